This design comes from an exercise in tuning for small area and a short achievable clock period on the open sky130 flow, not from production work.
RTL that was checked went through simulation tests only; none was proved equivalent to the original.
Order is by start time. A run may have started before the one above it ended, and the first run may already hold edits.
Not every run is shown, and edits may drop behaviour that the tests do not exercise.
The RTL of runs 17 to 19, 31 and 35 was laid out without a check of its function.
Power is estimated from default activity; no workload was simulated.

==> flow/design.v <==
module tag_wb_buffer #(
    parameter int AW    = 32,
    parameter int DW    = 128,
    parameter int DEPTH = 4
) (
    input  logic                     clk,
    input  logic                     rst,
    input  logic                     wb_valid,
    output logic                     wb_ready,
    input  logic [AW-1:0]            wb_addr,
    input  logic [DW-1:0]            wb_data,
    output logic                     mem_valid,
    input  logic                     mem_ready,
    output logic [AW-1:0]            mem_addr,
    output logic [DW-1:0]            mem_data,
    input  logic                     lk_valid,
    input  logic [AW-1:0]            lk_addr,
    output logic                     lk_rsp,
    output logic                     lk_hit,
    output logic [DW-1:0]            lk_data,
    output logic [$clog2(DEPTH):0]   count
);
    localparam int PW = $clog2(DEPTH);
    localparam int CW = PW + 1;
    localparam logic [CW-1:0] FULL = CW'(DEPTH);
    logic [AW-1:0] addr_q [DEPTH];
    logic [DW-1:0] data_q [DEPTH];
    logic [PW-1:0] head, tail;
    logic          wb_acc, alloc, retire;
    logic          co_hit;
    logic [PW-1:0] co_idx, co_scan, wr_idx, lk_scan;
    logic          lk_hit_c;
    logic [DW-1:0] lk_data_c;
    always_comb begin
        wb_ready  = (count != FULL);
        mem_valid = (count != '0);
        mem_addr  = addr_q[head];
        mem_data  = data_q[head];
        wb_acc    = wb_valid && wb_ready;
        retire    = mem_valid && mem_ready;
        alloc     = wb_acc && !co_hit;
        wr_idx    = co_hit ? co_idx : tail;
    end
    always_comb begin
        co_hit  = 1'b0;
        co_idx  = head;
        co_scan = head;
        for (int i = 1; i < DEPTH; i++) begin
            co_scan = head + PW'(i);
            if (CW'(i) < count && addr_q[co_scan] == wb_addr) begin
                co_hit = 1'b1;
                co_idx = co_scan;
            end
        end
    end
    always_comb begin
        lk_hit_c  = 1'b0;
        lk_data_c = '0;
        lk_scan   = head;
        for (int i = 0; i < DEPTH; i++) begin
            lk_scan = head + PW'(i);
            if (CW'(i) < count && addr_q[lk_scan] == lk_addr) begin
                lk_hit_c  = 1'b1;
                lk_data_c = data_q[lk_scan];
            end
        end
        if (wb_acc && wb_addr == lk_addr) begin
            lk_hit_c  = 1'b1;
            lk_data_c = wb_data;
        end
    end
    always_ff @(posedge clk) begin
        if (rst) begin
            head    <= '0;
            tail    <= '0;
            count   <= '0;
            lk_rsp  <= 1'b0;
            lk_hit  <= 1'b0;
            lk_data <= '0;
        end else begin
            if (alloc) tail <= tail + 1'b1;
            if (retire) head <= head + 1'b1;
            case ({alloc, retire})
                2'b10:   count <= count + 1'b1;
                2'b01:   count <= count - 1'b1;
                default: count <= count;
            endcase
            lk_rsp  <= lk_valid;
            lk_hit  <= lk_valid && lk_hit_c;
            lk_data <= (lk_valid && lk_hit_c) ? lk_data_c : '0;
        end
    end
    always_ff @(posedge clk) begin
        if (wb_acc) begin
            addr_q[wr_idx] <= wb_addr;
            data_q[wr_idx] <= wb_data;
        end
    end
endmodule
==> flow/run.sh <==
#!/bin/bash
# synth_recipe.tcl (not shown) runs the flow's synth.tcl, then flattens the netlist and writes it again
# the make line also repeats each setting of config.mk as NAME=value (left out here)
make -C /OpenROAD-flow-scripts/flow DESIGN_CONFIG=/design/flow/config.mk WORK_HOME=/design/flow/orfs CLKGATE_MAP_FILE= SYNTH_SCRIPT=/design/flow/synth_recipe.tcl finish
==> flow/config.mk <==
export PLATFORM = sky130hd
export DESIGN_NAME = tag_wb_buffer
export DESIGN_NICKNAME = tag_wb_buffer
export VERILOG_FILES = /design/flow/design.v
export SDC_FILE = /design/flow/constraint.sdc
export NUM_CORES = 4
export LEC_CHECK = 0
export CAP_MARGIN = 20
export CORE_MARGIN = 2
export CORE_UTILIZATION = 40
export SLEW_MARGIN = 20
==> flow/constraint.sdc <==
create_clock -name core_clock -period 5.5 [get_ports {clk}]
set_input_delay 1.1000 -clock core_clock [delete_from_list [all_inputs] [get_ports {clk}]]
set_output_delay 1.1000 -clock core_clock [all_outputs]
set_load 0.01 [all_outputs]
==> reports/summary.md, run 1 <==
Leaving out fill and tap cells, the most frequent cells in the layout are sky130_fd_sc_hd__edfxtp_1, sky130_fd_sc_hd__clkdlybuf4s50_1, sky130_fd_sc_hd__mux2i_1. The number of setup buffers added after CTS is 0. The number of cells on the worst reg-to-reg path was 11; the number of hold-slack violations in the final timing report was 0. For this design the total switching power over the nets is 9.64 mW. The average instance in the mapped netlist occupies 11.5 um^2. sky130_fd_sc_hd__edfxtp_1 takes more of the synthesized area than any other cell. Number of sinks handled by clock tree synthesis: 779. Entering global routing, the biggest net connects 256 pins.

From bottom edge to top edge, the die measures 350 um. CTS built an H-tree with a depth of 3. The starting DRC count in detailed routing was 3670; the final count of negative-setup-slack endpoints was 0.

Clock latency on the worst-skew pair, taken at its later pin, is 0.72 ns. Walking the worst path, the cells encountered are mux4_2, xnor2_1, nand4_1, a2111oi_2, nand4_1, o211ai_1, a211oi_2, a211oi_4, nor3b_4, buf_12, buf_12. In this run the count of I/O pins placed on the die edge is 492. The number of buffers and inverters on the critical path is 2.

Before antenna repair, the detailed router went through 6 iterations. Setup repair after global routing left no endpoint under its margin. The die span in x came out at 350 um. After detailed routing, the number of remaining DRC violations is 0. For the final database, setup skew stands at 0.0354 ns.

The cell family with the largest share of critical-path delay is compound AO/OA/AOI/OAI gates. The tools report the via count of the first global-routing pass as 36000. For this run, the leading register cell type out of synthesis is sky130_fd_sc_hd__edfxtp_1.

The worst-case IR drop observed on VDD is 0.459 mV. The core region is 0.118 mm^2. The netlist uses 89 different library cells. The synthesis warning total was 1; the via count was 37500.

The number of gates resized after CTS is 0. The share of total power dissipated in sequential elements is 31.6%. The effective utilization at floorplan came out at 40.5%. The global-route wire length before repair was 246000 um.

Leaving out fill and tap cells, the most frequent cell in the layout is sky130_fd_sc_hd__edfxtp_1. Compared with the post-synthesis result, the final layout area differs by 22.6%. The number of antenna violations at the first check in global routing was 15. The tool flagged a number of max-cap violations equal to 0. The tools report the leakage power of the design as 18.6 nW. The standard cell with the maximum stage delay on the critical path is sky130_fd_sc_hd__dfxtp_4. The critical path startpoint category was a register. The minimum clock period works out to 5.20 ns.

The internal power of the cells totals 16.4 mW. For the final setup TNS, the log shows 0 ns. For this run, the register share of the synthesized area comes to 45.9%.

In this run the clock root is driven by a sky130_fd_sc_hd__clkbuf_16. For the worst setup path, the data arrival time is 5.60 ns. The setup check on the worst reg-to-reg path leaves a slack of 0.30 ns. Maximum frequency from static timing analysis: 192 MHz. After synthesis, the share of flip-flops with an asynchronous set or reset is 0%. The flow ran to the end and the layout has no timing, DRC or antenna violations.

Dividing the detail-routed via count by the number of cells gives 6.01. In this run the worst path has a maximum fanout of 39. The critical path in this run is classified as register to register.

After synthesis, the cell types taking the most area are sky130_fd_sc_hd__edfxtp_1, sky130_fd_sc_hd__mux4_2, sky130_fd_sc_hd__mux2i_1. Global routing used 27.0% of the available tracks across all layers. OpenSTA, run right after detailed placement, puts the worst setup slack at 0.242 ns.

At the pin with the least slew margin, the transition time is 1.28 ns. The startpoint identified for the worst register-to-register timing path is head[0]$_SDFFE_PP0P_. For the post-layout total power, the log shows 26.0 mW.

The startpoint identified for the worst hold timing path is tail[0]$_SDFFE_PP0P_. Measured against its own limit, the worst slew margin works out to 14.8%. For the final weighted congestion in routability-driven placement, the log shows 1.03. The count of hold-fix buffers inserted at cts came out at 0. The share of power burned in combinational logic was 44.3%. STA classifies the critical path endpoint as a register. In this run the cell area of the synthesized design comes to 0.0479 mm^2.

The fraction of layout instances using a drive strength above 1 was 17.8%; the wire length after detailed routing was 169000 um. Fraction of power spent switching nets: 37.1%. The run gives 4166 as the number of cells produced by synthesis.

TritonCTS built the clock tree. The tools report the remaining antenna violation count after routing as 0. Counting instances, the worst hold path has a depth of 2. Buffers inserted during clock tree synthesis total 91. The path class of the lowest-slack min-delay path is register to register.

The count of buffers added on input and output ports is 491. The worst path uses 94.5% of the clock period. After global routing the overflow that remains totals 0. For the count of pins over their slew limit, the log shows 0. The number of enable flip-flop cells after synthesis is 640, and the number of buffers on the longest clock path is 3.

The run gives 5.90 ns as the critical path required time. After legalization and detailed placement, the total HPWL measured 114000 um. Summed over its instances, the top area cell type makes up 40.1% of the synthesized netlist area.

The largest incremental delay on the critical path is 0.87 ns. Row generation in the floorplan step produced 126 rows. The terminus of the critical flop-to-flop path is data_q[3][46]$_DFFE_PP_. For hold timing, the worst endpoint is tail[0]$_SDFFE_PP0P_.

Clock-pin slew was measured on the worst setup and hold paths at 0.06 ns. The power density over cell area was 443 mW/mm^2. The die footprint was 0.123 mm^2; the final setup slack of the worst path was 0.301 ns. The synthesized design contains 779 register bits.

At the end of the flow the core is filled with cells to 49.6%. The final net count is 4756, and the average wire per cell in the routed design is 27.2 um. The share of total power dissipated in the clock network is 24.1%.
==> power groups by stage <==
| stage | logic, mW | registers (mW) | clock network [mW] |
|---|---|---|---|
| floorplan | 7.35 | 8.05 | 0 |
| global placement | 11.4 | 8.28 | 0 |
| detailed placement | 11.4 | 8.32 | 0 |
| CTS | 11.5 | 8.21 | 6.40 |
| global route | 12.3 | 8.33 | 6.61 |
| finish | 11.5 | 8.22 | 6.27 |
==> registers in the layout, summed over array words and instances, names as in the netlist, named ones only <==
| signal | count |
|---|---|
| count | 3 |
| tail | 2 |
| data_q | 512 |
| lk_rsp | 1 |
| lk_data | 128 |
| addr_q | 128 |
| head | 2 |
| lk_hit | 1 |
==> per-stage QoR <==
stage	cell area [um^2]	instances	hold WS (ns)
6_report	58700	6234	0.592
5_1_grt	58700	6231	0.631
4_1_cts	58700	6230	0.586
3_5_place_dp	55600	6060	0.555
3_3_place_gp	55600	6060	0.574
2_1_floorplan	48100	4166	0.503
==> cell families (layout without fill, tap and decap cells) <==
family	Yosys count	after routing	synth area share, %
buffers and inverters	422	887	3.83
other	0	3	0
adder cells (fa/ha/maj)	5	5	0.131
flip-flops	779	779	45.9
AND/OR/NAND/NOR	752	752	7.04
XOR/XNOR	218	218	3.98
AO/OA/AOI/OAI	1099	1099	13.9
multiplexers	891	891	25.2
==> layer usage <==
metal,vias to the layer above,track usage [%],routed length (um)
li1,16800,-,-
met1,18700,37.3,72000
met2,1627,42.4,77700
met3,275,6.24,14700
met4,20,7.68,4700
met5,-,0,134
==> area by class of cell <==
type | instances | area [um^2]
multi-input combinational | 2965 | 24200
timing repair buffer | 692 | 7290
clock inverter | 56 | 616
fill | 10400 | 59700
inverter | 25 | 98.8
antenna | 3 | 7.51
tap | 1600 | 2000
clock buffer | 114 | 2470
sequential | 779 | 22000
==> worst min-delay path, cell delays in order (launching register included) <==
cell and delay (ns):
sky130_fd_sc_hd__dfxtp_1 0.39, sky130_fd_sc_hd__xor2_1 0.09, sky130_fd_sc_hd__nor2_1 0.07
==> cells in the mapped netlist, types with 7 or more instances <==
| library cell | n |
|---|---|
| sky130_fd_sc_hd__edfxtp_1 | 640 |
| sky130_fd_sc_hd__mux2i_1 | 452 |
| sky130_fd_sc_hd__a21oi_1 | 403 |
| sky130_fd_sc_hd__nand2_1 | 286 |
| sky130_fd_sc_hd__nor2_1 | 274 |
| sky130_fd_sc_hd__clkbuf_1 | 269 |
| sky130_fd_sc_hd__o21ai_0 | 260 |
| sky130_fd_sc_hd__mux4_2 | 231 |
| sky130_fd_sc_hd__mux2_2 | 205 |
| sky130_fd_sc_hd__xnor2_1 | 169 |
| sky130_fd_sc_hd__dfxtp_1 | 139 |
| sky130_fd_sc_hd__o211ai_1 | 134 |
| sky130_fd_sc_hd__a211oi_1 | 122 |
| sky130_fd_sc_hd__nor2b_1 | 63 |
| sky130_fd_sc_hd__a31oi_1 | 62 |
| sky130_fd_sc_hd__buf_1 | 49 |
| sky130_fd_sc_hd__xor2_1 | 49 |
| sky130_fd_sc_hd__buf_2 | 40 |
| sky130_fd_sc_hd__nand4_1 | 33 |
| sky130_fd_sc_hd__inv_1 | 23 |
| sky130_fd_sc_hd__nand3_1 | 20 |
| sky130_fd_sc_hd__buf_6 | 16 |
| sky130_fd_sc_hd__buf_4 | 15 |
| sky130_fd_sc_hd__nand2b_1 | 13 |
| sky130_fd_sc_hd__o22ai_1 | 13 |
| sky130_fd_sc_hd__nor3_1 | 11 |
| sky130_fd_sc_hd__nor4_1 | 11 |
| sky130_fd_sc_hd__a2bb2oi_1 | 9 |
| sky130_fd_sc_hd__a221oi_1 | 8 |
| sky130_fd_sc_hd__a2111oi_0 | 7 |
| sky130_fd_sc_hd__clkbuf_2 | 7 |
| sky130_fd_sc_hd__o21a_1 | 7 |
| sky130_fd_sc_hd__or4_1 | 7 |
==> worst max-delay path by stage <==
stage                     cells after the start                 endpoint            startpoint
final                                        11  data_q[3][46]$_DFFE_PP_  head[0]$_SDFFE_PP0P_
after global routing                         11  data_q[3][52]$_DFFE_PP_  head[0]$_SDFFE_PP0P_
after CTS                                    11  data_q[3][46]$_DFFE_PP_  head[0]$_SDFFE_PP0P_
after detailed placement                     14   lk_data[97]$_SDFF_PP0_           lk_addr[27]
after global placement                       14   lk_data[87]$_SDFF_PP0_           lk_addr[27]
after floorplan                               9   addr_q[3][0]$_DFFE_PP_           wb_addr[23]
==> inputs of run 2 (changes only) <==
==> flow/design.v (replaced) <==
module tag_wb_buffer #(
    parameter int AW    = 32,
    parameter int DW    = 128,
    parameter int DEPTH = 4
) (
    input  logic                     clk,
    input  logic                     rst,
    input  logic                     wb_valid,
    output logic                     wb_ready,
    input  logic [AW-1:0]            wb_addr,
    input  logic [DW-1:0]            wb_data,
    output logic                     mem_valid,
    input  logic                     mem_ready,
    output logic [AW-1:0]            mem_addr,
    output logic [DW-1:0]            mem_data,
    input  logic                     lk_valid,
    input  logic [AW-1:0]            lk_addr,
    output logic                     lk_rsp,
    output logic                     lk_hit,
    output logic [DW-1:0]            lk_data,
    output logic [$clog2(DEPTH):0]   count
);
    localparam int CW = $clog2(DEPTH) + 1;
    localparam logic [CW-1:0] FULL = CW'(DEPTH);
    logic [AW-1:0]    addr_q [DEPTH];
    logic [DW-1:0]    data_q [DEPTH];
    logic [DEPTH-1:0] v;                
    logic [DEPTH-1:0] q [DEPTH];        
    logic [DEPTH-1:0] lk_sel;           
    logic [DEPTH-1:0] ws;               
    logic [DEPTH-1:0] co_m, lk_m;
    logic             wb_acc, retire, co_hit, alloc, wb_lk;
    logic             lk_nh;
    logic [DEPTH-1:0] q1 [DEPTH+1];
    logic [DEPTH-1:0] q2 [DEPTH];
    logic [DEPTH-1:0] v_n, sel_n;
    logic [AW-1:0]    ma;
    logic [DW-1:0]    md, ld;
    always_comb begin
        wb_ready  = (count != FULL);
        mem_valid = (count != '0);
        wb_acc    = wb_valid && wb_ready;
        retire    = mem_valid && mem_ready;
        ws = '0;
        for (int j = DEPTH - 1; j >= 0; j--) begin
            if (!v[j]) begin
                ws    = '0;
                ws[j] = 1'b1;
            end
        end
        for (int j = 0; j < DEPTH; j++) begin
            co_m[j] = v[j] && !q[0][j] && (addr_q[j] == wb_addr);
            lk_m[j] = v[j] && (addr_q[j] == lk_addr);
        end
        co_hit = wb_acc && (co_m != '0);
        alloc  = wb_acc && !co_hit;
        wb_lk  = wb_acc && (wb_addr == lk_addr);
        lk_nh  = (lk_m & ~q[0]) != '0;
        for (int k = 0; k < DEPTH; k++) begin
            q1[k] = (co_hit && (q[k] & co_m) != '0) ? ws : q[k];
            if (alloc && count == CW'(k)) q1[k] = ws;
        end
        q1[DEPTH] = ws;
        for (int k = 0; k < DEPTH; k++) q2[k] = retire ? q1[k+1] : q1[k];
        v_n = v;
        if (co_hit) v_n = v_n & ~co_m;
        if (retire) v_n = v_n & ~q[0];
        if (wb_acc) v_n = v_n | ws;
        if (wb_lk) sel_n = ws;
        else       sel_n = lk_m & (lk_nh ? ~q[0] : q[0]);
        if (!lk_valid) sel_n = '0;
        ma = '0;
        md = '0;
        ld = '0;
        for (int j = 0; j < DEPTH; j++) begin
            ma = ma | (addr_q[j] & {AW{q[0][j]}});
            md = md | (data_q[j] & {DW{q[0][j]}});
            ld = ld | (data_q[j] & {DW{lk_sel[j]}});
        end
        mem_addr = ma;
        mem_data = md;
        lk_data  = ld;
    end
    always_ff @(posedge clk) begin
        if (rst) begin
            v      <= '0;
            count  <= '0;
            lk_rsp <= 1'b0;
            lk_hit <= 1'b0;
            lk_sel <= '0;
        end else begin
            v <= v_n;
            case ({alloc, retire})
                2'b10:   count <= count + 1'b1;
                2'b01:   count <= count - 1'b1;
                default: count <= count;
            endcase
            lk_rsp <= lk_valid;
            lk_hit <= lk_valid && (wb_lk || lk_m != '0);
            lk_sel <= sel_n;
        end
    end
    always_ff @(posedge clk) begin
        for (int k = 0; k < DEPTH; k++) q[k] <= q2[k];
    end
    always_ff @(posedge clk) begin
        for (int j = 0; j < DEPTH; j++) begin
            if (ws[j]) begin
                addr_q[j] <= wb_addr;
                data_q[j] <= wb_data;
            end
        end
    end
endmodule
==> run 2 against run 1 <==
Effect of this change: still clean; global-route usage is 0.40 points higher; clock power is 23% lower; fmax is 20% higher; clock skew hardly changed; sequential power is 22% lower; synthesized cell count is 45% lower; register-to-register slack better by 1.7 ns; power is 38% lower; utilization is 1.9 points higher; worst setup slack better by 0.87 ns; sequential cell count is 110 lower; final cell count is 40% lower; critical endpoint is now mem_data[127]; highest routed layer unchanged.
==> reports/summary.md, run 2 <==
The slew at the pin with the worst max-slew slack is 1.19 ns (-0.0864 ns), and the remaining antenna violation count after routing is 0 (unchanged). The data arrival time of the critical path was 3.23 ns (-2.37 ns). The count of hold-fix buffers inserted at cts came out at 0 (unchanged). The final weighted congestion in routability-driven placement was 0.932 (-9.6%).

The flip-flop count of the largest register after layout was 512 (unchanged). The minimum clock period was 4.33 ns (-0.867 ns); the global-route wire length before repair was 157000 um (-36%). Worst slew slack as a fraction of its limit: 20.5% (+5.8 points).

The number of top-level pins was 492 (unchanged); the average wire per cell in the routed design was 29.5 um (+8.6%). The post-route clock period utilization was 78.8% (-16 points); the post-synthesis sequential area ratio was 65.6% (+20 points). The logs give 0 (unchanged) for the final count of negative-setup-slack endpoints and 0.00955 mm^2 (-61%) for the combined area of the multi-input logic cells.

The run finished with no timing, DRC or antenna violations. The run gives 0.0779 mm^2 (-36%) as the die footprint. By count the netlist is led by sky130_fd_sc_hd__edfxtp_1, sky130_fd_sc_hd__a22oi_1, sky130_fd_sc_hd__nand2_1.

Count of buffers inserted at the top-level ports: 491 (unchanged). STA classifies the critical path endpoint as a primary output. The starting DRC count in detailed routing is 2034 (-45%), and the cell area after layout is 0.0385 mm^2 (-34%). For the wire length after detailed routing, the log shows 110000 um (-35%).

The min-delay analysis places its worst path in the category register to register. The area share of the leading cell type in the synthesized netlist came out at 63.9% (+24 points). For the synthesized area, the log shows 0.0303 mm^2 (-37%). The number of placed instances with taps included was 3576 (-41%); the number of enable flip-flop cells after synthesis was 644 (+0.63%). The most used flip-flop cell after synthesis was sky130_fd_sc_hd__edfxtp_1. The fraction of layout instances using a drive strength above 1 is 6.06% (-12 points), and the via count is 22000 (-41%). Critical path start-end classification: register to primary output. The post-synthesis average cell area is 13.3 um^2 (+16%). The tree is rooted in a sky130_fd_sc_hd__clkbuf_16. The run gives 40.5% (+0.049 points) as the effective utilization at floorplan. The critical path required time came out at 4.40 ns (-1.50 ns). The worst supply voltage drop on vdd is 0.373 mV (-19%). The number of standard cells in the final layout excluding fillers is 3720 (-40%). The iteration count of the initial detailed-routing pass was 5 (-1); the die span in x was 279 um (-20%). Clock transition at the register clock pins on the worst setup and hold paths after CTS: 0.06 ns (about the same). The largest register by flop count is data_q. The aggregate global routing overflow was 0 (unchanged); the final worst hold slack was 0.508 ns (-0.0841 ns). The leakage power of the design was 13.2 nW (-29%). The number of sinks handled by clock tree synthesis is 669 (-14%), and the number of gates resized after CTS is 0 (unchanged). Total area of sequential cells: 0.0199 mm^2 (-9.8%). The maximum frequency from static timing analysis is 231 MHz (+20%).

Largest area contributor in the synthesized netlist: sky130_fd_sc_hd__edfxtp_1. The number of antenna violations at the first check in global routing was 14 (-1). The cell area reported after detailed placement came out at 0.0361 mm^2 (-35%). The number of cells produced by synthesis is 2273 (-45%), and the number of buffers on the longest clock path is 3 (unchanged). Setup repair after global routing left no endpoint under its margin.

The largest registers in the layout are data_q (512), addr_q (128), q (16). For the post-route clock skew, the log shows 0.0357 ns (+0.000333 ns). The run gives 70900 um (-38%) as the half-perimeter wire length after placement. The tools report the maximum number of pins on one net before global-route repair as 165 (-36%).

The number of hold-slack violations in the final timing report is 0 (unchanged), and the synthesis warning total is 6 (+5). The tools report the clock latency on the worst-skew pair as 0.63 ns (-0.09 ns). The number of design rule violations left after detail routing is 0 (unchanged), and the fraction of synthesis flops using an asynchronous set or reset pin is 0% (unchanged). Leading cell type in the layout, fill and taps excluded: sky130_fd_sc_hd__edfxtp_1.

The total global routing track utilization was 27.4% (+0.40 points); the count of pins over their slew limit was 0 (unchanged). By area the synthesized netlist is led by sky130_fd_sc_hd__edfxtp_1, sky130_fd_sc_hd__a22oi_1, sky130_fd_sc_hd__xnor2_1. For the max-capacitance violation count, the log shows 0 (unchanged). The height of the die was 279 um (-20%). TritonCTS built the clock tree. The number of setup buffers added after CTS came out at 0 (unchanged). The library cells used most frequently in the layout, excluding fill and tap cells, are sky130_fd_sc_hd__edfxtp_1, sky130_fd_sc_hd__a22oi_1, sky130_fd_sc_hd__clkdlybuf4s50_1. Power density over cell area: 420 mW/mm^2 (-5.2%). The critical path startpoint category was a register. The highest net fanout along the worst path came out at 22 (-44%).

Number of fill cells: 6391 (-39%). The post-synthesis cell type count came out at 55 (-38%). The count of state elements after synthesis was 669 (-14%); the deepest level of the CTS H-tree was 3 (unchanged). sky130_fd_sc_hd__edfxtp_1 is the most common cell in the netlist.

The final net count is 2889 (-39%), and the area growth from synthesis to layout is 27.2%. The logs give 51.5% (+1.9 points) for the final core utilization and 0.0747 mm^2 (-37%) for the core box area. The average vias per placed instance was 5.92 (-1.6%). The run gives 100 (-21%) as the cell row count. The tools report the number of buffers created by CTS as 76 (-16%).

Via count of the first global-routing pass: 22400 (-38%).
-- run 2: cell type report --
cell class	instances	area share, %
Timing Repair Buffer	530	14.0
Tap cell	969	3.15
Inverter	22	0.224
Clock buffer	103	5.31
Multi-Input combinational cell	1386	24.8
Sequential cell	669	51.6
Antenna cell	11	0.0715
Clock inverter	30	0.809
-- run 2: path summary, 6_finish.rpt --
check                               from                 to  slack, ns  depth (start not counted)
setup / recovery       q[0][1]$_DFFE_PP_      mem_data[127]       1.17                          4
hold / removal           v[0]$_SDFF_PP0_    q[1][0]$_DFF_P_       0.51                          1
setup reg to reg  addr_q[2][0]$_DFFE_PP_  q[0][3]$_DFFE_PP_       2.00                          9
hold reg to reg          v[0]$_SDFF_PP0_    q[1][0]$_DFF_P_       0.51                          1
-- run 2: cell families (layout without fill, tap and decap cells) --
kind of cell             Yosys count  after routing  share of synthesized area (%)
other                              0             11                              0
buffers and inverters            218            685                           2.99
AO/OA/AOI/OAI                    631            631                           15.7
flip-flops                       669            669                           65.6
AND/OR/NAND/NOR                  454            454                           6.84
XOR/XNOR                         273            273                           7.90
multiplexers                      21             21                          0.777
adder cells (fa/ha/maj)            7              7                          0.289
-- run 2: worst max-delay path, cell delays in order, from the launching register on --
cell and delay (ns):
sky130_fd_sc_hd__edfxtp_1 1.14, sky130_fd_sc_hd__buf_4 0.48, sky130_fd_sc_hd__a22oi_1 0.12, sky130_fd_sc_hd__nand2_1 0.25
sky130_fd_sc_hd__clkdlybuf4s50_1 0.61
-- run 2: power by group --
part	switching [mW]	leakage (nW)	internal (mW)
Clock	2.04	1.15	2.81
Combinational	2.87	5.83	2.00
Sequential	0.328	6.25	6.11
-- run 2: per-layer routing --
layer	routed length, um	global-route usage, %	vias up	share of wire (%)
met2	53100	45.0	1008	48
li1	-	-	9674	-
met1	44200	35.9	11200	40
met3	9430	6.68	147	8.6
met4	2910	8.38	12	2.7
met5	76	0	-	0.069
-- run 2: per-stage QoR --
step / setup slack, ns / power (mW) / setup TNS, ns
finish: 1.17 / 16.2 / 0
global route: 1.06 / 16.8 / 0
CTS: 1.16 / 16.3 / 0
detailed placement: 0.701 / 11.4 / 0
global placement: 0.755 / 11.4 / 0
floorplan: -5.43 / 8.81 / -856.30
==> inputs of run 3 (changes only) <==
==> flow/flow/run.sh (new file) <==
#!/bin/bash
# Standard ORFS layout, except that the port buffers are buf_1 cells rather than the
# resizer's default pick (clkdlybuf4s50_1), which is larger and slower.
set -euo pipefail
bash standard.sh "BUFFER_PORTS_ARGS=-buffer_cell sky130_fd_sc_hd__buf_1" finish > make.log 2>&1
==> flow/standard.sh (new file) <==
#!/bin/bash
# synth_recipe.tcl (not shown) runs the flow's synth.tcl, then flattens the netlist and writes it again
# the make line also repeats each setting of config.mk as NAME=value (left out here)
make -C /OpenROAD-flow-scripts/flow DESIGN_CONFIG=/design/flow/config.mk WORK_HOME=/design/flow/orfs CLKGATE_MAP_FILE= SYNTH_SCRIPT=/design/flow/synth_recipe.tcl "${@:-finish}"
--- a/flow/config.mk
+++ b/flow/config.mk
@@ -8,4 +8,5 @@
 export CAP_MARGIN = 20
 export CORE_MARGIN = 2
 export CORE_UTILIZATION = 40
+export SETUP_SLACK_MARGIN = 2.5
 export SLEW_MARGIN = 20
removed: flow/run.sh
==> run 3 against run 2 <==
Effect of this change: combinational power increased by 38%; hold slack improved by 0.053 ns; worst setup slack improved by 1.1 ns; clock-buffer cell count decreased by 4; sequential power about the same; first-iteration DRC count increased by 31%; sequential cell count unchanged; cell area increased by 4.7%; clock skew decreased by 0.0094 ns; final cell count increased by 3.2%; critical endpoint is now mem_addr[3]; largest cell class unchanged; largest power group is now combinational cells; highest routed layer unchanged.
==> reports/summary.md, run 3 <==
The cell at the root of the clock tree is sky130_fd_sc_hd__clkbuf_16. The area share of the leading cell type in the synthesized netlist is 63.9% (unchanged), and the worst hold path stage count is 2 (+1). The tools report the via count as 23800 (+8.0%). The tools report the total global routing track utilization as 29.7% (+2.4 points).

The average vias per placed instance came out at 6.19 (+4.6%). The die footprint was 0.0779 mm^2 (unchanged). The worst register-to-register path begins at count[0]$_SDFFE_PP0P_. The origin of the worst setup path is q[0][0]$_DFFE_PP_. Relative to the synthesized area, the layout overhead comes to 33.1%.

The data arrival time of the critical path is 2.09 ns (-1.14 ns), and the number of design rule violations left after detail routing is 0 (unchanged). The clock transition at the register clock pins on the worst setup and hold paths after CTS was 0.06 ns (about the same). The number of buffers on the longest clock path is 3 (unchanged). The number of placed instances with taps included is 3565 (-0.31%), and the effective utilization at floorplan is 40.5% (unchanged).

After synthesis, the most frequently instantiated cells are sky130_fd_sc_hd__edfxtp_1, sky130_fd_sc_hd__a22oi_1, sky130_fd_sc_hd__nand2_1. The core box area was 0.0747 mm^2 (unchanged). The logs give 0 (unchanged) for the remaining antenna violation count after routing and 0.986 (+5.8%) for the final weighted congestion in routability-driven placement.

The fraction of layout instances using a drive strength above 1 was 28.5% (+22 points). The global-route wire length before repair was 168000 um (+7.0%). The flow ran to the end and the layout has no timing, DRC or antenna violations. Worst-case hold path end point: q[2][0]$_DFF_P_. The tools report the post-route clock skew as 0.0263 ns (-0.00940 ns). The number of buffers created by CTS came out at 75 (-1.3%).

On the critical path, the stage with the largest delay is an instance of sky130_fd_sc_hd__edfxtp_1. The number of cells on the worst reg-to-reg path was 10 (+1); the slew at the pin with the worst max-slew slack was 1.12 ns (-0.0728 ns). The cell family with the largest share of critical-path delay was buffers and inverters. The worst setup path is of the register to primary output kind. The final count of negative-setup-slack endpoints was 0 (unchanged).

The maximum number of pins on one net before global-route repair was 145 (-12%); the number of buffers and inverters on the critical path was 4 (+2). The endpoint identified for the worst register-to-register timing path is lk_sel[3]$_SDFF_PP0_. For the max-capacitance violation count, the log shows 0 (unchanged). The wire length after detailed routing is 126000 um (+15%). The height of the die came out at 279 um (unchanged). The register-to-register setup slack came out at 2.49 ns (+0.49 ns). Number of cells produced by synthesis: 2273 (unchanged).

Post-synthesis sequential area ratio: 65.6% (unchanged). STA classifies the critical path endpoint as a primary output. The iteration count of the initial detailed-routing pass is 5 (unchanged), and the number of hold-slack violations in the final timing report is 0 (unchanged).

Largest incremental delay on the critical path: 0.40 ns (-0.74 ns). The power density over cell area was 449 mW/mm^2 (+7.1%). The run gives 6114 (-4.3%) as the number of fill cells.

The biggest area contributor in the post-synthesis netlist is sky130_fd_sc_hd__edfxtp_1. The final net count came out at 3010 (+4.2%). The fraction of synthesis flops using an asynchronous set or reset pin is 0% (unchanged). The tools report the count of hold-fix buffers inserted at cts as 0 (unchanged). The run gives 65700 um (-7.2%) as the half-perimeter wire length after placement. The maximum frequency from static timing analysis was 313 MHz (+36%); the die span in x was 279 um (unchanged). The path class of the lowest-slack min-delay path is register to register. The library cells used most frequently in the layout, excluding fill and tap cells, are sky130_fd_sc_hd__edfxtp_1, sky130_fd_sc_hd__a22oi_1, sky130_fd_sc_hd__nand2_1.

Post-route clock period utilization: 58.1% (-21 points). The tools report the clock latency on the worst-skew pair as 0.66 ns (+0.03 ns). The startpoint identified for the worst hold timing path is q[2][0]$_DFF_P_. For the deepest level of the CTS H-tree, the log shows 3 (unchanged). The tools report the cell area after layout as 0.0403 mm^2 (+4.7%). TritonCTS built the clock tree.

The library cell with the highest instance count after synthesis was sky130_fd_sc_hd__edfxtp_1. Setup repair after global routing could not meet its margin everywhere. The worst setup path is launched from a register. The number of antenna violations at the first check in global routing is 12 (-2), and the synthesis warning total is 6 (unchanged). The critical path required time was 4.40 ns (about the same).

The highest net fanout along the worst path was 11 (-50%). The number of enable flip-flop cells after synthesis was 644 (unchanged). The post-synthesis cell type count is 55 (unchanged), and the number of standard cells in the final layout excluding fillers is 3840 (+3.2%). The tools report the cell row count as 100 (unchanged). The flip-flop count of the largest register after layout is 512 (unchanged).

For the starting DRC count in detailed routing, the log shows 2671 (+31%). The average wire per cell in the routed design is 32.9 um (+11%), and the worst slew slack as a fraction of its limit is 25.4% (+4.9 points). The aggregate global routing overflow was 0 (unchanged); the number of sinks handled by clock tree synthesis was 669 (unchanged). In the synthesized netlist the dominant register cell turns out to be sky130_fd_sc_hd__edfxtp_1.

The synthesized area was 0.0303 mm^2 (unchanged). The signal on the critical path passes through buf_6, buf_12, buf_16, a22oi_1, nand2_1, buf_2. Minimum clock period: 3.19 ns (-1.14 ns).

The count of buffers inserted at the top-level ports was 491 (unchanged). In the final layout, the registers with the most flip-flops are data_q (512), addr_q (128), q (16). The run gives 492 (unchanged) as the number of top-level pins. The logs give 0.0330 mm^2 (-8.7%) for the cell area reported after detailed placement and 0.332 mV (-11%) for the worst supply voltage drop on vdd. The count of state elements after synthesis is 669 (unchanged). After synthesis, the cell types taking the most area are sky130_fd_sc_hd__edfxtp_1, sky130_fd_sc_hd__a22oi_1, sky130_fd_sc_hd__xnor2_1. The post-synthesis average cell area came out at 13.3 um^2 (unchanged). The library cell used most frequently in the layout, excluding fill and tap cells, is sky130_fd_sc_hd__edfxtp_1. The via count of the first global-routing pass is 23600 (+5.3%), and the leakage power of the design is 14.1 nW (+6.5%). For the count of pins over their slew limit, the log shows 0 (unchanged). data_q holds more flip-flops than any other register.
-- run 3: kinds of logic after synthesis --
group	share of synthesized area, %
xor gates and xnor gates	7.90
and+or+nand+nor	6.84
muxes	0.777
buffers and inverters	2.99
DFF	65.6
adders and majority gates	0.289
AOI/OAI and AO/OA	15.7
-- run 3: worst register-to-register path: cells and delay by family (launching register included) --
family                     cells  cell delay [ns]
and+or+nand+nor                6             1.71
DFF                            1             0.44
buffers and inverters          2             0.35
adders and majority gates      1             0.25
muxes                          1             0.16
-- run 3: how the worst max path moves through the flow --
stage	to	cells after the start
after global placement	q[0][0]$_DFFE_PP_	10
after detailed placement	q[0][0]$_DFFE_PP_	10
final	mem_addr[3]	6
after global routing	mem_addr[3]	6
after floorplan	q[1][1]$_DFF_P_	4
after CTS	mem_addr[22]	5
-- run 3: power by group --
| group | internal (mW) | switching, mW |
|---|---|---|
| Sequential | 6.11 | 0.342 |
| Combinational | 2.76 | 3.95 |
| Clock | 2.83 | 2.12 |
| Total | 11.7 | 6.41 |
-- run 3: through the flow --
| step | utilization [%] | setup slack [ns] | TNS (ns) | total power, mW | hold WS [ns] |
|---|---|---|---|---|---|
| 3_3_place_gp | 44.1 | 1.04 | 0 | 10.5 | 0.497 |
| 4_1_cts | 50.8 | 2.38 | 0 | 16.9 | 0.516 |
| 5_1_grt | 53.9 | 2.23 | 0 | 18.7 | 0.581 |
| 3_5_place_dp | 44.1 | 0.879 | 0 | 10.5 | 0.502 |
| 6_report | 53.9 | 2.31 | 0 | 18.1 | 0.561 |
| 2_1_floorplan | - | -5.43 | -856.30 | 8.81 | 0.466 |
-- run 3: area by class of cell --
type	count	area (um^2)	area share (%)
Antenna cell	8	20.0	0.0497
Clock buffer	99	2000	4.96
Clock inverter	35	413	1.03
Inverter	22	98.8	0.245
Multi-Input combinational cell	1386	11200	27.8
Sequential cell	669	19900	49.3
Tap cell	969	1210	3.01
Timing Repair Buffer	652	5500	13.6
-- run 3: per-layer routing --
metal	vias up	global-route usage [%]	part of all wire, %
met3	287	7.25	9.4
met1	12200	38.7	39
met5	-	0	0.043
li1	9944	-	-
met2	1345	48.4	48
met4	8	10.8	4.0
-- run 3: timing repair --
action                                  CTS  global route
pin swaps                                60           107
hold endpoints to repair                  0             0
gates cloned                             32            29
endpoints found under the setup margin  316           252
resized for setup                       327           452
setup buffers                            59            12
==> inputs of run 4 (changes only) <==
--- a/flow/config.mk
+++ b/flow/config.mk
@@ -8,5 +8,4 @@
 export CAP_MARGIN = 20
 export CORE_MARGIN = 2
 export CORE_UTILIZATION = 40
-export SETUP_SLACK_MARGIN = 2.5
 export SLEW_MARGIN = 20
==> run 4 against run 3 <==
Effect of this change: still clean; clock skew is 0.0049 ns higher; clock power hardly changed; hold slack worse by 0.052 ns; non-clock buffer count is 130 lower; wire length is 16% lower; final cell count is 3.2% lower; sequential share of layout area is 6.8 points higher; sequential cell count stayed put; via count is 6.5% lower; sequential power is 0.9% lower; critical path type is now primary input to register.
==> reports/summary.md, run 4 <==
The via count of the first global-routing pass was 22500 (-4.7%); the number of fill cells was 6724 (+10%). The critical path start-end classification was primary input to register. The average vias per placed instance was 5.98 (-3.4%).

The final count of negative-setup-slack endpoints is 0 (unchanged), and the count of buffers inserted at the top-level ports is 491 (unchanged). For the synthesized area, the log shows 0.0303 mm^2 (unchanged). For the leakage power of the design, the log shows 11.9 nW (-16%). In the post-synthesis netlist, the biggest area contributors are sky130_fd_sc_hd__edfxtp_1, sky130_fd_sc_hd__a22oi_1, sky130_fd_sc_hd__xnor2_1. The starting DRC count in detailed routing came out at 1980 (-26%).

TritonCTS built the clock tree. The post-synthesis sequential area ratio came out at 65.6% (unchanged). The area growth from synthesis to layout is 16.9%.

The maximum frequency from static timing analysis was 250 MHz (-20%). The tools report the half-perimeter wire length after placement as 68100 um (+3.6%). The number of setup buffers added after CTS came out at 0 (-100%). The logs give 669 (unchanged) for the number of sinks handled by clock tree synthesis and 0.0313 ns (+0.00493 ns) for the post-route clock skew.

The run gives 0 (unchanged) as the number of hold-slack violations in the final timing report. The tools report the cell area after layout as 0.0354 mm^2 (-12%). The number of gates resized after CTS came out at 0 (-100%). The synthesis warning total was 6 (unchanged).

The count of hold-fix buffers inserted at cts is 0 (unchanged). The commonest cells after synthesis are sky130_fd_sc_hd__edfxtp_1, sky130_fd_sc_hd__a22oi_1, sky130_fd_sc_hd__nand2_1. The number of antenna violations at the first check in global routing was 18 (+6).

The worst supply voltage drop on vdd came out at 0.680 mV (+100%). Leading cell type in the layout, fill and taps excluded: sky130_fd_sc_hd__edfxtp_1. The critical path required time is 5.87 ns (+1.47 ns), and the data arrival time of the critical path is 4.37 ns (+2.28 ns). The die span in x was 279 um (unchanged).

The number of placed instances with taps included was 3568 (+0.084%). Among all flip-flop cells after synthesis, the most frequent one is sky130_fd_sc_hd__edfxtp_1. Register-to-register setup slack: 1.95 ns (-0.54 ns). The clock transition at the register clock pins on the worst setup and hold paths after CTS was 0.06 ns (about the same); the die footprint was 0.0779 mm^2 (unchanged). The height of the die came out at 279 um (unchanged).

The run gives 51200 um (-16%) as the routed length on met2. The core box area was 0.0747 mm^2 (unchanged). The final net count came out at 2881 (-4.3%). The worst hold path begins at v[0]$_SDFF_PP0_. Number of design rule violations left after detail routing: 0 (unchanged). The average wire per cell in the routed design came out at 28.7 um (-13%). For the final setup TNS, the log shows 0 ns (unchanged). The total area of sequential cells is 0.0199 mm^2 (unchanged), and the post-route clock period utilization is 72.8% (+15 points).

For the number of cells produced by synthesis, the log shows 2273 (unchanged). The worst slew slack as a fraction of its limit is 22.4% (-3.0 points). The final worst hold slack came out at 0.508 ns (-0.0524 ns). The run gives 3 (unchanged) as the number of buffers on the longest clock path.

The tools report the number of top-level pins as 492 (unchanged). The logs give 107000 um (-16%) for the wire length after detailed routing and 43200 um (-11%) for the met1 routed wirelength after detailed routing. STA classifies the critical path startpoint as a primary input. The minimum clock period is 4.00 ns (+0.808 ns). The deepest level of the CTS H-tree is 3 (unchanged). Library cell with the highest instance count after synthesis: sky130_fd_sc_hd__edfxtp_1.

The highest net fanout along the worst path is 9 (-2). For the total global routing track utilization, the log shows 26.5% (-3.2 points). For hold timing, the worst endpoint is q[1][0]$_DFF_P_. For the aggregate global routing overflow, the log shows 0 (unchanged).

The global-route wire length before repair is 153000 um (-9.1%). Slew at the pin with the worst max-slew slack: 1.16 ns (+0.0445 ns). The type of element capturing the critical path is a register. The run gives 47.4% (-6.6 points) as the final core utilization. The run finished with no timing, DRC or antenna violations. CTS placed an instance of sky130_fd_sc_hd__clkbuf_16 at the clock tree root. The number of enable flip-flop cells after synthesis is 644 (unchanged). The clock latency on the worst-skew pair is 0.63 ns (-0.03 ns), and the area share of the leading cell type in the synthesized netlist is 63.9% (unchanged). Number of standard cells in the final layout excluding fillers: 3717 (-3.2%). The count of state elements after synthesis works out to 669 (unchanged). The routed length on met3 is 8270 um (-30%). The tools report the post-synthesis cell type count as 55 (unchanged).

The maximum number of pins on one net before global-route repair is 165 (+14%), and the cell area reported after detailed placement is 0.0329 mm^2 (-0.21%). The max-capacitance violation count is 0 (unchanged), and the post-synthesis average cell area is 13.3 um^2 (unchanged). The run gives 7 (+2) as the iteration count of the initial detailed-routing pass. In this run the critical register-to-register path is captured at q[0][2]$_DFFE_PP_. Setup repair after global routing left no endpoint under its margin. Largest register by flop count: data_q. The flip-flop count of the largest register after layout was 512 (unchanged). Signal routing reaches up to met5.

The number of cells on the worst reg-to-reg path came out at 9 (-1). Power density over cell area: 434 mW/mm^2 (-3.5%). In this run the critical register-to-register path is launched from addr_q[3][27]$_DFFE_PP_.

The top cell types in the final layout, fill and taps aside, are sky130_fd_sc_hd__edfxtp_1, sky130_fd_sc_hd__a22oi_1, sky130_fd_sc_hd__buf_1. The effective utilization at floorplan is 40.5% (unchanged), and the number of buffers created by CTS is 76 (+1.3%). The run gives 0 (unchanged) as the remaining antenna violation count after routing. For the cell row count, the log shows 100 (unchanged).

In the final layout, the registers with the most flip-flops are data_q (512), addr_q (128), q (16). Largest area contributor in the synthesized netlist: sky130_fd_sc_hd__edfxtp_1. The via count came out at 22200 (-6.5%). The fraction of synthesis flops using an asynchronous set or reset pin is 0% (unchanged), and the combined area of the multi-input logic cells is 0.00955 mm^2 (-15%). The min-delay analysis places its worst path in the category register to register. Count of pins over their slew limit: 0 (unchanged). The worst hold path stage count works out to 1 (-1).

The fraction of layout instances using a drive strength above 1 is 5.81% (-23 points). For the final weighted congestion in routability-driven placement, the log shows 0.967 (-1.9%).
## run 4: cell counts after synthesis
Identical to the previous run, type by type.
## run 4: cells by family (layout without fill, tap and decap cells)
kind of cell / Yosys count / in the layout / synth area share [%]
XOR/XNOR: 273 / 273 / 7.90
multiplexers: 21 / 21 / 0.777
AND/OR/NAND/NOR: 454 / 454 / 6.84
adder cells (fa/ha/maj): 7 / 7 / 0.289
buffers and inverters: 218 / 682 / 2.99
other: 0 / 11 / 0
flip-flops: 669 / 669 / 65.6
AO/OA/AOI/OAI: 631 / 631 / 15.7
## run 4: area by class of cell
class / count / area share [%]
clock buffers: 95 / 5.58
inverters: 22 / 0.244
clock inverters: 43 / 1.32
well taps: 969 / 3.43
multi-input cells: 1386 / 27.0
diodes: 11 / 0.0778
repair buffers: 522 / 6.22
flip-flops and latches: 669 / 56.1
## run 4: how the worst max path moves through the flow
stage                     slack (ns)              start  cells past startpoint                end
final                           1.50        wb_addr[25]                     10  q[0][2]$_DFFE_PP_
after global routing            1.35        wb_addr[25]                     10  q[0][0]$_DFFE_PP_
after CTS                       1.62  q[0][3]$_DFFE_PP_                      5       mem_data[77]
after detailed placement        0.97        wb_addr[25]                     10  q[0][2]$_DFFE_PP_
after global placement          1.05        wb_addr[25]                     11  q[0][1]$_DFFE_PP_
after floorplan                -5.43    v[0]$_SDFF_PP0_                      4    q[1][1]$_DFF_P_
## run 4: metrics by stage
stage	setup slack [ns]	power (mW)
finish	1.50	15.3
global route	1.35	15.9
CTS	1.62	15.4
detailed placement	0.974	10.5
global placement	1.05	10.4
floorplan	-5.43	8.81
## run 4: where the power goes
part / internal, mW / leakage [nW] / switching, mW / total [mW]
logic: 1.14 / 4.48 / 2.86 / 4.01
clock network: 2.83 / 1.17 / 2.12 / 4.95
registers: 6.11 / 6.25 / 0.289 / 6.39
total: 10.1 / 11.9 / 5.27 / 15.3
## run 4: routing by layer
layer	vias to the layer above	global-route usage, %
met1	11300	34.5
met4	16	9.84
met5	-	0
li1	9639	-
met2	1030	43.5
met3	206	5.82
## run 4: worst max-delay path: stages
cell	delay [ns]
sky130_fd_sc_hd__buf_1	0.55
sky130_fd_sc_hd__xor2_1	0.16
sky130_fd_sc_hd__nor4_1	0.58
sky130_fd_sc_hd__nand3_1	0.34
sky130_fd_sc_hd__nor3_2	0.34
sky130_fd_sc_hd__nor4_2	0.14
sky130_fd_sc_hd__a31oi_1	0.34
sky130_fd_sc_hd__nand2b_1	0.26
sky130_fd_sc_hd__nand2_1	0.17
sky130_fd_sc_hd__mux2_1	0.38
==> inputs of run 5 (changes only) <==
--- a/flow/config.mk
+++ b/flow/config.mk
@@ -7,5 +7,6 @@
 export LEC_CHECK = 0
 export CAP_MARGIN = 20
 export CORE_MARGIN = 2
-export CORE_UTILIZATION = 40
+export CORE_UTILIZATION = 60
+export SETUP_SLACK_MARGIN = 2.5
 export SLEW_MARGIN = 20
==> run 5 against run 4 <==
Effect of this change: still clean; utilization is 30 points higher; power rose by 16%; final cell count decreased by 4.9%; first-iteration DRC count up 81%; clock-buffer cell count fell by 8; synthesized cell count did not move; non-clock buffer count up 124; sequential power up 1%; sequential share of layout area down 5.0 points; via count increased by 11%; clock power decreased by 1%; critical path type is now register to primary output.
==> reports/summary.md, run 5 <==
The tools report the remaining antenna violation count after routing as 0 (unchanged). The tools report the aggregate global routing overflow as 0 (unchanged). TritonCTS built the clock tree.

The post-synthesis average cell area was 13.3 um^2 (unchanged). Largest area contributor in the synthesized netlist: sky130_fd_sc_hd__edfxtp_1. The count of state elements after synthesis was 669 (unchanged); the height of the die was 229 um (-18%).

The final setup TNS is 0 ns (unchanged). The number of sinks handled by clock tree synthesis was 669 (unchanged); the post-layout total power was 17.8 mW (+16%). Leaving out fill and tap cells, the most frequent cells in the layout are sky130_fd_sc_hd__edfxtp_1, sky130_fd_sc_hd__a22oi_1, sky130_fd_sc_hd__buf_1.

The via count was 24600 (+11%); the max-capacitance violation count was 0 (unchanged). The most used flip-flop cell after synthesis is sky130_fd_sc_hd__edfxtp_1. For the post-synthesis sequential area ratio, the log shows 65.6% (unchanged). The iteration count of the initial detailed-routing pass was 6 (-1). The effective utilization at floorplan is 60.6% (+20 points), and the data arrival time of the critical path is 2.03 ns (-2.34 ns).

The average vias per placed instance was 6.95 (+16%); the final net count was 3001 (+4.2%). The clock transition at the register clock pins on the worst setup and hold paths after CTS is 0.06 ns (about the same). Post-placement setup slack: 0.985 ns (+0.0107 ns). Among all cell types in the netlist, the one instantiated most often is sky130_fd_sc_hd__edfxtp_1. The run gives 0.991 (+2.4%) as the final weighted congestion in routability-driven placement.

Path class of the lowest-slack min-delay path: register to register. The die footprint was 0.0523 mm^2 (-33%); the power density over cell area was 459 mW/mm^2 (+5.9%). The global-route wire length before repair is 159000 um (+4.5%). Final count of negative-setup-slack endpoints: 0 (unchanged). The slew at the pin with the worst max-slew slack came out at 1.15 ns (-0.0112 ns).

For the worst supply voltage drop on vdd, the log shows 0.310 mV (-54%). By area the synthesized netlist is led by sky130_fd_sc_hd__edfxtp_1, sky130_fd_sc_hd__a22oi_1, sky130_fd_sc_hd__xnor2_1. The highest net fanout along the worst path is 14 (+5), and the number of antenna violations at the first check in global routing is 11 (-7). The synthesized area was 0.0303 mm^2 (unchanged); the final setup slack of the worst path was 2.37 ns (+0.870 ns). Critical path start-end classification: register to primary output. The run gives 55 (unchanged) as the post-synthesis cell type count. The maximum number of pins on one net before global-route repair was 139 (-16%).

The cell sitting at the root of the clock tree is a sky130_fd_sc_hd__clkbuf_16. The fraction of layout instances using a drive strength above 1 was 20.7% (+15 points). The critical path required time came out at 4.40 ns (-1.47 ns). The worst setup path is captured at a primary output. The half-perimeter wire length after placement was 62900 um (-7.7%). The synthesis warning total is 6 (unchanged). The die span in x is 229 um (-18%), and the leakage power of the design is 13.5 nW (+14%). The post-route clock period utilization was 56.9% (-16 points); the cell row count was 82 (-18%). Count of buffers inserted at the top-level ports: 491 (unchanged). The logs give 492 (unchanged) for the number of top-level pins and 319 MHz (+28%) for the maximum frequency from static timing analysis.

The core box area is 0.0500 mm^2 (-33%), and the worst slew slack as a fraction of its limit is 23.1% (+0.66 points). The logs give 3 (unchanged) for the deepest level of the CTS H-tree and 3592 (+81%) for the starting DRC count in detailed routing. The run finished with no timing, DRC or antenna violations. The number of design rule violations left after detail routing came out at 0 (unchanged). Area growth from synthesis to layout: 28.4%.

The tools report the cell area reported after detailed placement as 0.0325 mm^2 (-1.1%). The run gives 122000 um (+15%) as the wire length after detailed routing. data_q holds more flip-flops than any other register. The number of enable flip-flop cells after synthesis works out to 644 (unchanged). The flip-flop count of the largest register after layout was 512 (unchanged); the number of cells produced by synthesis was 2273 (unchanged).

The minimum clock period was 3.13 ns (-0.870 ns); the number of buffers on the longest clock path was 3 (unchanged). The number of buffers created by CTS was 71 (-6.6%). Sorting the synthesized cells by how often they occur yields sky130_fd_sc_hd__edfxtp_1, sky130_fd_sc_hd__a22oi_1, sky130_fd_sc_hd__nand2_1. The area share of the leading cell type in the synthesized netlist works out to 63.9% (unchanged).

The library cell used most frequently in the layout, excluding fill and tap cells, is sky130_fd_sc_hd__edfxtp_1. The largest registers in the layout are data_q (512), addr_q (128), q (16). The via count of the first global-routing pass was 23400 (+3.9%); the average wire per cell in the routed design was 34.6 um (+21%).

The fraction of synthesis flops using an asynchronous set or reset pin came out at 0% (unchanged). The count of pins over their slew limit was 0 (unchanged). STA classifies the critical path startpoint as a register.

The total global routing track utilization came out at 42.2% (+16 points). The run gives 0.62 ns (about the same) as the clock latency on the worst-skew pair. The number of hold-slack violations in the final timing report is 0 (unchanged). Setup repair after global routing could not meet its margin everywhere.

The run gives 0.0389 mm^2 (+9.8%) as the cell area after layout. Post-route clock skew: 0.0138 ns (-0.0174 ns).
==> run 5: cell counts after synthesis <==
Identical to the previous run, type by type.
==> run 5: path summary, 6_finish.rpt <==
path | startpoint | to | slack [ns] | cells after the start
worst min register to register | q[3][0]$_DFF_P_ | q[3][0]$_DFF_P_ | 0.56 | 1
worst max-delay path | lk_sel[2]$_SDFF_PP0_ | lk_data[8] | 2.37 | 4
worst min-delay path | q[3][0]$_DFF_P_ | q[3][0]$_DFF_P_ | 0.56 | 1
worst max register to register | addr_q[0][4]$_DFFE_PN_ | q[0][2]$_DFFE_PP_ | 2.48 | 11
==> run 5: cell type report <==
class                           instances  area, um^2
Antenna cell                           14        35.0
Clock buffer                           87        1920
Clock inverter                         38         425
Fill cell                            2972       11100
Inverter                               22        86.3
Multi-Input combinational cell       1386       10800
Sequential cell                       669       19900
Tap cell                              672         841
Timing Repair Buffer                  646        4870
Timing Repair inverter                  1        5.00
==> run 5: logic make-up (layout without fill, tap and decap cells) <==
group,count (synthesis),in the layout,synth area share (%)
DFF,669,669,65.6
AOI/OAI and AO/OA,631,631,15.7
and+or+nand+nor,454,454,6.84
xor gates and xnor gates,273,273,7.90
buffers and inverters,218,794,2.99
muxes,21,21,0.777
adders and majority gates,7,7,0.289
other,0,14,0
==> run 5: per-stage QoR <==
| stage | hold slack, ns | utilization [%] | std cells |
|---|---|---|---|
| floorplan | 0.466 | - | 2273 |
| global placement | 0.497 | 65.1 | 3270 |
| detailed placement | 0.500 | 65.1 | 3270 |
| CTS | 0.533 | 73.4 | 3464 |
| global route | 0.580 | 77.7 | 3524 |
| finish | 0.560 | 77.8 | 3535 |
==> run 5: power breakdown <==
group	switching (mW)	internal, mW
clock	1.98	2.91
combinational	4.03	2.46
sequential	0.353	6.11
total	6.37	11.5
==> run 5: timing repair <==
| action | CTS | global route |
|---|---|---|
| hold buffers | 0 | 0 |
| gates cloned | 22 | 36 |
| setup buffers | 47 | 20 |
| setup endpoints to repair | 316 | 188 |
| pin swaps | 23 | 45 |
| hold endpoints to repair | 0 | 0 |
| gates resized for setup | 166 | 330 |
==> run 5: metal layers <==
metal	wire length (um)	global-route usage (%)	up-vias
met5	24	0	-
met2	55100	65.1	2059
met3	17100	11.2	464
met1	41200	55.3	12100
met4	9070	22.1	4
li1	-	-	9925
==> run 5: critical path, cell delays in order, from the launching register on <==
cell                      delay [ns]
sky130_fd_sc_hd__dfxtp_4        0.44
sky130_fd_sc_hd__buf_4          0.29
sky130_fd_sc_hd__a22oi_1        0.13
sky130_fd_sc_hd__nand2_1        0.10
sky130_fd_sc_hd__buf_1          0.46
==> inputs of run 6 (changes only) <==
--- a/flow/config.mk
+++ b/flow/config.mk
@@ -5,6 +5,7 @@
 export SDC_FILE = /design/flow/constraint.sdc
 export NUM_CORES = 4
 export LEC_CHECK = 0
+export ABC_CLOCK_PERIOD_IN_PS = 2500
 export CAP_MARGIN = 20
 export CORE_MARGIN = 2
 export CORE_UTILIZATION = 60
==> run 6 against run 5 <==
Effect of this change: clock power about the same; largest cell class unchanged; register-to-register slack about the same; first-iteration DRC count unchanged; utilization unchanged; via count unchanged; highest routed layer unchanged.
==> reports/summary.md, run 6 <==
TritonCTS built the clock tree. The commonest cells after synthesis are sky130_fd_sc_hd__edfxtp_1, sky130_fd_sc_hd__a22oi_1, sky130_fd_sc_hd__nand2_1. Dominant combinational cell family by area after synthesis: compound AO/OA/AOI/OAI gates. The average wire per cell in the routed design came out at 34.6 um (unchanged). For the number of placed instances with taps included, the log shows 3270 (unchanged). The count of pins over their slew limit is 0 (unchanged). On the critical path the largest part of the delay comes from buffers and inverters. The critical path goes through buf_4, a22oi_1, nand2_1, buf_1. Area growth from synthesis to layout: 28.4% (unchanged).

The via count of the first global-routing pass is 23400 (unchanged), and the clock network fraction of total power is 27.4% (about the same). Leading cell type in the layout, fill and taps excluded: sky130_fd_sc_hd__edfxtp_1. The iteration count of the initial detailed-routing pass was 6 (unchanged); the die footprint was 0.0523 mm^2 (unchanged).

Clock transition at the register clock pins on the worst setup and hold paths after CTS: 0.06 ns (about the same). The tools report the combined area of the multi-input logic cells as 0.0108 mm^2 (unchanged). The post-layout total power was 17.8 mW (unchanged).

The global-route wire length before repair is 159000 um (unchanged). The total global routing track utilization is 42.2% (unchanged), and the mux contribution to synthesized area is 0.777% (unchanged). Among all stages on the critical path, the largest delay is contributed by sky130_fd_sc_hd__buf_1. Via count: 24600 (unchanged). Count of hold-fix buffers inserted at cts: 0 (unchanged).

Number of fill cells: 2972 (unchanged). The data arrival time of the critical path is 2.03 ns (about the same), and the register-to-register setup slack is 2.48 ns (about the same). The worst slew slack as a fraction of its limit was 23.1% (unchanged). The area share of the leading cell type in the synthesized netlist came out at 63.9% (unchanged). The root buffer cell chosen for the clock tree is sky130_fd_sc_hd__clkbuf_16. The largest register by flop count is data_q. The run gives 62900 um (unchanged) as the half-perimeter wire length after placement.

Setup repair after global routing could not meet its margin everywhere. The run gives 0 (unchanged) as the number of hold-slack violations in the final timing report. The met1 demand-to-capacity share in global routing is 55.3% (unchanged), and the adder and majority gate portion of the synthesized area is 0.289% (unchanged). The internal power was 11.5 mW (unchanged).

The tools report the share of power burned in combinational logic as 36.4% (about the same). The count of buffers inserted at the top-level ports is 491 (unchanged). The final count of negative-setup-slack endpoints is 0 (unchanged), and the maximum frequency from static timing analysis is 319 MHz (unchanged). The worst setup path is of the register to primary output kind. The final weighted congestion in routability-driven placement came out at 0.991 (unchanged). The tools report the cell row count as 82 (unchanged). The die span in x was 229 um (unchanged). The number of cells produced by synthesis is 2273 (unchanged).

The flow ran to the end and the layout has no timing, DRC or antenna violations. The core box area came out at 0.0500 mm^2 (unchanged). The post-synthesis average cell area was 13.3 um^2 (unchanged); the number of antenna violations at the first check in global routing was 11 (unchanged). The run gives 65.6% (unchanged) as the post-synthesis sequential area ratio.

The run gives 3535 (unchanged) as the number of standard cells in the final layout excluding fillers. The aggregate global routing overflow is 0 (unchanged). Relative contribution of sequential cells to total power: 36.2% (about the same). In the layout the commonest cells are sky130_fd_sc_hd__edfxtp_1, sky130_fd_sc_hd__a22oi_1, sky130_fd_sc_hd__buf_1.

The synthesis warning total was 6 (unchanged). Power density over cell area: 459 mW/mm^2 (unchanged). The cell area after layout was 0.0389 mm^2 (unchanged).

The minimum clock period was 3.13 ns (unchanged); the final setup TNS was 0 ns (unchanged). In the final layout, the registers with the most flip-flops are data_q (512), addr_q (128), q (16). The starting DRC count in detailed routing was 3592 (unchanged). The logs give 0.0199 mm^2 (unchanged) for the total area of sequential cells and 0 (unchanged) for the remaining antenna violation count after routing. The run gives 60.6% (unchanged) as the effective utilization at floorplan.

The fraction of layout instances using a drive strength above 1 is 20.7% (unchanged). The number of buffers on the longest clock path is 3 (unchanged), and the post-synthesis share of cell area spent on xor and xnor gates is 7.90% (unchanged). The flip-flop count of the largest register after layout was 512 (unchanged). For the final worst hold slack, the log shows 0.560 ns (unchanged). Cell area reported after detailed placement: 0.0325 mm^2 (unchanged).

Critical path required time: 4.40 ns (about the same). The tools report the fraction of met3 tracks used by global routing as 11.2% (unchanged). The layer flagged by global routing as most heavily used is met2.

The post-synthesis share of cell area spent on and, or, nand and nor gates was 6.84% (unchanged); the synthesized area was 0.0303 mm^2 (unchanged). For the number of top-level pins, the log shows 492 (unchanged). Compound-cell area share of the yosys netlist: 15.7% (unchanged).

Of all cell types, the one taking the most synthesized area is sky130_fd_sc_hd__edfxtp_1. The global-route met2 utilization was 65.1% (unchanged); the largest incremental delay on the critical path was 0.46 ns (about the same). The average vias per placed instance was 6.95 (unchanged). The number of buffers and inverters on the critical path is 2 (unchanged), and the post-route clock period utilization is 56.9% (unchanged).

The number of enable flip-flop cells after synthesis came out at 644 (unchanged). Most used flip-flop cell after synthesis: sky130_fd_sc_hd__edfxtp_1. The leakage power of the design came out at 13.5 nW (unchanged). The height of the die was 229 um (unchanged). For the deepest level of the CTS H-tree, the log shows 3 (unchanged). The post-route clock skew was 0.0138 ns (unchanged). Max-capacitance violation count: 0 (unchanged). The count of state elements after synthesis was 669 (unchanged).

The path class of the lowest-slack min-delay path is register to register. For the final net count, the log shows 3001 (unchanged). The highest net fanout along the worst path came out at 14 (unchanged). The number of design rule violations left after detail routing came out at 0 (unchanged).

The worst setup path is launched from a register. The type of element capturing the critical path is a primary output. The fraction of power spent switching nets works out to 35.7% (unchanged). Fraction of synthesis flops using an asynchronous set or reset pin: 0% (unchanged).

After synthesis, the cell types taking the most area are sky130_fd_sc_hd__edfxtp_1, sky130_fd_sc_hd__a22oi_1, sky130_fd_sc_hd__xnor2_1. The post-synthesis cell type count is 55 (unchanged), and the slew at the pin with the worst max-slew slack is 1.15 ns (unchanged). The tools report the clock latency on the worst-skew pair as 0.62 ns (about the same).

The maximum number of pins on one net before global-route repair was 139 (unchanged); the number of buffers created by CTS was 71 (unchanged). The library cell with the highest instance count after synthesis was sky130_fd_sc_hd__edfxtp_1. The number of sinks handled by clock tree synthesis is 669 (unchanged). Switching component of the power: 6.37 mW (unchanged). The tools report the wire length after detailed routing as 122000 um (unchanged).

Worst supply voltage drop on vdd: 0.310 mV (unchanged).
## run 6: cell type report
class	count	area share, %
clock buffers	87	4.95
inverters	22	0.222
repair buffers	646	12.5
multi-input cells	1386	27.8
well taps	672	2.16
repair inverters	1	0.0129
flip-flops and latches	669	51.1
diodes	14	0.0902
clock inverters	38	1.09
## run 6: path summary, 6_finish.rpt
path | depth (start not counted) | start | endpoint
max | 4 | lk_sel[2]$_SDFF_PP0_ | lk_data[8]
min reg2reg | 1 | q[3][0]$_DFF_P_ | q[3][0]$_DFF_P_
max reg2reg | 11 | addr_q[0][4]$_DFFE_PN_ | q[0][2]$_DFFE_PP_
min | 1 | q[3][0]$_DFF_P_ | q[3][0]$_DFF_P_
## run 6: metal layers
layer  vias to the layer above  wire length (um)
met3                       464             17100
met1                     12100             41200
met5                         -                24
li1                       9925                 -
met2                      2059             55100
met4                         4              9070
## run 6: what timing repair did
action	in CTS	in global routing
endpoints found under the setup margin	316	188
setup buffers	47	20
pin swaps	23	45
gates resized for setup	166	330
cloned	22	36
## run 6: logic make-up (layout without fill, tap and decap cells)
group,count (synthesis),after routing
AO/OA/AOI/OAI,631,631
XOR/XNOR,273,273
adder cells (fa/ha/maj),7,7
buffers and inverters,218,794
flip-flops,669,669
multiplexers,21,21
other,0,14
AND/OR/NAND/NOR,454,454
## run 6: stage by stage
stage,utilization [%],worst slack [ns]
after floorplan,-,-5.43
after global placement,65.1,1.04
after detailed placement,65.1,0.985
after CTS,73.4,2.41
after global routing,77.7,2.34
final,77.8,2.37
## run 6: power by group through the flow
| stage | Combinational, mW | Clock (mW) | Sequential, mW |
|---|---|---|---|
| floorplan | 2.34 | 0 | 6.47 |
| global placement | 3.81 | 0 | 6.49 |
| detailed placement | 3.83 | 0 | 6.52 |
| CTS | 4.95 | 4.88 | 6.40 |
| global route | 6.59 | 5.09 | 6.50 |
| finish | 6.49 | 4.89 | 6.46 |
==> inputs of run 7 (changes only) <==
--- a/flow/config.mk
+++ b/flow/config.mk
@@ -5,9 +5,10 @@
 export SDC_FILE = /design/flow/constraint.sdc
 export NUM_CORES = 4
 export LEC_CHECK = 0
-export ABC_CLOCK_PERIOD_IN_PS = 2500
 export CAP_MARGIN = 20
 export CORE_MARGIN = 2
 export CORE_UTILIZATION = 60
+export CTS_CLUSTER_DIAMETER = 80
+export CTS_CLUSTER_SIZE = 30
 export SETUP_SLACK_MARGIN = 2.5
 export SLEW_MARGIN = 20
==> run 7 against run 6 <==
Effect of this change: sequential power about the same; first-iteration DRC count down 2.2%; combinational power up 3%; critical path type unchanged.
==> reports/summary.md, run 7 <==
The run finished with no timing, DRC or antenna violations. The maximum number of pins on one net before global-route repair is 139 (unchanged), and the leakage power of the design is 13.1 nW (-3.3%). The die footprint was 0.0523 mm^2 (unchanged). The post-route clock period utilization is 56.5% (-0.47 points). The max-capacitance violation count was 0 (unchanged). From synthesis to final layout, the design area changed by 25.7%.

The total global routing track utilization was 41.8% (-0.38 points); the height of the die was 229 um (unchanged). Count of buffers inserted at the top-level ports: 491 (unchanged). The fraction of power spent switching nets was 37.5% (+1.8 points); the fraction of synthesis flops using an asynchronous set or reset pin was 0% (unchanged).

Number of buffers and inverters on the critical path: 3 (+1). The tools report the type of element capturing the critical path as a primary output. Post-synthesis sequential area ratio: 65.6% (unchanged). The power density over cell area was 424 mW/mm^2 (-7.6%); the aggregate global routing overflow was 0 (unchanged).

The effective utilization at floorplan was 60.6% (unchanged). The internal power was 10.1 mW (-12%). The minimum clock period works out to 3.11 ns (-0.0258 ns). The largest incremental delay on the critical path was 0.47 ns (about the same). sky130_fd_sc_hd__edfxtp_1 takes more of the synthesized area than any other cell.

The relative contribution of sequential cells to total power was 40.0% (+3.8 points). The logs give 322 MHz (+0.83%) for the maximum frequency from static timing analysis and 24100 (-1.9%) for the via count. The run gives 0.0303 mm^2 (unchanged) as the synthesized area. The deepest level of the CTS H-tree was 2 (-1); the worst slew slack as a fraction of its limit was 24.2% (+1.1 points). The number of standard cells in the final layout excluding fillers came out at 3463 (-2.0%).

The post-synthesis average cell area was 13.3 um^2 (unchanged). For the number of fill cells, the log shows 3073 (+3.4%). The run gives 3 (unchanged) as the number of buffers on the longest clock path.

The final weighted congestion in routability-driven placement was 0.991 (unchanged); the starting DRC count in detailed routing was 3513 (-2.2%). TritonCTS built the clock tree. The worst supply voltage drop on vdd was 0.417 mV (+35%); the area share of the leading cell type in the synthesized netlist was 63.9% (unchanged).

The number of hold-slack violations in the final timing report came out at 0 (unchanged). Flip-flop count of the largest register after layout: 512 (unchanged). In the post-synthesis netlist, the biggest area contributors are sky130_fd_sc_hd__edfxtp_1, sky130_fd_sc_hd__a22oi_1, sky130_fd_sc_hd__xnor2_1.

For the count of pins over their slew limit, the log shows 0 (unchanged). Walking the worst path, the cells encountered are buf_12, buf_16, a22oi_1, nand2_1, buf_1. Number of buffers created by CTS: 34 (-52%). The number of cells produced by synthesis is 2273 (unchanged).

Among all flip-flop cells after synthesis, the most frequent one is sky130_fd_sc_hd__edfxtp_1. The library cell used most frequently in the layout, excluding fill and tap cells, is sky130_fd_sc_hd__edfxtp_1. The run gives 0.0500 mm^2 (unchanged) as the core box area. The worst setup path is of the register to primary output kind. The highest net fanout along the worst path is 21 (+7), and the die span in x is 229 um (unchanged).

The largest individual stage delay along the critical path comes from the cell sky130_fd_sc_hd__edfxtp_1. Iteration count of the initial detailed-routing pass: 8 (+2). The post-placement setup slack is 0.985 ns (unchanged), and the number of enable flip-flop cells after synthesis is 644 (unchanged). The critical path startpoint category was a register. The clock network fraction of total power was 18.7% (-8.7 points); the fraction of layout instances using a drive strength above 1 was 22.3% (+1.6 points). The logs give 2.39 ns (+0.0258 ns) for the final setup slack of the worst path and 118000 um (-3.5%) for the wire length after detailed routing. The clock transition at the register clock pins on the worst setup and hold paths after CTS was 0.10 ns (+0.04 ns); the synthesis warning total was 6 (unchanged). The post-synthesis cell type count came out at 55 (unchanged).

For the total area of sequential cells, the log shows 0.0199 mm^2 (unchanged). The combined area of the multi-input logic cells was 0.0111 mm^2 (+2.2%); the cell row count was 82 (unchanged). The run gives 0 (unchanged) as the count of hold-fix buffers inserted at cts. The final net count came out at 2962 (-1.3%). The tools report the number of antenna violations at the first check in global routing as 8 (-3). The critical path required time is 4.40 ns (about the same). The path class of the lowest-slack min-delay path is register to register. The count of state elements after synthesis is 669 (unchanged), and the remaining antenna violation count after routing is 0 (unchanged).

Among cell families on the critical path, the largest total delay comes from buffers and inverters. The slew at the pin with the worst max-slew slack works out to 1.14 ns (-0.0165 ns). The post-layout total power is 16.1 mW (-9.5%). The library cell with the highest instance count after synthesis is sky130_fd_sc_hd__edfxtp_1. The final count of negative-setup-slack endpoints was 0 (unchanged). The tools report the share of power burned in combinational logic as 41.3% (+4.9 points). The tools report the number of design rule violations left after detail routing as 0 (unchanged). Counting flops per register, the top entry is data_q. The tools report the number of sinks handled by clock tree synthesis as 669 (unchanged). The half-perimeter wire length after placement was 62900 um (unchanged); the number of placed instances with taps included was 3270 (unchanged). Setup repair after global routing could not meet its margin everywhere.

In the synthesized netlist, the cells that appear most often are sky130_fd_sc_hd__edfxtp_1, sky130_fd_sc_hd__a22oi_1, sky130_fd_sc_hd__nand2_1. Switching component of the power: 6.05 mW (-5.0%). The library cells used most frequently in the layout, excluding fill and tap cells, are sky130_fd_sc_hd__edfxtp_1, sky130_fd_sc_hd__a22oi_1, sky130_fd_sc_hd__buf_1. The number of top-level pins came out at 492 (unchanged).

The tree is rooted in a sky130_fd_sc_hd__clkbuf_16. The logs give 2.01 ns (-0.02 ns) for the data arrival time of the critical path and 23000 (-1.7%) for the via count of the first global-routing pass. Clock latency on the worst-skew pair: 0.59 ns (-0.03 ns). The largest registers in the layout are data_q (512), addr_q (128), q (16).

Average wire per cell in the routed design: 34.1 um (-1.5%). The post-route clock skew was 0.0265 ns (+0.0127 ns); the average vias per placed instance was 6.96 (+0.18%). The global-route wire length before repair came out at 158000 um (-0.91%).
[run 7: through the flow]
stage / area [um^2] / hold WS, ns / utilization, % / TNS, ns
3_5_place_dp: 32500 / 0.500 / 65.1 / 0
4_1_cts: 35600 / 0.527 / 71.2 / 0
5_1_grt: 38000 / 0.579 / 76.1 / 0
3_3_place_gp: 32500 / 0.497 / 65.1 / 0
6_report: 38000 / 0.551 / 76.2 / 0
2_1_floorplan: 30300 / 0.466 / - / -856.30
[run 7: cell type report]
class / count / area share (%)
multi-input cells: 1386 / 29.0
repair inverters: 1 / 0.0197
flip-flops and latches: 669 / 52.2
well taps: 672 / 2.21
inverters: 22 / 0.227
diodes: 15 / 0.0987
clock inverters: 17 / 0.595
repair buffers: 644 / 13.3
clock buffers: 37 / 2.32
[run 7: timing repair]
action	4_1_cts	5_1_grt
setup buffers	50	21
pin swaps	26	91
setup endpoints to repair	316	189
gates resized for setup	200	472
cloned	24	29
[run 7: path summary, 6_finish.rpt]
kind / cells past startpoint / endpoint / slack [ns] / start
max reg2reg: 13 / q[0][0]$_DFFE_PP_ / 2.51 / q[0][0]$_DFFE_PP_
min: 1 / q[3][0]$_DFF_P_ / 0.55 / q[3][0]$_DFF_P_
min reg2reg: 1 / q[3][0]$_DFF_P_ / 0.55 / q[3][0]$_DFF_P_
max: 5 / mem_addr[23] / 2.39 / q[0][0]$_DFFE_PP_
[run 7: worst reg2reg max path: cells and delay by family, from the launching register on]
kind / cells / cell delay, ns
AO/OA/AOI/OAI: 3 / 0.52
buffers and inverters: 4 / 0.62
flip-flops: 1 / 0.47
multiplexers: 1 / 0.31
AND/OR/NAND/NOR: 5 / 0.82
[run 7: per-layer routing]
layer  up-vias  global-route usage (%)  routed length (um)
met5         -                       0                   0
met3       388                    10.7               15300
li1       9802                       -                   -
met4         0                    20.1                7270
met1     12100                    55.1               40600
met2      1865                    65.2               55100
[run 7: cell families after synthesis]
kind of cell             share of synthesized area, %
AO/OA/AOI/OAI                                    15.7
AND/OR/NAND/NOR                                  6.84
adder cells (fa/ha/maj)                         0.289
buffers and inverters                            2.99
XOR/XNOR                                         7.90
multiplexers                                    0.777
flip-flops                                       65.6
[run 7: power by group through the flow]
stage                     Combinational (mW)  Clock [mW]  Sequential [mW]
after CTS                               5.04        3.01             6.38
final                                   6.67        3.02             6.45
after floorplan                         2.34           0             6.47
after detailed placement                3.83           0             6.52
after global placement                  3.81           0             6.49
after global routing                    6.78        3.18             6.49
==> inputs of run 8 (changes only) <==
--- a/flow/config.mk
+++ b/flow/config.mk
@@ -8,7 +8,7 @@
 export CAP_MARGIN = 20
 export CORE_MARGIN = 2
 export CORE_UTILIZATION = 60
-export CTS_CLUSTER_DIAMETER = 80
-export CTS_CLUSTER_SIZE = 30
+export CTS_BUF_LIST = sky130_fd_sc_hd__clkbuf_4 sky130_fd_sc_hd__clkbuf_8
+export CTS_CLUSTER_SIZE = 20
 export SETUP_SLACK_MARGIN = 2.5
 export SLEW_MARGIN = 20
==> run 8 against run 7 <==
Effect of this change: combinational power shrank 3.6%; critical path depth grew 1; clock-buffer cell count grew 112; clock skew grew 0.0047 ns; cell area grew 4.8%; fmax shrank 5.0%; utilization grew 3.7 points.
==> reports/summary.md, run 8 <==
The run finished with no timing, DRC or antenna violations. The worst slew slack as a fraction of its limit was 22.7% (-1.5 points). The number of buffers on the longest clock path is 3 (unchanged).

Leaving out fill and tap cells, the most frequent cells in the layout are sky130_fd_sc_hd__edfxtp_1, sky130_fd_sc_hd__a22oi_1, sky130_fd_sc_hd__nand2_1. The synthesis warning total was 6 (unchanged); the leakage power of the design was 14.2 nW (+8.7%). Critical path required time: 4.40 ns (about the same). The run gives 62900 um (unchanged) as the half-perimeter wire length after placement. The clock transition at the register clock pins on the worst setup and hold paths after CTS works out to 0.06 ns (-0.04 ns).

The starting DRC count in detailed routing is 3815 (+8.6%), and the post-synthesis cell type count is 55 (unchanged). The logs give 82 (unchanged) for the cell row count and 0.322 mV (-23%) for the worst supply voltage drop on vdd. For the die footprint, the log shows 0.0523 mm^2 (unchanged). The tightest min-delay check is of the register to register type. The core box area was 0.0500 mm^2 (unchanged); the count of buffers inserted at the top-level ports was 491 (unchanged).

The leading cell type in the layout, fill and taps excluded is sky130_fd_sc_hd__edfxtp_1. The largest incremental delay on the critical path works out to 0.41 ns (-0.06 ns). The total global routing track utilization came out at 43.2% (+1.4 points).

The maximum number of pins on one net before global-route repair was 139 (unchanged); the area growth from synthesis to layout was 31.8%. Type of element capturing the critical path: a primary output. The most used flip-flop cell after synthesis is sky130_fd_sc_hd__edfxtp_1. The cell area after layout came out at 0.0399 mm^2 (+4.8%).

The iteration count of the initial detailed-routing pass is 6 (-2), and the effective utilization at floorplan is 60.6% (unchanged). Among all stages on the critical path, the largest delay is contributed by sky130_fd_sc_hd__edfxtp_1. The number of enable flip-flop cells after synthesis is 644 (unchanged). The height of the die was 229 um (unchanged). The total area of sequential cells is 0.0199 mm^2 (about the same), and the flip-flop count of the largest register after layout is 512 (unchanged). The aggregate global routing overflow was 0 (unchanged). The signal on the critical path passes through buf_8, buf_16, buf_16, a22oi_1, nand2_1, clkbuf_2. The count of hold-fix buffers inserted at cts was 0 (unchanged). The slew at the pin with the worst max-slew slack is 1.16 ns (+0.0220 ns).

The post-synthesis average cell area came out at 13.3 um^2 (unchanged). For the final net count, the log shows 3046 (+2.8%). By area the synthesized netlist is led by sky130_fd_sc_hd__edfxtp_1, sky130_fd_sc_hd__a22oi_1, sky130_fd_sc_hd__xnor2_1.

The remaining antenna violation count after routing was 0 (unchanged); the cell area reported after detailed placement was 0.0325 mm^2 (unchanged). The post-route clock period utilization was 59.5% (+3.0 points). The average wire per cell in the routed design was 35.8 um (+4.8%). Among cell families on the critical path, the largest total delay comes from buffers and inverters. The minimum clock period works out to 3.27 ns (+0.163 ns). The combined area of the multi-input logic cells is 0.0113 mm^2 (+2.6%). The max-capacitance violation count came out at 0 (unchanged).

The largest registers in the layout are data_q (512), addr_q (128), q (16). The post-route clock skew was 0.0312 ns (+0.00469 ns). Number of cells produced by synthesis: 2273 (unchanged). The register with the most flip-flops in the final layout is data_q. Number of standard cells in the final layout excluding fillers: 3606 (+4.1%). Yosys instantiated no cell more often than sky130_fd_sc_hd__edfxtp_1. The via count of the first global-routing pass was 24200 (+5.0%); the number of buffers created by CTS was 106 (+210%).

The wire length after detailed routing came out at 129000 um (+9.1%). Setup repair after global routing could not meet its margin everywhere. The tools report the deepest level of the CTS H-tree as 3 (+1).

After synthesis, the most frequently instantiated cells are sky130_fd_sc_hd__edfxtp_1, sky130_fd_sc_hd__a22oi_1, sky130_fd_sc_hd__nand2_1. The number of buffers and inverters on the critical path works out to 4 (+1). The post-synthesis sequential area ratio was 65.6% (unchanged).

The most numerous cell type found on the critical path is sky130_fd_sc_hd__buf_16. The logs give 2.17 ns (+0.16 ns) for the data arrival time of the critical path and 2749 (-11%) for the number of fill cells. The highest net fanout along the worst path is 9 (-57%), and the global-route wire length before repair is 164000 um (+3.7%).

The final setup slack of the worst path is 2.23 ns (-0.163 ns), and the maximum frequency from static timing analysis is 306 MHz (-5.0%). For the clock latency on the worst-skew pair, the log shows 0.74 ns (+0.15 ns). Fraction of synthesis flops using an asynchronous set or reset pin: 0% (unchanged). Of all cell types, the one taking the most synthesized area is sky130_fd_sc_hd__edfxtp_1. The final core utilization was 79.8% (+3.7 points). For the final weighted congestion in routability-driven placement, the log shows 0.991 (unchanged). The area share of the leading cell type in the synthesized netlist is 63.9% (unchanged), and the synthesized area is 0.0303 mm^2 (unchanged). The tools report the number of antenna violations at the first check in global routing as 12 (+4).

Via count: 25500 (+5.6%). In this run the clock root is driven by a sky130_fd_sc_hd__clkbuf_8. TritonCTS built the clock tree. The power density over cell area is 429 mW/mm^2 (+1.1%). The average vias per placed instance is 7.06 (+1.4%), and the number of design rule violations left after detail routing is 0 (unchanged).

For the number of placed instances with taps included, the log shows 3270 (unchanged). By startpoint and endpoint, the worst setup path is classified as register to primary output. The final setup TNS is 0 ns (unchanged), and the count of state elements after synthesis is 669 (unchanged). The tools report the final count of negative-setup-slack endpoints as 0 (unchanged). The count of pins over their slew limit is 0 (unchanged). The critical path startpoint category was a register. The post-placement setup slack was 0.985 ns (unchanged); the number of hold-slack violations in the final timing report was 0 (unchanged). The number of top-level pins is 492 (unchanged). The die span in x was 229 um (unchanged); the fraction of layout instances using a drive strength above 1 was 32.1% (+9.8 points).

The number of sinks handled by clock tree synthesis came out at 669 (unchanged).
## run 8: cell counts after synthesis
No cell type changed its count.
## run 8: power by group
part	total, mW	switching (mW)	internal (mW)
Sequential	6.47	0.356	6.11
Combinational	6.43	4.05	2.39
Clock	4.21	2.02	2.20
## run 8: metrics by stage
step	hold slack (ns)	total power, mW
finish	0.542	17.1
global route	0.581	17.4
CTS	0.533	15.5
detailed placement	0.500	10.4
global placement	0.497	10.3
floorplan	0.466	8.81
## run 8: cell type report
class / instances / area share (%)
well taps: 672 / 2.11
repair inverters: 1 / 0.0188
diodes: 14 / 0.0878
clock buffers: 149 / 4.59
clock inverters: 37 / 0.587
multi-input cells: 1386 / 28.4
flip-flops and latches: 669 / 49.8
repair buffers: 656 / 14.2
inverters: 22 / 0.216
## run 8: kinds of logic (layout without fill, tap and decap cells)
logic type	Yosys count	count (layout)	share of synthesized area [%]
mux	21	21	0.777
flops	669	669	65.6
xor+xnor	273	273	7.90
other cells	0	14	0
fa+ha+maj	7	7	0.289
compound gates	631	631	15.7
simple gates	454	454	6.84
buf+inv	218	865	2.99
## run 8: final timing paths
| path | start | to | slack, ns | cells after the start |
|---|---|---|---|---|
| min | q[3][0]$_DFF_P_ | q[3][0]$_DFF_P_ | 0.54 | 1 |
| max reg2reg | q[0][1]$_DFFE_PP_ | q[3][1]$_DFF_P_ | 2.42 | 13 |
| min reg2reg | q[3][0]$_DFF_P_ | q[3][0]$_DFF_P_ | 0.54 | 1 |
| max | q[0][1]$_DFFE_PP_ | mem_data[97] | 2.23 | 6 |
## run 8: repair_timing
item                                    4_1_cts  5_1_grt
endpoints found under the setup margin      316      311
setup buffers                                48       18
resized for setup                           378      464
gates cloned                                 33       37
hold endpoints to repair                      0        0
pin swaps                                    29       60
## run 8: metal layers
layer  global-route usage, %  vias to the layer above  wire [um]
met1                    55.2                    12400      42500
met4                    22.1                        6      10100
met3                    14.4                      647      18800
met2                    66.3                     2377      57500
met5                       0                        -         36
li1                        -                    10000          -
==> inputs of run 9 (changes only) <==
--- a/flow/design.v
+++ b/flow/design.v
@@ -57,8 +57,8 @@
         wb_lk  = wb_acc && (wb_addr == lk_addr);
         lk_nh  = (lk_m & ~q[0]) != '0;
         for (int k = 0; k < DEPTH; k++) begin
-            q1[k] = (co_hit && (q[k] & co_m) != '0) ? ws : q[k];
-            if (alloc && count == CW'(k)) q1[k] = ws;
+            q1[k] = (wb_acc && (q[k] & co_m) != '0) ? ws : q[k];
+            if (count == CW'(k)) q1[k] = ws;
         end
         q1[DEPTH] = ws;
         for (int k = 0; k < DEPTH; k++) q2[k] = retire ? q1[k+1] : q1[k];
==> flow/config.mk (replaced) <==
export PLATFORM = sky130hd
export DESIGN_NAME = tag_wb_buffer
export DESIGN_NICKNAME = tag_wb_buffer
export VERILOG_FILES = /design/flow/design.v
export SDC_FILE = /design/flow/constraint.sdc
export NUM_CORES = 4
export LEC_CHECK = 0
export ABC_CLOCK_PERIOD_IN_PS = 1000
export CAP_MARGIN = 20
export CORE_MARGIN = 2
export CORE_UTILIZATION = 60
export CTS_CLUSTER_DIAMETER = 80
export CTS_CLUSTER_SIZE = 30
export SETUP_SLACK_MARGIN = 2.5
export SLEW_MARGIN = 20
==> run 9 against run 8 <==
Effect of this change: utilization fell by 7.2 points; via count down 6.0%; synthesized cell count increased by 2.1%; first-iteration DRC count is 16% lower; largest cell class unchanged; largest power group unchanged; highest routed layer unchanged.
==> reports/summary.md, run 9 <==
The aggregate global routing overflow came out at 0 (unchanged). TritonCTS built the clock tree. The post-placement setup slack is 1.47 ns (+0.482 ns). The tools report the leakage power of the design as 12.6 nW (-11%). The worst hold path stage count works out to 2 (+1).

The average vias per placed instance came out at 6.90 (-2.3%). The power density over cell area was 401 mW/mm^2 (-6.5%). The highest net fanout along the worst path came out at 32 (+23).

The critical path in this run is classified as register to primary output. Largest area contributor in the synthesized netlist: sky130_fd_sc_hd__edfxtp_1. The clock transition at the register clock pins on the worst setup and hold paths after CTS was 0.11 ns (+0.05 ns); the combined area of the multi-input logic cells was 0.0106 mm^2 (-6.6%). The run gives 2.02 ns (-0.15 ns) as the data arrival time of the critical path. The total global routing track utilization was 39.5% (-3.7 points). The deepest level of the CTS H-tree was 1 (-2). The hold path startpoint was q[3][0]$_DFF_P_.

The iteration count of the initial detailed-routing pass is 5 (-1). The effective utilization at floorplan is 60.8% (+0.24 points), and the wire length after detailed routing is 113000 um (-12%). The fraction of synthesis flops using an asynchronous set or reset pin is 0% (unchanged), and the post-route clock period utilization is 56.7% (-2.8 points). The number of hold-slack violations in the final timing report came out at 0 (unchanged).

The top cell types in the final layout, fill and taps aside, are sky130_fd_sc_hd__edfxtp_1, sky130_fd_sc_hd__a22oi_1, sky130_fd_sc_hd__buf_1. The number of enable flip-flop cells after synthesis works out to 644 (unchanged). The tools report the final count of negative-setup-slack endpoints as 0 (unchanged). The tools report the core box area as 0.0503 mm^2 (+0.62%).

The area growth from synthesis to layout is 19.5%. The worst slew slack as a fraction of its limit is 25.2% (+2.5 points), and the post-route clock skew is 0.0309 ns (-0.000306 ns). The global-route wire length before repair is 152000 um (-7.1%). The number of buffers created by CTS is 31 (-71%), and the maximum frequency from static timing analysis is 321 MHz (+4.9%). The library cell used most frequently in the layout, excluding fill and tap cells, is sky130_fd_sc_hd__edfxtp_1. The post-synthesis average cell area was 13.2 um^2 (-1.1%).

In the final layout, the registers with the most flip-flops are data_q (512), addr_q (128), q (16). The worst supply voltage drop on vdd was 0.388 mV (+21%). In this run the worst hold path is classified as register to register. Die span in x: 230 um (+0.50%). The logs give 3472 (-3.7%) for the number of standard cells in the final layout excluding fillers and 4.40 ns (about the same) for the critical path required time. For the register-to-register setup slack, the log shows 2.63 ns (+0.21 ns).

The synthesis warning total came out at 6 (unchanged). The tools report the final setup slack of the worst path as 2.38 ns (+0.152 ns). The final core utilization came out at 72.7% (-7.2 points). Final weighted congestion in routability-driven placement: 0.988 (-0.24%). The run gives 63 (+15%) as the post-synthesis cell type count. Type of element capturing the critical path: a primary output.

The cell row count was 82 (unchanged); the fraction of layout instances using a drive strength above 1 was 16.9% (-15 points). The flip-flop count of the largest register after layout is 512 (unchanged). In this run the clock root is driven by a sky130_fd_sc_hd__clkbuf_16. The final net count is 2970 (-2.5%), and the number of cells on the worst reg-to-reg path is 9 (-4). The number of top-level pins came out at 492 (unchanged).

The count of state elements after synthesis works out to 669 (unchanged). STA classifies the critical path startpoint as a register. The run finished with no timing, DRC or antenna violations. The most used flip-flop cell after synthesis is sky130_fd_sc_hd__edfxtp_1. The area share of the leading cell type in the synthesized netlist was 63.3% (-0.64 points). The half-perimeter wire length after placement is 64600 um (+2.7%), and the number of fill cells is 3341 (+22%). Ranked by flip-flop count, first place goes to data_q. Minimum clock period: 3.12 ns (-0.152 ns).

The via count is 23900 (-6.0%), and the starting DRC count in detailed routing is 3216 (-16%). The final setup TNS was 0 ns (unchanged); the count of pins over their slew limit was 0 (unchanged). For the number of cells produced by synthesis, the log shows 2321 (+2.1%). The library cell with the highest instance count after synthesis was sky130_fd_sc_hd__edfxtp_1. The tools report the worst-case hold path end point as q[3][0]$_DFF_P_. The height of the die works out to 230 um (+0.50%).

Average wire per cell in the routed design: 32.6 um (-8.7%). The tools report the number of antenna violations at the first check in global routing as 14 (+2). The die footprint is 0.0528 mm^2 (+1.0%), and the via count of the first global-routing pass is 22800 (-5.8%).

The number of sinks handled by clock tree synthesis was 669 (unchanged). Post-layout total power: 14.7 mW (-14%). For the number of buffers on the longest clock path, the log shows 3 (unchanged).

The run gives 0.0306 mm^2 (+1.0%) as the synthesized area. The maximum number of pins on one net before global-route repair is 145 (+4.3%), and the number of design rule violations left after detail routing is 0 (unchanged). In this run the critical register-to-register path is launched from q[0][1]$_DFFE_PP_.

The post-synthesis sequential area ratio is 64.9% (-0.66 points), and the count of buffers inserted at the top-level ports is 491 (unchanged). The number of placed instances with taps included is 3326 (+1.7%). In this run the critical register-to-register path is captured at q[0][1]$_DFFE_PP_. The total area of sequential cells is 0.0199 mm^2 (about the same), and the slew at the pin with the worst max-slew slack is 1.12 ns (-0.0356 ns). Setup repair after global routing could not meet its margin everywhere.

The run gives 0.67 ns (-0.07 ns) as the clock latency on the worst-skew pair. For the max-capacitance violation count, the log shows 0 (unchanged). Ranked by instance count, the synthesized netlist is headed by sky130_fd_sc_hd__edfxtp_1, sky130_fd_sc_hd__a22oi_1, sky130_fd_sc_hd__nand2_1.

Sorting the synthesized cells by area gives the leading types as sky130_fd_sc_hd__edfxtp_1, sky130_fd_sc_hd__a22oi_1, sky130_fd_sc_hd__xor2_1. For the remaining antenna violation count after routing, the log shows 0 (unchanged).
[run 9: worst max path at each step]
stage	startpoint	end	slack, ns	cells after the start
finish	q[0][2]$_DFFE_PP_	mem_data[40]	2.38	5
global route	q[0][2]$_DFFE_PP_	mem_data[40]	2.33	5
CTS	q[0][2]$_DFFE_PP_	mem_addr[25]	2.42	5
detailed placement	wb_addr[27]	q[0][0]$_DFFE_PP_	1.47	8
global placement	wb_addr[27]	q[0][0]$_DFFE_PP_	1.53	8
floorplan	v[0]$_SDFF_PP0_	q[0][0]$_DFFE_PP_	0.91	6
[run 9: cell type report]
type                       count  share of cell area (%)
sequential                   669                    54.4
multi-input combinational   1432                    29.0
timing repair buffer         606                    11.1
tap                          672                    2.30
clock buffer                  35                    2.16
clock inverter                18                   0.675
inverter                      26                   0.308
antenna                       14                  0.0959
[run 9: critical path, stage by stage, from the launching register on]
cell	delay [ns]
sky130_fd_sc_hd__edfxtp_1	0.46
sky130_fd_sc_hd__buf_12	0.20
sky130_fd_sc_hd__buf_16	0.21
sky130_fd_sc_hd__a22oi_1	0.26
sky130_fd_sc_hd__nand2_1	0.09
sky130_fd_sc_hd__buf_1	0.13
[run 9: metrics by stage]
stage          hold WS, ns  area, um^2
6_report             0.496       36500
2_1_floorplan        0.442       30600
3_3_place_gp         0.470       32900
5_1_grt              0.522       36500
3_5_place_dp         0.481       32900
4_1_cts              0.498       35300
[run 9: cell families (layout without fill, tap and decap cells)]
group	after synthesis	count (layout)	synth area share (%)
adder cells (fa/ha/maj)	7	7	0.286
flip-flops	669	669	64.9
AO/OA/AOI/OAI	624	624	15.4
XOR/XNOR	282	282	8.13
AND/OR/NAND/NOR	511	511	8.01
other	0	14	0
multiplexers	8	8	0.286
buffers and inverters	220	685	2.95
[run 9: repair_timing]
| action | CTS | global route |
|---|---|---|
| setup buffers | 40 | 7 |
| pin swaps | 9 | 17 |
| resized for setup | 159 | 201 |
| setup endpoints to repair | 307 | 291 |
| hold buffers | 0 | 0 |
| cloned | 16 | 16 |
[run 9: where the power goes]
group	total (mW)	switching [mW]	internal (mW)
Combinational	5.35	3.47	1.88
Sequential	6.42	0.316	6.10
Clock	2.88	1.72	1.17
Total	14.7	5.51	9.14
[run 9: layer usage]
layer  vias to the layer above  global-route usage (%)  wire length (um)  share of wire, %
met4                         8                    15.8              6110               5.4
met5                         -                       0                57             0.050
met3                       315                    10.0             14300                13
met1                     11900                    53.0             40700                36
li1                       9922                       -                 -                 -
met2                      1809                    62.4             52200                46
==> inputs of run 10 (changes only) <==
--- a/flow/config.mk
+++ b/flow/config.mk
@@ -5,7 +5,6 @@
 export SDC_FILE = /design/flow/constraint.sdc
 export NUM_CORES = 4
 export LEC_CHECK = 0
-export ABC_CLOCK_PERIOD_IN_PS = 1000
 export CAP_MARGIN = 20
 export CORE_MARGIN = 2
 export CORE_UTILIZATION = 60
==> run 10 against run 9 <==
Effect of this change: still clean on timing, DRC and antenna; sequential share of layout area stayed put; wire length did not move; cell area is the same; via count unchanged; critical path depth stayed put; power stayed put; die area unchanged; combinational power barely moved; global-route usage is the same; synthesized area did not move; register-to-register slack hardly changed; hold slack stayed put.
==> reports/summary.md, run 10 <==
The half-perimeter wire length after placement was 64600 um (unchanged). The tools report the worst slew slack as a fraction of its limit as 25.2% (unchanged). The wire length after detailed routing was 113000 um (unchanged); the data arrival time of the critical path was 2.02 ns (about the same). The maximum frequency from static timing analysis was 321 MHz (unchanged); the fraction of layout instances using a drive strength above 1 was 16.9% (unchanged). Setup repair after global routing could not meet its margin everywhere. The cell row count was 82 (unchanged). Largest area contributor in the synthesized netlist: sky130_fd_sc_hd__edfxtp_1. The run gives 669 (unchanged) as the number of sinks handled by clock tree synthesis. The via count came out at 23900 (unchanged). The area growth from synthesis to layout is 19.5% (unchanged).

The post-route clock period utilization was 56.7% (unchanged). Sorting the synthesized cells by how often they occur yields sky130_fd_sc_hd__edfxtp_1, sky130_fd_sc_hd__a22oi_1, sky130_fd_sc_hd__nand2_1. The tools report the maximum number of pins on one net before global-route repair as 145 (unchanged). The largest registers in the layout are data_q (512), addr_q (128), q (16).

The post-synthesis average cell area is 13.2 um^2 (unchanged). TritonCTS built the clock tree. The count of state elements after synthesis works out to 669 (unchanged). The clock transition at the register clock pins on the worst setup and hold paths after CTS works out to 0.11 ns (about the same).

The compound-cell area share of the yosys netlist is 15.4% (unchanged), and the post-synthesis sequential area ratio is 64.9% (unchanged). The remaining antenna violation count after routing came out at 0 (unchanged). The final worst hold slack is 0.496 ns (unchanged). The number of design rule violations left after detail routing was 0 (unchanged); the post-synthesis share of cell area spent on xor and xnor gates was 8.13% (unchanged). The highest net fanout along the worst path is 32 (unchanged), and the post-layout total power is 14.7 mW (unchanged). The tools report the number of antenna violations at the first check in global routing as 14 (unchanged). The die span in x is 230 um (unchanged), and the final core utilization is 72.7% (unchanged). The register-to-register setup slack was 2.63 ns (about the same).

The flip-flop count of the largest register after layout works out to 512 (unchanged). The post-synthesis share of cell area spent on and, or, nand and nor gates was 8.01% (unchanged). Yosys attributes the largest share of cell area to sky130_fd_sc_hd__edfxtp_1, sky130_fd_sc_hd__a22oi_1, sky130_fd_sc_hd__xor2_1. In the post-synthesis netlist, the cell with the most instances is sky130_fd_sc_hd__edfxtp_1. The average wire per cell in the routed design is 32.6 um (unchanged). The most used flip-flop cell after synthesis is sky130_fd_sc_hd__edfxtp_1. Post-route clock skew: 0.0309 ns (unchanged). Average vias per placed instance: 6.90 (unchanged).

The path class of the lowest-slack min-delay path was register to register. The type of element capturing the critical path is a primary output. The tools report the effective utilization at floorplan as 60.8% (unchanged). The slew at the pin with the worst max-slew slack was 1.12 ns (unchanged). The register with the most flip-flops in the final layout is data_q. The via count of the first global-routing pass was 22800 (unchanged). The number of cells produced by synthesis is 2321 (unchanged). The mux contribution to synthesized area is 0.286% (unchanged), and the number of hold-slack violations in the final timing report is 0 (unchanged).

The tools report the final weighted congestion in routability-driven placement as 0.988 (unchanged). Dominant combinational cell family by area after synthesis: compound AO/OA/AOI/OAI gates. The count of hold-fix buffers inserted at cts was 0 (unchanged); the number of buffers created by CTS was 31 (unchanged). The final count of negative-setup-slack endpoints was 0 (unchanged); the adder and majority gate portion of the synthesized area was 0.286% (unchanged). The height of the die works out to 230 um (unchanged). Power density over cell area: 401 mW/mm^2 (unchanged). The synthesized area came out at 0.0306 mm^2 (unchanged).

The leading cell type in the layout, fill and taps excluded was sky130_fd_sc_hd__edfxtp_1. The post-synthesis cell type count was 63 (unchanged). The tools report the clock latency on the worst-skew pair as 0.67 ns (about the same). The synthesis warning total is 6 (unchanged).

Core box area: 0.0503 mm^2 (unchanged). The tools report the number of top-level pins as 492 (unchanged). By startpoint and endpoint, the worst setup path is classified as register to primary output. The cell at the root of the clock tree was sky130_fd_sc_hd__clkbuf_16.

The tools report the number of standard cells in the final layout excluding fillers as 3472 (unchanged). The tools report the global-route wire length before repair as 152000 um (unchanged). The logs give 12.6 nW (unchanged) for the leakage power of the design and 0.0528 mm^2 (unchanged) for the die footprint. Number of placed instances with taps included: 3326 (unchanged). The tools report the final net count as 2970 (unchanged).

The starting DRC count in detailed routing is 3216 (unchanged). The critical path required time is 4.40 ns (about the same). Count of buffers inserted at the top-level ports: 491 (unchanged). The number of buffers on the longest clock path was 3 (unchanged); the area share of the leading cell type in the synthesized netlist was 63.3% (unchanged). STA classifies the critical path startpoint as a register. The final setup TNS is 0 ns (unchanged), and the worst supply voltage drop on vdd is 0.388 mV (unchanged). The flow ran to the end and the layout has no timing, DRC or antenna violations.

The tools report the deepest level of the CTS H-tree as 1 (unchanged). The aggregate global routing overflow was 0 (unchanged). Total global routing track utilization: 39.5% (unchanged). The library cells used most frequently in the layout, excluding fill and tap cells, are sky130_fd_sc_hd__edfxtp_1, sky130_fd_sc_hd__a22oi_1, sky130_fd_sc_hd__buf_1.

The minimum clock period was 3.12 ns (unchanged). The fraction of synthesis flops using an asynchronous set or reset pin was 0% (unchanged); the number of fill cells was 3341 (unchanged). The run gives 0 (unchanged) as the max-capacitance violation count. The run gives 5 (unchanged) as the iteration count of the initial detailed-routing pass. The count of pins over their slew limit is 0 (unchanged). Number of enable flip-flop cells after synthesis: 644 (unchanged).
run 10: cell counts in the layout (fill, tap and decap cells not counted):
No cell type changed its count.
run 10: per-stage QoR:
stage	cell area (um^2)	setup slack, ns
final	36500	2.38
after global routing	36500	2.33
after CTS	35300	2.42
after detailed placement	32900	1.47
after global placement	32900	1.53
after floorplan	30600	0.914
run 10: power by group:
| group | switching (mW) | leakage, nW | internal, mW |
|---|---|---|---|
| logic | 3.47 | 5.88 | 1.88 |
| registers | 0.316 | 6.26 | 6.10 |
| clock network | 1.72 | 0.506 | 1.17 |
| total | 5.51 | 12.6 | 9.14 |
run 10: what timing repair did:
action	CTS	global route
gates resized for setup	159	201
setup buffers	40	7
cloned	16	16
pin swaps	9	17
endpoints found under the setup margin	307	291
run 10: path summary, 6_finish.rpt:
check                                        from                end  cells after the start
worst min register to register    q[3][0]$_DFF_P_    q[3][0]$_DFF_P_                      2
worst max register to register  q[0][1]$_DFFE_PP_  q[0][1]$_DFFE_PP_                      9
worst max-delay path            q[0][2]$_DFFE_PP_       mem_data[40]                      5
worst min-delay path              q[3][0]$_DFF_P_    q[3][0]$_DFF_P_                      2
run 10: routing by layer:
layer	part of all wire, %	vias to the layer above	global-route usage [%]
li1	-	9922	-
met1	36	11900	53.0
met2	46	1809	62.4
met3	13	315	10.0
met4	5.4	8	15.8
met5	0.050	-	0
run 10: final cells by class:
type,instances,area (um^2),area share (%)
multi-input cells,1432,10600,29.0
clock inverters,18,246,0.675
repair buffers,606,4050,11.1
flip-flops and latches,669,19900,54.4
inverters,26,113,0.308
diodes,14,35.0,0.0959
well taps,672,841,2.30
clock buffers,35,791,2.16
run 10: worst max-delay path: stages, from the launching register on:
cell and delay (ns):
sky130_fd_sc_hd__edfxtp_1 0.46, sky130_fd_sc_hd__buf_12 0.20, sky130_fd_sc_hd__buf_16 0.21, sky130_fd_sc_hd__a22oi_1 0.26, sky130_fd_sc_hd__nand2_1 0.09, sky130_fd_sc_hd__buf_1 0.13
run 10: logic make-up (layout without fill, tap and decap cells):
logic type      after synthesis  after routing
compound gates              624            624
other cells                   0             14
buf+inv                     220            685
flops                       669            669
mux                           8              8
simple gates                511            511
fa+ha+maj                     7              7
xor+xnor                    282            282
==> inputs of run 11 (changes only) <==
--- a/flow/config.mk
+++ b/flow/config.mk
@@ -5,6 +5,7 @@
 export SDC_FILE = /design/flow/constraint.sdc
 export NUM_CORES = 4
 export LEC_CHECK = 0
+export ABC_AREA = 1
 export CAP_MARGIN = 20
 export CORE_MARGIN = 2
 export CORE_UTILIZATION = 60
==> run 11 against run 10 <==
Effect of this change: the flow now stops in global routing; synthesized area is 3.9% higher; synthesized cell count increased by 37%.
==> reports/summary.md, run 11 <==
The flow did not finish. The flow halted during global routing. The tool reported: "[ERROR GRT-0232] Routing congestion too high. Check the congestion heatmap in the GUI". The fraction of synthesis flops using an asynchronous set or reset pin came out at 0% (unchanged). Largest area contributor in the synthesized netlist: sky130_fd_sc_hd__edfxtp_1. The number of top-level pins was 492 (unchanged). The post-synthesis sequential area ratio is 62.4% (-2.5 points), and the die span in x is 234 um (+1.9%).

Among all cell types in the netlist, the one instantiated most often is sky130_fd_sc_hd__edfxtp_1. The synthesis warning total came out at 6 (unchanged). The logs give 669 (unchanged) for the number of sinks handled by clock tree synthesis and 44 (-30%) for the post-synthesis cell type count.

Height of the die: 234 um (+1.9%). For this run, the leading register cell type out of synthesis is sky130_fd_sc_hd__edfxtp_1. The number of buffers created by CTS was 35 (+13%); the post-placement setup slack was 1.76 ns (+0.295 ns). Half-perimeter wire length after placement: 76600 um (+19%).

Ranked by total cell area, the synthesized netlist is headed by sky130_fd_sc_hd__edfxtp_1, sky130_fd_sc_hd__o21ai_0, sky130_fd_sc_hd__inv_1. The worst endpoint left by the global-route repair_timing run is mem_data[100]. The number of enable flip-flop cells after synthesis came out at 644 (unchanged).

The aggregate global routing overflow is 17. Global routing used 64.9% of the available tracks across all layers. The post-synthesis average cell area was 9.97 um^2 (-24%); the maximum number of pins on one net before global-route repair was 127. For the final weighted congestion in routability-driven placement, the log shows 1.04 (+5.6%). The run gives 3 (unchanged) as the number of buffers on the longest clock path.

The synthesized area came out at 0.0318 mm^2 (+3.9%). The number of cells produced by synthesis came out at 3187 (+37%). Number of placed instances with taps included: 4241 (+28%).

The kind of the worst endpoint is a primary output. The commonest cells after synthesis are sky130_fd_sc_hd__edfxtp_1, sky130_fd_sc_hd__inv_1, sky130_fd_sc_hd__nand2_1. The count of hold-fix buffers inserted at cts was 0 (unchanged).

Deepest level of the CTS H-tree: 2 (+1). The effective utilization at floorplan is 60.6% (-0.23 points). The area share of the leading cell type in the synthesized netlist works out to 60.9% (-2.4 points).

CTS placed an instance of sky130_fd_sc_hd__clkbuf_16 at the clock tree root. The tools report the cell row count as 84 (+2.4%). Count of buffers inserted at the top-level ports: 491 (unchanged). The count of state elements after synthesis works out to 669 (unchanged).
==> run 11: per-layer routing <==
metal  overflow  track usage (%)
met5          0             15.3
met2          8             84.7
met3          1             41.7
met4          7             60.4
met1          1             69.3
==> run 11: power groups by stage <==
stage / clock, mW / combinational [mW] / sequential [mW]
4_1_cts: 3.13 / 6.61 / 6.43
3_5_place_dp: 0 / 4.35 / 6.54
3_3_place_gp: 0 / 4.28 / 6.52
2_1_floorplan: 0 / 2.49 / 6.52
==> run 11: stage by stage <==
stage	util [%]	TNS, ns	power [mW]	area (um^2)
after global placement	65.2	0	10.8	34200
after detailed placement	65.2	0	10.9	34200
after CTS	73.2	0	16.2	38400
after floorplan	-	-868.41	9.00	31800
==> run 11: how the worst max path moves through the flow <==
stage / end / depth (start not counted) / slack, ns / from
after floorplan: q[0][1]$_DFFE_PP_ / 6 / -5.65 / v[0]$_SDFF_PP0_
after detailed placement: mem_addr[22] / 6 / 1.76 / q[0][3]$_DFFE_PP_
after CTS: mem_addr[23] / 5 / 2.23 / q[0][3]$_DFFE_PP_
after global placement: mem_addr[22] / 6 / 1.72 / q[0][3]$_DFFE_PP_
==> run 11: cells by family after synthesis <==
kind of cell,share of synthesized area (%)
flip-flops,62.4
AND/OR/NAND/NOR,9.47
AO/OA/AOI/OAI,17.0
buffers and inverters,8.29
adder cells (fa/ha/maj),0.276
XOR/XNOR,2.48
==> run 11: repair_timing <==
action,4_1_cts
gates resized for setup,518
setup buffers,58
setup endpoints to repair,344
gates cloned,51
pin swaps,20
==> inputs of run 12 (changes only) <==
--- a/flow/config.mk
+++ b/flow/config.mk
@@ -5,11 +5,10 @@
 export SDC_FILE = /design/flow/constraint.sdc
 export NUM_CORES = 4
 export LEC_CHECK = 0
-export ABC_AREA = 1
 export CAP_MARGIN = 20
 export CORE_MARGIN = 2
 export CORE_UTILIZATION = 60
 export CTS_CLUSTER_DIAMETER = 80
 export CTS_CLUSTER_SIZE = 30
-export SETUP_SLACK_MARGIN = 2.5
+export SETUP_SLACK_MARGIN = 2.0
 export SLEW_MARGIN = 20
==> run 12 against run 11 <==
Effect of this change: the run now finishes clean; synthesized area fell by 3.8%; synthesized cell count shrank 27%.
==> reports/summary.md, run 12 <==
The run finished with no timing, DRC or antenna violations. The maximum frequency from static timing analysis is 289 MHz. The run gives 132 as the maximum number of pins on one net before global-route repair.

Dividing total power by cell area gives a power density of 394 mW/mm^2. Per report_power, the clock group accounts for 21.8% of the total. Number of top-level pins: 492 (unchanged). The count of pins over their slew limit is 0.

The run gives 82 (-2.4%) as the cell row count. The number of standard cells in the final layout excluding fillers is 3393, and the worst slew slack as a fraction of its limit is 29.3%. The first global-routing pass estimated 143000 um of wire. For the number of sinks handled by clock tree synthesis, the log shows 669 (unchanged). The fraction of power spent switching nets is 36.1%, and the remaining antenna violation count after routing is 0. The run gives 21900 as the via count of the first global-routing pass. The post-synthesis average cell area was 13.2 um^2 (+32%); the average vias per placed instance was 6.65. The height of the die was 230 um (-1.9%). The largest registers in the layout are data_q (512), addr_q (128), q (16). The post-placement setup slack is 1.49 ns (-0.272 ns).

Number of design rule violations left after detail routing: 0. Effective utilization at floorplan: 60.8% (+0.23 points). The path class of the lowest-slack min-delay path is register to register. Minimum clock period: 3.46 ns.

Dividing the detail-routed wire length by the instance count gives 29.1 um. The type of element capturing the critical path is a primary output. For the number of buffers on the longest clock path, the log shows 3 (unchanged).

The die span in x is 230 um (-1.9%), and the post-synthesis cell type count is 63 (+43%). The number of buffers created by CTS was 34 (-2.9%). Cell area reported after detailed placement: 0.0329 mm^2 (-3.8%). The logs give 2.56 ns for the register-to-register setup slack and 2.04 ns for the final setup slack of the worst path. The tree is rooted in a sky130_fd_sc_hd__clkbuf_16.

The area share of the leading cell type in the synthesized netlist is 63.3% (+2.4 points), and the clock latency on the worst-skew pair is 0.61 ns. The largest register by flop count was data_q. The tightest hold path in the finished design has a slack of 0.497 ns. The clock transition at the register clock pins on the worst setup and hold paths after CTS was 0.09 ns. STA classifies the critical path startpoint as a register. The deepest level of the CTS H-tree was 2 (unchanged); the count of hold-fix buffers inserted at cts was 0 (unchanged).

The first TritonRoute pass finished after 6 iterations. With fillers left out, the area of the finished cells amounts to 0.0341 mm^2. The count of buffers inserted at the top-level ports works out to 491 (unchanged). For the worst setup path, the data arrival time is 2.36 ns.

The library cell used most frequently in the layout, excluding fill and tap cells, is sky130_fd_sc_hd__edfxtp_1. The largest total area in the synthesized netlist belongs to sky130_fd_sc_hd__edfxtp_1. Of the total power, combinational logic draws 30.6%.

The final weighted congestion in routability-driven placement is 1.05 (+0.90%), and the count of state elements after synthesis is 669 (unchanged). TritonCTS built the clock tree. The fraction of layout instances using a drive strength above 1 works out to 4.94%.

Wires add up to 98600 um. The flip-flop count of the largest register after layout is 512. After the first detailed-routing iteration, the DRC count stood at 2520. The area growth from synthesis to layout was 11.7%; the number of cells on the worst reg-to-reg path was 7. The synthesis warning total is 6 (unchanged). Of the available clock period, the critical path in the final layout requires 63.0%. The number of placed instances with taps included came out at 3320 (-22%). The highest net fanout along the worst path is 76.

The logs give 63800 um (-17%) for the half-perimeter wire length after placement and 64.9% (+2.5 points) for the post-synthesis sequential area ratio. Leaving out fill and tap cells, the most frequent cells in the layout are sky130_fd_sc_hd__edfxtp_1, sky130_fd_sc_hd__a22oi_1, sky130_fd_sc_hd__buf_1. The most used flip-flop cell after synthesis is sky130_fd_sc_hd__edfxtp_1. Counting instances, the worst hold path has a depth of 2.

The die covers 0.0528 mm^2. Setup violations remaining at the end of the flow were counted as 0. The library cell with the highest instance count after synthesis is sky130_fd_sc_hd__edfxtp_1. The slew at the pin with the worst max-slew slack works out to 1.06 ns. Global routing finished with a remaining overflow of 0. The fraction of synthesis flops using an asynchronous set or reset pin came out at 0% (unchanged). At the worst endpoint, the required time is 4.40 ns. Sorting the synthesized cells by area gives the leading types as sky130_fd_sc_hd__edfxtp_1, sky130_fd_sc_hd__a22oi_1, sky130_fd_sc_hd__xor2_1. The worst supply voltage drop on vdd is 0.446 mV. In the final design database the tool counted 2898 nets. The core box area was 0.0503 mm^2; the synthesized area was 0.0306 mm^2 (-3.8%). The run gives 2321 (-27%) as the number of cells produced by synthesis. The max-capacitance violation count came out at 0. The logs give 11.5 nW for the leakage power of the design and 22600 for the via count.

The relative contribution of sequential cells to total power was 47.5%; the switching component of the power was 4.85 mW. In the final timing run, aggregate negative setup slack is 0 ns. Setup repair after global routing could not meet its margin everywhere. The critical path in this run is classified as register to primary output. The number of fill cells is 3627. By count the netlist is led by sky130_fd_sc_hd__edfxtp_1, sky130_fd_sc_hd__a22oi_1, sky130_fd_sc_hd__nand2_1. The internal portion of the total power is 8.59 mW.

Number of enable flip-flop cells after synthesis: 644 (unchanged). The number of hold-slack violations in the final timing report is 0. On the final layout, the worst clock skew is 0.0282 ns. The number of antenna violations at the first check in global routing was 14; the total global routing track utilization was 36.5%.
-- run 12: logic make-up after synthesis --
group / synth area share [%]
fa+ha+maj: 0.286
xor+xnor: 8.13
mux: 0.286
compound gates: 15.4
simple gates: 8.01
flops: 64.9
buf+inv: 2.95
-- run 12: path summary, 6_finish.rpt --
| check | endpoint | start |
|---|---|---|
| max | mem_addr[23] | q[0][0]$_DFFE_PP_ |
| min | q[3][0]$_DFF_P_ | q[3][0]$_DFF_P_ |
| max reg2reg | q[0][0]$_DFFE_PP_ | addr_q[3][6]$_DFFE_PP_ |
| min reg2reg | q[3][0]$_DFF_P_ | q[3][0]$_DFF_P_ |
-- run 12: critical path, stage by stage (launching register included) --
cell,delay (ns)
sky130_fd_sc_hd__edfxtp_1,0.41
sky130_fd_sc_hd__buf_6,0.51
sky130_fd_sc_hd__a22oi_1,0.20
sky130_fd_sc_hd__nand2_1,0.26
sky130_fd_sc_hd__buf_1,0.19
-- run 12: layout make-up --
cell class	count	area, um^2	share of cell area, %
Sequential cell	669	19900	58.2
Multi-Input combinational cell	1432	9860	28.9
Timing Repair Buffer	531	2370	6.94
Clock buffer	36	880	2.58
Tap cell	672	841	2.46
Clock inverter	20	206	0.605
Inverter	26	113	0.330
Antenna cell	7	17.5	0.0513
-- run 12: repair_timing --
| action | 4_1_cts | 5_1_grt |
|---|---|---|
| setup buffers | 10 | 0 |
| resized for setup | 4 | 4 |
| setup endpoints to repair | 242 | 34 |
| cloned | 0 | 0 |
-- run 12: per-layer routing --
layer / routed length, um / track usage (%) / up-vias
li1: - / - / 9738
met1: 36900 / 48.9 / 11300
met2: 47100 / 58.5 / 1282
met3: 10500 / 8.88 / 207
met4: 3940 / 13.5 / 14
met5: 92 / 0 / -
-- run 12: metrics by stage --
stage	utilization, %	power [mW]
5_1_grt	67.9	13.9
2_1_floorplan	-	8.81
3_3_place_gp	65.4	10.4
4_1_cts	67.9	13.4
6_report	67.9	13.4
3_5_place_dp	65.4	10.5
-- run 12: power by group through the flow --
stage | clock network, mW | registers [mW] | logic [mW]
after detailed placement | 0 | 6.55 | 3.93
after global routing | 3.12 | 6.43 | 4.37
after CTS | 2.95 | 6.38 | 4.06
final | 2.94 | 6.39 | 4.12
after floorplan | 0 | 6.44 | 2.37
after global placement | 0 | 6.51 | 3.91
==> inputs of run 13 (changes only) <==
--- a/flow/config.mk
+++ b/flow/config.mk
@@ -8,7 +8,7 @@
 export CAP_MARGIN = 20
 export CORE_MARGIN = 2
 export CORE_UTILIZATION = 60
-export CTS_CLUSTER_DIAMETER = 80
-export CTS_CLUSTER_SIZE = 30
-export SETUP_SLACK_MARGIN = 2.0
+export CTS_CLUSTER_DIAMETER = 60
+export CTS_CLUSTER_SIZE = 20
+export SETUP_SLACK_MARGIN = 2.5
 export SLEW_MARGIN = 20
==> run 13 against run 12 <==
Effect of this change: highest routed layer unchanged; sequential cell count unchanged; fmax up 13%; global-route usage up 2.8 points; die area unchanged; largest cell class unchanged; non-clock buffer count up 66; synthesized cell count unchanged; cell area up 7.9%; critical path type unchanged; critical endpoint is now mem_addr[29].
==> reports/summary.md, run 13 <==
The fraction of layout instances using a drive strength above 1 is 16.7% (+12 points), and the area share of the leading cell type in the synthesized netlist is 63.3% (unchanged). The run gives 60.8% (unchanged) as the effective utilization at floorplan. The fraction of power spent switching nets works out to 36.3% (+0.19 points).

The fraction of synthesis flops using an asynchronous set or reset pin is 0% (unchanged). The run gives 5.58 mW (+15%) as the switching component of the power. For the final weighted congestion in routability-driven placement, the log shows 0.988 (-6.1%).

In the synthesized netlist the dominant register cell turns out to be sky130_fd_sc_hd__edfxtp_1. The path class of the lowest-slack min-delay path is register to register. In the layout the commonest cells are sky130_fd_sc_hd__edfxtp_1, sky130_fd_sc_hd__a22oi_1, sky130_fd_sc_hd__buf_1. The max-capacitance violation count came out at 0 (unchanged). The count of hold-fix buffers inserted at cts is 0 (unchanged), and the number of sinks handled by clock tree synthesis is 669 (unchanged). Via count: 24100 (+6.7%). The layer flagged by global routing as most heavily used is met2. The run gives 62.7% (+4.2 points) as the global-route met2 utilization. The post-synthesis average cell area was 13.2 um^2 (unchanged); the core box area was 0.0503 mm^2 (unchanged). The clock latency on the worst-skew pair was 0.62 ns (about the same); the average wire per cell in the routed design was 32.5 um (+12%). The logs give 23.9% (+2.1 points) for the clock network fraction of total power and 2.63 ns (+0.07 ns) for the register-to-register setup slack. The total area of sequential cells is 0.0199 mm^2 (about the same). The starting DRC count in detailed routing is 3356 (+33%). The number of hold-slack violations in the final timing report came out at 0 (unchanged). The synthesized design spends more area on one cell type than any other, namely sky130_fd_sc_hd__edfxtp_1. From synthesis to final layout, the design area changed by 20.5%. The number of fill cells is 3290 (-9.3%), and the highest net fanout along the worst path is 37 (-51%). The run gives 0.0306 mm^2 (unchanged) as the synthesized area.

Wire length after detailed routing: 113000 um (+15%). The worst setup path is launched from a register. The post-route clock skew is 0.0262 ns (-0.00203 ns). Post-route clock period utilization: 55.5% (-7.5 points). Hold path startpoint: q[3][0]$_DFF_P_. The number of enable flip-flop cells after synthesis was 644 (unchanged). Count of state elements after synthesis: 669 (unchanged).

The run finished with no timing, DRC or antenna violations. The terminus of the critical flop-to-flop path was q[1][0]$_DFF_P_. The number of design rule violations left after detail routing is 0 (unchanged), and the number of antenna violations at the first check in global routing is 17 (+3). The capturing element of the worst setup path was mem_addr[29]. The logs give 82 (unchanged) for the cell row count and 12.8 nW (+11%) for the leakage power of the design. The average vias per placed instance is 6.89 (+3.7%). Flip-flop count of the largest register after layout: 512 (unchanged). TritonCTS built the clock tree.

The aggregate global routing overflow was 0 (unchanged); the number of placed instances with taps included was 3326 (+0.18%). The power density over cell area was 417 mW/mm^2 (+5.9%); the iteration count of the initial detailed-routing pass was 6 (unchanged). The combined area of the multi-input logic cells came out at 0.0106 mm^2 (+7.8%). The final setup TNS is 0 ns (unchanged), and the share of power burned in combinational logic is 34.3% (+3.7 points).

The critical path start-end classification is register to primary output. Origin of the worst setup path: q[0][2]$_DFFE_PP_. The logs give 0 (unchanged) for the remaining antenna violation count after routing and 64600 um (+1.1%) for the half-perimeter wire length after placement. The logs give 15.4 mW (+14%) for the post-layout total power and 53.2% (+4.3 points) for the met1 demand-to-capacity share in global routing. The relative contribution of sequential cells to total power is 41.8% (-5.7 points). The largest register by flop count was data_q. The post-synthesis cell type count came out at 63 (unchanged). The maximum frequency from static timing analysis is 328 MHz (+13%). For the internal power, the log shows 9.78 mW (+14%). The number of buffers on the longest clock path is 3 (unchanged).

The logs give 22800 (+4.1%) for the via count of the first global-routing pass and 46 (+35%) for the number of buffers created by CTS. The run gives 64.9% (unchanged) as the post-synthesis sequential area ratio. For the number of top-level pins, the log shows 492 (unchanged). Minimum clock period: 3.05 ns (-0.411 ns). The die span in x works out to 230 um (unchanged). The startpoint identified for the worst register-to-register timing path is q[0][1]$_DFFE_PP_. Setup repair after global routing could not meet its margin everywhere.

The maximum number of pins on one net before global-route repair is 145 (+9.8%). Among all cell types in the netlist, the one instantiated most often is sky130_fd_sc_hd__edfxtp_1. The commonest cells after synthesis are sky130_fd_sc_hd__edfxtp_1, sky130_fd_sc_hd__a22oi_1, sky130_fd_sc_hd__nand2_1. The logs give 9.09% (+0.21 points) for the fraction of met3 tracks used by global routing and 3491 (+2.9%) for the number of standard cells in the final layout excluding fillers. The height of the die came out at 230 um (unchanged).

In the final layout, the registers with the most flip-flops are data_q (512), addr_q (128), q (16). Final net count: 2976 (+2.7%). The cell at the root of the clock tree was sky130_fd_sc_hd__clkbuf_16.

The count of pins over their slew limit came out at 0 (unchanged). Deepest level of the CTS H-tree: 2 (unchanged). The global-route wire length before repair is 152000 um (+6.4%). The run gives 1.95 ns (-0.41 ns) as the data arrival time of the critical path.

Leaving out fill and tap cells, the most frequent cell in the layout is sky130_fd_sc_hd__edfxtp_1. The synthesis warning total came out at 6 (unchanged). By area the synthesized netlist is led by sky130_fd_sc_hd__edfxtp_1, sky130_fd_sc_hd__a22oi_1, sky130_fd_sc_hd__xor2_1.

The critical path required time was 4.40 ns (about the same); the clock transition at the register clock pins on the worst setup and hold paths after CTS was 0.08 ns (about the same). The final count of negative-setup-slack endpoints is 0 (unchanged). The worst supply voltage drop on vdd was 0.354 mV (-21%); the number of cells produced by synthesis was 2321 (unchanged). The count of buffers inserted at the top-level ports was 491 (unchanged); the die footprint was 0.0528 mm^2 (unchanged). The slew at the pin with the worst max-slew slack was 1.15 ns (+0.0931 ns); the total global routing track utilization was 39.4% (+2.8 points). The number of cells on the worst reg-to-reg path works out to 9 (+2). The worst slew slack as a fraction of its limit came out at 23.1% (-6.2 points). The type of element capturing the critical path is a primary output.
==> run 13: cell counts after synthesis <==
Identical to the previous run, type by type.
==> run 13: final cells by class <==
cell class / count / share of cell area [%]
Inverter: 26 / 0.306
Sequential cell: 669 / 53.9
Clock buffer: 55 / 3.30
Antenna cell: 14 / 0.0951
Tap cell: 672 / 2.28
Clock inverter: 26 / 0.947
Timing Repair Buffer: 597 / 10.3
Multi-Input combinational cell: 1432 / 28.8
==> run 13: critical path, cell delays in order, from the launching register on <==
cell and delay, ns:
sky130_fd_sc_hd__edfxtp_1 0.40, sky130_fd_sc_hd__buf_4 0.21, sky130_fd_sc_hd__buf_16 0.19, sky130_fd_sc_hd__a22oi_1 0.20
sky130_fd_sc_hd__nand2_1 0.14, sky130_fd_sc_hd__buf_2 0.17
==> run 13: routing by layer <==
| metal | vias up | routed length (um) |
|---|---|---|
| met5 | - | 72 |
| met4 | 10 | 5520 |
| met3 | 347 | 14900 |
| met2 | 1849 | 52500 |
| met1 | 11900 | 40400 |
| li1 | 9950 | - |
==> run 13: through the flow <==
stage	area [um^2]	hold WS [ns]	utilization, %	worst slack, ns
3_3_place_gp	32900	0.470	65.4	1.53
5_1_grt	36800	0.516	73.3	2.40
6_report	36800	0.494	73.3	2.45
3_5_place_dp	32900	0.481	65.4	1.47
2_1_floorplan	30600	0.442	-	0.914
4_1_cts	35600	0.494	70.7	2.47
==> run 13: cell families after synthesis <==
group | Yosys count | share of synthesized area, %
muxes | 8 | 0.286
DFF | 669 | 64.9
adders and majority gates | 7 | 0.286
buffers and inverters | 220 | 2.95
AOI/OAI and AO/OA | 624 | 15.4
and+or+nand+nor | 511 | 8.01
xor gates and xnor gates | 282 | 8.13
==> run 13: repair_timing <==
item	4_1_cts	5_1_grt
setup buffers	36	4
gates cloned	12	18
pin swaps	7	16
endpoints found under the setup margin	307	240
resized for setup	105	221
==> run 13: worst min path at each step <==
stage,cells after the start,end
2_1_floorplan,2,q[3][1]$_DFF_P_
6_report,2,q[3][0]$_DFF_P_
3_3_place_gp,2,q[3][0]$_DFF_P_
4_1_cts,2,q[3][0]$_DFF_P_
5_1_grt,2,q[3][0]$_DFF_P_
3_5_place_dp,2,q[3][0]$_DFF_P_
==> run 13: power groups by stage <==
stage	registers (mW)	clock network, mW	logic (mW)
after global placement	6.50	0	3.90
final	6.42	3.67	5.27
after CTS	6.38	3.66	4.50
after detailed placement	6.54	0	3.93
after global routing	6.45	3.84	5.43
after floorplan	6.44	0	2.37
==> inputs of run 14 (changes only) <==
--- a/flow/design.v
+++ b/flow/design.v
@@ -26,7 +26,14 @@
     logic [DW-1:0]    data_q [DEPTH];
     logic [DEPTH-1:0] v;                
     logic [DEPTH-1:0] q [DEPTH];        
-    logic [DEPTH-1:0] lk_sel;           
+    localparam int GB  = 32;            
+    localparam int NMA = AW / GB;
+    localparam int NMD = DW / GB;
+    localparam int NLD = DW / GB;
+    logic [DEPTH-1:0] ma_sel [NMA];     
+    logic [DEPTH-1:0] md_sel [NMD];     
+    logic [DEPTH-1:0] lk_sel [NLD];     
+    logic [DEPTH-1:0] sel_d;
     logic [DEPTH-1:0] ws;               
     logic [DEPTH-1:0] co_m, lk_m;
     logic             wb_acc, retire, co_hit, alloc, wb_lk;
@@ -69,13 +76,16 @@
         if (wb_lk) sel_n = ws;
         else       sel_n = lk_m & (lk_nh ? ~q[0] : q[0]);
         if (!lk_valid) sel_n = '0;
+        sel_d = rst ? '0 : sel_n;
         ma = '0;
         md = '0;
         ld = '0;
         for (int j = 0; j < DEPTH; j++) begin
-            ma = ma | (addr_q[j] & {AW{q[0][j]}});
-            md = md | (data_q[j] & {DW{q[0][j]}});
-            ld = ld | (data_q[j] & {DW{lk_sel[j]}});
+            for (int b = 0; b < AW; b++) ma[b] = ma[b] | (addr_q[j][b] & ma_sel[b / GB][j]);
+            for (int b = 0; b < DW; b++) begin
+                md[b] = md[b] | (data_q[j][b] & md_sel[b / GB][j]);
+                ld[b] = ld[b] | (data_q[j][b] & lk_sel[b / GB][j]);
+            end
         end
         mem_addr = ma;
         mem_data = md;
@@ -87,7 +97,6 @@
             count  <= '0;
             lk_rsp <= 1'b0;
             lk_hit <= 1'b0;
-            lk_sel <= '0;
         end else begin
             v <= v_n;
             case ({alloc, retire})
@@ -97,11 +106,19 @@
             endcase
             lk_rsp <= lk_valid;
             lk_hit <= lk_valid && (wb_lk || lk_m != '0);
-            lk_sel <= sel_n;
         end
     end
     always_ff @(posedge clk) begin
         for (int k = 0; k < DEPTH; k++) q[k] <= q2[k];
+    end
+    for (genvar g = 0; g < NMA; g++) begin : g_ma
+        tag_wb_buffer_sel #(.W(DEPTH)) u_sel (.clk(clk), .d(q2[0]), .q(ma_sel[g]));
+    end
+    for (genvar g = 0; g < NMD; g++) begin : g_md
+        tag_wb_buffer_sel #(.W(DEPTH)) u_sel (.clk(clk), .d(q2[0]), .q(md_sel[g]));
+    end
+    for (genvar g = 0; g < NLD; g++) begin : g_lk
+        tag_wb_buffer_sel #(.W(DEPTH)) u_sel (.clk(clk), .d(sel_d), .q(lk_sel[g]));
     end
     always_ff @(posedge clk) begin
         for (int j = 0; j < DEPTH; j++) begin
@@ -112,3 +129,12 @@
         end
     end
 endmodule
+module tag_wb_buffer_sel #(
+    parameter int W = 4
+) (
+    input  logic         clk,
+    input  logic [W-1:0] d,
+    output logic [W-1:0] q
+);
+    always_ff @(posedge clk) q <= d;
+endmodule
--- a/flow/config.mk
+++ b/flow/config.mk
@@ -10,5 +10,7 @@
 export CORE_UTILIZATION = 60
 export CTS_CLUSTER_DIAMETER = 60
 export CTS_CLUSTER_SIZE = 20
-export SETUP_SLACK_MARGIN = 2.5
+export SETUP_SLACK_MARGIN = 2.8
 export SLEW_MARGIN = 20
+export SYNTH_HIERARCHICAL = 1
+export SYNTH_MINIMUM_KEEP_SIZE = 0
==> run 14 against run 13 <==
Effect of this change: worst setup slack got worse by 0.022 ns; largest power group unchanged; die area increased by 0.65%; critical endpoint is now q[1][0]$_DFF_P_; final cell count increased by 2.6%; hold slack improved by 0.067 ns.
==> reports/summary.md, run 14 <==
The flow ran to the end and the layout has no timing, DRC or antenna violations. The tools report the post-synthesis sequential area ratio as 66.4% (+1.5 points). The post-synthesis share of cell area spent on xor and xnor gates came out at 8.00% (-0.13 points). For the final setup slack of the worst path, the log shows 2.43 ns (-0.0216 ns).

The half-perimeter wire length after placement is 63500 um (-1.7%). The tools report the max-capacitance violation count as 0 (unchanged). The average vias per placed instance is 7.01 (+1.7%). The number of standard cells in the final layout excluding fillers was 3581 (+2.6%).

Count of hold-fix buffers inserted at cts: 0 (unchanged). The effective utilization at floorplan is 60.4% (-0.46 points), and the register-to-register setup slack is 2.50 ns (-0.13 ns). The post-route clock period utilization was 55.9% (+0.39 points).

The fraction of synthesis flops using an asynchronous set or reset pin works out to 0% (unchanged). By area, the combinational part of the netlist is dominated by compound AO/OA/AOI/OAI gates. The largest total area in the synthesized netlist belongs to sky130_fd_sc_hd__edfxtp_1. The run gives 0.62 ns (about the same) as the clock latency on the worst-skew pair. The tools report the wire length after detailed routing as 121000 um (+6.8%).

Sorting the synthesized cells by area gives the leading types as sky130_fd_sc_hd__edfxtp_1, sky130_fd_sc_hd__a22oi_1, sky130_fd_sc_hd__xnor2_1. The highest net fanout along the worst path came out at 9 (-76%). STA classifies the critical path endpoint as a register. The most common cell in the synthesized netlist is sky130_fd_sc_hd__edfxtp_1. Worst supply voltage drop on vdd: 0.356 mV (+0.68%). Switching component of the power: 6.18 mW (+11%). The largest incremental delay on the critical path is 0.42 ns (+0.02 ns), and the total global routing track utilization is 39.9% (+0.52 points). The commonest cells after synthesis are sky130_fd_sc_hd__edfxtp_1, sky130_fd_sc_hd__a22oi_1, sky130_fd_sc_hd__nand2_1.

The most used flip-flop cell after synthesis is sky130_fd_sc_hd__edfxtp_1. TritonCTS built the clock tree. The area growth from synthesis to layout was 38.4%; the number of design rule violations left after detail routing was 0 (unchanged).

The share of power burned in combinational logic is 37.4% (+3.1 points). The slowest stage of the critical path is the sky130_fd_sc_hd__xor2_1 cell. The maximum frequency from static timing analysis was 325 MHz (-0.70%); the iteration count of the initial detailed-routing pass was 6 (unchanged).

The post-placement setup slack was 1.54 ns (+0.0751 ns); the relative contribution of sequential cells to total power was 41.8% (about the same). The path class of the tightest hold or removal check is register to register. The final weighted congestion in routability-driven placement was 1.09 (+10%). The minimum clock period was 3.07 ns (+0.0216 ns). The logs give 0 (unchanged) for the number of hold-slack violations in the final timing report and 0.0510 mm^2 (+1.4%) for the core box area. The number of top-level pins was 492 (unchanged); the count of state elements after synthesis was 701 (+4.8%). The largest register by flop count was data_q. Setup repair after global routing could not meet its margin everywhere.

The tools report the number of buffers created by CTS as 46 (unchanged). The final net count came out at 3054 (+2.6%). The clock transition at the register clock pins on the worst setup and hold paths after CTS came out at 0.09 ns (about the same).

The synthesis warning total was 21 (+15); the internal power was 10.9 mW (+12%). Adder and majority gate portion of the synthesized area: 0.285% (-0.0019 points). The maximum number of pins on one net before global-route repair is 133 (-8.3%), and the compound-cell area share of the yosys netlist is 15.3% (-0.20 points). The via count is 25100 (+4.3%), and the average wire per cell in the routed design is 33.8 um (+4.2%). Post-route clock skew: 0.0294 ns (+0.00326 ns). The die span in x came out at 230 um (+0.33%). The post-synthesis cell type count is 50 (-21%).

The fraction of layout instances using a drive strength above 1 came out at 44.3% (+28 points). The count of buffers inserted at the top-level ports was 491 (unchanged). Cell family with the largest share of critical-path delay: compound AO/OA/AOI/OAI gates. The die footprint was 0.0531 mm^2 (+0.65%).

Power density over cell area: 402 mW/mm^2 (-3.7%). The tools report the data arrival time of the critical path as 3.54 ns (+1.59 ns). The area share of the leading cell type in the synthesized netlist was 62.4% (-0.81 points). The leading cell type in the layout, fill and taps excluded is sky130_fd_sc_hd__edfxtp_1. The logs give 83 (+1.2%) for the cell row count and 33.4% (+10 points) for the worst slew slack as a fraction of its limit. The number of placed instances with taps included was 3304 (-0.66%); the flip-flop count of the largest register after layout was 512 (unchanged). Number of cells produced by synthesis: 2289 (-1.4%). The logs give 3382 (+0.77%) for the starting DRC count in detailed routing and 701 (+4.8%) for the number of sinks handled by clock tree synthesis. The library cells used most frequently in the layout, excluding fill and tap cells, are sky130_fd_sc_hd__edfxtp_1, sky130_fd_sc_hd__a22oi_2, sky130_fd_sc_hd__nand2_1.

Cell at the root of the clock tree: sky130_fd_sc_hd__clkbuf_16. STA classifies the critical path startpoint as a primary input. The tools report the count of pins over their slew limit as 0 (unchanged). The number of buffers and inverters on the critical path is 2 (-1), and the post-synthesis share of cell area spent on and, or, nand and nor gates is 6.72% (-1.3 points). The final setup TNS is 0 ns (unchanged). The number of enable flip-flop cells after synthesis is 640 (-0.62%). Critical path start-end classification: primary input to register. The synthesized area was 0.0308 mm^2 (+0.66%); the leakage power of the design was 15.1 nW (+18%). The mux contribution to synthesized area is 0.634% (+0.35 points).

The run gives 23100 (+1.2%) as the via count of the first global-routing pass. The signal on the critical path passes through clkbuf_4, xor2_1, nor3_1, and3_4, a22o_1, a211oi_4, buf_6, mux2i_4, mux2i_1. The cell area reported after detailed placement is 0.0332 mm^2 (+0.80%). Final count of negative-setup-slack endpoints: 0 (unchanged).

The global-route wire length before repair is 155000 um (+2.5%), and the slew at the pin with the worst max-slew slack is 0.999 ns (-0.154 ns). The post-synthesis average cell area came out at 13.4 um^2 (+2.1%). The largest registers in the layout are data_q (512), addr_q (128). The remaining antenna violation count after routing is 0 (unchanged). The number of antenna violations at the first check in global routing was 15 (-2); the clock network fraction of total power was 20.8% (-3.1 points). The logs give 0.0426 mm^2 (+16%) for the cell area after layout and 0 (unchanged) for the aggregate global routing overflow.

The height of the die was 230 um (+0.33%); the deepest level of the CTS H-tree was 2 (unchanged). Final worst hold slack: 0.562 ns (+0.0671 ns). The fraction of power spent switching nets was 36.1% (-0.17 points); the critical path required time was 5.96 ns (+1.56 ns).

The tools report the number of buffers on the longest clock path as 3 (unchanged).
-- run 14: changes by cell type after synthesis, sizes merged, moves of 6 or more --
cell	delta
dfxtp	+36
o311ai	-6
nand2b	-11
nand4	+28
xor2	-123
xnor2	+122
buf	-11
nand3	-21
clkbuf	-6
nor4	-29
nand2	-6
mux2i	+13
-- run 14: cell families after synthesis --
| family | Yosys count |
|---|---|
| compound gates | 623 |
| xor+xnor | 281 |
| fa+ha+maj | 7 |
| buf+inv | 205 |
| flops | 701 |
| mux | 18 |
| simple gates | 454 |
-- run 14: final timing paths --
kind | endpoint | cells past startpoint | startpoint
max | q[1][0]$_DFF_P_ | 9 | wb_addr[14]
min | count[1]$_SDFFE_PP0P_ | 2 | count[1]$_SDFFE_PP0P_
min reg2reg | count[1]$_SDFFE_PP0P_ | 2 | count[1]$_SDFFE_PP0P_
max reg2reg | q[1][0]$_DFF_P_ | 10 | addr_q[3][29]$_DFFE_PP_
-- run 14: power by group through the flow --
stage	registers, mW	clock network (mW)	logic [mW]
global placement	7.36	0	3.23
finish	7.14	3.56	6.40
global route	7.17	3.72	6.53
CTS	6.92	3.50	5.02
floorplan	6.78	0	2.30
detailed placement	7.36	0	3.27
-- run 14: layer usage --
metal	up-vias	wire [um]	global-route usage [%]
met4	12	8090	15.8
met1	12300	41600	53.9
met2	2166	56200	63.2
met5	-	73	0
li1	10000	-	-
met3	541	15200	9.14
-- run 14: final cells by class --
cell class | count | area [um^2]
Sequential cell | 701 | 20600
Fill cell | 2524 | 8400
Multi-Input combinational cell | 1383 | 13200
Antenna cell | 16 | 40.0
Timing Repair Buffer | 690 | 6380
Clock inverter | 21 | 210
Clock buffer | 62 | 1230
Inverter | 28 | 115
Tap cell | 680 | 851
-- run 14: worst min-delay path, delay by kind of cell (launching register included) --
family                 cells  cell delay (ns)
AO/OA/AOI/OAI              1             0.09
buffers and inverters      1             0.10
flip-flops                 1             0.33
-- run 14: repair_timing --
item                       in CTS  in global routing
gates cloned                   14                 29
pin swaps                     110                269
gates resized for setup       558                851
setup endpoints to repair     408                411
setup buffers                 101                 34
-- run 14: metrics by stage --
stage | total power, mW | util, %
final | 17.1 | 83.5
after floorplan | 9.09 | -
after global routing | 17.4 | 83.5
after global placement | 10.6 | 65.0
after detailed placement | 10.6 | 65.0
after CTS | 15.4 | 75.2
==> inputs of run 15 (changes only) <==
--- a/flow/config.mk
+++ b/flow/config.mk
@@ -10,7 +10,7 @@
 export CORE_UTILIZATION = 60
 export CTS_CLUSTER_DIAMETER = 60
 export CTS_CLUSTER_SIZE = 20
-export SETUP_SLACK_MARGIN = 2.8
+export SETUP_SLACK_MARGIN = 2.65
 export SLEW_MARGIN = 20
 export SYNTH_HIERARCHICAL = 1
 export SYNTH_MINIMUM_KEEP_SIZE = 0
==> run 15 against run 14 <==
Effect of this change: combinational power decreased by 27%; synthesized area is the same; critical path depth fell by 5; final cell count down 2.4%; global-route usage shrank 1.2 points; largest cell class unchanged; largest power group unchanged.
==> reports/summary.md, run 15 <==
After synthesis, the cell types taking the most area are sky130_fd_sc_hd__edfxtp_1, sky130_fd_sc_hd__a22oi_1, sky130_fd_sc_hd__xnor2_1. The core box area is 0.0510 mm^2 (unchanged), and the number of buffers on the longest clock path is 3 (unchanged). The post-synthesis average cell area was 13.4 um^2 (unchanged); the worst hold path stage count was 2 (unchanged).

The synthesized area was 0.0308 mm^2 (unchanged). The height of the die was 230 um (unchanged). The root buffer cell chosen for the clock tree is sky130_fd_sc_hd__clkbuf_16. The flow ran to the end and the layout has no timing, DRC or antenna violations.

The number of cells on the worst reg-to-reg path came out at 10 (unchanged). Broken down by cell family, the worst path's largest delay share belongs to flip-flops. The tools report the iteration count of the initial detailed-routing pass as 8 (+2).

More flip-flops sit in one register than any other, and that register is data_q. The worst hold path belongs to the class register to register. The mux contribution to synthesized area is 0.634% (unchanged), and the die span in x is 230 um (unchanged).

Post-layout total power: 15.2 mW (-11%). The commonest cells after synthesis are sky130_fd_sc_hd__edfxtp_1, sky130_fd_sc_hd__a22oi_1, sky130_fd_sc_hd__nand2_1. The post-route clock period utilization was 52.9% (-3.1 points). For the number of design rule violations left after detail routing, the log shows 0 (unchanged).

The leading cell type in the layout, fill and taps excluded was sky130_fd_sc_hd__edfxtp_1. The area share of the leading cell type in the synthesized netlist was 62.4% (unchanged); the remaining antenna violation count after routing was 0 (unchanged). Number of hold-slack violations in the final timing report: 0 (unchanged).

The setup path with the least slack is of type register to primary output. The number of sinks handled by clock tree synthesis was 701 (unchanged); the clock transition at the register clock pins on the worst setup and hold paths after CTS was 0.09 ns (about the same). The slowest stage of the critical path is the sky130_fd_sc_hd__dfxtp_4 cell. From synthesis to final layout, the design area changed by 20.0%. The critical path startpoint category is a register. The tools report the via count as 23600 (-6.0%). The maximum frequency from static timing analysis is 344 MHz (+5.8%). The logs give 44 (-4.3%) for the number of buffers created by CTS and 0.0341 ns (+0.00471 ns) for the post-route clock skew. Most used flip-flop cell after synthesis: sky130_fd_sc_hd__edfxtp_1. The via count of the first global-routing pass came out at 22700 (-1.9%). The largest incremental delay on the critical path came out at 0.39 ns (-0.03 ns).

For the final setup TNS, the log shows 0 ns (unchanged). The minimum clock period is 2.91 ns (-0.168 ns). The count of state elements after synthesis is 701 (unchanged). The fraction of synthesis flops using an asynchronous set or reset pin works out to 0% (unchanged).

Highest net fanout along the worst path: 7 (-2). Synthesis warning total: 21 (unchanged). The number of cells produced by synthesis is 2289 (unchanged). The logs give 63600 um (+0.27%) for the half-perimeter wire length after placement and 0 (unchanged) for the aggregate global routing overflow. In this run the critical register-to-register path is launched from addr_q[3][20]$_DFFE_PP_. The final count of negative-setup-slack endpoints came out at 0 (unchanged). The number of top-level pins is 492 (unchanged).

The fraction of layout instances using a drive strength above 1 is 13.4% (-31 points), and the power density over cell area is 411 mW/mm^2 (+2.4%). For the clock latency on the worst-skew pair, the log shows 0.63 ns (about the same). The adder and majority gate portion of the synthesized area was 0.285% (unchanged). Setup repair after global routing could not meet its margin everywhere.

The critical path goes through buf_12, a22oi_1, nand2_1, clkbuf_2. The max-capacitance violation count came out at 0 (unchanged). The endpoint identified for the worst register-to-register timing path is g_ma[0].u_sel.q[0]$_DFF_P_. The tools report the leakage power of the design as 12.8 nW (-15%). Deepest level of the CTS H-tree: 2 (unchanged). The cell row count came out at 83 (unchanged). The logs give 50 (unchanged) for the post-synthesis cell type count and 0.0531 mm^2 (unchanged) for the die footprint. The dominant combinational cell family by area after synthesis is compound AO/OA/AOI/OAI gates. The library cells used most frequently in the layout, excluding fill and tap cells, are sky130_fd_sc_hd__edfxtp_1, sky130_fd_sc_hd__a22oi_1, sky130_fd_sc_hd__buf_1. The number of antenna violations at the first check in global routing is 11 (-4). The flip-flop count of the largest register after layout was 512 (unchanged). TritonCTS built the clock tree. By instance count, the leading cell after synthesis is sky130_fd_sc_hd__edfxtp_1. The compound-cell area share of the yosys netlist is 15.3% (unchanged), and the number of fill cells is 3378 (+34%).

The average vias per placed instance was 6.75 (-3.7%). In the final layout, the registers with the most flip-flops are data_q (512), addr_q (128). STA classifies the critical path endpoint as a primary output. The slew at the pin with the worst max-slew slack was 1.04 ns (+0.0387 ns); the count of buffers inserted at the top-level ports was 491 (unchanged). The wire length after detailed routing was 107000 um (-12%). The data arrival time of the critical path is 1.81 ns (-1.73 ns). The worst hold path begins at q[3][0]$_DFF_P_. The global-route wire length before repair was 151000 um (-3.0%); the post-synthesis share of cell area spent on and, or, nand and nor gates was 6.72% (unchanged). The logs give 115 (-14%) for the maximum number of pins on one net before global-route repair and 60.4% (unchanged) for the effective utilization at floorplan. The average wire per cell in the routed design is 30.6 um (-9.6%), and the register-to-register setup slack is 2.76 ns (+0.26 ns). The post-synthesis share of cell area spent on xor and xnor gates was 8.00% (unchanged). The total global routing track utilization is 38.7% (-1.2 points), and the number of buffers and inverters on the critical path is 2 (unchanged). The run gives 0 (unchanged) as the count of pins over their slew limit. The post-synthesis sequential area ratio was 66.4% (unchanged).

The final net count is 2977 (-2.5%). The critical path required time is 4.40 ns (-1.56 ns). The tools report the worst slew slack as a fraction of its limit as 30.6% (-2.7 points). Number of enable flip-flop cells after synthesis: 640 (unchanged). For the final weighted congestion in routability-driven placement, the log shows 1.02 (-5.9%). The run gives 3005 (-11%) as the starting DRC count in detailed routing. The largest area contributor in the synthesized netlist is sky130_fd_sc_hd__edfxtp_1.

The worst hold path terminates at q[3][0]$_DFF_P_. The run gives 0.319 mV (-10%) as the worst supply voltage drop on vdd.
-- run 15: metrics by stage --
step	setup slack [ns]	hold slack, ns	utilization (%)	cell area (um^2)	std cells
2_1_floorplan	0.433	0.453	-	31000	2289
3_3_place_gp	1.61	0.498	64.9	33100	3296
3_5_place_dp	1.54	0.508	64.9	33100	3296
4_1_cts	2.65	0.514	70.6	36000	3445
5_1_grt	2.60	0.530	72.4	36900	3490
6_report	2.59	0.530	72.4	36900	3495
-- run 15: worst max-delay path by stage --
| stage | cells after the start | from | endpoint |
|---|---|---|---|
| 3_5_place_dp | 9 | wb_addr[4] | g_md[0].u_sel.q[1]$_DFF_P_ |
| 6_report | 4 | g_lk[2].u_sel.q[2]$_DFF_P_ | lk_data[71] |
| 3_3_place_gp | 10 | wb_addr[20] | g_md[2].u_sel.q[1]$_DFF_P_ |
| 4_1_cts | 8 | wb_addr[22] | g_md[3].u_sel.q[0]$_DFF_P_ |
| 2_1_floorplan | 4 | v[1]$_SDFF_PP0_ | q[2][3]$_DFF_P_ |
| 5_1_grt | 4 | g_lk[2].u_sel.q[3]$_DFF_P_ | lk_data[66] |
-- run 15: what timing repair did --
item / CTS / global route
endpoints found under the setup margin: 345 / 182
setup buffers: 71 / 40
resized for setup: 105 / 78
hold buffers: 0 / 0
pin swaps: 8 / 18
-- run 15: kinds of logic after synthesis --
family / after synthesis
AOI/OAI and AO/OA: 623
buffers and inverters: 205
adders and majority gates: 7
muxes: 18
and+or+nand+nor: 454
DFF: 701
xor gates and xnor gates: 281
-- run 15: area by class of cell --
| class | count | area [um^2] | share of cell area, % |
|---|---|---|---|
| Antenna cell | 10 | 25.0 | 0.0678 |
| Clock buffer | 60 | 1210 | 3.27 |
| Clock inverter | 18 | 231 | 0.627 |
| Inverter | 28 | 119 | 0.322 |
| Multi-Input combinational cell | 1383 | 10100 | 27.3 |
| Sequential cell | 701 | 20600 | 55.7 |
| Tap cell | 680 | 851 | 2.30 |
| Timing Repair Buffer | 615 | 3820 | 10.3 |
-- run 15: power by group --
part | internal (mW) | switching, mW
clock | 1.76 | 1.80
combinational | 1.73 | 2.96
sequential | 6.43 | 0.511
total | 9.93 | 5.26
-- run 15: routing by layer --
metal | vias up | track usage [%] | part of all wire (%)
met5 | - | 0 | 0.063
met1 | 11700 | 53.2 | 36
li1 | 9856 | - | -
met2 | 1702 | 60.1 | 46
met4 | 10 | 15.4 | 5.0
met3 | 298 | 9.20 | 12
-- run 15: worst reg2reg max path: cells and delay by family (launching register included) --
kind	cells	cell delay (ns)
AOI/OAI and AO/OA	4	0.71
xor gates and xnor gates	1	0.27
buffers and inverters	2	0.32
DFF	1	0.55
and+or+nand+nor	3	0.77
==> inputs of run 16 (changes only) <==
--- a/flow/config.mk
+++ b/flow/config.mk
@@ -10,7 +10,7 @@
 export CORE_UTILIZATION = 60
 export CTS_CLUSTER_DIAMETER = 60
 export CTS_CLUSTER_SIZE = 20
-export SETUP_SLACK_MARGIN = 2.65
+export SETUP_SLACK_MARGIN = 2.5
 export SLEW_MARGIN = 20
 export SYNTH_HIERARCHICAL = 1
 export SYNTH_MINIMUM_KEEP_SIZE = 0
==> run 16 against run 15 <==
Effect of this change: clock power rose by 7.6%; final cell count fell by 1.8%; sequential cell count did not move; global-route usage fell by 1.8 points; wire length fell by 5.2%; worst setup slack got worse by 0.082 ns; sequential power rose by 3%; fmax fell by 2.8%; clock-buffer cell count rose by 11; largest cell class unchanged.
==> reports/summary.md, run 16 <==
Setup repair after global routing left no endpoint under its margin. Average wire per cell in the routed design: 29.5 um (-3.5%). For the count of pins over their slew limit, the log shows 0 (unchanged).

In this run the critical register-to-register path is launched from addr_q[1][2]$_DFFE_PP_. The path class of the lowest-slack min-delay path was register to register. The run gives 5.99 ns (+1.59 ns) as the critical path required time. Post-route clock period utilization: 54.3% (+1.5 points). The library cell with the highest instance count after synthesis was sky130_fd_sc_hd__edfxtp_1. The number of top-level pins is 492 (unchanged), and the die span in x is 230 um (unchanged). The signal on the critical path passes through buf_1, xnor2_1, nand4_1, nor4_1, nand4_1, or4_4, o22ai_2, o21ai_1, a32o_1. The tools report the remaining antenna violation count after routing as 0 (unchanged). For the final net count, the log shows 2905 (-2.4%). Combined area of the multi-input logic cells: 0.00984 mm^2 (-2.5%). Aggregate global routing overflow: 0 (unchanged). The count of state elements after synthesis came out at 701 (unchanged). Leading cell type in the layout, fill and taps excluded: sky130_fd_sc_hd__edfxtp_1. The fraction of synthesis flops using an asynchronous set or reset pin was 0% (unchanged).

The final setup TNS was 0 ns (unchanged); the relative contribution of sequential cells to total power was 48.4% (+2.7 points). The synthesized area was 0.0308 mm^2 (unchanged). The flow ran to the end and the layout has no timing, DRC or antenna violations. The number of enable flip-flop cells after synthesis was 640 (unchanged).

Number of sinks handled by clock tree synthesis: 701 (unchanged). The post-synthesis average cell area is 13.4 um^2 (unchanged). The largest registers in the layout are data_q (512), addr_q (128).

The critical path startpoint category was a primary input. For the effective utilization at floorplan, the log shows 60.4% (unchanged). The flip-flop count of the largest register after layout came out at 512 (unchanged). The logs give 12.1 nW (-5.5%) for the leakage power of the design and 21 (unchanged) for the synthesis warning total.

The largest register by flop count is data_q. The wire length after detailed routing was 101000 um (-5.2%). Summed over all instances, the cell type with the most area after synthesis is sky130_fd_sc_hd__edfxtp_1. The post-synthesis cell type count is 50 (unchanged). For the post-synthesis sequential area ratio, the log shows 66.4% (unchanged). For the post-placement setup slack, the log shows 1.47 ns (-0.0715 ns).

The tools report the number of hold-slack violations in the final timing report as 0 (unchanged). The area share of the leading cell type in the synthesized netlist works out to 62.4% (unchanged). STA classifies the critical path endpoint as a register.

The most numerous cell type found on the critical path is sky130_fd_sc_hd__nand4_1. The deepest level of the CTS H-tree came out at 2 (unchanged). The number of buffers created by CTS came out at 50 (+14%).

The logs give 0.328 mV (+2.7%) for the worst supply voltage drop on vdd and 5.17 mW (-1.8%) for the switching component of the power. The number of cells produced by synthesis was 2289 (unchanged). Yosys attributes the largest share of cell area to sky130_fd_sc_hd__edfxtp_1, sky130_fd_sc_hd__a22oi_1, sky130_fd_sc_hd__xnor2_1. The logs give 0.0331 mm^2 (+0.21%) for the cell area reported after detailed placement and 125 (+8.7%) for the maximum number of pins on one net before global-route repair. Most used flip-flop cell after synthesis: sky130_fd_sc_hd__edfxtp_1.

The origin of the worst setup path was lk_addr[14]. The worst setup path is of the primary input to register kind. The total area of sequential cells came out at 0.0205 mm^2 (-0.28%). The clock transition at the register clock pins on the worst setup and hold paths after CTS came out at 0.08 ns (about the same). In the layout the commonest cells are sky130_fd_sc_hd__edfxtp_1, sky130_fd_sc_hd__a22oi_1, sky130_fd_sc_hd__buf_1. Clock network fraction of total power: 26.0% (+2.6 points).

The logs give 0.0510 mm^2 (unchanged) for the core box area and 335 MHz (-2.8%) for the maximum frequency from static timing analysis. The run gives 25.6% (-5.3 points) as the share of power burned in combinational logic. The worst slew slack as a fraction of its limit was 30.5% (-0.14 points); the cell area after layout was 0.0354 mm^2 (-4.0%). The average vias per placed instance is 6.67 (-1.2%), and the iteration count of the initial detailed-routing pass is 6 (-2). The register-to-register setup slack is 2.71 ns (-0.05 ns), and the die footprint is 0.0531 mm^2 (unchanged). The count of hold-fix buffers inserted at cts is 0 (unchanged), and the number of fill cells is 3599 (+6.5%). The tools report the cell row count as 83 (unchanged). After synthesis, the most frequently instantiated cells are sky130_fd_sc_hd__edfxtp_1, sky130_fd_sc_hd__a22oi_1, sky130_fd_sc_hd__nand2_1. The highest net fanout along the worst path is 5 (-2). The starting DRC count in detailed routing came out at 3031 (+0.87%).

For the clock latency on the worst-skew pair, the log shows 0.62 ns (about the same). The run gives 66600 um (+4.6%) as the half-perimeter wire length after placement. The fraction of layout instances using a drive strength above 1 was 9.27% (-4.1 points); the area growth from synthesis to layout was 15.1%. The run gives 36.8% (-1.8 points) as the total global routing track utilization. Global-route wire length before repair: 144000 um (-4.4%). The via count came out at 22900 (-3.0%). The final weighted congestion in routability-driven placement came out at 0.984 (-3.9%).

The minimum clock period is 2.99 ns (+0.0823 ns). The via count of the first global-routing pass came out at 21700 (-4.1%). The internal power came out at 9.57 mW (-3.6%). The tools report the data arrival time of the critical path as 3.48 ns (+1.67 ns). The largest incremental delay on the critical path was 0.52 ns (+0.13 ns).

The number of design rule violations left after detail routing is 0 (unchanged), and the power density over cell area is 416 mW/mm^2 (+1.1%). Post-route clock skew: 0.0273 ns (-0.00684 ns). The number of buffers on the longest clock path came out at 3 (unchanged).

The worst hold path begins at q[3][0]$_DFF_P_. TritonCTS built the clock tree. The height of the die is 230 um (unchanged), and the max-capacitance violation count is 0 (unchanged). The run gives 2.51 ns (-0.0823 ns) as the final setup slack of the worst path. The cell at the root of the clock tree was sky130_fd_sc_hd__clkbuf_16.

Standard cell with the maximum stage delay on the critical path: sky130_fd_sc_hd__or4_4. The fraction of power spent switching nets works out to 35.1% (+0.43 points). The final core utilization was 69.5% (-2.9 points); the slew at the pin with the worst max-slew slack was 1.04 ns (+0.00449 ns).

The final count of negative-setup-slack endpoints is 0 (unchanged). The number of antenna violations at the first check in global routing was 15 (+4). Count of buffers inserted at the top-level ports: 491 (unchanged).
run 16: stage by stage:
stage,power (mW),hold slack (ns),std cells
4_1_cts,14.5,0.515,3410
6_report,14.7,0.523,3433
3_3_place_gp,10.6,0.503,3317
3_5_place_dp,10.7,0.503,3317
2_1_floorplan,9.07,0.453,2289
5_1_grt,15.2,0.553,3431
run 16: timing repair:
item | 4_1_cts | 5_1_grt
gates cloned | 1 | 0
setup endpoints to repair | 255 | 99
hold endpoints to repair | 0 | 0
pin swaps | 1 | 12
setup buffers | 0 | 11
gates resized for setup | 82 | 61
run 16: critical path, delay by kind of cell:
family | cells | cell delay, ns
buf+inv | 1 | 0.38
xor+xnor | 1 | 0.20
compound gates | 3 | 0.56
simple gates | 4 | 1.23
run 16: final timing paths:
path	end	depth (start not counted)
max	g_lk[3].u_sel.q[0]$_DFF_P_	9
max reg2reg	g_lk[3].u_sel.q[0]$_DFF_P_	8
min reg2reg	q[3][0]$_DFF_P_	2
min	q[3][0]$_DFF_P_	2
run 16: power by group through the flow:
stage / Clock, mW / Combinational (mW) / Sequential, mW
after floorplan: 0 / 2.29 / 6.78
after global placement: 0 / 3.43 / 7.20
after detailed placement: 0 / 3.47 / 7.23
after CTS: 3.84 / 3.52 / 7.13
after global routing: 4.04 / 3.98 / 7.17
final: 3.83 / 3.78 / 7.13
run 16: logic make-up after synthesis:
kind of cell	after synthesis	synth area share, %
flip-flops	701	66.4
AO/OA/AOI/OAI	623	15.3
AND/OR/NAND/NOR	454	6.72
XOR/XNOR	281	8.00
buffers and inverters	205	2.69
multiplexers	18	0.634
adder cells (fa/ha/maj)	7	0.285
run 16: cell type report:
class | count | share of cell area (%)
Sequential cell | 701 | 57.9
Clock inverter | 21 | 0.629
Clock buffer | 71 | 4.05
Timing Repair Buffer | 536 | 6.83
Antenna cell | 12 | 0.0847
Multi-Input combinational cell | 1384 | 27.8
Inverter | 28 | 0.318
Tap cell | 680 | 2.40
run 16: metal layers:
layer / part of all wire [%] / GRT usage, % / wire, um / vias to the layer above
met1: 38 / 52.2 / 38600 / 11500
met2: 47 / 57.4 / 47300 / 1474
li1: - / - / - / 9719
met3: 11 / 7.19 / 10900 / 213
met4: 4.3 / 13.2 / 4380 / 6
met5: 0.041 / 0 / 42 / -
==> inputs of run 17 (changes only) <==
--- a/flow/design.v
+++ b/flow/design.v
@@ -37,7 +37,9 @@
     logic [DEPTH-1:0] ws;               
     logic [DEPTH-1:0] co_m, lk_m;
     logic             wb_acc, retire, co_hit, alloc, wb_lk;
-    logic             lk_nh;
+    logic             hdup;             
+    logic             hdup_n;
+    logic [DEPTH-1:0] wb_eq;
     logic [DEPTH-1:0] q1 [DEPTH+1];
     logic [DEPTH-1:0] q2 [DEPTH];
     logic [DEPTH-1:0] v_n, sel_n;
@@ -56,13 +58,14 @@
             end
         end
         for (int j = 0; j < DEPTH; j++) begin
-            co_m[j] = v[j] && !q[0][j] && (addr_q[j] == wb_addr);
+            wb_eq[j] = (addr_q[j] == wb_addr);
+            co_m[j] = v[j] && !q[0][j] && wb_eq[j];
             lk_m[j] = v[j] && (addr_q[j] == lk_addr);
         end
         co_hit = wb_acc && (co_m != '0);
         alloc  = wb_acc && !co_hit;
         wb_lk  = wb_acc && (wb_addr == lk_addr);
-        lk_nh  = (lk_m & ~q[0]) != '0;
+        hdup_n = !retire && (hdup || (alloc && (wb_eq & v & q[0]) != '0));
         for (int k = 0; k < DEPTH; k++) begin
             q1[k] = (wb_acc && (q[k] & co_m) != '0) ? ws : q[k];
             if (count == CW'(k)) q1[k] = ws;
@@ -74,7 +77,7 @@
         if (retire) v_n = v_n & ~q[0];
         if (wb_acc) v_n = v_n | ws;
         if (wb_lk) sel_n = ws;
-        else       sel_n = lk_m & (lk_nh ? ~q[0] : q[0]);
+        else       sel_n = lk_m & (hdup ? ~q[0] : {DEPTH{1'b1}});
         if (!lk_valid) sel_n = '0;
         sel_d = rst ? '0 : sel_n;
         ma = '0;
@@ -94,11 +97,13 @@
     always_ff @(posedge clk) begin
         if (rst) begin
             v      <= '0;
+            hdup   <= 1'b0;
             count  <= '0;
             lk_rsp <= 1'b0;
             lk_hit <= 1'b0;
         end else begin
             v <= v_n;
+            hdup <= hdup_n;
             case ({alloc, retire})
                 2'b10:   count <= count + 1'b1;
                 2'b01:   count <= count - 1'b1;
==> run 17 against run 16 <==
Effect of this change: still clean; worst setup slack lost 0.0064 ns; register-to-register slack about the same; critical path depth rose by 3; first-iteration DRC count shrank 14%; sequential cell count is 1 higher; utilization is 0.27 points lower; die area barely moved; power down 1.5%; cell area fell by 0.40%; fmax shrank 0.21%; critical path type unchanged; largest power group unchanged.
==> reports/summary.md, run 17 <==
The run finished with no timing, DRC or antenna violations. The worst setup path is of the primary input to register kind. The flip-flop count of the largest register after layout works out to 512 (unchanged). The fraction of layout instances using a drive strength above 1 is 8.71% (-0.55 points).

The average vias per placed instance is 6.60 (-1.1%). By count the netlist is led by sky130_fd_sc_hd__edfxtp_1, sky130_fd_sc_hd__a22oi_1, sky130_fd_sc_hd__nand2_1. The run gives 21600 (-0.64%) as the via count of the first global-routing pass. Setup repair after global routing could not meet its margin everywhere. The slowest stage of the critical path belongs to the cell sky130_fd_sc_hd__nor4_4.

The fraction of synthesis flops using an asynchronous set or reset pin works out to 0% (unchanged). In the final layout, the registers with the most flip-flops are data_q (512), addr_q (128). The die footprint is 0.0532 mm^2 (about the same). The signal on the critical path passes through buf_1, buf_4, xnor2_4, nand4_1, nor4_4, nand2_2, o211a_1, nand2_1, ha_4, xor2_1, nor2_1, a211oi_1.

The leading cell type in the layout, fill and taps excluded was sky130_fd_sc_hd__edfxtp_1. The tools report the clock network fraction of total power as 26.0% (about the same). The synthesis warning total was 21 (unchanged). Count of pins over their slew limit: 0 (unchanged).

The starting DRC count in detailed routing came out at 2620 (-14%). In the layout the commonest cells are sky130_fd_sc_hd__edfxtp_1, sky130_fd_sc_hd__a22oi_1, sky130_fd_sc_hd__buf_1. TritonCTS built the clock tree.

The tools report the final core utilization as 69.2% (-0.27 points). Post-route clock period utilization: 54.5% (+0.12 points). For the number of hold-slack violations in the final timing report, the log shows 0 (unchanged). Maximum number of pins on one net before global-route repair: 136 (+8.8%). Terminus of the critical flop-to-flop path: g_lk[0].u_sel.q[2]$_DFF_P_. For the internal power, the log shows 9.56 mW (-0.10%). The register-to-register setup slack came out at 2.70 ns (about the same).

The tools report the post-layout total power as 14.5 mW (-1.5%). The area share of the leading cell type in the synthesized netlist was 62.4% (about the same); the leakage power of the design was 11.9 nW (-1.8%). The clock latency on the worst-skew pair is 0.62 ns (about the same). The worst setup path is launched from a primary input.

The number of buffers on the longest clock path was 3 (unchanged); the highest net fanout along the worst path was 9 (+4). The worst slew slack as a fraction of its limit is 34.0% (+3.5 points), and the area growth from synthesis to layout is 14.6%. Origin of the worst setup path: wb_addr[20]. The logs give 0.0284 ns (+0.00114 ns) for the post-route clock skew and 2 (unchanged) for the deepest level of the CTS H-tree.

The number of cells on the worst reg-to-reg path is 7 (-1), and the via count is 22600 (-1.4%). The fraction of power spent switching nets came out at 34.2% (-0.92 points). For the total global routing track utilization, the log shows 35.1% (-1.7 points). Final net count: 2901 (-0.14%).

The register with the most flip-flops in the final layout is data_q. The worst flop-to-flop path startpoint is addr_q[2][3]$_DFFE_PP_. The power density over cell area works out to 411 mW/mm^2 (-1.1%). The share of power burned in combinational logic is 23.7% (-1.9 points). The clock transition at the register clock pins on the worst setup and hold paths after CTS came out at 0.08 ns (about the same). The aggregate global routing overflow is 0 (unchanged), and the critical path required time is 6.00 ns (about the same).

Capturing element of the worst setup path: count[1]$_SDFFE_PP0P_. In the synthesized netlist the dominant register cell turns out to be sky130_fd_sc_hd__edfxtp_1. The tools report the number of top-level pins as 492 (unchanged). The tools report the number of sinks handled by clock tree synthesis as 702 (+0.14%).

The tightest min-delay check is of the register to register type. The count of hold-fix buffers inserted at cts is 0 (unchanged), and the average wire per cell in the routed design is 28.1 um (-4.7%). The count of buffers inserted at the top-level ports was 491 (unchanged); the number of cells produced by synthesis was 2299 (+0.44%).

The data arrival time of the critical path was 3.49 ns (about the same); the number of antenna violations at the first check in global routing was 15 (unchanged). The worst setup path is captured at a register. The logs give 0.0353 mm^2 (-0.40%) for the cell area after layout and 83 (unchanged) for the cell row count. By area the synthesized netlist is led by sky130_fd_sc_hd__edfxtp_1, sky130_fd_sc_hd__a22oi_1, sky130_fd_sc_hd__xnor2_1. The final count of negative-setup-slack endpoints is 0 (unchanged), and the largest incremental delay on the critical path is 0.48 ns (-0.04 ns).

Effective utilization at floorplan: 60.4% (about the same). The tools report the synthesized area as 0.0308 mm^2 (about the same). The number of enable flip-flop cells after synthesis is 640 (unchanged), and the wire length after detailed routing is 96200 um (-5.0%). The count of state elements after synthesis is 702 (+0.14%). Half-perimeter wire length after placement: 62700 um (-5.9%).

The max-capacitance violation count is 0 (unchanged). Number of buffers created by CTS: 48 (-4.0%). Number of fill cells: 3669 (+1.9%).

The number of design rule violations left after detail routing was 0 (unchanged); the post-synthesis average cell area was 13.4 um^2 (-0.36%). The tools report the final setup TNS as 0 ns (unchanged). The remaining antenna violation count after routing is 0 (unchanged), and the iteration count of the initial detailed-routing pass is 6 (unchanged). The slew at the pin with the worst max-slew slack is 0.990 ns (-0.0523 ns). Largest area contributor in the synthesized netlist: sky130_fd_sc_hd__edfxtp_1. Final weighted congestion in routability-driven placement: 1.00 (+1.9%).

The total area of sequential cells is 0.0206 mm^2 (+0.20%). The relative contribution of sequential cells to total power was 50.3% (+1.9 points); the maximum frequency from static timing analysis was 334 MHz (-0.21%). The height of the die works out to 231 um (about the same). The logs give 139000 um (-3.6%) for the global-route wire length before repair and 47 (-6.0%) for the post-synthesis cell type count. The cell area reported after detailed placement was 0.0331 mm^2 (-0.10%). The tools report the post-synthesis sequential area ratio as 66.4% (about the same).

Switching component of the power: 4.96 mW (-4.1%). The root buffer cell chosen for the clock tree is sky130_fd_sc_hd__clkbuf_16. The logs give 0.00989 mm^2 (+0.48%) for the combined area of the multi-input logic cells and 0.0510 mm^2 (unchanged) for the core box area. By instance count, the leading cell after synthesis is sky130_fd_sc_hd__edfxtp_1. The die span in x was 231 um (about the same).

The worst supply voltage drop on vdd is 0.362 mV (+10%). The minimum clock period is 3.00 ns (+0.00639 ns).
run 17: kinds of logic after synthesis:
| family | count (synthesis) | share of synthesized area (%) |
|---|---|---|
| AO/OA/AOI/OAI | 616 | 14.9 |
| flip-flops | 702 | 66.4 |
| AND/OR/NAND/NOR | 475 | 6.92 |
| adder cells (fa/ha/maj) | 7 | 0.284 |
| XOR/XNOR | 290 | 8.25 |
| multiplexers | 20 | 0.678 |
| buffers and inverters | 189 | 2.50 |
run 17: area by class of cell:
cell class,count,share of cell area (%)
Clock inverter,23,0.822
Antenna cell,11,0.0780
Timing Repair Buffer,525,6.55
Tap cell,680,2.41
Inverter,12,0.138
Sequential cell,702,58.3
Multi-Input combinational cell,1408,28.0
Clock buffer,61,3.72
run 17: per-layer routing:
metal  track usage (%)  share of wire [%]  wire length [um]  up-vias
li1                  -                  -                 -     9708
met1              48.9                 38             37000    11300
met2              55.4                 47             45300     1354
met3              8.13                 11             10600      186
met4              11.0                3.3              3180       18
met5                 0               0.12               120        -
run 17: worst max-delay path, delay by kind of cell:
| family | cells | cell delay (ns) |
|---|---|---|
| AO/OA/AOI/OAI | 2 | 0.52 |
| XOR/XNOR | 2 | 0.40 |
| adder cells (fa/ha/maj) | 1 | 0.16 |
| buffers and inverters | 2 | 0.25 |
| AND/OR/NAND/NOR | 5 | 1.05 |
run 17: how the worst min path moves through the flow:
stage / cells past startpoint / slack, ns / start / endpoint
after global routing: 2 / 0.57 / q[3][0]$_DFF_P_ / q[3][0]$_DFF_P_
after global placement: 2 / 0.50 / q[3][0]$_DFF_P_ / q[3][0]$_DFF_P_
after CTS: 2 / 0.53 / q[3][0]$_DFF_P_ / q[3][0]$_DFF_P_
after detailed placement: 2 / 0.51 / q[3][0]$_DFF_P_ / q[3][0]$_DFF_P_
final: 2 / 0.53 / q[3][0]$_DFF_P_ / q[3][0]$_DFF_P_
after floorplan: 2 / 0.47 / q[3][0]$_DFF_P_ / q[3][0]$_DFF_P_
run 17: stage by stage:
stage,instances,hold slack (ns),setup slack [ns]
2_1_floorplan,2299,0.475,-5.48
3_3_place_gp,3319,0.497,1.34
3_5_place_dp,3320,0.514,1.24
4_1_cts,3405,0.532,2.50
5_1_grt,3414,0.569,2.42
6_report,3422,0.529,2.50
run 17: power by group through the flow:
stage	Sequential, mW	Combinational (mW)	Clock (mW)
floorplan	6.84	2.25	0
global placement	7.42	3.12	0
detailed placement	7.43	3.16	0
CTS	7.31	3.24	3.80
global route	7.35	3.66	3.99
finish	7.30	3.44	3.78
run 17: timing repair:
item	CTS	global route
setup endpoints to repair	312	72
resized for setup	89	42
setup buffers	1	6
pin swaps	1	5
cloned	0	0
endpoints found under the hold margin	0	0
==> inputs of run 18 (changes only) <==
--- a/flow/design.v
+++ b/flow/design.v
@@ -26,7 +26,7 @@
     logic [DW-1:0]    data_q [DEPTH];
     logic [DEPTH-1:0] v;                
     logic [DEPTH-1:0] q [DEPTH];        
-    localparam int GB  = 32;            
+    localparam int GB  = 16;            
     localparam int NMA = AW / GB;
     localparam int NMD = DW / GB;
     localparam int NLD = DW / GB;
@@ -43,6 +43,7 @@
     logic [DEPTH-1:0] q1 [DEPTH+1];
     logic [DEPTH-1:0] q2 [DEPTH];
     logic [DEPTH-1:0] v_n, sel_n;
+    logic [CW-1:0]    cnt_ap, cnt_co;
     logic [AW-1:0]    ma;
     logic [DW-1:0]    md, ld;
     always_comb begin
@@ -64,6 +65,8 @@
         end
         co_hit = wb_acc && (co_m != '0);
         alloc  = wb_acc && !co_hit;
+        cnt_co = retire ? count - 1'b1 : count;
+        cnt_ap = (wb_acc && !retire) ? count + 1'b1 : (!wb_acc && retire) ? count - 1'b1 : count;
         wb_lk  = wb_acc && (wb_addr == lk_addr);
         hdup_n = !retire && (hdup || (alloc && (wb_eq & v & q[0]) != '0));
         for (int k = 0; k < DEPTH; k++) begin
@@ -104,11 +107,7 @@
         end else begin
             v <= v_n;
             hdup <= hdup_n;
-            case ({alloc, retire})
-                2'b10:   count <= count + 1'b1;
-                2'b01:   count <= count - 1'b1;
-                default: count <= count;
-            endcase
+            count <= co_hit ? cnt_co : cnt_ap;
             lk_rsp <= lk_valid;
             lk_hit <= lk_valid && (wb_lk || lk_m != '0);
         end
==> run 18 against run 17 <==
Effect of this change: still clean on timing, DRC and antenna; sequential cell count is 36 higher; critical path depth stayed put; wire length is 4.1% higher; critical path type unchanged; critical endpoint is now g_md[5].u_sel.q[2]$_DFF_P_; largest power group unchanged.
==> reports/summary.md, run 18 <==
The run gives 0.0102 mm^2 (+2.9%) as the combined area of the multi-input logic cells. After synthesis, the most frequently instantiated cells are sky130_fd_sc_hd__edfxtp_1, sky130_fd_sc_hd__a22oi_1, sky130_fd_sc_hd__nand2_1. The logs give 0 (unchanged) for the aggregate global routing overflow and 142000 um (+2.0%) for the global-route wire length before repair.

For the final weighted congestion in routability-driven placement, the log shows 1.04 (+3.6%). The max-capacitance violation count was 0 (unchanged); the power density over cell area was 431 mW/mm^2 (+4.9%). The fraction of synthesis flops using an asynchronous set or reset pin works out to 0% (unchanged). sky130_fd_sc_hd__edfxtp_1 takes more of the synthesized area than any other cell. The tools report the number of hold-slack violations in the final timing report as 0 (unchanged). The die span in x came out at 234 um (+1.5%).

The flip-flop count of the largest register after layout is 512 (unchanged). The number of fill cells was 3716 (+1.3%). The logs give 2.37 ns (-0.139 ns) for the final setup slack of the worst path and 2.50 ns (-0.20 ns) for the register-to-register setup slack. The run gives 0.340 mV (-6.1%) as the worst supply voltage drop on vdd. Half-perimeter wire length after placement: 67200 um (+7.2%). In the post-synthesis netlist, the biggest area contributors are sky130_fd_sc_hd__edfxtp_1, sky130_fd_sc_hd__a22oi_1, sky130_fd_sc_hd__dfxtp_1.

Post-route clock period utilization: 57.0% (+2.5 points). The logs give 6 (unchanged) for the iteration count of the initial detailed-routing pass and 22800 (+0.98%) for the via count. The library cell used most frequently in the layout, excluding fill and tap cells, is sky130_fd_sc_hd__edfxtp_1. The run gives 21700 (+0.66%) as the via count of the first global-routing pass. TritonCTS built the clock tree.

The area share of the leading cell type in the synthesized netlist is 60.5% (-1.9 points), and the number of buffers on the longest clock path is 3 (unchanged). The effective utilization at floorplan was 60.6% (+0.16 points); the count of state elements after synthesis was 738 (+5.1%). The run finished with no timing, DRC or antenna violations.

The logs give 69.4% (+0.21 points) for the final core utilization and 12.4 nW (+4.1%) for the leakage power of the design. Maximum frequency from static timing analysis: 319 MHz (-4.4%). The fraction of layout instances using a drive strength above 1 is 11.6% (+2.9 points), and the synthesized area is 0.0318 mm^2 (+3.1%). For the clock latency on the worst-skew pair, the log shows 0.62 ns (about the same).

After detailed routing, no signal wire sits above met5. The number of sinks handled by clock tree synthesis was 738 (+5.1%); the worst slew slack as a fraction of its limit was 21.4% (-13 points). Final setup TNS: 0 ns (unchanged). Slew at the pin with the worst max-slew slack: 1.18 ns (+0.189 ns). The logs give 84 (+1.2%) for the cell row count and 10400 um (-2.1%) for the routed length on met3. The post-synthesis average cell area is 13.3 um^2 (-0.55%), and the post-placement setup slack is 1.08 ns (-0.158 ns). The run gives 0.0160 ns (-0.0125 ns) as the post-route clock skew. The height of the die works out to 234 um (+1.5%). Largest register by flop count: data_q. Average wire per cell in the routed design: 28.7 um (+2.2%).

STA classifies the critical path startpoint as a primary input. For the routed length on met2, the log shows 47800 um (+5.6%). The most common cell in the synthesized netlist is sky130_fd_sc_hd__edfxtp_1.

The setup path with the least slack is of type primary input to register. The worst hold path stage count was 2 (unchanged). The clock transition at the register clock pins on the worst setup and hold paths after CTS came out at 0.09 ns (about the same). Among all flip-flop cells after synthesis, the most frequent one is sky130_fd_sc_hd__edfxtp_1. The final net count was 2956 (+1.9%). For the number of buffers created by CTS, the log shows 48 (unchanged).

Met1 routed wirelength after detailed routing: 38700 um (+4.5%). Path class of the lowest-slack min-delay path: register to register. The minimum clock period is 3.13 ns (+0.139 ns), and the highest net fanout along the worst path is 9 (unchanged). The number of enable flip-flop cells after synthesis came out at 640 (unchanged).

The largest registers in the layout are data_q (512), addr_q (128). The area growth from synthesis to layout is 14.6% (about the same). The die footprint came out at 0.0548 mm^2 (+3.1%). The tools report the cell at the root of the clock tree as sky130_fd_sc_hd__clkbuf_16. The synthesis warning total was 21 (unchanged). The logs give 492 (unchanged) for the number of top-level pins and 0.505 ns (-0.0240 ns) for the final worst hold slack. The wire length after detailed routing came out at 100000 um (+4.1%).

The tools report the count of pins over their slew limit as 0 (unchanged). The post-layout total power was 15.7 mW (+8.2%); the total area of sequential cells was 0.0213 mm^2 (+3.5%). The starting DRC count in detailed routing is 2540 (-3.1%). The critical path required time was 6.06 ns (+0.06 ns); the deepest level of the CTS H-tree was 2 (unchanged). Type of element capturing the critical path: a register. The number of cells produced by synthesis came out at 2384 (+3.7%). The core box area is 0.0524 mm^2 (+2.9%).

The logs give 3.69 ns (+0.20 ns) for the data arrival time of the critical path and 35.5% (+0.35 points) for the total global routing track utilization. The logs give 165 (+21%) for the maximum number of pins on one net before global-route repair and 12 (-3) for the number of antenna violations at the first check in global routing. The run gives 66 (+40%) as the post-synthesis cell type count. In the layout the commonest cells are sky130_fd_sc_hd__edfxtp_1, sky130_fd_sc_hd__a22oi_1, sky130_fd_sc_hd__buf_1. For the final count of negative-setup-slack endpoints, the log shows 0 (unchanged). Setup repair after global routing could not meet its margin everywhere.

The logs give 66.7% (+0.26 points) for the post-synthesis sequential area ratio and 0 (unchanged) for the number of design rule violations left after detail routing. The average vias per placed instance came out at 6.54 (-0.84%). The remaining antenna violation count after routing is 0 (unchanged), and the number of cells on the worst reg-to-reg path is 10 (+3). The count of buffers inserted at the top-level ports is 491 (unchanged).
## run 18: path summary, 6_finish.rpt
kind | start | to
worst max register to register | addr_q[1][18]$_DFFE_PP_ | g_md[5].u_sel.q[2]$_DFF_P_
worst min-delay path | q[3][2]$_DFF_P_ | q[3][2]$_DFF_P_
worst min register to register | q[3][2]$_DFF_P_ | q[3][2]$_DFF_P_
worst max-delay path | wb_addr[19] | g_md[5].u_sel.q[2]$_DFF_P_
## run 18: cell type report
class,instances,share of cell area (%)
clock buffer,73,3.93
multi-input combinational,1418,27.9
sequential,738,58.4
tap,688,2.36
timing repair buffer,534,6.65
antenna,6,0.0412
inverter,13,0.168
clock inverter,15,0.474
## run 18: per-stage QoR
step	instances	area [um^2]
floorplan	2384	31800
global placement	3362	33800
detailed placement	3362	33800
CTS	3468	36000
global route	3481	36400
finish	3485	36400
## run 18: cell families (layout without fill, tap and decap cells)
family | after synthesis | after routing | synth area share, %
AO/OA/AOI/OAI | 631 | 634 | 14.9
AND/OR/NAND/NOR | 481 | 481 | 6.93
flip-flops | 738 | 738 | 66.7
other | 0 | 6 | 0
adder cells (fa/ha/maj) | 6 | 6 | 0.236
buffers and inverters | 231 | 635 | 2.98
XOR/XNOR | 291 | 291 | 8.10
multiplexers | 6 | 6 | 0.201
## run 18: worst max-delay path: stages
cell and delay (ns):
sky130_fd_sc_hd__buf_2 0.17, sky130_fd_sc_hd__xnor2_1 0.35, sky130_fd_sc_hd__nand4_1 0.21, sky130_fd_sc_hd__nor4_2 0.36, sky130_fd_sc_hd__buf_4 0.22, sky130_fd_sc_hd__nand4_1 0.22
sky130_fd_sc_hd__o2111ai_4 0.16, sky130_fd_sc_hd__a22o_4 0.17, sky130_fd_sc_hd__buf_6 0.10, sky130_fd_sc_hd__and4bb_2 0.26, sky130_fd_sc_hd__nor3_4 0.22, sky130_fd_sc_hd__buf_6 0.15
## run 18: power by group
group / switching (mW) / total [mW] / internal (mW)
logic: 2.28 / 3.68 / 1.40
clock network: 1.88 / 3.80 / 1.91
registers: 1.36 / 8.23 / 6.87
total: 5.52 / 15.7 / 10.2
## run 18: what timing repair did
action	4_1_cts	5_1_grt
pin swaps	22	24
gates cloned	3	1
gates resized for setup	171	64
setup buffers	15	10
endpoints found under the setup margin	381	91
hold buffers	0	0
## run 18: layer usage
layer / up-vias / GRT usage [%]
met4: 14 / 10.4
met3: 204 / 7.60
met1: 11400 / 48.9
met5: - / 0
li1: 9910 / -
met2: 1311 / 57.1
==> inputs of run 19 (changes only) <==
--- a/flow/config.mk
+++ b/flow/config.mk
@@ -10,7 +10,7 @@
 export CORE_UTILIZATION = 60
 export CTS_CLUSTER_DIAMETER = 60
 export CTS_CLUSTER_SIZE = 20
-export SETUP_SLACK_MARGIN = 2.5
+export SETUP_SLACK_MARGIN = 2.7
 export SLEW_MARGIN = 20
 export SYNTH_HIERARCHICAL = 1
 export SYNTH_MINIMUM_KEEP_SIZE = 0
==> run 19 against run 18 <==
Effect of this change: critical path type unchanged; hold slack gained 0.017 ns; largest cell class unchanged; sequential cell count stayed put; synthesized area stayed put; still clean.
==> reports/summary.md, run 19 <==
Setup repair after global routing could not meet its margin everywhere. For the number of hold-slack violations in the final timing report, the log shows 0 (unchanged). The logs give 0 ns (unchanged) for the final setup TNS and 0.0524 mm^2 (unchanged) for the core box area.

The tools report the maximum frequency from static timing analysis as 319 MHz (-0.16%). The via count was 23000 (+0.86%). The tools report the post-route clock skew as 0.0151 ns (-0.000857 ns).

The number of sinks handled by clock tree synthesis was 738 (unchanged); the count of hold-fix buffers inserted at cts was 0 (unchanged). The flow ran to the end and the layout has no timing, DRC or antenna violations. For the max-capacitance violation count, the log shows 0 (unchanged). The starting DRC count in detailed routing was 2487 (-2.1%). The clock latency on the worst-skew pair was 0.62 ns (about the same). By instance count, the leading cell after synthesis is sky130_fd_sc_hd__edfxtp_1.

The tools report the final count of negative-setup-slack endpoints as 0 (unchanged). The fraction of layout instances using a drive strength above 1 was 14.0% (+2.4 points). The clock transition at the register clock pins on the worst setup and hold paths after CTS was 0.08 ns (about the same); the wire length after detailed routing was 101000 um (+0.85%). TritonCTS built the clock tree.

The worst slew slack as a fraction of its limit is 23.2% (+1.8 points). The final core utilization was 70.8% (+1.4 points). The number of buffers on the longest clock path was 3 (unchanged); the die footprint was 0.0548 mm^2 (unchanged). By area the synthesized netlist is led by sky130_fd_sc_hd__edfxtp_1, sky130_fd_sc_hd__a22oi_1, sky130_fd_sc_hd__dfxtp_1. The cell row count is 84 (unchanged), and the area growth from synthesis to layout is 16.9%.

The synthesized design spends more area on one cell type than any other, namely sky130_fd_sc_hd__edfxtp_1. For the remaining antenna violation count after routing, the log shows 0 (unchanged). The worst hold path belongs to the class register to register. The deepest level of the CTS H-tree is 2 (unchanged), and the fraction of synthesis flops using an asynchronous set or reset pin is 0% (unchanged).

Worst hold path stage count: 2 (unchanged). Die span in x: 234 um (unchanged). The number of cells produced by synthesis was 2384 (unchanged); the worst supply voltage drop on vdd was 0.359 mV (+5.7%). The most used flip-flop cell after synthesis was sky130_fd_sc_hd__edfxtp_1.

The number of cells on the worst reg-to-reg path is 10 (unchanged). The top cell types in the final layout, fill and taps aside, are sky130_fd_sc_hd__edfxtp_1, sky130_fd_sc_hd__a22oi_1, sky130_fd_sc_hd__buf_1. The power density over cell area is 426 mW/mm^2 (-1.1%), and the leakage power of the design is 12.7 nW (+2.6%). The global-route wire length before repair was 143000 um (+0.56%). The number of enable flip-flop cells after synthesis works out to 640 (unchanged). The minimum clock period works out to 3.14 ns (+0.00508 ns). The via count of the first global-routing pass was 21800 (+0.27%); the area share of the leading cell type in the synthesized netlist was 60.5% (unchanged). The final net count was 2975 (+0.64%); the count of state elements after synthesis was 738 (unchanged).

The run gives 21 (unchanged) as the synthesis warning total. The average vias per placed instance is 6.56 (+0.34%), and the height of the die is 234 um (unchanged). The count of buffers inserted at the top-level ports works out to 491 (unchanged). For the post-synthesis sequential area ratio, the log shows 66.7% (unchanged). More flip-flops sit in one register than any other, and that register is data_q. The effective utilization at floorplan is 60.6% (unchanged). Traced cell by cell, the critical path runs through buf_12, buf_8, xor2_1, nor4_1, nand4_1, buf_6, or4_4, o2111ai_4, a22o_4, and4bb_2, nor3_4, buf_6, buf_16. The final worst hold slack is 0.522 ns (+0.0175 ns).

The tools report the post-synthesis cell type count as 66 (unchanged). Post-synthesis average cell area: 13.3 um^2 (unchanged). The tools report the number of antenna violations at the first check in global routing as 11 (-1). Data arrival time of the critical path: 3.70 ns (about the same).

The number of top-level pins is 492 (unchanged), and the slew at the pin with the worst max-slew slack is 1.15 ns (-0.0263 ns). The half-perimeter wire length after placement is 67200 um (unchanged). The highest net fanout along the worst path came out at 5 (-4).

The leading cell type in the layout, fill and taps excluded is sky130_fd_sc_hd__edfxtp_1. The iteration count of the initial detailed-routing pass was 9 (+3); the total global routing track utilization was 35.7% (+0.20 points). The slowest stage of the critical path belongs to the cell sky130_fd_sc_hd__or4_4. The logs give 0.0318 mm^2 (unchanged) for the synthesized area and 1.04 (unchanged) for the final weighted congestion in routability-driven placement. Post-layout total power: 15.8 mW (+0.79%).

The root buffer cell chosen for the clock tree is sky130_fd_sc_hd__clkbuf_16. The worst setup path is launched from a primary input. The number of design rule violations left after detail routing is 0 (unchanged), and the number of buffers created by CTS is 48 (unchanged). The tools report the type of element capturing the critical path as a register. Ranked by instance count, the synthesized netlist is headed by sky130_fd_sc_hd__edfxtp_1, sky130_fd_sc_hd__a22oi_1, sky130_fd_sc_hd__nand2_1. The maximum number of pins on one net before global-route repair is 165 (unchanged), and the critical path required time is 6.06 ns (about the same).

The flip-flop count of the largest register after layout came out at 512 (unchanged). In the final layout, the registers with the most flip-flops are data_q (512), addr_q (128). Critical path start-end classification: primary input to register.

The average wire per cell in the routed design was 28.8 um (+0.34%). For the aggregate global routing overflow, the log shows 0 (unchanged). The count of pins over their slew limit was 0 (unchanged); the post-route clock period utilization was 57.1% (+0.092 points).

The cell seen most often among critical-path stages is sky130_fd_sc_hd__buf_6. Largest incremental delay on the critical path: 0.50 ns (+0.14 ns).
run 19: cell counts after synthesis:
No cell type changed its count.
run 19: kinds of logic after synthesis:
logic type                 count (synthesis)  synth area share [%]
adders and majority gates                  6                 0.236
xor gates and xnor gates                 291                  8.10
AOI/OAI and AO/OA                        631                  14.9
muxes                                      6                 0.201
DFF                                      738                  66.7
and+or+nand+nor                          481                  6.93
buffers and inverters                    231                  2.98
run 19: worst paths after layout:
| check | slack, ns | end | start |
|---|---|---|---|
| worst min-delay path | 0.52 | q[3][2]$_DFF_P_ | q[3][2]$_DFF_P_ |
| worst max register to register | 2.45 | g_md[4].u_sel.q[1]$_DFF_P_ | addr_q[1][18]$_DFFE_PP_ |
| worst min register to register | 0.52 | q[3][2]$_DFF_P_ | q[3][2]$_DFF_P_ |
| worst max-delay path | 2.36 | g_md[4].u_sel.q[1]$_DFF_P_ | wb_addr[26] |
run 19: repair_timing:
| action | 4_1_cts | 5_1_grt |
|---|---|---|
| setup endpoints to repair | 385 | 251 |
| gates cloned | 4 | 0 |
| pin swaps | 45 | 33 |
| resized for setup | 272 | 122 |
| setup buffers | 24 | 20 |
| endpoints found under the hold margin | 0 | 0 |
run 19: layout make-up:
type / instances / area, um^2
sequential: 738 / 21400
fill: 3621 / 15300
multi-input combinational: 1418 / 10500
timing repair buffer: 553 / 2700
clock buffer: 73 / 1430
tap: 688 / 861
clock inverter: 15 / 173
inverter: 13 / 65.1
antenna: 5 / 12.5
run 19: critical path, delay by kind of cell:
| kind | cells | cell delay, ns |
|---|---|---|
| compound gates | 2 | 0.30 |
| buf+inv | 5 | 0.65 |
| xor+xnor | 1 | 0.16 |
| simple gates | 5 | 1.48 |
run 19: metal layers:
metal	vias to the layer above	routed length [um]	GRT usage [%]
met5	-	92	0
met4	14	3530	11.0
met3	232	10600	7.90
met2	1328	48200	57.1
met1	11500	38600	49.1
li1	9947	-	-
run 19: per-stage QoR:
stage / std cells / area (um^2) / setup slack [ns]
final: 3503 / 37100 / 2.36
after global placement: 3362 / 33800 / 1.18
after floorplan: 2384 / 31800 / 0.0643
after global routing: 3500 / 37100 / 2.34
after detailed placement: 3362 / 33800 / 1.08
after CTS: 3478 / 36500 / 2.52
run 19: power breakdown:
part / internal [mW] / total, mW / switching, mW
clock: 1.91 / 3.80 / 1.89
combinational: 1.46 / 3.76 / 2.31
sequential: 6.90 / 8.26 / 1.36
total: 10.3 / 15.8 / 5.56
==> inputs of run 20 (changes only) <==
--- a/flow/design.v
+++ b/flow/design.v
@@ -69,10 +69,9 @@
         cnt_ap = (wb_acc && !retire) ? count + 1'b1 : (!wb_acc && retire) ? count - 1'b1 : count;
         wb_lk  = wb_acc && (wb_addr == lk_addr);
         hdup_n = !retire && (hdup || (alloc && (wb_eq & v & q[0]) != '0));
-        for (int k = 0; k < DEPTH; k++) begin
-            q1[k] = (wb_acc && (q[k] & co_m) != '0) ? ws : q[k];
-            if (count == CW'(k)) q1[k] = ws;
-        end
+        q1[0] = (count == '0) ? ws : q[0];
+        for (int k = 1; k < DEPTH; k++)
+            q1[k] = (count == CW'(k) || (wb_acc && (q[k] & wb_eq) != '0)) ? ws : q[k];
         q1[DEPTH] = ws;
         for (int k = 0; k < DEPTH; k++) q2[k] = retire ? q1[k+1] : q1[k];
         v_n = v;
--- a/flow/config.mk
+++ b/flow/config.mk
@@ -10,7 +10,7 @@
 export CORE_UTILIZATION = 60
 export CTS_CLUSTER_DIAMETER = 60
 export CTS_CLUSTER_SIZE = 20
-export SETUP_SLACK_MARGIN = 2.7
+export SETUP_SLACK_MARGIN = 2.5
 export SLEW_MARGIN = 20
 export SYNTH_HIERARCHICAL = 1
 export SYNTH_MINIMUM_KEEP_SIZE = 0
==> run 20 against run 19 <==
Effect of this change: non-clock buffer count is 35 lower; fmax up 3.7%; sequential power fell by 0.5%; still clean; clock power increased by 2%.
==> reports/summary.md, run 20 <==
The flow ran to the end and the layout has no timing, DRC or antenna violations. The clock network fraction of total power is 24.6% (+0.6 points), and the final net count is 2910 (-2.2%). Leakage power of the design: 12.2 nW (-4.4%). The worst slew slack as a fraction of its limit was 30.9% (+7.7 points); the count of state elements after synthesis was 738 (unchanged). The average vias per placed instance came out at 6.57 (+0.11%). The run gives 136 (-18%) as the maximum number of pins on one net before global-route repair. For the number of buffers on the longest clock path, the log shows 3 (unchanged). sky130_fd_sc_hd__edfxtp_1 takes more of the synthesized area than any other cell. The run gives 0 (unchanged) as the number of design rule violations left after detail routing. The minimum clock period is 3.03 ns (-0.111 ns).

Worst-case hold path end point: q[3][0]$_DFF_P_. The switching component of the power was 5.56 mW (about the same). STA classifies the critical path endpoint as a register. The clock transition at the register clock pins on the worst setup and hold paths after CTS came out at 0.08 ns (about the same). The setup path with the least slack is of type register to register. The max-capacitance violation count came out at 0 (unchanged).

The critical path goes through clkinvlp_4, nor2_4, buf_4. Relative contribution of sequential cells to total power: 52.4% (+0.2 points). The flip-flop count of the largest register after layout was 512 (unchanged). The min-delay analysis places its worst path in the category register to register.

The logs give 1.07 (+2.8%) for the final weighted congestion in routability-driven placement and 49 (+2.1%) for the number of buffers created by CTS. For the number of top-level pins, the log shows 492 (unchanged). Setup repair after global routing could not meet its margin everywhere. The via count was 22600 (-1.5%); the height of the die was 234 um (about the same). The worst register-to-register path ends at data_q[1][25]$_DFFE_PP_. The most used flip-flop cell after synthesis is sky130_fd_sc_hd__edfxtp_1. The slew at the pin with the worst max-slew slack works out to 1.03 ns (-0.121 ns). The tree is rooted in a sky130_fd_sc_hd__clkbuf_16.

The tools report the maximum frequency from static timing analysis as 330 MHz (+3.7%). The critical path starts at v[0]$_SDFF_PP0_. The run gives 8 (-1) as the iteration count of the initial detailed-routing pass. The logs give 0 (unchanged) for the count of pins over their slew limit and 2 (unchanged) for the deepest level of the CTS H-tree. The wire length after detailed routing is 99800 um (-1.2%). Largest register by flop count: data_q.

The critical path required time came out at 5.74 ns (-0.32 ns). The starting DRC count in detailed routing came out at 2667 (+7.2%). The fraction of layout instances using a drive strength above 1 is 10.4% (-3.6 points).

The total global routing track utilization came out at 35.4% (-0.27 points). The number of enable flip-flop cells after synthesis came out at 640 (unchanged). Die footprint: 0.0549 mm^2 (+0.11%). The worst supply voltage drop on vdd was 0.334 mV (-7.1%). By area the synthesized netlist is led by sky130_fd_sc_hd__edfxtp_1, sky130_fd_sc_hd__a22oi_1, sky130_fd_sc_hd__xnor2_1. The logs give 3331 (-0.92%) for the number of placed instances with taps included and 22.9% (-0.9 points) for the share of power burned in combinational logic. For the post-synthesis cell type count, the log shows 50 (-24%). The number of cells produced by synthesis is 2351 (-1.4%), and the number of cells on the worst reg-to-reg path is 3 (-7). Worst hold path stage count: 2 (unchanged). Critical path startpoint category: a register.

The post-route clock period utilization came out at 55.1% (-2.0 points). The library cell with the highest instance count after synthesis was sky130_fd_sc_hd__edfxtp_1. In the layout the commonest cells are sky130_fd_sc_hd__edfxtp_1, sky130_fd_sc_hd__a22oi_1, sky130_fd_sc_hd__buf_1.

In the final layout, the registers with the most flip-flops are data_q (512), addr_q (128). The largest incremental delay on the critical path came out at 0.73 ns (+0.23 ns). TritonCTS built the clock tree. Core box area: 0.0524 mm^2 (unchanged).

The effective utilization at floorplan is 60.6% (+0.067 points). Leading cell type in the layout, fill and taps excluded: sky130_fd_sc_hd__edfxtp_1. The worst hold path begins at q[3][0]$_DFF_P_. Ranked by instance count, the synthesized netlist is headed by sky130_fd_sc_hd__edfxtp_1, sky130_fd_sc_hd__a22oi_1, sky130_fd_sc_hd__nand2_1.

The register-to-register setup slack was 2.47 ns (+0.02 ns); the aggregate global routing overflow was 0 (unchanged). Count of buffers inserted at the top-level ports: 491 (unchanged). The area growth from synthesis to layout is 13.0%.

For the data arrival time of the critical path, the log shows 3.27 ns (-0.43 ns). The post-synthesis sequential area ratio is 66.6% (-0.073 points), and the die span in x is 234 um (about the same). Standard cell with the maximum stage delay on the critical path: sky130_fd_sc_hd__buf_4. The fraction of synthesis flops using an asynchronous set or reset pin is 0% (unchanged), and the area share of the leading cell type in the synthesized netlist is 60.4% (-0.067 points). The run gives 21 (unchanged) as the synthesis warning total.

The run gives 84 (unchanged) as the cell row count. The highest net fanout along the worst path was 51 (+46). The synthesized area is 0.0318 mm^2 (+0.11%), and the post-synthesis average cell area is 13.5 um^2 (+1.5%). The run gives 0.535 ns (+0.0129 ns) as the final worst hold slack. The count of hold-fix buffers inserted at cts is 0 (unchanged), and the remaining antenna violation count after routing is 0 (unchanged). The clock latency on the worst-skew pair is 0.64 ns (+0.02 ns), and the half-perimeter wire length after placement is 66200 um (-1.4%). The power density over cell area was 436 mW/mm^2 (+2.3%).

The average wire per cell in the routed design came out at 29.0 um (+0.49%). The fraction of power spent switching nets was 35.5% (+0.39 points). The global-route wire length before repair came out at 142000 um (-0.74%). The final count of negative-setup-slack endpoints was 0 (unchanged). The post-route clock skew is 0.0362 ns (+0.0211 ns). For the number of sinks handled by clock tree synthesis, the log shows 738 (unchanged). For the internal power, the log shows 10.1 mW (-1.6%). In this run the critical register-to-register path is launched from v[0]$_SDFF_PP0_. Number of antenna violations at the first check in global routing: 14 (+3).

The tools report the via count of the first global-routing pass as 21600 (-0.68%). The number of standard cells in the final layout excluding fillers came out at 3445 (-1.7%). The run gives 0 (unchanged) as the number of hold-slack violations in the final timing report.
-- run 20: cell types whose count changed in the layout (fill, tap and decap cells not counted), moves of 10 or more --
cell / before / now
sky130_fd_sc_hd__buf_1: 428 / 438
sky130_fd_sc_hd__buf_6: 29 / 0
sky130_fd_sc_hd__dfxtp_4: 58 / 3
sky130_fd_sc_hd__nand4_1: 52 / 65
sky130_fd_sc_hd__dfxtp_2: 17 / 71
sky130_fd_sc_hd__xnor2_1: 165 / 240
sky130_fd_sc_hd__clkbuf_2: 6 / 29
sky130_fd_sc_hd__buf_4: 46 / 20
sky130_fd_sc_hd__xnor2_2: 33 / 3
sky130_fd_sc_hd__xor2_1: 83 / 48
-- run 20: critical path, delay by kind of cell, from the launching register on --
kind | cells | cell delay (ns)
buf+inv | 2 | 1.35
simple gates | 1 | 0.64
flops | 1 | 0.60
-- run 20: power groups by stage --
stage	sequential (mW)	clock (mW)	combinational, mW
global route	8.26	4.10	3.87
floorplan	7.28	0	2.65
finish	8.22	3.86	3.59
detailed placement	8.25	0	3.39
global placement	8.22	0	3.36
CTS	8.16	3.89	3.52
-- run 20: layout make-up --
cell class / count / area, um^2
sequential: 738 / 21300
timing repair inverter: 1 / 5.00
clock buffer: 73 / 1460
antenna: 9 / 22.5
timing repair buffer: 518 / 2200
clock inverter: 19 / 191
fill: 3731 / 16500
tap: 688 / 861
multi-input combinational: 1391 / 9870
inverter: 8 / 33.8
-- run 20: per-layer routing --
metal	share of wire (%)	global-route usage (%)	up-vias	wire length, um
met4	4.0	12.6	14	3970
li1	-	-	9759	-
met1	38	49.2	11200	38100
met2	46	54.7	1391	46200
met3	11	8.62	238	11400
met5	0.089	0	-	89
-- run 20: through the flow --
| step | power [mW] | cell area (um^2) | worst slack, ns | TNS, ns | utilization, % |
|---|---|---|---|---|---|
| 3_3_place_gp | 11.6 | 33700 | 1.30 | 0 | 64.4 |
| 6_report | 15.7 | 35900 | 2.47 | 0 | 68.5 |
| 4_1_cts | 15.6 | 35700 | 2.50 | 0 | 68.2 |
| 3_5_place_dp | 11.6 | 33700 | 1.17 | 0 | 64.4 |
| 2_1_floorplan | 9.93 | 31800 | -5.74 | -963.46 | - |
| 5_1_grt | 16.2 | 35900 | 2.45 | 0 | 68.5 |
-- run 20: repair_timing --
action                                  in CTS  in global routing
endpoints found under the setup margin     524                193
hold endpoints to repair                     0                  0
pin swaps                                    6                  5
setup buffers                                6                  5
cloned                                       2                  0
gates resized for setup                    117                 42
-- run 20: cells by family (layout without fill, tap and decap cells) --
| logic type | count (synthesis) | after routing | synth area share [%] |
|---|---|---|---|
| adders and majority gates | 6 | 6 | 0.236 |
| muxes | 14 | 14 | 0.519 |
| other | 0 | 9 | 0 |
| buffers and inverters | 223 | 619 | 3.12 |
| AOI/OAI and AO/OA | 617 | 617 | 14.7 |
| and+or+nand+nor | 462 | 463 | 6.81 |
| DFF | 738 | 738 | 66.6 |
| xor gates and xnor gates | 291 | 291 | 8.02 |
-- run 20: worst max-delay path by stage --
stage                                             to  slack (ns)  depth (start not counted)
after floorplan           g_ma[0].u_sel.q[1]$_DFF_P_       -5.74                          5
after global placement    g_md[4].u_sel.q[2]$_DFF_P_        1.30                          9
after detailed placement  g_lk[7].u_sel.q[1]$_DFF_P_        1.17                          9
after CTS                                mem_addr[5]        2.50                          3
after global routing         data_q[1][88]$_DFFE_PP_        2.45                          3
final                        data_q[1][25]$_DFFE_PP_        2.47                          3
==> inputs of run 21 (changes only) <==
--- a/flow/config.mk
+++ b/flow/config.mk
@@ -10,7 +10,7 @@
 export CORE_UTILIZATION = 60
 export CTS_CLUSTER_DIAMETER = 60
 export CTS_CLUSTER_SIZE = 20
-export SETUP_SLACK_MARGIN = 2.5
+export SETUP_SLACK_MARGIN = 2.9
 export SLEW_MARGIN = 20
 export SYNTH_HIERARCHICAL = 1
 export SYNTH_MINIMUM_KEEP_SIZE = 0
==> run 21 against run 20 <==
Effect of this change: still clean; cell area is 24% higher; wire length is 27% higher; sequential cell count stayed put; power is 23% higher; combinational power is 110% higher; clock skew is 0.014 ns higher; first-iteration DRC count is 27% higher; worst setup slack worse by 0.079 ns; global-route usage is 4.6 points higher; via count is 16% higher; critical path depth is 3 higher; synthesized cell count stayed put; largest power group unchanged.
==> reports/summary.md, run 21 <==
The run finished with no timing, DRC or antenna violations. The area share of the leading cell type in the synthesized netlist was 60.4% (unchanged). The final worst hold slack is 0.566 ns (+0.0302 ns). The number of buffers created by CTS is 49 (unchanged). By startpoint and endpoint, the worst setup path is classified as register to register. By area the synthesized netlist is led by sky130_fd_sc_hd__edfxtp_1, sky130_fd_sc_hd__a22oi_1, sky130_fd_sc_hd__xnor2_1. The maximum number of pins on one net before global-route repair is 136 (unchanged). The post-synthesis average cell area came out at 13.5 um^2 (unchanged). The post-synthesis sequential area ratio was 66.6% (unchanged); the maximum frequency from static timing analysis was 322 MHz (-2.6%). For the final weighted congestion in routability-driven placement, the log shows 1.07 (unchanged). The average vias per placed instance was 7.02 (+6.8%); the slew at the pin with the worst max-slew slack was 1.07 ns (+0.0358 ns). The cell at the root of the clock tree was sky130_fd_sc_hd__clkbuf_16.

Leakage power of the design: 15.9 nW (+30%). The power density over cell area works out to 433 mW/mm^2 (-0.73%). The cell row count is 84 (unchanged).

Leading cell type in the layout, fill and taps excluded: sky130_fd_sc_hd__edfxtp_1. Leaving out fill and tap cells, the most frequent cells in the layout are sky130_fd_sc_hd__edfxtp_1, sky130_fd_sc_hd__a22oi_2, sky130_fd_sc_hd__nand2_1. The average wire per cell in the routed design is 33.9 um (+17%), and the highest net fanout along the worst path is 48 (-5.9%). The minimum clock period is 3.11 ns (+0.0794 ns). The deepest level of the CTS H-tree is 2 (unchanged), and the height of the die is 234 um (unchanged).

The logs give 26300 (+16%) for the via count and 127000 um (+27%) for the wire length after detailed routing. For the final setup TNS, the log shows 0 ns (unchanged). The aggregate global routing overflow was 0 (unchanged). The count of buffers inserted at the top-level ports was 491 (unchanged); the iteration count of the initial detailed-routing pass was 7 (-1). The effective utilization at floorplan is 60.6% (unchanged).

The logs give 3208 (+10%) for the final net count and 0 (unchanged) for the remaining antenna violation count after routing. The fraction of synthesis flops using an asynchronous set or reset pin was 0% (unchanged). The total global routing track utilization came out at 40.0% (+4.6 points). Compared with the post-synthesis result, the final layout area differs by 40.4%. The max-capacitance violation count was 0 (unchanged); the half-perimeter wire length after placement was 66200 um (unchanged).

The worst supply voltage drop on vdd was 0.357 mV (+6.9%); the synthesis warning total was 21 (unchanged). The post-route clock period utilization is 56.5% (+1.4 points). The number of placed instances with taps included came out at 3331 (unchanged). For the post-route clock skew, the log shows 0.0501 ns (+0.0139 ns). The die footprint is 0.0549 mm^2 (unchanged).

The most used flip-flop cell after synthesis is sky130_fd_sc_hd__edfxtp_1. STA classifies the critical path endpoint as a register. The fraction of layout instances using a drive strength above 1 is 49.3% (+39 points). The tools report the core box area as 0.0524 mm^2 (unchanged). Global-route wire length before repair: 159000 um (+12%).

After synthesis, the most frequently instantiated cells are sky130_fd_sc_hd__edfxtp_1, sky130_fd_sc_hd__a22oi_1, sky130_fd_sc_hd__nand2_1. The die span in x was 234 um (unchanged). For the number of design rule violations left after detail routing, the log shows 0 (unchanged). The tools report the via count of the first global-routing pass as 24200 (+12%). TritonCTS built the clock tree. The clock transition at the register clock pins on the worst setup and hold paths after CTS came out at 0.09 ns (about the same). For the worst slew slack as a fraction of its limit, the log shows 28.5% (-2.4 points).

Setup repair after global routing could not meet its margin everywhere. Number of cells produced by synthesis: 2351 (unchanged). The number of enable flip-flop cells after synthesis works out to 640 (unchanged). The final count of negative-setup-slack endpoints was 0 (unchanged); the post-synthesis cell type count was 50 (unchanged). The number of hold-slack violations in the final timing report is 0 (unchanged), and the number of antenna violations at the first check in global routing is 18 (+4). The worst setup path is launched from a register. The tools report the data arrival time of the critical path as 3.67 ns (+0.40 ns). The run gives 3380 (+27%) as the starting DRC count in detailed routing. In this run the worst hold path is classified as register to register. The flip-flop count of the largest register after layout is 512 (unchanged), and the clock latency on the worst-skew pair is 0.67 ns (+0.03 ns). The count of pins over their slew limit was 0 (unchanged); the number of sinks handled by clock tree synthesis was 738 (unchanged).

The critical path required time was 6.07 ns (+0.33 ns). Largest area contributor in the synthesized netlist: sky130_fd_sc_hd__edfxtp_1. The run gives 3 (unchanged) as the number of buffers on the longest clock path. The library cell with the highest instance count after synthesis is sky130_fd_sc_hd__edfxtp_1. The count of state elements after synthesis was 738 (unchanged).

The synthesized area was 0.0318 mm^2 (unchanged); the number of top-level pins was 492 (unchanged). Ranked by flip-flop count, first place goes to data_q. The largest registers in the layout are data_q (512), addr_q (128). The tools report the final core utilization as 85.1% (+17 points). The number of standard cells in the final layout excluding fillers came out at 3748 (+8.8%).
[run 21: final cells by class]
class                   instances  area [um^2]
flip-flops and latches        738        21500
multi-input cells            1392        13200
fillers                      2402         7800
repair buffers                815         7340
clock buffers                  73         1460
well taps                     688          861
clock inverters                19          191
inverters                       8         38.8
diodes                         14         35.0
repair inverters                1         5.00
[run 21: per-layer routing]
metal | GRT usage, % | share of wire (%) | vias to the layer above
met5 | 0 | 0.091 | -
met4 | 18.1 | 7.1 | 18
met3 | 10.5 | 14 | 677
met2 | 62.8 | 45 | 2406
met1 | 52.6 | 34 | 12800
li1 | - | - | 10400
[run 21: path summary, 6_finish.rpt]
kind,from,end,slack [ns],depth (start not counted)
setup reg to reg,v[1]$_SDFF_PP0_,g_md[4].u_sel.q[3]$_DFF_P_,2.39,6
hold reg to reg,q[3][2]$_DFF_P_,q[3][2]$_DFF_P_,0.57,1
setup / recovery,v[1]$_SDFF_PP0_,g_md[4].u_sel.q[3]$_DFF_P_,2.39,6
hold / removal,q[3][2]$_DFF_P_,q[3][2]$_DFF_P_,0.57,1
[run 21: where the power goes]
part           total (mW)  switching [mW]  internal [mW]  leakage, nW
Combinational        7.48            4.04           3.45         8.19
Clock                4.00            2.09           1.91        0.810
Sequential           7.85           0.929           6.92         6.86
Total                19.3            7.05           12.3         15.9
[run 21: worst max-delay path, cell delays in order (launching register included)]
cell and delay (ns):
sky130_fd_sc_hd__dfxtp_1 0.70, sky130_fd_sc_hd__nand2_1 0.50, sky130_fd_sc_hd__nor3b_4 0.46, sky130_fd_sc_hd__buf_4 0.73, sky130_fd_sc_hd__o22ai_1 0.23, sky130_fd_sc_hd__a21oi_4 0.24, sky130_fd_sc_hd__buf_12 0.17
[run 21: stage by stage]
stage	setup WS (ns)	power, mW	area, um^2
5_1_grt	2.45	19.7	44600
6_report	2.39	19.3	44600
4_1_cts	2.71	17.6	40900
3_5_place_dp	1.17	11.6	33700
3_3_place_gp	1.30	11.6	33700
2_1_floorplan	-5.74	9.93	31800
[run 21: kinds of logic after synthesis]
group / share of synthesized area [%]
AOI/OAI and AO/OA: 14.7
xor gates and xnor gates: 8.02
adders and majority gates: 0.236
buffers and inverters: 3.12
DFF: 66.6
muxes: 0.519
and+or+nand+nor: 6.81
[run 21: timing repair]
action,in CTS,in global routing
setup endpoints to repair,547,574
setup buffers,197,110
gates resized for setup,945,774
hold buffers,0,0
pin swaps,268,351
cloned,3,1
==> inputs of run 22 (changes only) <==
--- a/flow/config.mk
+++ b/flow/config.mk
@@ -10,7 +10,7 @@
 export CORE_UTILIZATION = 60
 export CTS_CLUSTER_DIAMETER = 60
 export CTS_CLUSTER_SIZE = 20
-export SETUP_SLACK_MARGIN = 2.9
+export SETUP_SLACK_MARGIN = 3.1
 export SLEW_MARGIN = 20
 export SYNTH_HIERARCHICAL = 1
 export SYNTH_MINIMUM_KEEP_SIZE = 0
==> run 22 against run 21 <==
Effect of this change: power hardly changed; global-route usage up 0.19 points; highest routed layer unchanged; sequential cell count did not move; combinational power is 0.9% higher; critical path depth grew 5; still clean on timing, DRC and antenna; worst setup slack got worse by 0.045 ns; synthesized cell count is the same; final cell count is essentially flat.
==> reports/summary.md, run 22 <==
The hold path startpoint was q[3][2]$_DFF_P_. The fraction of synthesis flops using an asynchronous set or reset pin works out to 0% (unchanged). The wire length after detailed routing is 126000 um (-1.1%). Setup repair after global routing could not meet its margin everywhere. The number of buffers created by CTS was 49 (unchanged); the data arrival time of the critical path was 3.66 ns (about the same).

The path with the worst hold slack has its endpoint at q[3][2]$_DFF_P_. In the final layout, the registers with the most flip-flops are data_q (512), addr_q (128). The synthesized design spends more area on one cell type than any other, namely sky130_fd_sc_hd__edfxtp_1.

The deepest level of the CTS H-tree is 2 (unchanged). The minimum clock period came out at 3.15 ns (+0.0452 ns). The cell at the root of the clock tree is sky130_fd_sc_hd__clkbuf_16. For the final count of negative-setup-slack endpoints, the log shows 0 (unchanged). The tools report the register-to-register setup slack as 2.43 ns (+0.04 ns). The max-capacitance violation count came out at 0 (unchanged). For the cell area after layout, the log shows 0.0450 mm^2 (+0.81%). Largest incremental delay on the critical path: 0.39 ns (-0.34 ns). Worst hold path stage count: 1 (unchanged). The die footprint was 0.0549 mm^2 (unchanged).

Final net count: 3212 (+0.12%). Leaving out fill and tap cells, the most frequent cells in the layout are sky130_fd_sc_hd__edfxtp_1, sky130_fd_sc_hd__a22oi_2, sky130_fd_sc_hd__nand2_1. Among all flip-flop cells after synthesis, the most frequent one is sky130_fd_sc_hd__edfxtp_1. The post-synthesis sequential area ratio was 66.6% (unchanged); the starting DRC count in detailed routing was 3764 (+11%).

The final weighted congestion in routability-driven placement is 1.07 (unchanged), and the synthesis warning total is 21 (unchanged). Post-placement setup slack: 1.17 ns (unchanged). The flow ran to the end and the layout has no timing, DRC or antenna violations. The aggregate global routing overflow is 0 (unchanged). The tightest min-delay check is of the register to register type.

The cell area reported after detailed placement was 0.0337 mm^2 (unchanged); the clock transition at the register clock pins on the worst setup and hold paths after CTS was 0.09 ns (about the same). The final setup TNS was 0 ns (unchanged). The number of buffers on the longest clock path is 3 (unchanged), and the synthesized area is 0.0318 mm^2 (unchanged). The final setup slack of the worst path was 2.35 ns (-0.0452 ns); the post-route clock period utilization was 57.3% (+0.82 points).

The kind of cell with the highest combined delay along the critical path is simple AND/OR/NAND/NOR gates. The half-perimeter wire length after placement was 66200 um (unchanged). For the post-route clock skew, the log shows 0.0403 ns (-0.00979 ns). Leaving out fill and tap cells, the most frequent cell in the layout is sky130_fd_sc_hd__edfxtp_1.

The worst supply voltage drop on vdd was 0.357 mV (+0.18%); the number of top-level pins was 492 (unchanged). The count of state elements after synthesis is 738 (unchanged). The flip-flop count of the largest register after layout was 512 (unchanged); the number of sinks handled by clock tree synthesis was 738 (unchanged). Library cell with the highest instance count after synthesis: sky130_fd_sc_hd__edfxtp_1.

The remaining antenna violation count after routing was 0 (unchanged). The post-layout total power is 19.3 mW (about the same), and the highest net fanout along the worst path is 7 (-85%). The logs give 50 (unchanged) for the post-synthesis cell type count and 0 (unchanged) for the number of hold-slack violations in the final timing report.

The die span in x is 234 um (unchanged), and the number of cells on the worst reg-to-reg path is 8 (+2). The endpoint identified for the worst register-to-register timing path is q[1][0]$_DFF_P_. The logs give 159000 um (+0.38%) for the global-route wire length before repair and 136 (unchanged) for the maximum number of pins on one net before global-route repair. The run gives 84 (unchanged) as the cell row count. The run gives 8 (+1) as the iteration count of the initial detailed-routing pass.

The core box area is 0.0524 mm^2 (unchanged). The average wire per cell in the routed design came out at 33.5 um (-1.1%). Number of antenna violations at the first check in global routing: 13 (-5). Leakage power of the design: 16.1 nW (+1.4%). The count of pins over their slew limit is 0 (unchanged), and the total global routing track utilization is 40.2% (+0.19 points).

The run gives 317 MHz (-1.4%) as the maximum frequency from static timing analysis. The tools report the clock latency on the worst-skew pair as 0.65 ns (-0.02 ns). The height of the die was 234 um (unchanged). The area share of the leading cell type in the synthesized netlist is 60.4% (unchanged), and the count of buffers inserted at the top-level ports is 491 (unchanged).

The number of enable flip-flop cells after synthesis works out to 640 (unchanged). Traced cell by cell, the critical path runs through buf_12, buf_12, xnor2_2, nand4_1, nor4_4, buf_6, nand3_1, a41oi_2, a21oi_4, mux2_4, o221a_1. The average vias per placed instance was 7.00 (-0.25%); the effective utilization at floorplan was 60.6% (unchanged). The critical path required time is 6.01 ns (-0.06 ns). The most numerous cell type found on the critical path is sky130_fd_sc_hd__buf_12. Relative to the synthesized area, the layout overhead comes to 41.5%.

The register with the most flip-flops in the final layout is data_q. For the number of fill cells, the log shows 2371 (-1.3%). The tools report the type of element capturing the critical path as a register. Post-synthesis average cell area: 13.5 um^2 (unchanged). After synthesis, the cell types taking the most area are sky130_fd_sc_hd__edfxtp_1, sky130_fd_sc_hd__a22oi_1, sky130_fd_sc_hd__xnor2_1. The run gives 2351 (unchanged) as the number of cells produced by synthesis. Fraction of layout instances using a drive strength above 1: 49.9% (+0.66 points). The startpoint identified for the worst register-to-register timing path is addr_q[2][0]$_DFFE_PP_.

The number of design rule violations left after detail routing came out at 0 (unchanged). The critical path is of the primary input to register type. The worst setup path is launched from a primary input. By count the netlist is led by sky130_fd_sc_hd__edfxtp_1, sky130_fd_sc_hd__a22oi_1, sky130_fd_sc_hd__nand2_1. Among all stages on the critical path, the largest delay is contributed by sky130_fd_sc_hd__a41oi_2. The number of buffers and inverters on the critical path was 3 (+1).

Worst slew slack as a fraction of its limit: 28.7% (+0.26 points). TritonCTS built the clock tree. The via count was 26200 (-0.22%); the via count of the first global-routing pass was 24100 (-0.39%). The slew at the pin with the worst max-slew slack was 1.06 ns (-0.00391 ns); the power density over cell area was 430 mW/mm^2 (-0.74%).
## run 22: cell counts after synthesis
Identical to the previous run, type by type.
## run 22: worst max-delay path by stage
stage / startpoint / cells after the start / slack (ns) / end
floorplan: v[0]$_SDFF_PP0_ / 5 / -5.74 / g_ma[0].u_sel.q[1]$_DFF_P_
global placement: wb_addr[28] / 9 / 1.30 / g_md[4].u_sel.q[2]$_DFF_P_
detailed placement: wb_addr[12] / 9 / 1.17 / g_lk[7].u_sel.q[1]$_DFF_P_
CTS: lk_addr[16] / 10 / 2.71 / g_lk[0].u_sel.q[0]$_DFF_P_
global route: wb_addr[0] / 9 / 2.38 / q[1][0]$_DFF_P_
finish: wb_addr[16] / 11 / 2.35 / q[1][0]$_DFF_P_
## run 22: worst reg2reg max path, cell delays in order (launching register included)
cell	delay, ns
sky130_fd_sc_hd__edfxtp_1	0.53
sky130_fd_sc_hd__xnor2_4	0.31
sky130_fd_sc_hd__nand4_1	0.24
sky130_fd_sc_hd__nor4_4	0.47
sky130_fd_sc_hd__nand3_1	0.37
sky130_fd_sc_hd__a41oi_2	0.39
sky130_fd_sc_hd__a21oi_4	0.11
sky130_fd_sc_hd__mux2_4	0.32
sky130_fd_sc_hd__o221a_1	0.23
## run 22: power by group
part / total, mW / internal, mW / switching [mW]
Combinational: 7.55 / 3.51 / 4.04
Sequential: 7.82 / 6.92 / 0.904
Clock: 3.97 / 1.91 / 2.06
Total: 19.3 / 12.3 / 7.00
## run 22: through the flow
stage	cells	utilization (%)	hold slack, ns
3_3_place_gp	3331	64.4	0.518
3_5_place_dp	3331	64.4	0.518
2_1_floorplan	2351	-	0.473
5_1_grt	3743	85.8	0.581
6_report	3749	85.8	0.569
4_1_cts	3632	78.4	0.534
## run 22: kinds of logic (layout without fill, tap and decap cells)
| logic type | after synthesis | after routing | synth area share, % |
|---|---|---|---|
| other | 0 | 11 | 0 |
| AO/OA/AOI/OAI | 617 | 618 | 14.7 |
| adder cells (fa/ha/maj) | 6 | 6 | 0.236 |
| buffers and inverters | 223 | 919 | 3.12 |
| XOR/XNOR | 291 | 291 | 8.02 |
| flip-flops | 738 | 738 | 66.6 |
| multiplexers | 14 | 14 | 0.519 |
| AND/OR/NAND/NOR | 462 | 464 | 6.81 |
## run 22: timing repair
item,in CTS,in global routing
hold buffers,0,0
setup buffers,205,104
resized for setup,985,773
gates cloned,4,2
setup endpoints to repair,635,517
pin swaps,273,327
## run 22: cell type report
| type | instances | area, um^2 | area share [%] |
|---|---|---|---|
| inverter | 8 | 38.8 | 0.0862 |
| timing repair buffer | 818 | 7430 | 16.5 |
| antenna | 11 | 27.5 | 0.0612 |
| sequential | 738 | 21500 | 47.7 |
| clock inverter | 19 | 191 | 0.425 |
| multi-input combinational | 1393 | 13500 | 30.1 |
| tap | 688 | 861 | 1.91 |
| clock buffer | 73 | 1460 | 3.25 |
| timing repair inverter | 1 | 5.00 | 0.0111 |
## run 22: routing by layer
layer	part of all wire, %	up-vias	track usage (%)
met5	0.060	-	0
met1	34	12900	52.4
met2	45	2327	63.1
met4	7.1	10	18.1
met3	13	607	11.2
li1	-	10400	-
==> inputs of run 23 (changes only) <==
--- a/flow/config.mk
+++ b/flow/config.mk
@@ -10,7 +10,8 @@
 export CORE_UTILIZATION = 60
 export CTS_CLUSTER_DIAMETER = 60
 export CTS_CLUSTER_SIZE = 20
-export SETUP_SLACK_MARGIN = 3.1
+export SETUP_SLACK_MARGIN = 2.9
 export SLEW_MARGIN = 20
 export SYNTH_HIERARCHICAL = 1
 export SYNTH_MINIMUM_KEEP_SIZE = 0
+export TNS_END_PERCENT = 0
==> run 23 against run 22 <==
Effect of this change: die area stayed put; clock power shrank 5%; critical path depth decreased by 2; highest routed layer unchanged; first-iteration DRC count is 30% lower; register-to-register slack gained 0.28 ns; critical path type unchanged; fmax is 11% higher; still clean on timing, DRC and antenna.
==> reports/summary.md, run 23 <==
The run finished with no timing, DRC or antenna violations. Number of buffers and inverters on the critical path: 2 (-1). The final count of negative-setup-slack endpoints is 0 (unchanged).

The signal on the critical path passes through buf_1, xor2_1, nor4_1, nand4_1, nor4_2, nand2_1, mux2_4, nor2_4, buf_12. Setup repair after global routing could not meet its margin everywhere. The synthesized area was 0.0318 mm^2 (unchanged). The number of enable flip-flop cells after synthesis was 640 (unchanged). The run gives 2941 (-8.4%) as the final net count.

Deepest level of the CTS H-tree: 2 (unchanged). The worst setup path is of the primary input to register kind. The origin of the worst setup path is lk_addr[18]. Yosys instantiated no cell more often than sky130_fd_sc_hd__edfxtp_1. Count of state elements after synthesis: 738 (unchanged).

The cell family contributing the most delay on the critical path is simple AND/OR/NAND/NOR gates. Standard cell with the maximum stage delay on the critical path: sky130_fd_sc_hd__nor4_2. The number of hold-slack violations in the final timing report was 0 (unchanged). The tools report the total global routing track utilization as 34.9% (-5.3 points).

The largest incremental delay on the critical path is 0.48 ns (+0.09 ns). The area growth from synthesis to layout is 15.2%, and the starting DRC count in detailed routing is 2638 (-30%). The largest area contributor in the synthesized netlist was sky130_fd_sc_hd__edfxtp_1. Effective utilization at floorplan: 60.6% (unchanged). The number of sinks handled by clock tree synthesis was 738 (unchanged).

The average vias per placed instance was 6.56 (-6.3%). The largest registers in the layout are data_q (512), addr_q (128). The logs give 3 (unchanged) for the number of buffers on the longest clock path and 21 (unchanged) for the synthesis warning total. Average wire per cell in the routed design: 28.4 um (-15%). The tools report the final worst hold slack as 0.544 ns (-0.0250 ns). Number of design rule violations left after detail routing: 0 (unchanged). TritonCTS built the clock tree.

The clock transition at the register clock pins on the worst setup and hold paths after CTS was 0.07 ns (-0.02 ns); the routed length on met3 was 11100 um (-35%). The post-route clock period utilization is 51.7% (-5.6 points). The tools report the worst flop-to-flop path startpoint as count[0]$_SDFFE_PP0P_.

For the number of buffers created by CTS, the log shows 50 (+2.0%). The post-synthesis sequential area ratio is 66.6% (unchanged). CTS placed an instance of sky130_fd_sc_hd__clkbuf_16 at the clock tree root. The global-route wire length before repair came out at 140000 um (-12%). The logs give 352 MHz (+11%) for the maximum frequency from static timing analysis and 0.64 ns (about the same) for the clock latency on the worst-skew pair. The fraction of synthesis flops using an asynchronous set or reset pin is 0% (unchanged), and the wire length after detailed routing is 99000 um (-21%). The flip-flop count of the largest register after layout came out at 512 (unchanged).

The iteration count of the initial detailed-routing pass is 6 (-2). The height of the die is 234 um (unchanged), and the maximum number of pins on one net before global-route repair is 134 (-1.5%). The logs give 37000 um (-13%) for the met1 routed wirelength after detailed routing and 2351 (unchanged) for the number of cells produced by synthesis.

The aggregate global routing overflow came out at 0 (unchanged). The power density over cell area was 431 mW/mm^2 (+0.19%). The logs give 0 (unchanged) for the max-capacitance violation count and 0.982 (-7.9%) for the final weighted congestion in routability-driven placement.

The startpoint identified for the worst hold timing path is q[3][1]$_DFF_P_. The library cell used most frequently in the layout, excluding fill and tap cells, is sky130_fd_sc_hd__edfxtp_1. For the number of antenna violations at the first check in global routing, the log shows 18 (+5).

Path class of the lowest-slack min-delay path: register to register. The worst setup path is launched from a primary input. The count of buffers inserted at the top-level ports was 491 (unchanged). The worst slew slack as a fraction of its limit was 17.0% (-12 points); the die span in x was 234 um (unchanged). The tools report the critical path required time as 6.05 ns (+0.04 ns).

Post-synthesis average cell area: 13.5 um^2 (unchanged). Yosys attributes the largest share of cell area to sky130_fd_sc_hd__edfxtp_1, sky130_fd_sc_hd__a22oi_1, sky130_fd_sc_hd__xnor2_1. The tools report the post-route clock skew as 0.0327 ns (-0.00762 ns). The logs give 0 (unchanged) for the remaining antenna violation count after routing and 22800 (-13%) for the via count. The via count of the first global-routing pass is 21600 (-10%), and the data arrival time of the critical path is 3.39 ns (-0.27 ns). Largest register by flop count: data_q.

The tools report the post-synthesis cell type count as 50 (unchanged). The highest metal layer with signal wires is met5. The area share of the leading cell type in the synthesized netlist is 60.4% (unchanged). The worst setup path is captured at a register. In the synthesized netlist the dominant register cell turns out to be sky130_fd_sc_hd__edfxtp_1. The routed length on met2 was 46800 um (-18%).

The highest net fanout along the worst path came out at 5 (-2). The final core utilization is 69.9% (-16 points). Slew at the pin with the worst max-slew slack: 1.24 ns (+0.181 ns). The minimum clock period was 2.84 ns (-0.309 ns); the number of top-level pins was 492 (unchanged). The count of pins over their slew limit was 0 (unchanged).

In the layout the commonest cells are sky130_fd_sc_hd__edfxtp_1, sky130_fd_sc_hd__a22oi_1, sky130_fd_sc_hd__buf_1. Ranked by instance count, the synthesized netlist is headed by sky130_fd_sc_hd__edfxtp_1, sky130_fd_sc_hd__a22oi_1, sky130_fd_sc_hd__nand2_1. The leakage power of the design came out at 12.5 nW (-22%).

The cell row count is 84 (unchanged). The logs give 65100 um (-1.8%) for the half-perimeter wire length after placement and 0.303 mV (-15%) for the worst supply voltage drop on vdd. The logs give 3732 (+57%) for the number of fill cells and 0.0549 mm^2 (unchanged) for the die footprint. The core box area is 0.0524 mm^2 (unchanged), and the fraction of layout instances using a drive strength above 1 is 12.8% (-37 points).
[run 23: power by group]
part	total [mW]	switching [mW]	internal, mW	leakage [nW]
clock	3.78	1.97	1.82	0.773
sequential	8.12	1.21	6.91	6.86
combinational	3.88	2.40	1.47	4.84
total	15.8	5.58	10.2	12.5
[run 23: cell type report]
class | count | area (um^2) | area share, %
Antenna cell | 13 | 32.5 | 0.0888
Clock buffer | 72 | 1380 | 3.76
Clock inverter | 22 | 220 | 0.601
Inverter | 8 | 33.8 | 0.0922
Multi-Input combinational cell | 1390 | 10100 | 27.5
Sequential cell | 738 | 21400 | 58.5
Tap cell | 688 | 861 | 2.35
Timing Repair Buffer | 549 | 2570 | 7.03
Timing Repair inverter | 1 | 5.00 | 0.0137
[run 23: metal layers]
metal,global-route usage [%],vias to the layer above
met3,8.49,239
met4,13.7,14
met1,48.0,11400
met5,0,-
li1,-,9847
met2,54.0,1377
[run 23: cell families (layout without fill, tap and decap cells)]
| logic type | count (synthesis) | after routing | synth area share [%] |
|---|---|---|---|
| compound gates | 617 | 617 | 14.7 |
| xor+xnor | 291 | 291 | 8.02 |
| fa+ha+maj | 6 | 6 | 0.236 |
| buf+inv | 223 | 652 | 3.12 |
| flops | 738 | 738 | 66.6 |
| mux | 14 | 14 | 0.519 |
| other cells | 0 | 13 | 0 |
| simple gates | 462 | 462 | 6.81 |
[run 23: worst paths after layout]
path	endpoint	slack [ns]	depth (start not counted)
min reg2reg	q[3][1]$_DFF_P_	0.54	1
min	q[3][1]$_DFF_P_	0.54	1
max reg2reg	g_lk[2].u_sel.q[0]$_DFF_P_	2.71	12
max	g_lk[2].u_sel.q[0]$_DFF_P_	2.66	9
[run 23: repair_timing]
action | in CTS | in global routing
gates resized for setup | 263 | 22
setup buffers | 41 | 3
pin swaps | 22 | 9
endpoints found under the setup margin | 547 | 425
hold buffers | 0 | 0
cloned | 1 | 0
[run 23: metrics by stage]
step	instances	TNS, ns	worst slack (ns)	total power [mW]	cell area, um^2
2_1_floorplan	2351	-1805.92	-5.74	9.93	31800
3_3_place_gp	3329	0	1.16	11.6	33700
4_1_cts	3465	0	2.74	15.7	36500
5_1_grt	3476	0	2.60	16.3	36600
6_report	3481	0	2.66	15.8	36600
3_5_place_dp	3329	0	1.08	11.6	33700
==> inputs of run 24 (changes only) <==
--- a/flow/config.mk
+++ b/flow/config.mk
@@ -10,7 +10,7 @@
 export CORE_UTILIZATION = 60
 export CTS_CLUSTER_DIAMETER = 60
 export CTS_CLUSTER_SIZE = 20
-export SETUP_SLACK_MARGIN = 2.9
+export SETUP_SLACK_MARGIN = 2.7
 export SLEW_MARGIN = 20
 export SYNTH_HIERARCHICAL = 1
 export SYNTH_MINIMUM_KEEP_SIZE = 0
==> run 24 against run 23 <==
Effect of this change: critical path type unchanged; sequential cell count unchanged; utilization down 1.1 points; clock power about the same; register-to-register slack worse by 0.08 ns; critical path depth up 2; sequential share of layout area up 0.60 points; synthesized area unchanged.
==> reports/summary.md, run 24 <==
The run finished with no timing, DRC or antenna violations. In this run the worst setup path begins at lk_addr[16]. The remaining antenna violation count after routing is 0 (unchanged). The run gives 2487 (-5.7%) as the starting DRC count in detailed routing.

Wire length after detailed routing: 98300 um (-0.71%). The run gives 738 (unchanged) as the number of sinks handled by clock tree synthesis. The highest net fanout along the worst path is 5 (unchanged), and the worst supply voltage drop on vdd is 0.301 mV (-0.45%). The leakage power of the design was 12.2 nW (-2.3%); the cell area after layout was 0.0360 mm^2 (-1.6%). For the number of hold-slack violations in the final timing report, the log shows 0 (unchanged). Dominant combinational cell family by area after synthesis: compound AO/OA/AOI/OAI gates.

The die span in x was 234 um (unchanged). Number of design rule violations left after detail routing: 0 (unchanged). The setup path with the least slack is of type primary input to register.

The number of enable flip-flop cells after synthesis was 640 (unchanged). For the number of placed instances with taps included, the log shows 3329 (unchanged). Summed over all instances, the cell type with the most area after synthesis is sky130_fd_sc_hd__edfxtp_1. The post-synthesis share of cell area spent on and, or, nand and nor gates is 6.81% (unchanged). The post-synthesis average cell area works out to 13.5 um^2 (unchanged). The most common cell in the synthesized netlist is sky130_fd_sc_hd__edfxtp_1. Most used flip-flop cell after synthesis: sky130_fd_sc_hd__edfxtp_1. The worst hold path begins at q[3][3]$_DFF_P_. The iteration count of the initial detailed-routing pass was 6 (unchanged). In the synthesized netlist, the cells that appear most often are sky130_fd_sc_hd__edfxtp_1, sky130_fd_sc_hd__a22oi_1, sky130_fd_sc_hd__nand2_1. The total global routing track utilization came out at 34.7% (-0.20 points). The clock latency on the worst-skew pair was 0.63 ns (about the same). The critical path required time was 6.05 ns (about the same). The tools report the cell at the root of the clock tree as sky130_fd_sc_hd__clkbuf_16. Setup repair after global routing could not meet its margin everywhere.

The worst flop-to-flop path startpoint is count[0]$_SDFFE_PP0P_. The number of antenna violations at the first check in global routing is 16 (-2). In the final layout, the registers with the most flip-flops are data_q (512), addr_q (128).

Number of buffers on the longest clock path: 3 (unchanged). The count of state elements after synthesis was 738 (unchanged). The post-route clock period utilization came out at 53.4% (+1.7 points). For the number of buffers created by CTS, the log shows 50 (unchanged). The logs give 0.0318 mm^2 (unchanged) for the synthesized area and 2351 (unchanged) for the number of cells produced by synthesis. The fraction of layout instances using a drive strength above 1 is 10.8% (-2.0 points), and the synthesis warning total is 21 (unchanged).

Post-route clock skew: 0.0242 ns (-0.00848 ns). The type of element capturing the critical path is a register. The effective utilization at floorplan is 60.6% (unchanged). The area growth from synthesis to layout is 13.3%. Global-route wire length before repair: 139000 um (-0.69%). Largest register by flop count: data_q. Final net count: 2920 (-0.71%). Height of the die: 234 um (unchanged). The tools report the final core utilization as 68.7% (-1.1 points). The run gives 21500 (-0.50%) as the via count of the first global-routing pass. The number of fill cells is 3784 (+1.4%).

The aggregate global routing overflow came out at 0 (unchanged). In the layout the commonest cells are sky130_fd_sc_hd__edfxtp_1, sky130_fd_sc_hd__a22oi_1, sky130_fd_sc_hd__buf_1. The power density over cell area is 431 mW/mm^2 (+0.13%), and the adder and majority gate portion of the synthesized area is 0.236% (unchanged).

The compound-cell area share of the yosys netlist was 14.7% (unchanged). The average wire per cell in the routed design is 28.4 um (-0.14%), and the mux contribution to synthesized area is 0.519% (unchanged). Sorting the synthesized cells by area gives the leading types as sky130_fd_sc_hd__edfxtp_1, sky130_fd_sc_hd__a22oi_1, sky130_fd_sc_hd__xnor2_1. The flip-flop count of the largest register after layout was 512 (unchanged). The die footprint was 0.0549 mm^2 (unchanged); the count of hold-fix buffers inserted at cts was 0 (unchanged).

For the final worst hold slack, the log shows 0.551 ns (+0.00684 ns). The core box area was 0.0524 mm^2 (unchanged); the count of buffers inserted at the top-level ports was 491 (unchanged). The deepest level of the CTS H-tree was 2 (unchanged); the average vias per placed instance was 6.52 (-0.65%).

The run gives 65100 um (unchanged) as the half-perimeter wire length after placement. The max-capacitance violation count was 0 (unchanged); the post-synthesis share of cell area spent on xor and xnor gates was 8.02% (unchanged). For the number of standard cells in the final layout excluding fillers, the log shows 3461 (-0.57%). Number of top-level pins: 492 (unchanged). The minimum clock period was 2.94 ns (+0.0910 ns); the area share of the leading cell type in the synthesized netlist was 60.4% (unchanged).

The logs give 0.0337 mm^2 (unchanged) for the cell area reported after detailed placement and 0 (unchanged) for the final count of negative-setup-slack endpoints. The run gives 3.48 ns (+0.09 ns) as the data arrival time of the critical path. The library cell used most frequently in the layout, excluding fill and tap cells, is sky130_fd_sc_hd__edfxtp_1.

The count of pins over their slew limit is 0 (unchanged). The path class of the lowest-slack min-delay path is register to register. The final weighted congestion in routability-driven placement is 0.982 (unchanged).

STA classifies the critical path startpoint as a primary input. The post-synthesis sequential area ratio is 66.6% (unchanged), and the maximum frequency from static timing analysis is 341 MHz (-3.1%). The clock transition at the register clock pins on the worst setup and hold paths after CTS is 0.07 ns (about the same). The post-synthesis cell type count came out at 50 (unchanged). TritonCTS built the clock tree.

The worst slew slack as a fraction of its limit is 19.9% (+2.9 points), and the fraction of synthesis flops using an asynchronous set or reset pin is 0% (unchanged). The slew at the pin with the worst max-slew slack is 1.20 ns (-0.0435 ns). The cell row count was 84 (unchanged).

The logs give 134 (unchanged) for the maximum number of pins on one net before global-route repair and 22600 (-1.2%) for the via count.
## run 24: cell counts after synthesis
No cell type changed its count.
## run 24: cell type report
| class | instances | area (um^2) | share of cell area [%] |
|---|---|---|---|
| clock buffer | 72 | 1380 | 3.82 |
| inverter | 8 | 33.8 | 0.0937 |
| sequential | 738 | 21300 | 59.1 |
| clock inverter | 22 | 220 | 0.611 |
| timing repair buffer | 528 | 2300 | 6.37 |
| tap | 688 | 861 | 2.39 |
| timing repair inverter | 1 | 5.00 | 0.0139 |
| antenna | 14 | 35.0 | 0.0972 |
| multi-input combinational | 1390 | 9900 | 27.5 |
## run 24: final timing paths
kind | endpoint | slack (ns) | cells past startpoint
max | g_lk[2].u_sel.q[0]$_DFF_P_ | 2.56 | 11
min | q[3][3]$_DFF_P_ | 0.55 | 1
max reg2reg | g_lk[2].u_sel.q[0]$_DFF_P_ | 2.63 | 12
min reg2reg | q[3][3]$_DFF_P_ | 0.55 | 1
## run 24: metrics by stage
step | setup WS [ns] | power, mW | setup TNS [ns]
floorplan | -5.74 | 9.93 | -1805.92
global placement | 1.16 | 11.6 | 0
detailed placement | 1.08 | 11.6 | 0
CTS | 2.60 | 15.5 | 0
global route | 2.51 | 16.1 | 0
finish | 2.56 | 15.5 | 0
## run 24: report_power, final
group | switching [mW] | internal (mW)
clock | 1.95 | 1.82
combinational | 2.27 | 1.31
sequential | 1.31 | 6.88
## run 24: logic make-up (layout without fill, tap and decap cells)
family	after synthesis	count (layout)
flops	738	738
compound gates	617	617
simple gates	462	462
xor+xnor	291	291
buf+inv	223	631
mux	14	14
fa+ha+maj	6	6
other cells	0	14
## run 24: layer usage
metal	track usage (%)	vias up	wire, um
met5	0	-	73
li1	-	9797	-
met3	8.78	232	10900
met4	14.3	12	4080
met2	53.4	1330	46100
met1	47.5	11200	37100
## run 24: worst max-delay path, cell delays in order
cell,delay (ns)
sky130_fd_sc_hd__buf_12,0.12
sky130_fd_sc_hd__xor2_4,0.18
sky130_fd_sc_hd__nor4_4,0.33
sky130_fd_sc_hd__nand4_1,0.21
sky130_fd_sc_hd__nor4_2,0.31
sky130_fd_sc_hd__nand4_1,0.19
sky130_fd_sc_hd__nor4_4,0.30
sky130_fd_sc_hd__buf_6,0.15
sky130_fd_sc_hd__mux2_4,0.31
sky130_fd_sc_hd__nor2_4,0.13
sky130_fd_sc_hd__buf_12,0.15
## run 24: what timing repair did
action	CTS	global route
pin swaps	8	14
setup buffers	12	11
setup endpoints to repair	446	351
resized for setup	162	36
gates cloned	1	0
==> inputs of run 25 (changes only) <==
--- a/flow/config.mk
+++ b/flow/config.mk
@@ -14,4 +14,3 @@
 export SLEW_MARGIN = 20
 export SYNTH_HIERARCHICAL = 1
 export SYNTH_MINIMUM_KEEP_SIZE = 0
-export TNS_END_PERCENT = 0
==> run 25 against run 24 <==
Effect of this change: largest power group unchanged; non-clock buffer count rose by 17; via count rose by 1.6%; sequential power barely moved; still clean; combinational power rose by 8.1%; critical endpoint is now g_lk[0].u_sel.q[0]$_DFF_P_; largest cell class unchanged.
==> reports/summary.md, run 25 <==
The switching component of the power came out at 5.64 mW (+1.9%). The minimum clock period was 2.83 ns (-0.101 ns); the worst slew slack as a fraction of its limit was 23.7% (+3.8 points). The average wire per cell in the routed design was 29.1 um (+2.4%); the post-synthesis average cell area was 13.5 um^2 (unchanged). The maximum number of pins on one net before global-route repair was 136 (+1.5%). Yosys instantiated no cell more often than sky130_fd_sc_hd__edfxtp_1. For the remaining antenna violation count after routing, the log shows 0 (unchanged). The final net count was 2938 (+0.62%); the number of antenna violations at the first check in global routing was 15 (-1). The half-perimeter wire length after placement came out at 66200 um (+1.8%). The largest incremental delay on the critical path is 0.35 ns (+0.02 ns), and the height of the die is 234 um (unchanged). The total global routing track utilization was 35.6% (+0.91 points). The run gives 492 (unchanged) as the number of top-level pins. Aggregate global routing overflow: 0 (unchanged). The average vias per placed instance works out to 6.60 (+1.3%). The logs give 1.17 ns (+0.0880 ns) for the post-placement setup slack and 22900 (+1.6%) for the via count. Among all stages on the critical path, the largest delay is contributed by sky130_fd_sc_hd__nor4_2.

The power density over cell area is 433 mW/mm^2 (+0.32%), and the max-capacitance violation count is 0 (unchanged). Sorting the synthesized cells by how often they occur yields sky130_fd_sc_hd__edfxtp_1, sky130_fd_sc_hd__a22oi_1, sky130_fd_sc_hd__nand2_1. The critical path is of the primary input to register type. The run gives 0.0318 mm^2 (unchanged) as the synthesized area. Data arrival time of the critical path: 3.33 ns (-0.15 ns).

The path class of the tightest hold or removal check is register to register. data_q holds more flip-flops than any other register. The total area of sequential cells came out at 0.0215 mm^2 (+0.68%).

The iteration count of the initial detailed-routing pass came out at 6 (unchanged). The fraction of power spent switching nets is 35.3% (-0.26 points), and the worst hold path stage count is 2 (+1). The endpoint identified for the worst register-to-register timing path is data_q[2][52]$_DFFE_PP_.

Slew at the pin with the worst max-slew slack: 1.14 ns (-0.0568 ns). Traced cell by cell, the critical path runs through buf_12, xor2_2, nor4_2, nand4_1, nor4_2, nand4_1, nor4_4, buf_6, mux2_4, nor2_4. Of all cell types, the one taking the most synthesized area is sky130_fd_sc_hd__edfxtp_1.

Final setup TNS: 0 ns (unchanged). The worst setup path is launched from a primary input. The logs give 0.0549 mm^2 (unchanged) for the die footprint and 0 (unchanged) for the number of hold-slack violations in the final timing report. The die span in x is 234 um (unchanged), and the number of placed instances with taps included is 3331 (+0.060%). The effective utilization at floorplan is 60.6% (unchanged), and the number of enable flip-flop cells after synthesis is 640 (unchanged). The post-synthesis sequential area ratio was 66.6% (unchanged). The highest net fanout along the worst path came out at 9 (+4).

The post-route clock skew was 0.0372 ns (+0.0130 ns). The number of cells produced by synthesis was 2351 (unchanged); the flip-flop count of the largest register after layout was 512 (unchanged). The tools report the wire length after detailed routing as 101000 um (+2.7%). Final setup slack of the worst path: 2.67 ns (+0.101 ns). The maximum frequency from static timing analysis was 353 MHz (+3.6%); the final weighted congestion in routability-driven placement was 1.07 (+8.6%). The number of design rule violations left after detail routing was 0 (unchanged). The number of buffers created by CTS was 49 (-2.0%). The tools report the cell area after layout as 0.0369 mm^2 (+2.3%). The starting DRC count in detailed routing was 2975 (+20%). The leading cell type in the layout, fill and taps excluded was sky130_fd_sc_hd__edfxtp_1.

The largest registers in the layout are data_q (512), addr_q (128). The number of cells on the worst reg-to-reg path was 3 (-9). The internal power came out at 10.3 mW (+3.1%). The run gives 84 (unchanged) as the cell row count. In the synthesized netlist the dominant register cell turns out to be sky130_fd_sc_hd__edfxtp_1. The clock network fraction of total power was 24.2% (about the same). Setup repair after global routing could not meet its margin everywhere. The run gives 51.4% (-1.3 points) as the relative contribution of sequential cells to total power.

The tools report the cell area reported after detailed placement as 0.0337 mm^2 (about the same). The count of buffers inserted at the top-level ports is 491 (unchanged). The tools report the worst flop-to-flop path startpoint as v[1]$_SDFF_PP0_.

The tools report the origin of the worst setup path as wb_addr[10]. The post-route clock period utilization came out at 51.5% (-1.8 points). Combined area of the multi-input logic cells: 0.0102 mm^2 (+3.5%).

The tools report the number of fill cells as 3639 (-3.8%). The hold path startpoint was q[3][0]$_DFF_P_. The register-to-register setup slack was 2.79 ns (+0.16 ns).

The deepest level of the CTS H-tree is 2 (unchanged). The tools report the synthesis warning total as 21 (unchanged). The area share of the leading cell type in the synthesized netlist is 60.4% (unchanged). The core box area is 0.0524 mm^2 (unchanged). After synthesis, the cell types taking the most area are sky130_fd_sc_hd__edfxtp_1, sky130_fd_sc_hd__a22oi_1, sky130_fd_sc_hd__xnor2_1. TritonCTS built the clock tree. The global-route wire length before repair was 143000 um (+2.6%); the number of buffers on the longest clock path was 3 (unchanged). The tools report the critical path required time as 6.00 ns (-0.05 ns). The run gives 0.64 ns (about the same) as the clock latency on the worst-skew pair. The logs give 21700 (+1.0%) for the via count of the first global-routing pass and 0 (unchanged) for the final count of negative-setup-slack endpoints. The run gives 0 (unchanged) as the count of pins over their slew limit. The fraction of synthesis flops using an asynchronous set or reset pin works out to 0% (unchanged).

The leakage power of the design is 12.6 nW (+3.2%). For the number of sinks handled by clock tree synthesis, the log shows 738 (unchanged). The tree is rooted in a sky130_fd_sc_hd__clkbuf_16. The post-synthesis cell type count is 50 (unchanged). STA classifies the critical path endpoint as a register. The worst supply voltage drop on vdd came out at 0.334 mV (+11%).

The clock transition at the register clock pins on the worst setup and hold paths after CTS is 0.08 ns (about the same). The fraction of layout instances using a drive strength above 1 is 13.7% (+2.9 points). Compared with the post-synthesis result, the final layout area differs by 16.0%.

The number of standard cells in the final layout excluding fillers is 3473 (+0.35%). The count of state elements after synthesis works out to 738 (unchanged). The worst-case hold path end point is q[3][0]$_DFF_P_. The library cells used most frequently in the layout, excluding fill and tap cells, are sky130_fd_sc_hd__edfxtp_1, sky130_fd_sc_hd__a22oi_1, sky130_fd_sc_hd__buf_1. The share of power burned in combinational logic is 24.3% (+1.2 points). The run finished with no timing, DRC or antenna violations.
-- run 25: cell counts after synthesis --
No cell type changed its count.
-- run 25: power groups by stage --
stage | clock (mW) | sequential, mW | combinational [mW]
3_3_place_gp | 0 | 8.22 | 3.36
5_1_grt | 4.10 | 8.26 | 4.16
6_report | 3.87 | 8.20 | 3.88
2_1_floorplan | 0 | 7.28 | 2.65
3_5_place_dp | 0 | 8.25 | 3.39
4_1_cts | 3.89 | 8.17 | 3.66
-- run 25: metrics by stage --
step	hold WS (ns)	utilization (%)	total power, mW
after global placement	0.518	64.4	11.6
after floorplan	0.473	-	9.93
final	0.532	70.3	16.0
after CTS	0.534	69.2	15.7
after detailed placement	0.518	64.4	11.6
after global routing	0.562	70.3	16.5
-- run 25: what timing repair did --
action	4_1_cts	5_1_grt
hold buffers	0	0
pin swaps	19	25
cloned	2	1
endpoints found under the hold margin	0	0
setup buffers	18	20
resized for setup	252	86
endpoints found under the setup margin	529	273
-- run 25: area by class of cell --
cell class	count	share of cell area, %
Inverter	8	0.102
Clock inverter	19	0.519
Timing Repair Buffer	545	7.03
Tap cell	688	2.33
Multi-Input combinational cell	1392	27.8
Antenna cell	9	0.0611
Timing Repair inverter	1	0.0136
Clock buffer	73	3.96
Sequential cell	738	58.2
-- run 25: cell families (layout without fill, tap and decap cells) --
group | count (synthesis) | after routing | synth area share (%)
xor gates and xnor gates | 291 | 291 | 8.02
adders and majority gates | 6 | 6 | 0.236
buffers and inverters | 223 | 646 | 3.12
and+or+nand+nor | 462 | 463 | 6.81
other | 0 | 9 | 0
muxes | 14 | 14 | 0.519
DFF | 738 | 738 | 66.6
AOI/OAI and AO/OA | 617 | 618 | 14.7
-- run 25: worst max-delay path by stage --
stage / cells past startpoint / to / slack (ns)
CTS: 10 / g_lk[0].u_sel.q[0]$_DFF_P_ / 2.70
finish: 10 / g_lk[0].u_sel.q[0]$_DFF_P_ / 2.67
global placement: 9 / g_md[4].u_sel.q[2]$_DFF_P_ / 1.30
floorplan: 5 / g_ma[0].u_sel.q[1]$_DFF_P_ / -5.74
detailed placement: 9 / g_lk[7].u_sel.q[1]$_DFF_P_ / 1.17
global route: 10 / g_lk[0].u_sel.q[0]$_DFF_P_ / 2.54
-- run 25: per-layer routing --
layer,track usage [%],routed length (um),vias to the layer above
met5,0,83,-
met2,55.4,47000,1442
li1,-,-,9821
met3,8.54,11300,225
met1,49.6,38700,11400
met4,12.3,3880,12
-- run 25: worst max-delay path: cells and delay by family --
family / cells / cell delay, ns
buffers and inverters: 2 / 0.29
xor gates and xnor gates: 1 / 0.18
muxes: 1 / 0.31
and+or+nand+nor: 6 / 1.43
==> inputs of run 26 (changes only) <==
--- a/flow/design.v
+++ b/flow/design.v
@@ -39,7 +39,8 @@
     logic             wb_acc, retire, co_hit, alloc, wb_lk;
     logic             hdup;             
     logic             hdup_n;
-    logic [DEPTH-1:0] wb_eq;
+    logic [DEPTH-1:0] wb_eq, lk_eq;     
+    logic             wl_eq;            
     logic [DEPTH-1:0] q1 [DEPTH+1];
     logic [DEPTH-1:0] q2 [DEPTH];
     logic [DEPTH-1:0] v_n, sel_n;
@@ -59,15 +60,14 @@
             end
         end
         for (int j = 0; j < DEPTH; j++) begin
-            wb_eq[j] = (addr_q[j] == wb_addr);
             co_m[j] = v[j] && !q[0][j] && wb_eq[j];
-            lk_m[j] = v[j] && (addr_q[j] == lk_addr);
+            lk_m[j] = v[j] && lk_eq[j];
         end
         co_hit = wb_acc && (co_m != '0);
         alloc  = wb_acc && !co_hit;
         cnt_co = retire ? count - 1'b1 : count;
         cnt_ap = (wb_acc && !retire) ? count + 1'b1 : (!wb_acc && retire) ? count - 1'b1 : count;
-        wb_lk  = wb_acc && (wb_addr == lk_addr);
+        wb_lk  = wb_acc && wl_eq;
         hdup_n = !retire && (hdup || (alloc && (wb_eq & v & q[0]) != '0));
         q1[0] = (count == '0) ? ws : q[0];
         for (int k = 1; k < DEPTH; k++)
@@ -114,6 +114,11 @@
     always_ff @(posedge clk) begin
         for (int k = 0; k < DEPTH; k++) q[k] <= q2[k];
     end
+    for (genvar j = 0; j < DEPTH; j++) begin : g_cmp
+        tag_wb_buffer_eq #(.W(AW)) u_wb (.a(addr_q[j]), .b(wb_addr), .eq(wb_eq[j]));
+        tag_wb_buffer_eq #(.W(AW)) u_lk (.a(addr_q[j]), .b(lk_addr), .eq(lk_eq[j]));
+    end
+    tag_wb_buffer_eq #(.W(AW)) u_wl (.a(wb_addr), .b(lk_addr), .eq(wl_eq));
     for (genvar g = 0; g < NMA; g++) begin : g_ma
         tag_wb_buffer_sel #(.W(DEPTH)) u_sel (.clk(clk), .d(q2[0]), .q(ma_sel[g]));
     end
@@ -141,3 +146,12 @@
 );
     always_ff @(posedge clk) q <= d;
 endmodule
+module tag_wb_buffer_eq #(
+    parameter int W = 32
+) (
+    input  logic [W-1:0] a,
+    input  logic [W-1:0] b,
+    output logic         eq
+);
+    assign eq = (a == b);
+endmodule
--- a/flow/config.mk
+++ b/flow/config.mk
@@ -10,7 +10,7 @@
 export CORE_UTILIZATION = 60
 export CTS_CLUSTER_DIAMETER = 60
 export CTS_CLUSTER_SIZE = 20
-export SETUP_SLACK_MARGIN = 2.7
+export SETUP_SLACK_MARGIN = 2.9
 export SLEW_MARGIN = 20
 export SYNTH_HIERARCHICAL = 1
 export SYNTH_MINIMUM_KEEP_SIZE = 0
==> run 26 against run 25 <==
Effect of this change: still clean; synthesized cell count decreased by 2.3%; power up 19%; synthesized area is 1.6% lower; largest cell class unchanged; sequential power is 5.1% lower; first-iteration DRC count is 3.1% higher.
==> reports/summary.md, run 26 <==
The count of state elements after synthesis came out at 738 (unchanged). The tools report the maximum number of pins on one net before global-route repair as 164 (+21%). The most used flip-flop cell after synthesis was sky130_fd_sc_hd__edfxtp_1.

The logs give 738 (unchanged) for the number of sinks handled by clock tree synthesis and 143000 um (-0.11%) for the global-route wire length before repair. The number of design rule violations left after detail routing is 0 (unchanged). The minimum clock period came out at 2.96 ns (+0.130 ns). TritonCTS built the clock tree. The largest registers in the layout are data_q (512), addr_q (128).

Area share of the leading cell type in the synthesized netlist: 61.4% (+0.97 points). In this run the critical register-to-register path is launched from addr_q[2][6]$_DFFE_PP_. The final net count was 3187 (+8.5%). For the post-route clock skew, the log shows 0.0438 ns (+0.00655 ns). Setup repair after global routing could not meet its margin everywhere. The tools report the synthesis warning total as 21 (unchanged). Ranked by total cell area, the synthesized netlist is headed by sky130_fd_sc_hd__edfxtp_1, sky130_fd_sc_hd__a22oi_1, sky130_fd_sc_hd__xor2_1.

The run gives 60.9% (+0.25 points) as the effective utilization at floorplan. The tools report the post-synthesis cell type count as 52 (+4.0%). The terminus of the critical flop-to-flop path was g_md[2].u_sel.q[0]$_DFF_P_.

The core box area is 0.0514 mm^2 (-2.0%). The die span in x is 232 um (-0.78%). The path class of the lowest-slack min-delay path is register to register. For the cell row count, the log shows 83 (-1.2%). The fraction of synthesis flops using an asynchronous set or reset pin was 0% (unchanged); the remaining antenna violation count after routing was 0 (unchanged). The highest net fanout along the worst path is 6 (-3), and the routed length on met3 is 12600 um (+12%). The worst slew slack as a fraction of its limit was 26.0% (+2.3 points); the synthesized area was 0.0313 mm^2 (-1.6%). The flow ran to the end and the layout has no timing, DRC or antenna violations. The number of placed instances with taps included was 3331 (unchanged). Following the worst setup path forward leads to its endpoint at mem_data[70].

The logs give 2298 (-2.3%) for the number of cells produced by synthesis and 3066 (+3.1%) for the starting DRC count in detailed routing. Critical path startpoint category: a register. The number of top-level pins is 492 (unchanged), and the power density over cell area is 440 mW/mm^2 (+1.8%). The half-perimeter wire length after placement is 58200 um (-12%). The post-route clock period utilization came out at 53.9% (+2.4 points).

The routed length on met2 was 53200 um (+13%). The post-synthesis average cell area is 13.6 um^2 (+0.70%), and the critical path required time is 4.40 ns (-1.60 ns). The number of enable flip-flop cells after synthesis came out at 640 (unchanged). Cell area after layout: 0.0431 mm^2 (+17%). The leakage power of the design came out at 15.6 nW (+24%). By count the netlist is led by sky130_fd_sc_hd__edfxtp_1, sky130_fd_sc_hd__a22oi_1, sky130_fd_sc_hd__nand2_1.

The number of antenna violations at the first check in global routing was 15 (unchanged). The count of buffers inserted at the top-level ports works out to 491 (unchanged). The number of fill cells was 2510 (-31%). The slew at the pin with the worst max-slew slack is 1.11 ns (-0.0348 ns), and the number of cells on the worst reg-to-reg path is 12 (+9).

The logs give 0 (unchanged) for the count of hold-fix buffers inserted at cts and 1.86 ns (-1.47 ns) for the data arrival time of the critical path. The run gives 35.2% (-0.40 points) as the total global routing track utilization. The average wire per cell in the routed design works out to 30.1 um (+3.4%).

The fraction of layout instances using a drive strength above 1 was 45.0% (+31 points). The final count of negative-setup-slack endpoints was 0 (unchanged); the maximum frequency from static timing analysis was 337 MHz (-4.4%). Die footprint: 0.0540 mm^2 (-1.5%). Register-to-register setup slack: 2.59 ns (-0.20 ns).

The via count came out at 25000 (+9.0%). The most critical setup path has its startpoint at g_md[4].u_sel.q[0]$_DFF_P_. Leaving out fill and tap cells, the most frequent cells in the layout are sky130_fd_sc_hd__edfxtp_1, sky130_fd_sc_hd__a22oi_2, sky130_fd_sc_hd__nand2_1. The area growth from synthesis to layout is 37.8%. The iteration count of the initial detailed-routing pass was 6 (unchanged). The logs give 23200 (+6.8%) for the via count of the first global-routing pass and 0.64 ns (about the same) for the clock latency on the worst-skew pair. In this run the top signal layer used is met5. The deepest level of the CTS H-tree is 2 (unchanged). The library cell with the highest instance count after synthesis is sky130_fd_sc_hd__edfxtp_1. Met1 routed wirelength after detailed routing: 38900 um (+0.52%). The number of standard cells in the final layout excluding fillers was 3712 (+6.9%).

Largest register by flop count: data_q. The root buffer cell chosen for the clock tree is sky130_fd_sc_hd__clkbuf_16. The flip-flop count of the largest register after layout came out at 512 (unchanged).

The library cell used most frequently in the layout, excluding fill and tap cells, is sky130_fd_sc_hd__edfxtp_1. The biggest area contributor in the post-synthesis netlist is sky130_fd_sc_hd__edfxtp_1. The tools report the type of element capturing the critical path as a primary output. The average vias per placed instance was 6.73 (+2.0%). The worst supply voltage drop on vdd was 0.352 mV (+5.3%); the count of pins over their slew limit was 0 (unchanged).

Number of buffers on the longest clock path: 3 (unchanged). The aggregate global routing overflow came out at 0 (unchanged). The max-capacitance violation count is 0 (unchanged). The clock transition at the register clock pins on the worst setup and hold paths after CTS works out to 0.09 ns (about the same). The critical path start-end classification was register to primary output.

Final weighted congestion in routability-driven placement: 0.875 (-18%). The tools report the post-synthesis sequential area ratio as 67.7% (+1.1 points). The final setup TNS was 0 ns (unchanged). The wire length after detailed routing was 112000 um (+11%); the number of buffers created by CTS was 46 (-6.1%). The number of hold-slack violations in the final timing report came out at 0 (unchanged). The height of the die was 232 um (-0.78%); the cell area reported after detailed placement was 0.0336 mm^2 (-0.52%).
## run 26: cell types whose count changed in the layout (fill, tap and decap cells not counted), moves of 41 or more
cell / delta
sky130_fd_sc_hd__clkbuf_2: +76
sky130_fd_sc_hd__nand4_1: -41
sky130_fd_sc_hd__buf_4: +103
sky130_fd_sc_hd__buf_12: +90
sky130_fd_sc_hd__xor2_1: +237
sky130_fd_sc_hd__a22oi_1: -474
sky130_fd_sc_hd__xnor2_1: -210
sky130_fd_sc_hd__buf_1: -267
sky130_fd_sc_hd__buf_2: +93
sky130_fd_sc_hd__buf_6: +144
sky130_fd_sc_hd__a22oi_2: +477
## run 26: area by class of cell
class / count / area (um^2) / area share (%)
diodes: 10 / 25.0 / 0.0580
clock buffers: 71 / 1340 / 3.11
clock inverters: 15 / 151 / 0.351
inverters: 10 / 53.8 / 0.125
multi-input cells: 1400 / 12500 / 28.9
flip-flops and latches: 738 / 21500 / 49.8
well taps: 680 / 851 / 1.97
repair buffers: 788 / 6780 / 15.7
## run 26: worst min path at each step
stage / startpoint / endpoint / slack [ns] / depth (start not counted)
CTS: q[3][0]$_DFF_P_ / q[3][0]$_DFF_P_ / 0.51 / 2
detailed placement: q[3][0]$_DFF_P_ / q[3][0]$_DFF_P_ / 0.49 / 2
global placement: q[3][0]$_DFF_P_ / q[3][0]$_DFF_P_ / 0.48 / 2
global route: q[3][0]$_DFF_P_ / q[3][0]$_DFF_P_ / 0.56 / 2
floorplan: q[3][0]$_DFF_P_ / q[3][0]$_DFF_P_ / 0.45 / 2
finish: q[3][0]$_DFF_P_ / q[3][0]$_DFF_P_ / 0.52 / 2
## run 26: per-stage QoR
step                      util, %  setup slack (ns)  total power [mW]  hold WS [ns]
after floorplan                 -             -5.84              9.95         0.448
after global placement       65.3              1.46              11.6         0.479
after detailed placement     65.3              1.34              11.6         0.489
after CTS                    75.3              2.81              16.9         0.515
after global routing         83.9              2.49              19.5         0.564
final                        83.9              2.54              19.0         0.516
## run 26: cells by family (layout without fill, tap and decap cells)
family / Yosys count / after routing / share of synthesized area (%)
DFF: 738 / 738 / 67.7
AOI/OAI and AO/OA: 637 / 639 / 15.2
and+or+nand+nor: 456 / 456 / 6.44
xor gates and xnor gates: 291 / 291 / 8.14
buffers and inverters: 162 / 884 / 2.02
adders and majority gates: 7 / 7 / 0.276
muxes: 7 / 7 / 0.236
other: 0 / 10 / 0
## run 26: critical path: stages, from the launching register on
cell,delay [ns]
sky130_fd_sc_hd__dfxtp_4,0.40
sky130_fd_sc_hd__clkbuf_2,0.18
sky130_fd_sc_hd__a22oi_1,0.24
sky130_fd_sc_hd__nand2_1,0.22
sky130_fd_sc_hd__clkbuf_2,0.20
## run 26: repair_timing
item | 4_1_cts | 5_1_grt
setup buffers | 127 | 153
resized for setup | 682 | 850
endpoints found under the hold margin | 0 | 0
endpoints found under the setup margin | 385 | 466
pin swaps | 179 | 286
gates cloned | 4 | 1
## run 26: routing by layer
| layer | GRT usage, % | vias up |
|---|---|---|
| met5 | 0 | - |
| met4 | 16.2 | 12 |
| met3 | 8.25 | 469 |
| met2 | 56.5 | 1807 |
| met1 | 45.8 | 12400 |
| li1 | - | 10300 |
## run 26: power breakdown
part | internal [mW] | switching, mW | leakage (nW)
Clock | 1.78 | 1.93 | 0.735
Combinational | 3.43 | 4.08 | 8.04
Sequential | 6.93 | 0.844 | 6.86
==> inputs of run 27 (changes only) <==
--- a/flow/config.mk
+++ b/flow/config.mk
@@ -10,7 +10,7 @@
 export CORE_UTILIZATION = 60
 export CTS_CLUSTER_DIAMETER = 60
 export CTS_CLUSTER_SIZE = 20
-export SETUP_SLACK_MARGIN = 2.9
+export SETUP_SLACK_MARGIN = 3.1
 export SLEW_MARGIN = 20
 export SYNTH_HIERARCHICAL = 1
 export SYNTH_MINIMUM_KEEP_SIZE = 0
==> run 27 against run 26 <==
Effect of this change: still clean on timing, DRC and antenna; cell area up 0.70%; synthesized cell count is the same; critical path depth rose by 8; wire length shrank 0.21%; clock skew fell by 0.0058 ns; clock-buffer cell count unchanged; register-to-register slack better by 0.11 ns; sequential cell count did not move; via count down 0.16%; sequential share of layout area shrank 0.34 points; clock power about the same; largest cell class unchanged; largest power group unchanged.
==> reports/summary.md, run 27 <==
The final worst hold slack was 0.517 ns (+0.000617 ns); the number of cells produced by synthesis was 2298 (unchanged). For the number of antenna violations at the first check in global routing, the log shows 15 (unchanged). TritonCTS built the clock tree.

For the data arrival time of the critical path, the log shows 3.36 ns (+1.50 ns). The core box area is 0.0514 mm^2 (unchanged), and the number of buffers on the longest clock path is 3 (unchanged). The remaining antenna violation count after routing is 0 (unchanged). Largest register by flop count: data_q. The tools report the starting DRC count in detailed routing as 2711 (-12%). CTS placed an instance of sky130_fd_sc_hd__clkbuf_16 at the clock tree root.

The cell family with the largest share of critical-path delay was simple AND/OR/NAND/NOR gates. Terminus of the critical flop-to-flop path: q[2][3]$_DFF_P_. The number of enable flip-flop cells after synthesis came out at 640 (unchanged). Post-synthesis average cell area: 13.6 um^2 (unchanged).

Setup repair after global routing could not meet its margin everywhere. The via count is 24900 (-0.16%), and the synthesized area is 0.0313 mm^2 (unchanged). The biggest area contributor in the post-synthesis netlist is sky130_fd_sc_hd__edfxtp_1. The register-to-register setup slack is 2.70 ns (+0.11 ns). The iteration count of the initial detailed-routing pass was 5 (-1); the number of top-level pins was 492 (unchanged).

The number of fill cells was 2414 (-3.8%). The worst flop-to-flop path startpoint is addr_q[0][0]$_DFFE_PN_. The number of stages on the worst setup path was 12 (+8).

The average wire per cell in the routed design is 29.9 um (-0.50%). The tools report the aggregate global routing overflow as 0 (unchanged). The global-route wire length before repair is 143000 um (+0.33%). Minimum clock period: 2.88 ns (-0.0809 ns).

Maximum frequency from static timing analysis: 347 MHz (+2.8%). The number of buffers created by CTS is 46 (unchanged). Final core utilization: 84.5% (+0.59 points). The final weighted congestion in routability-driven placement is 0.875 (unchanged), and the post-route clock skew is 0.0380 ns (-0.00579 ns). The worst hold path stage count works out to 2 (unchanged).

In the synthesized netlist the dominant register cell turns out to be sky130_fd_sc_hd__edfxtp_1. The run gives 164 (unchanged) as the maximum number of pins on one net before global-route repair. The run gives 23300 (+0.33%) as the via count of the first global-routing pass. The leakage power of the design was 15.7 nW (+0.70%); the number of cells on the worst reg-to-reg path was 11 (-1). The worst slew slack as a fraction of its limit is 21.2% (-4.8 points), and the synthesis warning total is 21 (unchanged).

Cell area reported after detailed placement: 0.0336 mm^2 (unchanged). The logs give 738 (unchanged) for the number of sinks handled by clock tree synthesis and 0.0540 mm^2 (unchanged) for the die footprint. For the half-perimeter wire length after placement, the log shows 58200 um (unchanged). The cell row count was 83 (unchanged). The number of buffers and inverters on the critical path came out at 3 (+1). The total global routing track utilization was 35.3% (+0.081 points). The run finished with no timing, DRC or antenna violations.

The largest incremental delay on the critical path came out at 0.34 ns (-0.06 ns). The leading cell type in the layout, fill and taps excluded was sky130_fd_sc_hd__edfxtp_1. The count of hold-fix buffers inserted at cts is 0 (unchanged), and the cell area after layout is 0.0434 mm^2 (+0.70%). In the post-synthesis netlist, the cell with the most instances is sky130_fd_sc_hd__edfxtp_1. Average vias per placed instance: 6.70 (-0.46%).

The post-synthesis sequential area ratio is 67.7% (unchanged). The highest net fanout along the worst path is 5 (-1). Origin of the worst setup path: wb_addr[0].

The deepest level of the CTS H-tree is 2 (unchanged), and the die span in x is 232 um (unchanged). By count the netlist is led by sky130_fd_sc_hd__edfxtp_1, sky130_fd_sc_hd__a22oi_1, sky130_fd_sc_hd__nand2_1. The capturing element of the worst setup path is q[2][3]$_DFF_P_. The critical path is of the primary input to register type.

The fraction of synthesis flops using an asynchronous set or reset pin was 0% (unchanged); the number of hold-slack violations in the final timing report was 0 (unchanged). The run gives 5.98 ns (+1.58 ns) as the critical path required time. For the wire length after detailed routing, the log shows 111000 um (-0.21%). In the final layout, the registers with the most flip-flops are data_q (512), addr_q (128).

The number of design rule violations left after detail routing is 0 (unchanged), and the height of the die is 232 um (unchanged). The final net count was 3195 (+0.25%). By area the synthesized netlist is led by sky130_fd_sc_hd__edfxtp_1, sky130_fd_sc_hd__a22oi_1, sky130_fd_sc_hd__xor2_1.

The area growth from synthesis to layout came out at 38.8%. The fraction of layout instances using a drive strength above 1 was 46.5% (+1.5 points); the count of buffers inserted at the top-level ports was 491 (unchanged). The signal on the critical path passes through buf_12, xor2_2, nor4_2, nand4_1, nor2_4, buf_6, buf_6, a22oi_2, a21boi_2, or2_4, mux2i_1, mux2i_1. STA classifies the critical path startpoint as a primary input. The count of pins over their slew limit is 0 (unchanged). The count of state elements after synthesis was 738 (unchanged).

The clock transition at the register clock pins on the worst setup and hold paths after CTS came out at 0.09 ns (about the same). For the post-synthesis cell type count, the log shows 52 (unchanged). The worst hold path belongs to the class register to register. On the critical path, the stage with the largest delay is an instance of sky130_fd_sc_hd__nor4_2. The tools report the clock latency on the worst-skew pair as 0.63 ns (about the same).

In the layout the commonest cells are sky130_fd_sc_hd__edfxtp_1, sky130_fd_sc_hd__a22oi_2, sky130_fd_sc_hd__nand2_1. The effective utilization at floorplan came out at 60.9% (unchanged). The area share of the leading cell type in the synthesized netlist was 61.4% (unchanged). The worst setup path is captured at a register.

The tools report the max-capacitance violation count as 0 (unchanged). The post-route clock period utilization is 52.4% (-1.5 points), and the final count of negative-setup-slack endpoints is 0 (unchanged). The slew at the pin with the worst max-slew slack is 1.18 ns (+0.0719 ns), and the power density over cell area is 438 mW/mm^2 (-0.53%). The worst supply voltage drop on vdd was 0.353 mV (+0.39%). The flip-flop count of the largest register after layout was 512 (unchanged).
[run 27: cell counts after synthesis]
No cell type changed its count.
[run 27: per-layer routing]
| metal | part of all wire (%) | global-route usage [%] | wire (um) |
|---|---|---|---|
| met5 | 0.063 | 0 | 70 |
| met4 | 5.8 | 15.4 | 6440 |
| met2 | 48 | 56.9 | 53400 |
| met1 | 35 | 46.2 | 38900 |
| met3 | 11 | 7.87 | 12500 |
[run 27: what timing repair did]
item / CTS / global route
endpoints found under the hold margin: 0 / 0
pin swaps: 191 / 297
endpoints found under the setup margin: 477 / 477
cloned: 4 / 2
resized for setup: 732 / 866
setup buffers: 136 / 151
[run 27: power by group]
part | internal [mW] | switching [mW] | total, mW | leakage (nW)
clock | 1.77 | 1.93 | 3.71 | 0.735
combinational | 3.44 | 4.06 | 7.50 | 8.15
sequential | 6.94 | 0.886 | 7.82 | 6.86
total | 12.1 | 6.88 | 19.0 | 15.7
[run 27: how the worst min path moves through the flow]
stage	start	end	slack (ns)
after floorplan	q[3][0]$_DFF_P_	q[3][0]$_DFF_P_	0.45
after global placement	q[3][0]$_DFF_P_	q[3][0]$_DFF_P_	0.48
after detailed placement	q[3][0]$_DFF_P_	q[3][0]$_DFF_P_	0.49
after CTS	q[3][0]$_DFF_P_	q[3][0]$_DFF_P_	0.51
after global routing	q[3][0]$_DFF_P_	q[3][0]$_DFF_P_	0.57
final	q[3][0]$_DFF_P_	q[3][0]$_DFF_P_	0.52
[run 27: tightest hold or removal path, delay by kind of cell (launching register included)]
kind	cells	cell delay [ns]
flops	1	0.34
compound gates	1	0.07
simple gates	1	0.06
[run 27: through the flow]
step	power [mW]	cells	TNS [ns]	setup WS [ns]
final	19.0	3723	0	2.62
after global routing	19.5	3717	0	2.53
after CTS	17.0	3557	0	2.81
after detailed placement	11.6	3331	0	1.34
after global placement	11.6	3331	0	1.46
after floorplan	9.95	2298	-960.75	-5.84
[run 27: cell type report]
type                       instances  area, um^2  share of cell area, %
sequential                       738       21500                   49.4
multi-input combinational       1400       12600                   29.1
timing repair buffer             796        6910                   15.9
clock buffer                      71        1340                   3.09
tap                              680         851                   1.96
clock inverter                    15         151                  0.349
inverter                          10        53.8                  0.124
antenna                           13        32.5                 0.0749
[run 27: cell families (layout without fill, tap and decap cells)]
group / Yosys count / after routing / share of synthesized area (%)
compound gates: 637 / 639 / 15.2
xor+xnor: 291 / 291 / 8.14
fa+ha+maj: 7 / 7 / 0.276
buf+inv: 162 / 892 / 2.02
flops: 738 / 738 / 67.7
mux: 7 / 7 / 0.236
other cells: 0 / 13 / 0
simple gates: 456 / 456 / 6.44
==> inputs of run 28 (changes only) <==
--- a/flow/config.mk
+++ b/flow/config.mk
@@ -10,7 +10,7 @@
 export CORE_UTILIZATION = 60
 export CTS_CLUSTER_DIAMETER = 60
 export CTS_CLUSTER_SIZE = 20
-export SETUP_SLACK_MARGIN = 3.1
+export SETUP_SLACK_MARGIN = 2.7
 export SLEW_MARGIN = 20
 export SYNTH_HIERARCHICAL = 1
 export SYNTH_MINIMUM_KEEP_SIZE = 0
==> run 28 against run 27 <==
Effect of this change: power is 19% lower; utilization is 15 points lower; largest power group unchanged; still clean on timing, DRC and antenna; synthesized area stayed put; synthesized cell count stayed put; fmax is 4.0% higher; via count is 11% lower; register-to-register slack better by 0.20 ns; wire length is 19% lower; non-clock buffer count is 278 lower; sequential power is 6.4% higher; sequential share of layout area is 10 points higher; first-iteration DRC count is 25% lower.
==> reports/summary.md, run 28 <==
The count of state elements after synthesis came out at 738 (unchanged). The deepest level of the CTS H-tree is 2 (unchanged). Die span in x: 232 um (unchanged). Walking the worst path, the cells encountered are a22oi_1, nand2_1, buf_1.

For the final setup slack of the worst path, the log shows 2.73 ns (+0.110 ns). The area share of the leading cell type in the synthesized netlist was 61.4% (unchanged); the post-synthesis cell type count was 52 (unchanged). The run finished with no timing, DRC or antenna violations. The tools report the half-perimeter wire length after placement as 58200 um (unchanged). The number of placed instances with taps included is 3331 (unchanged). The data arrival time of the critical path came out at 1.67 ns (-1.69 ns). The run gives 69.9% (-15 points) as the final core utilization. The power density over cell area was 431 mW/mm^2 (-1.7%).

The root buffer cell chosen for the clock tree is sky130_fd_sc_hd__clkbuf_16. The number of design rule violations left after detail routing is 0 (unchanged). The clock transition at the register clock pins on the worst setup and hold paths after CTS was 0.08 ns (about the same). The run gives 46 (unchanged) as the number of buffers created by CTS. Yosys attributes the largest share of cell area to sky130_fd_sc_hd__edfxtp_1, sky130_fd_sc_hd__a22oi_1, sky130_fd_sc_hd__xor2_1.

The run gives 12 (-3) as the number of antenna violations at the first check in global routing. Max-capacitance violation count: 0 (unchanged). The maximum frequency from static timing analysis was 361 MHz (+4.0%); the synthesized area was 0.0313 mm^2 (unchanged). For the final weighted congestion in routability-driven placement, the log shows 0.875 (unchanged). The kind of cell with the highest combined delay along the critical path is flip-flops.

The largest registers in the layout are data_q (512), addr_q (128). The number of enable flip-flop cells after synthesis is 640 (unchanged). By count the netlist is led by sky130_fd_sc_hd__edfxtp_1, sky130_fd_sc_hd__a22oi_1, sky130_fd_sc_hd__nand2_1.

For the wire length after detailed routing, the log shows 90600 um (-19%). The worst setup path is of the register to primary output kind. Largest incremental delay on the critical path: 0.55 ns (+0.21 ns). TritonCTS built the clock tree. The total global routing track utilization is 32.7% (-2.6 points), and the area growth from synthesis to layout is 14.9%. Library cell with the highest instance count after synthesis: sky130_fd_sc_hd__edfxtp_1. The fraction of layout instances using a drive strength above 1 was 10.0% (-36 points).

In the layout the commonest cells are sky130_fd_sc_hd__edfxtp_1, sky130_fd_sc_hd__a22oi_1, sky130_fd_sc_hd__buf_1. Number of standard cells in the final layout excluding fillers: 3445 (-7.5%). The number of buffers and inverters on the critical path came out at 1 (-2).

The logs give 2298 (unchanged) for the number of cells produced by synthesis and 21 (unchanged) for the synthesis warning total. The run gives 0 (unchanged) as the count of pins over their slew limit. The core box area came out at 0.0514 mm^2 (unchanged).

The type of element capturing the critical path is a primary output. The average wire per cell in the routed design was 26.3 um (-12%). Final net count: 2917 (-8.7%). The average vias per placed instance works out to 6.42 (-4.1%). The tools report the clock latency on the worst-skew pair as 0.61 ns (-0.02 ns). The number of sinks handled by clock tree synthesis is 738 (unchanged). The count of buffers inserted at the top-level ports was 491 (unchanged); the height of the die was 232 um (unchanged). The tools report the post-synthesis sequential area ratio as 67.7% (unchanged). The global-route wire length before repair is 133000 um (-7.1%).

Setup repair after global routing could not meet its margin everywhere. The starting DRC count in detailed routing was 2033 (-25%); the post-layout total power was 15.5 mW (-19%). The logs give 164 (unchanged) for the maximum number of pins on one net before global-route repair and 0 (unchanged) for the final count of negative-setup-slack endpoints. The run gives 22100 (-11%) as the via count. The number of top-level pins was 492 (unchanged); the leakage power of the design was 12.4 nW (-21%). The effective utilization at floorplan was 60.9% (unchanged). Summed over all instances, the cell type with the most area after synthesis is sky130_fd_sc_hd__edfxtp_1.

The post-synthesis average cell area works out to 13.6 um^2 (unchanged). The aggregate global routing overflow is 0 (unchanged). Post-route clock skew: 0.0222 ns (-0.0158 ns).

The tools report the critical path startpoint category as a register. The logs give 3 (unchanged) for the number of buffers on the longest clock path and 4.40 ns (-1.58 ns) for the critical path required time. The path class of the lowest-slack min-delay path was register to register. The register with the most flip-flops in the final layout is data_q.

The run gives 21.0% (-0.25 points) as the worst slew slack as a fraction of its limit. The minimum clock period was 2.77 ns (-0.110 ns). Leaving out fill and tap cells, the most frequent cell in the layout is sky130_fd_sc_hd__edfxtp_1. For the final worst hold slack, the log shows 0.506 ns (-0.0106 ns).

The cell row count was 83 (unchanged); the fraction of synthesis flops using an asynchronous set or reset pin was 0% (unchanged). The post-route clock period utilization is 50.4% (-2.0 points), and the die footprint is 0.0540 mm^2 (unchanged). The slowest stage of the critical path belongs to the cell sky130_fd_sc_hd__dfxtp_4.

Among all flip-flop cells after synthesis, the most frequent one is sky130_fd_sc_hd__edfxtp_1. The slew at the pin with the worst max-slew slack is 1.19 ns (+0.00375 ns), and the via count of the first global-routing pass is 21900 (-5.7%). The highest net fanout along the worst path is 16 (+11), and the register-to-register setup slack is 2.90 ns (+0.20 ns).

For the post-placement setup slack, the log shows 1.34 ns (unchanged). Flip-flop count of the largest register after layout: 512 (unchanged). The remaining antenna violation count after routing came out at 0 (unchanged). The worst supply voltage drop on vdd is 0.344 mV (-2.6%), and the iteration count of the initial detailed-routing pass is 6 (+1). The tools report the number of hold-slack violations in the final timing report as 0 (unchanged).
-- run 28: worst register-to-register path, stage by stage (launching register included) --
cell	delay, ns
sky130_fd_sc_hd__edfxtp_1	0.49
sky130_fd_sc_hd__xor2_2	0.20
sky130_fd_sc_hd__nor4_4	0.32
sky130_fd_sc_hd__nand4_1	0.26
sky130_fd_sc_hd__nor2_4	0.27
sky130_fd_sc_hd__nand2_2	0.08
sky130_fd_sc_hd__o221ai_2	0.25
sky130_fd_sc_hd__nor2_4	0.09
sky130_fd_sc_hd__maj3_2	0.32
sky130_fd_sc_hd__a221oi_2	0.23
-- run 28: cells by family after synthesis --
logic type,count (synthesis),synth area share (%)
DFF,738,67.7
AOI/OAI and AO/OA,637,15.2
and+or+nand+nor,456,6.44
xor gates and xnor gates,291,8.14
buffers and inverters,162,2.02
muxes,7,0.236
adders and majority gates,7,0.276
-- run 28: area by class of cell --
class	count	area, um^2
Sequential cell	738	21500
Fill cell	3674	15500
Multi-Input combinational cell	1400	9900
Timing Repair Buffer	518	2170
Clock buffer	71	1340
Tap cell	680	851
Clock inverter	15	151
Inverter	10	51.3
Antenna cell	13	32.5
-- run 28: power by group --
| group | internal [mW] | leakage, nW | total, mW | switching, mW |
|---|---|---|---|---|
| clock network | 1.77 | 0.735 | 3.60 | 1.83 |
| registers | 6.93 | 6.86 | 8.32 | 1.39 |
| logic | 1.33 | 4.84 | 3.56 | 2.23 |
| total | 10.0 | 12.4 | 15.5 | 5.44 |
-- run 28: metal layers --
layer	wire length (um)	track usage, %	part of all wire [%]	vias to the layer above
li1	-	-	-	9771
met1	34600	43.0	38	11000
met2	43700	52.5	48	1129
met3	8530	7.38	9.4	218
met4	3660	13.9	4.0	10
met5	69	0	0.076	-
-- run 28: path summary, 6_finish.rpt --
| kind | startpoint | to | cells after the start |
|---|---|---|---|
| worst max-delay path | g_ma[0].u_sel.q[0]$_DFF_P_ | mem_addr[4] | 3 |
| worst min-delay path | q[3][0]$_DFF_P_ | q[3][0]$_DFF_P_ | 2 |
| worst max register to register | addr_q[0][2]$_DFFE_PN_ | count[1]$_SDFFE_PP0P_ | 9 |
| worst min register to register | q[3][0]$_DFF_P_ | q[3][0]$_DFF_P_ | 2 |
-- run 28: metrics by stage --
stage / cell area [um^2] / setup TNS (ns)
6_report: 35900 / 0
5_1_grt: 35900 / 0
4_1_cts: 35600 / 0
3_5_place_dp: 33600 / 0
3_3_place_gp: 33600 / 0
2_1_floorplan: 31300 / -960.75
-- run 28: what timing repair did --
item	in CTS	in global routing
cloned	1	1
hold buffers	0	0
endpoints found under the setup margin	382	154
gates resized for setup	194	83
setup buffers	6	7
pin swaps	12	24
endpoints found under the hold margin	0	0
==> inputs of run 29 (changes only) <==
--- a/flow/config.mk
+++ b/flow/config.mk
@@ -10,7 +10,7 @@
 export CORE_UTILIZATION = 60
 export CTS_CLUSTER_DIAMETER = 60
 export CTS_CLUSTER_SIZE = 20
-export SETUP_SLACK_MARGIN = 2.7
+export SETUP_SLACK_MARGIN = 2.8
 export SLEW_MARGIN = 20
 export SYNTH_HIERARCHICAL = 1
 export SYNTH_MINIMUM_KEEP_SIZE = 0
==> run 29 against run 28 <==
Effect of this change: still clean on timing, DRC and antenna; sequential cell count stayed put; register-to-register slack worse by 0.04 ns; synthesized cell count stayed put; die area stayed put; power is 7.1% higher; worst setup slack better by 0.034 ns; critical endpoint is now q[1][2]$_DFF_P_; largest power group unchanged.
==> reports/summary.md, run 29 <==
The flow ran to the end and the layout has no timing, DRC or antenna violations. The tools report the die footprint as 0.0540 mm^2 (unchanged). The average vias per placed instance is 6.45 (+0.49%), and the die span in x is 232 um (unchanged). The count of state elements after synthesis was 738 (unchanged).

By area the synthesized netlist is led by sky130_fd_sc_hd__edfxtp_1, sky130_fd_sc_hd__a22oi_1, sky130_fd_sc_hd__xor2_1. The tools report the deepest level of the CTS H-tree as 2 (unchanged). For the post-placement setup slack, the log shows 1.34 ns (unchanged). The max-capacitance violation count was 0 (unchanged). The tools report the cell at the root of the clock tree as sky130_fd_sc_hd__clkbuf_16. Average wire per cell in the routed design: 26.7 um (+1.6%). The origin of the worst setup path was wb_addr[14]. The number of cells produced by synthesis is 2298 (unchanged), and the post-synthesis average cell area is 13.6 um^2 (unchanged).

Setup repair after global routing could not meet its margin everywhere. The critical path required time was 5.99 ns (+1.59 ns). The run gives 365 MHz (+1.3%) as the maximum frequency from static timing analysis. In the final layout, the registers with the most flip-flops are data_q (512), addr_q (128). The area growth from synthesis to layout is 20.7%. For the data arrival time of the critical path, the log shows 3.23 ns (+1.56 ns). The run gives 0 (unchanged) as the aggregate global routing overflow.

The tools report the synthesized area as 0.0313 mm^2 (unchanged). The post-synthesis sequential area ratio is 67.7% (unchanged). The tools report the total global routing track utilization as 33.4% (+0.73 points). Fraction of synthesis flops using an asynchronous set or reset pin: 0% (unchanged).

The slew at the pin with the worst max-slew slack was 1.28 ns (+0.0983 ns); the number of antenna violations at the first check in global routing was 14 (+2). The wire length after detailed routing is 94300 um (+4.1%), and the worst supply voltage drop on vdd is 0.344 mV (about the same). The clock transition at the register clock pins on the worst setup and hold paths after CTS works out to 0.08 ns (about the same). The commonest cells after synthesis are sky130_fd_sc_hd__edfxtp_1, sky130_fd_sc_hd__a22oi_1, sky130_fd_sc_hd__nand2_1. The highest net fanout along the worst path works out to 9 (-7).

The via count of the first global-routing pass was 22300 (+1.5%); the flip-flop count of the largest register after layout was 512 (unchanged). The critical path start-end classification is primary input to register. The run gives 0.0514 mm^2 (unchanged) as the core box area. The height of the die is 232 um (unchanged), and the synthesis warning total is 21 (unchanged). Summed over all instances, the cell type with the most area after synthesis is sky130_fd_sc_hd__edfxtp_1.

The number of sinks handled by clock tree synthesis is 738 (unchanged), and the post-layout total power is 16.6 mW (+7.1%). The cell row count was 83 (unchanged). The most used flip-flop cell after synthesis is sky130_fd_sc_hd__edfxtp_1. The half-perimeter wire length after placement was 58200 um (unchanged). sky130_fd_sc_hd__edfxtp_1 is the most common cell in the netlist. STA classifies the critical path startpoint as a primary input.

The run gives 0 (unchanged) as the count of hold-fix buffers inserted at cts. The startpoint identified for the worst register-to-register timing path is addr_q[0][27]$_DFFE_PN_. The worst slew slack as a fraction of its limit was 14.4% (-6.6 points). The run gives 46 (unchanged) as the number of buffers created by CTS.

Count of buffers inserted at the top-level ports: 491 (unchanged). The effective utilization at floorplan was 60.9% (unchanged); the number of buffers on the longest clock path was 3 (unchanged). For the post-route clock skew, the log shows 0.0301 ns (+0.00791 ns). Final setup slack of the worst path: 2.76 ns (+0.0344 ns).

STA classifies the critical path endpoint as a register. The leakage power of the design is 13.2 nW (+6.5%), and the fraction of layout instances using a drive strength above 1 is 19.2% (+9.1 points). The startpoint identified for the worst hold timing path is q[3][0]$_DFF_P_.

Count of pins over their slew limit: 0 (unchanged). The path class of the tightest hold or removal check is register to register. The largest register by flop count is data_q. For the remaining antenna violation count after routing, the log shows 0 (unchanged).

TritonCTS built the clock tree. The number of enable flip-flop cells after synthesis came out at 640 (unchanged). The run gives 0.875 (unchanged) as the final weighted congestion in routability-driven placement.

The library cells used most frequently in the layout, excluding fill and tap cells, are sky130_fd_sc_hd__edfxtp_1, sky130_fd_sc_hd__a22oi_1, sky130_fd_sc_hd__buf_1. The logs give 2159 (+6.2%) for the starting DRC count in detailed routing and 5 (-1) for the iteration count of the initial detailed-routing pass. The run gives 492 (unchanged) as the number of top-level pins. Final count of negative-setup-slack endpoints: 0 (unchanged). Clock latency on the worst-skew pair: 0.62 ns (about the same). The final net count is 3002 (+2.9%), and the minimum clock period is 2.74 ns (-0.0344 ns).

Power density over cell area: 439 mW/mm^2 (+1.9%). The number of hold-slack violations in the final timing report was 0 (unchanged); the number of design rule violations left after detail routing was 0 (unchanged). The tools report the post-synthesis cell type count as 52 (unchanged). The area share of the leading cell type in the synthesized netlist is 61.4% (unchanged).

The tools report the maximum number of pins on one net before global-route repair as 164 (unchanged). The leading cell type in the layout, fill and taps excluded was sky130_fd_sc_hd__edfxtp_1. The via count was 22800 (+2.9%); the post-route clock period utilization was 49.8% (-0.63 points).

For the global-route wire length before repair, the log shows 136000 um (+2.0%).
run 29: final cells by class:
| cell class | count | area [um^2] |
|---|---|---|
| Inverter | 10 | 53.8 |
| Timing Repair Buffer | 602 | 3360 |
| Antenna cell | 12 | 30.0 |
| Clock inverter | 15 | 151 |
| Multi-Input combinational cell | 1401 | 10500 |
| Clock buffer | 71 | 1340 |
| Tap cell | 680 | 851 |
| Fill cell | 3461 | 13600 |
| Sequential cell | 738 | 21500 |
run 29: worst paths after layout:
check | endpoint | slack, ns | depth (start not counted)
hold reg to reg | q[3][0]$_DFF_P_ | 0.51 | 2
setup / recovery | q[1][2]$_DFF_P_ | 2.76 | 11
setup reg to reg | g_md[5].u_sel.q[3]$_DFF_P_ | 2.86 | 9
hold / removal | q[3][0]$_DFF_P_ | 0.51 | 2
run 29: per-stage QoR:
step,hold WS [ns],instances,setup TNS [ns],utilization [%],area [um^2]
6_report,0.510,3529,0,73.5,37800
5_1_grt,0.550,3524,0,73.5,37800
4_1_cts,0.503,3481,0,71.0,36500
3_5_place_dp,0.489,3331,0,65.3,33600
3_3_place_gp,0.479,3331,0,65.3,33600
2_1_floorplan,0.448,2298,-960.75,-,31300
run 29: cell families (layout without fill, tap and decap cells):
kind of cell | Yosys count | count (layout) | synth area share [%]
AO/OA/AOI/OAI | 637 | 640 | 15.2
other | 0 | 12 | 0
XOR/XNOR | 291 | 291 | 8.14
AND/OR/NAND/NOR | 456 | 456 | 6.44
adder cells (fa/ha/maj) | 7 | 7 | 0.276
multiplexers | 7 | 7 | 0.236
buffers and inverters | 162 | 698 | 2.02
flip-flops | 738 | 738 | 67.7
run 29: per-layer routing:
layer  vias to the layer above  share of wire (%)  routed length [um]  track usage (%)
met5                         -              0.086                  81                0
met4                        12                4.3                4080             14.6
met3                       236                9.8                9250             7.32
met2                      1287                 48               45500             53.8
met1                     11300                 38               35400             43.9
li1                       9946                  -                   -                -
run 29: repair_timing:
item | 4_1_cts | 5_1_grt
endpoints found under the setup margin | 383 | 219
pin swaps | 26 | 55
gates resized for setup | 276 | 254
setup buffers | 61 | 35
cloned | 3 | 1
run 29: critical path, stage by stage:
cell and delay, ns:
sky130_fd_sc_hd__buf_2 0.18, sky130_fd_sc_hd__xor2_1 0.19, sky130_fd_sc_hd__nor4_2 0.30, sky130_fd_sc_hd__nand4_1 0.28
sky130_fd_sc_hd__nor2_4 0.26, sky130_fd_sc_hd__buf_6 0.13, sky130_fd_sc_hd__a22o_1 0.13, sky130_fd_sc_hd__o21ai_2 0.09
sky130_fd_sc_hd__nand3b_1 0.23, sky130_fd_sc_hd__o21ai_2 0.11, sky130_fd_sc_hd__o21ba_2 0.22
run 29: where the power goes:
group,switching [mW],leakage (nW),total [mW],internal [mW]
sequential,1.10,6.86,8.03,6.93
clock,1.84,0.735,3.61,1.77
combinational,2.91,5.65,4.94,2.03
==> inputs of run 30 (changes only) <==
--- a/flow/config.mk
+++ b/flow/config.mk
@@ -7,10 +7,10 @@
 export LEC_CHECK = 0
 export CAP_MARGIN = 20
 export CORE_MARGIN = 2
-export CORE_UTILIZATION = 60
+export CORE_UTILIZATION = 70
 export CTS_CLUSTER_DIAMETER = 60
 export CTS_CLUSTER_SIZE = 20
-export SETUP_SLACK_MARGIN = 2.8
+export SETUP_SLACK_MARGIN = 2.7
 export SLEW_MARGIN = 20
 export SYNTH_HIERARCHICAL = 1
 export SYNTH_MINIMUM_KEEP_SIZE = 0
==> run 30 against run 29 <==
Effect of this change: synthesized cell count stayed put; sequential power increased by 2.7%; clock power barely moved; final cell count down 4.5%; worst setup slack got worse by 0.071 ns; hold slack better by 0.023 ns; sequential cell count is the same; wire length decreased by 3.3%; non-clock buffer count fell by 72; combinational power down 23%; die area decreased by 14%; critical path type unchanged.
==> reports/summary.md, run 30 <==
The run finished with no timing, DRC or antenna violations. Cell at the root of the clock tree: sky130_fd_sc_hd__clkbuf_16. The wire length after detailed routing is 91200 um (-3.3%). The slew at the pin with the worst max-slew slack was 1.27 ns (-0.00882 ns). The minimum clock period is 2.81 ns (+0.0708 ns), and the maximum frequency from static timing analysis is 356 MHz (-2.5%). The cell area reported after detailed placement came out at 0.0335 mm^2 (-0.34%).

The tools report the die footprint as 0.0464 mm^2 (-14%). Traced cell by cell, the critical path runs through buf_6, xor2_1, nor4_2, nand4_1, nor2_4, buf_6, nand2_4, o221ai_4, nor2_4, maj3_2, a221oi_2. The final core utilization was 81.6% (+8.0 points); the post-route clock period utilization was 51.1% (+1.3 points). The number of cells produced by synthesis came out at 2298 (unchanged). The library cell used most frequently in the layout, excluding fill and tap cells, is sky130_fd_sc_hd__edfxtp_1. The run gives 0.0361 mm^2 (-4.6%) as the cell area after layout.

The run gives 0 (unchanged) as the remaining antenna violation count after routing. Setup repair after global routing could not meet its margin everywhere. The count of state elements after synthesis works out to 738 (unchanged).

For the via count of the first global-routing pass, the log shows 22100 (-0.79%). The library cell with the highest instance count after synthesis was sky130_fd_sc_hd__edfxtp_1. Met1 routed wirelength after detailed routing: 31800 um (-10%). The iteration count of the initial detailed-routing pass is 8 (+3), and the power density over cell area is 436 mW/mm^2 (-0.62%). The most used flip-flop cell after synthesis is sky130_fd_sc_hd__edfxtp_1. The fraction of synthesis flops using an asynchronous set or reset pin is 0% (unchanged), and the fraction of layout instances using a drive strength above 1 is 10.5% (-8.7 points).

The logs give 15.0% (+0.59 points) for the worst slew slack as a fraction of its limit and 3.35 ns (+0.12 ns) for the data arrival time of the critical path. The final weighted congestion in routability-driven placement was 0.946 (+8.0%); the maximum number of pins on one net before global-route repair was 164 (unchanged). The core box area is 0.0442 mm^2 (-14%), and the number of design rule violations left after detail routing is 0 (unchanged).

The final net count came out at 2929 (-2.4%). The cell row count came out at 77 (-7.2%). The logs give 0 (unchanged) for the count of pins over their slew limit and 37.5% (+4.2 points) for the total global routing track utilization. Critical path startpoint category: a primary input. Highest net fanout along the worst path: 9 (unchanged). Counting instances in the post-synthesis netlist gives the leading cell types as sky130_fd_sc_hd__edfxtp_1, sky130_fd_sc_hd__a22oi_1, sky130_fd_sc_hd__nand2_1.

The post-layout total power is 15.7 mW (-5.1%), and the count of buffers inserted at the top-level ports is 491 (unchanged). The height of the die was 215 um (-7.3%). The routed length on met2 was 44600 um (-2.0%); the worst supply voltage drop on vdd was 0.383 mV (+11%).

In the layout the commonest cells are sky130_fd_sc_hd__edfxtp_1, sky130_fd_sc_hd__a22oi_1, sky130_fd_sc_hd__buf_1. The path class of the tightest hold or removal check is register to register. Max-capacitance violation count: 0 (unchanged). The largest incremental delay on the critical path came out at 0.38 ns (+0.08 ns). The post-synthesis sequential area ratio was 67.7% (unchanged). Largest area contributor in the synthesized netlist: sky130_fd_sc_hd__edfxtp_1. The tools report the type of element capturing the critical path as a register. The highest metal layer carrying signal wires in the routed design is met5. The post-route clock skew is 0.0264 ns (-0.00375 ns). The global-route wire length before repair was 133000 um (-2.3%); the average vias per placed instance was 6.87 (+6.5%).

The tools report the count of hold-fix buffers inserted at cts as 0 (unchanged). The aggregate global routing overflow was 0 (unchanged); the number of enable flip-flop cells after synthesis was 640 (unchanged). The post-synthesis average cell area works out to 13.6 um^2 (unchanged). For the clock latency on the worst-skew pair, the log shows 0.62 ns (about the same). The post-synthesis cell type count was 52 (unchanged). The die span in x works out to 215 um (-7.3%). The area share of the leading cell type in the synthesized netlist was 61.4% (unchanged); the effective utilization at floorplan was 70.8% (+9.9 points). On the critical path, the stage with the largest delay is an instance of sky130_fd_sc_hd__nor4_2. The average wire per cell in the routed design came out at 27.1 um (+1.2%). The largest registers in the layout are data_q (512), addr_q (128). The final count of negative-setup-slack endpoints came out at 0 (unchanged). The number of buffers created by CTS was 47 (+2.2%). The critical path required time is 6.04 ns (+0.05 ns), and the synthesis warning total is 21 (unchanged). The half-perimeter wire length after placement is 56600 um (-2.6%), and the starting DRC count in detailed routing is 3676 (+70%).

The synthesized area is 0.0313 mm^2 (unchanged). The run gives 3 (unchanged) as the number of buffers on the longest clock path. Counting flops per register, the top entry is data_q. By area the synthesized netlist is led by sky130_fd_sc_hd__edfxtp_1, sky130_fd_sc_hd__a22oi_1, sky130_fd_sc_hd__xor2_1.

The number of hold-slack violations in the final timing report is 0 (unchanged). Clock transition at the register clock pins on the worst setup and hold paths after CTS: 0.09 ns (about the same). The tools report the number of top-level pins as 492 (unchanged). The flip-flop count of the largest register after layout was 512 (unchanged); the area growth from synthesis to layout was 15.2%. The number of antenna violations at the first check in global routing came out at 18 (+4). Via count: 23200 (+1.8%). The number of sinks handled by clock tree synthesis is 738 (unchanged).

TritonCTS built the clock tree. The final setup TNS came out at 0 ns (unchanged). The critical path start-end classification was primary input to register. The leakage power of the design was 12.5 nW (-5.3%).

The deepest level of the CTS H-tree was 2 (unchanged). For the routed length on met3, the log shows 10400 um (+12%).
run 30: cell counts after synthesis:
Identical to the previous run, type by type.
run 30: kinds of logic after synthesis:
kind of cell / after synthesis / synth area share, %
flops: 738 / 67.7
xor+xnor: 291 / 8.14
simple gates: 456 / 6.44
mux: 7 / 0.236
fa+ha+maj: 7 / 0.276
compound gates: 637 / 15.2
buf+inv: 162 / 2.02
run 30: layout make-up:
| cell class | instances | area [um^2] |
|---|---|---|
| Inverter | 10 | 46.3 |
| Sequential cell | 738 | 21400 |
| Fill cell | 2411 | 8160 |
| Timing Repair Buffer | 530 | 2370 |
| Clock inverter | 11 | 130 |
| Antenna cell | 15 | 37.5 |
| Tap cell | 592 | 741 |
| Clock buffer | 76 | 1370 |
| Multi-Input combinational cell | 1399 | 9940 |
run 30: power breakdown:
group	internal [mW]	switching, mW	total [mW]	leakage [nW]
Clock	1.78	1.87	3.64	0.737
Sequential	6.92	1.33	8.25	6.86
Combinational	1.44	2.38	3.82	4.95
Total	10.1	5.58	15.7	12.5
run 30: critical path, delay by kind of cell:
family	cells	cell delay, ns
and+or+nand+nor	5	0.97
buffers and inverters	2	0.27
xor gates and xnor gates	1	0.17
adders and majority gates	1	0.34
AOI/OAI and AO/OA	2	0.48
run 30: metal layers:
metal	global-route usage, %	up-vias
met5	0	-
met1	49.1	11300
met2	61.7	1710
li1	-	9806
met3	8.32	301
met4	15.7	14
run 30: through the flow:
stage / hold slack [ns] / instances / setup WS [ns]
after floorplan: 0.448 / 2298 / -5.84
after global placement: 0.482 / 3241 / 1.36
after detailed placement: 0.515 / 3241 / 1.23
after CTS: 0.537 / 3342 / 2.66
after global routing: 0.540 / 3365 / 2.65
final: 0.533 / 3371 / 2.69
run 30: path summary, 6_finish.rpt:
path                                      start                          to  slack [ns]  cells past startpoint
worst min-delay path            q[3][3]$_DFF_P_             q[3][3]$_DFF_P_        0.53                      1
worst min register to register  q[3][3]$_DFF_P_             q[3][3]$_DFF_P_        0.53                      1
worst max register to register  v[1]$_SDFF_PP0_  g_md[0].u_sel.q[3]$_DFF_P_        2.74                      7
worst max-delay path                wb_addr[11]       count[1]$_SDFFE_PP0P_        2.69                     11
run 30: what timing repair did:
action | in CTS | in global routing
setup buffers | 14 | 13
cloned | 0 | 1
resized for setup | 172 | 127
setup endpoints to repair | 382 | 173
pin swaps | 15 | 42
==> inputs of run 31 (changes only) <==
--- a/flow/design.v
+++ b/flow/design.v
@@ -41,17 +41,18 @@
     logic             hdup_n;
     logic [DEPTH-1:0] wb_eq, lk_eq;     
     logic             wl_eq;            
-    logic [DEPTH-1:0] q1 [DEPTH+1];
-    logic [DEPTH-1:0] q2 [DEPTH];
+    logic [DEPTH-1:0][DEPTH-1:0] q2;    
+    logic [DEPTH-1:0][DEPTH-1:0] qa;    
+    logic [DEPTH-1:0][DEPTH-1:0] qm;    
+    logic [DEPTH-1:0] qf;               
+    logic [CW-1:0]    cnt_n;
+    logic             lk_g, lk_e;
+    logic [DEPTH-1:0] cnt_m, lk_mm;
     logic [DEPTH-1:0] v_n, sel_n;
     logic [CW-1:0]    cnt_ap, cnt_co;
     logic [AW-1:0]    ma;
     logic [DW-1:0]    md, ld;
     always_comb begin
-        wb_ready  = (count != FULL);
-        mem_valid = (count != '0);
-        wb_acc    = wb_valid && wb_ready;
-        retire    = mem_valid && mem_ready;
         ws = '0;
         for (int j = DEPTH - 1; j >= 0; j--) begin
             if (!v[j]) begin
@@ -59,29 +60,30 @@
                 ws[j] = 1'b1;
             end
         end
+    end
+    always_comb begin
+        wb_ready  = (count != FULL);
+        mem_valid = (count != '0);
+        wb_acc    = wb_valid && wb_ready;
+        retire    = mem_valid && mem_ready;
         for (int j = 0; j < DEPTH; j++) begin
             co_m[j] = v[j] && !q[0][j] && wb_eq[j];
             lk_m[j] = v[j] && lk_eq[j];
         end
-        co_hit = wb_acc && (co_m != '0);
+        co_hit = wb_acc && (co_m != '0);       
         alloc  = wb_acc && !co_hit;
         cnt_co = retire ? count - 1'b1 : count;
         cnt_ap = (wb_acc && !retire) ? count + 1'b1 : (!wb_acc && retire) ? count - 1'b1 : count;
         wb_lk  = wb_acc && wl_eq;
         hdup_n = !retire && (hdup || (alloc && (wb_eq & v & q[0]) != '0));
-        q1[0] = (count == '0) ? ws : q[0];
-        for (int k = 1; k < DEPTH; k++)
-            q1[k] = (count == CW'(k) || (wb_acc && (q[k] & wb_eq) != '0)) ? ws : q[k];
-        q1[DEPTH] = ws;
-        for (int k = 0; k < DEPTH; k++) q2[k] = retire ? q1[k+1] : q1[k];
         v_n = v;
         if (co_hit) v_n = v_n & ~co_m;
         if (retire) v_n = v_n & ~q[0];
         if (wb_acc) v_n = v_n | ws;
-        if (wb_lk) sel_n = ws;
-        else       sel_n = lk_m & (hdup ? ~q[0] : {DEPTH{1'b1}});
-        if (!lk_valid) sel_n = '0;
-        sel_d = rst ? '0 : sel_n;
+        lk_g  = lk_valid && !rst;
+        lk_e  = wb_acc && lk_g;
+        lk_mm = v & (hdup ? ~q[0] : {DEPTH{1'b1}}) & {DEPTH{lk_g}};
+        cnt_m = v & ~q[0];
         ma = '0;
         md = '0;
         ld = '0;
@@ -106,7 +108,7 @@
         end else begin
             v <= v_n;
             hdup <= hdup_n;
-            count <= co_hit ? cnt_co : cnt_ap;
+            count <= cnt_n;
             lk_rsp <= lk_valid;
             lk_hit <= lk_valid && (wb_lk || lk_m != '0);
         end
@@ -114,6 +116,23 @@
     always_ff @(posedge clk) begin
         for (int k = 0; k < DEPTH; k++) q[k] <= q2[k];
     end
+    for (genvar k = 0; k < DEPTH; k++) begin : g_q
+        if (k < DEPTH - 1) begin : g_mid
+            assign qa[k] = retire ? q[k+1] : q[k];
+            assign qm[k] = retire ? q[k+1] : ((k == 0) ? '0 : q[k]);
+            assign qf[k] = retire ? (count == CW'(k + 1)) : (count == CW'(k));
+        end else begin : g_last
+            assign qa[k] = retire ? ws : q[k];
+            assign qm[k] = retire ? '0 : q[k];
+            assign qf[k] = retire || (count == CW'(k));
+        end
+        tag_wb_buffer_late #(.MW(DEPTH), .DW(DEPTH)) u_late (
+            .x(wb_eq), .m(qm[k]), .f(qf[k]), .e(wb_acc), .a(qa[k]), .b(ws), .d(q2[k]));
+    end
+    tag_wb_buffer_late #(.MW(DEPTH), .DW(CW)) u_cnt (
+        .x(wb_eq), .m(cnt_m), .f(1'b0), .e(wb_acc), .a(cnt_ap), .b(cnt_co), .d(cnt_n));
+    tag_wb_buffer_lksel #(.W(DEPTH)) u_lksel (
+        .x(lk_eq), .m(lk_mm), .y(wl_eq), .e(lk_e), .b(ws), .d(sel_d));
     for (genvar j = 0; j < DEPTH; j++) begin : g_cmp
         tag_wb_buffer_eq #(.W(AW)) u_wb (.a(addr_q[j]), .b(wb_addr), .eq(wb_eq[j]));
         tag_wb_buffer_eq #(.W(AW)) u_lk (.a(addr_q[j]), .b(lk_addr), .eq(lk_eq[j]));
@@ -155,3 +174,29 @@
 );
     assign eq = (a == b);
 endmodule
+module tag_wb_buffer_late #(
+    parameter int MW = 4,
+    parameter int DW = 4
+) (
+    input  logic [MW-1:0] x,
+    input  logic [MW-1:0] m,
+    input  logic          f,
+    input  logic          e,
+    input  logic [DW-1:0] a,
+    input  logic [DW-1:0] b,
+    output logic [DW-1:0] d
+);
+    assign d = (f || (e && (m & x) != '0)) ? b : a;
+endmodule
+module tag_wb_buffer_lksel #(
+    parameter int W = 4
+) (
+    input  logic [W-1:0] x,
+    input  logic [W-1:0] m,
+    input  logic         y,
+    input  logic         e,
+    input  logic [W-1:0] b,
+    output logic [W-1:0] d
+);
+    assign d = (e && y) ? b : (m & x);
+endmodule
--- a/flow/config.mk
+++ b/flow/config.mk
@@ -7,7 +7,7 @@
 export LEC_CHECK = 0
 export CAP_MARGIN = 20
 export CORE_MARGIN = 2
-export CORE_UTILIZATION = 70
+export CORE_UTILIZATION = 60
 export CTS_CLUSTER_DIAMETER = 60
 export CTS_CLUSTER_SIZE = 20
 export SETUP_SLACK_MARGIN = 2.7
==> run 31 against run 30 <==
Effect of this change: fmax up 1.1%; hold slack improved by 0.044 ns; final cell count rose by 5.6%; sequential power down 2%; register-to-register slack better by 0.12 ns; sequential cell count did not move; synthesized cell count increased by 4.2%; wire length is 3.4% higher; non-clock buffer count down 14; largest cell class unchanged.
==> reports/summary.md, run 31 <==
The flow ran to the end and the layout has no timing, DRC or antenna violations. The switching component of the power was 5.60 mW (+0.31%). In the synthesized netlist the dominant register cell turns out to be sky130_fd_sc_hd__edfxtp_1. The tools report the final weighted congestion in routability-driven placement as 0.907 (-4.1%). The tools report the total global routing track utilization as 33.2% (-4.3 points).

The highest net fanout along the worst path was 16 (+7). The library cells used most frequently in the layout, excluding fill and tap cells, are sky130_fd_sc_hd__edfxtp_1, sky130_fd_sc_hd__a22oi_1, sky130_fd_sc_hd__buf_1. For the synthesized area, the log shows 0.0319 mm^2 (+2.1%). The run gives 2395 (+4.2%) as the number of cells produced by synthesis.

The global-route met2 utilization was 53.1% (-8.5 points); the area growth from synthesis to layout was 14.6%. By area the synthesized netlist is led by sky130_fd_sc_hd__edfxtp_1, sky130_fd_sc_hd__a22oi_1, sky130_fd_sc_hd__xor2_1. In the synthesized netlist, the cells that appear most often are sky130_fd_sc_hd__edfxtp_1, sky130_fd_sc_hd__a22oi_1, sky130_fd_sc_hd__nand2_1.

The logs give 0 (unchanged) for the max-capacitance violation count and 4.40 ns (-1.64 ns) for the critical path required time. The met1 demand-to-capacity share in global routing came out at 44.8% (-4.2 points). Critical path startpoint category: a register.

The post-synthesis sequential area ratio was 66.3% (-1.4 points). The worst flop-to-flop path startpoint was v[0]$_SDFF_PP0_. The number of enable flip-flop cells after synthesis is 640 (unchanged). The tools report the type of element capturing the critical path as a primary output. The die span in x is 235 um (+8.9%). The number of cells on the worst reg-to-reg path is 5 (-2). The tree is rooted in a sky130_fd_sc_hd__clkbuf_16. The power density over cell area was 430 mW/mm^2 (-1.3%). The worst slew slack as a fraction of its limit was 26.6% (+12 points). The post-placement setup slack was 1.10 ns (-0.134 ns); the share of power burned in combinational logic was 24.0% (-0.3 points).

Clock latency on the worst-skew pair: 0.63 ns (about the same). The starting DRC count in detailed routing was 2796 (-24%); the fraction of layout instances using a drive strength above 1 was 9.06% (-1.4 points). The area share of the leading cell type in the synthesized netlist was 60.2% (-1.2 points). The startpoint identified for the worst hold timing path is hdup$_SDFF_PP0_.

The height of the die is 235 um (+8.9%), and the leakage power of the design is 12.8 nW (+1.7%). The logs give 6 (-2) for the iteration count of the initial detailed-routing pass and 60900 um (+7.5%) for the half-perimeter wire length after placement. The logs give 0.0551 mm^2 (+19%) for the die footprint and 2.72 ns (+0.0307 ns) for the final setup slack of the worst path. The average wire per cell in the routed design was 26.5 um (-2.1%). The run gives 0.0526 mm^2 (+19%) as the core box area. The number of top-level pins came out at 492 (unchanged). The run gives 360 MHz (+1.1%) as the maximum frequency from static timing analysis. The wire length after detailed routing is 94300 um (+3.4%), and the cell area reported after detailed placement is 0.0342 mm^2 (+2.3%). The post-route clock period utilization is 50.5% (-0.56 points), and the fraction of met3 tracks used by global routing is 6.93% (-1.4 points). Final net count: 3020 (+3.1%). The run gives 0.336 mV (-12%) as the worst supply voltage drop on vdd.

The critical path start-end classification is register to primary output. The via count was 23200 (+0.17%); the deepest level of the CTS H-tree was 2 (unchanged). The cell row count was 84 (+9.1%). Largest area contributor in the synthesized netlist: sky130_fd_sc_hd__edfxtp_1.

The tools report the aggregate global routing overflow as 0 (unchanged). After global routing, the most crowded layer is met2. The final count of negative-setup-slack endpoints is 0 (unchanged), and the count of buffers inserted at the top-level ports is 491 (unchanged). The run gives 0.0366 mm^2 (+1.5%) as the cell area after layout.

The run gives 0 (unchanged) as the number of hold-slack violations in the final timing report. The number of sinks handled by clock tree synthesis was 738 (unchanged); the post-synthesis average cell area was 13.3 um^2 (-2.1%). TritonCTS built the clock tree.

The worst hold path stage count is 1 (unchanged). The most critical setup path has its startpoint at g_ma[0].u_sel.q[2]$_DFF_P_. The slew at the pin with the worst max-slew slack came out at 1.10 ns (-0.173 ns). The logs give 0 (unchanged) for the number of design rule violations left after detail routing and 10.1 mW (about the same) for the internal power. The run gives 46 (-12%) as the post-synthesis cell type count. The path class of the lowest-slack min-delay path was register to register. The synthesis warning total is 17 (-19%), and the data arrival time of the critical path is 1.68 ns (-1.67 ns). The remaining antenna violation count after routing is 0 (unchanged), and the via count of the first global-routing pass is 22600 (+2.5%). The number of buffers created by CTS is 51 (+8.5%), and the flip-flop count of the largest register after layout is 512 (unchanged). The run gives 24.7% (+1.5 points) as the clock network fraction of total power. The count of pins over their slew limit was 0 (unchanged).

The average vias per placed instance was 6.52 (-5.2%); the fraction of power spent switching nets was 35.6% (+0.063 points). The final worst hold slack was 0.577 ns (+0.0438 ns); the effective utilization at floorplan was 60.8% (-10 points). The global-route wire length before repair came out at 141000 um (+6.0%). In the final layout, the registers with the most flip-flops are data_q (512), addr_q (128).

Maximum number of pins on one net before global-route repair: 101 (-38%). Count of state elements after synthesis: 738 (unchanged). The number of antenna violations at the first check in global routing was 17 (-1); the fraction of synthesis flops using an asynchronous set or reset pin was 0% (unchanged). Leading cell type in the layout, fill and taps excluded: sky130_fd_sc_hd__edfxtp_1. The number of fill cells was 3726 (+55%); the minimum clock period was 2.78 ns (-0.0307 ns). The logs give 3 (unchanged) for the number of buffers on the longest clock path and 0.0180 ns (-0.00833 ns) for the post-route clock skew.

The clock transition at the register clock pins on the worst setup and hold paths after CTS was 0.08 ns (about the same). sky130_fd_sc_hd__edfxtp_1 is the most common cell in the netlist. The register with the most flip-flops in the final layout is data_q. Setup repair after global routing could not meet its margin everywhere. The run gives 51.3% (-1.2 points) as the relative contribution of sequential cells to total power.
==> run 31: kinds of logic (layout without fill, tap and decap cells) <==
logic type,count (synthesis),after routing,share of synthesized area (%)
AO/OA/AOI/OAI,671,671,15.8
XOR/XNOR,292,292,8.01
adder cells (fa/ha/maj),8,8,0.298
flip-flops,738,738,66.3
multiplexers,1,1,0.0313
AND/OR/NAND/NOR,524,524,7.52
buffers and inverters,160,619,2.04
other,1,20,0.0117
==> run 31: per-stage QoR <==
| stage | total power [mW] | setup TNS (ns) | util, % | cells |
|---|---|---|---|---|
| after floorplan | 9.96 | -1023.29 | - | 2401 |
| after CTS | 15.6 | 0 | 69.2 | 3544 |
| after detailed placement | 11.7 | 0 | 65.2 | 3439 |
| after global routing | 16.3 | 0 | 69.6 | 3558 |
| final | 15.7 | 0 | 69.7 | 3561 |
| after global placement | 11.6 | 0 | 65.2 | 3439 |
==> run 31: power by group through the flow <==
stage / combinational [mW] / clock [mW] / sequential [mW]
after floorplan: 2.66 / 0 / 7.30
after global placement: 3.49 / 0 / 8.12
after detailed placement: 3.54 / 0 / 8.13
after CTS: 3.65 / 3.92 / 8.06
after global routing: 4.07 / 4.13 / 8.14
final: 3.78 / 3.89 / 8.08
==> run 31: layer usage <==
layer	share of wire [%]	up-vias
met3	9.5	226
met1	38	11500
met4	4.1	8
li1	-	10200
met2	48	1261
met5	0.060	-
==> run 31: area by class of cell <==
cell class | count | area [um^2] | share of cell area (%)
clock inverters | 26 | 238 | 0.649
flip-flops and latches | 738 | 21500 | 58.6
repair buffers | 516 | 2230 | 6.09
well taps | 688 | 861 | 2.35
repair inverters | 1 | 7.51 | 0.0205
clock buffers | 70 | 1430 | 3.89
diodes | 13 | 32.5 | 0.0889
inverters | 6 | 28.8 | 0.0786
multi-input cells | 1503 | 10300 | 28.2
==> run 31: worst max-delay path, stage by stage (launching register included) <==
cell                      delay (ns)
sky130_fd_sc_hd__dfxtp_4        0.55
sky130_fd_sc_hd__a22oi_1        0.15
sky130_fd_sc_hd__nand2_1        0.15
sky130_fd_sc_hd__buf_1          0.18
==> run 31: path summary, 6_finish.rpt <==
path | slack (ns) | endpoint
max | 2.72 | mem_addr[11]
min | 0.58 | hdup$_SDFF_PP0_
max reg2reg | 2.86 | g_lk[4].u_sel.q[1]$_DFF_P_
min reg2reg | 0.58 | hdup$_SDFF_PP0_
==> run 31: repair_timing <==
item,4_1_cts,5_1_grt
hold buffers,0,0
setup buffers,8,4
endpoints found under the setup margin,390,142
cloned,1,0
gates resized for setup,170,41
pin swaps,2,2
==> inputs of run 32 (changes only) <==
--- a/flow/design.v
+++ b/flow/design.v
@@ -41,18 +41,17 @@
     logic             hdup_n;
     logic [DEPTH-1:0] wb_eq, lk_eq;     
     logic             wl_eq;            
-    logic [DEPTH-1:0][DEPTH-1:0] q2;    
-    logic [DEPTH-1:0][DEPTH-1:0] qa;    
-    logic [DEPTH-1:0][DEPTH-1:0] qm;    
-    logic [DEPTH-1:0] qf;               
-    logic [CW-1:0]    cnt_n;
-    logic             lk_g, lk_e;
-    logic [DEPTH-1:0] cnt_m, lk_mm;
+    logic [DEPTH-1:0] q1 [DEPTH+1];
+    logic [DEPTH-1:0] q2 [DEPTH];
     logic [DEPTH-1:0] v_n, sel_n;
     logic [CW-1:0]    cnt_ap, cnt_co;
     logic [AW-1:0]    ma;
     logic [DW-1:0]    md, ld;
     always_comb begin
+        wb_ready  = (count != FULL);
+        mem_valid = (count != '0);
+        wb_acc    = wb_valid && wb_ready;
+        retire    = mem_valid && mem_ready;
         ws = '0;
         for (int j = DEPTH - 1; j >= 0; j--) begin
             if (!v[j]) begin
@@ -60,39 +59,41 @@
                 ws[j] = 1'b1;
             end
         end
-    end
-    always_comb begin
-        wb_ready  = (count != FULL);
-        mem_valid = (count != '0);
-        wb_acc    = wb_valid && wb_ready;
-        retire    = mem_valid && mem_ready;
         for (int j = 0; j < DEPTH; j++) begin
             co_m[j] = v[j] && !q[0][j] && wb_eq[j];
             lk_m[j] = v[j] && lk_eq[j];
         end
-        co_hit = wb_acc && (co_m != '0);       
+        co_hit = wb_acc && (co_m != '0);
         alloc  = wb_acc && !co_hit;
         cnt_co = retire ? count - 1'b1 : count;
         cnt_ap = (wb_acc && !retire) ? count + 1'b1 : (!wb_acc && retire) ? count - 1'b1 : count;
         wb_lk  = wb_acc && wl_eq;
         hdup_n = !retire && (hdup || (alloc && (wb_eq & v & q[0]) != '0));
+        q1[0] = (count == '0) ? ws : q[0];
+        for (int k = 1; k < DEPTH; k++)
+            q1[k] = (count == CW'(k) || (wb_acc && (q[k] & wb_eq) != '0)) ? ws : q[k];
+        q1[DEPTH] = ws;
+        for (int k = 0; k < DEPTH; k++) q2[k] = retire ? q1[k+1] : q1[k];
         v_n = v;
         if (co_hit) v_n = v_n & ~co_m;
         if (retire) v_n = v_n & ~q[0];
         if (wb_acc) v_n = v_n | ws;
-        lk_g  = lk_valid && !rst;
-        lk_e  = wb_acc && lk_g;
-        lk_mm = v & (hdup ? ~q[0] : {DEPTH{1'b1}}) & {DEPTH{lk_g}};
-        cnt_m = v & ~q[0];
+        if (wb_lk) sel_n = ws;
+        else       sel_n = lk_m & (hdup ? ~q[0] : {DEPTH{1'b1}});
+        if (!lk_valid) sel_n = '0;
+        sel_d = rst ? '0 : sel_n;
+    end
+    always_comb begin
         ma = '0;
         md = '0;
         ld = '0;
         for (int j = 0; j < DEPTH; j++) begin
-            for (int b = 0; b < AW; b++) ma[b] = ma[b] | (addr_q[j][b] & ma_sel[b / GB][j]);
-            for (int b = 0; b < DW; b++) begin
-                md[b] = md[b] | (data_q[j][b] & md_sel[b / GB][j]);
-                ld[b] = ld[b] | (data_q[j][b] & lk_sel[b / GB][j]);
-            end
+            for (int g = 0; g < NMA; g++)
+                ma[g*GB +: GB] = ma[g*GB +: GB] | (addr_q[j][g*GB +: GB] & {GB{ma_sel[g][j]}});
+            for (int g = 0; g < NMD; g++)
+                md[g*GB +: GB] = md[g*GB +: GB] | (data_q[j][g*GB +: GB] & {GB{md_sel[g][j]}});
+            for (int g = 0; g < NLD; g++)
+                ld[g*GB +: GB] = ld[g*GB +: GB] | (data_q[j][g*GB +: GB] & {GB{lk_sel[g][j]}});
         end
         mem_addr = ma;
         mem_data = md;
@@ -108,7 +109,7 @@
         end else begin
             v <= v_n;
             hdup <= hdup_n;
-            count <= cnt_n;
+            count <= co_hit ? cnt_co : cnt_ap;
             lk_rsp <= lk_valid;
             lk_hit <= lk_valid && (wb_lk || lk_m != '0);
         end
@@ -116,23 +117,6 @@
     always_ff @(posedge clk) begin
         for (int k = 0; k < DEPTH; k++) q[k] <= q2[k];
     end
-    for (genvar k = 0; k < DEPTH; k++) begin : g_q
-        if (k < DEPTH - 1) begin : g_mid
-            assign qa[k] = retire ? q[k+1] : q[k];
-            assign qm[k] = retire ? q[k+1] : ((k == 0) ? '0 : q[k]);
-            assign qf[k] = retire ? (count == CW'(k + 1)) : (count == CW'(k));
-        end else begin : g_last
-            assign qa[k] = retire ? ws : q[k];
-            assign qm[k] = retire ? '0 : q[k];
-            assign qf[k] = retire || (count == CW'(k));
-        end
-        tag_wb_buffer_late #(.MW(DEPTH), .DW(DEPTH)) u_late (
-            .x(wb_eq), .m(qm[k]), .f(qf[k]), .e(wb_acc), .a(qa[k]), .b(ws), .d(q2[k]));
-    end
-    tag_wb_buffer_late #(.MW(DEPTH), .DW(CW)) u_cnt (
-        .x(wb_eq), .m(cnt_m), .f(1'b0), .e(wb_acc), .a(cnt_ap), .b(cnt_co), .d(cnt_n));
-    tag_wb_buffer_lksel #(.W(DEPTH)) u_lksel (
-        .x(lk_eq), .m(lk_mm), .y(wl_eq), .e(lk_e), .b(ws), .d(sel_d));
     for (genvar j = 0; j < DEPTH; j++) begin : g_cmp
         tag_wb_buffer_eq #(.W(AW)) u_wb (.a(addr_q[j]), .b(wb_addr), .eq(wb_eq[j]));
         tag_wb_buffer_eq #(.W(AW)) u_lk (.a(addr_q[j]), .b(lk_addr), .eq(lk_eq[j]));
@@ -174,29 +158,3 @@
 );
     assign eq = (a == b);
 endmodule
-module tag_wb_buffer_late #(
-    parameter int MW = 4,
-    parameter int DW = 4
-) (
-    input  logic [MW-1:0] x,
-    input  logic [MW-1:0] m,
-    input  logic          f,
-    input  logic          e,
-    input  logic [DW-1:0] a,
-    input  logic [DW-1:0] b,
-    output logic [DW-1:0] d
-);
-    assign d = (f || (e && (m & x) != '0)) ? b : a;
-endmodule
-module tag_wb_buffer_lksel #(
-    parameter int W = 4
-) (
-    input  logic [W-1:0] x,
-    input  logic [W-1:0] m,
-    input  logic         y,
-    input  logic         e,
-    input  logic [W-1:0] b,
-    output logic [W-1:0] d
-);
-    assign d = (e && y) ? b : (m & x);
-endmodule
==> run 32 against run 31 <==
Effect of this change: power about the same; worst setup slack lost 0.056 ns; clock skew grew 0.0086 ns; global-route usage is 0.19 points lower.
==> reports/summary.md, run 32 <==
The run finished with no timing, DRC or antenna violations. The die footprint is 0.0540 mm^2 (-2.0%). Worst flop-to-flop path startpoint: addr_q[1][4]$_DFFE_PP_. Count of state elements after synthesis: 738 (unchanged). Clock transition at the register clock pins on the worst setup and hold paths after CTS: 0.08 ns (about the same). The via count of the first global-routing pass was 21800 (-3.5%); the area share of the leading cell type in the synthesized netlist was 61.4% (+1.3 points). The number of enable flip-flop cells after synthesis is 640 (unchanged). The share of power burned in combinational logic is 24.1% (about the same). The minimum clock period came out at 2.84 ns (+0.0564 ns). The number of design rule violations left after detail routing is 0 (unchanged), and the data arrival time of the critical path is 3.34 ns (+1.66 ns).

Height of the die: 232 um (-1.0%). Setup repair after global routing could not meet its margin everywhere. The fraction of synthesis flops using an asynchronous set or reset pin was 0% (unchanged). The register-to-register setup slack was 2.81 ns (-0.05 ns). Post-synthesis average cell area: 13.6 um^2 (+2.1%). Number of sinks handled by clock tree synthesis: 738 (unchanged). The final net count is 2942 (-2.6%). Traced cell by cell, the critical path runs through buf_12, xor2_1, nor4_4, nand4_1, nor2_4, a22o_1, o21ai_4, and2_4, a21o_4, a21oi_4. The worst-case hold path end point was q[3][0]$_DFF_P_. In this run the most critical hold path is launched from q[3][0]$_DFF_P_. The path class of the lowest-slack min-delay path is register to register. The flip-flop count of the largest register after layout works out to 512 (unchanged). The post-synthesis sequential area ratio was 67.7% (+1.4 points). Leaving out fill and tap cells, the most frequent cells in the layout are sky130_fd_sc_hd__edfxtp_1, sky130_fd_sc_hd__a22oi_1, sky130_fd_sc_hd__buf_1. Max-capacitance violation count: 0 (unchanged). The tools report the origin of the worst setup path as wb_addr[2]. The tools report the number of cells produced by synthesis as 2298 (-4.1%). The tools report the number of buffers created by CTS as 48 (-5.9%). The power density over cell area was 432 mW/mm^2 (+0.43%). The wire length after detailed routing was 91900 um (-2.6%). Counting flops per register, the top entry is data_q. The standard cell with the maximum stage delay on the critical path is sky130_fd_sc_hd__nor4_4.

Among cell families on the critical path, the largest total delay comes from simple AND/OR/NAND/NOR gates. Deepest level of the CTS H-tree: 2 (unchanged). The largest registers in the layout are data_q (512), addr_q (128). Cell at the root of the clock tree: sky130_fd_sc_hd__clkbuf_16. The number of stages on the worst setup path was 10 (+7).

The final worst hold slack is 0.495 ns (-0.0818 ns), and the synthesized area is 0.0313 mm^2 (-2.1%). The starting DRC count in detailed routing is 2057 (-26%), and the number of buffers and inverters on the critical path is 1 (unchanged). The final setup slack of the worst path is 2.66 ns (-0.0564 ns), and the clock network fraction of total power is 23.3% (-1.4 points). The count of buffers inserted at the top-level ports works out to 491 (unchanged).

In the synthesized netlist the dominant register cell turns out to be sky130_fd_sc_hd__edfxtp_1. The tools report the number of hold-slack violations in the final timing report as 0 (unchanged). The cell area after layout was 0.0364 mm^2 (-0.48%); the worst hold path stage count was 2 (+1). The run gives 1.16 ns (+0.0592 ns) as the post-placement setup slack. The worst setup path is of the primary input to register kind. The logs give 353 MHz (-2.0%) for the maximum frequency from static timing analysis and 0.0336 mm^2 (-2.0%) for the cell area reported after detailed placement. The run gives 22300 (-3.8%) as the via count. Sorting the synthesized cells by area gives the leading types as sky130_fd_sc_hd__edfxtp_1, sky130_fd_sc_hd__a22oi_1, sky130_fd_sc_hd__xor2_1. The area growth from synthesis to layout is 16.5%. The average vias per placed instance is 6.43 (-1.3%).

The slew at the pin with the worst max-slew slack is 1.07 ns (-0.0302 ns). The fraction of layout instances using a drive strength above 1 is 11.4% (+2.4 points), and the average wire per cell in the routed design is 26.5 um (-0.15%). Post-route clock period utilization: 51.6% (+1.0 points).

The cell row count is 83 (-1.2%), and the post-route clock skew is 0.0267 ns (+0.00864 ns). The run gives 0 (unchanged) as the aggregate global routing overflow. TritonCTS built the clock tree. The number of antenna violations at the first check in global routing was 16 (-1). The clock latency on the worst-skew pair was 0.62 ns (about the same); the number of top-level pins was 492 (unchanged).

The worst register-to-register path ends at g_ma[0].u_sel.q[3]$_DFF_P_. Of all cell types, the one taking the most synthesized area is sky130_fd_sc_hd__edfxtp_1. The logs give 5.57 mW (-0.50%) for the switching component of the power and 3 (unchanged) for the number of buffers on the longest clock path. The count of pins over their slew limit was 0 (unchanged); the synthesis warning total was 21 (+4). The iteration count of the initial detailed-routing pass was 6 (unchanged). For the half-perimeter wire length after placement, the log shows 58600 um (-3.7%). In the post-synthesis netlist, the cell with the most instances is sky130_fd_sc_hd__edfxtp_1. The maximum number of pins on one net before global-route repair was 130 (+29%); the fraction of power spent switching nets was 35.4% (-0.16 points). The critical path required time is 6.01 ns (+1.61 ns). The run gives 33.0% (-0.19 points) as the total global routing track utilization. Sorting the synthesized cells by how often they occur yields sky130_fd_sc_hd__edfxtp_1, sky130_fd_sc_hd__a22oi_1, sky130_fd_sc_hd__nand2_1.

The global-route wire length before repair came out at 133000 um (-5.0%). Leakage power of the design: 12.6 nW (-0.95%). The number of cells on the worst reg-to-reg path works out to 9 (+4). The type of element capturing the critical path is a register. The highest net fanout along the worst path was 6 (-10). The run gives 52.6% (+1.3 points) as the relative contribution of sequential cells to total power.

The library cell used most frequently in the layout, excluding fill and tap cells, is sky130_fd_sc_hd__edfxtp_1. For the effective utilization at floorplan, the log shows 60.9% (+0.076 points). The remaining antenna violation count after routing is 0 (unchanged), and the largest incremental delay on the critical path is 0.36 ns (-0.19 ns). The tools report the worst slew slack as a fraction of its limit as 28.2% (+1.6 points).

Post-synthesis cell type count: 50 (+8.7%). The final weighted congestion in routability-driven placement came out at 0.919 (+1.4%). For the core box area, the log shows 0.0514 mm^2 (-2.2%). The internal power came out at 10.2 mW (+0.19%). STA classifies the critical path startpoint as a primary input.

For the final count of negative-setup-slack endpoints, the log shows 0 (unchanged). The die span in x was 232 um (-1.0%); the worst supply voltage drop on vdd was 0.339 mV (+0.81%).
run 32: timing repair:
item,CTS,global route
setup endpoints to repair,479,147
setup buffers,11,27
hold buffers,0,0
cloned,2,0
pin swaps,16,37
gates resized for setup,222,96
run 32: cells by family (layout without fill, tap and decap cells):
group                    count (synthesis)  after routing  synth area share [%]
flip-flops                             738            738                  67.7
AO/OA/AOI/OAI                          637            638                  15.2
AND/OR/NAND/NOR                        456            456                  6.44
XOR/XNOR                               291            291                  8.15
buffers and inverters                  162            641                  1.99
adder cells (fa/ha/maj)                  7              7                 0.276
multiplexers                             7              7                 0.236
other                                    0             15                     0
run 32: how the worst max path moves through the flow:
stage | to | slack [ns]
final | g_ma[0].u_sel.q[3]$_DFF_P_ | 2.66
after global routing | q[1][1]$_DFF_P_ | 2.63
after CTS | count[1]$_SDFFE_PP0P_ | 2.70
after detailed placement | g_md[5].u_sel.q[0]$_DFF_P_ | 1.16
after global placement | g_ma[0].u_sel.q[0]$_DFF_P_ | 1.34
after floorplan | g_ma[0].u_sel.q[1]$_DFF_P_ | -5.84
run 32: metrics by stage:
stage / setup TNS [ns] / total power, mW / instances / utilization [%]
after global placement: 0 / 11.6 / 3329 / 65.3
after CTS: 0 / 15.5 / 3431 / 69.5
after global routing: 0 / 16.4 / 3466 / 70.8
after floorplan: -960.60 / 9.94 / 2298 / -
after detailed placement: 0 / 11.7 / 3329 / 65.3
final: 0 / 15.7 / 3473 / 70.9
run 32: area by class of cell:
| class | count | area, um^2 |
|---|---|---|
| sequential | 738 | 21500 |
| fill | 3556 | 15000 |
| multi-input combinational | 1399 | 10000 |
| timing repair buffer | 541 | 2480 |
| clock buffer | 70 | 1350 |
| tap | 680 | 851 |
| clock inverter | 19 | 179 |
| inverter | 10 | 53.8 |
| antenna | 15 | 37.5 |
| timing repair inverter | 1 | 5.00 |
run 32: worst register-to-register path: stages (launching register included):
cell and delay (ns):
sky130_fd_sc_hd__edfxtp_1 0.47, sky130_fd_sc_hd__xor2_1 0.21, sky130_fd_sc_hd__nor4_4 0.35, sky130_fd_sc_hd__nand4_1 0.30
sky130_fd_sc_hd__nor2_4 0.29, sky130_fd_sc_hd__a22o_1 0.24, sky130_fd_sc_hd__o21ai_4 0.10, sky130_fd_sc_hd__and2_4 0.20
sky130_fd_sc_hd__a21o_4 0.24, sky130_fd_sc_hd__a21oi_4 0.22
run 32: routing by layer:
metal | global-route usage, % | vias to the layer above | wire length, um
li1 | - | 9827 | -
met1 | 44.0 | 11200 | 35000
met2 | 52.7 | 1137 | 44400
met3 | 7.67 | 213 | 8750
met4 | 13.0 | 12 | 3680
met5 | 0 | - | 87
run 32: power groups by stage:
stage | clock (mW) | sequential, mW | combinational (mW)
5_1_grt | 3.89 | 8.36 | 4.10
3_3_place_gp | 0 | 8.30 | 3.30
6_report | 3.67 | 8.28 | 3.78
3_5_place_dp | 0 | 8.30 | 3.35
4_1_cts | 3.71 | 8.28 | 3.51
2_1_floorplan | 0 | 7.29 | 2.65
==> inputs of run 33 (changes only) <==
--- a/flow/config.mk
+++ b/flow/config.mk
@@ -10,7 +10,7 @@
 export CORE_UTILIZATION = 60
 export CTS_CLUSTER_DIAMETER = 60
 export CTS_CLUSTER_SIZE = 20
-export SETUP_SLACK_MARGIN = 2.7
+export SETUP_SLACK_MARGIN = 2.75
 export SLEW_MARGIN = 20
 export SYNTH_HIERARCHICAL = 1
 export SYNTH_MINIMUM_KEEP_SIZE = 0
==> run 33 against run 32 <==
Effect of this change: still clean on timing, DRC and antenna; hold slack better by 0.0051 ns; critical path depth is 1 higher; power is 3.1% higher; via count is 1.6% higher; synthesized area stayed put; synthesized cell count stayed put; worst setup slack better by 0.00087 ns; clock power hardly changed; wire length is 2.7% higher; global-route usage is 0.40 points higher; die area stayed put; critical path type unchanged; largest cell class unchanged.
==> reports/summary.md, run 33 <==
The run finished with no timing, DRC or antenna violations. The final setup slack of the worst path came out at 2.67 ns (+0.000870 ns). The die span in x was 232 um (unchanged). The run gives 0 (unchanged) as the count of pins over their slew limit. The tools report the type of element capturing the critical path as a register. Relative to the synthesized area, the layout overhead comes to 18.1%.

The highest net fanout along the worst path came out at 8 (+2). The average wire per cell in the routed design is 26.9 um (+1.7%), and the number of antenna violations at the first check in global routing is 16 (unchanged). The tools report the total global routing track utilization as 33.4% (+0.40 points).

The worst supply voltage drop on vdd was 0.339 mV (about the same); the worst hold path stage count was 2 (unchanged). The post-route clock period utilization is 51.5% (about the same), and the number of enable flip-flop cells after synthesis is 640 (unchanged). The largest registers in the layout are data_q (512), addr_q (128). The final count of negative-setup-slack endpoints is 0 (unchanged), and the count of hold-fix buffers inserted at cts is 0 (unchanged).

The flip-flop count of the largest register after layout works out to 512 (unchanged). The worst setup path is of the primary input to register kind. The tools report the final net count as 2975 (+1.1%). The number of top-level pins came out at 492 (unchanged). The post-synthesis share of cell area spent on xor and xnor gates came out at 8.15% (unchanged). The starting DRC count in detailed routing was 2370 (+15%).

The dominant combinational cell family by area after synthesis is compound AO/OA/AOI/OAI gates. The number of buffers created by CTS was 48 (unchanged). The adder and majority gate portion of the synthesized area is 0.276% (unchanged). By area the synthesized netlist is led by sky130_fd_sc_hd__edfxtp_1, sky130_fd_sc_hd__a22oi_1, sky130_fd_sc_hd__xor2_1. The tools report the number of buffers on the longest clock path as 3 (unchanged). The critical path startpoint category was a primary input. The maximum frequency from static timing analysis was 353 MHz (about the same); the number of cells produced by synthesis was 2298 (unchanged). The count of state elements after synthesis works out to 738 (unchanged). For the number of sinks handled by clock tree synthesis, the log shows 738 (unchanged). Post-synthesis share of cell area spent on and, or, nand and nor gates: 6.44% (unchanged). The compound-cell area share of the yosys netlist came out at 15.2% (unchanged). The post-synthesis cell type count is 50 (unchanged).

The clock transition at the register clock pins on the worst setup and hold paths after CTS is 0.08 ns (about the same). The iteration count of the initial detailed-routing pass was 6 (unchanged). The power density over cell area was 439 mW/mm^2 (+1.6%).

The worst slew slack as a fraction of its limit was 28.8% (+0.65 points); the fraction of layout instances using a drive strength above 1 was 13.8% (+2.3 points). Counting instances in the post-synthesis netlist gives the leading cell types as sky130_fd_sc_hd__edfxtp_1, sky130_fd_sc_hd__a22oi_1, sky130_fd_sc_hd__nand2_1. The post-synthesis average cell area is 13.6 um^2 (unchanged). The deepest level of the CTS H-tree was 2 (unchanged); the count of buffers inserted at the top-level ports was 491 (unchanged). The run gives 0.919 (unchanged) as the final weighted congestion in routability-driven placement.

The half-perimeter wire length after placement is 58600 um (unchanged), and the mux contribution to synthesized area is 0.236% (unchanged). The aggregate global routing overflow was 0 (unchanged). For the data arrival time of the critical path, the log shows 3.31 ns (-0.03 ns). Post-placement setup slack: 1.16 ns (unchanged).

The biggest area contributor in the post-synthesis netlist is sky130_fd_sc_hd__edfxtp_1. Among all flip-flop cells after synthesis, the most frequent one is sky130_fd_sc_hd__edfxtp_1. The run gives 94400 um (+2.7%) as the wire length after detailed routing.

The post-synthesis sequential area ratio is 67.7% (unchanged). The library cell used most frequently in the layout, excluding fill and tap cells, is sky130_fd_sc_hd__edfxtp_1. The global-route wire length before repair was 135000 um (+1.2%); the synthesis warning total was 21 (unchanged). The critical path required time is 5.97 ns (-0.04 ns). data_q holds more flip-flops than any other register. The core box area is 0.0514 mm^2 (unchanged), and the via count of the first global-routing pass is 22000 (+0.83%). Final core utilization: 71.9% (+1.0 points).

The number of cells on the worst reg-to-reg path works out to 10 (+1). The die footprint was 0.0540 mm^2 (unchanged). The cell row count is 83 (unchanged). The tools report the number of hold-slack violations in the final timing report as 0 (unchanged).

The height of the die works out to 232 um (unchanged). The minimum clock period came out at 2.83 ns (-0.000870 ns). Clock latency on the worst-skew pair: 0.62 ns (about the same). The library cells used most frequently in the layout, excluding fill and tap cells, are sky130_fd_sc_hd__edfxtp_1, sky130_fd_sc_hd__a22oi_1, sky130_fd_sc_hd__buf_1. The tools report the cell at the root of the clock tree as sky130_fd_sc_hd__clkbuf_16. Path class of the lowest-slack min-delay path: register to register. The number of placed instances with taps included was 3329 (unchanged); the area share of the leading cell type in the synthesized netlist was 61.4% (unchanged).

The number of design rule violations left after detail routing is 0 (unchanged), and the via count is 22700 (+1.6%). The max-capacitance violation count was 0 (unchanged); the number of standard cells in the final layout excluding fillers was 3507 (+0.98%). Post-route clock skew: 0.0287 ns (+0.00198 ns).

The average vias per placed instance was 6.47 (+0.61%). The fraction of synthesis flops using an asynchronous set or reset pin was 0% (unchanged). The remaining antenna violation count after routing was 0 (unchanged); the slew at the pin with the worst max-slew slack was 1.07 ns (-0.00381 ns).

The effective utilization at floorplan was 60.9% (unchanged). The leakage power of the design was 12.9 nW (+2.2%). Library cell with the highest instance count after synthesis: sky130_fd_sc_hd__edfxtp_1.

The maximum number of pins on one net before global-route repair is 130 (unchanged), and the synthesized area is 0.0313 mm^2 (unchanged). TritonCTS built the clock tree. Setup repair after global routing could not meet its margin everywhere.
==> run 33: repair_timing <==
item | CTS | global route
pin swaps | 30 | 40
setup endpoints to repair | 483 | 145
setup buffers | 32 | 37
gates cloned | 2 | 1
resized for setup | 260 | 97
==> run 33: final timing paths <==
kind,start,endpoint,slack (ns)
setup / recovery,wb_addr[15],q[2][3]$_DFF_P_,2.67
hold / removal,q[3][0]$_DFF_P_,q[3][0]$_DFF_P_,0.50
hold reg to reg,q[3][0]$_DFF_P_,q[3][0]$_DFF_P_,0.50
setup reg to reg,addr_q[1][15]$_DFFE_PP_,q[2][3]$_DFF_P_,2.76
==> run 33: kinds of logic after synthesis <==
family                   after synthesis
buffers and inverters                162
AO/OA/AOI/OAI                        637
adder cells (fa/ha/maj)                7
multiplexers                           7
flip-flops                           738
XOR/XNOR                             291
AND/OR/NAND/NOR                      456
==> run 33: metal layers <==
metal / up-vias / wire (um) / share of wire [%] / global-route usage [%]
met4: 12 / 3330 / 3.5 / 13.3
met2: 1182 / 45500 / 48 / 53.5
li1: 9899 / - / - / -
met5: - / 72 / 0.076 / 0
met1: 11400 / 36600 / 39 / 44.5
met3: 197 / 8830 / 9.4 / 7.69
==> run 33: cell type report <==
class	instances	area (um^2)
Timing Repair Buffer	574	2920
Clock inverter	19	179
Inverter	10	51.3
Tap cell	680	851
Multi-Input combinational cell	1399	10100
Timing Repair inverter	1	5.00
Clock buffer	70	1350
Fill cell	3470	14500
Antenna cell	16	40.0
Sequential cell	738	21500
==> run 33: metrics by stage <==
| step | area [um^2] | hold slack, ns | power, mW | TNS (ns) |
|---|---|---|---|---|
| CTS | 36100 | 0.493 | 15.7 | 0 |
| global placement | 33600 | 0.478 | 11.6 | 0 |
| finish | 37000 | 0.500 | 16.2 | 0 |
| floorplan | 31300 | 0.448 | 9.94 | -960.60 |
| detailed placement | 33600 | 0.480 | 11.7 | 0 |
| global route | 36900 | 0.506 | 16.8 | 0 |
==> run 33: worst max-delay path, stage by stage <==
cell and delay, ns:
sky130_fd_sc_hd__buf_12 0.12, sky130_fd_sc_hd__xor2_4 0.18, sky130_fd_sc_hd__nor4_4 0.36, sky130_fd_sc_hd__nand4_1 0.29
sky130_fd_sc_hd__nor2_4 0.27, sky130_fd_sc_hd__buf_4 0.15, sky130_fd_sc_hd__a22o_1 0.11, sky130_fd_sc_hd__o21ai_0 0.12
sky130_fd_sc_hd__a21boi_0 0.20, sky130_fd_sc_hd__mux2i_1 0.25, sky130_fd_sc_hd__mux2i_1 0.14
==> run 33: where the power goes <==
part	internal [mW]	switching, mW	leakage (nW)	total, mW
logic	1.74	2.80	5.30	4.54
clock network	1.78	1.90	0.758	3.68
registers	6.93	1.06	6.86	7.99
==> inputs of run 34 (changes only) <==
--- a/flow/config.mk
+++ b/flow/config.mk
@@ -8,9 +8,9 @@
 export CAP_MARGIN = 20
 export CORE_MARGIN = 2
 export CORE_UTILIZATION = 60
-export CTS_CLUSTER_DIAMETER = 60
-export CTS_CLUSTER_SIZE = 20
-export SETUP_SLACK_MARGIN = 2.75
+export CTS_CLUSTER_DIAMETER = 70
+export CTS_CLUSTER_SIZE = 24
+export SETUP_SLACK_MARGIN = 2.7
 export SLEW_MARGIN = 20
 export SYNTH_HIERARCHICAL = 1
 export SYNTH_MINIMUM_KEEP_SIZE = 0
==> run 34 against run 33 <==
Effect of this change: still clean; worst setup slack got worse by 0.0072 ns; power fell by 2.7%; final cell count fell by 1.1%; largest cell class unchanged; largest power group unchanged.
==> reports/summary.md, run 34 <==
Number of standard cells in the final layout excluding fillers: 3467 (-1.1%). The worst supply voltage drop on vdd was 0.303 mV (-10%). The post-synthesis sequential area ratio is 67.7% (unchanged), and the number of antenna violations at the first check in global routing is 16 (unchanged). The post-route clock skew is 0.0382 ns (+0.00956 ns), and the number of design rule violations left after detail routing is 0 (unchanged). The number of placed instances with taps included is 3329 (unchanged), and the number of buffers created by CTS is 43 (-10%). The deepest level of the CTS H-tree is 2 (unchanged), and the final weighted congestion in routability-driven placement is 0.919 (unchanged). In the post-synthesis netlist, the cell with the most instances is sky130_fd_sc_hd__edfxtp_1. The post-placement setup slack is 1.16 ns (unchanged), and the number of enable flip-flop cells after synthesis is 640 (unchanged). The effective utilization at floorplan is 60.9% (unchanged). The leading cell type in the layout, fill and taps excluded was sky130_fd_sc_hd__edfxtp_1. The synthesis warning total is 21 (unchanged), and the clock transition at the register clock pins on the worst setup and hold paths after CTS is 0.09 ns (about the same). The tools report the critical path required time as 6.00 ns (+0.03 ns). The tools report the number of top-level pins as 492 (unchanged). Cell area reported after detailed placement: 0.0336 mm^2 (unchanged).

The number of fill cells is 3550 (+2.3%), and the wire length after detailed routing is 92100 um (-2.4%). The post-synthesis average cell area was 13.6 um^2 (unchanged). The post-route clock period utilization is 51.7% (+0.13 points), and the highest net fanout along the worst path is 9 (+1).

The run gives 3 (unchanged) as the number of buffers on the longest clock path. The largest area contributor in the synthesized netlist is sky130_fd_sc_hd__edfxtp_1. The tools report the count of pins over their slew limit as 0 (unchanged).

The fraction of synthesis flops using an asynchronous set or reset pin was 0% (unchanged); the die footprint was 0.0540 mm^2 (unchanged). The final setup TNS was 0 ns (unchanged); the max-capacitance violation count was 0 (unchanged). The run gives 12.6 nW (-2.2%) as the leakage power of the design. Half-perimeter wire length after placement: 58600 um (unchanged). The logs give 3.35 ns (+0.04 ns) for the data arrival time of the critical path and 0 (unchanged) for the remaining antenna violation count after routing. The slew at the pin with the worst max-slew slack was 1.01 ns (-0.0596 ns); the core box area was 0.0514 mm^2 (unchanged).

The total area of sequential cells is 0.0214 mm^2 (about the same). The worst setup path is of the primary input to register kind. Count of state elements after synthesis: 738 (unchanged). The type of element capturing the critical path was a register.

The final net count was 2945 (-1.0%); the worst slew slack as a fraction of its limit was 32.4% (+3.6 points). Counting instances in the post-synthesis netlist gives the leading cell types as sky130_fd_sc_hd__edfxtp_1, sky130_fd_sc_hd__a22oi_1, sky130_fd_sc_hd__nand2_1. The logs give 352 MHz (-0.25%) for the maximum frequency from static timing analysis and 5 (-1) for the iteration count of the initial detailed-routing pass. Total global routing track utilization: 33.0% (-0.38 points). Height of the die: 232 um (unchanged). After synthesis, the cell types taking the most area are sky130_fd_sc_hd__edfxtp_1, sky130_fd_sc_hd__a22oi_1, sky130_fd_sc_hd__xor2_1. The synthesized area is 0.0313 mm^2 (unchanged), and the via count is 22300 (-1.6%). The tree is rooted in a sky130_fd_sc_hd__clkbuf_16. The run gives 0.503 ns (+0.00239 ns) as the final worst hold slack. Setup repair after global routing could not meet its margin everywhere. Combined area of the multi-input logic cells: 0.00995 mm^2 (-1.5%).

The number of cells produced by synthesis was 2298 (unchanged); the final setup slack of the worst path was 2.66 ns (-0.00719 ns). The number of sinks handled by clock tree synthesis was 738 (unchanged). The run gives 0.0364 mm^2 (-1.5%) as the cell area after layout. The area share of the leading cell type in the synthesized netlist is 61.4% (unchanged).

The minimum clock period came out at 2.84 ns (+0.00719 ns). The cell row count was 83 (unchanged). The run gives 0.62 ns (about the same) as the clock latency on the worst-skew pair. Power density over cell area: 433 mW/mm^2 (-1.2%).

The worst setup path is launched from a primary input. The global-route wire length before repair came out at 134000 um (-1.1%). Die span in x: 232 um (unchanged). TritonCTS built the clock tree. The flip-flop count of the largest register after layout is 512 (unchanged). Counting flops per register, the top entry is data_q. The area growth from synthesis to layout was 16.4%. The post-synthesis cell type count is 50 (unchanged). The run finished with no timing, DRC or antenna violations. The logs give 130 (unchanged) for the maximum number of pins on one net before global-route repair and 0 (unchanged) for the final count of negative-setup-slack endpoints. The path class of the tightest hold or removal check is register to register. In the final layout, the registers with the most flip-flops are data_q (512), addr_q (128). The fraction of layout instances using a drive strength above 1 came out at 11.3% (-2.5 points).

Aggregate global routing overflow: 0 (unchanged). The via count of the first global-routing pass was 21800 (-0.83%); the average wire per cell in the routed design was 26.6 um (-1.2%). The starting DRC count in detailed routing was 2265 (-4.4%). The most used flip-flop cell after synthesis was sky130_fd_sc_hd__edfxtp_1. The count of buffers inserted at the top-level ports came out at 491 (unchanged).

The number of hold-slack violations in the final timing report was 0 (unchanged); the average vias per placed instance was 6.44 (-0.45%). The top cell types in the final layout, fill and taps aside, are sky130_fd_sc_hd__edfxtp_1, sky130_fd_sc_hd__a22oi_1, sky130_fd_sc_hd__buf_1.
[run 34: critical path: stages]
cell and delay (ns):
sky130_fd_sc_hd__buf_6 0.12, sky130_fd_sc_hd__xor2_1 0.17, sky130_fd_sc_hd__nor4_2 0.40, sky130_fd_sc_hd__nand4_1 0.30, sky130_fd_sc_hd__nor2_4 0.24, sky130_fd_sc_hd__a22o_1 0.23, sky130_fd_sc_hd__o21ai_4 0.10, sky130_fd_sc_hd__and2_4 0.21
sky130_fd_sc_hd__o21ai_4 0.16, sky130_fd_sc_hd__a21oi_4 0.10, sky130_fd_sc_hd__clkbuf_16 0.21
[run 34: cell families after synthesis]
kind of cell             count (synthesis)  synth area share, %
buffers and inverters                  162                 1.99
multiplexers                             7                0.236
flip-flops                             738                 67.7
AO/OA/AOI/OAI                          637                 15.2
XOR/XNOR                               291                 8.15
AND/OR/NAND/NOR                        456                 6.44
adder cells (fa/ha/maj)                  7                0.276
[run 34: layout make-up]
type | count | share of cell area [%]
Antenna cell | 12 | 0.0825
Clock inverter | 19 | 0.574
Multi-Input combinational cell | 1399 | 27.3
Timing Repair Buffer | 549 | 7.34
Timing Repair inverter | 1 | 0.0137
Inverter | 10 | 0.148
Sequential cell | 738 | 58.9
Tap cell | 680 | 2.34
Clock buffer | 59 | 3.26
[run 34: path summary, 6_finish.rpt]
path         cells past startpoint                    endpoint  slack, ns               startpoint
max reg2reg                     11  g_ma[0].u_sel.q[1]$_DFF_P_       2.81  addr_q[0][15]$_DFFE_PN_
min reg2reg                      2             q[3][0]$_DFF_P_       0.50          q[3][0]$_DFF_P_
min                              2             q[3][0]$_DFF_P_       0.50          q[3][0]$_DFF_P_
max                             11  g_ma[0].u_sel.q[1]$_DFF_P_       2.66               wb_addr[2]
[run 34: what timing repair did]
| item | 4_1_cts | 5_1_grt |
|---|---|---|
| resized for setup | 229 | 92 |
| endpoints found under the setup margin | 479 | 177 |
| endpoints found under the hold margin | 0 | 0 |
| hold buffers | 0 | 0 |
| setup buffers | 10 | 35 |
| pin swaps | 17 | 33 |
| cloned | 2 | 1 |
[run 34: metrics by stage]
| stage | utilization [%] | total power [mW] |
|---|---|---|
| 3_3_place_gp | 65.3 | 11.6 |
| 6_report | 70.8 | 15.8 |
| 2_1_floorplan | - | 9.94 |
| 5_1_grt | 70.8 | 16.4 |
| 4_1_cts | 69.3 | 15.3 |
| 3_5_place_dp | 65.3 | 11.7 |
[run 34: routing by layer]
| metal | wire [um] | vias to the layer above | global-route usage, % | part of all wire [%] |
|---|---|---|---|---|
| li1 | - | 9834 | - | - |
| met1 | 35000 | 11100 | 43.9 | 38 |
| met2 | 44300 | 1156 | 52.7 | 48 |
| met3 | 9210 | 217 | 8.39 | 10 |
| met4 | 3580 | 14 | 12.3 | 3.9 |
| met5 | 92 | - | 0 | 0.10 |
[run 34: power by group]
| group | total [mW] | internal [mW] | switching, mW |
|---|---|---|---|
| clock network | 3.52 | 1.64 | 1.88 |
| registers | 8.21 | 6.93 | 1.29 |
| logic | 4.04 | 1.59 | 2.45 |
==> inputs of run 35 (changes only) <==
--- a/flow/design.v
+++ b/flow/design.v
@@ -26,7 +26,7 @@
     logic [DW-1:0]    data_q [DEPTH];
     logic [DEPTH-1:0] v;                
     logic [DEPTH-1:0] q [DEPTH];        
-    localparam int GB  = 16;            
+    localparam int GB  = 32;            
     localparam int NMA = AW / GB;
     localparam int NMD = DW / GB;
     localparam int NLD = DW / GB;
--- a/flow/config.mk
+++ b/flow/config.mk
@@ -8,8 +8,8 @@
 export CAP_MARGIN = 20
 export CORE_MARGIN = 2
 export CORE_UTILIZATION = 60
-export CTS_CLUSTER_DIAMETER = 70
-export CTS_CLUSTER_SIZE = 24
+export CTS_CLUSTER_DIAMETER = 60
+export CTS_CLUSTER_SIZE = 20
 export SETUP_SLACK_MARGIN = 2.7
 export SLEW_MARGIN = 20
 export SYNTH_HIERARCHICAL = 1
==> run 35 against run 34 <==
Effect of this change: still clean on timing, DRC and antenna; power increased by 2.1%; critical path depth unchanged; combinational power increased by about 30%; clock power increased by 6.8%; sequential power decreased by 14%; register-to-register slack improved by 0.04 ns; utilization increased by 2.9 points; final cell count increased by 1.0%; critical path type unchanged; critical endpoint is now g_ma[0].u_sel.q[0]$_DFF_P_.
==> reports/summary.md, run 35 <==
Deepest level of the CTS H-tree: 2 (unchanged). The clock transition at the register clock pins on the worst setup and hold paths after CTS was 0.09 ns (about the same); the critical path required time was 6.01 ns (about the same). Type of element capturing the critical path: a register.

The power density over cell area works out to 436 mW/mm^2 (+0.68%). The register-to-register setup slack was 2.85 ns (+0.04 ns). The number of fill cells was 3364 (-5.2%); the largest incremental delay on the critical path was 0.32 ns (-0.08 ns).

The post-route clock period utilization works out to 50.7% (-0.93 points). The critical path startpoint category was a primary input. The post-synthesis average cell area works out to 13.7 um^2 (+0.41%). Iteration count of the initial detailed-routing pass: 5 (unchanged). Average wire per cell in the routed design: 27.5 um (+3.7%). Height of the die: 229 um (-1.4%). Path class of the lowest-slack min-delay path: register to register.

The final weighted congestion in routability-driven placement came out at 0.907 (-1.4%). The count of hold-fix buffers inserted at cts is 0 (unchanged). The effective utilization at floorplan is 60.8% (-0.084 points). Of all cell types, the one taking the most synthesized area is sky130_fd_sc_hd__edfxtp_1. The number of design rule violations left after detail routing was 0 (unchanged). The logs give 492 (unchanged) for the number of top-level pins and 3502 (+1.0%) for the number of standard cells in the final layout excluding fillers. The data arrival time of the critical path is 3.30 ns (-0.05 ns).

Among all cell types in the netlist, the one instantiated most often is sky130_fd_sc_hd__edfxtp_1. Worst hold path stage count: 2 (unchanged). The synthesis warning total is 21 (unchanged), and the aggregate global routing overflow is 0 (unchanged). The critical path goes through buf_2, xor2_1, nor4_2, nand4_1, nor2_4, a22o_1, o21ai_4, and2_4, nand4_1, o211ai_1, buf_4. The number of buffers on the longest clock path came out at 3 (unchanged). For this design, the slowest cell found on the critical path is sky130_fd_sc_hd__nor4_2. The tools report the half-perimeter wire length after placement as 55100 um (-6.0%).

CTS placed an instance of sky130_fd_sc_hd__clkbuf_16 at the clock tree root. The logs give 46.7% (+2.8 points) for the met1 demand-to-capacity share in global routing and 57.6% (+4.9 points) for the global-route met2 utilization. The clock latency on the worst-skew pair is 0.61 ns (about the same). The final count of negative-setup-slack endpoints was 0 (unchanged); the average vias per placed instance was 6.48 (+0.57%). The worst register-to-register path ends at g_ma[0].u_sel.q[0]$_DFF_P_. The fraction of met3 tracks used by global routing was 9.38% (+0.99 points). The minimum clock period came out at 2.79 ns (-0.0511 ns). The most used flip-flop cell after synthesis was sky130_fd_sc_hd__edfxtp_1. The post-synthesis cell type count is 49 (-2.0%), and the worst supply voltage drop on vdd is 0.337 mV (+11%). The number of sinks handled by clock tree synthesis was 702 (-4.9%); the global-route wire length before repair was 142000 um (+6.1%).

The largest registers in the layout are data_q (512), addr_q (128). The run finished with no timing, DRC or antenna violations. The cell row count is 82 (-1.2%), and the count of pins over their slew limit is 0 (unchanged). Maximum frequency from static timing analysis: 358 MHz (+1.8%). Sorting the synthesized cells by how often they occur yields sky130_fd_sc_hd__edfxtp_1, sky130_fd_sc_hd__a22oi_1, sky130_fd_sc_hd__nand2_1. Among the stages of the critical path, the cell type that occurs most often is sky130_fd_sc_hd__nand4_1. The count of state elements after synthesis was 702 (-4.9%).

The via count of the first global-routing pass is 22600 (+3.6%), and the number of enable flip-flop cells after synthesis is 640 (unchanged). Number of hold-slack violations in the final timing report: 0 (unchanged). The worst hold path terminates at q[3][0]$_DFF_P_.

By area the synthesized netlist is led by sky130_fd_sc_hd__edfxtp_1, sky130_fd_sc_hd__a22oi_1, sky130_fd_sc_hd__xor2_1. met2 is the most crowded layer. The logs give 22700 (+1.6%) for the via count and 35.9% (+2.9 points) for the total global routing track utilization. TritonCTS built the clock tree.

The count of buffers inserted at the top-level ports is 491 (unchanged). The maximum number of pins on one net before global-route repair is 164 (+26%), and the fraction of synthesis flops using an asynchronous set or reset pin is 0% (unchanged). Setup repair after global routing could not meet its margin everywhere. The slew at the pin with the worst max-slew slack was 1.21 ns (+0.204 ns). Hold path startpoint: q[3][0]$_DFF_P_. The number of buffers created by CTS is 49 (+14%), and the number of cells produced by synthesis is 2226 (-3.1%). The leading cell type in the layout, fill and taps excluded was sky130_fd_sc_hd__edfxtp_1. The die span in x was 229 um (-1.4%); the max-capacitance violation count was 0 (unchanged).

The starting DRC count in detailed routing came out at 2468 (+9.0%). The post-synthesis sequential area ratio is 67.2% (-0.46 points), and the wire length after detailed routing is 96500 um (+4.7%). The fraction of layout instances using a drive strength above 1 works out to 13.7% (+2.4 points).

Compared with the post-synthesis result, the final layout area differs by 21.4%. The critical path start-end classification is primary input to register. The final worst hold slack came out at 0.503 ns (+0.000504 ns). The tools report the remaining antenna violation count after routing as 0 (unchanged).

The die footprint is 0.0525 mm^2 (-2.7%), and the worst slew slack as a fraction of its limit is 19.2% (-13 points). The number of placed instances with taps included was 3287 (-1.3%). The number of antenna violations at the first check in global routing was 19 (+3); the synthesized area was 0.0304 mm^2 (-2.7%). The area share of the leading cell type in the synthesized netlist works out to 63.2% (+1.7 points). For the post-route clock skew, the log shows 0.0200 ns (-0.0182 ns). The leakage power of the design came out at 13.0 nW (+2.8%). Largest register by flop count: data_q. In the layout the commonest cells are sky130_fd_sc_hd__edfxtp_1, sky130_fd_sc_hd__a22oi_1, sky130_fd_sc_hd__buf_1. For the core box area, the log shows 0.0501 mm^2 (-2.6%).

The final net count was 2984 (+1.3%); the number of cells on the worst reg-to-reg path was 10 (-1). The highest net fanout along the worst path is 9 (unchanged), and the flip-flop count of the largest register after layout is 512 (unchanged). In this run the critical register-to-register path is launched from addr_q[3][19]$_DFFE_PN_.
[run 35: routing by layer]
layer,part of all wire (%),up-vias
met3,11,244
met4,4.5,18
met5,0.13,-
li1,-,9883
met2,48,1286
met1,37,11300
[run 35: worst max-delay path by stage]
stage,start,to
after CTS,wb_addr[20],g_md[0].u_sel.q[1]$_DFF_P_
after floorplan,v[0]$_SDFF_PP0_,g_ma[0].u_sel.q[1]$_DFF_P_
after global routing,wb_addr[26],count[1]$_SDFFE_PP0P_
after detailed placement,wb_addr[19],q[2][3]$_DFF_P_
final,wb_addr[29],g_ma[0].u_sel.q[0]$_DFF_P_
after global placement,wb_addr[12],count[1]$_SDFFE_PP0P_
[run 35: critical path, delay by kind of cell]
family                 cells  cell delay (ns)
XOR/XNOR                   1             0.19
buffers and inverters      2             0.36
AO/OA/AOI/OAI              3             0.43
AND/OR/NAND/NOR            5             1.21
[run 35: per-stage QoR]
stage / setup WS [ns] / total power, mW / setup TNS [ns] / utilization (%) / area, um^2
3_3_place_gp: 1.55 / 11.2 / 0 / 65.7 / 32900
6_report: 2.71 / 16.1 / 0 / 73.8 / 36900
5_1_grt: 2.67 / 16.7 / 0 / 73.7 / 36900
2_1_floorplan: -5.49 / 9.53 / -905.16 / - / 30500
3_5_place_dp: 1.44 / 11.2 / 0 / 65.7 / 32900
4_1_cts: 2.70 / 15.9 / 0 / 72.8 / 36400
[run 35: logic make-up (layout without fill, tap and decap cells)]
kind of cell,after synthesis,count (layout),share of synthesized area [%]
AOI/OAI and AO/OA,637,637,15.6
xor gates and xnor gates,291,291,8.38
adders and majority gates,7,7,0.284
buffers and inverters,126,715,1.60
DFF,702,702,67.2
muxes,7,7,0.243
other,0,15,0
and+or+nand+nor,456,456,6.62
[run 35: power by group]
group | internal [mW] | leakage, nW | switching [mW] | total, mW
clock network | 1.88 | 0.782 | 1.89 | 3.76
registers | 6.54 | 6.54 | 0.546 | 7.09
logic | 1.94 | 5.67 | 3.32 | 5.26
total | 10.4 | 13.0 | 5.76 | 16.1
[run 35: repair_timing]
item / CTS / global route
endpoints found under the setup margin: 346 / 115
setup buffers: 108 / 6
gates resized for setup: 124 / 110
gates cloned: 0 / 1
pin swaps: 11 / 37
[run 35: cell type report]
cell class | count | area, um^2 | share of cell area [%]
clock inverter | 19 | 233 | 0.630
multi-input combinational | 1398 | 9980 | 27.0
sequential | 702 | 20600 | 55.7
clock buffer | 66 | 1390 | 3.76
antenna | 15 | 37.5 | 0.102
tap | 672 | 841 | 2.28
timing repair buffer | 620 | 3810 | 10.3
inverter | 10 | 48.8 | 0.132

afterwards: timing with drivers on the ports:
The results above use ideal ports. As a check the final layouts listed here were re-extracted and re-timed, cells and wires unchanged. Step 1 (the two cells are an assumption about what drives the block):
set clk [get_ports {clk}]
set_driving_cell -lib_cell sky130_fd_sc_hd__clkbuf_16 $clk
set_driving_cell -lib_cell sky130_fd_sc_hd__buf_2 [delete_from_list [all_inputs] $clk]
Step 2 adds t to the input delays and takes it off the output delays; t is the mean of the earliest and latest rising clock arrival at the registers after step 1. Input paths then give back, and output paths get back, about the clock's delay inside the block. Slacks: no drivers / after step 1 / after step 2; pairs: no drivers / after step 1.
| run | t (ns) | setup WS [ns] | clock arrival spread, ns | worst slew at a driven data input, ns |
|---|---|---|---|---|
| run 1 | 0.776 | 0.301 / 0.301 / 0.080 | 0.035 / 0.036 | 0.18 |
| run 2 | 0.674 | 1.167 / 1.103 / 0.558 | 0.038 / 0.038 | 0.14 |
| run 3 | 0.698 | 2.305 / 2.242 / 1.703 | 0.044 / 0.045 | 0.11 |
| run 4 | 0.673 | 1.498 / 1.529 / 0.856 | 0.039 / 0.038 | 0.16 |
| run 5 | 0.680 | 2.368 / 2.301 / 1.763 | 0.017 / 0.017 | 0.13 |
| run 6 | 0.680 | 2.368 / 2.301 / 1.763 | 0.017 / 0.017 | 0.13 |
| run 7 | 0.651 | 2.394 / 2.327 / 1.771 | 0.037 / 0.037 | 0.14 |
| run 8 | 0.797 | 2.230 / 2.160 / 1.617 | 0.034 / 0.033 | 0.14 |
| run 9 | 0.720 | 2.382 / 2.315 / 1.838 | 0.035 / 0.035 | 0.10 |
| run 10 | 0.720 | 2.382 / 2.315 / 1.838 | 0.035 / 0.035 | 0.10 |
| run 12 | 0.656 | 2.036 / 1.971 / 1.426 | 0.030 / 0.030 | 0.13 |
| run 13 | 0.670 | 2.447 / 2.382 / 1.864 | 0.032 / 0.032 | 0.11 |
| run 14 | 0.667 | 2.425 / 2.465 / 1.798 | 0.031 / 0.031 | 0.17 |
| run 15 | 0.677 | 2.593 / 2.531 / 1.960 | 0.035 / 0.036 | 0.12 |
| run 16 | 0.671 | 2.511 / 2.463 / 1.876 | 0.031 / 0.030 | 0.13 |
| run 17 | 0.666 | 2.504 / 2.467 / 1.859 | 0.030 / 0.030 | 0.12 |
| run 18 | 0.674 | 2.366 / 2.384 / 1.710 | 0.023 / 0.024 | 0.11 |
| run 19 | 0.677 | 2.361 / 2.375 / 1.697 | 0.019 / 0.019 | 0.11 |
| run 20 | 0.686 | 2.472 / 2.465 / 1.865 | 0.036 / 0.036 | 0.11 |
| run 21 | 0.703 | 2.392 / 2.392 / 1.788 | 0.051 / 0.052 | 0.21 |
| run 22 | 0.696 | 2.347 / 2.355 / 1.660 | 0.046 / 0.045 | 0.13 |
| run 23 | 0.683 | 2.656 / 2.671 / 1.988 | 0.034 / 0.034 | 0.15 |
| run 24 | 0.680 | 2.565 / 2.521 / 1.893 | 0.028 / 0.028 | 0.15 |
| run 25 | 0.688 | 2.666 / 2.640 / 1.999 | 0.039 / 0.039 | 0.11 |
| run 26 | 0.685 | 2.536 / 2.466 / 1.865 | 0.045 / 0.046 | 0.18 |
| run 27 | 0.682 | 2.617 / 2.613 / 1.931 | 0.040 / 0.040 | 0.13 |
| run 28 | 0.664 | 2.726 / 2.661 / 2.118 | 0.026 / 0.026 | 0.11 |
| run 29 | 0.665 | 2.761 / 2.714 / 2.101 | 0.031 / 0.031 | 0.11 |
| run 30 | 0.668 | 2.690 / 2.641 / 1.987 | 0.028 / 0.028 | 0.13 |
| run 31 | 0.685 | 2.721 / 2.655 / 2.104 | 0.019 / 0.019 | 0.12 |
| run 32 | 0.666 | 2.664 / 2.652 / 2.009 | 0.028 / 0.028 | 0.12 |
| run 33 | 0.668 | 2.665 / 2.625 / 2.009 | 0.030 / 0.030 | 0.12 |
| run 34 | 0.665 | 2.658 / 2.643 / 2.023 | 0.039 / 0.039 | 0.12 |
| run 35 | 0.663 | 2.709 / 2.655 / 2.068 | 0.022 / 0.022 | 0.12 |
After both steps every run listed still meets setup and hold. The setup slack of run 30, which loses most, moves by -0.049 ns with the drivers and by -0.703 ns with both steps.
